Background: an optimization exercise with open tools, aiming at small area, a short achievable clock period and few clock cycles. Do not read the settings as production practice.
At most, simulation tests tie the RTL to the original design; equivalence was not proved.
Runs are listed by start time; runs that overlapped did not see each other's results, and the first one shown may already differ from the original design.
The series may have gaps, and a smaller design here may also do less where the tests do not look.
The RTL of runs 8, 10, 17, 19, 21, 27, 28, 32, 33, 35, 37, 46 and 47 was laid out without a check of its function.

$ cat config.mk
export PLATFORM = sky130hd
export DESIGN_NAME = source_text_tokenizer_top
export DESIGN_NICKNAME = source_text_tokenizer_top
export VERILOG_FILES = /design/flow/design.v
export SDC_FILE = /design/flow/constraint.sdc
export NUM_CORES = 4
export LEC_CHECK = 0
export CAP_MARGIN = 20
export CORE_MARGIN = 2
export CORE_UTILIZATION = 30
export PLACE_DENSITY = 0.45
export SLEW_MARGIN = 20
$ cat constraint.sdc
create_clock -name core_clock -period 9.0 [get_ports {clk_i}]
set_input_delay 1.8000 -clock core_clock [delete_from_list [all_inputs] [get_ports {clk_i}]]
set_output_delay 1.8000 -clock core_clock [all_outputs]
set_load 0.01 [all_outputs]
$ cat design.v
package stt_pkg;
  localparam int unsigned OffsetBits   = 24;
  localparam int unsigned PositionBits = 16;
  localparam int unsigned KeywordChars = 8;
  localparam int unsigned TokenBits    = 86;
  localparam logic [OffsetBits-1:0]   OffMax = {OffsetBits{1'b1}};
  localparam logic [PositionBits-1:0] PosMax = {PositionBits{1'b1}};
  localparam logic [15:0]             LenMax = 16'hFFFF;
  localparam logic [3:0] MIdle     = 4'd0;
  localparam logic [3:0] MIdent    = 4'd1;
  localparam logic [3:0] MNumber   = 4'd2;
  localparam logic [3:0] MFraction = 4'd3;
  localparam logic [3:0] MString   = 4'd4;
  localparam logic [3:0] MEscape   = 4'd5;
  localparam logic [3:0] MComment  = 4'd6;
  localparam logic [3:0] MEnded    = 4'd7;
  localparam logic [2:0] PNone  = 3'd0;
  localparam logic [2:0] PSlash = 3'd1;
  localparam logic [2:0] PEq    = 3'd2;
  localparam logic [2:0] PBang  = 3'd3;
  localparam logic [2:0] PLt    = 3'd4;
  localparam logic [2:0] PGt    = 3'd5;
  localparam logic [2:0] PDot   = 3'd6;
  localparam logic [5:0] KEnd     = 6'd0;
  localparam logic [5:0] KIdent   = 6'd1;
  localparam logic [5:0] KNumber  = 6'd2;
  localparam logic [5:0] KString  = 6'd3;
  localparam logic [5:0] KKw0     = 6'd4;
  localparam logic [5:0] KLParen  = 6'd24;
  localparam logic [5:0] KRParen  = 6'd25;
  localparam logic [5:0] KLBrace  = 6'd26;
  localparam logic [5:0] KRBrace  = 6'd27;
  localparam logic [5:0] KSemi    = 6'd28;
  localparam logic [5:0] KComma   = 6'd29;
  localparam logic [5:0] KDot     = 6'd30;
  localparam logic [5:0] KAssign  = 6'd31;
  localparam logic [5:0] KBang    = 6'd33;
  localparam logic [5:0] KLt      = 6'd35;
  localparam logic [5:0] KGt      = 6'd37;
  localparam logic [5:0] KPlus    = 6'd39;
  localparam logic [5:0] KMinus   = 6'd40;
  localparam logic [5:0] KStar    = 6'd41;
  localparam logic [5:0] KSlash   = 6'd42;
  localparam logic [5:0] KStrByte = 6'd44;
  localparam logic [5:0] KBadChar = 6'd45;
  localparam logic [5:0] KUnterm  = 6'd46;
  localparam int unsigned NumKw = 20;
  typedef logic [KeywordChars*8-1:0] word_t;
  typedef struct packed {
    logic [5:0]  kind;
    logic [23:0] start_offset;
    logic [15:0] token_length;
    logic [15:0] token_line;
    logic [15:0] token_col;
    logic [7:0]  string_byte;
  } token_t;
  function automatic word_t kw_text(input logic [4:0] k);
    word_t w;
    w = '0;
    case (k)
      5'd0:  w[23:0] = {"t", "e", "l"};
      5'd1:  w[39:0] = {"t", "n", "i", "r", "p"};
      5'd2:  w[15:0] = {"f", "i"};
      5'd3:  w[31:0] = {"e", "s", "l", "e"};
      5'd4:  w[39:0] = {"e", "l", "i", "h", "w"};
      5'd5:  w[31:0] = {"e", "u", "r", "t"};
      5'd6:  w[39:0] = {"e", "s", "l", "a", "f"};
      5'd7:  w[23:0] = {"l", "i", "n"};
      5'd8:  w[23:0] = {"d", "n", "a"};
      5'd9:  w[15:0] = {"r", "o"};
      5'd10: w[15:0] = {"i", "u"};
      5'd11: w[31:0] = {"t", "i", "n", "i"};
      5'd12: w[31:0] = {"t", "x", "e", "t"};
      5'd13: w[47:0] = {"n", "o", "t", "t", "u", "b"};
      5'd14: w[39:0] = {"t", "u", "p", "n", "i"};
      5'd15: w[23:0] = {"n", "u", "r"};
      5'd16: w[39:0] = {"r", "a", "e", "l", "c"};
      5'd17: w[39:0] = {"e", "l", "t", "i", "t"};
      5'd18: w[47:0] = {"t", "c", "e", "l", "e", "s"};
      5'd19: w[63:0] = {"x", "o", "b", "k", "c", "e", "h", "c"};
      default: w = '0;
    endcase
    kw_text = w;
  endfunction
  function automatic logic [3:0] kw_len(input logic [4:0] k);
    logic [3:0] l;
    case (k)
      5'd0, 5'd7, 5'd8, 5'd15:                 l = 4'd3;
      5'd1, 5'd4, 5'd6, 5'd14, 5'd16, 5'd17:   l = 4'd5;
      5'd2, 5'd9, 5'd10:                       l = 4'd2;
      5'd3, 5'd5, 5'd11, 5'd12:                l = 4'd4;
      5'd13, 5'd18:                            l = 4'd6;
      5'd19:                                   l = 4'd8;
      default:                                 l = 4'd0;
    endcase
    kw_len = l;
  endfunction
  function automatic logic alpha_char(input logic [7:0] c);
    alpha_char = (c >= "a" && c <= "z") || (c >= "A" && c <= "Z") || c == "_";
  endfunction
  function automatic logic digit_char(input logic [7:0] c);
    digit_char = c >= "0" && c <= "9";
  endfunction
endpackage
module stt_kw_match (
  input  stt_pkg::word_t word_i,
  input  logic [15:0]    len_i,
  output logic [5:0]     kind_o
);
  always_comb begin
    kind_o = stt_pkg::KIdent;
    for (int k = stt_pkg::NumKw - 1; k >= 0; k--) begin
      if (len_i == {12'd0, stt_pkg::kw_len(5'(k))} && word_i == stt_pkg::kw_text(5'(k))) begin
        kind_o = stt_pkg::KKw0 + 6'(k);
      end
    end
  end
endmodule
module stt_core (
  input  logic                clk_i,
  input  logic                rst_ni,
  input  logic                step_i,
  input  logic [7:0]          text_byte_i,
  input  logic                end_of_text_i,
  output logic [2:0][stt_pkg::TokenBits-1:0] res_o,
  output logic [1:0]          res_n_o
);
  logic [3:0]  mode_q, mode_d;
  logic [2:0]  pend_q, pend_d;
  stt_pkg::word_t word_q, word_d;
  logic [15:0] len_q, len_d;
  logic [23:0] rs_off_q, rs_off_d;
  logic [15:0] rs_line_q, rs_line_d, rs_col_q, rs_col_d;
  logic [23:0] off_q, off_d;
  logic [15:0] line_q, line_d, col_q, col_d;
  logic        halt_q, halt_d;
  logic [23:0] op_off_q, op_off_d;
  logic [15:0] op_line_q, op_line_d, op_col_q, op_col_d;
  logic [7:0]  c;
  logic        eot, fall;
  logic [5:0]  kw_kind, k1;
  logic [15:0] len_inc;
  logic [3:0][stt_pkg::TokenBits-1:0] res_w;
  assign res_o = res_w[2:0];
  stt_kw_match u_kw (.word_i(word_q), .len_i(len_q), .kind_o(kw_kind));
  assign len_inc = (len_q < stt_pkg::LenMax) ? len_q + 16'd1 : len_q;
  function automatic stt_pkg::token_t tok(input logic [5:0] k, input logic [23:0] o,
                                          input logic [15:0] l, input logic [15:0] ln,
                                          input logic [15:0] cl, input logic [7:0] sb);
    tok = {k, o, l, ln, cl, sb};
  endfunction
  always_comb begin
    mode_d = mode_q; pend_d = pend_q; word_d = word_q; len_d = len_q;
    rs_off_d = rs_off_q; rs_line_d = rs_line_q; rs_col_d = rs_col_q;
    off_d = off_q; line_d = line_q; col_d = col_q; halt_d = halt_q;
    op_off_d = op_off_q; op_line_d = op_line_q; op_col_d = op_col_q;
    res_w = '0;
    res_n_o = 2'd0;
    fall = 1'b0;
    k1 = stt_pkg::KEnd;
    eot = end_of_text_i || (text_byte_i == 8'd0);
    c = eot ? 8'd0 : text_byte_i;
    if (halt_q) begin
    end else if (mode_q == stt_pkg::MEnded) begin
      res_w[0] = tok(stt_pkg::KEnd, off_q, 16'd0, line_q, col_q, 8'd0);
      res_n_o = 2'd1;
    end else begin
      case (mode_q)
        stt_pkg::MString: begin
          if (eot) begin
            res_w[0] = tok(stt_pkg::KUnterm, rs_off_q, 16'd0, rs_line_q, rs_col_q, 8'd0);
            res_n_o = 2'd1; halt_d = 1'b1;
          end else if (c == "\"") begin
            len_d = len_inc;
            res_w[0] = tok(stt_pkg::KString, rs_off_q, len_inc, rs_line_q, rs_col_q, 8'd0);
            res_n_o = 2'd1; mode_d = stt_pkg::MIdle;
          end else if (c == "\\") begin
            len_d = len_inc; mode_d = stt_pkg::MEscape;
          end else begin
            len_d = len_inc;
            res_w[0] = tok(stt_pkg::KStrByte, rs_off_q, 16'd0, rs_line_q, rs_col_q, c);
            res_n_o = 2'd1;
          end
        end
        stt_pkg::MEscape: begin
          if (eot) begin
            res_w[0] = tok(stt_pkg::KUnterm, rs_off_q, 16'd0, rs_line_q, rs_col_q, 8'd0);
            res_n_o = 2'd1; halt_d = 1'b1;
          end else begin
            len_d = len_inc; mode_d = stt_pkg::MString;
            res_w[0] = tok(stt_pkg::KStrByte, rs_off_q, 16'd0, rs_line_q, rs_col_q,
                           (c == "n") ? 8'h0A : (c == "t") ? 8'h09 : (c == "r") ? 8'h0D : c);
            res_n_o = 2'd1;
          end
        end
        stt_pkg::MComment: begin
          if (eot || c == 8'h0A) begin
            mode_d = stt_pkg::MIdle; fall = 1'b1;
          end
        end
        stt_pkg::MIdent: begin
          if (!eot && (stt_pkg::alpha_char(c) || stt_pkg::digit_char(c))) begin
            for (int i = 0; i < stt_pkg::KeywordChars; i++) begin
              if (len_q == 16'(i)) word_d[i*8 +: 8] = c;
            end
            len_d = len_inc;
          end else begin
            res_w[0] = tok(kw_kind, rs_off_q, len_q, rs_line_q, rs_col_q, 8'd0);
            res_n_o = 2'd1; mode_d = stt_pkg::MIdle; fall = 1'b1;
          end
        end
        stt_pkg::MNumber: begin
          if (pend_q == stt_pkg::PDot) begin
            pend_d = stt_pkg::PNone;
            if (!eot && stt_pkg::digit_char(c)) begin
              len_d = (len_q < 16'hFFFE) ? len_q + 16'd2 : stt_pkg::LenMax;
              mode_d = stt_pkg::MFraction;
            end else begin
              res_w[0] = tok(stt_pkg::KNumber, rs_off_q, len_q, rs_line_q, rs_col_q, 8'd0);
              res_w[1] = tok(stt_pkg::KDot, op_off_q, 16'd1, op_line_q, op_col_q, 8'd0);
              res_n_o = 2'd2; mode_d = stt_pkg::MIdle; fall = 1'b1;
            end
          end else if (!eot && stt_pkg::digit_char(c)) begin
            len_d = len_inc;
          end else if (!eot && c == ".") begin
            pend_d = stt_pkg::PDot;
            op_off_d = off_q; op_line_d = line_q; op_col_d = col_q;
          end else begin
            res_w[0] = tok(stt_pkg::KNumber, rs_off_q, len_q, rs_line_q, rs_col_q, 8'd0);
            res_n_o = 2'd1; mode_d = stt_pkg::MIdle; fall = 1'b1;
          end
        end
        stt_pkg::MFraction: begin
          if (!eot && stt_pkg::digit_char(c)) begin
            len_d = len_inc;
          end else begin
            res_w[0] = tok(stt_pkg::KNumber, rs_off_q, len_q, rs_line_q, rs_col_q, 8'd0);
            res_n_o = 2'd1; mode_d = stt_pkg::MIdle; fall = 1'b1;
          end
        end
        default: begin
          mode_d = stt_pkg::MIdle;
          pend_d = stt_pkg::PNone;
          if (pend_q == stt_pkg::PSlash) begin
            if (!eot && c == "/") begin
              mode_d = stt_pkg::MComment;
            end else begin
              res_w[0] = tok(stt_pkg::KSlash, op_off_q, 16'd1, op_line_q, op_col_q, 8'd0);
              res_n_o = 2'd1; fall = 1'b1;
            end
          end else if (pend_q >= stt_pkg::PEq && pend_q <= stt_pkg::PGt) begin
            case (pend_q)
              stt_pkg::PEq:   k1 = stt_pkg::KAssign;
              stt_pkg::PBang: k1 = stt_pkg::KBang;
              stt_pkg::PLt:   k1 = stt_pkg::KLt;
              default:        k1 = stt_pkg::KGt;
            endcase
            if (!eot && c == "=") begin
              res_w[0] = tok(k1 + 6'd1, op_off_q, 16'd2, op_line_q, op_col_q, 8'd0);
              res_n_o = 2'd1;
            end else begin
              res_w[0] = tok(k1, op_off_q, 16'd1, op_line_q, op_col_q, 8'd0);
              res_n_o = 2'd1; fall = 1'b1;
            end
          end else begin
            fall = 1'b1;
          end
        end
      endcase
      if (fall) begin
        if (eot) begin
          res_w[res_n_o] = tok(stt_pkg::KEnd, off_q, 16'd0, line_q, col_q, 8'd0);
          res_n_o = res_n_o + 2'd1; mode_d = stt_pkg::MEnded;
        end else if (c == " " || c == 8'h09 || c == 8'h0D || c == 8'h0A) begin
        end else if (stt_pkg::alpha_char(c) || stt_pkg::digit_char(c) || c == "\"") begin
          mode_d = stt_pkg::alpha_char(c) ? stt_pkg::MIdent :
                   stt_pkg::digit_char(c) ? stt_pkg::MNumber : stt_pkg::MString;
          len_d = 16'd1; rs_off_d = off_q; rs_line_d = line_q; rs_col_d = col_q;
          word_d = {{(stt_pkg::KeywordChars*8-8){1'b0}}, c};
        end else if (c == "/" || c == "=" || c == "!" || c == "<" || c == ">") begin
          pend_d = (c == "/") ? stt_pkg::PSlash : (c == "=") ? stt_pkg::PEq :
                   (c == "!") ? stt_pkg::PBang : (c == "<") ? stt_pkg::PLt : stt_pkg::PGt;
          op_off_d = off_q; op_line_d = line_q; op_col_d = col_q;
        end else begin
          case (c)
            "(":     k1 = stt_pkg::KLParen;
            ")":     k1 = stt_pkg::KRParen;
            "{":     k1 = stt_pkg::KLBrace;
            "}":     k1 = stt_pkg::KRBrace;
            ";":     k1 = stt_pkg::KSemi;
            ",":     k1 = stt_pkg::KComma;
            ".":     k1 = stt_pkg::KDot;
            "+":     k1 = stt_pkg::KPlus;
            "-":     k1 = stt_pkg::KMinus;
            "*":     k1 = stt_pkg::KStar;
            default: k1 = stt_pkg::KBadChar;
          endcase
          if (k1 == stt_pkg::KBadChar) begin
            res_w[res_n_o] = tok(k1, off_q, 16'd0, line_q, col_q, 8'd0);
            halt_d = 1'b1;
          end else begin
            res_w[res_n_o] = tok(k1, off_q, 16'd1, line_q, col_q, 8'd0);
          end
          res_n_o = res_n_o + 2'd1;
        end
      end
      if (!eot && !halt_d) begin
        if (off_q < stt_pkg::OffMax) off_d = off_q + 24'd1;
        if (c == 8'h0A) begin
          if (line_q < stt_pkg::PosMax) line_d = line_q + 16'd1;
          col_d = 16'd1;
        end else if (col_q < stt_pkg::PosMax) begin
          col_d = col_q + 16'd1;
        end
      end
    end
  end
  always_ff @(posedge clk_i or negedge rst_ni) begin
    if (!rst_ni) begin
      mode_q <= stt_pkg::MIdle; pend_q <= stt_pkg::PNone; word_q <= '0; len_q <= '0;
      rs_off_q <= '0; rs_line_q <= 16'd1; rs_col_q <= 16'd1;
      off_q <= '0; line_q <= 16'd1; col_q <= 16'd1; halt_q <= 1'b0;
      op_off_q <= '0; op_line_q <= 16'd1; op_col_q <= 16'd1;
    end else if (step_i) begin
      mode_q <= mode_d; pend_q <= pend_d; word_q <= word_d; len_q <= len_d;
      rs_off_q <= rs_off_d; rs_line_q <= rs_line_d; rs_col_q <= rs_col_d;
      off_q <= off_d; line_q <= line_d; col_q <= col_d; halt_q <= halt_d;
      op_off_q <= op_off_d; op_line_q <= op_line_d; op_col_q <= op_col_d;
    end
  end
endmodule
module source_text_tokenizer_top (
  input  logic        clk_i,
  input  logic        rst_ni,
  input  logic        in_valid,
  output logic        in_ready,
  input  logic [7:0]  in_text_byte,
  input  logic        in_end_of_text,
  output logic        out_valid,
  input  logic        out_ready,
  output logic [5:0]  out_kind,
  output logic [23:0] out_start_offset,
  output logic [15:0] out_token_length,
  output logic [15:0] out_token_line,
  output logic [15:0] out_token_col,
  output logic [7:0]  out_string_byte,
  output logic        out_last
);
  typedef logic [stt_pkg::TokenBits:0] entry_t;
  logic [2:0][stt_pkg::TokenBits-1:0] res;
  logic [1:0] res_n;
  logic       step;
  entry_t     fifo_q [4];
  entry_t     head;
  logic [1:0] rd_q, wr_q;
  logic [2:0] cnt_q;
  logic       pop;
  assign in_ready = (cnt_q <= 3'd1) || (cnt_q == 3'd2 && pop);
  assign step = in_valid && in_ready;
  assign pop = out_valid && out_ready;
  stt_core u_core (
    .clk_i, .rst_ni, .step_i(step),
    .text_byte_i(in_text_byte), .end_of_text_i(in_end_of_text),
    .res_o(res), .res_n_o(res_n)
  );
  always_ff @(posedge clk_i) begin
    if (step) begin
      for (int i = 0; i < 3; i++) begin
        if (2'(i) < res_n) begin
          fifo_q[wr_q + 2'(i)] <= {res[i], (2'(i + 1) == res_n)};
        end
      end
    end
  end
  always_ff @(posedge clk_i or negedge rst_ni) begin
    if (!rst_ni) begin
      rd_q <= '0; wr_q <= '0; cnt_q <= '0;
    end else begin
      if (step) wr_q <= wr_q + res_n;
      if (pop) rd_q <= rd_q + 2'd1;
      cnt_q <= cnt_q + (step ? {1'b0, res_n} : 3'd0) - {2'b0, pop};
    end
  end
  assign out_valid        = cnt_q != 3'd0;
  assign head = fifo_q[rd_q];
  assign {out_kind, out_start_offset, out_token_length, out_token_line, out_token_col,
          out_string_byte, out_last} = head;
endmodule
$ cat run.sh
#!/bin/bash
# synth_recipe.tcl (not shown) runs the flow's synth.tcl, then flattens the netlist and writes it again
# the make line also repeats each setting of config.mk as NAME=value (left out here)
make -C /OpenROAD-flow-scripts/flow DESIGN_CONFIG=/design/flow/config.mk WORK_HOME=/design/flow/orfs CLKGATE_MAP_FILE= SYNTH_SCRIPT=/design/flow/synth_recipe.tcl finish
==> results of run 1 <==
## critical path, cell delays in order
cell and delay [ps]:
clkdlybuf4s50_1 780, or4b_1 910, nor4_4 500, o21a_1 230
o21ai_4 120, ha_4 330, buf_4 490, mux2i_1 270
o22a_1 190, nand4_1 250, a31oi_1 500, nor2_1 180
o21ai_0 890, nor2_1 110
## through the flow
step                area, sq um  setup slack [ps]
detailed placement        42000              1250
floorplan                 39000              -399
CTS                       44400              1970
finish                    44500              1790
global placement          42000              1260
global route              44500              1640
## sequential cells by signal (all words and copies together), names as in the netlist
signal and count:
fifo_q 348, u_core.len_q 16, u_core.op_off_q 24, u_core.word_q 64, u_core.line_q 16, u_core.pend_q 3, cnt_q 3, u_core.off_q 24
rd_q 2, u_core.rs_line_q 16, u_core.op_line_q 16, u_core.rs_col_q 16, u_core.halt_q 1, u_core.col_q 16, u_core.rs_off_q 24, wr_q 2
u_core.mode_q 4, u_core.op_col_q 16
## final timing paths
path / cells past startpoint / slack, ps / to
worst min-delay path: 2 / 490 / u_core.word_q[58]
worst min register to register: 2 / 490 / u_core.word_q[58]
max in group asynchronous: 3 / 6240 / u_core.op_off_q[4]
worst max-delay path: 14 / 1790 / fifo_q[1][45]
worst max register to register: 12 / 3200 / fifo_q[1][45]
min in group asynchronous: 1 / 1030 / u_core.word_q[39]
## cell families (layout without fill, tap and decap cells)
family | Yosys count | after routing | share of synthesized area, %
buffers and inverters | 431 | 442 | 4.76
flip-flops | 611 | 611 | 43.7
AND/OR/NAND/NOR | 1350 | 1350 | 17.3
adder cells (fa/ha/maj) | 17 | 17 | 0.564
multiplexers | 246 | 246 | 9.80
AO/OA/AOI/OAI | 1211 | 1211 | 22.3
XOR/XNOR | 71 | 71 | 1.59
## per-layer routing
layer	global-route usage, %	vias to the layer above	wire length (microns)
met5	0	-	8
met4	12.5	2	9040
met3	6.80	443	19700
met2	41.9	2235	82500
met1	40.8	18700	84400
li1	-	15300	-
## cell usage after synthesis (16+ instances only)
master     instances  area [sq um]
o22ai_1           54           338
xor2_1            26           228
nand4_1           96           601
edfxtp_1         348         10500
clkbuf_1         223           837
or3_1             22           138
o22a_1            18           158
buf_2            108           541
mux2i_1           33           330
xnor2_1           45           394
nor2_1           281          1050
buf_1             35           131
a31oi_1           49           307
a211oi_1          31           233
nand2b_1          26           163
nand2_1          461          1730
ha_1              16           200
and2_1            35           219
a2bb2oi_1         21           184
a32oi_1           29           254
mux2_2           115          1290
o211ai_1          49           368
nor3_1            72           360
o221ai_1         119          1040
o21ai_0          256          1280
nor4_1            46           288
nor2b_1           18           113
a221oi_1          19           166
nand3_1          138           691
a21o_1            25           188
a21oi_1          114           571
inv_1             41           154
and3_1            28           175
a22o_1            57           499
mux4_2            97          2180
a22oi_1          121           908
dfrtp_1          257          6430
o21ai_1           54           270
## cell type report
| type | count | area share (%) |
|---|---|---|
| multi-input cells | 2895 | 45.8 |
| flip-flops and latches | 611 | 38.3 |
| repair buffers | 259 | 5.04 |
| well taps | 1742 | 4.90 |
| clock buffers | 109 | 4.79 |
| clock inverters | 29 | 0.690 |
| inverters | 45 | 0.397 |
## cells in the final DEF (no fill, tap or decap), types with 29 or more instances in the layout
cell / netlist / final
a31oi_1: 49 / 45
nor2_1: 281 / 276
clkbuf_16: 0 / 78
mux2_2: 115 / 115
a211oi_1: 31 / 30
inv_1: 41 / 41
o21ai_0: 256 / 253
clkdlybuf4s50_1: 0 / 100
o21ai_1: 54 / 53
a22o_1: 57 / 57
buf_4: 14 / 155
nand3_1: 138 / 137
o211ai_1: 49 / 49
mux2i_1: 33 / 33
a21oi_1: 114 / 112
nand4_1: 96 / 96
nand2_1: 461 / 460
a32oi_1: 29 / 29
o221ai_1: 119 / 119
nor4_1: 46 / 45
edfxtp_1: 348 / 348
mux4_2: 97 / 97
a22oi_1: 121 / 121
o22ai_1: 54 / 54
xnor2_1: 45 / 45
and2_1: 35 / 35
dfrtp_1: 257 / 255
nor3_1: 72 / 70
==> metrics.yaml, run 1 <==
hold_violations: 0
grt_pass1_wl_microns: 276000
postRouteAntennaNets: 0
fin_cells: 5690
start_util_pct: 30.2
nets: 3918
fp-row-count: 132
grtUsageTotal_pct: 28.9
cp-start-kind: "input port"
drc: 0
slew_violations: 0
holdCritPathClass: "flop to flop"
critPathRequiredTime_ps: 9390
syn_inst: 3937
seq_area_frac_synth_pct: 43.7
numCtsBuffers: 76
r2r_start: "u_core.mode_q[2]"
synth.distinct_cells: 124
min-delay-start: "u_core.word_q[58]"
ctsHoldBuffers: 0
clock_latency_ps: 700
die_area_sq_mm: 0.133
fillers: 13100
drive_above_1_share_pct: 15.1
cts_sinks: 611
post-route-util_pct: 34.4
syn-num-nets: 3967
cp_max_fo: 44
maxSlewHeadroom_pct: 16.6
wirelength_microns: 196000
worstPathArrival_ps: 7610
worst_clock_skew_ps: 37.7
finalSetupViolCount: 0
cts_tree: "built"
vias: 36600
fmax_mhz: 139
worstSetupPathType: "input port to flop"
period_needed_ps: 7210
die_x_microns: 365
dp_hpwl_microns: 135000
ys_seq_elements: 611
gp_congestion: 1.05
ys.flop_type: "edfxtp_1"
netlist_area_sq_mm: 0.0390
io_pins: 102
cap_violations: 0
cts_resized: 0
syn_avg_cell_area_sq_um: 9.91
tightest_slew_ps: 1230
critical_path.startpoint: "in_text_byte[7]"
wl_per_cell_microns: 34.4
fin_crit_sh_pct: 80.1
fin_tns_setup_ps: 0
grt_max_degree: 131
clockRootBuffer: "clkbuf_16"
antenna_found_initial: 2
synth_edf_count: 348
cts_setup_buffers: 0
ys_warn_count: 3
rsz0062_at_grt: "no"
syn_to_final_growth_pct: 14.0
diodes: 0
htreeDepth: 3
viasPerCell: 6.43
regArea_sq_mm: 0.0170
status: "complete, no violations"
die_y_microns: 365
placed_cells: 5552
grt_pass1_vias: 34600
grt-ovfl-total: 0
core_sq_mm: 0.129
clockBufferDepth: 3
numPortBuffers: 101
cp-end-kind: "flop"
async_reset_ff_share_pct: 43.0
path_clk_slew_ps: 60
dr.pass1.iters: 6
hold_slack_ps: 486
multi_input_area_sq_mm: 0.0204
drt_iter0_drc: 5357
Testbench counts, summed over its fixed seeds: cycles 24,027.
Power of run 1 is not shown: the default activity estimate is doubtful for this run.
--- run 2: outline of the changes from run 1 ---
design.v: 388 -> 443 lines; modules unchanged: 0
  stt_kw_match: edited, 14 -> 34 lines
  stt_core: edited, 213 -> 253 lines, shown in part
  source_text_tokenizer_top: edited, 57 -> 66 lines, not shown
  code outside the modules changed too, not shown
==> module stt_kw_match as of run 2 <==
module stt_kw_match (
  input  logic [7:0]  c_i,        
  input  logic [15:0] len_i,      
  input  logic        open_i,     
  input  logic [stt_pkg::NumKw-1:0] mask_i,
  output logic [stt_pkg::NumKw-1:0] mask_o,
  output logic [5:0]  kind_o      
);
  logic short_len;
  assign short_len = len_i[15:3] == 13'd0;
  logic [63:0] w;
  always_comb begin
    for (int k = 0; k < stt_pkg::NumKw; k++) begin
      w = stt_pkg::kw_text(k);
      if (open_i) begin
        mask_o[k] = c_i == w[7:0];
      end else begin
        mask_o[k] = 1'b0;
        for (int i = 1; i < stt_pkg::kw_len(k); i++) begin
          if (short_len && len_i[2:0] == 3'(i) && c_i == w[i*8 +: 8])
            mask_o[k] = mask_i[k];
        end
      end
    end
  end
  logic [5:0] kw_kind;
  always_comb begin
    kw_kind = 6'd0;
    for (int k = 0; k < stt_pkg::NumKw; k++) begin
      if (mask_i[k] && len_i == 16'(stt_pkg::kw_len(k))) kw_kind = kw_kind | (stt_pkg::KKw0 + 6'(k));
    end
    kind_o = (kw_kind != 6'd0) ? kw_kind : stt_pkg::KIdent;
  end
endmodule
==> module stt_core, changes in run 2, first 37 of 444 lines <==
@@ -1,212 +1,252 @@
 module stt_core (
-  input  logic                clk_i,
-  input  logic                rst_ni,
-  input  logic                step_i,
-  input  logic [7:0]          text_byte_i,
-  input  logic                end_of_text_i,
-  output logic [2:0][stt_pkg::TokenBits-1:0] res_o,
-  output logic [1:0]          res_n_o
+  input  logic        clk_i,
+  input  logic        rst_ni,
+  input  logic        go_i,
+  input  logic [7:0]  text_byte_i,
+  input  logic        end_of_text_i,
+  output logic        done_o,      
+  output logic        emit_o,      
+  output logic [5:0]  kind_o,
+  output logic [23:0] off_o,
+  output logic [15:0] len_o,
+  output logic [15:0] line_o,
+  output logic [15:0] col_o,
+  output logic [7:0]  sb_o
 );
-  logic [3:0]  mode_q, mode_d;
+  logic [2:0]  mode_q, mode_d;
   logic [2:0]  pend_q, pend_d;
-  stt_pkg::word_t word_q, word_d;
+  logic        halt_q, halt_d;
+  logic [23:0] off_q;
+  logic [15:0] line_q, col_q;
+  logic [23:0] rs_off_q;
+  logic [15:0] rs_line_q, rs_col_q;
   logic [15:0] len_q, len_d;
-  logic [23:0] rs_off_q, rs_off_d;
-  logic [15:0] rs_line_q, rs_line_d, rs_col_q, rs_col_d;
-  logic [23:0] off_q, off_d;
-  logic [15:0] line_q, line_d, col_q, col_d;
==> metrics.yaml, run 2 <==
numCtsBuffers: 31  # -59%
worst_clock_skew_ps: 21.0  # -16.7 ps
nets: 1634  # -58%
cp_top_family: "simple AND/OR/NAND/NOR gates"
cap_violations: 0  # unchanged
ys_seq_elements: 265  # -57%
clock_latency_ps: 580  # -120 ps
fmax_mhz: 178  # +28%
synthTopCellsByArea: "edfxtp_1, dfrtp_1, o21ai_0"
dp_hpwl_microns: 31400  # -77%
grtUsageTotal_pct: 17.2  # -12 points
slew_violations: 0  # unchanged
core_sq_mm: 0.0499  # -61%
wl_per_cell_microns: 19.7  # -43%
clockRootBuffer: "clkbuf_16"
ctsHoldBuffers: 0  # unchanged
cts_tree: "built"
synth.largest_area_cell: "edfxtp_1"
post-route-util_pct: 35.4  # +1.0 points
cp_cell_sequence: "clkdlybuf4s50_1 -> nand2b_1 -> and2_1 -> nand2b_1 -> inv_1 -> and3_1 -> and4_1 -> nand2_1 -> or3_1 -> nor2_1 -> xor2_1"
fin_crit_sh_pct: 62.6  # -18 points
fp-row-count: 82  # -38%
reg_top3: "out_start_offset (24), u_core.off_q (24), u_core.rs_off_q (24)"
fillers: 5080  # -61%
slowest_delay_ps: 870  # -40 ps
cp-start-kind: "input port"
design_area_sq_mm: 0.0177  # -60%
syn_inst: 1563  # -60%
grt_max_degree: 77  # -41%
tightest_slew_ps: 1180  # -54.7 ps
wirelength_microns: 45400  # -77%
htreeDepth: 1  # -2
cp-end-kind: "flop"
maxSlewHeadroom_pct: 20.8  # +4.1 points
die_x_microns: 228  # -37%
diodes: 0  # unchanged
critPathSlowestCell: "inv_1"
grt-ovfl-total: 0  # unchanged
drive_above_1_share_pct: 8.03  # -7.0 points
fin_tns_setup_ps: 0  # unchanged
rsz0062_at_grt: "no"
syn_avg_cell_area_sq_um: 9.62  # -2.9%
final_cell_mix: "edfxtp_1, nor2_1, nand2_1"
hold_violations: 0  # unchanged
drt_iter0_drc: 1106  # -79%
start_util_pct: 30.2  # about the same
period_needed_ps: 5630  # -1580 ps
grt_pass1_wl_microns: 72200  # -74%
numPortBuffers: 101  # unchanged
path_clk_slew_ps: 60  # about the same
crit_top_cell: "nand2b_1"
cp_max_fo: 22  # -50%
cts_sinks: 265  # -57%
die_y_microns: 228  # -37%
holdCritPathClass: "flop to flop"
worstPathArrival_ps: 6120  # -1490 ps
cts_resized: 0  # unchanged
path_buf_inv: 2  # unchanged
gp_congestion: 0.929  # -12%
cts_setup_buffers: 0  # unchanged
synth_top_cell_area_share_pct: 39.7  # +13 points
critPathRequiredTime_ps: 9490  # +100 ps
ys_warn_count: 3  # unchanged
pre_cts_slack_ps: 2780  # +1520 ps
vias: 12400  # -66%
syn_to_final_growth_pct: 17.4
grt_pass1_vias: 12200  # -65%
fin_ws_ps: 3370  # +1580 ps
place_area_sq_mm: 0.0166  # -60%
dr.pass1.iters: 6  # unchanged
worstSetupPathType: "input port to flop"
seq_area_frac_synth_pct: 50.7  # +7.0 points
ys.flop_type: "edfxtp_1"
clockBufferDepth: 3  # unchanged
drc: 0  # unchanged
viasPerCell: 5.39  # -16%
syn-num-nets: 1590  # -60%
async_reset_ff_share_pct: 24.9  # -18 points
antenna_found_initial: 0  # -2
die_area_sq_mm: 0.0519  # -61%
status: "complete, no violations"
yosysMostFrequentCell: "edfxtp_1"
synth.distinct_cells: 81  # -35%
synth_edf_count: 199  # -43%
finalSetupViolCount: 0  # unchanged
postRouteAntennaNets: 0  # unchanged
io_pins: 102  # unchanged
netlist_area_sq_mm: 0.0150  # -61%
synth_common_cells: "edfxtp_1, nor2_1, nand2_1"
final_common_cell: "edfxtp_1"
[run 2: kinds of logic (layout without fill, tap and decap cells)]
logic type,Yosys count,count (layout),synth area share (%)
AOI/OAI and AO/OA,404,404,17.0
muxes,32,32,2.40
and+or+nand+nor,621,621,20.8
xor gates and xnor gates,61,61,3.55
DFF,265,265,50.7
adders and majority gates,14,14,1.16
buffers and inverters,166,234,4.32
[run 2: final cells by class]
class / count / area (sq um) / area share (%)
sequential: 265 / 7630 / 43.2
multi-input combinational: 1132 / 6790 / 38.5
timing repair buffer: 121 / 1160 / 6.56
clock buffer: 41 / 853 / 4.83
tap: 672 / 841 / 4.76
inverter: 56 / 210 / 1.19
clock inverter: 16 / 178 / 1.01
[run 2: through the flow]
stage | cells | hold WS [ps]
after floorplan | 1563 | 423
after CTS | 2303 | 496
after detailed placement | 2246 | 487
final | 2303 | 509
after global routing | 2303 | 518
after global placement | 2246 | 489
[run 2: final timing paths]
kind	startpoint	to	slack, ps	cells past startpoint
setup / recovery	out_ready	u_core.line_q[12]	3370	11
hold / removal	u_core.line_q[9]	u_core.line_q[9]	510	1
setup reg to reg	hb_q[4]	out_token_col[14]	3470	15
hold reg to reg	u_core.line_q[9]	u_core.line_q[9]	510	1
max in group asynchronous	rst_ni	u_core.off_q[17]	7030	1
min in group asynchronous	rst_ni	u_core.line_q[11]	1360	1
[run 2: per-layer routing]
metal	up-vias	part of all wire, %	wire [microns]	track usage (%)
met1	6078	46	21100	24.3
met2	378	46	20900	27.3
met5	-	0	0	0
met3	80	4.8	2190	2.11
li1	5881	-	-	-
met4	0	2.8	1270	5.54
Testbench counts for the RTL of run 2, summed over its fixed seeds: cycles 24,263.
Power of run 2 is not shown: the default activity estimate is doubtful for this run.
==> run 3, diff against run 2 <==
--- a/config.mk
+++ b/config.mk
@@ -10,3 +10,4 @@
 export CORE_UTILIZATION = 30
 export PLACE_DENSITY = 0.45
+export SETUP_SLACK_MARGIN = 5
 export SLEW_MARGIN = 20
==> metrics.yaml, run 3 <==
status: "complete, no violations"
die_area_sq_mm: 0.0519  # unchanged
die_y_microns: 228  # unchanged
syn_to_final_growth_pct: 21.7
antenna_found_initial: 0  # unchanged
finalSetupViolCount: 0  # unchanged
fmax_mhz: 258  # +45%
vias: 12700  # +2.4%
cts_tree: "built"
ctsHoldBuffers: 0  # unchanged
netlist_area_sq_mm: 0.0150  # unchanged
fillers: 5127  # +0.93%
final_cell_mix: "edfxtp_1, nor2_1, nand2_1"
fin_crit_sh_pct: 43.1  # -19 points
final_common_cell: "edfxtp_1"
multi_input_area_sq_mm: 0.00701  # +3.3%
synth.largest_area_cell: "edfxtp_1"
wl_per_cell_microns: 20.3  # +3.0%
synth_edf_count: 199  # unchanged
dp_hpwl_microns: 32200  # +2.4%
rsz0062_at_grt: "yes"
path_clk_slew_ps: 60  # about the same
ys_warn_count: 3  # unchanged
fp-row-count: 82  # unchanged
ys.flop_type: "edfxtp_1"
core_sq_mm: 0.0499  # unchanged
syn_inst: 1563  # unchanged
cp-start-kind: "flop"
r2r_start: "hb_q[4]"
ys_seq_elements: 265  # unchanged
cap_violations: 0  # unchanged
drt_iter0_drc: 1329  # +20%
nets: 1676  # +2.6%
hold_slack_ps: 482  # -27.1 ps
critical_path.endpoint: "out_start_offset[17]"
critical_path.startpoint: "hb_q[4]"
reg_top3: "out_start_offset (24), u_core.off_q (24), u_core.rs_off_q (24)"
cp_max_fo: 8  # -64%
yosysMostFrequentCell: "edfxtp_1"
diodes: 0  # unchanged
slew_violations: 0  # unchanged
worstSetupPathType: "flop to flop"
die_x_microns: 228  # unchanged
grt_max_degree: 67  # -13%
drc: 0  # unchanged
io_pins: 102  # unchanged
gp_congestion: 0.933  # +0.42%
postRouteAntennaNets: 0  # unchanged
rrSetupSlack_ps: 5120  # +1650 ps
grt-ovfl-total: 0  # unchanged
grt_pass1_wl_microns: 73700  # +2.0%
clockRootBuffer: "clkbuf_16"
viasPerCell: 5.42  # +0.61%
syn_avg_cell_area_sq_um: 9.62  # unchanged
synth_top_cell_area_share_pct: 39.7  # unchanged
synth.distinct_cells: 81  # unchanged
synth_common_cells: "edfxtp_1, nor2_1, nand2_1"
dr.pass1.iters: 6  # unchanged
fin_tns_setup_ps: 0  # unchanged
syn-num-nets: 1590  # unchanged
clockBufferDepth: 3  # unchanged
period_needed_ps: 3880  # -1750 ps
synthTopCellsByArea: "edfxtp_1, dfrtp_1, o21ai_0"
r2r-end: "out_start_offset[17]"
async_reset_ff_share_pct: 24.9  # unchanged
reg2regPathDepth: 14  # -1
critPathRequiredTime_ps: 9430  # -60 ps
htreeDepth: 1  # unchanged
holdCritPathClass: "flop to flop"
start_util_pct: 30.2  # unchanged
worst_clock_skew_ps: 36.5  # +15.5 ps
maxSlewHeadroom_pct: 27.7  # +7.0 points
clock_latency_ps: 590  # about the same
worstPathArrival_ps: 4310  # -1810 ps
cp-end-kind: "flop"
numPortBuffers: 101  # unchanged
regArea_sq_mm: 0.00763  # about the same
cts_sinks: 265  # unchanged
grtUsageTotal_pct: 17.8  # +0.60 points
grt_pass1_vias: 12300  # +1.3%
wirelength_microns: 47700  # +4.9%
numCtsBuffers: 30  # -3.2%
hold_violations: 0  # unchanged
tightest_slew_ps: 1070  # -107 ps
drive_above_1_share_pct: 12.5  # +4.5 points
seq_area_frac_synth_pct: 50.7  # unchanged
-- run 3: cell type report --
type                            instances  share of cell area, %
Tap cell                              672                   4.59
Sequential cell                       265                   41.7
Clock inverter                         21                   1.36
Timing Repair Buffer                  162                   8.63
Clock buffer                           35                   4.20
Inverter                               56                   1.19
Multi-Input combinational cell       1133                   38.3
Timing Repair inverter                  1                 0.0273
-- run 3: kinds of logic (layout without fill, tap and decap cells) --
family	count (synthesis)	count (layout)	synth area share [%]
AND/OR/NAND/NOR	621	622	20.8
AO/OA/AOI/OAI	404	404	17.0
flip-flops	265	265	50.7
buffers and inverters	166	275	4.32
XOR/XNOR	61	61	3.55
multiplexers	32	32	2.40
adder cells (fa/ha/maj)	14	14	1.16
-- run 3: stage by stage --
step / worst slack, ps / std cells / area (sq um) / utilization (%)
floorplan: 4900 / 1563 / 15100 / -
global placement: 3390 / 2246 / 16600 / 33.4
detailed placement: 3290 / 2246 / 16600 / 33.4
CTS: 4970 / 2326 / 18000 / 36.1
global route: 4950 / 2345 / 18300 / 36.7
finish: 5120 / 2345 / 18300 / 36.7
-- run 3: per-layer routing --
layer  GRT usage, %  routed length (microns)
met1           23.8                    21000
met2           29.5                    22600
met3           2.38                     2650
met4           6.15                     1440
met5              0                        0
-- run 3: critical path, stage by stage (launching register included) --
cell and delay, ps:
edfxtp_1 500, or4b_4 650, nor4_4 380, nand3_2 160
a21oi_4 180, a21o_1 240, nor2_4 70, and3_2 240
ha_4 310, buf_12 150, buf_4 140, or4_1 510
nand2_1 70, a222oi_1 60, inv_1 80
-- run 3: how the worst min path moves through the flow --
stage / start / end / cells after the start
floorplan: u_core.col_q[3] / u_core.rs_col_q[3] / 0
detailed placement: u_core.col_q[9] / u_core.rs_col_q[9] / 0
global route: u_core.col_q[9] / u_core.rs_col_q[9] / 0
CTS: u_core.col_q[9] / u_core.rs_col_q[9] / 0
finish: u_core.col_q[9] / u_core.rs_col_q[9] / 0
global placement: u_core.col_q[9] / u_core.rs_col_q[9] / 0
-- run 3: repair_timing --
item,in CTS,in global routing
pin swaps,5,10
setup buffers,22,17
gates cloned,2,2
gates resized for setup,29,32
setup endpoints to repair,283,189
Power of run 3 is not shown: the default activity estimate is doubtful for this run.
==> run 4, diff against run 3 <==
--- a/config.mk
+++ b/config.mk
@@ -6,4 +6,5 @@
 export NUM_CORES = 4
 export LEC_CHECK = 0
+export ABC_AREA = 1
 export CAP_MARGIN = 20
 export CORE_MARGIN = 2
==> metrics.yaml, run 4 <==
status: "complete, no violations"
die_y_microns: 233  # +2.1%
drc: 0  # unchanged
yosysMostFrequentCell: "nand2_1"
worstSetupPathType: "flop to output port"
cp_max_fo: 12  # +4
htreeDepth: 2  # +1
viasPerCell: 5.07  # -6.5%
syn_avg_cell_area_sq_um: 8.08  # -16%
async_reset_ff_share_pct: 24.9  # unchanged
holdCritPathClass: "flop to flop"
wl_per_cell_microns: 18.8  # -7.5%
worst_clock_skew_ps: 36.6  # +0.0467 ps
postRouteAntennaNets: 0  # unchanged
hold_violations: 0  # unchanged
ys.flop_type: "edfxtp_1"
grt-ovfl-total: 0  # unchanged
numPortBuffers: 101  # unchanged
numCtsBuffers: 35  # +17%
cap_violations: 0  # unchanged
io_pins: 102  # unchanged
fp-row-count: 83  # +1.2%
critPathRequiredTime_ps: 7200  # -2230 ps
final_cell_mix: "nand2_1, nor2_1, inv_1"
final_common_cell: "nand2_1"
grt_max_degree: 74  # +10%
synth.largest_area_cell: "edfxtp_1"
diodes: 0  # unchanged
netlist_area_sq_mm: 0.0157  # +4.4%
grt_pass1_wl_microns: 79300  # +7.7%
core_sq_mm: 0.0515  # +3.3%
synth_edf_count: 199  # unchanged
synth_top_cell_area_share_pct: 38.1  # -1.7 points
antenna_found_initial: 0  # unchanged
synthTopCellsByArea: "edfxtp_1, dfrtp_1, nand2_1"
ys_seq_elements: 265  # unchanged
ys_warn_count: 3  # unchanged
start_util_pct: 30.5  # +0.31 points
pre_cts_slack_ps: 3610  # +320 ps
worstPathArrival_ps: 2040  # -2270 ps
synth.distinct_cells: 55  # -32%
gp_congestion: 0.911  # -2.4%
nets: 2077  # +24%
fin_crit_sh_pct: 42.6  # -0.47 points
syn-num-nets: 1969  # +24%
die_area_sq_mm: 0.0542  # +4.3%
grtUsageTotal_pct: 18.9  # +1.1 points
slew_violations: 0  # unchanged
period_needed_ps: 3840  # -42.6 ps
clock_latency_ps: 560  # -30 ps
rsz0062_at_grt: "no"
tightest_slew_ps: 1040  # -32.8 ps
cp-start-kind: "flop"
finalSetupViolCount: 0  # unchanged
fmax_mhz: 261  # +1.1%
vias: 14000  # +9.9%
grt_pass1_vias: 13600  # +10%
cts_tree: "built"
cts_sinks: 265  # unchanged
die_x_microns: 233  # +2.1%
rrSetupSlack_ps: 5230  # +110 ps
fin_ws_ps: 5160  # +42.6 ps
synth_common_cells: "nand2_1, nor2_1, inv_1"
clockRootBuffer: "clkbuf_16"
fillers: 5421  # +5.7%
syn_inst: 1942  # +24%
dp_hpwl_microns: 35400  # +10%
fin_tns_setup_ps: 0  # unchanged
dr.pass1.iters: 8  # +2
wirelength_microns: 51800  # +8.8%
path_clk_slew_ps: 50  # about the same
syn_to_final_growth_pct: 20.6
cp-end-kind: "output port"
reg_top3: "out_start_offset (24), u_core.off_q (24), u_core.rs_off_q (24)"
drive_above_1_share_pct: 7.80  # -4.7 points
drt_iter0_drc: 1099  # -17%
maxSlewHeadroom_pct: 30.0  # +2.3 points
clockBufferDepth: 3  # unchanged
seq_area_frac_synth_pct: 48.6  # -2.1 points
-- run 4: cells by family after synthesis --
family                     Yosys count  synth area share [%]
adders and majority gates           14                  1.12
buffers and inverters              295                  7.40
muxes                                2                 0.143
and+or+nand+nor                    949                  26.3
xor gates and xnor gates            59                  3.29
DFF                                265                  48.6
AOI/OAI and AO/OA                  358                  13.1
-- run 4: through the flow --
| step | instance area [sq um] | hold WS (ps) | util [%] | instances |
|---|---|---|---|---|
| 4_1_cts | 18700 | 476 | 36.3 | 2736 |
| 3_5_place_dp | 17400 | 463 | 33.7 | 2661 |
| 2_1_floorplan | 15800 | 423 | - | 1942 |
| 6_report | 18900 | 474 | 36.7 | 2757 |
| 5_1_grt | 18900 | 489 | 36.7 | 2757 |
| 3_3_place_gp | 17400 | 456 | 33.7 | 2661 |
-- run 4: path summary, 6_finish.rpt --
path                             startpoint              endpoint  cells after the start
min in group asynchronous            rst_ni      u_core.pend_q[1]                      1
max reg2reg                         hb_q[0]  u_core.rs_line_q[13]                     16
min reg2reg                u_core.line_q[9]   u_core.rs_line_q[9]                      0
max                                    sv_q              in_ready                      2
min                        u_core.line_q[9]   u_core.rs_line_q[9]                      0
max in group asynchronous            rst_ni             out_valid                      1
-- run 4: metal layers --
metal  vias up  track usage (%)  part of all wire (%)
li1       6843                -                     -
met1      6720             26.2                    47
met2       346             30.3                    46
met3        76             3.58                   4.9
met4         0             4.76                   1.9
met5         -                0                     0
-- run 4: cell type report --
cell class | count | area [sq um] | area share (%)
clock inverter | 20 | 225 | 1.19
inverter | 222 | 867 | 4.58
timing repair buffer | 141 | 1390 | 7.36
multi-input combinational | 1383 | 7020 | 37.1
tap | 680 | 851 | 4.49
clock buffer | 44 | 931 | 4.92
timing repair inverter | 2 | 12.5 | 0.0661
sequential | 265 | 7630 | 40.3
-- run 4: what timing repair did --
item,4_1_cts,5_1_grt
hold buffers,0,0
endpoints found under the setup margin,262,244
setup buffers,8,20
gates resized for setup,20,14
pin swaps,2,3
gates cloned,3,1
-- run 4: worst max-delay path, cell delays in order, from the launching register on --
cell and delay, ps:
dfrtp_1 570, clkinv_1 360, clkdlybuf4s50_1 580
Power of run 4 is not shown: the default activity estimate is doubtful for this run.
==> run 5, diff against run 4 <==
--- a/design.v
+++ b/design.v
@@ -127,15 +127,18 @@
   input  logic        rst_ni,
   input  logic        go_i,
+  input  logic        out_ready_i,
   input  logic [7:0]  text_byte_i,
   input  logic        end_of_text_i,
   output logic        done_o,      
-  output logic        emit_o,      
-  output logic [5:0]  kind_o,
-  output logic [23:0] off_o,
-  output logic [15:0] len_o,
-  output logic [15:0] line_o,
-  output logic [15:0] col_o,
-  output logic [7:0]  sb_o
+  output logic        out_valid_o,
+  output logic [5:0]  out_kind_o,
+  output logic [23:0] out_off_o,
+  output logic [15:0] out_len_o,
+  output logic [15:0] out_line_o,
+  output logic [15:0] out_col_o,
+  output logic [7:0]  out_sb_o,
+  output logic        out_last_o
 );
+  localparam logic [1:0] LRun = 2'd3;
   logic [2:0]  mode_q, mode_d;
   logic [2:0]  pend_q, pend_d;
@@ -143,13 +146,18 @@
   logic [23:0] off_q;
   logic [15:0] line_q, col_q;
-  logic [23:0] rs_off_q;
-  logic [15:0] rs_line_q, rs_col_q;
+  logic [23:0] p_off_q;              
+  logic [15:0] p_line_q, p_col_q;
   logic [15:0] len_q, len_d;
   logic        opsat_off_q, opsat_col_q;    
   logic [stt_pkg::NumKw-1:0] kwm_q, kwm_d;
+  logic        ov_q;
+  logic [5:0]  kind_q;
+  logic [7:0]  sb_q;
+  logic        last_q;
+  logic [1:0]  lsel_q;
   logic [7:0]  c;
   logic        eot;
   logic        is_alpha, is_digit, is_blank, is_lf, is_quote, is_bslash, is_dot, is_eq;
-  logic        is_slash, is_bang, is_lt, is_gt, is_hold;
+  logic        is_slash, is_bang, is_lt, is_gt, is_hold, is_open;
   logic [5:0]  single_kind;
   logic        is_single;
@@ -160,7 +168,7 @@
   logic [5:0]  close_kind, fall_kind;
   logic [1:0]  close_pos;
-  logic [15:0] close_len;
-  logic [15:0] fall_len;
-  logic        open_run, hold_op, advance;
+  logic [1:0]  close_len, fall_len;
+  logic [7:0]  sb;
+  logic        open_run, hold_op, advance, emit, more;
   assign eot = end_of_text_i || (text_byte_i == 8'd0);
   assign c = text_byte_i;
@@ -178,4 +186,5 @@
   assign is_gt     = c == ">";
   assign is_hold   = is_slash || is_eq || is_bang || is_lt || is_gt;
+  assign is_open   = is_alpha || is_digit || is_quote;
   always_comb begin
     is_single = 1'b1;
@@ -201,20 +210,20 @@
     fall_res = 1'b1;
     fall_kind = single_kind;
-    fall_len = 16'd1;
+    fall_len = 2'd1;
     if (eot) begin
-      fall_kind = stt_pkg::KEnd; fall_len = 16'd0;
-    end else if (is_blank || is_alpha || is_digit || is_quote || is_hold) begin
+      fall_kind = stt_pkg::KEnd; fall_len = 2'd0;
+    end else if (is_blank || is_open || is_hold) begin
       fall_res = 1'b0;
     end else if (!is_single) begin
-      fall_len = 16'd0;
+      fall_len = 2'd0;
     end
   end
   always_comb begin
     mode_d = mode_q; pend_d = pend_q; halt_d = halt_q; len_d = len_q;
-    close_res = 1'b0; close_kind = stt_pkg::KEnd; close_pos = stt_pkg::PosRun; close_len = 16'd0;
-    fall = 1'b0; split = 1'b0;
+    close_res = 1'b0; close_kind = stt_pkg::KEnd; close_pos = stt_pkg::PosRun; close_len = 2'd0;
+    fall = 1'b0; split = 1'b0; more = 1'b0;
     kw_open = 1'b0;
     open_run = 1'b0; hold_op = 1'b0;
-    sb_o = 8'd0;
+    sb = 8'd0;
     case (mode_q)
       stt_pkg::MString: begin
@@ -222,10 +231,10 @@
           close_res = 1'b1; close_kind = stt_pkg::KUnterm; halt_d = 1'b1;
         end else if (is_quote) begin
-          len_d = len_inc; close_res = 1'b1; close_kind = stt_pkg::KString; close_len = len_inc;
+          len_d = len_inc; close_res = 1'b1; close_kind = stt_pkg::KString; close_len = LRun;
           mode_d = stt_pkg::MIdle;
         end else if (is_bslash) begin
           len_d = len_inc; mode_d = stt_pkg::MEscape;
         end else begin
-          len_d = len_inc; close_res = 1'b1; close_kind = stt_pkg::KStrByte; sb_o = c;
+          len_d = len_inc; close_res = 1'b1; close_kind = stt_pkg::KStrByte; sb = c;
         end
       end
@@ -235,5 +244,5 @@
         end else begin
           len_d = len_inc; mode_d = stt_pkg::MString; close_res = 1'b1; close_kind = stt_pkg::KStrByte;
-          sb_o = (c == "n") ? 8'h0A : (c == "t") ? 8'h09 : (c == "r") ? 8'h0D : c;
+          sb = (c == "n") ? 8'h0A : (c == "t") ? 8'h09 : (c == "r") ? 8'h0D : c;
         end
       end
@@ -247,5 +256,5 @@
           len_d = len_inc;
         end else begin
-          close_res = 1'b1; close_kind = kw_kind; close_len = len_q;
+          close_res = 1'b1; close_kind = kw_kind; close_len = LRun;
           mode_d = stt_pkg::MIdle; fall = 1'b1;
         end
@@ -257,6 +266,6 @@
             mode_d = stt_pkg::MFraction; pend_d = stt_pkg::PNone;
           end else begin
-            close_res = 1'b1; close_kind = stt_pkg::KNumber; close_len = len_q;
-            mode_d = stt_pkg::MIdle; pend_d = stt_pkg::PDot; split = 1'b1;
+            close_res = 1'b1; close_kind = stt_pkg::KNumber; close_len = LRun;
+            mode_d = stt_pkg::MIdle; pend_d = stt_pkg::PDot; split = 1'b1; more = 1'b1;
           end
         end else if (!eot && is_digit) begin
@@ -265,5 +274,5 @@
           pend_d = stt_pkg::PDot; hold_op = 1'b1;
         end else begin
-          close_res = 1'b1; close_kind = stt_pkg::KNumber; close_len = len_q;
+          close_res = 1'b1; close_kind = stt_pkg::KNumber; close_len = LRun;
           mode_d = stt_pkg::MIdle; fall = 1'b1;
         end
@@ -280,5 +289,5 @@
               mode_d = stt_pkg::MComment;
             end else begin
-              close_res = 1'b1; close_kind = stt_pkg::KSlash; close_len = 16'd1; fall = 1'b1;
+              close_res = 1'b1; close_kind = stt_pkg::KSlash; close_len = 2'd1; fall = 1'b1;
             end
           end
@@ -286,17 +295,17 @@
             close_res = 1'b1;
             case (pend_q)
-              stt_pkg::PEq:     close_kind = stt_pkg::KAssign;
-              stt_pkg::PBang:   close_kind = stt_pkg::KBang;
-              stt_pkg::PLt:     close_kind = stt_pkg::KLt;
-              default: close_kind = stt_pkg::KGt;
+              stt_pkg::PEq:   close_kind = stt_pkg::KAssign;
+              stt_pkg::PBang: close_kind = stt_pkg::KBang;
+              stt_pkg::PLt:   close_kind = stt_pkg::KLt;
+              default:        close_kind = stt_pkg::KGt;
             endcase
             if (!eot && is_eq) begin
-              close_kind = close_kind + 6'd1; close_len = 16'd2;
+              close_kind = close_kind + 6'd1; close_len = 2'd2;
             end else begin
-              close_len = 16'd1; fall = 1'b1;
+              close_len = 2'd1; fall = 1'b1;
             end
           end
           stt_pkg::PDot: begin
-            close_res = 1'b1; close_kind = stt_pkg::KDot; close_len = 16'd1; fall = 1'b1;
+            close_res = 1'b1; close_kind = stt_pkg::KDot; close_len = 2'd1; fall = 1'b1;
           end
           default: begin
@@ -306,6 +315,6 @@
       end
     endcase
-    if (fall && close_res && fall_res) begin
-      split = 1'b1;
+    if (fall && close_res && (fall_res || (!eot && is_open))) begin
+      split = 1'b1; more = fall_res;
       mode_d = stt_pkg::MIdle; pend_d = stt_pkg::PNone;
     end
@@ -313,9 +322,10 @@
       if (eot) begin
         mode_d = stt_pkg::MEnded;
-      end else if (is_alpha || is_digit || is_quote) begin
+      end else if (is_open) begin
         mode_d = is_alpha ? stt_pkg::MIdent : is_digit ? stt_pkg::MNumber : stt_pkg::MString;
         len_d = 16'd1; open_run = 1'b1; kw_open = 1'b1;
       end else if (is_hold) begin
-        pend_d = is_slash ? stt_pkg::PSlash : is_eq ? stt_pkg::PEq : is_bang ? stt_pkg::PBang : is_lt ? stt_pkg::PLt : stt_pkg::PGt;
+        pend_d = is_slash ? stt_pkg::PSlash : is_eq ? stt_pkg::PEq : is_bang ? stt_pkg::PBang :
+                 is_lt ? stt_pkg::PLt : stt_pkg::PGt;
         hold_op = 1'b1;
       end else if (!is_blank && !is_single) begin
@@ -329,5 +339,5 @@
   end
   assign done_o = !split;
-  assign emit_o = close_res || (fall && fall_res);
+  assign emit = close_res || (fall && fall_res);
   assign advance = done_o && !eot && !halt_d && mode_q != stt_pkg::MEnded;
   logic [1:0]  pos_sel;
@@ -337,28 +347,24 @@
   assign op_col = opsat_col_q ? col_q : col_q - 16'd1;
   assign pos_sel = close_res ? close_pos : stt_pkg::PosCur;
-  assign kind_o  = close_res ? close_kind : fall_kind;
-  assign len_o   = close_res ? close_len : fall_len;
-  always_comb begin
-    case (pos_sel)
-      stt_pkg::PosRun:  begin off_o = rs_off_q; line_o = rs_line_q; col_o = rs_col_q; end
-      stt_pkg::PosOp:   begin off_o = op_off;   line_o = line_q;    col_o = op_col;   end
-      default: begin off_o = off_q;    line_o = line_q;    col_o = col_q;    end
-    endcase
-  end
   always_ff @(posedge clk_i or negedge rst_ni) begin
     if (!rst_ni) begin
       mode_q <= stt_pkg::MIdle; pend_q <= stt_pkg::PNone; halt_q <= 1'b0;
       off_q <= '0; line_q <= 16'd1; col_q <= 16'd1;
-    end else if (go_i) begin
-      mode_q <= mode_d; pend_q <= pend_d; halt_q <= halt_d;
-      if (advance) begin
-        if (off_q != stt_pkg::OffMax) off_q <= off_q + 24'd1;
-        if (is_lf) begin
-          if (line_q != stt_pkg::PosMax) line_q <= line_q + 16'd1;
-          col_q <= 16'd1;
-        end else if (col_q != stt_pkg::PosMax) begin
-          col_q <= col_q + 16'd1;
+      ov_q <= 1'b0;
+    end else begin
+      if (go_i) begin
+        mode_q <= mode_d; pend_q <= pend_d; halt_q <= halt_d;
+        if (advance) begin
+          if (off_q != stt_pkg::OffMax) off_q <= off_q + 24'd1;
+          if (is_lf) begin
+            if (line_q != stt_pkg::PosMax) line_q <= line_q + 16'd1;
+            col_q <= 16'd1;
+          end else if (col_q != stt_pkg::PosMax) begin
+            col_q <= col_q + 16'd1;
+          end
         end
       end
+      if (go_i) ov_q <= emit;
+      else if (out_ready_i) ov_q <= 1'b0;
     end
   end
@@ -367,12 +373,28 @@
       len_q <= len_d;
       kwm_q <= kwm_d;
-      if (open_run) begin
-        rs_off_q <= off_q; rs_line_q <= line_q; rs_col_q <= col_q;
-      end
       if (hold_op) begin
         opsat_off_q <= off_q == stt_pkg::OffMax; opsat_col_q <= col_q == stt_pkg::PosMax;
       end
+      if (open_run || (emit && pos_sel == stt_pkg::PosCur)) begin
+        p_off_q <= off_q; p_line_q <= line_q; p_col_q <= col_q;
+      end else if (emit && pos_sel == stt_pkg::PosOp) begin
+        p_off_q <= op_off; p_line_q <= line_q; p_col_q <= op_col;
+      end
+      if (emit) begin
+        kind_q <= close_res ? close_kind : fall_kind;
+        lsel_q <= close_res ? close_len : fall_len;
+        sb_q <= sb;
+        last_q <= !more;
+      end
     end
   end
+  assign out_valid_o = ov_q;
+  assign out_kind_o  = kind_q;
+  assign out_off_o   = p_off_q;
+  assign out_line_o  = p_line_q;
+  assign out_col_o   = p_col_q;
+  assign out_len_o   = (lsel_q == LRun) ? len_q : {14'd0, lsel_q};
+  assign out_sb_o    = sb_q;
+  assign out_last_o  = last_q;
 endmodule
 module source_text_tokenizer_top (
@@ -396,21 +418,18 @@
   logic [7:0] hb_q, sb_q;
   logic       he_q, se_q;
-  logic       take, go, done, emit;
-  logic [5:0]  r_kind;
-  logic [23:0] r_off;
-  logic [15:0] r_len, r_line, r_col;
-  logic [7:0]  r_sb;
+  logic       take, go, done;
   assign in_ready = !sv_q;
   assign take = in_valid && !sv_q;
   assign go = hv_q && (!out_valid || out_ready);
   stt_core u_core (
-    .clk_i, .rst_ni, .go_i(go),
-    .text_byte_i(hb_q), .end_of_text_i(he_q),
-    .done_o(done), .emit_o(emit),
-    .kind_o(r_kind), .off_o(r_off), .len_o(r_len), .line_o(r_line), .col_o(r_col), .sb_o(r_sb)
+    .clk_i, .rst_ni, .go_i(go), .out_ready_i(out_ready),
+    .text_byte_i(hb_q), .end_of_text_i(he_q), .done_o(done),
+    .out_valid_o(out_valid), .out_kind_o(out_kind), .out_off_o(out_start_offset),
+    .out_len_o(out_token_length), .out_line_o(out_token_line), .out_col_o(out_token_col),
+    .out_sb_o(out_string_byte), .out_last_o(out_last)
   );
   always_ff @(posedge clk_i or negedge rst_ni) begin
     if (!rst_ni) begin
-      hv_q <= 1'b0; sv_q <= 1'b0; out_valid <= 1'b0;
+      hv_q <= 1'b0; sv_q <= 1'b0;
     end else begin
       if (!hv_q || (go && done)) begin
@@ -420,6 +439,4 @@
         sv_q <= sv_q || take;
       end
-      if (go) out_valid <= emit;
-      else if (out_ready) out_valid <= 1'b0;
     end
   end
@@ -435,9 +452,4 @@
       sb_q <= in_text_byte; se_q <= in_end_of_text;
     end
-    if (go && emit) begin
-      out_kind <= r_kind; out_start_offset <= r_off; out_token_length <= r_len;
-      out_token_line <= r_line; out_token_col <= r_col; out_string_byte <= r_sb;
-      out_last <= done;
-    end
   end
 endmodule
--- a/config.mk
+++ b/config.mk
@@ -6,5 +6,4 @@
 export NUM_CORES = 4
 export LEC_CHECK = 0
-export ABC_AREA = 1
 export CAP_MARGIN = 20
 export CORE_MARGIN = 2
==> metrics.yaml, run 5 <==
ys_warn_count: 3  # unchanged
syn-num-nets: 1347  # -32%
reg_top3: "u_core.off_q (24), u_core.p_off_q (24), u_core.kwm_q (20)"
async_reset_ff_share_pct: 33.8  # +8.9 points
fin_crit_sh_pct: 43.5  # +0.81 points
numCtsBuffers: 17  # -51%
io_pins: 102  # unchanged
nets: 1401  # -33%
start_util_pct: 30.5  # +0.061 points
final_cell_mix: "edfxtp_1, nor2_1, clkdlybuf4s50_1"
yosysMostFrequentCell: "edfxtp_1"
cts_tree: "built"
r2r_start: "hb_q[4]"
grt_max_degree: 67  # -9.5%
clockRootBuffer: "clkbuf_16"
fin_tns_setup_ps: 0  # unchanged
synthTopCellsByArea: "edfxtp_1, dfrtp_1, xnor2_1"
synth_edf_count: 129  # -35%
grt_pass1_wl_microns: 59600  # -25%
ctsHoldBuffers: 0  # unchanged
reg2regPathDepth: 10  # -6
hold_path_depth: 0  # unchanged
worstPathArrival_ps: 4250  # +2210 ps
worst_clock_skew_ps: 12.4  # -24.2 ps
cp_max_fo: 17  # +5
dr.pass1.iters: 5  # -3
htreeDepth: 4  # +2
dp_hpwl_microns: 26000  # -27%
synth_top_cell_area_share_pct: 31.8  # -6.3 points
route.top_layer_used: "met4"
wl_met2_microns: 17800  # -26%
final_common_cell: "edfxtp_1"
syn_avg_cell_area_sq_um: 9.22  # +14%
syn_inst: 1322  # -32%
cp-end-kind: "flop"
drive_above_1_share_pct: 10.6  # +2.8 points
synth.distinct_cells: 84  # +53%
clockBufferDepth: 2  # -1
ys.flop_type: "edfxtp_1"
rsz0062_at_grt: "no"
fmax_mhz: 256  # -1.9%
worstSetupPathType: "flop to flop"
synth.largest_area_cell: "edfxtp_1"
drc: 0  # unchanged
drt_iter0_drc: 900  # -18%
met1_length_microns: 17600  # -27%
critPathRequiredTime_ps: 9330  # +2130 ps
antenna_found_initial: 0  # unchanged
cap_violations: 0  # unchanged
clock_latency_ps: 460  # -100 ps
slew_violations: 0  # unchanged
min-delay-start: "u_core.line_q[10]"
tightest_slew_ps: 1110  # +66.0 ps
die_x_microns: 206  # -12%
fp-row-count: 73  # -12%
wirelength_microns: 38500  # -26%
period_needed_ps: 3910  # +73.2 ps
syn_to_final_growth_pct: 18.9
netlist_area_sq_mm: 0.0122  # -22%
r2r-end: "u_core.off_q[14]"
grt_pass1_vias: 10300  # -24%
path_clk_slew_ps: 70  # +20 ps
rrSetupSlack_ps: 5090  # -140 ps
finalSetupViolCount: 0  # unchanged
maxSlewHeadroom_pct: 25.7  # -4.3 points
wl_met3_microns: 2240  # -12%
cp-start-kind: "flop"
synth_common_cells: "edfxtp_1, nor2_1, nand2_1"
ys_seq_elements: 195  # -26%
seq_area_frac_synth_pct: 45.4  # -3.3 points
cts_sinks: 195  # -26%
holdPathEnd: "u_core.p_line_q[10]"
core_sq_mm: 0.0399  # -23%
vias: 10700  # -24%
grt-ovfl-total: 0  # unchanged
holdCritPathClass: "flop to flop"
die_area_sq_mm: 0.0423  # -22%
die_y_microns: 206  # -12%
diodes: 0  # unchanged
numPortBuffers: 101  # unchanged
hold_violations: 0  # unchanged
grtUsageTotal_pct: 18.3  # -0.63 points
status: "complete, no violations"
wl_per_cell_microns: 20.1  # +6.9%
postRouteAntennaNets: 0  # unchanged
viasPerCell: 5.56  # +9.7%
gp_congestion: 0.886  # -2.8%
## run 5: cell families after synthesis
group / Yosys count / share of synthesized area (%)
simple gates: 577 / 25.0
compound gates: 297 / 15.7
flops: 195 / 45.4
buf+inv: 135 / 4.62
xor+xnor: 89 / 6.52
mux: 17 / 1.57
fa+ha+maj: 12 / 1.23
## run 5: how the worst max path moves through the flow
stage	slack, ps	from	to	cells past startpoint
after global routing	5000	hb_q[4]	u_core.off_q[14]	10
after global placement	3690	hb_q[1]	u_core.p_off_q[12]	8
final	5090	hb_q[4]	u_core.off_q[14]	10
after floorplan	5000	hb_q[4]	u_core.p_col_q[0]	12
after CTS	4920	hb_q[1]	u_core.p_off_q[5]	7
after detailed placement	3570	hb_q[1]	u_core.p_off_q[18]	8
## run 5: timing repair
action | in CTS | in global routing
pin swaps | 4 | 3
gates cloned | 3 | 1
setup endpoints to repair | 170 | 106
gates resized for setup | 16 | 10
setup buffers | 7 | 12
## run 5: worst max-delay path, cell delays in order (launching register included)
cell,delay (ps)
edfxtp_1,510
or4b_4,720
nor4_4,390
buf_4,210
nor4_4,50
a211oi_4,380
a21oi_4,120
buf_4,230
a211o_2,460
or4b_4,550
xnor2_2,140
## run 5: routing by layer
layer,vias to the layer above,track usage [%]
met4,0,6.27
met5,-,0
met2,384,28.8
met1,5212,25.1
li1,5003,-
met3,51,3.33
## run 5: area by class of cell
class	instances	area [sq um]
clock buffers	18	429
clock inverters	14	165
fillers	4034	25400
inverters	32	124
multi-input cells	995	6310
flip-flops and latches	195	5530
well taps	525	657
repair buffers	134	1270
repair inverters	1	5.00
## run 5: through the flow
stage	utilization [%]	instances	setup WS, ps	hold slack [ps]	area (sq um)
final	36.3	1914	5090	457	14500
after global placement	34.0	1859	3690	430	13600
after floorplan	-	1322	5000	425	12200
after CTS	35.9	1901	4920	461	14300
after global routing	36.3	1914	5000	468	14500
after detailed placement	34.0	1859	3570	445	13600
Testbench counts for the RTL of run 5, summed over its fixed seeds: cycles 24,452.
Power of run 5 is not shown: the default activity estimate is doubtful for this run.
==> run 6, diff against run 5 <==
--- a/config.mk
+++ b/config.mk
@@ -6,4 +6,5 @@
 export NUM_CORES = 4
 export LEC_CHECK = 0
+export ABC_CLOCK_PERIOD_IN_PS = 4000
 export CAP_MARGIN = 20
 export CORE_MARGIN = 2
==> metrics.yaml, run 6 <==
cp-end-kind: "flop"
antenna_found_initial: 0  # unchanged
grtUsageTotal_pct: 18.3  # unchanged
fin_tns_setup_ps: 0  # unchanged
worst_clock_skew_ps: 12.4  # unchanged
fp-row-count: 73  # unchanged
status: "complete, no violations"
postRouteAntennaNets: 0  # unchanged
final_common_cell: "edfxtp_1"
ys_warn_count: 3  # unchanged
syn_avg_cell_area_sq_um: 9.22  # unchanged
reg_top3: "u_core.off_q (24), u_core.p_off_q (24), u_core.kwm_q (20)"
fin_crit_sh_pct: 43.5  # unchanged
ys_seq_elements: 195  # unchanged
worstPathArrival_ps: 4250  # about the same
io_pins: 102  # unchanged
grt_max_degree: 67  # unchanged
maxSlewHeadroom_pct: 25.7  # unchanged
rrSetupSlack_ps: 5090  # about the same
period_needed_ps: 3910  # unchanged
cts_tree: "built"
syn_inst: 1322  # unchanged
core_sq_mm: 0.0399  # unchanged
reg2regPathDepth: 10  # unchanged
r2r-end: "u_core.off_q[14]"
cts_sinks: 195  # unchanged
viasPerCell: 5.56  # unchanged
fillers: 4034  # unchanged
nets: 1401  # unchanged
clock_latency_ps: 460  # about the same
cp_max_fo: 17  # unchanged
vias: 10700  # unchanged
dr.pass1.iters: 5  # unchanged
diodes: 0  # unchanged
drt_iter0_drc: 900  # unchanged
cp-start-kind: "flop"
path_clk_slew_ps: 70  # about the same
holdCritPathClass: "flop to flop"
wirelength_microns: 38500  # unchanged
grt_pass1_vias: 10300  # unchanged
holdPathEnd: "u_core.p_line_q[10]"
numCtsBuffers: 17  # unchanged
synthTopCellsByArea: "edfxtp_1, dfrtp_1, xnor2_1"
die_y_microns: 206  # unchanged
start_util_pct: 30.5  # unchanged
r2r_start: "hb_q[4]"
fmax_mhz: 256  # unchanged
grt_pass1_wl_microns: 59600  # unchanged
die_x_microns: 206  # unchanged
place_area_sq_mm: 0.0136  # unchanged
worstSetupPathType: "flop to flop"
synth_common_cells: "edfxtp_1, nor2_1, nand2_1"
finalSetupViolCount: 0  # unchanged
seq_area_frac_synth_pct: 45.4  # unchanged
yosysMostFrequentCell: "edfxtp_1"
min-delay-start: "u_core.line_q[10]"
syn_to_final_growth_pct: 18.9  # unchanged
slew_violations: 0  # unchanged
die_area_sq_mm: 0.0423  # unchanged
synth_edf_count: 129  # unchanged
gp_congestion: 0.886  # unchanged
dp_hpwl_microns: 26000  # unchanged
grt-ovfl-total: 0  # unchanged
async_reset_ff_share_pct: 33.8  # unchanged
hold_slack_ps: 457  # unchanged
ys.flop_type: "edfxtp_1"
synth_top_cell_area_share_pct: 31.8  # unchanged
netlist_area_sq_mm: 0.0122  # unchanged
critPathRequiredTime_ps: 9330  # about the same
drive_above_1_share_pct: 10.6  # unchanged
tightest_slew_ps: 1110  # unchanged
clockBufferDepth: 2  # unchanged
synth.distinct_cells: 84  # unchanged
final_cell_mix: "edfxtp_1, nor2_1, clkdlybuf4s50_1"
drc: 0  # unchanged
hold_path_depth: 0  # unchanged
hold_violations: 0  # unchanged
numPortBuffers: 101  # unchanged
syn-num-nets: 1347  # unchanged
clockRootBuffer: "clkbuf_16"
wl_per_cell_microns: 20.1  # unchanged
design_area_sq_mm: 0.0145  # unchanged
synth.largest_area_cell: "edfxtp_1"
rsz0062_at_grt: "no"
htreeDepth: 4  # unchanged
cap_violations: 0  # unchanged
-- run 6: cell counts in the layout (fill, tap and decap cells not counted) --
Identical to the previous run, type by type.
-- run 6: worst max-delay path by stage --
stage / startpoint / end / slack, ps / cells past startpoint
2_1_floorplan: hb_q[4] / u_core.p_col_q[0] / 5000 / 12
3_3_place_gp: hb_q[1] / u_core.p_off_q[12] / 3690 / 8
3_5_place_dp: hb_q[1] / u_core.p_off_q[18] / 3570 / 8
4_1_cts: hb_q[1] / u_core.p_off_q[5] / 4920 / 7
5_1_grt: hb_q[4] / u_core.off_q[14] / 5000 / 10
6_report: hb_q[4] / u_core.off_q[14] / 5090 / 10
-- run 6: critical path, stage by stage, from the launching register on --
cell	delay (ps)
edfxtp_1	510
or4b_4	720
nor4_4	390
buf_4	210
nor4_4	50
a211oi_4	380
a21oi_4	120
buf_4	230
a211o_2	460
or4b_4	550
xnor2_2	140
-- run 6: logic make-up (layout without fill, tap and decap cells) --
family	count (synthesis)	after routing	share of synthesized area (%)
compound gates	297	299	15.7
xor+xnor	89	89	6.52
fa+ha+maj	12	12	1.23
buf+inv	135	199	4.62
flops	195	195	45.4
mux	17	17	1.57
simple gates	577	578	25.0
-- run 6: metrics by stage --
step	instances	worst slack [ps]	util (%)
6_report	1914	5090	36.3
5_1_grt	1914	5000	36.3
4_1_cts	1901	4920	35.9
3_5_place_dp	1859	3570	34.0
3_3_place_gp	1859	3690	34.0
2_1_floorplan	1322	5000	-
-- run 6: what timing repair did --
item	in CTS	in global routing
setup buffers	7	12
pin swaps	4	3
cloned	3	1
hold buffers	0	0
gates resized for setup	16	10
endpoints found under the setup margin	170	106
-- run 6: area by class of cell --
class	count	area [sq um]	area share [%]
well taps	525	657	4.53
repair buffers	134	1270	8.76
inverters	32	124	0.855
multi-input cells	995	6310	43.6
repair inverters	1	5.00	0.0345
clock buffers	18	429	2.96
clock inverters	14	165	1.14
flip-flops and latches	195	5530	38.2
-- run 6: per-layer routing --
layer / vias up / track usage [%] / share of wire, %
li1: 5003 / - / -
met1: 5212 / 25.1 / 46
met2: 384 / 28.8 / 46
met3: 51 / 3.33 / 5.8
met4: 0 / 6.27 / 2.0
met5: - / 0 / 0
Power of run 6 is not shown: the default activity estimate is doubtful for this run.
==> run 7, diff against run 6 <==
--- a/config.mk
+++ b/config.mk
@@ -6,9 +6,8 @@
 export NUM_CORES = 4
 export LEC_CHECK = 0
-export ABC_CLOCK_PERIOD_IN_PS = 4000
 export CAP_MARGIN = 20
 export CORE_MARGIN = 2
-export CORE_UTILIZATION = 30
-export PLACE_DENSITY = 0.45
+export CORE_UTILIZATION = 60
+export PLACE_DENSITY = 0.7
 export SETUP_SLACK_MARGIN = 5
 export SLEW_MARGIN = 20
==> metrics.yaml, run 7 <==
postRouteAntennaNets: 0  # unchanged
ys.flop_type: "edfxtp_1"
final_cell_mix: "edfxtp_1, nor2_1, clkdlybuf4s50_1"
grt-ovfl-total: 0  # unchanged
maxSlewHeadroom_pct: 17.2  # -8.4 points
async_reset_ff_share_pct: 33.8  # unchanged
synth.distinct_cells: 84  # unchanged
slew_violations: 0  # unchanged
worstSetupPathType: "flop to flop"
critPathRequiredTime_ps: 9100  # -230 ps
cts_sinks: 195  # unchanged
status: "complete, no violations"
clock_latency_ps: 440  # -20 ps
post-route-util_pct: 69.8  # +33 points
wirelength_microns: 32900  # -14%
antenna_found_initial: 0  # unchanged
fin_tns_setup_ps: 0  # unchanged
finalSetupViolCount: 0  # unchanged
clockBufferDepth: 2  # unchanged
hold_violations: 0  # unchanged
cp-start-kind: "flop"
die_area_sq_mm: 0.0215  # -49%
syn_inst: 1322  # unchanged
start_util_pct: 60.6  # +30 points
ys_warn_count: 3  # unchanged
die_y_microns: 147  # -29%
cap_violations: 0  # unchanged
die_x_microns: 147  # -29%
syn_to_final_growth_pct: 15.0
numCtsBuffers: 17  # unchanged
cp-end-kind: "flop"
drive_above_1_share_pct: 9.67  # -0.91 points
netlist_area_sq_mm: 0.0122  # unchanged
numPortBuffers: 101  # unchanged
synthTopCellsByArea: "edfxtp_1, dfrtp_1, xnor2_1"
seq_area_frac_synth_pct: 45.4  # unchanged
synth.largest_area_cell: "edfxtp_1"
yosysMostFrequentCell: "edfxtp_1"
tightest_slew_ps: 1230  # +126 ps
period_needed_ps: 3850  # -60.9 ps
clockRootBuffer: "clkbuf_16"
synth_common_cells: "edfxtp_1, nor2_1, nand2_1"
fp-row-count: 52  # -29%
vias: 10800  # +1.3%
dr.pass1.iters: 6  # +1
io_pins: 102  # unchanged
path_clk_slew_ps: 80  # about the same
grt_pass1_vias: 10100  # -2.3%
drc: 0  # unchanged
wl_per_cell_microns: 20.0  # -0.38%
dp_hpwl_microns: 22400  # -14%
fin_crit_sh_pct: 42.8  # -0.68 points
worstPathArrival_ps: 3950  # -300 ps
nets: 1387  # -1.0%
grtUsageTotal_pct: 31.0  # +13 points
synth_edf_count: 129  # unchanged
synth_top_cell_area_share_pct: 31.8  # unchanged
final_common_cell: "edfxtp_1"
worst_clock_skew_ps: 11.7  # -0.718 ps
holdCritPathClass: "flop to flop"
diodes: 0  # unchanged
grt_max_degree: 67  # unchanged
reg_top3: "u_core.off_q (24), u_core.p_off_q (24), u_core.kwm_q (20)"
rsz0062_at_grt: "no"
syn_avg_cell_area_sq_um: 9.22  # unchanged
syn-num-nets: 1347  # unchanged
gp_congestion: 0.989  # +12%
viasPerCell: 6.56  # +18%
fmax_mhz: 260  # +1.6%
cts_tree: "built"
drt_iter0_drc: 1393  # +55%
core_sq_mm: 0.0201  # -50%
ys_seq_elements: 195  # unchanged
grt_pass1_wl_microns: 53600  # -10%
htreeDepth: 4  # unchanged
fillers: 1573  # -61%
cp_max_fo: 56  # +39
run 7: cell count changes in the layout (fill, tap and decap cells not counted), moves of 2 or more:
cell / previous run / this run
clkinv_8: 0 / 2
inv_6: 6 / 3
buf_4: 33 / 20
bufinv_16: 2 / 0
a21oi_4: 3 / 1
clkinv_4: 1 / 3
run 7: what timing repair did:
action | in CTS | in global routing
gates resized for setup | 13 | 13
setup buffers | 6 | 3
setup endpoints to repair | 190 | 76
pin swaps | 2 | 1
hold buffers | 0 | 0
hold endpoints to repair | 0 | 0
gates cloned | 2 | 0
run 7: final cells by class:
cell class | instances | area [sq um] | area share [%]
Inverter | 32 | 124 | 0.883
Sequential cell | 195 | 5530 | 39.4
Multi-Input combinational cell | 993 | 6270 | 44.7
Tap cell | 270 | 338 | 2.41
Clock inverter | 15 | 156 | 1.12
Timing Repair inverter | 1 | 5.00 | 0.0357
Timing Repair Buffer | 122 | 1180 | 8.39
Clock buffer | 17 | 425 | 3.03
run 7: kinds of logic (layout without fill, tap and decap cells):
group,count (synthesis),count (layout),share of synthesized area [%]
mux,17,17,1.57
flops,195,195,45.4
fa+ha+maj,12,12,1.23
compound gates,297,297,15.7
xor+xnor,89,89,6.52
buf+inv,135,187,4.62
simple gates,577,578,25.0
run 7: metrics by stage:
step	std cells	hold slack (ps)	area [sq um]	setup WS, ps
after floorplan	1322	425	12200	5000
after global placement	1602	431	13200	3910
after detailed placement	1602	434	13200	3740
after CTS	1642	453	13900	5010
after global routing	1645	471	14000	5030
final	1645	456	14000	5150
run 7: final timing paths:
path,start,end,slack [ps],depth (start not counted)
max,hb_q[6],u_core.p_col_q[10],5150,9
max reg2reg,hb_q[6],u_core.p_col_q[10],5150,9
min reg2reg,u_core.line_q[10],u_core.p_line_q[10],460,0
min in group asynchronous,rst_ni,u_core.line_q[4],1520,2
max in group asynchronous,rst_ni,u_core.mode_q[1],6820,2
min,u_core.line_q[10],u_core.p_line_q[10],460,0
run 7: critical path, stage by stage (launching register included):
cell and delay, ps:
edfxtp_1 540, or4_1 650, nor4_1 420, o21bai_1 200, or2_4 320, a2111oi_2 420, a21oi_2 80, buf_4 260
a31oi_4 250, buf_12 290
run 7: routing by layer:
| metal | track usage [%] | routed length, microns |
|---|---|---|
| met5 | 0 | 0 |
| met2 | 46.7 | 14800 |
| met3 | 5.78 | 3210 |
| met1 | 45.0 | 14000 |
| met4 | 11.1 | 874 |
Power of run 7 is not shown: the default activity estimate is doubtful for this run.
==> run 8, diff against run 7 <==
--- a/design.v
+++ b/design.v
@@ -88,4 +88,35 @@
     kw_len = l;
   endfunction
+  typedef struct packed {
+    logic eot;       
+    logic alpha;     
+    logic digit;     
+    logic blank;     
+    logic lf;
+    logic quote;
+    logic bslash;
+    logic dot;
+    logic eq;
+    logic slash;
+    logic hold;      
+    logic single;    
+  } cls_t;
+  function automatic cls_t classify(input logic [7:0] c, input logic end_of_text);
+    cls_t k;
+    k.eot    = end_of_text || c == 8'd0;
+    k.alpha  = (c >= "a" && c <= "z") || (c >= "A" && c <= "Z") || c == "_";
+    k.digit  = c >= "0" && c <= "9";
+    k.lf     = c == 8'h0A;
+    k.blank  = c == " " || c == 8'h09 || c == 8'h0D || c == 8'h0A;
+    k.quote  = c == "\"";
+    k.bslash = c == "\\";
+    k.dot    = c == ".";
+    k.eq     = c == "=";
+    k.slash  = c == "/";
+    k.hold   = c == "/" || c == "=" || c == "!" || c == "<" || c == ">";
+    k.single = c == "(" || c == ")" || c == "{" || c == "}" || c == ";" || c == "," ||
+               c == "." || c == "+" || c == "-" || c == "*";
+    classify = k;
+  endfunction
 endpackage
 module stt_kw_match (
@@ -129,5 +160,5 @@
   input  logic        out_ready_i,
   input  logic [7:0]  text_byte_i,
-  input  logic        end_of_text_i,
+  input  stt_pkg::cls_t cls_i,        
   output logic        done_o,      
   output logic        out_valid_o,
@@ -144,10 +175,14 @@
   logic [2:0]  pend_q, pend_d;
   logic        halt_q, halt_d;
-  logic [23:0] off_q;
+  logic [23:0] off_q;                
   logic [15:0] line_q, col_q;
+  logic        adv_q;                
+  logic        lastlf_q;             
+  logic [23:0] cur_off;              
+  logic [15:0] cur_line, cur_col;
   logic [23:0] p_off_q;              
   logic [15:0] p_line_q, p_col_q;
   logic [15:0] len_q, len_d;
-  logic        opsat_off_q, opsat_col_q;    
+  logic        ppend_q;                     
   logic [stt_pkg::NumKw-1:0] kwm_q, kwm_d;
   logic        ov_q;
@@ -171,22 +206,22 @@
   logic [7:0]  sb;
   logic        open_run, hold_op, advance, emit, more;
-  assign eot = end_of_text_i || (text_byte_i == 8'd0);
+  assign eot = cls_i.eot;
   assign c = text_byte_i;
-  assign is_alpha  = (c >= "a" && c <= "z") || (c >= "A" && c <= "Z") || c == "_";
-  assign is_digit  = c >= "0" && c <= "9";
-  assign is_lf     = c == 8'h0A;
-  assign is_blank  = c == " " || c == 8'h09 || c == 8'h0D || is_lf;
-  assign is_quote  = c == "\"";
-  assign is_bslash = c == "\\";
-  assign is_dot    = c == ".";
-  assign is_eq     = c == "=";
-  assign is_slash  = c == "/";
+  assign is_alpha  = cls_i.alpha;
+  assign is_digit  = cls_i.digit;
+  assign is_lf     = cls_i.lf;
+  assign is_blank  = cls_i.blank;
+  assign is_quote  = cls_i.quote;
+  assign is_bslash = cls_i.bslash;
+  assign is_dot    = cls_i.dot;
+  assign is_eq     = cls_i.eq;
+  assign is_slash  = cls_i.slash;
   assign is_bang   = c == "!";
   assign is_lt     = c == "<";
   assign is_gt     = c == ">";
-  assign is_hold   = is_slash || is_eq || is_bang || is_lt || is_gt;
+  assign is_hold   = cls_i.hold;
   assign is_open   = is_alpha || is_digit || is_quote;
+  assign is_single = cls_i.single;
   always_comb begin
-    is_single = 1'b1;
     case (c)
       "(":     single_kind = stt_pkg::KLParen;
@@ -200,8 +235,12 @@
       "-":     single_kind = stt_pkg::KMinus;
       "*":     single_kind = stt_pkg::KStar;
-      default: begin single_kind = stt_pkg::KBadChar; is_single = 1'b0; end
+      default: single_kind = stt_pkg::KBadChar;
     endcase
   end
   assign len_inc = (len_q != stt_pkg::LenMax) ? len_q + 16'd1 : len_q;
+  assign cur_off  = (adv_q && off_q != stt_pkg::OffMax) ? off_q + 24'd1 : off_q;
+  assign cur_line = (adv_q && lastlf_q && line_q != stt_pkg::PosMax) ? line_q + 16'd1 : line_q;
+  assign cur_col  = (adv_q && lastlf_q) ? 16'd1 :
+                    (adv_q && col_q != stt_pkg::PosMax) ? col_q + 16'd1 : col_q;
   stt_kw_match u_kw (
     .c_i(c), .len_i(len_q), .open_i(kw_open), .mask_i(kwm_q), .mask_o(kwm_d), .kind_o(kw_kind)
@@ -315,5 +354,5 @@
       end
     endcase
-    if (fall && close_res && (fall_res || (!eot && is_open))) begin
+    if (fall && close_res && (fall_res || (!eot && is_open && close_len == LRun))) begin
       split = 1'b1; more = fall_res;
       mode_d = stt_pkg::MIdle; pend_d = stt_pkg::PNone;
@@ -342,25 +381,16 @@
   assign advance = done_o && !eot && !halt_d && mode_q != stt_pkg::MEnded;
   logic [1:0]  pos_sel;
-  logic [23:0] op_off;
-  logic [15:0] op_col;
-  assign op_off = opsat_off_q ? off_q : off_q - 24'd1;
-  assign op_col = opsat_col_q ? col_q : col_q - 16'd1;
   assign pos_sel = close_res ? close_pos : stt_pkg::PosCur;
   always_ff @(posedge clk_i or negedge rst_ni) begin
     if (!rst_ni) begin
       mode_q <= stt_pkg::MIdle; pend_q <= stt_pkg::PNone; halt_q <= 1'b0;
-      off_q <= '0; line_q <= 16'd1; col_q <= 16'd1;
-      ov_q <= 1'b0;
+      off_q <= '0; line_q <= 16'd1; col_q <= 16'd1; adv_q <= 1'b0;
+      ov_q <= 1'b0; ppend_q <= 1'b0;
     end else begin
+      if (go_i) ppend_q <= open_run && emit;
       if (go_i) begin
         mode_q <= mode_d; pend_q <= pend_d; halt_q <= halt_d;
         if (advance) begin
-          if (off_q != stt_pkg::OffMax) off_q <= off_q + 24'd1;
-          if (is_lf) begin
-            if (line_q != stt_pkg::PosMax) line_q <= line_q + 16'd1;
-            col_q <= 16'd1;
-          end else if (col_q != stt_pkg::PosMax) begin
-            col_q <= col_q + 16'd1;
-          end
+          off_q <= cur_off; line_q <= cur_line; col_q <= cur_col; adv_q <= 1'b1;
         end
       end
@@ -373,11 +403,9 @@
       len_q <= len_d;
       kwm_q <= kwm_d;
-      if (hold_op) begin
-        opsat_off_q <= off_q == stt_pkg::OffMax; opsat_col_q <= col_q == stt_pkg::PosMax;
-      end
-      if (open_run || (emit && pos_sel == stt_pkg::PosCur)) begin
+      if (advance) lastlf_q <= is_lf;
+      if (emit && pos_sel == stt_pkg::PosCur || open_run && !emit) begin
+        p_off_q <= cur_off; p_line_q <= cur_line; p_col_q <= cur_col;
+      end else if (emit && pos_sel == stt_pkg::PosOp || ppend_q) begin
         p_off_q <= off_q; p_line_q <= line_q; p_col_q <= col_q;
-      end else if (emit && pos_sel == stt_pkg::PosOp) begin
-        p_off_q <= op_off; p_line_q <= line_q; p_col_q <= op_col;
       end
       if (emit) begin
@@ -417,6 +445,11 @@
   logic       hv_q, sv_q;
   logic [7:0] hb_q, sb_q;
-  logic       he_q, se_q;
+  logic       se_q;
+  stt_pkg::cls_t hc_q;
   logic       take, go, done;
+  logic [7:0] nb;
+  logic       ne;
+  assign nb = sv_q ? sb_q : in_text_byte;
+  assign ne = sv_q ? se_q : in_end_of_text;
   assign in_ready = !sv_q;
   assign take = in_valid && !sv_q;
@@ -424,5 +457,5 @@
   stt_core u_core (
     .clk_i, .rst_ni, .go_i(go), .out_ready_i(out_ready),
-    .text_byte_i(hb_q), .end_of_text_i(he_q), .done_o(done),
+    .text_byte_i(hb_q), .cls_i(hc_q), .done_o(done),
     .out_valid_o(out_valid), .out_kind_o(out_kind), .out_off_o(out_start_offset),
     .out_len_o(out_token_length), .out_line_o(out_token_line), .out_col_o(out_token_col),
@@ -443,8 +476,6 @@
   always_ff @(posedge clk_i) begin
     if (!hv_q || (go && done)) begin
-      if (sv_q) begin
-        hb_q <= sb_q; he_q <= se_q;
-      end else if (take) begin
-        hb_q <= in_text_byte; he_q <= in_end_of_text;
+      if (sv_q || take) begin
+        hb_q <= nb; hc_q <= stt_pkg::classify(nb, ne);
       end
     end
--- a/config.mk
+++ b/config.mk
@@ -8,6 +8,6 @@
 export CAP_MARGIN = 20
 export CORE_MARGIN = 2
-export CORE_UTILIZATION = 60
-export PLACE_DENSITY = 0.7
+export CORE_UTILIZATION = 30
+export PLACE_DENSITY = 0.45
 export SETUP_SLACK_MARGIN = 5
 export SLEW_MARGIN = 20
==> metrics.yaml, run 8 <==
syn_inst: 1353  # +2.3%
r2r_start: "hc_q[11]"
dr.pass1.iters: 5  # -1
netlist_area_sq_mm: 0.0128  # +4.8%
path_clk_slew_ps: 60  # -20 ps
yosysMostFrequentCell: "edfxtp_1"
drc: 0  # unchanged
reg2regPathDepth: 8  # -1
numCtsBuffers: 26  # +9
ys_warn_count: 3  # unchanged
tightest_slew_ps: 995  # -237 ps
fin_cells: 1959  # +19%
nets: 1424  # +2.7%
diodes: 0  # unchanged
final_common_cell: "edfxtp_1"
clock_latency_ps: 560  # +120 ps
holdPathEnd: "u_core.off_q[22]"
core_sq_mm: 0.0419  # +110%
clockRootBuffer: "clkbuf_16"
cts_tree: "built"
die_x_microns: 210  # +44%
drive_above_1_share_pct: 7.75  # -1.9 points
maxSlewHeadroom_pct: 32.8  # +16 points
vias: 10700  # -0.57%
cap_violations: 0  # unchanged
worstSetupPathType: "flop to output port"
syn_avg_cell_area_sq_um: 9.44  # +2.4%
viasPerCell: 5.48  # -17%
fin_ws_ps: 5090  # -56.8 ps
die_area_sq_mm: 0.0442  # +110%
dp_hpwl_microns: 26000  # +16%
async_reset_ff_share_pct: 32.9  # -1.0 points
grt_max_degree: 69  # +3.0%
placed_cells: 1908  # +19%
cp-end-kind: "output port"
fmax_mhz: 256  # -1.5%
holdCritPathClass: "flop to flop"
synth.largest_area_cell: "edfxtp_1"
r2r-end: "u_core.p_col_q[8]"
grt-ovfl-total: 0  # unchanged
ys_seq_elements: 207  # +6.2%
io_pins: 102  # unchanged
fp-row-count: 75  # +44%
pre_cts_slack_ps: 3840  # +96.9 ps
reg_top3: "u_core.off_q (24), u_core.p_off_q (24), u_core.kwm_q (20)"
synth_common_cells: "edfxtp_1, nor2_1, nand2_1"
slew_violations: 0  # unchanged
drt_iter0_drc: 894  # -36%
finalSetupViolCount: 0  # unchanged
grtUsageTotal_pct: 17.3  # -14 points
synth_edf_count: 139  # +7.8%
min-delay-start: "u_core.off_q[22]"
worstPathArrival_ps: 2110  # -1840 ps
fin_tns_setup_ps: 0  # unchanged
hold_violations: 0  # unchanged
clockBufferDepth: 3  # +1
wl_per_cell_microns: 19.7  # -1.7%
hold_path_depth: 1  # +1
die_y_microns: 210  # +44%
fin_crit_sh_pct: 43.4  # +0.63 points
grt_pass1_vias: 10400  # +3.8%
start_util_pct: 30.4  # -30 points
worst_clock_skew_ps: 21.0  # +9.31 ps
grt_pass1_wl_microns: 60800  # +13%
rsz0062_at_grt: "yes"
synth_top_cell_area_share_pct: 32.7  # +0.90 points
wirelength_microns: 38500  # +17%
cp-start-kind: "flop"
synthTopCellsByArea: "edfxtp_1, dfrtp_1, xor2_1"
period_needed_ps: 3910  # +56.8 ps
critPathRequiredTime_ps: 7200  # -1900 ps
gp_congestion: 0.880  # -11%
final_cell_mix: "edfxtp_1, nor2_1, nand2_1"
cts_sinks: 207  # +6.2%
synth.distinct_cells: 95  # +13%
antenna_found_initial: 0  # unchanged
cp_max_fo: 17  # -70%
status: "complete, no violations"
postRouteAntennaNets: 0  # unchanged
numPortBuffers: 101  # unchanged
ys.flop_type: "edfxtp_1"
seq_area_frac_synth_pct: 46.0  # +0.68 points
syn-num-nets: 1377  # +2.2%
htreeDepth: 1  # -3
syn_to_final_growth_pct: 18.1
rrSetupSlack_ps: 5190  # +40 ps
ctsHoldBuffers: 0  # unchanged
run 8: cell types whose count changed in the layout (fill, tap and decap cells not counted), sizes merged, moves of 22 or more:
cell / change
xnor2: -53
nand4: -26
o21ai: +22
nand3: -24
xor2: +53
o31ai: +28
run 8: cell type report:
cell class | instances | area, sq um
Timing Repair Buffer | 114 | 1130
Sequential cell | 207 | 5880
Inverter | 38 | 143
Multi-Input combinational cell | 1013 | 6380
Clock inverter | 10 | 153
Fill cell | 4199 | 26900
Tap cell | 539 | 674
Clock buffer | 38 | 737
run 8: what timing repair did:
action / CTS / global route
gates resized for setup: 7 / 5
endpoints found under the hold margin: 0 / 0
endpoints found under the setup margin: 136 / 128
setup buffers: 1 / 2
run 8: cells by family (layout without fill, tap and decap cells):
| group | after synthesis | after routing | synth area share [%] |
|---|---|---|---|
| AOI/OAI and AO/OA | 346 | 346 | 17.8 |
| buffers and inverters | 133 | 200 | 4.52 |
| and+or+nand+nor | 549 | 549 | 23.0 |
| adders and majority gates | 12 | 12 | 1.16 |
| xor gates and xnor gates | 89 | 89 | 6.10 |
| muxes | 17 | 17 | 1.41 |
| DFF | 207 | 207 | 46.0 |
run 8: worst max-delay path by stage:
stage | from | endpoint | slack [ps] | depth (start not counted)
detailed placement | out_ready | u_core.col_q[11] | 3840 | 9
finish | u_core.len_q[3] | out_token_length[3] | 5090 | 2
floorplan | out_ready | u_core.off_q[1] | 5260 | 9
global route | u_core.mode_q[1] | u_core.kwm_q[6] | 5000 | 8
global placement | out_ready | u_core.col_q[4] | 3890 | 9
CTS | u_core.lsel_q[1] | out_token_length[1] | 5000 | 2
run 8: per-layer routing:
| layer | track usage [%] | share of wire (%) |
|---|---|---|
| met1 | 25.4 | 48 |
| met2 | 26.2 | 44 |
| met3 | 2.85 | 6.0 |
| met4 | 4.50 | 1.8 |
| met5 | 0 | 0 |
run 8: per-stage QoR:
step / util (%) / hold slack (ps) / cell area, sq um
6_report: 36.0 / 505 / 15100
5_1_grt: 36.0 / 525 / 15100
4_1_cts: 35.8 / 506 / 15000
3_5_place_dp: 33.7 / 492 / 14100
3_3_place_gp: 33.7 / 490 / 14100
2_1_floorplan: - / 445 / 12800
run 8: critical path, cell delays in order, from the launching register on:
cell and delay [ps]:
edfxtp_1 760, and3_1 260, clkdlybuf4s50_1 530
Power of run 8 is not shown: the default activity estimate is doubtful for this run.
==> run 9, diff against run 8 <==
--- a/design.v
+++ b/design.v
@@ -88,35 +88,4 @@
     kw_len = l;
   endfunction
-  typedef struct packed {
-    logic eot;       
-    logic alpha;     
-    logic digit;     
-    logic blank;     
-    logic lf;
-    logic quote;
-    logic bslash;
-    logic dot;
-    logic eq;
-    logic slash;
-    logic hold;      
-    logic single;    
-  } cls_t;
-  function automatic cls_t classify(input logic [7:0] c, input logic end_of_text);
-    cls_t k;
-    k.eot    = end_of_text || c == 8'd0;
-    k.alpha  = (c >= "a" && c <= "z") || (c >= "A" && c <= "Z") || c == "_";
-    k.digit  = c >= "0" && c <= "9";
-    k.lf     = c == 8'h0A;
-    k.blank  = c == " " || c == 8'h09 || c == 8'h0D || c == 8'h0A;
-    k.quote  = c == "\"";
-    k.bslash = c == "\\";
-    k.dot    = c == ".";
-    k.eq     = c == "=";
-    k.slash  = c == "/";
-    k.hold   = c == "/" || c == "=" || c == "!" || c == "<" || c == ">";
-    k.single = c == "(" || c == ")" || c == "{" || c == "}" || c == ";" || c == "," ||
-               c == "." || c == "+" || c == "-" || c == "*";
-    classify = k;
-  endfunction
 endpackage
 module stt_kw_match (
@@ -160,5 +129,5 @@
   input  logic        out_ready_i,
   input  logic [7:0]  text_byte_i,
-  input  stt_pkg::cls_t cls_i,        
+  input  logic        end_of_text_i,
   output logic        done_o,      
   output logic        out_valid_o,
@@ -206,22 +175,22 @@
   logic [7:0]  sb;
   logic        open_run, hold_op, advance, emit, more;
-  assign eot = cls_i.eot;
+  assign eot = end_of_text_i || (text_byte_i == 8'd0);
   assign c = text_byte_i;
-  assign is_alpha  = cls_i.alpha;
-  assign is_digit  = cls_i.digit;
-  assign is_lf     = cls_i.lf;
-  assign is_blank  = cls_i.blank;
-  assign is_quote  = cls_i.quote;
-  assign is_bslash = cls_i.bslash;
-  assign is_dot    = cls_i.dot;
-  assign is_eq     = cls_i.eq;
-  assign is_slash  = cls_i.slash;
+  assign is_alpha  = (c >= "a" && c <= "z") || (c >= "A" && c <= "Z") || c == "_";
+  assign is_digit  = c >= "0" && c <= "9";
+  assign is_lf     = c == 8'h0A;
+  assign is_blank  = c == " " || c == 8'h09 || c == 8'h0D || is_lf;
+  assign is_quote  = c == "\"";
+  assign is_bslash = c == "\\";
+  assign is_dot    = c == ".";
+  assign is_eq     = c == "=";
+  assign is_slash  = c == "/";
   assign is_bang   = c == "!";
   assign is_lt     = c == "<";
   assign is_gt     = c == ">";
-  assign is_hold   = cls_i.hold;
+  assign is_hold   = is_slash || is_eq || is_bang || is_lt || is_gt;
   assign is_open   = is_alpha || is_digit || is_quote;
-  assign is_single = cls_i.single;
   always_comb begin
+    is_single = 1'b1;
     case (c)
       "(":     single_kind = stt_pkg::KLParen;
@@ -235,5 +204,5 @@
       "-":     single_kind = stt_pkg::KMinus;
       "*":     single_kind = stt_pkg::KStar;
-      default: single_kind = stt_pkg::KBadChar;
+      default: begin single_kind = stt_pkg::KBadChar; is_single = 1'b0; end
     endcase
   end
@@ -445,11 +414,6 @@
   logic       hv_q, sv_q;
   logic [7:0] hb_q, sb_q;
-  logic       se_q;
-  stt_pkg::cls_t hc_q;
+  logic       he_q, se_q;
   logic       take, go, done;
-  logic [7:0] nb;
-  logic       ne;
-  assign nb = sv_q ? sb_q : in_text_byte;
-  assign ne = sv_q ? se_q : in_end_of_text;
   assign in_ready = !sv_q;
   assign take = in_valid && !sv_q;
@@ -457,5 +421,5 @@
   stt_core u_core (
     .clk_i, .rst_ni, .go_i(go), .out_ready_i(out_ready),
-    .text_byte_i(hb_q), .cls_i(hc_q), .done_o(done),
+    .text_byte_i(hb_q), .end_of_text_i(he_q), .done_o(done),
     .out_valid_o(out_valid), .out_kind_o(out_kind), .out_off_o(out_start_offset),
     .out_len_o(out_token_length), .out_line_o(out_token_line), .out_col_o(out_token_col),
@@ -476,6 +440,8 @@
   always_ff @(posedge clk_i) begin
     if (!hv_q || (go && done)) begin
-      if (sv_q || take) begin
-        hb_q <= nb; hc_q <= stt_pkg::classify(nb, ne);
+      if (sv_q) begin
+        hb_q <= sb_q; he_q <= se_q;
+      end else if (take) begin
+        hb_q <= in_text_byte; he_q <= in_end_of_text;
       end
     end
==> metrics.yaml, run 9 <==
worstPathArrival_ps: 3940  # +1830 ps
synth_common_cells: "nor2_1, edfxtp_1, nand2_1"
core_sq_mm: 0.0397  # -5.3%
nets: 1382  # -2.9%
synth_edf_count: 128  # -7.9%
worstSetupPathType: "flop to flop"
synth.distinct_cells: 90  # -5.3%
maxSlewHeadroom_pct: 26.6  # -6.2 points
cp_max_fo: 56  # +39
netlist_area_sq_mm: 0.0121  # -5.6%
critPathRequiredTime_ps: 9090  # +1890 ps
multi_input_area_sq_mm: 0.00619  # -3.0%
pre_cts_slack_ps: 3310  # -524 ps
drt_iter0_drc: 856  # -4.3%
die_x_microns: 204  # -2.8%
drive_above_1_share_pct: 8.24  # +0.49 points
cts_sinks: 196  # -5.3%
regArea_sq_mm: 0.00555  # -5.6%
start_util_pct: 30.3  # -0.098 points
gp_congestion: 0.895  # +1.7%
syn-num-nets: 1322  # -4.0%
async_reset_ff_share_pct: 34.7  # +1.8 points
fin_ws_ps: 5150  # +59.5 ps
hold_path_depth: 2  # +1
ys_warn_count: 3  # unchanged
synth.largest_area_cell: "edfxtp_1"
numPortBuffers: 101  # unchanged
rsz0062_at_grt: "yes"
reg2regPathDepth: 9  # +1
cp-start-kind: "flop"
postRouteAntennaNets: 0  # unchanged
min-delay-start: "u_core.ppend_q"
hold_violations: 0  # unchanged
diodes: 0  # unchanged
synth_top_cell_area_share_pct: 31.9  # -0.81 points
status: "complete, no violations"
slew_violations: 0  # unchanged
fp-row-count: 73  # -2.7%
finalSetupViolCount: 0  # unchanged
die_y_microns: 204  # -2.8%
viasPerCell: 5.50  # +0.47%
clock_latency_ps: 460  # -100 ps
holdCritPathClass: "flop to flop"
final_common_cell: "nor2_1"
grt_pass1_vias: 9906  # -5.0%
clockBufferDepth: 2  # -1
rrSetupSlack_ps: 5150  # -40 ps
syn_avg_cell_area_sq_um: 9.28  # -1.7%
yosysMostFrequentCell: "nor2_1"
dp_hpwl_microns: 26000  # -0.25%
path_clk_slew_ps: 70  # about the same
wirelength_microns: 37100  # -3.8%
r2r_start: "hb_q[1]"
fin_tns_setup_ps: 0  # unchanged
cp-end-kind: "flop"
wl_per_cell_microns: 19.5  # -0.70%
worst_clock_skew_ps: 16.9  # -4.09 ps
syn_to_final_growth_pct: 18.3
ys_seq_elements: 196  # -5.3%
r2r-end: "u_core.p_off_q[12]"
grtUsageTotal_pct: 18.1  # +0.85 points
grt_max_degree: 69  # unchanged
fmax_mhz: 260  # +1.5%
final_cell_mix: "nor2_1, edfxtp_1, nand2_1"
numCtsBuffers: 17  # -35%
io_pins: 102  # unchanged
place_area_sq_mm: 0.0135  # -4.4%
tightest_slew_ps: 1100  # +106 ps
drc: 0  # unchanged
seq_area_frac_synth_pct: 46.0  # about the same
cap_violations: 0  # unchanged
antenna_found_initial: 0  # unchanged
fin_crit_sh_pct: 42.8  # -0.66 points
cts_tree: "built"
holdPathEnd: "u_core.ppend_q"
htreeDepth: 4  # +3
vias: 10400  # -2.7%
synthTopCellsByArea: "edfxtp_1, dfrtp_1, o21ai_0"
dr.pass1.iters: 6  # +1
grt_pass1_wl_microns: 58900  # -3.1%
period_needed_ps: 3850  # -59.5 ps
design_area_sq_mm: 0.0143  # -5.5%
syn_inst: 1299  # -4.0%
clockRootBuffer: "clkbuf_16"
ctsHoldBuffers: 0  # unchanged
die_area_sq_mm: 0.0418  # -5.5%
grt-ovfl-total: 0  # unchanged
hold_slack_ps: 493  # -11.9 ps
ys.flop_type: "edfxtp_1"
fillers: 4073  # -3.0%
reg_top3: "u_core.off_q (24), u_core.p_off_q (24), u_core.kwm_q (20)"
run 9: critical path: stages (launching register included):
cell      delay, ps
edfxtp_1        370
buf_4           260
or4_1           550
o32a_2          270
a311oi_4        470
o32ai_4         230
nor2_2          440
a21oi_1         200
a21oi_4         180
buf_6           450
run 9: timing repair:
item                                    CTS  global route
resized for setup                        17            12
pin swaps                                 0             1
endpoints found under the setup margin  183           186
setup buffers                             5             4
endpoints found under the hold margin     0             0
run 9: cells by family (layout without fill, tap and decap cells):
kind of cell / count (synthesis) / in the layout / share of synthesized area (%)
buffers and inverters: 108 / 181 / 3.81
muxes: 15 / 15 / 1.42
DFF: 196 / 196 / 46.0
xor gates and xnor gates: 87 / 87 / 6.32
AOI/OAI and AO/OA: 352 / 352 / 18.9
and+or+nand+nor: 531 / 531 / 22.5
adders and majority gates: 10 / 10 / 1.04
run 9: per-layer routing:
layer,GRT usage [%],vias up,part of all wire [%]
met5,0,-,0
met4,5.93,0,2.3
met3,2.98,48,4.5
met2,28.8,326,46
met1,25.0,5083,47
li1,-,4981,-
run 9: area by class of cell:
| class | instances | area share (%) |
|---|---|---|
| multi-input cells | 995 | 43.4 |
| flip-flops and latches | 196 | 38.9 |
| well taps | 525 | 4.61 |
| clock inverters | 14 | 0.860 |
| clock buffers | 18 | 3.01 |
| inverters | 25 | 0.790 |
| repair buffers | 124 | 8.45 |
run 9: how the worst max path moves through the flow:
stage | from | endpoint | slack, ps | cells past startpoint
global placement | out_ready | u_core.off_q[1] | 3280 | 11
floorplan | out_ready | u_core.off_q[1] | 5210 | 9
CTS | hb_q[1] | u_core.len_q[2] | 5010 | 9
detailed placement | out_ready | u_core.off_q[1] | 3310 | 11
finish | hb_q[1] | u_core.p_off_q[12] | 5150 | 9
global route | out_ready | u_core.col_q[4] | 4970 | 11
run 9: per-stage QoR:
stage	std cells	utilization, %
finish	1897	35.9
global route	1897	35.9
CTS	1893	35.6
detailed placement	1856	34.0
global placement	1856	34.0
floorplan	1299	-
Testbench counts for the RTL of run 9, summed over its fixed seeds: cycles 24,327.
Power of run 9 is not shown: the default activity estimate is doubtful for this run.
==> run 10, diff against run 9 <==
--- a/design.v
+++ b/design.v
@@ -90,36 +90,68 @@
 endpackage
 module stt_kw_match (
-  input  logic [7:0]  c_i,        
+  input  logic [7:0]  byte_i,     
   input  logic [15:0] len_i,      
   input  logic        open_i,     
-  input  logic [stt_pkg::NumKw-1:0] mask_i,
-  output logic [stt_pkg::NumKw-1:0] mask_o,
+  input  logic [5:0]  st_i,       
+  output logic [5:0]  st_o,
   output logic [5:0]  kind_o      
 );
-  logic short_len;
-  assign short_len = len_i[15:3] == 13'd0;
+  logic [4:0]  cand;
+  logic        alive;
+  logic [stt_pkg::NumKw-1:0] is_cand;
+  logic [25:0] is_letter;         
+  logic [8:0]  at;                
+  logic        stay, found;
   logic [63:0] w;
+  assign {alive, cand} = st_i;
   always_comb begin
+    for (int i = 0; i < 26; i++) is_letter[i] = byte_i == 8'("a" + i);
+    for (int i = 0; i < 9; i++) at[i] = len_i == 16'(i);
+    for (int k = 0; k < stt_pkg::NumKw; k++) is_cand[k] = alive && cand == 5'(k);
+  end
+  always_comb begin
+    stay = 1'b0;
+    found = 1'b0;
     for (int k = 0; k < stt_pkg::NumKw; k++) begin
       w = stt_pkg::kw_text(k);
-      if (open_i) begin
-        mask_o[k] = c_i == w[7:0];
-      end else begin
-        mask_o[k] = 1'b0;
-        for (int i = 1; i < stt_pkg::kw_len(k); i++) begin
-          if (short_len && len_i[2:0] == 3'(i) && c_i == w[i*8 +: 8])
-            mask_o[k] = mask_i[k];
-        end
+      for (int i = 1; i < stt_pkg::kw_len(k); i++) begin
+        if (is_cand[k] && at[i] && is_letter[w[i*8 +: 8] - 8'h61]) stay = 1'b1;
       end
+      if (is_cand[k] && at[stt_pkg::kw_len(k)]) found = 1'b1;
     end
   end
-  logic [5:0] kw_kind;
   always_comb begin
-    kw_kind = 6'd0;
-    for (int k = 0; k < stt_pkg::NumKw; k++) begin
-      if (mask_i[k] && len_i == 16'(stt_pkg::kw_len(k))) kw_kind = kw_kind | (stt_pkg::KKw0 + 6'(k));
+    st_o = 6'd0;
+    if (open_i) begin
+      st_o[5] = 1'b1;
+      if      (is_letter["l" - "a"]) st_o[4:0] = 5'd0;
+      else if (is_letter["p" - "a"]) st_o[4:0] = 5'd1;
+      else if (is_letter["i" - "a"]) st_o[4:0] = 5'd2;
+      else if (is_letter["e" - "a"]) st_o[4:0] = 5'd3;
+      else if (is_letter["w" - "a"]) st_o[4:0] = 5'd4;
+      else if (is_letter["t" - "a"]) st_o[4:0] = 5'd5;
+      else if (is_letter["f" - "a"]) st_o[4:0] = 5'd6;
+      else if (is_letter["n" - "a"]) st_o[4:0] = 5'd7;
+      else if (is_letter["a" - "a"]) st_o[4:0] = 5'd8;
+      else if (is_letter["o" - "a"]) st_o[4:0] = 5'd9;
+      else if (is_letter["u" - "a"]) st_o[4:0] = 5'd10;
+      else if (is_letter["b" - "a"]) st_o[4:0] = 5'd13;
+      else if (is_letter["r" - "a"]) st_o[4:0] = 5'd15;
+      else if (is_letter["c" - "a"]) st_o[4:0] = 5'd16;
+      else if (is_letter["s" - "a"]) st_o[4:0] = 5'd18;
+      else st_o[5] = 1'b0;
+    end else if (stay) begin
+      st_o = st_i;
+    end else begin
+      st_o[5] = 1'b1;
+      if      (is_cand[2]  && at[1] && is_letter["n" - "a"]) st_o[4:0] = 5'd11;
+      else if (is_cand[11] && at[2] && is_letter["p" - "a"]) st_o[4:0] = 5'd14;
+      else if (is_cand[5]  && at[1] && is_letter["e" - "a"]) st_o[4:0] = 5'd12;
+      else if (is_cand[5]  && at[1] && is_letter["i" - "a"]) st_o[4:0] = 5'd17;
+      else if (is_cand[16] && at[1] && is_letter["h" - "a"]) st_o[4:0] = 5'd19;
+      else st_o[5] = 1'b0;
     end
-    kind_o = (kw_kind != 6'd0) ? kw_kind : stt_pkg::KIdent;
   end
+  assign kind_o = found ? {1'b0, cand} + stt_pkg::KKw0 : stt_pkg::KIdent;
 endmodule
 module stt_core (
@@ -154,5 +186,5 @@
   logic [15:0] len_q, len_d;
   logic        ppend_q;                     
-  logic [stt_pkg::NumKw-1:0] kwm_q, kwm_d;
+  logic [5:0]  kwm_q, kwm_d;         
   logic        ov_q;
   logic [5:0]  kind_q;
@@ -213,5 +245,5 @@
                     (adv_q && col_q != stt_pkg::PosMax) ? col_q + 16'd1 : col_q;
   stt_kw_match u_kw (
-    .c_i(c), .len_i(len_q), .open_i(kw_open), .mask_i(kwm_q), .mask_o(kwm_d), .kind_o(kw_kind)
+    .byte_i(c), .len_i(len_q), .open_i(kw_open), .st_i(kwm_q), .st_o(kwm_d), .kind_o(kw_kind)
   );
   always_comb begin
==> metrics.yaml, run 10 <==
status: "complete, no violations"
synth_comb_area_leader: "simple AND/OR/NAND/NOR gates"
cts_tree: "built"
cap_violations: 0  # unchanged
rsz0062_at_grt: "yes"
ctsHoldBuffers: 0  # unchanged
async_reset_ff_share_pct: 37.4  # +2.7 points
syn_avg_cell_area_sq_um: 9.07  # -2.3%
htreeDepth: 4  # unchanged
gp_congestion: 0.888  # -0.77%
grt_pass1_wl_microns: 62700  # +6.4%
drive_above_1_share_pct: 9.60  # +1.4 points
worst_clock_skew_ps: 14.8  # -2.10 ps
cp-end-kind: "flop"
critPathRequiredTime_ps: 9330  # +240 ps
postRouteAntennaNets: 0  # unchanged
min-delay-start: "u_core.line_q[15]"
clockRootBuffer: "clkbuf_16"
final_cell_mix: "nand2_1, nor2_1, edfxtp_1"
slew_violations: 0  # unchanged
maxSlewHeadroom_pct: 35.3  # +8.7 points
fin_cells: 1959  # +3.3%
fmax_mhz: 256  # -1.4%
syn-num-nets: 1392  # +5.3%
cts_sinks: 182  # -7.1%
nets: 1439  # +4.1%
antenna_found_initial: 0  # unchanged
holdCritPathClass: "flop to flop"
fin_crit_sh_pct: 43.3  # +0.59 points
dp_hpwl_microns: 27200  # +4.7%
die_x_microns: 207  # +1.4%
hold_violations: 0  # unchanged
synth_common_cells: "nor2_1, nand2_1, edfxtp_1"
die_y_microns: 207  # +1.4%
reg_top3: "u_core.off_q (24), u_core.p_off_q (24)"
slowest_delay_ps: 470  # -80 ps
cp_cell_sequence: "clkdlybuf4s50_1 -> nand2b_1 -> nand2_1 -> or2_4 -> nor3_1 -> nand2_2 -> buf_6 -> nor3_2 -> mux2_2"
drt_iter0_drc: 1049  # +23%
wirelength_microns: 39900  # +7.7%
critical_path.startpoint: "out_ready"
period_needed_ps: 3900  # +52.8 ps
clock_latency_ps: 460  # about the same
pre_cts_slack_ps: 4410  # +1100 ps
grt-ovfl-total: 0  # unchanged
netlist_area_sq_mm: 0.0124  # +2.8%
numCtsBuffers: 17  # unchanged
synth.largest_area_cell: "edfxtp_1"
finalSetupViolCount: 0  # unchanged
syn_inst: 1367  # +5.2%
fin_tns_setup_ps: 0  # unchanged
fp-row-count: 74  # +1.4%
core_sq_mm: 0.0408  # +2.8%
diodes: 0  # unchanged
cp-start-kind: "input port"
post-route-util_pct: 35.5  # -0.36 points
start_util_pct: 30.4  # about the same
io_pins: 102  # unchanged
grtUsageTotal_pct: 18.2  # +0.13 points
fillers: 4189  # +2.8%
synth_xor_area_share_pct: 5.72  # -0.60 points
cp_max_fo: 45  # -20%
grt_max_degree: 69  # unchanged
ys_warn_count: 3  # unchanged
ys.flop_type: "edfxtp_1"
critPathSlowestCell: "clkdlybuf4s50_1"
ys_seq_elements: 182  # -7.1%
yosysMostFrequentCell: "nor2_1"
seq_area_frac_synth_pct: 41.4  # -4.6 points
drc: 0  # unchanged
synth_edf_count: 114  # -11%
yosys.area_share.simple_pct: 26.2  # +3.7 points
tightest_slew_ps: 967  # -134 ps
synth_compound_area_share_pct: 19.5  # +0.59 points
grt_pass1_vias: 10500  # +5.6%
die_area_sq_mm: 0.0430  # +2.7%
viasPerCell: 5.64  # +2.4%
synthTopCellsByArea: "edfxtp_1, dfrtp_1, xor2_1"
dr.pass1.iters: 6  # unchanged
r2r_start: "hb_q[5]"
fin_ws_ps: 5100  # -52.8 ps
path_clk_slew_ps: 70  # about the same
worstPathArrival_ps: 4240  # +300 ps
syn_to_final_growth_pct: 17.1
numPortBuffers: 101  # unchanged
synth_top_cell_area_share_pct: 27.6  # -4.3 points
worstSetupPathType: "input port to flop"
synth-adder-area-share_pct: 1.21  # +0.17 points
placed_cells: 1917  # +3.3%
clockBufferDepth: 2  # unchanged
synth.area.mux_share_pct: 1.50  # +0.083 points
vias: 11000  # +5.8%
wl_per_cell_microns: 20.4  # +4.3%
synth.distinct_cells: 93  # +3.3%
[run 10: repair_timing]
item                       CTS  global route
setup buffers                3             7
resized for setup            8            12
pin swaps                    0             2
setup endpoints to repair   99           110
[run 10: through the flow]
step | hold slack [ps] | area (sq um)
after floorplan | 474 | 12400
after global placement | 504 | 13800
after detailed placement | 504 | 13800
after CTS | 515 | 14400
after global routing | 533 | 14500
final | 512 | 14500
[run 10: kinds of logic after synthesis]
| logic type | count (synthesis) |
|---|---|
| buffers and inverters | 122 |
| xor gates and xnor gates | 81 |
| muxes | 17 |
| adders and majority gates | 12 |
| and+or+nand+nor | 581 |
| AOI/OAI and AO/OA | 372 |
| DFF | 182 |
[run 10: final cells by class]
| type | instances | area [sq um] | share of cell area, % |
|---|---|---|---|
| Clock inverter | 12 | 164 | 1.13 |
| Timing Repair Buffer | 128 | 1250 | 8.59 |
| Clock buffer | 20 | 437 | 3.01 |
| Tap cell | 532 | 666 | 4.59 |
| Multi-Input combinational cell | 1063 | 6790 | 46.8 |
| Sequential cell | 182 | 5130 | 35.3 |
| Inverter | 22 | 82.6 | 0.569 |
[run 10: critical path: cells and delay by family]
| kind | cells | cell delay [ps] |
|---|---|---|
| buffers and inverters | 2 | 720 |
| multiplexers | 1 | 360 |
| AND/OR/NAND/NOR | 6 | 1330 |
[run 10: per-layer routing]
layer,vias up,share of wire [%],global-route usage (%),wire [microns]
met2,371,47,28.8,18600
met1,5395,47,25.8,18600
met4,0,1.8,4.90,735
met5,-,0,0,0
met3,54,4.9,3.04,1940
li1,5223,-,-,-
[run 10: final timing paths]
check,to,slack [ps],depth (start not counted)
worst max-delay path,u_core.line_q[1],5100,9
worst min register to register,u_core.line_q[15],510,1
worst min-delay path,u_core.line_q[15],510,1
max in group asynchronous,u_core.mode_q[1],6820,1
min in group asynchronous,u_core.col_q[13],1470,1
worst max register to register,u_core.p_col_q[2],5220,11
Power of run 10 is not shown: the default activity estimate is doubtful for this run.
==> run 11, diff against run 10 <==
==> design.v: back to that of run 9 <==
==> flow/run.sh (new file) <==
#!/bin/bash
# The standard layout, with the port buffers made from the smallest buffer cell
set -euo pipefail
export BUFFER_PORTS_ARGS="-buffer_cell sky130_fd_sc_hd__buf_1"
bash standard.sh > standard_flow.log 2>&1
==> standard.sh (new file) <==
#!/bin/bash
# synth_recipe.tcl (not shown) runs the flow's synth.tcl, then flattens the netlist and writes it again
# the make line also repeats each setting of config.mk as NAME=value (left out here)
make -C /OpenROAD-flow-scripts/flow DESIGN_CONFIG=/design/flow/config.mk WORK_HOME=/design/flow/orfs CLKGATE_MAP_FILE= SYNTH_SCRIPT=/design/flow/synth_recipe.tcl "${@:-finish}"
removed: run.sh
==> metrics.yaml, run 11 <==
status: "complete, no violations"
regArea_sq_mm: 0.00555  # +8.2%
cp-start-kind: "flop"
cap_violations: 0  # unchanged
io_pins: 102  # unchanged
r2r-end: "u_core.off_q[1]"
path_clk_slew_ps: 80  # about the same
postRouteAntennaNets: 0  # unchanged
fin_tns_setup_ps: 0  # unchanged
multi_input_area_sq_mm: 0.00618  # -9.0%
period_needed_ps: 3830  # -66.6 ps
htreeDepth: 4  # unchanged
finalSetupViolCount: 0  # unchanged
rsz0062_at_grt: "no"
cts_tree: "built"
clock_latency_ps: 470  # about the same
r2r_start: "hb_q[1]"
syn_avg_cell_area_sq_um: 9.28  # +2.4%
tightest_slew_ps: 1060  # +89.2 ps
grt_max_degree: 69  # unchanged
numPortBuffers: 101  # unchanged
netlist_area_sq_mm: 0.0121  # -2.7%
holdPathEnd: "u_core.ppend_q"
viasPerCell: 5.50  # -2.4%
ys.flop_type: "edfxtp_1"
grt_pass1_wl_microns: 58600  # -6.4%
worstSetupPathType: "flop to flop"
wirelength_microns: 37100  # -7.0%
clockBufferDepth: 2  # unchanged
drive_above_1_share_pct: 8.52  # -1.1 points
final_common_cell: "nor2_1"
antenna_found_initial: 0  # unchanged
vias: 10400  # -5.5%
fmax_mhz: 261  # +1.7%
synth.distinct_cells: 90  # -3.2%
holdCritPathClass: "flop to flop"
cts_sinks: 196  # +7.7%
fin_crit_sh_pct: 42.6  # -0.74 points
hold_path_depth: 2  # +1
min-delay-start: "u_core.ppend_q"
synth_edf_count: 128  # +12%
dp_hpwl_microns: 25900  # -4.6%
die_x_microns: 204  # -1.3%
slew_violations: 0  # unchanged
worst_clock_skew_ps: 24.7  # +9.95 ps
nets: 1383  # -3.9%
reg2regPathDepth: 11  # unchanged
cp-end-kind: "flop"
syn_to_final_growth_pct: 13.6
fp-row-count: 73  # -1.4%
worstPathArrival_ps: 4180  # -60 ps
diodes: 0  # unchanged
syn-num-nets: 1322  # -5.0%
die_area_sq_mm: 0.0418  # -2.7%
drc: 0  # unchanged
fillers: 4218  # +0.69%
wl_per_cell_microns: 19.6  # -4.0%
rrSetupSlack_ps: 5170  # -50 ps
synth.largest_area_cell: "edfxtp_1"
numCtsBuffers: 17  # unchanged
ys_seq_elements: 196  # +7.7%
reg_top3: "u_core.off_q (24), u_core.p_off_q (24), u_core.kwm_q (20)"
grt-ovfl-total: 0  # unchanged
core_sq_mm: 0.0397  # -2.7%
cp_max_fo: 47  # +4.4%
synth_top_cell_area_share_pct: 31.9  # +4.3 points
grt_pass1_vias: 10100  # -3.4%
syn_inst: 1299  # -5.0%
die_y_microns: 204  # -1.3%
ys_warn_count: 3  # unchanged
hold_violations: 0  # unchanged
yosysMostFrequentCell: "nor2_1"
final_cell_mix: "nor2_1, edfxtp_1, nand2_1"
gp_congestion: 0.903  # +1.6%
async_reset_ff_share_pct: 34.7  # -2.7 points
dr.pass1.iters: 5  # -1
maxSlewHeadroom_pct: 29.6  # -5.7 points
grtUsageTotal_pct: 18.0  # -0.21 points
critPathRequiredTime_ps: 9350  # +20 ps
synthTopCellsByArea: "edfxtp_1, dfrtp_1, o21ai_0"
seq_area_frac_synth_pct: 46.0  # +4.6 points
drt_iter0_drc: 965  # -8.0%
clockRootBuffer: "clkbuf_16"
synth_common_cells: "nor2_1, edfxtp_1, nand2_1"
start_util_pct: 30.3  # about the same
==> run 11: cell count changes in the layout (fill, tap and decap cells not counted), moves of 13 or more <==
| cell | delta |
|---|---|
| buf_1 | +100 |
| clkdlybuf4s50_1 | -100 |
| nand3_1 | +23 |
| edfxtp_1 | +14 |
| nor2_1 | +13 |
==> run 11: cells by family after synthesis <==
family	Yosys count	synth area share [%]
and+or+nand+nor	531	22.5
AOI/OAI and AO/OA	352	18.9
DFF	196	46.0
buffers and inverters	108	3.81
xor gates and xnor gates	87	6.32
muxes	15	1.42
adders and majority gates	10	1.04
==> run 11: worst max path at each step <==
stage	startpoint	end	slack, ps	depth (start not counted)
floorplan	out_ready	u_core.off_q[1]	5210	9
global placement	out_ready	u_core.off_q[1]	3710	11
detailed placement	out_ready	u_core.off_q[1]	3730	11
CTS	hb_q[5]	u_core.p_col_q[5]	5010	9
global route	hb_q[1]	u_core.p_col_q[5]	5010	8
finish	hb_q[1]	u_core.off_q[1]	5170	11
==> run 11: final cells by class <==
| cell class | count | share of cell area (%) |
|---|---|---|
| tap | 525 | 4.79 |
| multi-input combinational | 995 | 45.1 |
| timing repair buffer | 125 | 4.22 |
| clock inverter | 15 | 1.38 |
| clock buffer | 17 | 3.11 |
| inverter | 25 | 0.904 |
| sequential | 196 | 40.5 |
==> run 11: per-stage QoR <==
step                      util (%)  setup slack, ps  hold slack, ps  area, sq um  cells
final                         34.5             5170             484        13700   1898
after global routing          34.5             5010             524        13700   1898
after CTS                     34.2             5010             492        13600   1894
after detailed placement      32.4             3730             476        12900   1857
after global placement        32.4             3710             471        12900   1857
after floorplan                  -             5210             451        12100   1299
==> run 11: what timing repair did <==
| action | 4_1_cts | 5_1_grt |
|---|---|---|
| setup buffers | 5 | 4 |
| setup endpoints to repair | 180 | 167 |
| hold buffers | 0 | 0 |
| resized for setup | 12 | 16 |
| pin swaps | 0 | 1 |
==> run 11: worst max-delay path, cell delays in order (launching register included) <==
cell and delay, ps:
edfxtp_1 360, buf_4 250, or4_1 560, o32a_2 270
a311oi_4 460, o311ai_0 240, a21o_2 310, o211ai_4 180
buf_8 330, inv_2 200, and2_4 220, mux2_4 290
==> run 11: layer usage <==
metal	share of wire [%]	wire, microns	global-route usage (%)
met1	46	17100	24.5
met2	47	17300	28.7
met3	5.2	1940	3.33
met4	2.1	783	6.19
met5	0	0	0
Testbench counts for the RTL of run 11, summed over its fixed seeds: cycles 24,327.
Power of run 11 is not shown: the default activity estimate is doubtful for this run.
==> run 12, diff against run 11 <==
==> flow/run.sh (replaced) <==
#!/bin/bash
set -euo pipefail
export BUFFER_PORTS_ARGS="-buffer_cell sky130_fd_sc_hd__buf_1"
export RECOVER_POWER=100
bash standard.sh > standard_flow.log 2>&1
==> metrics.yaml, run 12 <==
synth.distinct_cells: 90  # unchanged
die_area_sq_mm: 0.0418  # unchanged
rsz0062_at_grt: "no"
numPortBuffers: 101  # unchanged
ctsHoldBuffers: 0  # unchanged
grt-ovfl-total: 0  # unchanged
diodes: 0  # unchanged
syn-num-nets: 1322  # unchanged
tightest_slew_ps: 3910  # +2860 ps
antenna_found_initial: 0  # unchanged
design_area_sq_mm: 0.0135  # -1.6%
netlist_area_sq_mm: 0.0121  # unchanged
postRouteAntennaNets: 0  # unchanged
synth_xor_area_share_pct: 6.32  # unchanged
grt_pass1_vias: 10100  # unchanged
core_sq_mm: 0.0397  # unchanged
slew_violations: 123  # +123
syn_inst: 1299  # unchanged
fp-row-count: 73  # unchanged
die_x_microns: 204  # unchanged
synth-adder-area-share_pct: 1.04  # unchanged
cap_violations: 3  # +3
drt_iter0_drc: 985  # +2.1%
ys_warn_count: 3  # unchanged
gp_congestion: 0.903  # unchanged
post-route-util_pct: 33.9  # -0.54 points
finalSetupViolCount: 0  # unchanged
critPathRequiredTime_ps: 9110  # -240 ps
holdCritPathClass: "flop to flop"
drive_above_1_share_pct: 6.26  # -2.3 points
worstPathArrival_ps: 6090  # +1910 ps
synth_compound_area_share_pct: 18.9  # unchanged
numCtsBuffers: 17  # unchanged
die_y_microns: 204  # unchanged
async_reset_ff_share_pct: 34.7  # unchanged
fin_crit_sh_pct: 66.5  # +24 points
fmax_mhz: 167  # -36%
ys_seq_elements: 196  # unchanged
clockBufferDepth: 2  # unchanged
so.violations: "capacitance limit, slew limit"
period_needed_ps: 5980  # +2150 ps
place_area_sq_mm: 0.0129  # unchanged
cp-start-kind: "flop"
reg_top3: "u_core.off_q (24), u_core.p_off_q (24), u_core.kwm_q (20)"
worst_clock_skew_ps: 18.4  # -6.33 ps
path_clk_slew_ps: 80  # about the same
maxSlewHeadroom_pct: -161  # -190 points
nets: 1383  # unchanged
cp-end-kind: "flop"
cts_sinks: 196  # unchanged
fillers: 4256  # +0.90%
vias: 10400  # -0.22%
ys.flop_type: "edfxtp_1"
synth.largest_area_cell: "edfxtp_1"
viasPerCell: 5.49  # -0.22%
seq_area_frac_synth_pct: 46.0  # unchanged
drc: 0  # unchanged
final_cell_mix: "nor2_1, edfxtp_1, nand2_1"
wl_per_cell_microns: 19.5  # -0.29%
rrSetupSlack_ps: 3020  # -2150 ps
grt_max_degree: 69  # unchanged
htreeDepth: 4  # unchanged
io_pins: 102  # unchanged
worstSetupPathType: "flop to flop"
cts_tree: "built"
synth_top_cell_area_share_pct: 31.9  # unchanged
start_util_pct: 30.3  # unchanged
synth_comb_area_leader: "simple AND/OR/NAND/NOR gates"
dr.pass1.iters: 5  # unchanged
synth_edf_count: 128  # unchanged
dp_hpwl_microns: 25900  # unchanged
wirelength_microns: 37000  # -0.29%
hold_violations: 0  # unchanged
synth.area.mux_share_pct: 1.42  # unchanged
clockRootBuffer: "clkbuf_16"
final_common_cell: "nor2_1"
syn_avg_cell_area_sq_um: 9.28  # unchanged
cp_max_fo: 32  # -32%
status: "failed layout checks"
yosys.area_share.simple_pct: 22.5  # unchanged
yosysMostFrequentCell: "nor2_1"
synthTopCellsByArea: "edfxtp_1, dfrtp_1, o21ai_0"
syn_to_final_growth_pct: 11.8
synth_common_cells: "nor2_1, edfxtp_1, nand2_1"
grtUsageTotal_pct: 18.0  # unchanged
fin_tns_setup_ps: 0  # unchanged
grt_pass1_wl_microns: 58600  # unchanged
clock_latency_ps: 470  # about the same
==> run 12: cell counts after synthesis <==
Identical to the previous run, type by type.
==> run 12: stage by stage <==
step / std cells / hold WS, ps / setup slack, ps
global placement: 1857 / 471 / 3710
floorplan: 1299 / 451 / 5210
detailed placement: 1857 / 476 / 3730
finish: 1898 / 485 / 3020
CTS: 1894 / 492 / 5010
global route: 1898 / 524 / 2610
==> run 12: worst max-delay path, cell delays in order, from the launching register on <==
cell and delay (ps):
edfxtp_1 330, clkbuf_1 1030, a21oi_1 180, o32a_2 430, a311oi_1 810, a311o_1 250
nand2_1 170, nor3_1 2070, o21ai_0 330
==> run 12: layout make-up <==
cell class / instances / area (sq um) / share of cell area (%)
Clock buffer: 17 / 425 / 3.15
Timing Repair Buffer: 125 / 552 / 4.09
Inverter: 25 / 98.8 / 0.733
Sequential cell: 196 / 5550 / 41.2
Clock inverter: 15 / 189 / 1.40
Tap cell: 525 / 657 / 4.87
Multi-Input combinational cell: 995 / 6010 / 44.6
==> run 12: logic make-up after synthesis <==
family                   count (synthesis)
AND/OR/NAND/NOR                        531
adder cells (fa/ha/maj)                 10
buffers and inverters                  108
XOR/XNOR                                87
AO/OA/AOI/OAI                          352
flip-flops                             196
multiplexers                            15
==> run 12: final timing paths <==
path | cells after the start | start | end
max in group asynchronous | 2 | rst_ni | u_core.mode_q[1]
hold reg to reg | 2 | u_core.ppend_q | u_core.ppend_q
setup / recovery | 8 | hb_q[0] | u_core.len_q[11]
setup reg to reg | 8 | hb_q[0] | u_core.len_q[11]
hold / removal | 2 | u_core.ppend_q | u_core.ppend_q
min in group asynchronous | 2 | rst_ni | u_core.col_q[7]
==> run 12: repair_timing <==
item / 4_1_cts / 5_1_grt
setup endpoints to repair: 180 / 167
gates resized for setup: 12 / 16
pin swaps: 0 / 1
setup buffers: 5 / 4
==> run 12: layer usage <==
layer | vias to the layer above | share of wire (%) | track usage [%]
li1 | 4979 | - | -
met1 | 5085 | 46 | 24.5
met2 | 308 | 47 | 28.7
met3 | 46 | 5.0 | 3.33
met4 | 0 | 2.4 | 6.19
met5 | - | 0 | 0
Power of run 12 is not shown: the default activity estimate is doubtful for this run.
==> run 13, diff against run 12 <==
==> flow/run.sh (replaced) <==
#!/bin/bash
set -euo pipefail
export BUFFER_PORTS_ARGS="-buffer_cell sky130_fd_sc_hd__buf_1"
export CTS_ARGS="-sink_clustering_enable -repair_clock_nets -dont_use_dummy_load -buf_list sky130_fd_sc_hd__clkbuf_8"
bash standard.sh > standard_flow.log 2>&1
--- a/config.mk
+++ b/config.mk
@@ -8,6 +8,6 @@
 export CAP_MARGIN = 20
 export CORE_MARGIN = 2
-export CORE_UTILIZATION = 30
-export PLACE_DENSITY = 0.45
+export CORE_UTILIZATION = 60
+export PLACE_DENSITY = 0.7
 export SETUP_SLACK_MARGIN = 5
 export SLEW_MARGIN = 20
==> metrics.yaml, run 13 <==
postRouteAntennaNets: 0  # unchanged
drive_above_1_share_pct: 7.76  # +1.5 points
fin_crit_sh_pct: 43.0  # -23 points
worst_clock_skew_ps: 47.9  # +29.5 ps
worstPathArrival_ps: 4000  # -2090 ps
synth_common_cells: "nor2_1, edfxtp_1, nand2_1"
synth.largest_area_cell: "edfxtp_1"
dr.pass1.iters: 6  # +1
synth_top_cell_area_share_pct: 31.9  # unchanged
htreeDepth: 4  # unchanged
drc: 0  # unchanged
io_pins: 102  # unchanged
clock_latency_ps: 480  # about the same
cts_tree: "built"
netlist_area_sq_mm: 0.0121  # unchanged
vias: 10600  # +1.6%
gp_congestion: 0.936  # +3.7%
fin_tns_setup_ps: 0  # unchanged
status: "complete, no violations"
clockRootBuffer: "clkbuf_8"
slew_violations: 0  # -100%
grt_pass1_vias: 9814  # -2.9%
cp_top_family: "compound AO/OA/AOI/OAI gates"
nets: 1391  # +0.58%
cp_cell_sequence: "buf_4 -> or2_1 -> o41ai_2 -> o211ai_1 -> o32ai_4 -> a21o_2 -> o21bai_1 -> a31oi_1 -> nor2b_4"
synth.distinct_cells: 90  # unchanged
clockBufferDepth: 2  # unchanged
syn-num-nets: 1322  # unchanged
pre_cts_slack_ps: 3820  # +90.0 ps
path_clk_slew_ps: 80  # about the same
hold_violations: 0  # unchanged
cp-start-kind: "flop"
cp-end-kind: "flop"
fin_ws_ps: 5130  # +2110 ps
maxSlewHeadroom_pct: 33.9  # +190 points
start_util_pct: 61.6  # +31 points
ys.flop_type: "edfxtp_1"
synth_edf_count: 128  # unchanged
grt_pass1_wl_microns: 51800  # -12%
dp_hpwl_microns: 22300  # -14%
period_needed_ps: 3870  # -2110 ps
synthTopCellsByArea: "edfxtp_1, dfrtp_1, o21ai_0"
yosysMostFrequentCell: "nor2_1"
syn_inst: 1299  # unchanged
slowest_delay_ps: 650  # -1420 ps
grt-ovfl-total: 0  # unchanged
critPathRequiredTime_ps: 9130  # +20 ps
viasPerCell: 6.49  # +18%
core_sq_mm: 0.0196  # -51%
ys_warn_count: 3  # unchanged
syn_to_final_growth_pct: 7.63
fp-row-count: 51  # -30%
cap_violations: 0  # -3
final_cell_mix: "nor2_1, edfxtp_1, nand2_1"
die_y_microns: 146  # -29%
critPathSlowestCell: "o41ai_2"
finalSetupViolCount: 0  # unchanged
antenna_found_initial: 0  # unchanged
rsz0062_at_grt: "no"
async_reset_ff_share_pct: 34.7  # unchanged
syn_avg_cell_area_sq_um: 9.28  # unchanged
grtUsageTotal_pct: 30.2  # +12 points
die_area_sq_mm: 0.0212  # -49%
reg_top3: "u_core.off_q (24), u_core.p_off_q (24), u_core.kwm_q (20)"
numPortBuffers: 101  # unchanged
ys_seq_elements: 196  # unchanged
cts_sinks: 196  # unchanged
numCtsBuffers: 17  # unchanged
grt_max_degree: 69  # unchanged
drt_iter0_drc: 1027  # +4.3%
cp_max_fo: 11  # -66%
seq_area_frac_synth_pct: 46.0  # unchanged
fmax_mhz: 258  # +55%
die_x_microns: 146  # -29%
wirelength_microns: 32100  # -13%
worstSetupPathType: "flop to flop"
holdCritPathClass: "flop to flop"
path_buf_inv: 1  # unchanged
tightest_slew_ps: 987  # -2930 ps
wl_per_cell_microns: 19.6  # +0.75%
final_common_cell: "nor2_1"
[run 13: changes by cell type in the layout (fill, tap and decap cells not counted), sizes merged]
cell and change:
diode +1, clkinv -5, clkinvlp -2, buf +16, clkbuf -8, bufinv -2
inv -6
[run 13: timing repair]
| action | in CTS | in global routing |
|---|---|---|
| pin swaps | 0 | 1 |
| setup buffers | 11 | 9 |
| hold buffers | 0 | 0 |
| setup endpoints to repair | 177 | 94 |
| gates resized for setup | 10 | 8 |
[run 13: cell type report]
type	instances	area, sq um
fillers	1640	6610
inverters	25	98.8
repair buffers	133	637
well taps	265	332
multi-input cells	995	6120
clock buffers	17	234
diodes	1	2.50
flip-flops and latches	196	5550
[run 13: tightest hold or removal path, delay by kind of cell (launching register included)]
family           cells  cell delay [ps]
AO/OA/AOI/OAI        1               60
flip-flops           1              350
AND/OR/NAND/NOR      1               50
[run 13: cell families after synthesis]
group,count (synthesis),synth area share (%)
mux,15,1.42
flops,196,46.0
compound gates,352,18.9
simple gates,531,22.5
fa+ha+maj,10,1.04
buf+inv,108,3.81
xor+xnor,87,6.32
[run 13: metal layers]
layer  routed length (microns)  GRT usage, %  up-vias
li1                          -             -     4978
met1                     13700          42.3     5023
met2                     14900          47.6      523
met3                      2640          5.89       62
met4                       801          9.36        0
met5                         0             0        -
[run 13: path summary, 6_finish.rpt]
path	from	to	slack [ps]	depth (start not counted)
min	u_core.ppend_q	u_core.ppend_q	490	2
max in group asynchronous	rst_ni	u_core.mode_q[1]	6750	2
max reg2reg	hb_q[1]	hb_q[6]	5130	9
min in group asynchronous	rst_ni	u_core.col_q[8]	1540	2
max	hb_q[1]	hb_q[6]	5130	9
min reg2reg	u_core.ppend_q	u_core.ppend_q	490	2
[run 13: through the flow]
| step | util, % | hold WS (ps) | instance area, sq um | instances |
|---|---|---|---|---|
| 6_report | 66.2 | 492 | 13000 | 1632 |
| 5_1_grt | 66.2 | 538 | 13000 | 1631 |
| 3_5_place_dp | 63.9 | 478 | 12500 | 1594 |
| 4_1_cts | 65.7 | 495 | 12900 | 1622 |
| 3_3_place_gp | 63.9 | 479 | 12500 | 1594 |
| 2_1_floorplan | - | 451 | 12100 | 1299 |
Power of run 13 is not shown: the default activity estimate is doubtful for this run.
==> run 14, diff against run 13 <==
==> flow/run.sh (replaced) <==
#!/bin/bash
set -euo pipefail
export BUFFER_PORTS_ARGS="-buffer_cell sky130_fd_sc_hd__buf_1"
export CTS_ARGS="-sink_clustering_enable -repair_clock_nets -dont_use_dummy_load -buf_list sky130_fd_sc_hd__clkbuf_8 -sink_clustering_size 12"
bash standard.sh > standard_flow.log 2>&1
==> metrics.yaml, run 14 <==
seq_area_frac_synth_pct: 46.0  # unchanged
vias: 10600  # unchanged
die_y_microns: 146  # unchanged
synth_top_cell_area_share_pct: 31.9  # unchanged
syn_inst: 1299  # unchanged
fmax_mhz: 258  # unchanged
grt_pass1_vias: 9814  # unchanged
post-route-util_pct: 66.2  # unchanged
cap_violations: 0  # unchanged
worst_clock_skew_ps: 47.9  # unchanged
final_common_cell: "nor2_1"
route.top_layer_used: "met4"
viasPerCell: 6.49  # unchanged
nets: 1391  # unchanged
fillers: 1640  # unchanged
synth_common_cells: "nor2_1, edfxtp_1, nand2_1"
tightest_slew_ps: 987  # unchanged
status: "complete, no violations"
ys.flop_type: "edfxtp_1"
rsz0062_at_grt: "no"
r2r-end: "hb_q[6]"
finalSetupViolCount: 0  # unchanged
clock_latency_ps: 480  # about the same
reg2regPathDepth: 9  # unchanged
final_cell_mix: "nor2_1, edfxtp_1, nand2_1"
holdPathEnd: "u_core.ppend_q"
numPortBuffers: 101  # unchanged
syn-num-nets: 1322  # unchanged
syn_to_final_growth_pct: 7.63  # unchanged
grt_pass1_wl_microns: 51800  # unchanged
drive_above_1_share_pct: 7.76  # unchanged
drc: 0  # unchanged
ys_warn_count: 3  # unchanged
slew_violations: 0  # unchanged
netlist_area_sq_mm: 0.0121  # unchanged
start_util_pct: 61.6  # unchanged
clockBufferDepth: 2  # unchanged
fp-row-count: 51  # unchanged
grt-ovfl-total: 0  # unchanged
maxSlewHeadroom_pct: 33.9  # unchanged
wirelength_microns: 32100  # unchanged
worstSetupPathType: "flop to flop"
cp-end-kind: "flop"
cp_max_fo: 11  # unchanged
synth.distinct_cells: 90  # unchanged
hold_slack_ps: 492  # unchanged
dr.pass1.iters: 6  # unchanged
clockRootBuffer: "clkbuf_8"
synth.largest_area_cell: "edfxtp_1"
cp-start-kind: "flop"
wl_met2_microns: 14900  # unchanged
critPathRequiredTime_ps: 9130  # about the same
cts_tree: "built"
numCtsBuffers: 17  # unchanged
synth_edf_count: 128  # unchanged
htreeDepth: 4  # unchanged
wl_met3_microns: 2640  # unchanged
antenna_found_initial: 0  # unchanged
hold_violations: 0  # unchanged
fin_crit_sh_pct: 43.0  # unchanged
postRouteAntennaNets: 0  # unchanged
r2r_start: "hb_q[1]"
rrSetupSlack_ps: 5130  # about the same
yosysMostFrequentCell: "nor2_1"
die_x_microns: 146  # unchanged
met1_length_microns: 13700  # unchanged
period_needed_ps: 3870  # unchanged
syn_avg_cell_area_sq_um: 9.28  # unchanged
io_pins: 102  # unchanged
gp_congestion: 0.936  # unchanged
die_area_sq_mm: 0.0212  # unchanged
core_sq_mm: 0.0196  # unchanged
worstPathArrival_ps: 4000  # about the same
hold_path_depth: 2  # unchanged
cts_sinks: 196  # unchanged
reg_top3: "u_core.off_q (24), u_core.p_off_q (24), u_core.kwm_q (20)"
async_reset_ff_share_pct: 34.7  # unchanged
min-delay-start: "u_core.ppend_q"
fin_tns_setup_ps: 0  # unchanged
ys_seq_elements: 196  # unchanged
dp_hpwl_microns: 22300  # unchanged
synthTopCellsByArea: "edfxtp_1, dfrtp_1, o21ai_0"
grtUsageTotal_pct: 30.2  # unchanged
grt_max_degree: 69  # unchanged
path_clk_slew_ps: 80  # about the same
drt_iter0_drc: 1027  # unchanged
wl_per_cell_microns: 19.6  # unchanged
holdCritPathClass: "flop to flop"
[run 14: cell counts after synthesis]
No cell type changed its count.
[run 14: cell type report]
type / count / area (sq um) / share of cell area, %
tap: 265 / 332 / 2.55
antenna: 1 / 2.50 / 0.0193
multi-input combinational: 995 / 6120 / 47.2
inverter: 25 / 98.8 / 0.762
sequential: 196 / 5550 / 42.8
clock buffer: 17 / 234 / 1.80
timing repair buffer: 133 / 637 / 4.91
[run 14: worst max-delay path by stage]
stage               startpoint                 end  depth (start not counted)  slack, ps
finish                 hb_q[1]             hb_q[6]                          9       5130
global route           hb_q[7]             hb_q[6]                          8       4980
CTS                    hb_q[3]  u_core.p_col_q[12]                          9       5010
detailed placement   out_ready     u_core.off_q[1]                         11       3820
global placement     out_ready     u_core.off_q[1]                         11       3810
floorplan            out_ready     u_core.off_q[1]                          9       5210
[run 14: metrics by stage]
stage          area, sq um  setup slack [ps]  std cells
2_1_floorplan        12100              5210       1299
3_3_place_gp         12500              3810       1594
3_5_place_dp         12500              3820       1594
4_1_cts              12900              5010       1622
5_1_grt              13000              4980       1631
6_report             13000              5130       1632
[run 14: timing repair]
item                       in CTS  in global routing
setup buffers                  11                  9
pin swaps                       0                  1
hold buffers                    0                  0
setup endpoints to repair     177                 94
gates resized for setup        10                  8
hold endpoints to repair        0                  0
[run 14: metal layers]
layer / vias up / global-route usage [%]
met5: - / 0
met4: 0 / 9.36
met3: 62 / 5.89
met2: 523 / 47.6
met1: 5023 / 42.3
li1: 4978 / -
[run 14: worst max-delay path, stage by stage (launching register included)]
cell and delay [ps]:
edfxtp_1 480, buf_4 220, or2_1 320, o41ai_2 650
o211ai_1 300, o32ai_4 420, a21o_2 230, o21bai_1 110
a31oi_1 430, nor2b_4 380
[run 14: logic make-up after synthesis]
family / synth area share (%)
xor gates and xnor gates: 6.32
buffers and inverters: 3.81
adders and majority gates: 1.04
and+or+nand+nor: 22.5
DFF: 46.0
AOI/OAI and AO/OA: 18.9
muxes: 1.42
Power of run 14 is not shown: the default activity estimate is doubtful for this run.
==> run 15, diff against run 14 <==
==> flow/run.sh (replaced) <==
#!/bin/bash
set -euo pipefail
export BUFFER_PORTS_ARGS="-buffer_cell sky130_fd_sc_hd__buf_1"
export CTS_ARGS="-sink_clustering_enable -repair_clock_nets -dont_use_dummy_load -root_buf sky130_fd_sc_hd__clkbuf_16 -buf_list sky130_fd_sc_hd__clkbuf_8"
bash standard.sh > standard_flow.log 2>&1
==> metrics.yaml, run 15 <==
fp-row-count: 51  # unchanged
hold_violations: 0  # unchanged
cts_sinks: 196  # unchanged
path_buf_inv: 3  # +2
ys_seq_elements: 196  # unchanged
synth_comb_area_leader: "simple AND/OR/NAND/NOR gates"
cp-end-kind: "flop"
clock_latency_ps: 410  # -70 ps
numCtsBuffers: 17  # unchanged
wirelength_microns: 32000  # about the same
grtUsageTotal_pct: 30.2  # about the same
yosysMostFrequentCell: "nor2_1"
die_area_sq_mm: 0.0212  # unchanged
dp_hpwl_microns: 22300  # unchanged
worstSetupPathType: "flop to flop"
vias: 10600  # -0.20%
critPathSlowestCell: "nor4_1"
diodes: 0  # -1
cp_cell_sequence: "buf_4 -> or4_1 -> o32a_2 -> a21o_1 -> nor4_1 -> nand4_1 -> o211ai_4 -> buf_6 -> inv_2 -> and2_4 -> mux2_4"
worstPathArrival_ps: 4160  # +160 ps
cp_top_family: "simple AND/OR/NAND/NOR gates"
syn_to_final_growth_pct: 7.70  # about the same
cp_max_fo: 47  # +36
synth_common_cells: "nor2_1, edfxtp_1, nand2_1"
drive_above_1_share_pct: 7.76  # unchanged
syn_inst: 1299  # unchanged
synth.largest_area_cell: "edfxtp_1"
gp_congestion: 0.936  # unchanged
maxSlewHeadroom_pct: 33.3  # -0.55 points
cap_violations: 0  # unchanged
seq_area_frac_synth_pct: 46.0  # unchanged
slowest_delay_ps: 610  # -40 ps
drt_iter0_drc: 971  # -5.5%
netlist_area_sq_mm: 0.0121  # unchanged
synth.distinct_cells: 90  # unchanged
grt_pass1_wl_microns: 51800  # about the same
die_y_microns: 146  # unchanged
die_x_microns: 146  # unchanged
regArea_sq_mm: 0.00555  # unchanged
multi_input_area_sq_mm: 0.00612  # unchanged
antenna_found_initial: 0  # unchanged
postRouteAntennaNets: 0  # unchanged
grt-ovfl-total: 0  # unchanged
fmax_mhz: 257  # -0.70%
path_clk_slew_ps: 80  # about the same
numPortBuffers: 101  # unchanged
tightest_slew_ps: 996  # +8.27 ps
drc: 0  # unchanged
fin_tns_setup_ps: 0  # unchanged
async_reset_ff_share_pct: 34.7  # unchanged
synth-adder-area-share_pct: 1.04  # unchanged
grt_pass1_vias: 9810  # -0.041%
reg_top3: "u_core.off_q (24), u_core.p_off_q (24), u_core.kwm_q (20)"
critPathRequiredTime_ps: 9260  # +130 ps
clockRootBuffer: "clkbuf_16"
viasPerCell: 6.48  # -0.14%
fin_ws_ps: 5100  # -27.2 ps
yosys.area_share.simple_pct: 22.5  # unchanged
rsz0062_at_grt: "no"
dr.pass1.iters: 8  # +2
cts_tree: "built"
ys.flop_type: "edfxtp_1"
grt_max_degree: 69  # unchanged
nets: 1391  # unchanged
wl_per_cell_microns: 19.6  # about the same
core_sq_mm: 0.0196  # unchanged
ctsHoldBuffers: 0  # unchanged
synth_edf_count: 128  # unchanged
synth.area.mux_share_pct: 1.42  # unchanged
clockBufferDepth: 2  # unchanged
slew_violations: 0  # unchanged
status: "complete, no violations"
fillers: 1634  # -0.37%
syn_avg_cell_area_sq_um: 9.28  # unchanged
final_common_cell: "nor2_1"
htreeDepth: 4  # unchanged
ys_warn_count: 3  # unchanged
worst_clock_skew_ps: 45.9  # -2.02 ps
syn-num-nets: 1322  # unchanged
finalSetupViolCount: 0  # unchanged
cp-start-kind: "flop"
synth_xor_area_share_pct: 6.32  # unchanged
final_cell_mix: "nor2_1, edfxtp_1, nand2_1"
start_util_pct: 61.6  # unchanged
synth_compound_area_share_pct: 18.9  # unchanged
synthTopCellsByArea: "edfxtp_1, dfrtp_1, o21ai_0"
pre_cts_slack_ps: 3820  # unchanged
holdCritPathClass: "flop to flop"
fin_crit_sh_pct: 43.3  # +0.30 points
synth_top_cell_area_share_pct: 31.9  # unchanged
period_needed_ps: 3900  # +27.2 ps
io_pins: 102  # unchanged
## run 15: worst paths after layout
| check | from | endpoint | slack [ps] | depth (start not counted) |
|---|---|---|---|---|
| max | hb_q[0] | u_core.off_q[1] | 5100 | 11 |
| min in group asynchronous | rst_ni | u_core.col_q[8] | 1610 | 2 |
| min reg2reg | u_core.ppend_q | u_core.ppend_q | 490 | 2 |
| min | u_core.ppend_q | u_core.ppend_q | 490 | 2 |
| max in group asynchronous | rst_ni | u_core.mode_q[1] | 6670 | 2 |
| max reg2reg | hb_q[0] | u_core.off_q[1] | 5100 | 11 |
## run 15: logic make-up after synthesis
group                      count (synthesis)
DFF                                      196
adders and majority gates                 10
and+or+nand+nor                          531
muxes                                     15
xor gates and xnor gates                  87
AOI/OAI and AO/OA                        352
buffers and inverters                    108
## run 15: routing by layer
metal	global-route usage, %	wire (microns)	share of wire (%)	vias to the layer above
met1	42.4	13600	43	4999
met5	0	0	0	-
met3	5.83	2730	8.5	64
met4	9.02	723	2.3	0
li1	-	-	-	4979
met2	47.9	15000	47	523
## run 15: repair_timing
item / in CTS / in global routing
pin swaps: 0 / 1
gates resized for setup: 10 / 8
setup buffers: 11 / 9
endpoints found under the setup margin: 177 / 98
hold endpoints to repair: 0 / 0
## run 15: stage by stage
step,cells,area [sq um],hold WS (ps),utilization [%]
6_report,1631,13000,492,66.3
5_1_grt,1631,13000,537,66.3
4_1_cts,1622,12900,494,65.8
3_5_place_dp,1594,12500,478,63.9
3_3_place_gp,1594,12500,479,63.9
2_1_floorplan,1299,12100,451,-
## run 15: worst register-to-register path, delay by kind of cell (launching register included)
family	cells	cell delay [ps]
buffers and inverters	3	860
AOI/OAI and AO/OA	3	650
muxes	1	280
and+or+nand+nor	4	1630
DFF	1	370
## run 15: area by class of cell
type | count | share of cell area [%]
Multi-Input combinational cell | 995 | 47.2
Clock buffer | 17 | 1.89
Sequential cell | 196 | 42.7
Tap cell | 265 | 2.55
Timing Repair Buffer | 133 | 4.90
Inverter | 25 | 0.761
Power of run 15 is not shown: the default activity estimate is doubtful for this run.
==> run 16, diff against run 15 <==
==> flow/run.sh (replaced) <==
#!/bin/bash
set -euo pipefail
export BUFFER_PORTS_ARGS="-buffer_cell sky130_fd_sc_hd__buf_1"
export CTS_ARGS="-sink_clustering_enable -repair_clock_nets -dont_use_dummy_load -buf_list sky130_fd_sc_hd__clkbuf_8 -sink_buffer_max_cap_derate 0.6"
export SETUP_SLACK_MARGIN=5.5
bash standard.sh > standard_flow.log 2>&1
--- a/config.mk
+++ b/config.mk
@@ -10,4 +10,3 @@
 export CORE_UTILIZATION = 60
 export PLACE_DENSITY = 0.7
-export SETUP_SLACK_MARGIN = 5
 export SLEW_MARGIN = 20
==> metrics.yaml, run 16 <==
dr.pass1.iters: 6  # -2
grtUsageTotal_pct: 31.3  # +1.1 points
holdCritPathClass: "flop to flop"
worst_clock_skew_ps: 50.5  # +4.58 ps
die_y_microns: 146  # unchanged
ctsHoldBuffers: 0  # unchanged
syn_inst: 1299  # unchanged
clock_latency_ps: 490  # +80 ps
multi_input_area_sq_mm: 0.00631  # +3.0%
wirelength_microns: 34600  # +8.1%
numCtsBuffers: 17  # unchanged
maxSlewHeadroom_pct: 28.9  # -4.4 points
dp_hpwl_microns: 22800  # +2.3%
syn_to_final_growth_pct: 12.1
drc: 0  # unchanged
die_area_sq_mm: 0.0212  # unchanged
grtUsageMet1_pct: 42.0  # -0.36 points
start_util_pct: 61.6  # unchanged
ys_warn_count: 3  # unchanged
final_cell_mix: "nor2_1, edfxtp_1, nand2_1"
worstPathArrival_ps: 3690  # -470 ps
regArea_sq_mm: 0.00555  # unchanged
seq_area_frac_synth_pct: 46.0  # unchanged
yosysMostFrequentCell: "nor2_1"
final_common_cell: "nor2_1"
grt_util_met3_pct: 4.39  # -1.4 points
core_sq_mm: 0.0196  # unchanged
netlist_area_sq_mm: 0.0121  # unchanged
path_clk_slew_ps: 100  # +20 ps
reg_top3: "u_core.off_q (24), u_core.p_off_q (24), u_core.kwm_q (20)"
vias: 11000  # +4.5%
viasPerCell: 6.65  # +2.7%
numPortBuffers: 101  # unchanged
fp-row-count: 51  # unchanged
fin_crit_sh_pct: 38.3  # -5.0 points
die_x_microns: 146  # unchanged
ys.flop_type: "edfxtp_1"
grt_max_degree: 69  # unchanged
synth_edf_count: 128  # unchanged
tightest_slew_ps: 1060  # +62.0 ps
synth_common_cells: "nor2_1, edfxtp_1, nand2_1"
gp_congestion: 0.941  # +0.57%
rsz0062_at_grt: "yes"
drt_iter0_drc: 1209  # +25%
syn-num-nets: 1322  # unchanged
worstSetupPathType: "flop to flop"
synth.largest_area_cell: "edfxtp_1"
cp_max_fo: 10  # -79%
ys_seq_elements: 196  # unchanged
cap_violations: 0  # unchanged
grt_pass1_wl_microns: 53500  # +3.1%
clockRootBuffer: "clkbuf_8"
synth.distinct_cells: 90  # unchanged
cp-end-kind: "flop"
grt_pass1_vias: 10100  # +3.1%
io_pins: 102  # unchanged
cts_tree: "built"
postRouteAntennaNets: 0  # unchanged
htreeDepth: 4  # unchanged
critPathRequiredTime_ps: 9240  # -20 ps
drive_above_1_share_pct: 11.2  # +3.4 points
fin_tns_setup_ps: 0  # unchanged
fmax_mhz: 290  # +13%
clockBufferDepth: 2  # unchanged
nets: 1419  # +2.0%
cts_sinks: 196  # unchanged
slew_violations: 0  # unchanged
wl_per_cell_microns: 20.9  # +6.2%
grt-ovfl-total: 0  # unchanged
synthTopCellsByArea: "edfxtp_1, dfrtp_1, o21ai_0"
synth_top_cell_area_share_pct: 31.9  # unchanged
period_needed_ps: 3450  # -446 ps
syn_avg_cell_area_sq_um: 9.28  # unchanged
gr-usage-met2_pct: 50.4  # +2.6 points
finalSetupViolCount: 0  # unchanged
fillers: 1578  # -3.4%
antenna_found_initial: 2  # +2
grt_busiest_layer: "met2"
async_reset_ff_share_pct: 34.7  # unchanged
cp-start-kind: "flop"
status: "complete, no violations"
hold_violations: 0  # unchanged
## run 16: cell types whose count changed in the layout (fill, tap and decap cells not counted), sizes merged
cell	delta
buf	+21
clkbuf	+6
nor2b	+1
diode	+2
## run 16: layout make-up
type                    count  share of cell area (%)
multi-input cells         996                    46.7
flip-flops and latches    196                    41.1
repair buffers            160                    7.26
well taps                 265                    2.45
clock buffers              17                    1.73
inverters                  25                   0.805
diodes                      2                  0.0370
## run 16: kinds of logic after synthesis
kind of cell               count (synthesis)  share of synthesized area, %
DFF                                      196                          46.0
and+or+nand+nor                          531                          22.5
adders and majority gates                 10                          1.04
AOI/OAI and AO/OA                        352                          18.9
xor gates and xnor gates                  87                          6.32
muxes                                     15                          1.42
buffers and inverters                    108                          3.81
## run 16: through the flow
stage / instance area, sq um / instances / util, % / worst slack (ps) / hold WS [ps]
detailed placement: 12600 / 1591 / 64.1 / 4450 / 478
finish: 13500 / 1661 / 69.0 / 5550 / 512
CTS: 13100 / 1631 / 66.6 / 5390 / 501
global route: 13500 / 1661 / 69.0 / 5480 / 522
floorplan: 12200 / 1299 / - / 5410 / 451
global placement: 12600 / 1591 / 64.1 / 4510 / 467
## run 16: critical path, cell delays in order (launching register included)
cell and delay (ps):
edfxtp_1 510, clkbuf_2 250, buf_4 140, nand2_1 60, o32a_4 430, a311oi_4 300
buf_6 160, a311oi_2 60, nor3_2 290, a31o_2 410, and2_1 230, mux2_2 360
## run 16: metal layers
metal	share of wire, %	wire length (microns)
met5	0	0
met3	7.7	2680
met1	41	14000
met4	4.3	1500
met2	47	16400
## run 16: path summary, 6_finish.rpt
path	from	end	slack (ps)	cells after the start
worst min-delay path	u_core.line_q[6]	u_core.line_q[6]	510	1
worst max-delay path	hb_q[3]	u_core.p_off_q[1]	5550	11
min in group asynchronous	rst_ni	u_core.col_q[7]	1500	2
worst min register to register	u_core.line_q[6]	u_core.line_q[6]	510	1
worst max register to register	hb_q[3]	u_core.p_off_q[1]	5550	11
max in group asynchronous	rst_ni	u_core.mode_q[1]	6800	2
## run 16: what timing repair did
item,4_1_cts,5_1_grt
setup endpoints to repair,246,186
setup buffers,22,21
pin swaps,0,9
cloned,1,7
resized for setup,23,34
Power of run 16 is not shown: the default activity estimate is doubtful for this run.
==> run 17, diff against run 16 <==
==> design.v: back to that of run 8 <==
==> metrics.yaml, run 17 <==
reg_top3: "u_core.off_q (24), u_core.p_off_q (24), u_core.kwm_q (20)"
htreeDepth: 2  # -2
clock_latency_ps: 530  # +40 ps
antenna_found_initial: 0  # -2
io_pins: 102  # unchanged
synth_common_cells: "edfxtp_1, nor2_1, nand2_1"
cap_violations: 0  # unchanged
grt_pass1_vias: 10300  # +1.6%
hold_violations: 0  # unchanged
critPathRequiredTime_ps: 9400  # +160 ps
netlist_area_sq_mm: 0.0128  # +5.9%
fp-row-count: 53  # +3.9%
holdCritPathClass: "flop to flop"
syn_to_final_growth_pct: 8.20
synth_edf_count: 139  # +8.6%
worstPathArrival_ps: 3880  # +190 ps
slew_violations: 0  # unchanged
synth_top_cell_area_share_pct: 32.7  # +0.81 points
syn-num-nets: 1377  # +4.2%
tightest_slew_ps: 1080  # +20.5 ps
grt_busiest_layer: "met2"
clockBufferDepth: 3  # +1
path_clk_slew_ps: 50  # -50 ps
diodes: 0  # -2
grtUsageMet1_pct: 44.4  # +2.4 points
syn_inst: 1353  # +4.2%
seq_area_frac_synth_pct: 46.0  # about the same
grt-ovfl-total: 0  # unchanged
maxSlewHeadroom_pct: 27.1  # -1.8 points
cts_sinks: 207  # +5.6%
worst_clock_skew_ps: 51.4  # +0.933 ps
status: "complete, no violations"
final_common_cell: "edfxtp_1"
finalSetupViolCount: 0  # unchanged
nets: 1435  # +1.1%
final_cell_mix: "edfxtp_1, nor2_1, nand2_1"
ys.flop_type: "edfxtp_1"
wirelength_microns: 33400  # -3.4%
fin_crit_sh_pct: 38.6  # +0.25 points
worstSetupPathType: "input port to flop"
ys_warn_count: 3  # unchanged
dr.pass1.iters: 5  # -1
fin_tns_setup_ps: 0  # unchanged
synth.largest_area_cell: "edfxtp_1"
async_reset_ff_share_pct: 32.9  # -1.8 points
synthTopCellsByArea: "edfxtp_1, dfrtp_1, xor2_1"
placed_cells: 1640  # +3.1%
gr-usage-met2_pct: 45.1  # -5.3 points
synth.distinct_cells: 95  # +5.6%
ys_seq_elements: 207  # +5.6%
rsz0062_at_grt: "yes"
grt_max_degree: 69  # unchanged
postRouteAntennaNets: 0  # unchanged
syn_avg_cell_area_sq_um: 9.44  # +1.7%
dp_hpwl_microns: 22600  # -0.74%
start_util_pct: 60.9  # -0.61 points
die_y_microns: 150  # +2.8%
cts_tree: "built"
vias: 11000  # -0.68%
die_area_sq_mm: 0.0225  # +5.8%
gp_congestion: 0.959  # +1.9%
drive_above_1_share_pct: 8.66  # -2.5 points
drt_iter0_drc: 1156  # -4.4%
grtUsageTotal_pct: 30.0  # -1.3 points
fin_cells: 1684  # +1.4%
fmax_mhz: 288  # -0.65%
cp-start-kind: "input port"
numCtsBuffers: 36  # +19
period_needed_ps: 3470  # +22.5 ps
die_x_microns: 150  # +2.8%
grt_pass1_wl_microns: 54000  # +0.92%
clockRootBuffer: "clkbuf_8"
numPortBuffers: 101  # unchanged
drc: 0  # unchanged
core_sq_mm: 0.0210  # +7.0%
grt_util_met3_pct: 5.37  # +0.98 points
viasPerCell: 6.51  # -2.0%
cp_max_fo: 56  # +46
wl_per_cell_microns: 19.9  # -4.8%
cp-end-kind: "flop"
yosysMostFrequentCell: "edfxtp_1"
-- run 17: cell types whose count changed after synthesis, sizes merged, moves of 10 or more --
cell | before | now
edfxtp | 128 | 139
nor3 | 40 | 69
nor2 | 132 | 121
o31ai | 20 | 36
o211ai | 20 | 6
o21ai | 113 | 103
inv | 24 | 37
buf | 25 | 39
nand2 | 120 | 109
-- run 17: cells by family (layout without fill, tap and decap cells) --
group / count (synthesis) / count (layout) / share of synthesized area (%)
AND/OR/NAND/NOR: 549 / 550 / 23.0
AO/OA/AOI/OAI: 346 / 346 / 17.8
flip-flops: 207 / 207 / 46.0
buffers and inverters: 133 / 188 / 4.52
XOR/XNOR: 89 / 89 / 6.10
multiplexers: 17 / 17 / 1.41
adder cells (fa/ha/maj): 12 / 12 / 1.16
-- run 17: critical path, stage by stage --
cell and delay [ps]:
buf_1 80, nand2b_1 190, and2_2 300, nand2_2 190, nor4_2 320, o211ai_4 110, buf_6 250, or2_1 290
mux2_1 320
-- run 17: cell type report --
type,instances,area (sq um)
timing repair buffer,114,512
multi-input combinational,1014,6440
fill,1730,7140
tap,275,344
clock buffer,36,495
sequential,207,5880
inverter,38,146
-- run 17: through the flow --
step | hold slack (ps) | instance area [sq um] | util, % | setup WS, ps
final | 510 | 13800 | 65.9 | 5530
after CTS | 514 | 13700 | 65.4 | 5500
after global placement | 493 | 13100 | 62.7 | 4640
after floorplan | 445 | 12800 | - | 5500
after global routing | 535 | 13800 | 65.9 | 5440
after detailed placement | 500 | 13100 | 62.7 | 4560
-- run 17: worst paths after layout --
path,start,end,slack [ps],cells past startpoint
worst max register to register,hc_q[11],hb_q[0],5660,8
worst min register to register,u_core.off_q[8],u_core.off_q[8],510,1
max in group asynchronous,rst_ni,u_core.mode_q[1],6900,1
worst max-delay path,out_ready,u_core.off_q[1],5530,9
min in group asynchronous,rst_ni,u_core.col_q[8],1420,1
worst min-delay path,u_core.off_q[8],u_core.off_q[8],510,1
-- run 17: per-layer routing --
metal	vias up	routed length [microns]
li1	5148	-
met1	5156	14700
met2	597	15100
met3	69	2920
met4	0	680
met5	-	0
-- run 17: timing repair --
item	in CTS	in global routing
hold buffers	0	0
cloned	1	0
resized for setup	15	13
pin swaps	0	1
endpoints found under the setup margin	230	151
endpoints found under the hold margin	0	0
setup buffers	1	6
Power of run 17 is not shown: the default activity estimate is doubtful for this run.
==> run 18, diff against run 17 <==
--- a/design.v
+++ b/design.v
@@ -88,35 +88,4 @@
     kw_len = l;
   endfunction
-  typedef struct packed {
-    logic eot;       
-    logic alpha;     
-    logic digit;     
-    logic blank;     
-    logic lf;
-    logic quote;
-    logic bslash;
-    logic dot;
-    logic eq;
-    logic slash;
-    logic hold;      
-    logic single;    
-  } cls_t;
-  function automatic cls_t classify(input logic [7:0] c, input logic end_of_text);
-    cls_t k;
-    k.eot    = end_of_text || c == 8'd0;
-    k.alpha  = (c >= "a" && c <= "z") || (c >= "A" && c <= "Z") || c == "_";
-    k.digit  = c >= "0" && c <= "9";
-    k.lf     = c == 8'h0A;
-    k.blank  = c == " " || c == 8'h09 || c == 8'h0D || c == 8'h0A;
-    k.quote  = c == "\"";
-    k.bslash = c == "\\";
-    k.dot    = c == ".";
-    k.eq     = c == "=";
-    k.slash  = c == "/";
-    k.hold   = c == "/" || c == "=" || c == "!" || c == "<" || c == ">";
-    k.single = c == "(" || c == ")" || c == "{" || c == "}" || c == ";" || c == "," ||
-               c == "." || c == "+" || c == "-" || c == "*";
-    classify = k;
-  endfunction
 endpackage
 module stt_kw_match (
@@ -160,5 +129,5 @@
   input  logic        out_ready_i,
   input  logic [7:0]  text_byte_i,
-  input  stt_pkg::cls_t cls_i,        
+  input  logic        end_of_text_i,
   output logic        done_o,      
   output logic        out_valid_o,
@@ -206,22 +175,22 @@
   logic [7:0]  sb;
   logic        open_run, hold_op, advance, emit, more;
-  assign eot = cls_i.eot;
+  assign eot = end_of_text_i || (text_byte_i == 8'd0);
   assign c = text_byte_i;
-  assign is_alpha  = cls_i.alpha;
-  assign is_digit  = cls_i.digit;
-  assign is_lf     = cls_i.lf;
-  assign is_blank  = cls_i.blank;
-  assign is_quote  = cls_i.quote;
-  assign is_bslash = cls_i.bslash;
-  assign is_dot    = cls_i.dot;
-  assign is_eq     = cls_i.eq;
-  assign is_slash  = cls_i.slash;
+  assign is_alpha  = (c >= "a" && c <= "z") || (c >= "A" && c <= "Z") || c == "_";
+  assign is_digit  = c >= "0" && c <= "9";
+  assign is_lf     = c == 8'h0A;
+  assign is_blank  = c == " " || c == 8'h09 || c == 8'h0D || is_lf;
+  assign is_quote  = c == "\"";
+  assign is_bslash = c == "\\";
+  assign is_dot    = c == ".";
+  assign is_eq     = c == "=";
+  assign is_slash  = c == "/";
   assign is_bang   = c == "!";
   assign is_lt     = c == "<";
   assign is_gt     = c == ">";
-  assign is_hold   = cls_i.hold;
+  assign is_hold   = is_slash || is_eq || is_bang || is_lt || is_gt;
   assign is_open   = is_alpha || is_digit || is_quote;
-  assign is_single = cls_i.single;
   always_comb begin
+    is_single = 1'b1;
     case (c)
       "(":     single_kind = stt_pkg::KLParen;
@@ -235,5 +204,5 @@
       "-":     single_kind = stt_pkg::KMinus;
       "*":     single_kind = stt_pkg::KStar;
-      default: single_kind = stt_pkg::KBadChar;
+      default: begin single_kind = stt_pkg::KBadChar; is_single = 1'b0; end
     endcase
   end
@@ -382,4 +351,7 @@
   logic [1:0]  pos_sel;
   assign pos_sel = close_res ? close_pos : stt_pkg::PosCur;
+  logic p_load, p_from_last;
+  assign p_load = (emit && pos_sel != stt_pkg::PosRun) || (open_run && !emit) || ppend_q;
+  assign p_from_last = ppend_q || (mode_q == stt_pkg::MIdle && pend_q != stt_pkg::PNone);
   always_ff @(posedge clk_i or negedge rst_ni) begin
     if (!rst_ni) begin
@@ -404,8 +376,8 @@
       kwm_q <= kwm_d;
       if (advance) lastlf_q <= is_lf;
-      if (emit && pos_sel == stt_pkg::PosCur || open_run && !emit) begin
-        p_off_q <= cur_off; p_line_q <= cur_line; p_col_q <= cur_col;
-      end else if (emit && pos_sel == stt_pkg::PosOp || ppend_q) begin
-        p_off_q <= off_q; p_line_q <= line_q; p_col_q <= col_q;
+      if (p_load) begin
+        p_off_q  <= p_from_last ? off_q  : cur_off;
+        p_line_q <= p_from_last ? line_q : cur_line;
+        p_col_q  <= p_from_last ? col_q  : cur_col;
       end
       if (emit) begin
@@ -445,11 +417,6 @@
   logic       hv_q, sv_q;
   logic [7:0] hb_q, sb_q;
-  logic       se_q;
-  stt_pkg::cls_t hc_q;
+  logic       he_q, se_q;
   logic       take, go, done;
-  logic [7:0] nb;
-  logic       ne;
-  assign nb = sv_q ? sb_q : in_text_byte;
-  assign ne = sv_q ? se_q : in_end_of_text;
   assign in_ready = !sv_q;
   assign take = in_valid && !sv_q;
@@ -457,5 +424,5 @@
   stt_core u_core (
     .clk_i, .rst_ni, .go_i(go), .out_ready_i(out_ready),
-    .text_byte_i(hb_q), .cls_i(hc_q), .done_o(done),
+    .text_byte_i(hb_q), .end_of_text_i(he_q), .done_o(done),
     .out_valid_o(out_valid), .out_kind_o(out_kind), .out_off_o(out_start_offset),
     .out_len_o(out_token_length), .out_line_o(out_token_line), .out_col_o(out_token_col),
@@ -476,6 +443,8 @@
   always_ff @(posedge clk_i) begin
     if (!hv_q || (go && done)) begin
-      if (sv_q || take) begin
-        hb_q <= nb; hc_q <= stt_pkg::classify(nb, ne);
+      if (sv_q) begin
+        hb_q <= sb_q; he_q <= se_q;
+      end else if (take) begin
+        hb_q <= in_text_byte; he_q <= in_end_of_text;
       end
     end
==> flow/run.sh (replaced) <==
#!/bin/bash
set -euo pipefail
export BUFFER_PORTS_ARGS="-buffer_cell sky130_fd_sc_hd__buf_1"
export CTS_ARGS="-sink_clustering_enable -repair_clock_nets -dont_use_dummy_load -buf_list sky130_fd_sc_hd__clkbuf_8 -sink_buffer_max_cap_derate 0.6"
export SETUP_SLACK_MARGIN=5.8
bash standard.sh > standard_flow.log 2>&1
==> metrics.yaml, run 18 <==
fin_crit_sh_pct: 36.5  # -2.1 points
drc: 0  # unchanged
ys_seq_elements: 196  # -5.3%
worst_clock_skew_ps: 44.8  # -6.63 ps
path_clk_slew_ps: 100  # +50 ps
grt_pass1_wl_microns: 53800  # -0.33%
period_needed_ps: 3290  # -186 ps
seq_area_frac_synth_pct: 46.5  # +0.52 points
ys_warn_count: 3  # unchanged
synth_top_cell_area_share_pct: 32.2  # -0.43 points
netlist_area_sq_mm: 0.0119  # -6.7%
cp-start-kind: "flop"
synth.distinct_cells: 83  # -13%
dr.pass1.iters: 8  # +3
vias: 11400  # +4.2%
antenna_found_initial: 0  # unchanged
numPortBuffers: 101  # unchanged
worstSetupPathType: "flop to flop"
fin_tns_setup_ps: 0  # unchanged
status: "complete, no violations"
holdPathEnd: "u_core.off_q[11]"
post-route-util_pct: 72.8  # +6.9 points
start_util_pct: 61.2  # +0.30 points
wl_per_cell_microns: 20.4  # +2.8%
io_pins: 102  # unchanged
grt_pass1_vias: 10000  # -2.3%
drive_above_1_share_pct: 18.2  # +9.6 points
syn_avg_cell_area_sq_um: 9.18  # -2.7%
cts_sinks: 196  # -5.3%
holdCritPathClass: "flop to flop"
path_buf_inv: 3  # +1
yosysMostFrequentCell: "nand2_1"
slew_violations: 0  # unchanged
clockBufferDepth: 2  # -1
hold_slack_ps: 513  # +2.79 ps
syn_to_final_growth_pct: 18.9
grt-ovfl-total: 0  # unchanged
crit_top_cell: "buf_4"
reg2regPathDepth: 12  # +4
slowest_delay_ps: 460  # +140 ps
numCtsBuffers: 17  # -53%
viasPerCell: 6.63  # +1.7%
cp_max_fo: 28  # -50%
fmax_mhz: 304  # +5.7%
cts_tree: "built"
synth_edf_count: 128  # -7.9%
syn-num-nets: 1321  # -4.1%
hold_path_depth: 1  # unchanged
r2r-end: "u_core.p_off_q[10]"
syn_inst: 1298  # -4.1%
critPathRequiredTime_ps: 9210  # -190 ps
async_reset_ff_share_pct: 34.7  # +1.8 points
tightest_slew_ps: 912  # -166 ps
synth_common_cells: "nand2_1, edfxtp_1, nor2_1"
maxSlewHeadroom_pct: 39.2  # +12 points
final_common_cell: "nand2_1"
die_x_microns: 145  # -3.3%
rsz0062_at_grt: "yes"
postRouteAntennaNets: 0  # unchanged
htreeDepth: 4  # +2
dp_hpwl_microns: 21700  # -3.9%
grt_max_degree: 69  # unchanged
cp-end-kind: "flop"
diodes: 0  # unchanged
nets: 1485  # +3.5%
die_area_sq_mm: 0.0210  # -6.5%
final_cell_mix: "nand2_1, edfxtp_1, nor2_1"
critical_path.startpoint: "hb_q[6]"
synthTopCellsByArea: "edfxtp_1, dfrtp_1, nand2_1"
synth.largest_area_cell: "edfxtp_1"
worstPathArrival_ps: 3490  # -390 ps
r2r_start: "hb_q[6]"
cp_top_family: "simple AND/OR/NAND/NOR gates"
core_sq_mm: 0.0195  # -7.1%
rrSetupSlack_ps: 5710  # +50 ps
drt_iter0_drc: 1579  # +37%
critPathSlowestCell: "edfxtp_1"
wirelength_microns: 35200  # +5.3%
grtUsageTotal_pct: 31.9  # +1.9 points
fp-row-count: 51  # -3.8%
die_y_microns: 145  # -3.3%
gp_congestion: 0.983  # +2.5%
clock_latency_ps: 500  # -30 ps
clockRootBuffer: "clkbuf_8"
reg_top3: "u_core.off_q (24), u_core.p_off_q (24), u_core.kwm_q (20)"
finalSetupViolCount: 0  # unchanged
hold_violations: 0  # unchanged
min-delay-start: "u_core.off_q[11]"
ys.flop_type: "edfxtp_1"
cap_violations: 0  # unchanged
cp_cell_sequence: "buf_4 -> nor3b_4 -> nand3_1 -> o21a_2 -> o211ai_1 -> a31oi_4 -> buf_4 -> nor2b_4 -> nand3_2 -> a21oi_2 -> nor2_4 -> bufbuf_16"
-- run 18: through the flow --
stage          cells  cell area (sq um)  worst slack (ps)
6_report        1725              14200              5710
5_1_grt         1725              14200              5660
3_3_place_gp    1594              12500              3540
3_5_place_dp    1594              12500              3430
2_1_floorplan   1298              12100              5430
4_1_cts         1667              13400              5700
-- run 18: cells by family (layout without fill, tap and decap cells) --
logic type | after synthesis | after routing | share of synthesized area, %
AND/OR/NAND/NOR | 562 | 564 | 23.9
adder cells (fa/ha/maj) | 10 | 10 | 1.05
multiplexers | 13 | 13 | 1.22
flip-flops | 196 | 196 | 46.5
AO/OA/AOI/OAI | 342 | 342 | 18.3
XOR/XNOR | 78 | 78 | 5.79
buffers and inverters | 97 | 257 | 3.20
-- run 18: cell type report --
cell class / instances / area, sq um
well taps: 265 / 332
clock buffers: 17 / 234
inverters: 19 / 90.1
multi-input cells: 1007 / 6520
fillers: 1454 / 5290
flip-flops and latches: 196 / 5560
repair buffers: 219 / 1430
repair inverters: 2 / 15.0
-- run 18: how the worst max path moves through the flow --
stage	endpoint	slack [ps]	cells past startpoint
2_1_floorplan	u_core.p_col_q[0]	5430	11
3_3_place_gp	u_core.col_q[3]	3540	10
3_5_place_dp	u_core.col_q[11]	3430	10
4_1_cts	u_core.kind_q[0]	5700	9
5_1_grt	u_core.p_off_q[14]	5660	13
6_report	u_core.p_off_q[10]	5710	12
-- run 18: worst register-to-register path, delay by kind of cell, from the launching register on --
kind                   cells  cell delay, ps
AOI/OAI and AO/OA          4             850
buffers and inverters      3             730
DFF                        1             460
and+or+nand+nor            5             990
-- run 18: routing by layer --
metal / global-route usage (%) / wire [microns] / up-vias
met5: 0 / 0 / -
met4: 11.1 / 1250 / 0
met3: 4.91 / 3460 / 133
met2: 48.4 / 15800 / 760
met1: 46.9 / 14800 / 5371
li1: - / - / 5169
-- run 18: what timing repair did --
item,4_1_cts,5_1_grt
setup buffers,51,56
setup endpoints to repair,246,213
hold buffers,0,0
pin swaps,7,13
gates resized for setup,53,67
gates cloned,5,2
endpoints found under the hold margin,0,0
Testbench counts for the RTL of run 18, summed over its fixed seeds: cycles 24,327.
Power of run 18 is not shown: the default activity estimate is doubtful for this run.
==> run 19, diff against run 18 <==
--- a/design.v
+++ b/design.v
@@ -88,4 +88,42 @@
     kw_len = l;
   endfunction
+  localparam logic [3:0] CBlank  = 4'b0000;    
+  localparam logic [3:0] CLf     = 4'b0001;
+  localparam logic [3:0] CAlpha  = 4'b0010;    
+  localparam logic [3:0] CDigit  = 4'b0011;
+  localparam logic [3:0] CQuote  = 4'b0100;
+  localparam logic [3:0] CBslash = 4'b0101;
+  localparam logic [3:0] CEot    = 4'b0110;    
+  localparam logic [3:0] CEq     = 4'b1000;
+  localparam logic [3:0] CSlash  = 4'b1001;
+  localparam logic [3:0] CBang   = 4'b1010;
+  localparam logic [3:0] CLt     = 4'b1011;
+  localparam logic [3:0] CGt     = 4'b1100;
+  localparam logic [3:0] CDot    = 4'b1101;
+  localparam logic [3:0] CSingle = 4'b1110;    
+  localparam logic [3:0] CBad    = 4'b1111;
+  function automatic logic [3:0] byte_class(input logic [7:0] c, input logic end_of_text);
+    logic [3:0] k;
+    if (end_of_text || c == 8'd0) k = CEot;
+    else if ((c >= "a" && c <= "z") || (c >= "A" && c <= "Z") || c == "_") k = CAlpha;
+    else if (c >= "0" && c <= "9") k = CDigit;
+    else begin
+      case (c)
+        " ", 8'h09, 8'h0D: k = CBlank;
+        8'h0A:             k = CLf;
+        "\"":              k = CQuote;
+        "\\":             k = CBslash;
+        "=":               k = CEq;
+        "/":               k = CSlash;
+        "!":               k = CBang;
+        "<":               k = CLt;
+        ">":               k = CGt;
+        ".":               k = CDot;
+        "(", ")", "{", "}", ";", ",", "+", "-", "*": k = CSingle;
+        default:           k = CBad;
+      endcase
+    end
+    byte_class = k;
+  endfunction
 endpackage
 module stt_kw_match (
@@ -129,5 +167,5 @@
   input  logic        out_ready_i,
   input  logic [7:0]  text_byte_i,
-  input  logic        end_of_text_i,
+  input  logic [3:0]  cls_i,        
   output logic        done_o,      
   output logic        out_valid_o,
@@ -175,22 +213,22 @@
   logic [7:0]  sb;
   logic        open_run, hold_op, advance, emit, more;
-  assign eot = end_of_text_i || (text_byte_i == 8'd0);
+  assign eot = cls_i == stt_pkg::CEot;
   assign c = text_byte_i;
-  assign is_alpha  = (c >= "a" && c <= "z") || (c >= "A" && c <= "Z") || c == "_";
-  assign is_digit  = c >= "0" && c <= "9";
-  assign is_lf     = c == 8'h0A;
-  assign is_blank  = c == " " || c == 8'h09 || c == 8'h0D || is_lf;
-  assign is_quote  = c == "\"";
-  assign is_bslash = c == "\\";
-  assign is_dot    = c == ".";
-  assign is_eq     = c == "=";
-  assign is_slash  = c == "/";
-  assign is_bang   = c == "!";
-  assign is_lt     = c == "<";
-  assign is_gt     = c == ">";
-  assign is_hold   = is_slash || is_eq || is_bang || is_lt || is_gt;
+  assign is_alpha  = cls_i == stt_pkg::CAlpha;
+  assign is_digit  = cls_i == stt_pkg::CDigit;
+  assign is_lf     = cls_i == stt_pkg::CLf;
+  assign is_blank  = cls_i[3:1] == 3'b000;
+  assign is_quote  = cls_i == stt_pkg::CQuote;
+  assign is_bslash = cls_i == stt_pkg::CBslash;
+  assign is_dot    = cls_i == stt_pkg::CDot;
+  assign is_eq     = cls_i == stt_pkg::CEq;
+  assign is_slash  = cls_i == stt_pkg::CSlash;
+  assign is_bang   = cls_i == stt_pkg::CBang;
+  assign is_lt     = cls_i == stt_pkg::CLt;
+  assign is_gt     = cls_i == stt_pkg::CGt;
+  assign is_hold   = cls_i[3] && cls_i <= stt_pkg::CGt;
   assign is_open   = is_alpha || is_digit || is_quote;
+  assign is_single = cls_i == stt_pkg::CDot || cls_i == stt_pkg::CSingle;
   always_comb begin
-    is_single = 1'b1;
     case (c)
       "(":     single_kind = stt_pkg::KLParen;
@@ -204,5 +242,5 @@
       "-":     single_kind = stt_pkg::KMinus;
       "*":     single_kind = stt_pkg::KStar;
-      default: begin single_kind = stt_pkg::KBadChar; is_single = 1'b0; end
+      default: single_kind = stt_pkg::KBadChar;
     endcase
   end
@@ -417,6 +455,11 @@
   logic       hv_q, sv_q;
   logic [7:0] hb_q, sb_q;
-  logic       he_q, se_q;
+  logic [3:0] hc_q;
+  logic       se_q;
+  logic [7:0] nb;
+  logic       ne;
   logic       take, go, done;
+  assign nb = sv_q ? sb_q : in_text_byte;
+  assign ne = sv_q ? se_q : in_end_of_text;
   assign in_ready = !sv_q;
   assign take = in_valid && !sv_q;
@@ -424,5 +467,5 @@
   stt_core u_core (
     .clk_i, .rst_ni, .go_i(go), .out_ready_i(out_ready),
-    .text_byte_i(hb_q), .end_of_text_i(he_q), .done_o(done),
+    .text_byte_i(hb_q), .cls_i(hc_q), .done_o(done),
     .out_valid_o(out_valid), .out_kind_o(out_kind), .out_off_o(out_start_offset),
     .out_len_o(out_token_length), .out_line_o(out_token_line), .out_col_o(out_token_col),
@@ -443,8 +486,6 @@
   always_ff @(posedge clk_i) begin
     if (!hv_q || (go && done)) begin
-      if (sv_q) begin
-        hb_q <= sb_q; he_q <= se_q;
-      end else if (take) begin
-        hb_q <= in_text_byte; he_q <= in_end_of_text;
+      if (sv_q || take) begin
+        hb_q <= nb; hc_q <= stt_pkg::byte_class(nb, ne);
       end
     end
==> flow/run.sh (replaced) <==
#!/bin/bash
set -euo pipefail
export BUFFER_PORTS_ARGS="-buffer_cell sky130_fd_sc_hd__buf_1"
export CTS_ARGS="-sink_clustering_enable -repair_clock_nets -dont_use_dummy_load -buf_list sky130_fd_sc_hd__clkbuf_8 -sink_buffer_max_cap_derate 0.6"
export SETUP_SLACK_MARGIN=5.5
bash standard.sh > standard_flow.log 2>&1
==> metrics.yaml, run 19 <==
synthTopCellsByArea: "edfxtp_1, dfrtp_1, o21ai_0"
synth_edf_count: 131  # +2.3%
clock_latency_ps: 480  # -20 ps
synth_top_cell_area_share_pct: 30.6  # -1.6 points
holdCritPathClass: "flop to flop"
syn_avg_cell_area_sq_um: 9.05  # -1.5%
yosysMostFrequentCell: "nand2_1"
seq_area_frac_synth_pct: 43.9  # -2.6 points
fmax_mhz: 290  # -4.6%
cp-end-kind: "flop"
core_sq_mm: 0.0210  # +8.0%
io_pins: 102  # unchanged
dr.pass1.iters: 5  # -3
numCtsBuffers: 17  # unchanged
slowest_delay_ps: 450  # about the same
period_needed_ps: 3440  # +157 ps
slew_violations: 0  # unchanged
async_reset_ff_share_pct: 34.2  # -0.52 points
r2r_start: "hc_q[1]"
fin_tns_setup_ps: 0  # unchanged
wirelength_microns: 35300  # about the same
worstPathArrival_ps: 3840  # +350 ps
die_x_microns: 150  # +3.7%
hold_violations: 0  # unchanged
wl_per_cell_microns: 20.2  # -1.3%
critPathSlowestCell: "or3_4"
fillers: 1806  # +24%
htreeDepth: 4  # unchanged
path_buf_inv: 3  # unchanged
cp_cell_sequence: "buf_1 -> nand2b_4 -> nand2_8 -> or2_4 -> or4_4 -> or3_4 -> buf_4 -> buf_4 -> nor4_4 -> xor2_1"
ys_warn_count: 3  # unchanged
finalSetupViolCount: 0  # unchanged
cts_sinks: 199  # +1.5%
final_cell_mix: "nand2_1, edfxtp_1, nor2_1"
viasPerCell: 6.62  # about the same
cap_violations: 0  # unchanged
dp_hpwl_microns: 23600  # +8.7%
synth.largest_area_cell: "edfxtp_1"
drc: 0  # unchanged
synth.distinct_cells: 99  # +19%
min-delay-start: "u_core.off_q[7]"
reg_top3: "u_core.off_q (24), u_core.p_off_q (24), u_core.kwm_q (20)"
start_util_pct: 61.1  # -0.18 points
syn_inst: 1419  # +9.3%
fin_crit_sh_pct: 38.3  # +1.7 points
grtUsageTotal_pct: 31.0  # -0.86 points
die_area_sq_mm: 0.0226  # +7.5%
die_y_microns: 150  # +3.7%
postRouteAntennaNets: 0  # unchanged
drt_iter0_drc: 1001  # -37%
ys_seq_elements: 199  # +1.5%
cp_top_family: "simple AND/OR/NAND/NOR gates"
fp-row-count: 53  # +3.9%
final_common_cell: "nand2_1"
nets: 1500  # +1.0%
worst_clock_skew_ps: 45.2  # +0.447 ps
cp-start-kind: "input port"
grt_max_degree: 69  # unchanged
critical_path.startpoint: "out_ready"
diodes: 0  # unchanged
crit_top_cell: "buf_4"
clockRootBuffer: "clkbuf_8"
path_clk_slew_ps: 120  # +20 ps
ys.flop_type: "edfxtp_1"
syn_to_final_growth_pct: 8.00
grt_pass1_vias: 10600  # +5.8%
numPortBuffers: 101  # unchanged
gp_congestion: 0.973  # -1.1%
tightest_slew_ps: 960  # +47.5 ps
netlist_area_sq_mm: 0.0128  # +7.7%
fin_ws_ps: 5560  # -157 ps
grt_pass1_wl_microns: 55700  # +3.6%
rsz0062_at_grt: "yes"
rrSetupSlack_ps: 5660  # -50 ps
syn-num-nets: 1443  # +9.2%
cts_tree: "built"
maxSlewHeadroom_pct: 35.0  # -4.2 points
synth_common_cells: "nand2_1, edfxtp_1, nor2_1"
vias: 11600  # +1.3%
status: "complete, no violations"
critPathRequiredTime_ps: 9390  # +180 ps
cp_max_fo: 6  # -79%
worstSetupPathType: "input port to flop"
grt-ovfl-total: 0  # unchanged
pre_cts_slack_ps: 4620  # +1190 ps
antenna_found_initial: 0  # unchanged
clockBufferDepth: 2  # unchanged
hold_slack_ps: 523  # +10.3 ps
drive_above_1_share_pct: 9.02  # -9.2 points
[run 19: cell type report]
cell class | count | area, sq um | area share (%)
Clock buffer | 17 | 234 | 1.69
Inverter | 26 | 106 | 0.767
Multi-Input combinational cell | 1094 | 6870 | 49.6
Sequential cell | 199 | 5640 | 40.7
Tap cell | 275 | 344 | 2.48
Timing Repair Buffer | 138 | 667 | 4.81
[run 19: cell families after synthesis]
kind of cell | count (synthesis) | synth area share, %
compound gates | 369 | 18.5
xor+xnor | 91 | 6.21
fa+ha+maj | 12 | 1.15
buf+inv | 128 | 4.20
flops | 199 | 43.9
mux | 14 | 1.18
simple gates | 606 | 24.9
[run 19: what timing repair did]
action                                 CTS  global route
resized for setup                        9            12
setup buffers                           12            15
setup endpoints to repair              109           141
gates cloned                             2             0
endpoints found under the hold margin    0             0
hold buffers                             0             0
pin swaps                                4             8
[run 19: path summary, 6_finish.rpt]
path | cells past startpoint | endpoint
setup reg to reg | 7 | hc_q[3]
hold / removal | 1 | u_core.off_q[7]
hold reg to reg | 1 | u_core.off_q[7]
max in group asynchronous | 2 | u_core.mode_q[0]
min in group asynchronous | 2 | u_core.col_q[4]
setup / recovery | 10 | u_core.line_q[15]
[run 19: metrics by stage]
step	util [%]	cells	area (sq um)
floorplan	-	1419	12900
global placement	63.3	1703	13300
detailed placement	63.3	1703	13300
CTS	65.1	1734	13700
global route	65.9	1749	13900
finish	65.9	1749	13900
[run 19: metal layers]
metal	vias up	part of all wire, %	GRT usage, %
met5	-	0	0
met4	0	2.1	10.8
met3	67	8.3	4.91
met2	598	45	46.3
met1	5527	45	46.0
li1	5394	-	-
Power of run 19 is not shown: the default activity estimate is doubtful for this run.
==> run 20, diff against run 19 <==
==> design.v: back to that of run 18 <==
==> flow/run.sh (replaced) <==
#!/bin/bash
set -euo pipefail
export BUFFER_PORTS_ARGS="-buffer_cell sky130_fd_sc_hd__buf_1"
export CTS_ARGS="-sink_clustering_enable -repair_clock_nets -dont_use_dummy_load -buf_list sky130_fd_sc_hd__clkbuf_8 -sink_buffer_max_cap_derate 0.6"
export SETUP_SLACK_MARGIN=5.25
bash standard.sh > standard_flow.log 2>&1
==> metrics.yaml, run 20 <==
syn-num-nets: 1321  # -8.5%
holdCritPathClass: "flop to flop"
seq_area_frac_synth_pct: 46.5  # +2.6 points
finalSetupViolCount: 0  # unchanged
antenna_found_initial: 0  # unchanged
clockBufferDepth: 2  # unchanged
fin_crit_sh_pct: 40.3  # +2.0 points
slowest_delay_ps: 670  # +220 ps
critical_path.startpoint: "hb_q[4]"
wl_per_cell_microns: 19.9  # -1.1%
rsz0062_at_grt: "yes"
cp-start-kind: "flop"
wirelength_microns: 32500  # -7.8%
r2r-end: "u_core.kwm_q[2]"
diodes: 0  # unchanged
cp_top_family: "simple AND/OR/NAND/NOR gates"
grt-ovfl-total: 0  # unchanged
drc: 0  # unchanged
cts_tree: "built"
crit_cells: 9  # -1
synthTopCellsByArea: "edfxtp_1, dfrtp_1, nand2_1"
gp_congestion: 0.964  # -0.97%
netlist_area_sq_mm: 0.0119  # -7.1%
tightest_slew_ps: 901  # -58.7 ps
die_x_microns: 145  # -3.5%
grt_pass1_vias: 9793  # -7.8%
die_y_microns: 145  # -3.5%
postRouteAntennaNets: 0  # unchanged
cts_sinks: 196  # -1.5%
r2r_start: "hb_q[4]"
ys.flop_type: "edfxtp_1"
start_util_pct: 61.2  # +0.18 points
fp-row-count: 51  # -3.8%
synth_top_cell_area_share_pct: 32.2  # +1.6 points
numCtsBuffers: 17  # unchanged
clockRootBuffer: "clkbuf_8"
reg2regPathDepth: 9  # +2
dp_hpwl_microns: 22000  # -6.9%
critPathRequiredTime_ps: 9120  # -270 ps
clock_latency_ps: 480  # about the same
ys_warn_count: 3  # unchanged
critical_path.endpoint: "u_core.kwm_q[2]"
numPortBuffers: 101  # unchanged
maxSlewHeadroom_pct: 39.6  # +4.6 points
rrSetupSlack_ps: 5380  # -280 ps
syn_avg_cell_area_sq_um: 9.18  # +1.5%
drt_iter0_drc: 1279  # +28%
final_common_cell: "nand2_1"
syn_inst: 1298  # -8.5%
grtUsageTotal_pct: 30.7  # -0.36 points
period_needed_ps: 3620  # +179 ps
ctsHoldBuffers: 0  # unchanged
cp-end-kind: "flop"
slew_violations: 0  # unchanged
worstSetupPathType: "flop to flop"
synth.distinct_cells: 83  # -16%
worstPathArrival_ps: 3740  # -100 ps
htreeDepth: 4  # unchanged
drive_above_1_share_pct: 7.76  # -1.3 points
hold_violations: 0  # unchanged
path_clk_slew_ps: 120  # about the same
io_pins: 102  # unchanged
grt_max_degree: 69  # unchanged
viasPerCell: 6.55  # -1.1%
die_area_sq_mm: 0.0210  # -7.0%
grt_pass1_wl_microns: 52100  # -6.4%
reg_top3: "u_core.off_q (24), u_core.p_off_q (24), u_core.kwm_q (20)"
vias: 10700  # -7.7%
fmax_mhz: 276  # -4.9%
cp_cell_sequence: "or4b_4 -> o41ai_1 -> nand2_1 -> nor3_1 -> a31oi_2 -> o21ai_0 -> nand3_1 -> buf_4 -> a41oi_1"
synth_edf_count: 128  # -2.3%
ys_seq_elements: 196  # -1.5%
status: "complete, no violations"
syn_to_final_growth_pct: 8.08  # about the same
synth.largest_area_cell: "edfxtp_1"
final_cell_mix: "nand2_1, edfxtp_1, nor2_1"
cap_violations: 0  # unchanged
yosysMostFrequentCell: "nand2_1"
worst_clock_skew_ps: 52.0  # +6.72 ps
path_buf_inv: 1  # -2
nets: 1391  # -7.3%
async_reset_ff_share_pct: 34.7  # +0.52 points
synth_common_cells: "nand2_1, edfxtp_1, nor2_1"
critPathSlowestCell: "or4b_4"
core_sq_mm: 0.0195  # -7.4%
cp_max_fo: 37  # +31
dr.pass1.iters: 8  # +3
fin_tns_setup_ps: 0  # unchanged
-- run 20: cell types whose count changed after synthesis, moves of 8 or more --
cell / delta
a22o_1: +10
buf_2: -15
nand2_1: +9
nand3_1: +12
nand4_1: -11
nor3_1: -26
nor4_1: -8
o21ai_0: -21
o31ai_1: +8
-- run 20: how the worst min path moves through the flow --
stage,startpoint,endpoint,slack (ps),cells past startpoint
floorplan,u_core.off_q[11],u_core.off_q[11],470,1
global placement,u_core.line_q[15],u_core.line_q[15],500,1
detailed placement,u_core.off_q[11],u_core.off_q[11],500,1
CTS,u_core.off_q[11],u_core.off_q[11],520,1
global route,u_core.line_q[15],u_core.line_q[15],530,1
finish,u_core.off_q[11],u_core.off_q[11],520,1
-- run 20: final cells by class --
class	instances	area [sq um]
Clock buffer	17	234
Fill cell	1621	6580
Inverter	19	87.6
Multi-Input combinational cell	1006	6080
Sequential cell	196	5550
Tap cell	265	332
Timing Repair Buffer	127	593
Timing Repair inverter	1	5.00
-- run 20: metrics by stage --
| stage | hold slack [ps] | utilization [%] | cells | instance area, sq um | worst slack, ps |
|---|---|---|---|---|---|
| after global routing | 528 | 66.2 | 1631 | 12900 | 5160 |
| after CTS | 521 | 65.6 | 1623 | 12800 | 5250 |
| after global placement | 496 | 63.7 | 1596 | 12400 | 3610 |
| after detailed placement | 501 | 63.7 | 1596 | 12400 | 3550 |
| final | 523 | 66.2 | 1631 | 12900 | 5380 |
| after floorplan | 474 | - | 1298 | 11900 | 5290 |
-- run 20: worst reg2reg max path, stage by stage, from the launching register on --
cell and delay (ps):
edfxtp_1 520, or4b_4 680, o41ai_1 570, nand2_1 170
nor3_1 270, a31oi_2 110, o21ai_0 170, nand3_1 170
buf_4 290, a41oi_1 350
-- run 20: logic make-up (layout without fill, tap and decap cells) --
group | count (synthesis) | count (layout) | share of synthesized area (%)
xor+xnor | 78 | 78 | 5.79
simple gates | 562 | 563 | 23.9
flops | 196 | 196 | 46.5
mux | 13 | 13 | 1.22
compound gates | 342 | 342 | 18.3
buf+inv | 97 | 164 | 3.20
fa+ha+maj | 10 | 10 | 1.05
-- run 20: what timing repair did --
action,in CTS,in global routing
resized for setup,13,13
pin swaps,1,3
cloned,2,0
endpoints found under the setup margin,163,194
setup buffers,8,8
-- run 20: metal layers --
layer	up-vias	GRT usage (%)	part of all wire, %
met5	-	0	0
met2	572	46.0	45
met3	73	6.13	8.6
met1	5085	45.3	44
li1	4960	-	-
met4	0	9.01	2.4
Testbench counts for the RTL of run 20, summed over its fixed seeds: cycles 24,327.
Power of run 20 is not shown: the default activity estimate is doubtful for this run.
==> run 21, diff against run 20 <==
--- a/design.v
+++ b/design.v
@@ -156,8 +156,9 @@
   logic [stt_pkg::NumKw-1:0] kwm_q, kwm_d;
   logic        ov_q;
-  logic [5:0]  kind_q;
-  logic [7:0]  sb_q;
+  logic        strb_q;               
+  logic [7:0]  data_q;               
   logic        last_q;
-  logic [1:0]  lsel_q;
+  logic [5:0]  res_kind;
+  logic [1:0]  res_lsel;
   logic [7:0]  c;
   logic        eot;
@@ -382,7 +383,6 @@
       end
       if (emit) begin
-        kind_q <= close_res ? close_kind : fall_kind;
-        lsel_q <= close_res ? close_len : fall_len;
-        sb_q <= sb;
+        strb_q <= res_kind == stt_pkg::KStrByte;
+        data_q <= (res_kind == stt_pkg::KStrByte) ? sb : {res_lsel, res_kind};
         last_q <= !more;
       end
@@ -390,10 +390,12 @@
   end
   assign out_valid_o = ov_q;
-  assign out_kind_o  = kind_q;
+  assign res_kind = close_res ? close_kind : fall_kind;
+  assign res_lsel = close_res ? close_len : fall_len;
+  assign out_kind_o  = strb_q ? stt_pkg::KStrByte : data_q[5:0];
   assign out_off_o   = p_off_q;
   assign out_line_o  = p_line_q;
   assign out_col_o   = p_col_q;
-  assign out_len_o   = (lsel_q == LRun) ? len_q : {14'd0, lsel_q};
-  assign out_sb_o    = sb_q;
+  assign out_len_o   = strb_q ? 16'd0 : (data_q[7:6] == LRun) ? len_q : {14'd0, data_q[7:6]};
+  assign out_sb_o    = strb_q ? data_q : 8'd0;
   assign out_last_o  = last_q;
 endmodule
==> flow/run.sh (replaced) <==
#!/bin/bash
set -euo pipefail
export BUFFER_PORTS_ARGS="-buffer_cell sky130_fd_sc_hd__buf_1"
export CTS_ARGS="-sink_clustering_enable -repair_clock_nets -dont_use_dummy_load -buf_list sky130_fd_sc_hd__clkbuf_8 -sink_buffer_max_cap_derate 0.6"
export SETUP_SLACK_MARGIN=5.5
bash standard.sh > standard_flow.log 2>&1
==> metrics.yaml, run 21 <==
status: "complete, no violations"
die_area_sq_mm: 0.0213  # +1.5%
reg_top3: "u_core.off_q (24), u_core.p_off_q (24), u_core.kwm_q (20)"
worstSetupPathType: "flop to flop"
grt-ovfl-total: 0  # unchanged
cts_sinks: 189  # -3.6%
numCtsBuffers: 17  # unchanged
fmax_mhz: 283  # +2.4%
async_reset_ff_share_pct: 36.0  # +1.3 points
viasPerCell: 6.64  # +1.3%
synthTopCellsByArea: "edfxtp_1, dfrtp_1, xor2_1"
synth_common_cells: "nor2_1, edfxtp_1, nand2_1"
synth_edf_count: 121  # -5.5%
critPathRequiredTime_ps: 9150  # +30 ps
fin_tns_setup_ps: 0  # unchanged
die_y_microns: 146  # +0.72%
wl_per_cell_microns: 20.7  # +3.7%
gp_congestion: 1.01  # +4.9%
tightest_slew_ps: 1070  # +170 ps
clockRootBuffer: "clkbuf_8"
grtUsageTotal_pct: 31.4  # +0.77 points
syn_avg_cell_area_sq_um: 9.19  # +0.10%
vias: 11200  # +4.5%
syn_inst: 1316  # +1.4%
grt_pass1_wl_microns: 53900  # +3.4%
cp-end-kind: "flop"
cts_tree: "built"
final_cell_mix: "nor2_1, edfxtp_1, nand2_1"
maxSlewHeadroom_pct: 27.7  # -12 points
nets: 1443  # +3.7%
antenna_found_initial: 0  # unchanged
numPortBuffers: 101  # unchanged
path_clk_slew_ps: 80  # -40 ps
regArea_sq_mm: 0.00534  # -3.8%
seq_area_frac_synth_pct: 44.1  # -2.4 points
fp-row-count: 51  # unchanged
finalSetupViolCount: 0  # unchanged
min-delay-start: "u_core.line_q[0]"
critical_path.startpoint: "hb_q[6]"
rsz0062_at_grt: "yes"
netlist_area_sq_mm: 0.0121  # +1.5%
die_x_microns: 146  # +0.72%
drc: 0  # unchanged
clock_latency_ps: 480  # about the same
ctsHoldBuffers: 0  # unchanged
worstPathArrival_ps: 3680  # -60 ps
fin_crit_sh_pct: 39.3  # -0.96 points
postRouteAntennaNets: 0  # unchanged
holdCritPathClass: "flop to flop"
start_util_pct: 61.5  # +0.31 points
synth.largest_area_cell: "edfxtp_1"
io_pins: 102  # unchanged
slew_violations: 0  # unchanged
drt_iter0_drc: 1350  # +5.6%
cap_violations: 0  # unchanged
grt_max_degree: 69  # unchanged
grt_pass1_vias: 10000  # +2.3%
clockBufferDepth: 2  # unchanged
syn_to_final_growth_pct: 13.3
multi_input_area_sq_mm: 0.00667  # +9.7%
hold_violations: 0  # unchanged
core_sq_mm: 0.0197  # +0.98%
yosysMostFrequentCell: "nor2_1"
drive_above_1_share_pct: 14.5  # +6.7 points
r2r_start: "hb_q[6]"
worst_clock_skew_ps: 36.4  # -15.6 ps
diodes: 0  # unchanged
ys_seq_elements: 189  # -3.6%
wirelength_microns: 34800  # +7.1%
ys_warn_count: 3  # unchanged
synth_top_cell_area_share_pct: 30.0  # -2.2 points
dp_hpwl_microns: 23100  # +5.1%
syn-num-nets: 1339  # +1.4%
dr.pass1.iters: 8  # unchanged
cp-start-kind: "flop"
ys.flop_type: "edfxtp_1"
fillers: 1552  # -4.3%
period_needed_ps: 3540  # -86.3 ps
cp_max_fo: 9  # -76%
synth.distinct_cells: 88  # +6.0%
htreeDepth: 4  # unchanged
final_common_cell: "nor2_1"
==> run 21: per-layer routing <==
layer,vias to the layer above,GRT usage [%],wire length [microns]
li1,5093,-,-
met1,5253,47.1,15000
met2,718,46.0,15000
met3,110,6.61,3750
met4,0,9.81,1080
met5,-,0,0
==> run 21: worst paths after layout <==
path,end,slack (ps),cells after the start
max,hb_q[5],5460,9
min,u_core.line_q[0],510,1
max reg2reg,hb_q[5],5460,9
min reg2reg,u_core.line_q[0],510,1
max in group asynchronous,u_core.mode_q[0],6780,2
min in group asynchronous,u_core.col_q[2],1550,2
==> run 21: repair_timing <==
action | 4_1_cts | 5_1_grt
resized for setup | 26 | 36
endpoints found under the setup margin | 220 | 197
pin swaps | 4 | 12
cloned | 2 | 3
setup buffers | 29 | 33
==> run 21: kinds of logic (layout without fill, tap and decap cells) <==
family | count (synthesis) | count (layout) | share of synthesized area (%)
AND/OR/NAND/NOR | 554 | 556 | 24.2
multiplexers | 14 | 14 | 1.29
adder cells (fa/ha/maj) | 10 | 10 | 1.03
AO/OA/AOI/OAI | 350 | 350 | 18.9
flip-flops | 189 | 189 | 44.1
buffers and inverters | 108 | 208 | 3.79
XOR/XNOR | 91 | 91 | 6.59
==> run 21: stage by stage <==
| step | util [%] | area, sq um | cells | setup WS, ps | hold WS [ps] |
|---|---|---|---|---|---|
| 2_1_floorplan | - | 12200 | 1316 | 5380 | 474 |
| 3_3_place_gp | 64.0 | 12600 | 1598 | 3840 | 498 |
| 3_5_place_dp | 64.0 | 12600 | 1598 | 3740 | 504 |
| 4_1_cts | 67.3 | 13200 | 1646 | 5510 | 514 |
| 5_1_grt | 69.7 | 13700 | 1683 | 5280 | 526 |
| 6_report | 69.7 | 13700 | 1683 | 5460 | 512 |
==> run 21: final cells by class <==
class / count / area share (%)
timing repair buffer: 174 / 7.70
inverter: 17 / 0.520
multi-input combinational: 1021 / 48.7
clock buffer: 17 / 1.71
tap: 265 / 2.42
sequential: 189 / 39.0
==> run 21: critical path, cell delays in order (launching register included) <==
cell and delay [ps]:
edfxtp_1 490, buf_4 220, or4b_4 630, o31ai_4 260, nand2_1 180, a211o_4 390, nand2_2 220, nor3b_1 90
o31ai_1 390, o21a_2 350
Power of run 21 is not shown: the default activity estimate is doubtful for this run.
==> run 22, diff against run 21 <==
--- a/design.v
+++ b/design.v
@@ -156,9 +156,8 @@
   logic [stt_pkg::NumKw-1:0] kwm_q, kwm_d;
   logic        ov_q;
-  logic        strb_q;               
-  logic [7:0]  data_q;               
+  logic [5:0]  kind_q;
+  logic [7:0]  sb_q;
   logic        last_q;
-  logic [5:0]  res_kind;
-  logic [1:0]  res_lsel;
+  logic [1:0]  lsel_q;
   logic [7:0]  c;
   logic        eot;
@@ -383,6 +382,7 @@
       end
       if (emit) begin
-        strb_q <= res_kind == stt_pkg::KStrByte;
-        data_q <= (res_kind == stt_pkg::KStrByte) ? sb : {res_lsel, res_kind};
+        kind_q <= close_res ? close_kind : fall_kind;
+        lsel_q <= close_res ? close_len : fall_len;
+        sb_q <= sb;
         last_q <= !more;
       end
@@ -390,12 +390,10 @@
   end
   assign out_valid_o = ov_q;
-  assign res_kind = close_res ? close_kind : fall_kind;
-  assign res_lsel = close_res ? close_len : fall_len;
-  assign out_kind_o  = strb_q ? stt_pkg::KStrByte : data_q[5:0];
+  assign out_kind_o  = kind_q;
   assign out_off_o   = p_off_q;
   assign out_line_o  = p_line_q;
   assign out_col_o   = p_col_q;
-  assign out_len_o   = strb_q ? 16'd0 : (data_q[7:6] == LRun) ? len_q : {14'd0, data_q[7:6]};
-  assign out_sb_o    = strb_q ? data_q : 8'd0;
+  assign out_len_o   = (lsel_q == LRun) ? len_q : {14'd0, lsel_q};
+  assign out_sb_o    = sb_q;
   assign out_last_o  = last_q;
 endmodule
==> flow/run.sh (replaced) <==
#!/bin/bash
set -euo pipefail
export BUFFER_PORTS_ARGS="-buffer_cell sky130_fd_sc_hd__buf_1"
export CTS_ARGS="-sink_clustering_enable -repair_clock_nets -dont_use_dummy_load -root_buf sky130_fd_sc_hd__clkbuf_16 -buf_list sky130_fd_sc_hd__clkbuf_8 -sink_clustering_size 12"
export SETUP_SLACK_MARGIN=5.5
bash standard.sh > standard_flow.log 2>&1
==> metrics.yaml, run 22 <==
finalSetupViolCount: 0  # unchanged
synth_edf_count: 128  # +5.8%
fin_crit_sh_pct: 38.4  # -0.90 points
die_area_sq_mm: 0.0210  # -1.4%
drt_iter0_drc: 1252  # -7.3%
cts_tree: "built"
io_pins: 102  # unchanged
postRouteAntennaNets: 0  # unchanged
synth_compound_area_share_pct: 18.3  # -0.67 points
async_reset_ff_share_pct: 34.7  # -1.3 points
synth_top_cell_area_share_pct: 32.2  # +2.2 points
hold_path_depth: 1  # unchanged
rrSetupSlack_ps: 5590  # +130 ps
numCtsBuffers: 17  # unchanged
htreeDepth: 4  # unchanged
fin_ws_ps: 5540  # +80.9 ps
synth.distinct_cells: 83  # -5.7%
critPathRequiredTime_ps: 9290  # +140 ps
final_common_cell: "nand2_1"
reg_top3: "u_core.off_q (24), u_core.p_off_q (24), u_core.kwm_q (20)"
clock_latency_ps: 410  # -70 ps
core_sq_mm: 0.0195  # -0.97%
die_y_microns: 145  # -0.72%
pre_cts_slack_ps: 3290  # -450 ps
synth_xor_area_share_pct: 5.79  # -0.79 points
drc: 0  # unchanged
slowest_delay_ps: 540  # -90 ps
syn_to_final_growth_pct: 10.6
fin_tns_setup_ps: 0  # unchanged
path_clk_slew_ps: 90  # about the same
gp_congestion: 0.966  # -4.4%
rsz0062_at_grt: "yes"
worst_clock_skew_ps: 48.2  # +11.8 ps
maxSlewHeadroom_pct: 39.7  # +12 points
grtUsageTotal_pct: 30.8  # -0.59 points
grt_pass1_wl_microns: 52300  # -3.0%
worstPathArrival_ps: 3740  # +60 ps
cp-end-kind: "flop"
grt-ovfl-total: 0  # unchanged
wirelength_microns: 32900  # -5.6%
nets: 1411  # -2.2%
status: "complete, no violations"
drive_above_1_share_pct: 10.5  # -4.0 points
reg2regPathDepth: 11  # +2
placed_cells: 1595  # -0.19%
worstSetupPathType: "input port to flop"
dr.pass1.iters: 6  # -2
min-delay-start: "u_core.line_q[15]"
netlist_area_sq_mm: 0.0119  # -1.5%
grt_max_degree: 69  # unchanged
dp_hpwl_microns: 21800  # -5.7%
final_cell_mix: "nand2_1, edfxtp_1, nor2_1"
hold_slack_ps: 514  # +2.17 ps
grt_pass1_vias: 9703  # -3.1%
wl_per_cell_microns: 19.9  # -3.8%
ys_warn_count: 3  # unchanged
fp-row-count: 51  # unchanged
yosys.area_share.simple_pct: 23.9  # -0.31 points
r2r-end: "u_core.off_q[1]"
fin_cells: 1651  # -1.9%
synth_common_cells: "nand2_1, edfxtp_1, nor2_1"
holdPathEnd: "u_core.line_q[15]"
ys_seq_elements: 196  # +3.7%
diodes: 0  # unchanged
synth-adder-area-share_pct: 1.05  # +0.015 points
synthTopCellsByArea: "edfxtp_1, dfrtp_1, nand2_1"
synth.area.mux_share_pct: 1.22  # -0.075 points
critPathSlowestCell: "or4_4"
synth_comb_area_leader: "simple AND/OR/NAND/NOR gates"
viasPerCell: 6.52  # -1.8%
hold_violations: 0  # unchanged
cp_cell_sequence: "buf_1 -> nand2b_4 -> nand2_8 -> or2_4 -> clkinvlp_4 -> o2111a_2 -> nand3_4 -> or4_4 -> xnor2_2"
period_needed_ps: 3460  # -80.9 ps
slew_violations: 0  # unchanged
seq_area_frac_synth_pct: 46.5  # +2.4 points
r2r_start: "hb_q[5]"
ctsHoldBuffers: 0  # unchanged
cts_sinks: 196  # +3.7%
vias: 10800  # -3.6%
cap_violations: 0  # unchanged
cp_max_fo: 24  # +15
tightest_slew_ps: 904  # -167 ps
syn_inst: 1298  # -1.4%
clockBufferDepth: 2  # unchanged
holdCritPathClass: "flop to flop"
syn_avg_cell_area_sq_um: 9.18  # -0.10%
synth.largest_area_cell: "edfxtp_1"
clockRootBuffer: "clkbuf_16"
cp-start-kind: "input port"
fmax_mhz: 289  # +2.3%
antenna_found_initial: 0  # unchanged
syn-num-nets: 1321  # -1.3%
start_util_pct: 61.2  # -0.31 points
ys.flop_type: "edfxtp_1"
numPortBuffers: 101  # unchanged
yosysMostFrequentCell: "nand2_1"
die_x_microns: 145  # -0.72%
-- run 22: cell count changes after synthesis, sizes merged, moves of 9 or more --
cell / previous run / this run
xor2: 62 / 39
or2: 17 / 8
and3: 20 / 43
nor2: 132 / 120
buf: 25 / 15
and2: 31 / 17
a21oi: 96 / 87
xnor2: 29 / 39
nand3: 51 / 71
nand2: 119 / 155
a31oi: 13 / 26
nor3: 52 / 36
-- run 22: kinds of logic (layout without fill, tap and decap cells) --
| group | Yosys count | in the layout |
|---|---|---|
| simple gates | 562 | 563 |
| compound gates | 342 | 342 |
| flops | 196 | 196 |
| buf+inv | 97 | 184 |
| xor+xnor | 78 | 78 |
| mux | 13 | 13 |
| fa+ha+maj | 10 | 10 |
-- run 22: metal layers --
layer | part of all wire, % | wire, microns | track usage (%) | vias to the layer above
li1 | - | - | - | 4998
met1 | 44 | 14500 | 46.3 | 5133
met2 | 45 | 14700 | 46.4 | 570
met3 | 8.8 | 2890 | 4.34 | 67
met4 | 2.2 | 738 | 9.85 | 0
met5 | 0 | 0 | 0 | -
-- run 22: cell type report --
type                            count  area, sq um
Fill cell                        1618         6280
Clock buffer                       17          245
Tap cell                          265          332
Multi-Input combinational cell   1006         6210
Timing Repair inverter              2         13.8
Sequential cell                   196         5550
Timing Repair Buffer              146          744
Inverter                           19         91.3
-- run 22: how the worst max path moves through the flow --
stage / startpoint / slack, ps / endpoint / depth (start not counted)
3_3_place_gp: out_ready / 3420 / u_core.col_q[2] / 10
2_1_floorplan: hb_q[7] / 5430 / u_core.p_col_q[0] / 11
6_report: out_ready / 5540 / u_core.off_q[21] / 9
5_1_grt: hb_q[6] / 5430 / u_core.p_col_q[6] / 11
4_1_cts: u_core.mode_q[2] / 5500 / hb_q[4] / 9
3_5_place_dp: out_ready / 3290 / u_core.col_q[9] / 10
-- run 22: timing repair --
item / 4_1_cts / 5_1_grt
cloned: 2 / 1
resized for setup: 31 / 21
pin swaps: 2 / 10
setup endpoints to repair: 228 / 168
setup buffers: 11 / 25
-- run 22: stage by stage --
step	util, %	cell area [sq um]
3_5_place_dp	63.9	12400
4_1_cts	66.2	12900
5_1_grt	67.8	13200
6_report	67.8	13200
3_3_place_gp	63.9	12400
2_1_floorplan	-	12000
-- run 22: critical path, delay by kind of cell --
family | cells | cell delay [ps]
AO/OA/AOI/OAI | 1 | 230
XOR/XNOR | 1 | 140
buffers and inverters | 2 | 190
AND/OR/NAND/NOR | 5 | 1370
Testbench counts for the RTL of run 22, summed over its fixed seeds: cycles 24,327.
Power of run 22 is not shown: the default activity estimate is doubtful for this run.
==> run 23, diff against run 22 <==
==> flow/run.sh (replaced) <==
#!/bin/bash
set -euo pipefail
export BUFFER_PORTS_ARGS="-buffer_cell sky130_fd_sc_hd__buf_1"
export CTS_ARGS="-sink_clustering_enable -repair_clock_nets -dont_use_dummy_load -buf_list sky130_fd_sc_hd__clkbuf_8 -sink_clustering_size 10 -sink_clustering_max_diameter 50"
export SETUP_SLACK_MARGIN=5.5
bash standard.sh > standard_flow.log 2>&1
==> metrics.yaml, run 23 <==
cp_max_fo: 24  # unchanged
hold_violations: 0  # unchanged
holdPathEnd: "u_core.line_q[15]"
synth_common_cells: "nand2_1, edfxtp_1, nor2_1"
multi_input_area_sq_mm: 0.00620  # about the same
wirelength_microns: 32800  # -0.30%
fin_tns_setup_ps: 0  # unchanged
holdCritPathClass: "flop to flop"
start_util_pct: 61.2  # unchanged
critPathSlowestCell: "or4_4"
cap_violations: 0  # unchanged
syn_to_final_growth_pct: 10.2
synth.distinct_cells: 83  # unchanged
synth_xor_area_share_pct: 5.79  # unchanged
gp_congestion: 0.966  # unchanged
grt_max_degree: 69  # unchanged
ys.flop_type: "edfxtp_1"
path_clk_slew_ps: 90  # about the same
vias: 10800  # -0.12%
synth.area.mux_share_pct: 1.22  # unchanged
netlist_area_sq_mm: 0.0119  # unchanged
yosys.area_share.simple_pct: 23.9  # unchanged
async_reset_ff_share_pct: 34.7  # unchanged
critPathRequiredTime_ps: 9360  # +70 ps
syn-num-nets: 1321  # unchanged
grt_pass1_vias: 9768  # +0.67%
rsz0062_at_grt: "yes"
htreeDepth: 4  # unchanged
die_y_microns: 145  # unchanged
clockRootBuffer: "clkbuf_8"
fin_ws_ps: 5560  # +18.3 ps
final_common_cell: "nand2_1"
finalSetupViolCount: 0  # unchanged
regArea_sq_mm: 0.00555  # unchanged
status: "complete, no violations"
synth.largest_area_cell: "edfxtp_1"
fin_cells: 1647  # -0.24%
cp-end-kind: "flop"
maxSlewHeadroom_pct: 38.7  # -0.97 points
r2r_start: "u_core.mode_q[0]"
io_pins: 102  # unchanged
synthTopCellsByArea: "edfxtp_1, dfrtp_1, nand2_1"
fp-row-count: 51  # unchanged
drive_above_1_share_pct: 10.3  # -0.11 points
slowest_delay_ps: 540  # about the same
grt-ovfl-total: 0  # unchanged
clock_latency_ps: 480  # +70 ps
nets: 1407  # -0.28%
syn_inst: 1298  # unchanged
hold_path_depth: 1  # unchanged
r2r-end: "u_core.off_q[21]"
antenna_found_initial: 0  # unchanged
tightest_slew_ps: 919  # +14.6 ps
seq_area_frac_synth_pct: 46.5  # unchanged
grt_pass1_wl_microns: 52400  # +0.21%
rrSetupSlack_ps: 5580  # about the same
fin_crit_sh_pct: 38.2  # -0.20 points
ys_warn_count: 3  # unchanged
wl_per_cell_microns: 19.9  # about the same
final_cell_mix: "nand2_1, edfxtp_1, nor2_1"
die_area_sq_mm: 0.0210  # unchanged
fillers: 1629  # +0.68%
min-delay-start: "u_core.line_q[15]"
synth_top_cell_area_share_pct: 32.2  # unchanged
worst_clock_skew_ps: 47.0  # -1.18 ps
slew_violations: 0  # unchanged
numPortBuffers: 101  # unchanged
drc: 0  # unchanged
core_sq_mm: 0.0195  # unchanged
cts_tree: "built"
syn_avg_cell_area_sq_um: 9.18  # unchanged
cts_sinks: 196  # unchanged
grtUsageTotal_pct: 30.9  # +0.046 points
worstPathArrival_ps: 3790  # +50 ps
reg_top3: "u_core.off_q (24), u_core.p_off_q (24), u_core.kwm_q (20)"
drt_iter0_drc: 1226  # -2.1%
cp_top_family: "simple AND/OR/NAND/NOR gates"
dp_hpwl_microns: 21800  # unchanged
ctsHoldBuffers: 0  # unchanged
ys_seq_elements: 196  # unchanged
die_x_microns: 145  # unchanged
synth_edf_count: 128  # unchanged
reg2regPathDepth: 9  # -2
path_buf_inv: 2  # unchanged
synth-adder-area-share_pct: 1.05  # unchanged
cp_cell_sequence: "buf_1 -> nand2b_4 -> nand2_8 -> or2_4 -> clkinvlp_4 -> o2111a_2 -> nand3_4 -> or4_4 -> xnor2_2"
yosysMostFrequentCell: "nand2_1"
placed_cells: 1595  # unchanged
synth_compound_area_share_pct: 18.3  # unchanged
viasPerCell: 6.53  # +0.12%
pre_cts_slack_ps: 3290  # unchanged
postRouteAntennaNets: 0  # unchanged
period_needed_ps: 3440  # -18.3 ps
worstSetupPathType: "input port to flop"
cp-start-kind: "input port"
synth_comb_area_leader: "simple AND/OR/NAND/NOR gates"
fmax_mhz: 291  # +0.53%
numCtsBuffers: 17  # unchanged
dr.pass1.iters: 6  # unchanged
clockBufferDepth: 2  # unchanged
diodes: 0  # unchanged
## run 23: area by class of cell
cell class,instances,share of cell area (%)
clock buffer,17,1.78
timing repair inverter,1,0.0381
tap,265,2.52
inverter,19,0.657
multi-input combinational,1006,47.2
sequential,196,42.3
timing repair buffer,143,5.48
## run 23: cell families (layout without fill, tap and decap cells)
group,Yosys count,after routing
AO/OA/AOI/OAI,342,342
flip-flops,196,196
multiplexers,13,13
XOR/XNOR,78,78
adder cells (fa/ha/maj),10,10
buffers and inverters,97,180
AND/OR/NAND/NOR,562,563
## run 23: how the worst max path moves through the flow
stage / startpoint / to / slack, ps / cells after the start
6_report: out_ready / u_core.off_q[21] / 5560 / 9
5_1_grt: u_core.mode_q[0] / u_core.col_q[9] / 5460 / 10
4_1_cts: u_core.mode_q[2] / u_core.line_q[12] / 5510 / 9
3_5_place_dp: out_ready / u_core.col_q[9] / 3290 / 10
3_3_place_gp: out_ready / u_core.col_q[2] / 3420 / 10
2_1_floorplan: hb_q[7] / u_core.p_col_q[0] / 5430 / 11
## run 23: repair_timing
action,CTS,global route
gates cloned,2,0
endpoints found under the hold margin,0,0
pin swaps,2,1
setup buffers,14,19
setup endpoints to repair,228,170
resized for setup,29,22
## run 23: worst register-to-register path: stages, from the launching register on
cell	delay, ps
dfrtp_2	560
or3b_2	560
nor4_4	410
o22ai_1	130
a211oi_2	340
nand2b_1	200
o2111a_2	280
nand3_4	190
or4_4	540
xnor2_2	140
## run 23: through the flow
stage / area, sq um / utilization, % / hold slack (ps)
finish: 13100 / 67.5 / 517
global route: 13100 / 67.5 / 528
detailed placement: 12400 / 63.9 / 503
floorplan: 12000 / - / 474
global placement: 12400 / 63.9 / 488
CTS: 12900 / 66.3 / 519
## run 23: routing by layer
layer / track usage, % / routed length, microns / part of all wire, % / vias to the layer above
met1: 46.2 / 14400 / 44 / 5090
li1: - / - / - / 4995
met3: 4.65 / 2880 / 8.8 / 69
met4: 10.3 / 770 / 2.4 / 0
met2: 46.2 / 14700 / 45 / 601
met5: 0 / 0 / 0 / -
Power of run 23 is not shown: the default activity estimate is doubtful for this run.
==> run 24, diff against run 23 <==
==> flow/run.sh (replaced) <==
#!/bin/bash
set -euo pipefail
export BUFFER_PORTS_ARGS="-buffer_cell sky130_fd_sc_hd__buf_1"
export CTS_ARGS="-sink_clustering_enable -repair_clock_nets -dont_use_dummy_load -buf_list sky130_fd_sc_hd__clkbuf_8 -sink_buffer_max_cap_derate 0.6"
export SETUP_SLACK_MARGIN=5.5
bash standard.sh > standard_flow.log 2>&1
--- a/config.mk
+++ b/config.mk
@@ -8,5 +8,5 @@
 export CAP_MARGIN = 20
 export CORE_MARGIN = 2
-export CORE_UTILIZATION = 60
-export PLACE_DENSITY = 0.7
+export CORE_UTILIZATION = 70
+export PLACE_DENSITY = 0.8
 export SLEW_MARGIN = 20
==> metrics.yaml, run 24 <==
status: "complete, no violations"
period_needed_ps: 3500  # +60.0 ps
worstPathArrival_ps: 3870  # +80 ps
min-delay-start: "u_core.off_q[13]"
synth.largest_area_cell: "edfxtp_1"
reg_top3: "u_core.off_q (24), u_core.p_off_q (24), u_core.kwm_q (20)"
cp_max_fo: 7  # -71%
synth_top_cell_area_share_pct: 32.2  # unchanged
syn_to_final_growth_pct: 10.0
cap_violations: 0  # unchanged
gp_congestion: 1.01  # +4.1%
cp_cell_sequence: "or4b_4 -> nor4_4 -> o22ai_1 -> a211oi_2 -> nand2b_1 -> o2111a_2 -> nand3_4 -> or4_4 -> xnor2_2"
vias: 11300  # +5.4%
grtUsageTotal_pct: 36.9  # +6.0 points
viasPerCell: 7.06  # +8.2%
design_area_sq_mm: 0.0131  # -0.13%
yosysMostFrequentCell: "nand2_1"
dp_hpwl_microns: 22100  # +1.3%
r2r_start: "hb_q[6]"
grt_pass1_vias: 10100  # +3.2%
synthTopCellsByArea: "edfxtp_1, dfrtp_1, nand2_1"
htreeDepth: 4  # unchanged
placed_cells: 1549  # -2.9%
pre_cts_slack_ps: 3440  # +146 ps
r2r-end: "u_core.off_q[21]"
drc: 0  # unchanged
worst_clock_skew_ps: 43.9  # -3.06 ps
antenna_found_initial: 0  # unchanged
hold_violations: 0  # unchanged
ctsHoldBuffers: 0  # unchanged
grt_pass1_wl_microns: 52500  # +0.25%
tightest_slew_ps: 954  # +35.5 ps
grt-ovfl-total: 0  # unchanged
die_y_microns: 134  # -7.2%
die_x_microns: 134  # -7.2%
holdPathEnd: "u_core.off_q[13]"
ys.flop_type: "edfxtp_1"
nets: 1410  # +0.21%
grt_max_degree: 69  # unchanged
finalSetupViolCount: 0  # unchanged
syn-num-nets: 1321  # unchanged
rrSetupSlack_ps: 5500  # -80 ps
fin_cells: 1605  # -2.6%
fin_ws_ps: 5500  # -60.0 ps
clockRootBuffer: "clkbuf_8"
fin_crit_sh_pct: 38.9  # +0.67 points
numPortBuffers: 101  # unchanged
path_buf_inv: 0  # -2
io_pins: 102  # unchanged
worstSetupPathType: "flop to flop"
cp-start-kind: "flop"
numCtsBuffers: 17  # unchanged
holdCritPathClass: "flop to flop"
async_reset_ff_share_pct: 34.7  # unchanged
final_cell_mix: "nand2_1, edfxtp_1, nor2_1"
cts_sinks: 196  # unchanged
dr.pass1.iters: 6  # unchanged
cp-end-kind: "flop"
drt_iter0_drc: 1818  # +48%
seq_area_frac_synth_pct: 46.5  # unchanged
synth_common_cells: "nand2_1, edfxtp_1, nor2_1"
final_common_cell: "nand2_1"
fin_tns_setup_ps: 0  # unchanged
wl_per_cell_microns: 21.3  # +7.2%
fmax_mhz: 286  # -1.7%
diodes: 0  # unchanged
syn_inst: 1298  # unchanged
syn_avg_cell_area_sq_um: 9.18  # unchanged
netlist_area_sq_mm: 0.0119  # unchanged
fp-row-count: 47  # -7.8%
critPathRequiredTime_ps: 9370  # about the same
clock_latency_ps: 500  # +20 ps
ys_seq_elements: 196  # unchanged
slowest_delay_ps: 630  # +90 ps
wirelength_microns: 34200  # +4.5%
reg2regPathDepth: 9  # unchanged
die_area_sq_mm: 0.0181  # -14%
maxSlewHeadroom_pct: 36.1  # -2.7 points
synth_edf_count: 128  # unchanged
postRouteAntennaNets: 0  # unchanged
start_util_pct: 71.6  # +10 points
ys_warn_count: 3  # unchanged
place_area_sq_mm: 0.0124  # -0.51%
clockBufferDepth: 2  # unchanged
core_sq_mm: 0.0166  # -14%
hold_path_depth: 1  # unchanged
cp_top_family: "simple AND/OR/NAND/NOR gates"
rsz0062_at_grt: "yes"
slew_violations: 0  # unchanged
critPathSlowestCell: "or4b_4"
synth.distinct_cells: 83  # unchanged
cts_tree: "built"
drive_above_1_share_pct: 10.4  # +0.050 points
path_clk_slew_ps: 120  # +30 ps
-- run 24: cell counts after synthesis --
Identical to the previous run, type by type.
-- run 24: cell families (layout without fill, tap and decap cells) --
family | count (synthesis) | count (layout) | synth area share, %
AO/OA/AOI/OAI | 342 | 343 | 18.3
buffers and inverters | 97 | 181 | 3.20
AND/OR/NAND/NOR | 562 | 564 | 23.9
adder cells (fa/ha/maj) | 10 | 10 | 1.05
multiplexers | 13 | 13 | 1.22
flip-flops | 196 | 196 | 46.5
XOR/XNOR | 78 | 78 | 5.79
-- run 24: worst register-to-register path, cell delays in order (launching register included) --
cell and delay, ps:
edfxtp_1 520, or4b_4 630, nor4_4 470, o22ai_1 160, a211oi_2 320, nand2b_1 180, o2111a_2 280, nand3_4 160
or4_4 540, xnor2_2 150
-- run 24: timing repair --
action	CTS	global route
pin swaps	3	8
gates resized for setup	24	25
endpoints found under the hold margin	0	0
setup buffers	9	25
endpoints found under the setup margin	211	197
cloned	3	2
-- run 24: metrics by stage --
step | utilization [%] | hold WS [ps]
6_report | 78.8 | 518
5_1_grt | 78.8 | 540
4_1_cts | 76.7 | 519
3_5_place_dp | 74.3 | 500
3_3_place_gp | 74.3 | 494
2_1_floorplan | - | 474
-- run 24: area by class of cell --
cell class	instances	area (sq um)
clock buffer	17	234
fill	1102	3530
inverter	19	86.3
multi-input combinational	1008	6200
sequential	196	5550
tap	220	275
timing repair buffer	144	759
timing repair inverter	1	5.00
-- run 24: metal layers --
layer / routed length (microns) / share of wire (%) / up-vias / track usage (%)
met3: 4190 / 12 / 134 / 7.58
met5: 0 / 0 / - / 0
li1: - / - / 4994 / -
met2: 15500 / 45 / 866 / 56.3
met4: 1120 / 3.3 / 0 / 13.6
met1: 13400 / 39 / 5345 / 52.8
-- run 24: how the worst max path moves through the flow --
| stage | startpoint | to | slack (ps) | cells past startpoint |
|---|---|---|---|---|
| 2_1_floorplan | hb_q[7] | u_core.p_col_q[0] | 5430 | 11 |
| 3_3_place_gp | out_ready | u_core.col_q[2] | 3560 | 10 |
| 3_5_place_dp | out_ready | u_core.col_q[11] | 3440 | 10 |
| 4_1_cts | hb_q[5] | u_core.off_q[21] | 5510 | 10 |
| 5_1_grt | hb_q[6] | u_core.len_q[3] | 5450 | 10 |
| 6_report | hb_q[6] | u_core.off_q[21] | 5500 | 9 |
Power of run 24 is not shown: the default activity estimate is doubtful for this run.
==> run 25, diff against run 24 <==
--- a/config.mk
+++ b/config.mk
@@ -8,5 +8,5 @@
 export CAP_MARGIN = 20
 export CORE_MARGIN = 2
-export CORE_UTILIZATION = 70
-export PLACE_DENSITY = 0.8
+export CORE_UTILIZATION = 60
+export PLACE_DENSITY = 0.7
 export SLEW_MARGIN = 20
==> metrics.yaml, run 25 <==
yosysMostFrequentCell: "nand2_1"
dr.pass1.iters: 6  # unchanged
synth.distinct_cells: 83  # unchanged
worst_clock_skew_ps: 47.0  # +3.06 ps
fin_crit_sh_pct: 38.2  # -0.67 points
antenna_found_initial: 0  # unchanged
path_buf_inv: 2  # +2
cp-end-kind: "flop"
slew_violations: 0  # unchanged
cp_top_family: "simple AND/OR/NAND/NOR gates"
reg_top3: "u_core.off_q (24), u_core.p_off_q (24), u_core.kwm_q (20)"
drc: 0  # unchanged
die_x_microns: 145  # +7.8%
nets: 1407  # -0.21%
clockBufferDepth: 2  # unchanged
wirelength_microns: 32800  # -4.3%
fmax_mhz: 291  # +1.7%
gp_congestion: 0.966  # -3.9%
worstSetupPathType: "input port to flop"
cp-start-kind: "input port"
grt_pass1_vias: 9768  # -3.1%
slowest_delay_ps: 540  # -90 ps
ys.flop_type: "edfxtp_1"
core_sq_mm: 0.0195  # +17%
hold_slack_ps: 517  # -1.66 ps
fin_tns_setup_ps: 0  # unchanged
die_y_microns: 145  # +7.8%
grt_max_degree: 69  # unchanged
critPathSlowestCell: "or4_4"
ctsHoldBuffers: 0  # unchanged
synth.largest_area_cell: "edfxtp_1"
final_cell_mix: "nand2_1, edfxtp_1, nor2_1"
maxSlewHeadroom_pct: 38.7  # +2.7 points
dp_hpwl_microns: 21800  # -1.3%
htreeDepth: 4  # unchanged
async_reset_ff_share_pct: 34.7  # unchanged
path_clk_slew_ps: 90  # -30 ps
cts_tree: "built"
cp_max_fo: 24  # +17
clockRootBuffer: "clkbuf_8"
place_area_sq_mm: 0.0124  # +0.52%
tightest_slew_ps: 919  # -35.5 ps
cp_cell_sequence: "buf_1 -> nand2b_4 -> nand2_8 -> or2_4 -> clkinvlp_4 -> o2111a_2 -> nand3_4 -> or4_4 -> xnor2_2"
diodes: 0  # unchanged
vias: 10800  # -5.2%
synth_common_cells: "nand2_1, edfxtp_1, nor2_1"
wl_per_cell_microns: 19.9  # -6.8%
holdCritPathClass: "flop to flop"
grt-ovfl-total: 0  # unchanged
grtUsageTotal_pct: 30.9  # -6.0 points
numPortBuffers: 101  # unchanged
rsz0062_at_grt: "yes"
synthTopCellsByArea: "edfxtp_1, dfrtp_1, nand2_1"
hold_violations: 0  # unchanged
viasPerCell: 6.53  # -7.6%
status: "complete, no violations"
finalSetupViolCount: 0  # unchanged
rrSetupSlack_ps: 5580  # +80 ps
syn_inst: 1298  # unchanged
drt_iter0_drc: 1226  # -33%
syn_to_final_growth_pct: 10.2
syn-num-nets: 1321  # unchanged
cts_sinks: 196  # unchanged
postRouteAntennaNets: 0  # unchanged
seq_area_frac_synth_pct: 46.5  # unchanged
io_pins: 102  # unchanged
synth_edf_count: 128  # unchanged
clock_latency_ps: 480  # -20 ps
cap_violations: 0  # unchanged
fp-row-count: 51  # +8.5%
ys_seq_elements: 196  # unchanged
netlist_area_sq_mm: 0.0119  # unchanged
syn_avg_cell_area_sq_um: 9.18  # unchanged
start_util_pct: 61.2  # -10 points
die_area_sq_mm: 0.0210  # +16%
ys_warn_count: 3  # unchanged
final_common_cell: "nand2_1"
numCtsBuffers: 17  # unchanged
critPathRequiredTime_ps: 9360  # about the same
worstPathArrival_ps: 3790  # -80 ps
design_area_sq_mm: 0.0131  # +0.13%
synth_top_cell_area_share_pct: 32.2  # unchanged
grt_pass1_wl_microns: 52400  # -0.25%
period_needed_ps: 3440  # -60.0 ps
drive_above_1_share_pct: 10.3  # -0.050 points
==> run 25: area by class of cell <==
| type | instances | area (sq um) |
|---|---|---|
| fill | 1629 | 6330 |
| inverter | 19 | 86.3 |
| sequential | 196 | 5550 |
| timing repair buffer | 143 | 719 |
| multi-input combinational | 1006 | 6200 |
| tap | 265 | 332 |
| timing repair inverter | 1 | 5.00 |
| clock buffer | 17 | 234 |
==> run 25: layer usage <==
layer  global-route usage, %  routed length, microns  vias to the layer above
met2                    46.2                   14700                      601
met5                       0                       0                        -
li1                        -                       -                     4995
met3                    4.65                    2880                       69
met1                    46.2                   14400                     5090
met4                    10.3                     770                        0
==> run 25: path summary, 6_finish.rpt <==
path	cells after the start	from	end
min in group asynchronous	2	rst_ni	u_core.line_q[3]
worst min-delay path	1	u_core.line_q[15]	u_core.line_q[15]
worst min register to register	1	u_core.line_q[15]	u_core.line_q[15]
max in group asynchronous	2	rst_ni	u_core.mode_q[0]
worst max-delay path	9	out_ready	u_core.off_q[21]
worst max register to register	9	u_core.mode_q[0]	u_core.off_q[21]
==> run 25: repair_timing <==
action,in CTS,in global routing
hold endpoints to repair,0,0
setup buffers,14,19
cloned,2,0
pin swaps,2,1
setup endpoints to repair,228,170
resized for setup,29,22
==> run 25: metrics by stage <==
stage | util, % | setup slack, ps | instances
2_1_floorplan | - | 5430 | 1298
3_3_place_gp | 63.9 | 3420 | 1595
3_5_place_dp | 63.9 | 3290 | 1595
4_1_cts | 66.3 | 5510 | 1628
5_1_grt | 67.5 | 5460 | 1647
6_report | 67.5 | 5560 | 1647
==> run 25: cells by family (layout without fill, tap and decap cells) <==
group,Yosys count,after routing,share of synthesized area (%)
AO/OA/AOI/OAI,342,342,18.3
XOR/XNOR,78,78,5.79
adder cells (fa/ha/maj),10,10,1.05
buffers and inverters,97,180,3.20
flip-flops,196,196,46.5
multiplexers,13,13,1.22
AND/OR/NAND/NOR,562,563,23.9
Power of run 25 is not shown: the default activity estimate is doubtful for this run.
==> run 26, diff against run 25 <==
==> flow/run.sh (replaced) <==
#!/bin/bash
set -euo pipefail
export BUFFER_PORTS_ARGS="-buffer_cell sky130_fd_sc_hd__buf_1"
export CTS_ARGS="-sink_clustering_enable -repair_clock_nets -dont_use_dummy_load -buf_list sky130_fd_sc_hd__clkbuf_8 -sink_buffer_max_cap_derate 0.6"
export SETUP_SLACK_MARGIN=5.65
bash standard.sh > standard_flow.log 2>&1
==> metrics.yaml, run 26 <==
status: "complete, no violations"
cp_max_fo: 5  # -79%
slew_violations: 0  # unchanged
worst_clock_skew_ps: 48.3  # +1.30 ps
core_sq_mm: 0.0195  # unchanged
numCtsBuffers: 17  # unchanged
seq_area_frac_synth_pct: 46.5  # unchanged
syn_avg_cell_area_sq_um: 9.18  # unchanged
wl_per_cell_microns: 20.3  # +2.2%
die_y_microns: 145  # unchanged
critical_path.startpoint: "hb_q[7]"
ys_warn_count: 3  # unchanged
cp-end-kind: "flop"
ys_seq_elements: 196  # unchanged
die_x_microns: 145  # unchanged
clockRootBuffer: "clkbuf_8"
period_needed_ps: 3340  # -101 ps
critPathRequiredTime_ps: 9370  # about the same
drc: 0  # unchanged
nets: 1432  # +1.8%
synth_edf_count: 128  # unchanged
io_pins: 102  # unchanged
htreeDepth: 4  # unchanged
path_clk_slew_ps: 120  # +30 ps
postRouteAntennaNets: 0  # unchanged
fmax_mhz: 300  # +3.0%
ys.flop_type: "edfxtp_1"
crit_top_cell: "buf_4"
viasPerCell: 6.58  # +0.78%
ctsHoldBuffers: 0  # unchanged
synth.distinct_cells: 83  # unchanged
cp_cell_sequence: "or4b_4 -> nor4_4 -> o22ai_1 -> a211oi_2 -> buf_4 -> a311oi_2 -> o21ai_2 -> buf_4 -> nand3_4 -> or4_4 -> xnor2_2"
clock_latency_ps: 480  # about the same
grt-ovfl-total: 0  # unchanged
hold_path_depth: 1  # unchanged
r2r-end: "u_core.off_q[21]"
r2r_start: "hb_q[7]"
vias: 11000  # +2.3%
post-route-util_pct: 69.0  # +1.5 points
reg2regPathDepth: 11  # +2
antenna_found_initial: 0  # unchanged
wirelength_microns: 34000  # +3.7%
synth.largest_area_cell: "edfxtp_1"
synthTopCellsByArea: "edfxtp_1, dfrtp_1, nand2_1"
fin_tns_setup_ps: 0  # unchanged
syn_inst: 1298  # unchanged
fin_crit_sh_pct: 37.1  # -1.1 points
drive_above_1_share_pct: 12.6  # +2.2 points
numPortBuffers: 101  # unchanged
grt_max_degree: 69  # unchanged
yosysMostFrequentCell: "nand2_1"
final_cell_mix: "nand2_1, edfxtp_1, nor2_1"
min-delay-start: "u_core.off_q[11]"
grt_pass1_wl_microns: 52400  # about the same
start_util_pct: 61.2  # unchanged
final_common_cell: "nand2_1"
rrSetupSlack_ps: 5660  # +80 ps
drt_iter0_drc: 1295  # +5.6%
holdCritPathClass: "flop to flop"
cts_tree: "built"
dr.pass1.iters: 12  # +6
syn_to_final_growth_pct: 12.7
pre_cts_slack_ps: 3900  # +612 ps
cts_sinks: 196  # unchanged
grtUsageTotal_pct: 30.8  # -0.054 points
diodes: 0  # unchanged
syn-num-nets: 1321  # unchanged
reg_top3: "u_core.off_q (24), u_core.p_off_q (24), u_core.kwm_q (20)"
cp-start-kind: "flop"
fin_ws_ps: 5660  # +101 ps
gp_congestion: 1.03  # +6.9%
grt_pass1_vias: 9923  # +1.6%
fp-row-count: 51  # unchanged
holdPathEnd: "u_core.off_q[11]"
maxSlewHeadroom_pct: 39.9  # +1.1 points
finalSetupViolCount: 0  # unchanged
critPathSlowestCell: "or4b_4"
async_reset_ff_share_pct: 34.7  # unchanged
synth_top_cell_area_share_pct: 32.2  # unchanged
tightest_slew_ps: 902  # -16.8 ps
worstPathArrival_ps: 3700  # -90 ps
fillers: 1552  # -4.7%
hold_violations: 0  # unchanged
synth_common_cells: "nand2_1, edfxtp_1, nor2_1"
worstSetupPathType: "flop to flop"
dp_hpwl_microns: 21900  # +0.24%
cap_violations: 0  # unchanged
die_area_sq_mm: 0.0210  # unchanged
netlist_area_sq_mm: 0.0119  # unchanged
rsz0062_at_grt: "yes"
clockBufferDepth: 2  # unchanged
slowest_delay_ps: 610  # +70 ps
==> run 26: cell types whose count changed in the layout (fill, tap and decap cells not counted), sizes merged <==
cell,before,now
inv,16,17
buf,143,165
clkbuf,17,19
clkinv,1,2
nand2,155,156
clkinvlp,3,1
==> run 26: logic make-up (layout without fill, tap and decap cells) <==
group	after synthesis	after routing	share of synthesized area, %
AOI/OAI and AO/OA	342	342	18.3
xor gates and xnor gates	78	78	5.79
adders and majority gates	10	10	1.05
buffers and inverters	97	204	3.20
DFF	196	196	46.5
muxes	13	13	1.22
and+or+nand+nor	562	564	23.9
==> run 26: timing repair <==
item,CTS,global route
cloned,3,1
pin swaps,6,8
setup buffers,23,33
gates resized for setup,37,30
endpoints found under the setup margin,212,200
==> run 26: through the flow <==
step / cell area [sq um] / hold WS (ps) / std cells
after floorplan: 12000 / 474 / 1298
after global placement: 12400 / 498 / 1595
after detailed placement: 12400 / 506 / 1595
after CTS: 13000 / 518 / 1638
after global routing: 13400 / 525 / 1672
final: 13400 / 521 / 1672
==> run 26: routing by layer <==
layer / wire length (microns) / track usage [%]
met5: 0 / 0
met4: 949 / 10.1
met3: 3400 / 5.79
met2: 15100 / 45.9
met1: 14500 / 45.6
==> run 26: area by class of cell <==
cell class              count  area, sq um  share of cell area, %
inverters                  19          100                  0.745
multi-input cells        1007         6290                   46.8
well taps                 265          332                   2.47
clock buffers              17          234                   1.74
repair inverters            1         8.76                 0.0652
repair buffers            167          918                   6.84
flip-flops and latches    196         5550                   41.3
==> run 26: worst max-delay path by stage <==
stage,end,slack [ps],cells after the start
after CTS,u_core.off_q[1],5660,10
after global routing,u_core.off_q[21],5560,11
after detailed placement,u_core.col_q[13],3900,10
after floorplan,u_core.p_col_q[0],5430,11
after global placement,u_core.col_q[2],4000,10
final,u_core.off_q[21],5660,11
==> run 26: worst max-delay path: cells and delay by family (launching register included) <==
family,cells,cell delay (ps)
simple gates,4,1640
compound gates,4,650
flops,1,480
buf+inv,2,340
xor+xnor,1,140
Power of run 26 is not shown: the default activity estimate is doubtful for this run.
==> run 27, diff against run 26 <==
--- a/design.v
+++ b/design.v
@@ -90,36 +90,68 @@
 endpackage
 module stt_kw_match (
-  input  logic [7:0]  c_i,        
+  input  logic [7:0]  byte_i,     
   input  logic [15:0] len_i,      
   input  logic        open_i,     
-  input  logic [stt_pkg::NumKw-1:0] mask_i,
-  output logic [stt_pkg::NumKw-1:0] mask_o,
+  input  logic [5:0]  st_i,       
+  output logic [5:0]  st_o,
   output logic [5:0]  kind_o      
 );
-  logic short_len;
-  assign short_len = len_i[15:3] == 13'd0;
+  logic [4:0]  cand;
+  logic        alive;
+  logic [stt_pkg::NumKw-1:0] is_cand;
+  logic [25:0] is_letter;         
+  logic [8:0]  at;                
+  logic        stay, found;
   logic [63:0] w;
+  assign {alive, cand} = st_i;
   always_comb begin
+    for (int i = 0; i < 26; i++) is_letter[i] = byte_i == 8'("a" + i);
+    for (int i = 0; i < 9; i++) at[i] = len_i == 16'(i);
+    for (int k = 0; k < stt_pkg::NumKw; k++) is_cand[k] = alive && cand == 5'(k);
+  end
+  always_comb begin
+    stay = 1'b0;
+    found = 1'b0;
     for (int k = 0; k < stt_pkg::NumKw; k++) begin
       w = stt_pkg::kw_text(k);
-      if (open_i) begin
-        mask_o[k] = c_i == w[7:0];
-      end else begin
-        mask_o[k] = 1'b0;
-        for (int i = 1; i < stt_pkg::kw_len(k); i++) begin
-          if (short_len && len_i[2:0] == 3'(i) && c_i == w[i*8 +: 8])
-            mask_o[k] = mask_i[k];
-        end
+      for (int i = 1; i < stt_pkg::kw_len(k); i++) begin
+        if (is_cand[k] && at[i] && is_letter[w[i*8 +: 8] - 8'h61]) stay = 1'b1;
       end
+      if (is_cand[k] && at[stt_pkg::kw_len(k)]) found = 1'b1;
     end
   end
-  logic [5:0] kw_kind;
   always_comb begin
-    kw_kind = 6'd0;
-    for (int k = 0; k < stt_pkg::NumKw; k++) begin
-      if (mask_i[k] && len_i == 16'(stt_pkg::kw_len(k))) kw_kind = kw_kind | (stt_pkg::KKw0 + 6'(k));
+    st_o = 6'd0;
+    if (open_i) begin
+      st_o[5] = 1'b1;
+      if      (is_letter["l" - "a"]) st_o[4:0] = 5'd0;
+      else if (is_letter["p" - "a"]) st_o[4:0] = 5'd1;
+      else if (is_letter["i" - "a"]) st_o[4:0] = 5'd2;
+      else if (is_letter["e" - "a"]) st_o[4:0] = 5'd3;
+      else if (is_letter["w" - "a"]) st_o[4:0] = 5'd4;
+      else if (is_letter["t" - "a"]) st_o[4:0] = 5'd5;
+      else if (is_letter["f" - "a"]) st_o[4:0] = 5'd6;
+      else if (is_letter["n" - "a"]) st_o[4:0] = 5'd7;
+      else if (is_letter["a" - "a"]) st_o[4:0] = 5'd8;
+      else if (is_letter["o" - "a"]) st_o[4:0] = 5'd9;
+      else if (is_letter["u" - "a"]) st_o[4:0] = 5'd10;
+      else if (is_letter["b" - "a"]) st_o[4:0] = 5'd13;
+      else if (is_letter["r" - "a"]) st_o[4:0] = 5'd15;
+      else if (is_letter["c" - "a"]) st_o[4:0] = 5'd16;
+      else if (is_letter["s" - "a"]) st_o[4:0] = 5'd18;
+      else st_o[5] = 1'b0;
+    end else if (stay) begin
+      st_o = st_i;
+    end else begin
+      st_o[5] = 1'b1;
+      if      (is_cand[2]  && at[1] && is_letter["n" - "a"]) st_o[4:0] = 5'd11;
+      else if (is_cand[11] && at[2] && is_letter["p" - "a"]) st_o[4:0] = 5'd14;
+      else if (is_cand[5]  && at[1] && is_letter["e" - "a"]) st_o[4:0] = 5'd12;
+      else if (is_cand[5]  && at[1] && is_letter["i" - "a"]) st_o[4:0] = 5'd17;
+      else if (is_cand[16] && at[1] && is_letter["h" - "a"]) st_o[4:0] = 5'd19;
+      else st_o[5] = 1'b0;
     end
-    kind_o = (kw_kind != 6'd0) ? kw_kind : stt_pkg::KIdent;
   end
+  assign kind_o = found ? {1'b0, cand} + stt_pkg::KKw0 : stt_pkg::KIdent;
 endmodule
 module stt_core (
@@ -154,5 +186,5 @@
   logic [15:0] len_q, len_d;
   logic        ppend_q;                     
-  logic [stt_pkg::NumKw-1:0] kwm_q, kwm_d;
+  logic [5:0]  kwm_q, kwm_d;         
   logic        ov_q;
   logic [5:0]  kind_q;
@@ -213,5 +245,5 @@
                     (adv_q && col_q != stt_pkg::PosMax) ? col_q + 16'd1 : col_q;
   stt_kw_match u_kw (
-    .c_i(c), .len_i(len_q), .open_i(kw_open), .mask_i(kwm_q), .mask_o(kwm_d), .kind_o(kw_kind)
+    .byte_i(c), .len_i(len_q), .open_i(kw_open), .st_i(kwm_q), .st_o(kwm_d), .kind_o(kw_kind)
   );
   always_comb begin
==> flow/run.sh (replaced) <==
#!/bin/bash
set -euo pipefail
export BUFFER_PORTS_ARGS="-buffer_cell sky130_fd_sc_hd__buf_1"
export CTS_ARGS="-sink_clustering_enable -repair_clock_nets -dont_use_dummy_load -buf_list sky130_fd_sc_hd__clkbuf_8 -sink_buffer_max_cap_derate 0.6"
export SETUP_SLACK_MARGIN=5.5
bash standard.sh > standard_flow.log 2>&1
==> metrics.yaml, run 27 <==
status: "complete, no violations"
seq_area_frac_synth_pct: 41.3  # -5.3 points
critPathRequiredTime_ps: 9170  # -200 ps
syn_inst: 1385  # +6.7%
reg_top3: "u_core.off_q (24), u_core.p_off_q (24)"
worst_clock_skew_ps: 52.3  # +4.02 ps
finalSetupViolCount: 0  # unchanged
vias: 11500  # +4.6%
holdCritPathClass: "flop to flop"
worstSetupPathType: "flop to flop"
fmax_mhz: 287  # -4.4%
syn_to_final_growth_pct: 8.31
grt-ovfl-total: 0  # unchanged
cts_sinks: 182  # -7.1%
slew_violations: 0  # unchanged
nets: 1465  # +2.3%
fp-row-count: 52  # +2.0%
yosysMostFrequentCell: "nand2_1"
synth.largest_area_cell: "edfxtp_1"
start_util_pct: 61.2  # about the same
cts_tree: "built"
final_common_cell: "nand2_1"
final_cell_mix: "nand2_1, edfxtp_1, nor2_1"
htreeDepth: 4  # unchanged
ys_warn_count: 3  # unchanged
fin_tns_setup_ps: 0  # unchanged
synth.distinct_cells: 106  # +28%
numCtsBuffers: 17  # unchanged
cp-start-kind: "flop"
cap_violations: 0  # unchanged
fillers: 1708  # +10%
die_area_sq_mm: 0.0219  # +4.1%
core_sq_mm: 0.0203  # +4.3%
drt_iter0_drc: 1332  # +2.9%
postRouteAntennaNets: 0  # unchanged
async_reset_ff_share_pct: 37.4  # +2.7 points
synth_edf_count: 114  # -11%
wl_per_cell_microns: 21.2  # +4.5%
grt_max_degree: 69  # unchanged
clock_latency_ps: 480  # about the same
syn_avg_cell_area_sq_um: 8.97  # -2.3%
regArea_sq_mm: 0.00513  # -7.6%
multi_input_area_sq_mm: 0.00690  # +9.8%
ys.flop_type: "edfxtp_1"
synth_top_cell_area_share_pct: 27.5  # -4.7 points
die_x_microns: 148  # +2.1%
dr.pass1.iters: 6  # -6
wirelength_microns: 36300  # +6.8%
ctsHoldBuffers: 0  # unchanged
grt_pass1_wl_microns: 57300  # +9.4%
syn-num-nets: 1410  # +6.7%
grt_pass1_vias: 10700  # +7.9%
numPortBuffers: 101  # unchanged
ys_seq_elements: 182  # -7.1%
hold_violations: 0  # unchanged
tightest_slew_ps: 975  # +72.4 ps
maxSlewHeadroom_pct: 34.6  # -5.3 points
synthTopCellsByArea: "edfxtp_1, dfrtp_1, nand2_1"
worstPathArrival_ps: 3660  # -40 ps
synth_common_cells: "nand2_1, edfxtp_1, nor2_1"
cp-end-kind: "flop"
drive_above_1_share_pct: 10.2  # -2.4 points
io_pins: 102  # unchanged
period_needed_ps: 3490  # +153 ps
viasPerCell: 6.74  # +2.4%
drc: 0  # unchanged
grtUsageTotal_pct: 32.7  # +1.8 points
dp_hpwl_microns: 24500  # +12%
rsz0062_at_grt: "no"
gp_congestion: 1.01  # -1.8%
antenna_found_initial: 1  # +1
netlist_area_sq_mm: 0.0124  # +4.3%
clockBufferDepth: 2  # unchanged
fin_crit_sh_pct: 38.8  # +1.7 points
path_clk_slew_ps: 120  # about the same
die_y_microns: 148  # +2.1%
clockRootBuffer: "clkbuf_8"
cp_max_fo: 11  # +6
-- run 27: changes by cell type in the layout (fill, tap and decap cells not counted), sizes merged, moves of 16 or more --
cell and change:
a21oi -28, nand2 -25, buf -23, nand4 +16, nor3 +16
-- run 27: critical path, cell delays in order (launching register included) --
cell	delay, ps
edfxtp_1	570
or4_1	650
nor4_1	760
nand3_1	280
o21ai_0	370
a211oi_1	120
o311a_1	130
nand4_1	180
o22ai_4	130
-- run 27: cells by family (layout without fill, tap and decap cells) --
logic type	Yosys count	after routing	synth area share (%)
adders and majority gates	13	13	1.29
DFF	182	182	41.3
buffers and inverters	138	190	4.76
other	0	1	0
muxes	20	20	1.83
xor gates and xnor gates	90	90	6.34
AOI/OAI and AO/OA	356	357	19.3
and+or+nand+nor	586	586	25.2
-- run 27: metal layers --
layer	vias up	track usage (%)	share of wire, %	routed length [microns]
met2	650	52.7	48	17300
met4	0	13.9	4.0	1430
met1	5445	43.7	40	14500
met3	121	5.93	8.3	3030
li1	5297	-	-	-
met5	-	0	0	0
-- run 27: cell type report --
class	instances	share of cell area [%]
Sequential cell	182	38.1
Timing Repair Buffer	144	5.49
Antenna cell	1	0.0186
Multi-Input combinational cell	1066	51.3
Inverter	28	0.809
Clock buffer	17	1.74
Timing Repair inverter	1	0.0372
Tap cell	270	2.51
-- run 27: timing repair --
item	CTS	global route
setup buffers	10	17
gates cloned	1	2
endpoints found under the setup margin	174	102
pin swaps	2	7
gates resized for setup	24	16
-- run 27: path summary, 6_finish.rpt --
path,startpoint,to,slack [ps],cells after the start
max,u_core.len_q[4],u_core.kwm_q[5],5510,8
min,u_core.off_q[13],u_core.off_q[13],530,1
max reg2reg,u_core.len_q[4],u_core.kwm_q[5],5510,8
min reg2reg,u_core.off_q[13],u_core.off_q[13],530,1
max in group asynchronous,rst_ni,u_core.mode_q[1],6810,2
min in group asynchronous,rst_ni,u_core.col_q[9],1520,2
-- run 27: through the flow --
stage / worst slack (ps) / util (%) / hold WS (ps) / cells / cell area, sq um
final: 5510 / 66.3 / 527 / 1709 / 13500
after global routing: 5470 / 66.3 / 534 / 1708 / 13500
after CTS: 5510 / 65.1 / 523 / 1689 / 13200
after detailed placement: 4630 / 63.1 / 506 / 1661 / 12800
after global placement: 4740 / 63.1 / 494 / 1661 / 12800
after floorplan: 5080 / - / 474 / 1385 / 12500
Power of run 27 is not shown: the default activity estimate is doubtful for this run.
==> run 28, diff against run 27 <==
--- a/design.v
+++ b/design.v
@@ -90,68 +90,36 @@
 endpackage
 module stt_kw_match (
-  input  logic [7:0]  byte_i,     
+  input  logic [7:0]  c_i,        
   input  logic [15:0] len_i,      
   input  logic        open_i,     
-  input  logic [5:0]  st_i,       
-  output logic [5:0]  st_o,
+  input  logic [stt_pkg::NumKw-1:0] mask_i,
+  output logic [stt_pkg::NumKw-1:0] mask_o,
   output logic [5:0]  kind_o      
 );
-  logic [4:0]  cand;
-  logic        alive;
-  logic [stt_pkg::NumKw-1:0] is_cand;
-  logic [25:0] is_letter;         
-  logic [8:0]  at;                
-  logic        stay, found;
+  logic short_len;
+  assign short_len = len_i[15:3] == 13'd0;
   logic [63:0] w;
-  assign {alive, cand} = st_i;
   always_comb begin
-    for (int i = 0; i < 26; i++) is_letter[i] = byte_i == 8'("a" + i);
-    for (int i = 0; i < 9; i++) at[i] = len_i == 16'(i);
-    for (int k = 0; k < stt_pkg::NumKw; k++) is_cand[k] = alive && cand == 5'(k);
-  end
-  always_comb begin
-    stay = 1'b0;
-    found = 1'b0;
     for (int k = 0; k < stt_pkg::NumKw; k++) begin
       w = stt_pkg::kw_text(k);
-      for (int i = 1; i < stt_pkg::kw_len(k); i++) begin
-        if (is_cand[k] && at[i] && is_letter[w[i*8 +: 8] - 8'h61]) stay = 1'b1;
+      if (open_i) begin
+        mask_o[k] = c_i == w[7:0];
+      end else begin
+        mask_o[k] = 1'b0;
+        for (int i = 1; i < stt_pkg::kw_len(k); i++) begin
+          if (short_len && len_i[2:0] == 3'(i) && c_i == w[i*8 +: 8])
+            mask_o[k] = mask_i[k];
+        end
       end
-      if (is_cand[k] && at[stt_pkg::kw_len(k)]) found = 1'b1;
     end
   end
+  logic [5:0] kw_kind;
   always_comb begin
-    st_o = 6'd0;
-    if (open_i) begin
-      st_o[5] = 1'b1;
-      if      (is_letter["l" - "a"]) st_o[4:0] = 5'd0;
-      else if (is_letter["p" - "a"]) st_o[4:0] = 5'd1;
-      else if (is_letter["i" - "a"]) st_o[4:0] = 5'd2;
-      else if (is_letter["e" - "a"]) st_o[4:0] = 5'd3;
-      else if (is_letter["w" - "a"]) st_o[4:0] = 5'd4;
-      else if (is_letter["t" - "a"]) st_o[4:0] = 5'd5;
-      else if (is_letter["f" - "a"]) st_o[4:0] = 5'd6;
-      else if (is_letter["n" - "a"]) st_o[4:0] = 5'd7;
-      else if (is_letter["a" - "a"]) st_o[4:0] = 5'd8;
-      else if (is_letter["o" - "a"]) st_o[4:0] = 5'd9;
-      else if (is_letter["u" - "a"]) st_o[4:0] = 5'd10;
-      else if (is_letter["b" - "a"]) st_o[4:0] = 5'd13;
-      else if (is_letter["r" - "a"]) st_o[4:0] = 5'd15;
-      else if (is_letter["c" - "a"]) st_o[4:0] = 5'd16;
-      else if (is_letter["s" - "a"]) st_o[4:0] = 5'd18;
-      else st_o[5] = 1'b0;
-    end else if (stay) begin
-      st_o = st_i;
-    end else begin
-      st_o[5] = 1'b1;
-      if      (is_cand[2]  && at[1] && is_letter["n" - "a"]) st_o[4:0] = 5'd11;
-      else if (is_cand[11] && at[2] && is_letter["p" - "a"]) st_o[4:0] = 5'd14;
-      else if (is_cand[5]  && at[1] && is_letter["e" - "a"]) st_o[4:0] = 5'd12;
-      else if (is_cand[5]  && at[1] && is_letter["i" - "a"]) st_o[4:0] = 5'd17;
-      else if (is_cand[16] && at[1] && is_letter["h" - "a"]) st_o[4:0] = 5'd19;
-      else st_o[5] = 1'b0;
+    kw_kind = 6'd0;
+    for (int k = 0; k < stt_pkg::NumKw; k++) begin
+      if (mask_i[k] && len_i == 16'(stt_pkg::kw_len(k))) kw_kind = kw_kind | (stt_pkg::KKw0 + 6'(k));
     end
+    kind_o = (kw_kind != 6'd0) ? kw_kind : stt_pkg::KIdent;
   end
-  assign kind_o = found ? {1'b0, cand} + stt_pkg::KKw0 : stt_pkg::KIdent;
 endmodule
 module stt_core (
@@ -186,5 +154,5 @@
   logic [15:0] len_q, len_d;
   logic        ppend_q;                     
-  logic [5:0]  kwm_q, kwm_d;         
+  logic [stt_pkg::NumKw-1:0] kwm_q, kwm_d;
   logic        ov_q;
   logic [5:0]  kind_q;
@@ -245,5 +213,5 @@
                     (adv_q && col_q != stt_pkg::PosMax) ? col_q + 16'd1 : col_q;
   stt_kw_match u_kw (
-    .byte_i(c), .len_i(len_q), .open_i(kw_open), .st_i(kwm_q), .st_o(kwm_d), .kind_o(kw_kind)
+    .c_i(c), .len_i(len_q), .open_i(kw_open), .mask_i(kwm_q), .mask_o(kwm_d), .kind_o(kw_kind)
   );
   always_comb begin
@@ -390,9 +358,9 @@
       mode_q <= stt_pkg::MIdle; pend_q <= stt_pkg::PNone; halt_q <= 1'b0;
       off_q <= '0; line_q <= 16'd1; col_q <= 16'd1; adv_q <= 1'b0;
-      ov_q <= 1'b0; ppend_q <= 1'b0;
+      ov_q <= 1'b0; ppend_q <= 1'b0; len_q <= '0;
     end else begin
       if (go_i) ppend_q <= open_run && emit;
       if (go_i) begin
-        mode_q <= mode_d; pend_q <= pend_d; halt_q <= halt_d;
+        mode_q <= mode_d; pend_q <= pend_d; halt_q <= halt_d; len_q <= len_d;
         if (advance) begin
           off_q <= cur_off; line_q <= cur_line; col_q <= cur_col; adv_q <= 1'b1;
@@ -405,5 +373,4 @@
   always_ff @(posedge clk_i) begin
     if (go_i) begin
-      len_q <= len_d;
       kwm_q <= kwm_d;
       if (advance) lastlf_q <= is_lf;
==> metrics.yaml, run 28 <==
drive_above_1_share_pct: 17.4  # +7.3 points
final_common_cell: "nand2_1"
numPortBuffers: 101  # unchanged
core_sq_mm: 0.0196  # -3.5%
period_needed_ps: 3510  # +25.5 ps
gp_congestion: 0.979  # -3.5%
cap_violations: 0  # unchanged
grt-ovfl-total: 0  # unchanged
path_clk_slew_ps: 100  # -20 ps
die_x_microns: 146  # -1.4%
syn_inst: 1315  # -5.1%
dr.pass1.iters: 5  # -1
htreeDepth: 4  # unchanged
maxSlewHeadroom_pct: 40.9  # +6.3 points
worstSetupPathType: "flop to flop"
grt_max_degree: 68  # -1.4%
nets: 1459  # -0.41%
postRouteAntennaNets: 0  # unchanged
finalSetupViolCount: 0  # unchanged
antenna_found_initial: 0  # -1
ys_warn_count: 3  # unchanged
fp-row-count: 51  # -1.9%
dp_hpwl_microns: 23000  # -5.9%
hold_violations: 0  # unchanged
synthTopCellsByArea: "edfxtp_1, dfrtp_1, nand2_1"
critPathRequiredTime_ps: 9340  # +170 ps
seq_area_frac_synth_pct: 45.3  # +4.0 points
tightest_slew_ps: 886  # -88.6 ps
synth_top_cell_area_share_pct: 27.9  # +0.31 points
drt_iter0_drc: 1108  # -17%
ys_seq_elements: 196  # +7.7%
cts_sinks: 196  # +7.7%
syn_to_final_growth_pct: 17.5
rsz0062_at_grt: "yes"
reg_top3: "u_core.off_q (24), u_core.p_off_q (24), u_core.kwm_q (20)"
slew_violations: 0  # unchanged
syn-num-nets: 1338  # -5.1%
rrSetupSlack_ps: 5490  # -30 ps
clockRootBuffer: "clkbuf_8"
ys.flop_type: "edfxtp_1"
synth.distinct_cells: 89  # -16%
cp-end-kind: "flop"
drc: 0  # unchanged
final_cell_mix: "nand2_1, edfxtp_1, nor2_1"
grtUsageTotal_pct: 33.4  # +0.74 points
post-route-util_pct: 72.4  # +6.1 points
start_util_pct: 61.6  # +0.42 points
worst_clock_skew_ps: 41.4  # -10.9 ps
ctsHoldBuffers: 0  # unchanged
grt_pass1_vias: 10600  # -1.2%
numCtsBuffers: 17  # unchanged
clock_latency_ps: 480  # about the same
clockBufferDepth: 2  # unchanged
cp-start-kind: "flop"
cts_tree: "built"
netlist_area_sq_mm: 0.0121  # -2.8%
yosysMostFrequentCell: "nand2_1"
fin_tns_setup_ps: 0  # unchanged
reg2regPathDepth: 10  # +2
die_area_sq_mm: 0.0213  # -2.8%
worstPathArrival_ps: 3850  # +190 ps
wirelength_microns: 36400  # +0.45%
diodes: 0  # -1
io_pins: 102  # unchanged
status: "complete, no violations"
async_reset_ff_share_pct: 42.9  # +5.5 points
viasPerCell: 6.72  # -0.22%
vias: 11400  # -0.81%
synth_edf_count: 112  # -1.8%
die_y_microns: 146  # -1.4%
synth_common_cells: "nand2_1, edfxtp_1, nor2_1"
fmax_mhz: 285  # -0.73%
hold_path_depth: 1  # unchanged
fin_crit_sh_pct: 39.1  # +0.28 points
cp_max_fo: 12  # +1
syn_avg_cell_area_sq_um: 9.18  # +2.3%
grt_pass1_wl_microns: 56700  # -1.1%
synth.largest_area_cell: "edfxtp_1"
wl_per_cell_microns: 21.4  # +1.0%
holdCritPathClass: "flop to flop"
==> run 28: cell types whose count changed after synthesis, sizes merged, moves of 10 or more <==
| cell | change |
|---|---|
| nor4 | -10 |
| nand4 | -12 |
| or3 | +13 |
| nand3 | -20 |
| buf | -12 |
| a21oi | +36 |
| nand2 | +17 |
| inv | -11 |
| dfrtp | +16 |
| a31oi | -11 |
| o21ai | -20 |
==> run 28: layout make-up <==
| type | instances | area, sq um |
|---|---|---|
| clock buffer | 17 | 234 |
| sequential | 196 | 5470 |
| tap | 265 | 332 |
| inverter | 17 | 63.8 |
| fill | 1501 | 5410 |
| multi-input combinational | 1017 | 6930 |
| timing repair buffer | 187 | 1150 |
==> run 28: critical path: stages (launching register included) <==
cell and delay (ps):
edfxtp_1 470, buf_4 180, nand2b_1 460, nor2b_4 160, a21oi_1 180, nor2b_1 60
o221ai_1 640, nand2_1 270, or3b_4 560, and4b_1 230, xor2_1 150
==> run 28: logic make-up (layout without fill, tap and decap cells) <==
kind of cell / count (synthesis) / count (layout) / synth area share, %
XOR/XNOR: 87 / 87 / 6.31
AND/OR/NAND/NOR: 552 / 556 / 23.8
flip-flops: 196 / 196 / 45.3
multiplexers: 15 / 15 / 1.38
buffers and inverters: 111 / 221 / 3.69
adder cells (fa/ha/maj): 10 / 10 / 1.04
AO/OA/AOI/OAI: 344 / 349 / 18.5
==> run 28: timing repair <==
item,4_1_cts,5_1_grt
pin swaps,13,18
hold endpoints to repair,0,0
endpoints found under the setup margin,207,143
gates resized for setup,55,59
setup buffers,43,34
gates cloned,10,1
==> run 28: worst paths after layout <==
check                                     to         startpoint
setup / recovery           u_core.line_q[15]            hb_q[6]
hold / removal             u_core.line_q[12]  u_core.line_q[12]
setup reg to reg           u_core.line_q[15]            hb_q[6]
hold reg to reg            u_core.line_q[12]  u_core.line_q[12]
max in group asynchronous   u_core.mode_q[0]             rst_ni
min in group asynchronous    u_core.col_q[6]             rst_ni
==> run 28: metal layers <==
layer  track usage, %  vias up  part of all wire [%]
met3             5.39      146                   8.3
met5                0        -                     0
li1                 -     5126                     -
met4             16.4        0                   5.0
met2             54.8      700                    48
met1             43.3     5448                    39
==> run 28: through the flow <==
step                hold WS (ps)  cell area, sq um  setup WS [ps]  std cells
floorplan                    471             12300           5130       1315
global placement             491             12600           4190       1594
detailed placement           496             12600           3980       1594
CTS                          508             13600           5440       1664
global route                 530             14200           5420       1699
finish                       511             14200           5490       1699
Power of run 28 is not shown: the default activity estimate is doubtful for this run.
==> run 29, diff against run 28 <==
--- a/design.v
+++ b/design.v
@@ -358,9 +358,9 @@
       mode_q <= stt_pkg::MIdle; pend_q <= stt_pkg::PNone; halt_q <= 1'b0;
       off_q <= '0; line_q <= 16'd1; col_q <= 16'd1; adv_q <= 1'b0;
-      ov_q <= 1'b0; ppend_q <= 1'b0; len_q <= '0;
+      ov_q <= 1'b0; ppend_q <= 1'b0;
     end else begin
       if (go_i) ppend_q <= open_run && emit;
       if (go_i) begin
-        mode_q <= mode_d; pend_q <= pend_d; halt_q <= halt_d; len_q <= len_d;
+        mode_q <= mode_d; pend_q <= pend_d; halt_q <= halt_d;
         if (advance) begin
           off_q <= cur_off; line_q <= cur_line; col_q <= cur_col; adv_q <= 1'b1;
@@ -373,4 +373,5 @@
   always_ff @(posedge clk_i) begin
     if (go_i) begin
+      len_q <= len_d;
       kwm_q <= kwm_d;
       if (advance) lastlf_q <= is_lf;
==> flow/run.sh (replaced) <==
#!/bin/bash
set -euo pipefail
export BUFFER_PORTS_ARGS="-buffer_cell sky130_fd_sc_hd__buf_1"
export CTS_ARGS="-sink_clustering_enable -repair_clock_nets -dont_use_dummy_load -buf_list sky130_fd_sc_hd__clkbuf_8 -sink_buffer_max_cap_derate 0.6"
export SETUP_SLACK_MARGIN=5.5
bash standard.sh MATCH_CELL_FOOTPRINT=0 finish > standard_flow.log 2>&1
==> metrics.yaml, run 29 <==
reg_top3: "u_core.off_q (24), u_core.p_off_q (24), u_core.kwm_q (20)"
netlist_area_sq_mm: 0.0119  # -1.3%
finalSetupViolCount: 0  # unchanged
critPathRequiredTime_ps: 9370  # +30 ps
syn-num-nets: 1321  # -1.3%
diodes: 0  # unchanged
yosysMostFrequentCell: "nand2_1"
cts_tree: "built"
antenna_found_initial: 0  # unchanged
wirelength_microns: 33200  # -9.0%
synthTopCellsByArea: "edfxtp_1, dfrtp_1, nand2_1"
synth_top_cell_area_share_pct: 32.2  # +4.4 points
grtUsageTotal_pct: 31.1  # -2.3 points
htreeDepth: 4  # unchanged
grt-ovfl-total: 0  # unchanged
dp_hpwl_microns: 21700  # -5.6%
final_cell_mix: "nand2_1, edfxtp_1, nor2_1"
async_reset_ff_share_pct: 34.7  # -8.2 points
cp-start-kind: "input port"
gp_congestion: 0.949  # -3.1%
die_y_microns: 145  # -0.63%
synth_common_cells: "nand2_1, edfxtp_1, nor2_1"
r2r-end: "u_core.off_q[21]"
reg2regPathDepth: 9  # -1
wl_per_cell_microns: 20.0  # -6.6%
synth.distinct_cells: 83  # -6.7%
status: "complete, no violations"
grt_pass1_vias: 9773  # -7.6%
syn_to_final_growth_pct: 10.6
cp_cell_sequence: "buf_1 -> nand2b_4 -> nand2_4 -> or2_4 -> clkinvlp_4 -> o2111a_2 -> nand3_4 -> or4_4 -> xnor2_2"
vias: 10900  # -4.7%
drt_iter0_drc: 1434  # +29%
grt_pass1_wl_microns: 52900  # -6.6%
worst_clock_skew_ps: 50.1  # +8.71 ps
cap_violations: 0  # unchanged
fin_crit_sh_pct: 38.7  # -0.39 points
rsz0062_at_grt: "yes"
die_area_sq_mm: 0.0210  # -1.3%
postRouteAntennaNets: 0  # unchanged
hold_violations: 0  # unchanged
final_common_cell: "nand2_1"
clockRootBuffer: "clkbuf_8"
cp_max_fo: 12  # unchanged
ys_seq_elements: 196  # unchanged
slowest_delay_ps: 540  # -100 ps
fmax_mhz: 287  # +1.0%
critical_path.startpoint: "out_ready"
r2r_start: "hb_q[7]"
worstPathArrival_ps: 3850  # about the same
period_needed_ps: 3480  # -35.2 ps
cts_sinks: 196  # unchanged
maxSlewHeadroom_pct: 38.5  # -2.4 points
io_pins: 102  # unchanged
path_buf_inv: 2  # +1
crit_cells: 9  # -1
slew_violations: 0  # unchanged
ys_warn_count: 3  # unchanged
viasPerCell: 6.57  # -2.2%
clockBufferDepth: 2  # unchanged
holdCritPathClass: "flop to flop"
rrSetupSlack_ps: 5520  # +40 ps
syn_inst: 1298  # -1.3%
die_x_microns: 145  # -0.63%
nets: 1416  # -2.9%
clock_latency_ps: 480  # about the same
tightest_slew_ps: 923  # +36.5 ps
synth_edf_count: 128  # +14%
core_sq_mm: 0.0195  # -0.65%
worstSetupPathType: "input port to flop"
dr.pass1.iters: 8  # +3
fin_tns_setup_ps: 0  # unchanged
ys.flop_type: "edfxtp_1"
numCtsBuffers: 17  # unchanged
path_clk_slew_ps: 120  # +20 ps
critical_path.endpoint: "u_core.off_q[21]"
drive_above_1_share_pct: 11.0  # -6.4 points
seq_area_frac_synth_pct: 46.5  # +1.3 points
start_util_pct: 61.2  # -0.39 points
syn_avg_cell_area_sq_um: 9.18  # about the same
synth.largest_area_cell: "edfxtp_1"
grt_max_degree: 69  # +1.5%
critPathSlowestCell: "or4_4"
cp_top_family: "simple AND/OR/NAND/NOR gates"
fillers: 1621  # +8.0%
numPortBuffers: 101  # unchanged
drc: 0  # unchanged
fp-row-count: 51  # unchanged
cp-end-kind: "flop"
==> run 29: layout make-up <==
cell class / count / area (sq um) / area share, %
clock buffers: 17 / 234 / 1.77
inverters: 19 / 91.3 / 0.693
multi-input cells: 1007 / 6190 / 46.9
flip-flops and latches: 196 / 5550 / 42.1
well taps: 265 / 332 / 2.51
repair buffers: 151 / 785 / 5.95
repair inverters: 1 / 5.00 / 0.0380
==> run 29: how the worst min path moves through the flow <==
stage	cells past startpoint	end	startpoint	slack [ps]
floorplan	1	u_core.off_q[11]	u_core.off_q[11]	470
global placement	1	u_core.off_q[11]	u_core.off_q[11]	490
detailed placement	1	u_core.off_q[11]	u_core.off_q[11]	500
CTS	1	u_core.off_q[11]	u_core.off_q[11]	510
global route	1	u_core.off_q[13]	u_core.off_q[13]	540
finish	1	u_core.off_q[11]	u_core.off_q[11]	510
==> run 29: cells by family after synthesis <==
| family | Yosys count | synth area share [%] |
|---|---|---|
| AND/OR/NAND/NOR | 562 | 23.9 |
| AO/OA/AOI/OAI | 342 | 18.3 |
| flip-flops | 196 | 46.5 |
| multiplexers | 13 | 1.22 |
| adder cells (fa/ha/maj) | 10 | 1.05 |
| buffers and inverters | 97 | 3.20 |
| XOR/XNOR | 78 | 5.79 |
==> run 29: repair_timing <==
item	CTS	global route
resized for setup	31	22
hold buffers	0	0
pin swaps	3	7
endpoints found under the hold margin	0	0
endpoints found under the setup margin	229	197
cloned	3	0
setup buffers	9	32
==> run 29: layer usage <==
| layer | global-route usage, % | vias up | part of all wire (%) | wire [microns] |
|---|---|---|---|---|
| li1 | - | 5013 | - | - |
| met1 | 46.6 | 5231 | 44 | 14600 |
| met2 | 47.0 | 580 | 45 | 14900 |
| met5 | 0 | - | 0 | 0 |
| met4 | 8.81 | 0 | 2.3 | 774 |
| met3 | 4.94 | 59 | 8.8 | 2910 |
==> run 29: stage by stage <==
stage / hold WS (ps) / setup WS (ps) / instances / utilization (%) / instance area, sq um
floorplan: 474 / 5440 / 1298 / - / 12000
global placement: 488 / 3450 / 1595 / 63.9 / 12400
detailed placement: 495 / 3370 / 1595 / 63.9 / 12400
CTS: 512 / 5490 / 1624 / 66.0 / 12800
global route: 543 / 5450 / 1656 / 67.8 / 13200
finish: 512 / 5520 / 1656 / 67.8 / 13200
Testbench counts for the RTL of run 29, summed over its fixed seeds: cycles 24,327.
Power of run 29 is not shown: the default activity estimate is doubtful for this run.
==> run 30, diff against run 29 <==
==> flow/run.sh (replaced) <==
#!/bin/bash
set -euo pipefail
export BUFFER_PORTS_ARGS="-buffer_cell sky130_fd_sc_hd__buf_1"
export CTS_ARGS="-sink_clustering_enable -repair_clock_nets -dont_use_dummy_load -buf_list sky130_fd_sc_hd__clkbuf_8 -sink_buffer_max_cap_derate 0.6"
export SETUP_SLACK_MARGIN=5.5
bash standard.sh > standard_flow.log 2>&1
--- a/config.mk
+++ b/config.mk
@@ -6,7 +6,7 @@
 export NUM_CORES = 4
 export LEC_CHECK = 0
-export CAP_MARGIN = 20
+export CAP_MARGIN = 5
 export CORE_MARGIN = 2
 export CORE_UTILIZATION = 60
 export PLACE_DENSITY = 0.7
-export SLEW_MARGIN = 20
+export SLEW_MARGIN = 5
==> metrics.yaml, run 30 <==
cts_tree: "built"
synth.largest_area_cell: "edfxtp_1"
dp_hpwl_microns: 21800  # +0.29%
final_cell_mix: "nand2_1, edfxtp_1, nor2_1"
holdCritPathClass: "flop to flop"
finalSetupViolCount: 0  # unchanged
critical_path.startpoint: "out_ready"
cp-start-kind: "input port"
htreeDepth: 4  # unchanged
fmax_mhz: 291  # +1.2%
nets: 1407  # -0.64%
wl_per_cell_microns: 19.9  # -0.70%
rsz0062_at_grt: "yes"
slowest_delay_ps: 540  # about the same
tightest_slew_ps: 919  # -3.56 ps
drt_iter0_drc: 1226  # -15%
period_needed_ps: 3440  # -42.3 ps
r2r-end: "u_core.off_q[21]"
io_pins: 102  # unchanged
viasPerCell: 6.53  # -0.64%
synth_edf_count: 128  # unchanged
grt-ovfl-total: 0  # unchanged
numCtsBuffers: 17  # unchanged
synth.distinct_cells: 83  # unchanged
synth.area.mux_share_pct: 1.22  # unchanged
fin_tns_setup_ps: 0  # unchanged
cp_max_fo: 24  # +12
syn_avg_cell_area_sq_um: 9.18  # unchanged
die_y_microns: 145  # unchanged
syn_inst: 1298  # unchanged
antenna_found_initial: 0  # unchanged
synth-adder-area-share_pct: 1.05  # unchanged
vias: 10800  # -1.2%
final_common_cell: "nand2_1"
syn-num-nets: 1321  # unchanged
synth_common_cells: "nand2_1, edfxtp_1, nor2_1"
reg2regPathDepth: 9  # unchanged
rrSetupSlack_ps: 5580  # +60 ps
path_clk_slew_ps: 90  # -30 ps
postRouteAntennaNets: 0  # unchanged
start_util_pct: 61.2  # unchanged
worstSetupPathType: "input port to flop"
critPathRequiredTime_ps: 9360  # about the same
r2r_start: "u_core.mode_q[0]"
gp_congestion: 0.966  # +1.8%
critical_path.endpoint: "u_core.off_q[21]"
synth_top_cell_area_share_pct: 32.2  # unchanged
grt_pass1_wl_microns: 52400  # -0.99%
grt_pass1_vias: 9768  # -0.051%
wirelength_microns: 32800  # -1.2%
status: "complete, no violations"
async_reset_ff_share_pct: 34.7  # unchanged
pre_cts_slack_ps: 3290  # -83.9 ps
ys.flop_type: "edfxtp_1"
worst_clock_skew_ps: 47.0  # -3.10 ps
synth_xor_area_share_pct: 5.79  # unchanged
drc: 0  # unchanged
cp-end-kind: "flop"
synth_compound_area_share_pct: 18.3  # unchanged
maxSlewHeadroom_pct: 38.7  # +0.24 points
cts_sinks: 196  # unchanged
syn_to_final_growth_pct: 10.2
synthTopCellsByArea: "edfxtp_1, dfrtp_1, nand2_1"
drive_above_1_share_pct: 10.3  # -0.65 points
worstPathArrival_ps: 3790  # -60 ps
synth_comb_area_leader: "simple AND/OR/NAND/NOR gates"
grtUsageTotal_pct: 30.9  # -0.20 points
cap_violations: 0  # unchanged
fp-row-count: 51  # unchanged
hold_violations: 0  # unchanged
cp_cell_sequence: "buf_1 -> nand2b_4 -> nand2_8 -> or2_4 -> clkinvlp_4 -> o2111a_2 -> nand3_4 -> or4_4 -> xnor2_2"
die_area_sq_mm: 0.0210  # unchanged
critPathSlowestCell: "or4_4"
clock_latency_ps: 480  # about the same
clockRootBuffer: "clkbuf_8"
grt_max_degree: 69  # unchanged
yosysMostFrequentCell: "nand2_1"
core_sq_mm: 0.0195  # unchanged
ys_warn_count: 3  # unchanged
diodes: 0  # unchanged
ys_seq_elements: 196  # unchanged
reg_top3: "u_core.off_q (24), u_core.p_off_q (24), u_core.kwm_q (20)"
seq_area_frac_synth_pct: 46.5  # unchanged
slew_violations: 0  # unchanged
netlist_area_sq_mm: 0.0119  # unchanged
dr.pass1.iters: 6  # -2
die_x_microns: 145  # unchanged
ctsHoldBuffers: 0  # unchanged
yosys.area_share.simple_pct: 23.9  # unchanged
fin_ws_ps: 5560  # +42.3 ps
fin_crit_sh_pct: 38.2  # -0.47 points
numPortBuffers: 101  # unchanged
clockBufferDepth: 2  # unchanged
[run 30: logic make-up (layout without fill, tap and decap cells)]
family | after synthesis | in the layout
compound gates | 342 | 342
flops | 196 | 196
fa+ha+maj | 10 | 10
mux | 13 | 13
buf+inv | 97 | 180
xor+xnor | 78 | 78
simple gates | 562 | 563
[run 30: repair_timing]
action,4_1_cts,5_1_grt
pin swaps,2,1
setup endpoints to repair,228,170
gates cloned,2,0
setup buffers,14,19
gates resized for setup,29,22
[run 30: through the flow]
step	hold slack [ps]	std cells	instance area (sq um)	utilization, %
floorplan	474	1298	12000	-
global placement	488	1595	12400	63.9
detailed placement	503	1595	12400	63.9
CTS	519	1628	12900	66.3
global route	528	1647	13100	67.5
finish	517	1647	13100	67.5
[run 30: layout make-up]
| type | instances | area, sq um |
|---|---|---|
| Multi-Input combinational cell | 1006 | 6200 |
| Fill cell | 1629 | 6330 |
| Timing Repair Buffer | 143 | 719 |
| Tap cell | 265 | 332 |
| Sequential cell | 196 | 5550 |
| Clock buffer | 17 | 234 |
| Timing Repair inverter | 1 | 5.00 |
| Inverter | 19 | 86.3 |
[run 30: how the worst min path moves through the flow]
stage | start | cells after the start | to
final | u_core.line_q[15] | 1 | u_core.line_q[15]
after global placement | u_core.off_q[11] | 1 | u_core.off_q[11]
after global routing | u_core.line_q[15] | 1 | u_core.line_q[15]
after floorplan | u_core.off_q[11] | 1 | u_core.off_q[11]
after detailed placement | u_core.line_q[15] | 1 | u_core.line_q[15]
after CTS | u_core.line_q[15] | 1 | u_core.line_q[15]
[run 30: critical path, delay by kind of cell]
family          cells  cell delay (ps)
compound gates      1              270
simple gates        5             1380
xor+xnor            1              140
buf+inv             2              200
[run 30: metal layers]
layer,global-route usage [%],wire length [microns],vias up
met5,0,0,-
met2,46.2,14700,601
met3,4.65,2880,69
met1,46.2,14400,5090
li1,-,-,4995
met4,10.3,770,0
Power of run 30 is not shown: the default activity estimate is doubtful for this run.
==> run 31, diff against run 30 <==
--- a/config.mk
+++ b/config.mk
@@ -6,7 +6,8 @@
 export NUM_CORES = 4
 export LEC_CHECK = 0
-export CAP_MARGIN = 5
+export CAP_MARGIN = 20
 export CORE_MARGIN = 2
 export CORE_UTILIZATION = 60
+export GPL_ROUTABILITY_DRIVEN = 0
 export PLACE_DENSITY = 0.7
-export SLEW_MARGIN = 5
+export SLEW_MARGIN = 20
==> metrics.yaml, run 31 <==
dp_hpwl_microns: 21500  # -1.5%
wl_per_cell_microns: 19.7  # -0.71%
hold_path_depth: 1  # unchanged
holdCritPathClass: "flop to flop"
drc: 0  # unchanged
grtUsageTotal_pct: 30.2  # -0.65 points
ys_warn_count: 3  # unchanged
fmax_mhz: 288  # -0.87%
drt_iter0_drc: 1293  # +5.5%
min-delay-start: "u_core.off_q[16]"
synth_top_cell_area_share_pct: 32.2  # unchanged
slowest_delay_ps: 680  # +140 ps
reg_top3: "u_core.off_q (24), u_core.p_off_q (24), u_core.kwm_q (20)"
cts_sinks: 196  # unchanged
period_needed_ps: 3470  # +30.0 ps
syn_to_final_growth_pct: 9.27
post-route-util_pct: 66.9  # -0.56 points
clockRootBuffer: "clkbuf_8"
synth_common_cells: "nand2_1, edfxtp_1, nor2_1"
worstSetupPathType: "flop to flop"
fin_crit_sh_pct: 38.5  # +0.33 points
regArea_sq_mm: 0.00555  # unchanged
dr.pass1.iters: 6  # unchanged
nets: 1395  # -0.85%
start_util_pct: 61.2  # unchanged
fin_tns_setup_ps: 0  # unchanged
vias: 10700  # -0.12%
antenna_found_initial: 0  # unchanged
status: "complete, no violations"
core_sq_mm: 0.0195  # unchanged
postRouteAntennaNets: 0  # unchanged
numPortBuffers: 101  # unchanged
syn-num-nets: 1321  # unchanged
io_pins: 102  # unchanged
path_clk_slew_ps: 100  # about the same
rrSetupSlack_ps: 5530  # -50 ps
cp_cell_sequence: "or4b_4 -> nor4_4 -> o22ai_1 -> a211oi_2 -> nand2b_1 -> o2111a_2 -> nand3_4 -> or4_4 -> xnor2_2"
viasPerCell: 6.57  # +0.61%
finalSetupViolCount: 0  # unchanged
die_x_microns: 145  # unchanged
critPathRequiredTime_ps: 9350  # about the same
cp-end-kind: "flop"
grt_pass1_vias: 9624  # -1.5%
synthTopCellsByArea: "edfxtp_1, dfrtp_1, nand2_1"
seq_area_frac_synth_pct: 46.5  # unchanged
r2r_start: "hb_q[7]"
path_buf_inv: 0  # -2
reg2regPathDepth: 9  # unchanged
cp_top_family: "simple AND/OR/NAND/NOR gates"
ys_seq_elements: 196  # unchanged
diodes: 0  # unchanged
synth.distinct_cells: 83  # unchanged
grt_max_degree: 69  # unchanged
die_y_microns: 145  # unchanged
clockBufferDepth: 2  # unchanged
maxSlewHeadroom_pct: 40.2  # +1.4 points
worstPathArrival_ps: 3820  # +30 ps
placed_cells: 1595  # unchanged
grt_pass1_wl_microns: 51400  # -1.8%
yosysMostFrequentCell: "nand2_1"
wirelength_microns: 32300  # -1.4%
slew_violations: 0  # unchanged
numCtsBuffers: 17  # unchanged
drive_above_1_share_pct: 9.49  # -0.86 points
rsz0062_at_grt: "yes"
synth_edf_count: 128  # unchanged
syn_avg_cell_area_sq_um: 9.18  # unchanged
async_reset_ff_share_pct: 34.7  # unchanged
final_cell_mix: "nand2_1, edfxtp_1, nor2_1"
cp_max_fo: 9  # -63%
multi_input_area_sq_mm: 0.00618  # -0.38%
cp-start-kind: "flop"
critPathSlowestCell: "or4b_4"
fillers: 1610  # -1.2%
fp-row-count: 51  # unchanged
netlist_area_sq_mm: 0.0119  # unchanged
hold_violations: 0  # unchanged
grt-ovfl-total: 0  # unchanged
fin_cells: 1635  # -0.73%
cap_violations: 0  # unchanged
clock_latency_ps: 480  # about the same
cts_tree: "built"
ys.flop_type: "edfxtp_1"
synth.largest_area_cell: "edfxtp_1"
hold_slack_ps: 520  # +3.20 ps
htreeDepth: 4  # unchanged
syn_inst: 1298  # unchanged
holdPathEnd: "u_core.off_q[16]"
worst_clock_skew_ps: 53.1  # +6.07 ps
r2r-end: "u_core.off_q[21]"
final_common_cell: "nand2_1"
tightest_slew_ps: 898  # -21.3 ps
die_area_sq_mm: 0.0210  # unchanged
run 31: how the worst max path moves through the flow:
| stage | startpoint | to | slack, ps | cells past startpoint |
|---|---|---|---|---|
| floorplan | hb_q[7] | u_core.p_col_q[0] | 5430 | 11 |
| global placement | out_ready | u_core.col_q[11] | 3420 | 10 |
| detailed placement | out_ready | u_core.col_q[3] | 3280 | 10 |
| CTS | u_core.mode_q[2] | hb_q[4] | 5520 | 9 |
| global route | hb_q[2] | u_core.line_q[15] | 5470 | 12 |
| finish | hb_q[7] | u_core.off_q[21] | 5530 | 9 |
run 31: cells by family (layout without fill, tap and decap cells):
logic type	after synthesis	count (layout)	synth area share, %
AOI/OAI and AO/OA	342	342	18.3
xor gates and xnor gates	78	78	5.79
adders and majority gates	10	10	1.05
buffers and inverters	97	168	3.20
DFF	196	196	46.5
muxes	13	13	1.22
and+or+nand+nor	562	563	23.9
run 31: area by class of cell:
class | count | share of cell area, %
multi-input cells | 1006 | 47.5
flip-flops and latches | 196 | 42.6
repair buffers | 131 | 4.87
well taps | 265 | 2.55
clock buffers | 17 | 1.80
inverters | 19 | 0.663
repair inverters | 1 | 0.0384
run 31: layer usage:
metal | vias up | track usage [%] | share of wire (%)
li1 | 4961 | - | -
met1 | 5050 | 44.8 | 44
met2 | 649 | 46.3 | 45
met3 | 82 | 5.57 | 9.4
met4 | 0 | 7.38 | 2.1
met5 | - | 0 | 0
run 31: what timing repair did:
| item | in CTS | in global routing |
|---|---|---|
| setup buffers | 8 | 13 |
| endpoints found under the setup margin | 229 | 146 |
| resized for setup | 31 | 18 |
| pin swaps | 1 | 4 |
| gates cloned | 2 | 0 |
| hold buffers | 0 | 0 |
run 31: metrics by stage:
stage / setup slack, ps / area, sq um
2_1_floorplan: 5430 / 12000
3_3_place_gp: 3420 / 12400
3_5_place_dp: 3280 / 12400
4_1_cts: 5520 / 12900
5_1_grt: 5470 / 13000
6_report: 5530 / 13000
run 31: worst register-to-register path, cell delays in order, from the launching register on:
cell,delay [ps]
edfxtp_1,540
or4b_4,680
nor4_4,330
o22ai_1,140
a211oi_2,360
nand2b_1,180
o2111a_2,280
nand3_4,190
or4_4,540
xnor2_2,140
Power of run 31 is not shown: the default activity estimate is doubtful for this run.
==> run 32, diff against run 31 <==
--- a/design.v
+++ b/design.v
@@ -208,8 +208,14 @@
   end
   assign len_inc = (len_q != stt_pkg::LenMax) ? len_q + 16'd1 : len_q;
-  assign cur_off  = (adv_q && off_q != stt_pkg::OffMax) ? off_q + 24'd1 : off_q;
-  assign cur_line = (adv_q && lastlf_q && line_q != stt_pkg::PosMax) ? line_q + 16'd1 : line_q;
-  assign cur_col  = (adv_q && lastlf_q) ? 16'd1 :
-                    (adv_q && col_q != stt_pkg::PosMax) ? col_q + 16'd1 : col_q;
+  always_comb begin
+    logic c;
+    c = adv_q && off_q != stt_pkg::OffMax;
+    for (int i = 0; i < 24; i++) begin cur_off[i] = off_q[i] ^ c; c = c & off_q[i]; end
+    c = adv_q && lastlf_q && line_q != stt_pkg::PosMax;
+    for (int i = 0; i < 16; i++) begin cur_line[i] = line_q[i] ^ c; c = c & line_q[i]; end
+    c = adv_q && col_q != stt_pkg::PosMax;
+    for (int i = 0; i < 16; i++) begin cur_col[i] = col_q[i] ^ c; c = c & col_q[i]; end
+    if (adv_q && lastlf_q) cur_col = 16'd1;
+  end
   stt_kw_match u_kw (
     .c_i(c), .len_i(len_q), .open_i(kw_open), .mask_i(kwm_q), .mask_o(kwm_d), .kind_o(kw_kind)
--- a/config.mk
+++ b/config.mk
@@ -9,5 +9,4 @@
 export CORE_MARGIN = 2
 export CORE_UTILIZATION = 60
-export GPL_ROUTABILITY_DRIVEN = 0
 export PLACE_DENSITY = 0.7
 export SLEW_MARGIN = 20
==> metrics.yaml, run 32 <==
htreeDepth: 4  # unchanged
grt_pass1_vias: 10400  # +8.4%
finalSetupViolCount: 0  # unchanged
wirelength_microns: 38300  # +19%
clockBufferDepth: 2  # unchanged
cp_max_fo: 3  # -6
final_common_cell: "nand2_1"
holdCritPathClass: "flop to flop"
async_reset_ff_share_pct: 34.7  # unchanged
tightest_slew_ps: 949  # +51.7 ps
die_y_microns: 147  # +1.7%
rrSetupSlack_ps: 3620  # -1910 ps
syn_avg_cell_area_sq_um: 9.83  # +7.1%
synth_common_cells: "nand2_1, edfxtp_1, nor2_1"
ys_warn_count: 3  # unchanged
postRouteAntennaNets: 0  # unchanged
viasPerCell: 6.59  # +0.34%
reg_top3: "u_core.off_q (24), u_core.p_off_q (24), u_core.kwm_q (20)"
hold_violations: 0  # unchanged
holdPathEnd: "hb_q[7]"
synth.largest_area_cell: "edfxtp_1"
path_clk_slew_ps: 90  # about the same
period_needed_ps: 5380  # +1910 ps
netlist_area_sq_mm: 0.0123  # +3.4%
critPathSlowestCell: "or4_1"
synth.distinct_cells: 89  # +7.2%
die_area_sq_mm: 0.0217  # +3.3%
path_buf_inv: 0  # unchanged
grt-ovfl-total: 0  # unchanged
grt_max_degree: 69  # unchanged
fin_tns_setup_ps: 0  # unchanged
cts_tree: "built"
reg2regPathDepth: 28  # +19
worstSetupPathType: "flop to flop"
start_util_pct: 61.1  # -0.12 points
min-delay-start: "sb_q[7]"
final_cell_mix: "nand2_1, edfxtp_1, buf_4"
synth_edf_count: 128  # unchanged
crit_top_cell: "ha_4"
rsz0062_at_grt: "yes"
r2r-end: "u_core.p_off_q[22]"
clockRootBuffer: "clkbuf_8"
io_pins: 102  # unchanged
fp-row-count: 52  # +2.0%
hold_path_depth: 1  # unchanged
ys_seq_elements: 196  # unchanged
diodes: 0  # unchanged
fmax_mhz: 186  # -36%
synth_top_cell_area_share_pct: 31.2  # -1.1 points
r2r_start: "u_core.off_q[20]"
drc: 0  # unchanged
worstPathArrival_ps: 5600  # +1780 ps
dr.pass1.iters: 9  # +3
gp_congestion: 1.01
cp-end-kind: "flop"
syn_to_final_growth_pct: 26.8
worst_clock_skew_ps: 50.5  # -2.61 ps
cp_top_family: "adder cells"
critPathRequiredTime_ps: 9220  # -130 ps
antenna_found_initial: 0  # unchanged
yosysMostFrequentCell: "nand2_1"
numCtsBuffers: 17  # unchanged
cap_violations: 0  # unchanged
syn_inst: 1254  # -3.4%
synthTopCellsByArea: "edfxtp_1, dfrtp_1, nand2_1"
die_x_microns: 147  # +1.7%
seq_area_frac_synth_pct: 45.0  # -1.5 points
syn-num-nets: 1328  # +0.53%
grtUsageTotal_pct: 33.8  # +3.6 points
drive_above_1_share_pct: 29.6  # +20 points
wl_per_cell_microns: 22.3  # +13%
grt_pass1_wl_microns: 57300  # +11%
status: "complete, no violations"
ys.flop_type: "edfxtp_1"
core_sq_mm: 0.0202  # +3.6%
clock_latency_ps: 490  # about the same
numPortBuffers: 101  # unchanged
nets: 1522  # +9.1%
vias: 11300  # +5.3%
maxSlewHeadroom_pct: 36.7  # -3.4 points
fin_crit_sh_pct: 59.8  # +21 points
cp-start-kind: "flop"
cts_sinks: 196  # unchanged
slew_violations: 0  # unchanged
slowest_delay_ps: 510  # -170 ps
dp_hpwl_microns: 22300  # +3.9%
drt_iter0_drc: 1402  # +8.4%
==> run 32: worst max path at each step <==
stage / start / slack [ps] / cells after the start / end
after global routing: u_core.off_q[12] / 3490 / 28 / u_core.p_off_q[22]
after global placement: u_core.off_q[16] / 3650 / 27 / u_core.off_q[22]
after CTS: u_core.off_q[16] / 3640 / 28 / u_core.p_off_q[22]
final: u_core.off_q[20] / 3620 / 28 / u_core.p_off_q[22]
after detailed placement: u_core.off_q[16] / 3560 / 28 / u_core.p_off_q[22]
after floorplan: u_core.off_q[21] / 3820 / 27 / u_core.off_q[22]
==> run 32: final cells by class <==
class / count / area, sq um
Sequential cell: 196 / 5580
Multi-Input combinational cell: 962 / 7480
Fill cell: 1277 / 4540
Timing Repair Buffer: 258 / 1940
Clock buffer: 17 / 234
Inverter: 13 / 67.6
Tap cell: 270 / 338
==> run 32: worst register-to-register path: cells and delay by family, from the launching register on <==
kind,cells,cell delay (ps)
AO/OA/AOI/OAI,1,270
adder cells (fa/ha/maj),23,3650
flip-flops,1,400
AND/OR/NAND/NOR,4,780
==> run 32: repair_timing <==
action | CTS | global route
resized for setup | 87 | 47
pin swaps | 25 | 21
gates cloned | 10 | 1
setup endpoints to repair | 237 | 202
hold endpoints to repair | 0 | 0
setup buffers | 106 | 34
hold buffers | 0 | 0
==> run 32: cells by family after synthesis <==
logic type / share of synthesized area [%]
buf+inv: 3.95
compound gates: 14.4
mux: 8.39
flops: 45.0
xor+xnor: 0.710
simple gates: 21.4
fa+ha+maj: 6.19
==> run 32: routing by layer <==
layer | wire [microns] | track usage [%] | up-vias
met5 | 0 | 0 | -
met4 | 1540 | 12.5 | 0
met3 | 3870 | 7.08 | 150
met2 | 17300 | 51.6 | 749
met1 | 15600 | 48.0 | 5402
li1 | - | - | 5011
==> run 32: per-stage QoR <==
stage | area, sq um | setup WS, ps | utilization [%] | std cells | hold WS (ps)
6_report | 15600 | 3620 | 77.5 | 1716 | 545
5_1_grt | 15600 | 3490 | 77.5 | 1716 | 549
4_1_cts | 15200 | 3640 | 75.1 | 1681 | 542
3_5_place_dp | 13500 | 3560 | 67.0 | 1548 | 502
3_3_place_gp | 13500 | 3650 | 67.0 | 1548 | 479
2_1_floorplan | 13200 | 3820 | - | 1254 | 463
Power of run 32 is not shown: the default activity estimate is doubtful for this run.
==> run 33, diff against run 32 <==
--- a/design.v
+++ b/design.v
@@ -207,5 +207,14 @@
     endcase
   end
-  assign len_inc = (len_q != stt_pkg::LenMax) ? len_q + 16'd1 : len_q;
+  logic [15:0] len_inc2;
+  always_comb begin
+    logic c;
+    c = len_q != stt_pkg::LenMax;
+    for (int i = 0; i < 16; i++) begin len_inc[i] = len_q[i] ^ c; c = c & len_q[i]; end
+    c = 1'b1;
+    len_inc2[0] = len_q[0];
+    for (int i = 1; i < 16; i++) begin len_inc2[i] = len_q[i] ^ c; c = c & len_q[i]; end
+    if (len_q[15:1] == 15'h7FFF) len_inc2 = stt_pkg::LenMax;
+  end
   always_comb begin
     logic c;
@@ -277,5 +286,5 @@
         if (pend_q == stt_pkg::PDot) begin
           if (!eot && is_digit) begin
-            len_d = (len_q < 16'hFFFE) ? len_q + 16'd2 : stt_pkg::LenMax;
+            len_d = len_inc2;
             mode_d = stt_pkg::MFraction; pend_d = stt_pkg::PNone;
           end else begin
==> metrics.yaml, run 33 <==
status: "complete, no violations"
ys_seq_elements: 196  # unchanged
grt_pass1_vias: 10300  # -1.3%
fin_tns_setup_ps: 0  # unchanged
finalSetupViolCount: 0  # unchanged
pre_cts_slack_ps: 3510  # -41.3 ps
vias: 10700  # -5.5%
synth.distinct_cells: 82  # -7.9%
fmax_mhz: 186  # +0.23%
dr.pass1.iters: 9  # unchanged
worstPathArrival_ps: 5710  # +110 ps
dp_hpwl_microns: 21000  # -5.9%
die_x_microns: 145  # -1.6%
grtUsageTotal_pct: 31.8  # -2.0 points
final_cell_mix: "nand2_1, edfxtp_1, buf_1"
critPathRequiredTime_ps: 9350  # +130 ps
rsz0062_at_grt: "yes"
seq_area_frac_synth_pct: 46.6  # +1.5 points
die_y_microns: 145  # -1.6%
synth_edf_count: 128  # unchanged
cts_tree: "built"
worstSetupPathType: "flop to flop"
numCtsBuffers: 17  # unchanged
rrSetupSlack_ps: 3630  # about the same
yosysMostFrequentCell: "nand2_1"
netlist_area_sq_mm: 0.0119  # -3.3%
diodes: 0  # unchanged
holdCritPathClass: "flop to flop"
grt_max_degree: 69  # unchanged
final_common_cell: "nand2_1"
ys_warn_count: 3  # unchanged
syn_avg_cell_area_sq_um: 9.72  # -1.1%
io_pins: 102  # unchanged
grt_pass1_wl_microns: 54000  # -5.8%
cap_violations: 0  # unchanged
fin_ws_ps: 3630  # +12.5 ps
antenna_found_initial: 0  # unchanged
min-delay-start: "u_core.off_q[23]"
core_sq_mm: 0.0195  # -3.5%
ctsHoldBuffers: 0  # unchanged
async_reset_ff_share_pct: 34.7  # unchanged
drive_above_1_share_pct: 27.7  # -1.9 points
start_util_pct: 61.2  # +0.11 points
fin_crit_sh_pct: 59.6  # -0.14 points
synth_top_cell_area_share_pct: 32.3  # +1.1 points
ys.flop_type: "edfxtp_1"
reg2regPathDepth: 27  # -3.6%
numPortBuffers: 101  # unchanged
fin_cells: 1651  # -3.8%
wirelength_microns: 34800  # -9.0%
wl_per_cell_microns: 21.1  # -5.4%
tightest_slew_ps: 1020  # +66.3 ps
multi_input_area_sq_mm: 0.00753  # +0.74%
postRouteAntennaNets: 0  # unchanged
synth_common_cells: "nand2_1, edfxtp_1, nor2_1"
syn-num-nets: 1321  # -0.53%
cts_sinks: 196  # unchanged
path_clk_slew_ps: 120  # +30 ps
period_needed_ps: 5370  # -12.5 ps
cp-end-kind: "flop"
cp-start-kind: "flop"
htreeDepth: 4  # unchanged
synth.largest_area_cell: "edfxtp_1"
gp_congestion: 0.950  # -5.4%
drt_iter0_drc: 1025  # -27%
reg_top3: "u_core.off_q (24), u_core.p_off_q (24), u_core.kwm_q (20)"
hold_path_depth: 1  # unchanged
holdPathEnd: "u_core.off_q[23]"
regArea_sq_mm: 0.00556  # -0.22%
syn_to_final_growth_pct: 26.4
clock_latency_ps: 500  # about the same
grt-ovfl-total: 0  # unchanged
viasPerCell: 6.48  # -1.8%
maxSlewHeadroom_pct: 32.1  # -4.6 points
syn_inst: 1226  # -2.2%
clockBufferDepth: 2  # unchanged
cp_max_fo: 2  # -1
drc: 0  # unchanged
slew_violations: 0  # unchanged
placed_cells: 1529  # -1.2%
synthTopCellsByArea: "edfxtp_1, dfrtp_1, ha_1"
fp-row-count: 51  # -1.9%
r2r_start: "u_core.off_q[0]"
r2r-end: "u_core.off_q[22]"
clockRootBuffer: "clkbuf_8"
hold_violations: 0  # unchanged
worst_clock_skew_ps: 47.9  # -2.53 ps
fillers: 1255  # -1.7%
die_area_sq_mm: 0.0210  # -3.2%
nets: 1483  # -2.6%
## run 33: cell types whose count changed after synthesis, sizes merged, moves of 7 or more
| cell | before | now |
|---|---|---|
| a21boi | 4 | 18 |
| mux2 | 75 | 48 |
| o221ai | 3 | 10 |
| nor2 | 94 | 87 |
| or4 | 4 | 11 |
| and3 | 30 | 23 |
| and2 | 25 | 9 |
| a31o | 1 | 16 |
| nand3 | 35 | 42 |
| nand2 | 221 | 230 |
| ha | 61 | 82 |
## run 33: layer usage
layer  wire (microns)  track usage [%]  vias up
li1                 -                -     4890
met1            14300             42.4     5184
met2            17200             53.6      537
met3             2510             4.47       80
met4              872             11.1        0
met5                0                0        -
## run 33: cells by family after synthesis
group           Yosys count  synth area share, %
flops                   196                 46.6
buf+inv                  92                 3.19
compound gates          280                 15.6
xor+xnor                  7                0.514
fa+ha+maj                82                 8.61
mux                      52                 4.87
simple gates            517                 20.7
## run 33: stage by stage
step	util [%]	hold slack (ps)	instance area [sq um]
detailed placement	68.9	524	13400
global route	77.4	569	15100
global placement	68.9	506	13400
CTS	74.9	530	14600
floorplan	-	484	13000
finish	77.4	551	15100
## run 33: layout make-up
class / instances / area share (%)
multi-input cells: 944 / 50.0
repair buffers: 210 / 8.48
flip-flops and latches: 196 / 36.9
clock buffers: 17 / 1.55
well taps: 265 / 2.20
inverters: 17 / 0.623
repair inverters: 2 / 0.216
## run 33: worst max-delay path by stage
stage,from,endpoint,slack (ps),cells past startpoint
2_1_floorplan,u_core.off_q[22],u_core.off_q[22],3840,27
3_3_place_gp,u_core.off_q[2],u_core.off_q[22],3640,27
3_5_place_dp,u_core.off_q[2],u_core.off_q[22],3510,27
4_1_cts,u_core.off_q[18],u_core.off_q[22],3600,27
5_1_grt,u_core.off_q[12],u_core.off_q[22],3520,27
6_report,u_core.off_q[0],u_core.off_q[22],3630,27
## run 33: timing repair
| action | CTS | global route |
|---|---|---|
| gates resized for setup | 73 | 62 |
| setup endpoints to repair | 232 | 204 |
| pin swaps | 37 | 34 |
| gates cloned | 5 | 4 |
| setup buffers | 75 | 21 |
## run 33: worst max-delay path: stages (launching register included)
cell and delay [ps]:
dfrtp_1 380, nand4_1 180, or4_4 480, o31a_1 270, ha_2 190, ha_4 160
ha_4 150, ha_4 160, ha_4 150, ha_4 160, ha_4 150, ha_4 150
ha_4 150, ha_4 150, ha_4 150, ha_4 150, ha_4 150, ha_4 160
ha_4 160, ha_4 150, ha_4 150, ha_4 150, ha_4 150, ha_4 150
ha_4 160, ha_4 160, ha_4 200, mux2_2 260
Power of run 33 is not shown: the default activity estimate is doubtful for this run.
==> run 34, diff against run 33 <==
--- a/design.v
+++ b/design.v
@@ -207,24 +207,9 @@
     endcase
   end
-  logic [15:0] len_inc2;
-  always_comb begin
-    logic c;
-    c = len_q != stt_pkg::LenMax;
-    for (int i = 0; i < 16; i++) begin len_inc[i] = len_q[i] ^ c; c = c & len_q[i]; end
-    c = 1'b1;
-    len_inc2[0] = len_q[0];
-    for (int i = 1; i < 16; i++) begin len_inc2[i] = len_q[i] ^ c; c = c & len_q[i]; end
-    if (len_q[15:1] == 15'h7FFF) len_inc2 = stt_pkg::LenMax;
-  end
-  always_comb begin
-    logic c;
-    c = adv_q && off_q != stt_pkg::OffMax;
-    for (int i = 0; i < 24; i++) begin cur_off[i] = off_q[i] ^ c; c = c & off_q[i]; end
-    c = adv_q && lastlf_q && line_q != stt_pkg::PosMax;
-    for (int i = 0; i < 16; i++) begin cur_line[i] = line_q[i] ^ c; c = c & line_q[i]; end
-    c = adv_q && col_q != stt_pkg::PosMax;
-    for (int i = 0; i < 16; i++) begin cur_col[i] = col_q[i] ^ c; c = c & col_q[i]; end
-    if (adv_q && lastlf_q) cur_col = 16'd1;
-  end
+  assign len_inc = (len_q != stt_pkg::LenMax) ? len_q + 16'd1 : len_q;
+  assign cur_off  = (adv_q && off_q != stt_pkg::OffMax) ? off_q + 24'd1 : off_q;
+  assign cur_line = (adv_q && lastlf_q && line_q != stt_pkg::PosMax) ? line_q + 16'd1 : line_q;
+  assign cur_col  = (adv_q && lastlf_q) ? 16'd1 :
+                    (adv_q && col_q != stt_pkg::PosMax) ? col_q + 16'd1 : col_q;
   stt_kw_match u_kw (
     .c_i(c), .len_i(len_q), .open_i(kw_open), .mask_i(kwm_q), .mask_o(kwm_d), .kind_o(kw_kind)
@@ -286,5 +271,5 @@
         if (pend_q == stt_pkg::PDot) begin
           if (!eot && is_digit) begin
-            len_d = len_inc2;
+            len_d = (len_q < 16'hFFFE) ? len_q + 16'd2 : stt_pkg::LenMax;
             mode_d = stt_pkg::MFraction; pend_d = stt_pkg::PNone;
           end else begin
==> flow/run.sh (replaced) <==
#!/bin/bash
set -euo pipefail
export BUFFER_PORTS_ARGS="-buffer_cell sky130_fd_sc_hd__buf_1"
export CTS_ARGS="-sink_clustering_enable -repair_clock_nets -dont_use_dummy_load -buf_list sky130_fd_sc_hd__clkbuf_8 -sink_buffer_max_cap_derate 0.6"
export SETUP_SLACK_MARGIN=5.65
bash standard.sh > standard_flow.log 2>&1
--- a/config.mk
+++ b/config.mk
@@ -9,4 +9,5 @@
 export CORE_MARGIN = 2
 export CORE_UTILIZATION = 60
+export GPL_ROUTABILITY_DRIVEN = 0
 export PLACE_DENSITY = 0.7
 export SLEW_MARGIN = 20
==> metrics.yaml, run 34 <==
hold_path_depth: 1  # unchanged
ys_warn_count: 3  # unchanged
status: "complete, no violations"
critical_path.startpoint: "u_core.mode_q[2]"
viasPerCell: 6.65  # +2.7%
route.top_layer_used: "met4"
period_needed_ps: 3390  # -1970 ps
numPortBuffers: 101  # unchanged
diodes: 0  # unchanged
wirelength_microns: 34000  # -2.2%
synth.distinct_cells: 83  # +1.2%
dr.pass1.iters: 6  # -3
synth.largest_area_cell: "edfxtp_1"
cap_violations: 0  # unchanged
numCtsBuffers: 17  # unchanged
yosysMostFrequentCell: "nand2_1"
grt_max_degree: 69  # unchanged
grtUsageTotal_pct: 31.2  # -0.61 points
io_pins: 102  # unchanged
vias: 11100  # +3.8%
cts_sinks: 196  # unchanged
synth_top_cell_area_share_pct: 32.2  # about the same
clockBufferDepth: 2  # unchanged
tightest_slew_ps: 935  # -81.0 ps
rrSetupSlack_ps: 5610  # +1970 ps
ys_seq_elements: 196  # unchanged
wl_per_cell_microns: 20.4  # -3.3%
grt-ovfl-total: 0  # unchanged
syn_to_final_growth_pct: 13.0
synth_common_cells: "nand2_1, edfxtp_1, nor2_1"
nets: 1430  # -3.6%
crit_cells: 11  # -59%
finalSetupViolCount: 0  # unchanged
worstSetupPathType: "flop to flop"
cp-end-kind: "flop"
cp_max_fo: 11  # +9
wl_met2_microns: 14900  # -13%
reg_top3: "u_core.off_q (24), u_core.p_off_q (24), u_core.kwm_q (20)"
postRouteAntennaNets: 0  # unchanged
die_x_microns: 145  # about the same
met1_length_microns: 14600  # +1.9%
ys.flop_type: "edfxtp_1"
fmax_mhz: 295  # +58%
async_reset_ff_share_pct: 34.7  # unchanged
syn_inst: 1298  # +5.9%
reg2regPathDepth: 11  # -59%
wl_met3_microns: 3520  # +40%
cp_cell_sequence: "or3b_2 -> nor4_4 -> o22ai_1 -> a211oi_2 -> buf_4 -> a311oi_2 -> o21ai_4 -> nand3_4 -> buf_6 -> nor2_2 -> mux2_2"
critPathRequiredTime_ps: 9370  # +20 ps
worst_clock_skew_ps: 47.9  # -0.0195 ps
rsz0062_at_grt: "yes"
core_sq_mm: 0.0195  # unchanged
dp_hpwl_microns: 21600  # +2.7%
die_area_sq_mm: 0.0210  # about the same
slew_violations: 0  # unchanged
critical_path.endpoint: "u_core.line_q[1]"
drive_above_1_share_pct: 12.7  # -15 points
drt_iter0_drc: 1727  # +68%
holdCritPathClass: "flop to flop"
r2r_start: "u_core.mode_q[2]"
final_common_cell: "nand2_1"
path_clk_slew_ps: 120  # about the same
cp_top_family: "simple AND/OR/NAND/NOR gates"
slowest_delay_ps: 560  # +80 ps
grt_pass1_wl_microns: 52800  # -2.4%
antenna_found_initial: 0  # unchanged
clock_latency_ps: 500  # about the same
path_buf_inv: 2  # +2
htreeDepth: 4  # unchanged
synthTopCellsByArea: "edfxtp_1, dfrtp_1, nand2_1"
cts_tree: "built"
drc: 0  # unchanged
cp-start-kind: "flop"
start_util_pct: 61.2  # about the same
seq_area_frac_synth_pct: 46.5  # about the same
synth_edf_count: 128  # unchanged
r2r-end: "u_core.line_q[1]"
hold_violations: 0  # unchanged
grt_pass1_vias: 9824  # -4.6%
clockRootBuffer: "clkbuf_8"
critPathSlowestCell: "dfrtp_4"
syn_avg_cell_area_sq_um: 9.18  # -5.5%
fp-row-count: 51  # unchanged
fin_crit_sh_pct: 37.7  # -22 points
syn-num-nets: 1321  # unchanged
maxSlewHeadroom_pct: 37.7  # +5.6 points
worstPathArrival_ps: 3760  # -1950 ps
final_cell_mix: "nand2_1, edfxtp_1, nor2_1"
netlist_area_sq_mm: 0.0119  # about the same
die_y_microns: 145  # about the same
fin_tns_setup_ps: 0  # unchanged
run 34: cell count changes after synthesis, sizes merged, moves of 20 or more:
cell   before  now
xor2        1   39
nor2       87  120
nand3      42   71
and3       23   43
nand2     230  155
o21ai      65   93
xnor2       6   39
ha         82   10
mux2       48   12
run 34: worst min-delay path by stage:
stage / start / to
after detailed placement: u_core.off_q[11] / u_core.off_q[11]
after CTS: u_core.off_q[11] / u_core.off_q[11]
final: u_core.off_q[11] / u_core.off_q[11]
after floorplan: u_core.off_q[11] / u_core.off_q[11]
after global placement: u_core.off_q[16] / u_core.off_q[16]
after global routing: u_core.off_q[11] / u_core.off_q[11]
run 34: area by class of cell:
type | instances | area (sq um)
inverters | 19 | 100
well taps | 265 | 332
clock buffers | 17 | 234
repair inverters | 2 | 17.5
flip-flops and latches | 196 | 5560
repair buffers | 164 | 920
multi-input cells | 1007 | 6310
fillers | 1551 | 6000
run 34: repair_timing:
item                                   4_1_cts  5_1_grt
endpoints found under the hold margin        0        0
hold buffers                                 0        0
pin swaps                                    5        5
gates resized for setup                     45       31
cloned                                       3        2
setup endpoints to repair                  210      192
setup buffers                               26       26
run 34: stage by stage:
stage,instance area (sq um),util [%],setup WS [ps],hold slack [ps],cells
2_1_floorplan,12000,-,5430,474,1298
3_3_place_gp,12500,64.0,4020,499,1596
3_5_place_dp,12500,64.0,3910,501,1596
4_1_cts,13100,67.2,5620,519,1642
5_1_grt,13500,69.2,5520,535,1670
6_report,13500,69.2,5610,516,1670
run 34: cell families (layout without fill, tap and decap cells):
logic type | after synthesis | count (layout) | share of synthesized area [%]
compound gates | 342 | 342 | 18.3
xor+xnor | 78 | 78 | 5.79
fa+ha+maj | 10 | 10 | 1.05
buf+inv | 97 | 202 | 3.20
flops | 196 | 196 | 46.5
mux | 13 | 13 | 1.22
simple gates | 562 | 564 | 23.9
run 34: worst reg2reg max path, stage by stage (launching register included):
cell,delay (ps)
dfrtp_4,560
or3b_2,550
nor4_4,440
o22ai_1,140
a211oi_2,340
buf_4,200
a311oi_2,60
o21ai_4,140
nand3_4,200
buf_6,200
nor2_2,120
mux2_2,350
run 34: layer usage:
metal,GRT usage (%),vias to the layer above
li1,-,5032
met1,46.4,5251
met3,6.10,110
met5,0,-
met2,45.7,708
met4,11.2,0
Testbench counts for the RTL of run 34, summed over its fixed seeds: cycles 24,327.
Power of run 34 is not shown: the default activity estimate is doubtful for this run.
==> run 35, diff against run 34 <==
--- a/design.v
+++ b/design.v
@@ -208,8 +208,7 @@
   end
   assign len_inc = (len_q != stt_pkg::LenMax) ? len_q + 16'd1 : len_q;
-  assign cur_off  = (adv_q && off_q != stt_pkg::OffMax) ? off_q + 24'd1 : off_q;
-  assign cur_line = (adv_q && lastlf_q && line_q != stt_pkg::PosMax) ? line_q + 16'd1 : line_q;
-  assign cur_col  = (adv_q && lastlf_q) ? 16'd1 :
-                    (adv_q && col_q != stt_pkg::PosMax) ? col_q + 16'd1 : col_q;
+  assign cur_off  = !adv_q ? 24'd0 : (off_q != stt_pkg::OffMax) ? off_q + 24'd1 : off_q;
+  assign cur_line = !adv_q ? 16'd1 : (lastlf_q && line_q != stt_pkg::PosMax) ? line_q + 16'd1 : line_q;
+  assign cur_col  = !adv_q || lastlf_q ? 16'd1 : (col_q != stt_pkg::PosMax) ? col_q + 16'd1 : col_q;
   stt_kw_match u_kw (
     .c_i(c), .len_i(len_q), .open_i(kw_open), .mask_i(kwm_q), .mask_o(kwm_d), .kind_o(kw_kind)
@@ -357,5 +356,5 @@
     if (!rst_ni) begin
       mode_q <= stt_pkg::MIdle; pend_q <= stt_pkg::PNone; halt_q <= 1'b0;
-      off_q <= '0; line_q <= 16'd1; col_q <= 16'd1; adv_q <= 1'b0;
+      adv_q <= 1'b0;
       ov_q <= 1'b0; ppend_q <= 1'b0;
     end else begin
@@ -363,7 +362,5 @@
       if (go_i) begin
         mode_q <= mode_d; pend_q <= pend_d; halt_q <= halt_d;
-        if (advance) begin
-          off_q <= cur_off; line_q <= cur_line; col_q <= cur_col; adv_q <= 1'b1;
-        end
+        if (advance) adv_q <= 1'b1;
       end
       if (go_i) ov_q <= emit;
@@ -375,5 +372,7 @@
       len_q <= len_d;
       kwm_q <= kwm_d;
-      if (advance) lastlf_q <= is_lf;
+      if (advance) begin
+        off_q <= cur_off; line_q <= cur_line; col_q <= cur_col; lastlf_q <= is_lf;
+      end
       if (p_load) begin
         p_off_q  <= p_from_last ? off_q  : cur_off;
==> flow/run.sh (replaced) <==
#!/bin/bash
set -euo pipefail
export BUFFER_PORTS_ARGS="-buffer_cell sky130_fd_sc_hd__buf_1"
export CTS_ARGS="-sink_clustering_enable -repair_clock_nets -dont_use_dummy_load -buf_list sky130_fd_sc_hd__clkbuf_8 -sink_buffer_max_cap_derate 0.6"
export SETUP_SLACK_MARGIN=5.5
bash standard.sh > standard_flow.log 2>&1
--- a/config.mk
+++ b/config.mk
@@ -9,5 +9,4 @@
 export CORE_MARGIN = 2
 export CORE_UTILIZATION = 60
-export GPL_ROUTABILITY_DRIVEN = 0
 export PLACE_DENSITY = 0.7
 export SLEW_MARGIN = 20
==> metrics.yaml, run 35 <==
holdPathEnd: "hb_q[3]"
worst_clock_skew_ps: 33.1  # -14.8 ps
vias: 11300  # +1.4%
synth_top_cell_area_share_pct: 44.1  # +12 points
cp-start-kind: "flop"
yosysMostFrequentCell: "edfxtp_1"
wirelength_microns: 34900  # +2.5%
io_pins: 102  # unchanged
ctsHoldBuffers: 0  # unchanged
syn-num-nets: 1379  # +4.4%
cp_cell_sequence: "buf_4 -> buf_4 -> nand3_1 -> o21ai_0 -> a22oi_1 -> nand3_1 -> o311a_4 -> or4_4 -> a211o_4 -> and3b_2"
synthTopCellsByArea: "edfxtp_1, nor2_1, nand2_1"
hold_path_depth: 1  # unchanged
status: "complete, no violations"
wl_per_cell_microns: 20.5  # +0.49%
dr.pass1.iters: 6  # unchanged
slew_violations: 0  # unchanged
ys_seq_elements: 196  # unchanged
fp-row-count: 52  # +2.0%
multi_input_area_sq_mm: 0.00647  # +2.6%
viasPerCell: 6.61  # -0.58%
cp-end-kind: "flop"
synth_edf_count: 184  # +44%
cts_sinks: 196  # unchanged
syn_to_final_growth_pct: 9.86
syn_avg_cell_area_sq_um: 9.24  # +0.58%
critPathRequiredTime_ps: 9200  # -170 ps
drc: 0  # unchanged
cap_violations: 0  # unchanged
synth_common_cells: "edfxtp_1, nor2_1, nand2_1"
antenna_found_initial: 0  # unchanged
netlist_area_sq_mm: 0.0125  # +5.1%
async_reset_ff_share_pct: 6.12  # -29 points
seq_area_frac_synth_pct: 46.5  # about the same
r2r_start: "hb_q[1]"
fin_crit_sh_pct: 38.7  # +0.97 points
worstSetupPathType: "flop to flop"
synth.largest_area_cell: "edfxtp_1"
hold_slack_ps: 548  # +31.9 ps
cp_max_fo: 13  # +2
period_needed_ps: 3480  # +87.1 ps
htreeDepth: 4  # unchanged
critPathSlowestCell: "or4_4"
clockBufferDepth: 2  # unchanged
final_common_cell: "edfxtp_1"
finalSetupViolCount: 0  # unchanged
rrSetupSlack_ps: 5520  # -90 ps
drt_iter0_drc: 1227  # -29%
hold_violations: 0  # unchanged
die_y_microns: 148  # +2.4%
clockRootBuffer: "clkbuf_8"
grt_max_degree: 68  # -1.4%
syn_inst: 1356  # +4.5%
r2r-end: "hb_q[6]"
maxSlewHeadroom_pct: 39.0  # +1.3 points
fillers: 1692  # +9.1%
grtUsageTotal_pct: 31.1  # -0.12 points
core_sq_mm: 0.0204  # +4.6%
regArea_sq_mm: 0.00583  # +5.0%
path_clk_slew_ps: 90  # -30 ps
numPortBuffers: 101  # unchanged
postRouteAntennaNets: 0  # unchanged
grt-ovfl-total: 0  # unchanged
dp_hpwl_microns: 22900  # +6.3%
nets: 1459  # +2.0%
die_x_microns: 148  # +2.4%
slowest_delay_ps: 570  # about the same
cts_tree: "built"
holdCritPathClass: "flop to flop"
ys_warn_count: 3  # unchanged
grt_pass1_vias: 10200  # +3.8%
worstPathArrival_ps: 3690  # -70 ps
numCtsBuffers: 17  # unchanged
tightest_slew_ps: 913  # -21.8 ps
min-delay-start: "sb_q[3]"
reg2regPathDepth: 10  # -1
clock_latency_ps: 480  # -20 ps
reg_top3: "u_core.off_q (24), u_core.p_off_q (24), u_core.kwm_q (20)"
rsz0062_at_grt: "no"
start_util_pct: 61.5  # +0.25 points
die_area_sq_mm: 0.0220  # +4.9%
ys.flop_type: "edfxtp_1"
fin_tns_setup_ps: 0  # unchanged
drive_above_1_share_pct: 10.5  # -2.2 points
final_cell_mix: "edfxtp_1, nor2_1, nand2_1"
diodes: 0  # unchanged
fmax_mhz: 287  # -2.5%
grt_pass1_wl_microns: 54100  # +2.5%
synth.distinct_cells: 89  # +7.2%
gp_congestion: 0.950
==> run 35: metrics by stage <==
step	utilization [%]	worst slack, ps	area [sq um]	instances
after floorplan	-	5500	12600	1356
after global placement	63.5	4720	12900	1638
after detailed placement	63.5	4700	12900	1638
after CTS	66.4	5460	13500	1686
after global routing	67.6	5470	13800	1704
final	67.6	5520	13800	1704
==> run 35: final cells by class <==
type | count | area share (%)
Inverter | 20 | 0.591
Timing Repair Buffer | 153 | 5.80
Multi-Input combinational cell | 1048 | 47.1
Clock buffer | 17 | 1.70
Tap cell | 270 | 2.46
Sequential cell | 196 | 42.4
==> run 35: per-layer routing <==
metal / global-route usage, % / up-vias / routed length (microns)
met5: 0 / - / 0
met2: 51.5 / 630 / 16900
met3: 4.26 / 138 / 2540
met4: 14.1 / 0 / 1520
met1: 41.0 / 5268 / 13900
li1: - / 5225 / -
==> run 35: worst max path at each step <==
| stage | cells after the start | from | endpoint | slack, ps |
|---|---|---|---|---|
| CTS | 7 | out_ready | u_core.col_q[2] | 5460 |
| global placement | 7 | out_ready | u_core.col_q[9] | 4720 |
| floorplan | 7 | out_ready | u_core.col_q[0] | 5500 |
| finish | 10 | hb_q[1] | hb_q[6] | 5520 |
| detailed placement | 7 | out_ready | u_core.col_q[9] | 4700 |
| global route | 10 | hb_q[3] | hb_q[6] | 5470 |
==> run 35: worst max-delay path: cells and delay by family (launching register included) <==
family / cells / cell delay (ps)
and+or+nand+nor: 4 / 1150
AOI/OAI and AO/OA: 4 / 1150
DFF: 1 / 490
buffers and inverters: 2 / 430
==> run 35: timing repair <==
action,CTS,global route
setup endpoints to repair,200,166
pin swaps,8,13
gates cloned,3,2
resized for setup,26,19
setup buffers,28,16
endpoints found under the hold margin,0,0
==> run 35: cell families after synthesis <==
kind of cell             count (synthesis)  synth area share [%]
flip-flops                             196                  46.5
XOR/XNOR                                48                  3.36
AND/OR/NAND/NOR                        602                  24.3
multiplexers                            34                  2.88
AO/OA/AOI/OAI                          349                  18.3
adder cells (fa/ha/maj)                 10                 0.999
buffers and inverters                  117                  3.68
Power of run 35 is not shown: the default activity estimate is doubtful for this run.
==> run 36, diff against run 35 <==
--- a/design.v
+++ b/design.v
@@ -208,7 +208,8 @@
   end
   assign len_inc = (len_q != stt_pkg::LenMax) ? len_q + 16'd1 : len_q;
-  assign cur_off  = !adv_q ? 24'd0 : (off_q != stt_pkg::OffMax) ? off_q + 24'd1 : off_q;
-  assign cur_line = !adv_q ? 16'd1 : (lastlf_q && line_q != stt_pkg::PosMax) ? line_q + 16'd1 : line_q;
-  assign cur_col  = !adv_q || lastlf_q ? 16'd1 : (col_q != stt_pkg::PosMax) ? col_q + 16'd1 : col_q;
+  assign cur_off  = (adv_q && off_q != stt_pkg::OffMax) ? off_q + 24'd1 : off_q;
+  assign cur_line = (adv_q && lastlf_q && line_q != stt_pkg::PosMax) ? line_q + 16'd1 : line_q;
+  assign cur_col  = (adv_q && lastlf_q) ? 16'd1 :
+                    (adv_q && col_q != stt_pkg::PosMax) ? col_q + 16'd1 : col_q;
   stt_kw_match u_kw (
     .c_i(c), .len_i(len_q), .open_i(kw_open), .mask_i(kwm_q), .mask_o(kwm_d), .kind_o(kw_kind)
@@ -356,5 +357,5 @@
     if (!rst_ni) begin
       mode_q <= stt_pkg::MIdle; pend_q <= stt_pkg::PNone; halt_q <= 1'b0;
-      adv_q <= 1'b0;
+      off_q <= '0; line_q <= 16'd1; col_q <= 16'd1; adv_q <= 1'b0;
       ov_q <= 1'b0; ppend_q <= 1'b0;
     end else begin
@@ -362,5 +363,7 @@
       if (go_i) begin
         mode_q <= mode_d; pend_q <= pend_d; halt_q <= halt_d;
-        if (advance) adv_q <= 1'b1;
+        if (advance) begin
+          off_q <= cur_off; line_q <= cur_line; col_q <= cur_col; adv_q <= 1'b1;
+        end
       end
       if (go_i) ov_q <= emit;
@@ -372,7 +375,5 @@
       len_q <= len_d;
       kwm_q <= kwm_d;
-      if (advance) begin
-        off_q <= cur_off; line_q <= cur_line; col_q <= cur_col; lastlf_q <= is_lf;
-      end
+      if (advance) lastlf_q <= is_lf;
       if (p_load) begin
         p_off_q  <= p_from_last ? off_q  : cur_off;
==> flow/run.sh (replaced) <==
#!/bin/bash
set -euo pipefail
export BUFFER_PORTS_ARGS="-buffer_cell sky130_fd_sc_hd__buf_1"
export CTS_ARGS="-sink_clustering_enable -repair_clock_nets -dont_use_dummy_load -buf_list sky130_fd_sc_hd__clkbuf_16"
export SETUP_SLACK_MARGIN=5.5
bash standard.sh > standard_flow.log 2>&1
==> metrics.yaml, run 36 <==
ctsHoldBuffers: 0  # unchanged
fin_tns_setup_ps: 0  # unchanged
cts_tree: "built"
critPathRequiredTime_ps: 9320  # +120 ps
wirelength_microns: 33200  # -5.0%
finalSetupViolCount: 0  # unchanged
status: "complete, no violations"
path_clk_slew_ps: 70  # -20 ps
postRouteAntennaNets: 0  # unchanged
dr.pass1.iters: 5  # -1
die_y_microns: 145  # -2.4%
netlist_area_sq_mm: 0.0119  # -4.8%
final_common_cell: "nand2_1"
nets: 1409  # -3.4%
wl_per_cell_microns: 20.1  # -1.8%
worstPathArrival_ps: 3750  # +60 ps
grt-ovfl-total: 0  # unchanged
seq_area_frac_synth_pct: 46.5  # about the same
cp-start-kind: "input port"
synth_top_cell_area_share_pct: 32.2  # -12 points
syn-num-nets: 1321  # -4.2%
cp_cell_sequence: "buf_1 -> nand2b_4 -> nand2_8 -> or2_4 -> clkinvlp_4 -> o2111a_2 -> nand3_4 -> or4_4 -> xnor2_2"
numCtsBuffers: 17  # unchanged
ys_seq_elements: 196  # unchanged
drc: 0  # unchanged
io_pins: 102  # unchanged
core_sq_mm: 0.0195  # -4.4%
grtUsageTotal_pct: 31.1  # about the same
synth_compound_area_share_pct: 18.3  # about the same
slew_violations: 0  # unchanged
grt_pass1_wl_microns: 52800  # -2.3%
syn_inst: 1298  # -4.3%
syn_avg_cell_area_sq_um: 9.18  # -0.57%
yosysMostFrequentCell: "nand2_1"
synth_xor_area_share_pct: 5.79  # +2.4 points
cp_max_fo: 24  # +11
drive_above_1_share_pct: 10.3  # -0.20 points
synth.distinct_cells: 83  # -6.7%
die_x_microns: 145  # -2.4%
ys_warn_count: 3  # unchanged
synthTopCellsByArea: "edfxtp_1, dfrtp_1, nand2_1"
antenna_found_initial: 0  # unchanged
hold_violations: 0  # unchanged
period_needed_ps: 3430  # -47.8 ps
cts_sinks: 196  # unchanged
htreeDepth: 4  # unchanged
drt_iter0_drc: 1150  # -6.3%
viasPerCell: 6.57  # -0.61%
grt_max_degree: 69  # +1.5%
synth_common_cells: "nand2_1, edfxtp_1, nor2_1"
syn_to_final_growth_pct: 12.1
fp-row-count: 51  # -1.9%
dp_hpwl_microns: 21800  # -4.8%
synth.area.mux_share_pct: 1.22  # -1.7 points
clock_latency_ps: 450  # -30 ps
rsz0062_at_grt: "no"
maxSlewHeadroom_pct: 38.0  # -1.0 points
vias: 10800  # -3.8%
holdCritPathClass: "flop to flop"
numPortBuffers: 101  # unchanged
slowest_delay_ps: 550  # -20 ps
worst_clock_skew_ps: 32.6  # -0.579 ps
fillers: 1582  # -6.5%
fin_crit_sh_pct: 38.2  # -0.53 points
start_util_pct: 61.2  # -0.25 points
critPathSlowestCell: "or4_4"
cp-end-kind: "flop"
fmax_mhz: 291  # +1.4%
async_reset_ff_share_pct: 34.7  # +29 points
worstSetupPathType: "input port to flop"
ys.flop_type: "edfxtp_1"
grt_pass1_vias: 9831  # -3.6%
synth_comb_area_leader: "simple AND/OR/NAND/NOR gates"
gp_congestion: 0.966  # +1.6%
synth_edf_count: 128  # -30%
tightest_slew_ps: 930  # +17.3 ps
final_cell_mix: "nand2_1, edfxtp_1, nor2_1"
reg_top3: "u_core.off_q (24), u_core.p_off_q (24), u_core.kwm_q (20)"
die_area_sq_mm: 0.0210  # -4.7%
clockRootBuffer: "clkbuf_16"
yosys.area_share.simple_pct: 23.9  # -0.37 points
synth.largest_area_cell: "edfxtp_1"
clockBufferDepth: 2  # unchanged
cap_violations: 0  # unchanged
synth-adder-area-share_pct: 1.05  # +0.051 points
diodes: 0  # unchanged
run 36: cell count changes after synthesis, moves of 15 or more:
cell	previous run	this run
edfxtp_1	184	128
dfrtp_1	12	66
nor2_1	159	120
xor2_1	20	39
mux2i_1	18	1
clkbuf_1	77	62
nand3_1	55	70
run 36: worst paths after layout:
| path | start | end | slack, ps | cells after the start |
|---|---|---|---|---|
| worst max-delay path | out_ready | u_core.off_q[21] | 5570 | 9 |
| worst min-delay path | u_core.line_q[15] | u_core.line_q[15] | 510 | 1 |
| worst max register to register | u_core.mode_q[0] | u_core.off_q[21] | 5580 | 9 |
| worst min register to register | u_core.line_q[15] | u_core.line_q[15] | 510 | 1 |
| max in group asynchronous | rst_ni | u_core.mode_q[0] | 6740 | 2 |
| min in group asynchronous | rst_ni | u_core.off_q[10] | 1570 | 2 |
run 36: what timing repair did:
action                                  4_1_cts  5_1_grt
resized for setup                            29       23
setup buffers                                14       20
cloned                                        2        1
endpoints found under the setup margin      228      186
pin swaps                                     2        4
run 36: kinds of logic after synthesis:
logic type | count (synthesis)
fa+ha+maj | 10
simple gates | 562
flops | 196
buf+inv | 97
compound gates | 342
xor+xnor | 78
mux | 13
run 36: final cells by class:
type / count / area (sq um) / area share (%)
timing repair buffer: 144 / 739 / 5.53
inverter: 19 / 91.3 / 0.683
clock buffer: 17 / 425 / 3.18
timing repair inverter: 2 / 13.8 / 0.103
sequential: 196 / 5550 / 41.5
tap: 265 / 332 / 2.48
multi-input combinational: 1006 / 6210 / 46.5
run 36: layer usage:
metal  wire length, microns  global-route usage, %  part of all wire (%)
met1                  14500                   46.7                    44
met2                  14900                   46.5                    45
met3                   3090                   5.47                   9.3
met4                    702                   8.71                   2.1
met5                      0                      0                     0
run 36: per-stage QoR:
step           setup slack (ps)  hold WS (ps)  cell area [sq um]  instances  utilization [%]
2_1_floorplan              5430           474              12000       1298                -
3_3_place_gp               3420           488              12400       1595             63.9
3_5_place_dp               3290           503              12400       1595             63.9
4_1_cts                    5510           515              13100       1628             67.3
5_1_grt                    5510           524              13400       1649             68.7
6_report                   5570           512              13400       1649             68.7
run 36: critical path: cells and delay by family:
kind,cells,cell delay [ps]
compound gates,1,220
simple gates,5,1390
buf+inv,2,190
xor+xnor,1,140
Testbench counts for the RTL of run 36, summed over its fixed seeds: cycles 24,327.
Power of run 36 is not shown: the default activity estimate is doubtful for this run.
==> run 37, diff against run 36 <==
--- a/design.v
+++ b/design.v
@@ -88,4 +88,36 @@
     kw_len = l;
   endfunction
+  function automatic logic [23:0] sat_inc24(input logic [23:0] x, input logic en);
+    logic [5:0] g;
+    logic [23:0] r;
+    logic bc, c;
+    for (int k = 0; k < 6; k++) g[k] = &x[4*k +: 4];
+    bc = en && !(&g);
+    for (int k = 0; k < 6; k++) begin
+      c = bc;
+      for (int j = 0; j < 4; j++) begin
+        r[4*k+j] = x[4*k+j] ^ c;
+        c = c & x[4*k+j];
+      end
+      bc = bc & g[k];
+    end
+    sat_inc24 = r;
+  endfunction
+  function automatic logic [15:0] sat_inc16(input logic [15:0] x, input logic en);
+    logic [3:0] g;
+    logic [15:0] r;
+    logic bc, c;
+    for (int k = 0; k < 4; k++) g[k] = &x[4*k +: 4];
+    bc = en && !(&g);
+    for (int k = 0; k < 4; k++) begin
+      c = bc;
+      for (int j = 0; j < 4; j++) begin
+        r[4*k+j] = x[4*k+j] ^ c;
+        c = c & x[4*k+j];
+      end
+      bc = bc & g[k];
+    end
+    sat_inc16 = r;
+  endfunction
 endpackage
 module stt_kw_match (
@@ -208,8 +240,7 @@
   end
   assign len_inc = (len_q != stt_pkg::LenMax) ? len_q + 16'd1 : len_q;
-  assign cur_off  = (adv_q && off_q != stt_pkg::OffMax) ? off_q + 24'd1 : off_q;
-  assign cur_line = (adv_q && lastlf_q && line_q != stt_pkg::PosMax) ? line_q + 16'd1 : line_q;
-  assign cur_col  = (adv_q && lastlf_q) ? 16'd1 :
-                    (adv_q && col_q != stt_pkg::PosMax) ? col_q + 16'd1 : col_q;
+  assign cur_off  = stt_pkg::sat_inc24(off_q, adv_q);
+  assign cur_line = stt_pkg::sat_inc16(line_q, adv_q && lastlf_q);
+  assign cur_col  = (adv_q && lastlf_q) ? 16'd1 : stt_pkg::sat_inc16(col_q, adv_q);
   stt_kw_match u_kw (
     .c_i(c), .len_i(len_q), .open_i(kw_open), .mask_i(kwm_q), .mask_o(kwm_d), .kind_o(kw_kind)
==> flow/run.sh (replaced) <==
#!/bin/bash
set -euo pipefail
export BUFFER_PORTS_ARGS="-buffer_cell sky130_fd_sc_hd__buf_1"
export CTS_ARGS="-sink_clustering_enable -repair_clock_nets -dont_use_dummy_load -buf_list sky130_fd_sc_hd__clkbuf_8 -sink_buffer_max_cap_derate 0.6"
export SETUP_SLACK_MARGIN=5.5
bash standard.sh > standard_flow.log 2>&1
==> metrics.yaml, run 37 <==
status: "complete, no violations"
vias: 10900  # +0.63%
fmax_mhz: 288  # -1.1%
ys_warn_count: 3  # unchanged
fillers: 1635  # +3.4%
cp_max_fo: 17  # -29%
start_util_pct: 61.7  # +0.43 points
rrSetupSlack_ps: 5580  # about the same
clockRootBuffer: "clkbuf_8"
critPathRequiredTime_ps: 9360  # +40 ps
maxSlewHeadroom_pct: 32.3  # -5.7 points
hold_violations: 0  # unchanged
seq_area_frac_synth_pct: 45.9  # -0.63 points
viasPerCell: 6.65  # +1.3%
ys.flop_type: "edfxtp_1"
final_common_cell: "nand2_1"
antenna_found_initial: 0  # unchanged
netlist_area_sq_mm: 0.0121  # +1.4%
min-delay-start: "u_core.off_q[19]"
grt_pass1_vias: 9864  # +0.34%
die_area_sq_mm: 0.0213  # +1.3%
syn_avg_cell_area_sq_um: 9.43  # +2.7%
drc: 0  # unchanged
cap_violations: 0  # unchanged
reg_top3: "u_core.off_q (24), u_core.p_off_q (24), u_core.kwm_q (20)"
clock_latency_ps: 480  # +30 ps
core_sq_mm: 0.0196  # +0.66%
synthTopCellsByArea: "edfxtp_1, dfrtp_1, nand2_1"
diodes: 0  # unchanged
numPortBuffers: 101  # unchanged
rsz0062_at_grt: "yes"
ys_seq_elements: 196  # unchanged
grt_max_degree: 69  # unchanged
gp_congestion: 0.992  # +2.7%
syn_to_final_growth_pct: 10.4
synth.largest_area_cell: "edfxtp_1"
cp-end-kind: "flop"
path_clk_slew_ps: 90  # +20 ps
fp-row-count: 51  # unchanged
syn-num-nets: 1343  # +1.7%
drive_above_1_share_pct: 12.7  # +2.5 points
dp_hpwl_microns: 22600  # +3.5%
worstSetupPathType: "input port to flop"
syn_inst: 1281  # -1.3%
cts_tree: "built"
worstPathArrival_ps: 3830  # +80 ps
wl_met3_microns: 3500  # +13%
worst_clock_skew_ps: 42.7  # +10.1 ps
final_cell_mix: "nand2_1, edfxtp_1, buf_1"
grt_pass1_wl_microns: 54800  # +3.7%
cts_sinks: 196  # unchanged
met1_length_microns: 14900  # +2.9%
grtUsageTotal_pct: 32.4  # +1.3 points
yosysMostFrequentCell: "nand2_1"
synth.distinct_cells: 85  # +2.4%
critPathSlowestCell: "or2_4"
route.top_layer_used: "met4"
ctsHoldBuffers: 0  # unchanged
drt_iter0_drc: 1223  # +6.3%
r2r-end: "u_core.col_q[1]"
fin_crit_sh_pct: 38.6  # +0.43 points
dr.pass1.iters: 6  # +1
htreeDepth: 4  # unchanged
slew_violations: 0  # unchanged
numCtsBuffers: 17  # unchanged
grt-ovfl-total: 0  # unchanged
async_reset_ff_share_pct: 34.7  # unchanged
cp-start-kind: "input port"
die_y_microns: 146  # +0.66%
wl_per_cell_microns: 21.4  # +6.6%
synth_common_cells: "nand2_1, edfxtp_1, nor2_1"
cp_cell_sequence: "buf_1 -> nand2b_4 -> nand2_8 -> or2_4 -> clkinv_16 -> nand4_1 -> a41oi_2 -> buf_12 -> and2_4 -> mux2_2"
die_x_microns: 146  # +0.66%
reg2regPathDepth: 9  # unchanged
holdPathEnd: "u_core.off_q[19]"
slowest_delay_ps: 350  # -200 ps
r2r_start: "hb_q[0]"
synth_edf_count: 128  # unchanged
holdCritPathClass: "flop to flop"
wl_met2_microns: 15400  # +3.3%
nets: 1437  # +2.0%
io_pins: 102  # unchanged
fin_tns_setup_ps: 0  # unchanged
finalSetupViolCount: 0  # unchanged
tightest_slew_ps: 1020  # +84.9 ps
postRouteAntennaNets: 0  # unchanged
synth_top_cell_area_share_pct: 31.8  # -0.43 points
wirelength_microns: 35100  # +5.9%
hold_path_depth: 1  # unchanged
clockBufferDepth: 2  # unchanged
period_needed_ps: 3470  # +39.0 ps
-- run 37: changes by cell type in the layout (fill, tap and decap cells not counted), sizes merged, moves of 7 or more --
cell	before	now
xor2	39	2
o31ai	22	10
nand3	72	64
nor4	21	7
xnor2	39	26
mux2	12	41
or4	1	8
a21oi	87	76
a21boi	5	15
and3	43	30
ha	10	49
a31o	2	14
nor2	120	94
nand2	155	211
-- run 37: metrics by stage --
stage               area (sq um)  setup WS (ps)  utilization, %  instances  hold slack (ps)
finish                     13300           5530            68.1       1638              536
global route               13300           5470            68.1       1638              556
CTS                        13100           5500            67.0       1621              531
detailed placement         12600           4220            64.1       1577              515
global placement           12600           4260            64.1       1577              506
floorplan                  12200           5240               -       1281              485
-- run 37: timing repair --
item,in CTS,in global routing
resized for setup,23,19
cloned,9,3
setup endpoints to repair,212,207
pin swaps,4,6
setup buffers,18,14
-- run 37: critical path: cells and delay by family --
| kind | cells | cell delay [ps] |
|---|---|---|
| buffers and inverters | 3 | 380 |
| AO/OA/AOI/OAI | 1 | 290 |
| multiplexers | 1 | 350 |
| AND/OR/NAND/NOR | 5 | 1000 |
-- run 37: per-layer routing --
layer / up-vias / track usage [%]
li1: 4955 / -
met1: 5156 / 47.4
met2: 673 / 48.6
met3: 115 / 5.74
met4: 0 / 11.6
met5: - / 0
-- run 37: worst max-delay path by stage --
stage | startpoint | to | slack [ps] | cells after the start
after detailed placement | hb_q[1] | hb_q[5] | 4220 | 9
final | out_ready | u_core.off_q[18] | 5530 | 10
after global placement | hb_q[1] | u_core.off_q[21] | 4260 | 9
after global routing | hb_q[0] | hb_q[5] | 5470 | 9
after floorplan | out_ready | u_core.off_q[21] | 5240 | 11
after CTS | u_core.mode_q[2] | u_core.col_q[13] | 5500 | 7
-- run 37: final cells by class --
| cell class | instances | area, sq um | share of cell area (%) |
|---|---|---|---|
| Multi-Input combinational cell | 995 | 6340 | 47.5 |
| Sequential cell | 196 | 5550 | 41.6 |
| Timing Repair Buffer | 147 | 781 | 5.85 |
| Tap cell | 265 | 332 | 2.49 |
| Clock buffer | 17 | 234 | 1.75 |
| Inverter | 17 | 90.1 | 0.675 |
| Timing Repair inverter | 1 | 11.3 | 0.0844 |
-- run 37: cells by family (layout without fill, tap and decap cells) --
family                   Yosys count  after routing  synth area share (%)
AND/OR/NAND/NOR                  547            556                  21.7
AO/OA/AOI/OAI                    320            321                  17.5
flip-flops                       196            196                  45.9
buffers and inverters            100            182                  3.89
adder cells (fa/ha/maj)           49             49                  5.07
multiplexers                      41             41                  3.88
XOR/XNOR                          28             28                  2.03
Power of run 37 is not shown: the default activity estimate is doubtful for this run.
==> run 38, diff against run 37 <==
--- a/design.v
+++ b/design.v
@@ -88,36 +88,4 @@
     kw_len = l;
   endfunction
-  function automatic logic [23:0] sat_inc24(input logic [23:0] x, input logic en);
-    logic [5:0] g;
-    logic [23:0] r;
-    logic bc, c;
-    for (int k = 0; k < 6; k++) g[k] = &x[4*k +: 4];
-    bc = en && !(&g);
-    for (int k = 0; k < 6; k++) begin
-      c = bc;
-      for (int j = 0; j < 4; j++) begin
-        r[4*k+j] = x[4*k+j] ^ c;
-        c = c & x[4*k+j];
-      end
-      bc = bc & g[k];
-    end
-    sat_inc24 = r;
-  endfunction
-  function automatic logic [15:0] sat_inc16(input logic [15:0] x, input logic en);
-    logic [3:0] g;
-    logic [15:0] r;
-    logic bc, c;
-    for (int k = 0; k < 4; k++) g[k] = &x[4*k +: 4];
-    bc = en && !(&g);
-    for (int k = 0; k < 4; k++) begin
-      c = bc;
-      for (int j = 0; j < 4; j++) begin
-        r[4*k+j] = x[4*k+j] ^ c;
-        c = c & x[4*k+j];
-      end
-      bc = bc & g[k];
-    end
-    sat_inc16 = r;
-  endfunction
 endpackage
 module stt_kw_match (
@@ -240,7 +208,8 @@
   end
   assign len_inc = (len_q != stt_pkg::LenMax) ? len_q + 16'd1 : len_q;
-  assign cur_off  = stt_pkg::sat_inc24(off_q, adv_q);
-  assign cur_line = stt_pkg::sat_inc16(line_q, adv_q && lastlf_q);
-  assign cur_col  = (adv_q && lastlf_q) ? 16'd1 : stt_pkg::sat_inc16(col_q, adv_q);
+  assign cur_off  = (adv_q && off_q != stt_pkg::OffMax) ? off_q + 24'd1 : off_q;
+  assign cur_line = (adv_q && lastlf_q && line_q != stt_pkg::PosMax) ? line_q + 16'd1 : line_q;
+  assign cur_col  = (adv_q && lastlf_q) ? 16'd1 :
+                    (adv_q && col_q != stt_pkg::PosMax) ? col_q + 16'd1 : col_q;
   stt_kw_match u_kw (
     .c_i(c), .len_i(len_q), .open_i(kw_open), .mask_i(kwm_q), .mask_o(kwm_d), .kind_o(kw_kind)
@@ -302,6 +271,5 @@
         if (pend_q == stt_pkg::PDot) begin
           if (!eot && is_digit) begin
-            len_d = (len_q < 16'hFFFE) ? len_q + 16'd2 : stt_pkg::LenMax;
-            mode_d = stt_pkg::MFraction; pend_d = stt_pkg::PNone;
+            len_d = len_inc; mode_d = stt_pkg::MFraction; pend_d = stt_pkg::PNone; split = 1'b1;
           end else begin
             close_res = 1'b1; close_kind = stt_pkg::KNumber; close_len = LRun;
==> metrics.yaml, run 38 <==
grt-ovfl-total: 0  # unchanged
fp-row-count: 50  # -2.0%
holdCritPathClass: "flop to flop"
wirelength_microns: 29500  # -16%
synth_edf_count: 128  # unchanged
async_reset_ff_share_pct: 34.7  # unchanged
cap_violations: 0  # unchanged
synthTopCellsByArea: "edfxtp_1, dfrtp_1, xor2_1"
cts_tree: "built"
die_area_sq_mm: 0.0205  # -3.8%
clockRootBuffer: "clkbuf_8"
numCtsBuffers: 17  # unchanged
cts_sinks: 196  # unchanged
start_util_pct: 61.6  # about the same
synth_common_cells: "edfxtp_1, nand2_1, nor2_1"
nets: 1283  # -11%
viasPerCell: 6.35  # -4.6%
core_sq_mm: 0.0188  # -3.9%
worstSetupPathType: "input port to flop"
dr.pass1.iters: 6  # unchanged
clock_latency_ps: 470  # about the same
vias: 9643  # -12%
final_common_cell: "edfxtp_1"
drc: 0  # unchanged
synth.largest_area_cell: "edfxtp_1"
synth.distinct_cells: 92  # +8.2%
yosysMostFrequentCell: "edfxtp_1"
gp_congestion: 0.958  # -3.4%
ys_warn_count: 3  # unchanged
fin_crit_sh_pct: 38.3  # -0.27 points
hold_violations: 0  # unchanged
cp-start-kind: "input port"
syn_inst: 1168  # -8.8%
wl_per_cell_microns: 19.4  # -9.4%
grt_pass1_wl_microns: 45700  # -17%
die_y_microns: 143  # -1.9%
drt_iter0_drc: 855  # -30%
slowest_delay_ps: 420  # +70 ps
period_needed_ps: 3450  # -24.2 ps
netlist_area_sq_mm: 0.0116  # -4.0%
antenna_found_initial: 0  # unchanged
reg_top3: "u_core.off_q (24), u_core.p_off_q (24), u_core.kwm_q (20)"
final_cell_mix: "edfxtp_1, buf_1, nand2_1"
syn_avg_cell_area_sq_um: 9.93  # +5.3%
fmax_mhz: 290  # +0.70%
grt_max_degree: 69  # unchanged
path_buf_inv: 2  # -1
dp_hpwl_microns: 19700  # -13%
path_clk_slew_ps: 110  # +20 ps
syn-num-nets: 1190  # -11%
grt_pass1_vias: 8699  # -12%
worst_clock_skew_ps: 32.7  # -10.0 ps
io_pins: 102  # unchanged
postRouteAntennaNets: 0  # unchanged
ctsHoldBuffers: 0  # unchanged
status: "complete, no violations"
diodes: 0  # unchanged
ys.flop_type: "edfxtp_1"
drive_above_1_share_pct: 14.1  # +1.4 points
worstPathArrival_ps: 3850  # +20 ps
ys_seq_elements: 196  # unchanged
clockBufferDepth: 2  # unchanged
cp_top_family: "simple AND/OR/NAND/NOR gates"
syn_to_final_growth_pct: 9.83
numPortBuffers: 101  # unchanged
critPathRequiredTime_ps: 9400  # +40 ps
rsz0062_at_grt: "no"
cp_cell_sequence: "buf_1 -> nor2b_4 -> nand2b_4 -> or2_4 -> a211oi_2 -> o211ai_4 -> buf_12 -> or2_2 -> o21ai_1"
grtUsageTotal_pct: 28.3  # -4.1 points
die_x_microns: 143  # -1.9%
cp-end-kind: "flop"
htreeDepth: 4  # unchanged
synth_top_cell_area_share_pct: 33.1  # +1.3 points
tightest_slew_ps: 1180  # +161 ps
finalSetupViolCount: 0  # unchanged
maxSlewHeadroom_pct: 21.0  # -11 points
critPathSlowestCell: "or2_2"
slew_violations: 0  # unchanged
fillers: 1479  # -9.5%
fin_tns_setup_ps: 0  # unchanged
seq_area_frac_synth_pct: 47.8  # +1.9 points
cp_max_fo: 58  # +41
## run 38: what timing repair did
item                       4_1_cts  5_1_grt
setup buffers                   11       25
cloned                           0        3
setup endpoints to repair      211      137
resized for setup               16       15
pin swaps                        3        0
## run 38: final cells by class
class | count | area [sq um] | area share [%]
flip-flops and latches | 196 | 5550 | 43.5
inverters | 25 | 97.6 | 0.766
well taps | 260 | 325 | 2.55
repair buffers | 148 | 781 | 6.13
clock buffers | 17 | 234 | 1.84
multi-input cells | 873 | 5760 | 45.2
## run 38: final timing paths
check	start	cells after the start	endpoint	slack [ps]
worst max-delay path	out_ready	9	u_core.col_q[7]	5550
worst min-delay path	u_core.line_q[10]	1	u_core.line_q[10]	520
worst max register to register	hb_q[5]	9	u_core.p_col_q[14]	5570
worst min register to register	u_core.line_q[10]	1	u_core.line_q[10]	520
max in group asynchronous	rst_ni	2	u_core.mode_q[0]	6790
min in group asynchronous	rst_ni	2	u_core.off_q[3]	1520
## run 38: kinds of logic after synthesis
logic type / share of synthesized area [%]
compound gates: 15.6
xor+xnor: 6.64
buf+inv: 3.90
mux: 1.77
flops: 47.8
fa+ha+maj: 0.970
simple gates: 23.3
## run 38: per-stage QoR
stage          area (sq um)  cells  util, %  hold slack, ps  setup WS, ps
6_report              12700   1519     67.7             519          5550
3_5_place_dp          12100   1463     64.2             505          4320
4_1_cts               12500   1491     66.3             517          5410
2_1_floorplan         11700   1168        -             443          5080
5_1_grt               12700   1519     67.7             548          5490
3_3_place_gp          12100   1463     64.2             496          4400
## run 38: layer usage
layer	global-route usage, %	vias to the layer above	routed length [microns]
li1	-	4504	-
met1	40.0	4591	12700
met2	44.4	465	13800
met3	3.99	83	1980
met4	10.7	0	1030
met5	0	-	0
Testbench counts for the RTL of run 38, summed over its fixed seeds: cycles 24,429.
Power of run 38 is not shown: the default activity estimate is doubtful for this run.
==> run 39, diff against run 38 <==
==> flow/run.sh (replaced) <==
#!/bin/bash
set -euo pipefail
export BUFFER_PORTS_ARGS="-buffer_cell sky130_fd_sc_hd__buf_1"
export CTS_ARGS="-sink_clustering_enable -repair_clock_nets -dont_use_dummy_load -buf_list sky130_fd_sc_hd__clkbuf_8 -sink_buffer_max_cap_derate 0.6"
export SETUP_SLACK_MARGIN=5.8
bash standard.sh > standard_flow.log 2>&1
==> metrics.yaml, run 39 <==
maxSlewHeadroom_pct: 36.3  # +15 points
tightest_slew_ps: 948  # -227 ps
postRouteAntennaNets: 0  # unchanged
syn_to_final_growth_pct: 19.3
final_cell_mix: "edfxtp_1, buf_1, nand2_1"
grt_pass1_wl_microns: 47500  # +3.9%
vias: 10300  # +6.9%
worstSetupPathType: "flop to flop"
synthTopCellsByArea: "edfxtp_1, dfrtp_1, xor2_1"
grt_util_met3_pct: 6.07  # +2.1 points
cp-start-kind: "flop"
drt_iter0_drc: 1245  # +46%
cp-end-kind: "flop"
dr.pass1.iters: 6  # unchanged
syn_avg_cell_area_sq_um: 9.93  # unchanged
status: "complete, no violations"
ys_warn_count: 3  # unchanged
synth.distinct_cells: 92  # unchanged
antenna_found_initial: 0  # unchanged
critPathRequiredTime_ps: 9200  # -200 ps
path_clk_slew_ps: 110  # about the same
ys.flop_type: "edfxtp_1"
grt_busiest_layer: "met2"
seq_area_frac_synth_pct: 47.8  # unchanged
cts_tree: "built"
r2r_start: "hb_q[1]"
core_sq_mm: 0.0188  # unchanged
clockBufferDepth: 2  # unchanged
async_reset_ff_share_pct: 34.7  # unchanged
dp_hpwl_microns: 19600  # -0.31%
gp_congestion: 0.967  # +0.93%
r2r-end: "u_core.len_q[13]"
critical_path.endpoint: "u_core.len_q[13]"
diodes: 0  # unchanged
grt_pass1_vias: 9177  # +5.5%
ctsHoldBuffers: 0  # unchanged
rrSetupSlack_ps: 5640  # +70 ps
htreeDepth: 4  # unchanged
grt_max_degree: 69  # unchanged
reg2regPathDepth: 14  # +5
clock_latency_ps: 480  # about the same
clockRootBuffer: "clkbuf_8"
min-delay-start: "u_core.line_q[10]"
cap_violations: 0  # unchanged
cp_max_fo: 8  # -86%
grtUsageMet1_pct: 39.0  # -0.97 points
numCtsBuffers: 17  # unchanged
yosysMostFrequentCell: "edfxtp_1"
final_common_cell: "edfxtp_1"
synth.largest_area_cell: "edfxtp_1"
numPortBuffers: 101  # unchanged
fin_crit_sh_pct: 37.3  # -1.0 points
drive_above_1_share_pct: 20.9  # +6.8 points
die_x_microns: 143  # unchanged
grtUsageTotal_pct: 29.8  # +1.5 points
fp-row-count: 50  # unchanged
nets: 1356  # +5.7%
hold_violations: 0  # unchanged
critical_path.startpoint: "hb_q[1]"
wirelength_microns: 33700  # +14%
slew_violations: 0  # unchanged
worstPathArrival_ps: 3560  # -290 ps
synth_top_cell_area_share_pct: 33.1  # unchanged
netlist_area_sq_mm: 0.0116  # unchanged
io_pins: 102  # unchanged
synth_common_cells: "edfxtp_1, nand2_1, nor2_1"
syn_inst: 1168  # unchanged
gr-usage-met2_pct: 49.0  # +4.6 points
drc: 0  # unchanged
die_area_sq_mm: 0.0205  # unchanged
start_util_pct: 61.6  # unchanged
grt-ovfl-total: 0  # unchanged
reg_top3: "u_core.off_q (24), u_core.p_off_q (24), u_core.kwm_q (20)"
syn-num-nets: 1190  # unchanged
rsz0062_at_grt: "yes"
period_needed_ps: 3360  # -89.8 ps
ys_seq_elements: 196  # unchanged
worst_clock_skew_ps: 37.2  # +4.52 ps
hold_slack_ps: 529  # +10.3 ps
viasPerCell: 6.48  # +2.0%
fmax_mhz: 298  # +2.7%
cts_sinks: 196  # unchanged
synth_edf_count: 128  # unchanged
wl_per_cell_microns: 21.2  # +9.1%
holdCritPathClass: "flop to flop"
finalSetupViolCount: 0  # unchanged
die_y_microns: 143  # unchanged
fin_tns_setup_ps: 0  # unchanged
==> run 39: cell counts after synthesis <==
Identical to the previous run, type by type.
==> run 39: how the worst min path moves through the flow <==
stage,end,cells past startpoint
global route,u_core.line_q[10],1
CTS,u_core.line_q[10],1
detailed placement,u_core.line_q[10],1
finish,u_core.line_q[10],1
floorplan,u_core.adv_q,2
global placement,u_core.line_q[15],1
==> run 39: what timing repair did <==
item	4_1_cts	5_1_grt
gates resized for setup	39	61
pin swaps	17	23
setup endpoints to repair	249	221
cloned	6	11
setup buffers	56	39
==> run 39: logic make-up after synthesis <==
| family | after synthesis | share of synthesized area (%) |
|---|---|---|
| and+or+nand+nor | 484 | 23.3 |
| AOI/OAI and AO/OA | 272 | 15.6 |
| DFF | 196 | 47.8 |
| buffers and inverters | 101 | 3.90 |
| xor gates and xnor gates | 88 | 6.64 |
| muxes | 18 | 1.77 |
| adders and majority gates | 9 | 0.970 |
==> run 39: metrics by stage <==
step	worst slack, ps	instance area [sq um]	std cells	utilization (%)
final	5640	13800	1592	73.5
after CTS	5800	13100	1542	69.3
after global placement	4280	12100	1463	64.3
after floorplan	5080	11700	1168	-
after global routing	5540	13800	1592	73.5
after detailed placement	4210	12100	1463	64.3
==> run 39: cell type report <==
class,instances,area (sq um)
well taps,260,325
fillers,1321,4980
multi-input cells,875,6070
clock buffers,17,234
inverters,25,97.6
flip-flops and latches,196,5550
repair buffers,218,1570
repair inverters,1,5.00
==> run 39: metal layers <==
metal  part of all wire [%]  vias up
met5                      0        -
met4                    4.0        0
met3                    8.4      120
met2                     48      608
met1                     40     4903
li1                       -     4679
==> run 39: worst max-delay path: stages (launching register included) <==
cell and delay [ps]:
edfxtp_1 510, buf_4 200, buf_4 130, nand2_1 230, nand4_1 170, a21oi_1 450
o41ai_4 160, buf_4 160, a31oi_4 320, buf_6 160, o21ai_4 70, nor4_4 150
buf_4 210, buf_12 140, a311oi_1 40
Power of run 39 is not shown: the default activity estimate is doubtful for this run.
==> run 40, diff against run 39 <==
==> flow/run.sh (replaced) <==
#!/bin/bash
set -euo pipefail
export BUFFER_PORTS_ARGS="-buffer_cell sky130_fd_sc_hd__buf_1"
export CTS_ARGS="-sink_clustering_enable -repair_clock_nets -dont_use_dummy_load -buf_list sky130_fd_sc_hd__clkbuf_8 -sink_buffer_max_cap_derate 0.6"
export SETUP_SLACK_MARGIN=5.65
bash standard.sh > standard_flow.log 2>&1
==> metrics.yaml, run 40 <==
status: "complete, no violations"
critPathSlowestCell: "or2_2"
syn-num-nets: 1190  # unchanged
grt_pass1_vias: 9028  # -1.6%
synth.largest_area_cell: "edfxtp_1"
cp_cell_sequence: "buf_1 -> nor2b_4 -> nand2b_4 -> or2_4 -> a211oi_4 -> o211ai_4 -> buf_12 -> or2_2 -> o31ai_1"
seq_area_frac_synth_pct: 47.8  # unchanged
fin_cells: 1535  # -3.6%
drc: 0  # unchanged
die_y_microns: 143  # unchanged
vias: 9770  # -5.2%
tightest_slew_ps: 1060  # +111 ps
slew_violations: 0  # unchanged
grt_busiest_layer: "met2"
grt_max_degree: 69  # unchanged
synth.distinct_cells: 92  # unchanged
core_sq_mm: 0.0188  # unchanged
io_pins: 102  # unchanged
die_x_microns: 143  # unchanged
fmax_mhz: 303  # +1.8%
postRouteAntennaNets: 0  # unchanged
ctsHoldBuffers: 0  # unchanged
gr-usage-met2_pct: 47.2  # -1.8 points
synth_edf_count: 128  # unchanged
grt-ovfl-total: 0  # unchanged
ys_warn_count: 3  # unchanged
grt_util_met3_pct: 5.06  # -1.0 points
dp_hpwl_microns: 19500  # -0.65%
wirelength_microns: 30100  # -11%
placed_cells: 1464  # +0.068%
netlist_area_sq_mm: 0.0116  # unchanged
grtUsageTotal_pct: 29.4  # -0.31 points
clock_latency_ps: 480  # about the same
cp_top_family: "simple AND/OR/NAND/NOR gates"
clockBufferDepth: 2  # unchanged
fillers: 1515  # +15%
die_area_sq_mm: 0.0205  # unchanged
gp_congestion: 0.972  # +0.61%
async_reset_ff_share_pct: 34.7  # unchanged
slowest_delay_ps: 400  # -110 ps
cap_violations: 0  # unchanged
worstPathArrival_ps: 3690  # +130 ps
cp-end-kind: "flop"
ys_seq_elements: 196  # unchanged
maxSlewHeadroom_pct: 28.8  # -7.4 points
ys.flop_type: "edfxtp_1"
holdCritPathClass: "flop to flop"
cts_sinks: 196  # unchanged
syn_inst: 1168  # unchanged
cts_tree: "built"
rsz0062_at_grt: "no"
synth_top_cell_area_share_pct: 33.1  # unchanged
worstSetupPathType: "input port to flop"
finalSetupViolCount: 0  # unchanged
syn_to_final_growth_pct: 11.9
drive_above_1_share_pct: 15.7  # -5.3 points
grtUsageMet1_pct: 40.6  # +1.6 points
yosysMostFrequentCell: "edfxtp_1"
path_buf_inv: 2  # -4
dr.pass1.iters: 6  # unchanged
final_common_cell: "edfxtp_1"
clockRootBuffer: "clkbuf_8"
htreeDepth: 4  # unchanged
reg_top3: "u_core.off_q (24), u_core.p_off_q (24), u_core.kwm_q (20)"
synthTopCellsByArea: "edfxtp_1, dfrtp_1, xor2_1"
critPathRequiredTime_ps: 9390  # +190 ps
cp_max_fo: 30  # +22
period_needed_ps: 3300  # -57.8 ps
start_util_pct: 61.6  # unchanged
grt_pass1_wl_microns: 47400  # -0.25%
hold_violations: 0  # unchanged
fin_crit_sh_pct: 36.7  # -0.64 points
diodes: 0  # unchanged
path_clk_slew_ps: 110  # about the same
syn_avg_cell_area_sq_um: 9.93  # unchanged
numCtsBuffers: 17  # unchanged
numPortBuffers: 101  # unchanged
synth_common_cells: "edfxtp_1, nand2_1, nor2_1"
worst_clock_skew_ps: 34.4  # -2.76 ps
antenna_found_initial: 0  # unchanged
viasPerCell: 6.36  # -1.7%
wl_per_cell_microns: 19.6  # -7.5%
nets: 1299  # -4.2%
fin_tns_setup_ps: 0  # unchanged
fp-row-count: 50  # unchanged
final_cell_mix: "edfxtp_1, buf_1, nand2_1"
drt_iter0_drc: 1017  # -18%
cp-start-kind: "input port"
[run 40: path summary, 6_finish.rpt]
path	from	endpoint	slack, ps	depth (start not counted)
setup reg to reg	hb_q[4]	u_core.p_col_q[12]	5740	9
hold / removal	u_core.line_q[15]	u_core.line_q[15]	510	1
setup / recovery	out_ready	u_core.col_q[2]	5700	9
hold reg to reg	u_core.line_q[15]	u_core.line_q[15]	510	1
max in group asynchronous	rst_ni	u_core.mode_q[2]	6790	2
min in group asynchronous	rst_ni	u_core.off_q[2]	1500	2
[run 40: cell families (layout without fill, tap and decap cells)]
group                    Yosys count  in the layout  share of synthesized area (%)
XOR/XNOR                          88             88                           6.64
AND/OR/NAND/NOR                  484            487                           23.3
multiplexers                      18             18                           1.77
AO/OA/AOI/OAI                    272            272                           15.6
adder cells (fa/ha/maj)            9              9                          0.970
buffers and inverters            101            205                           3.90
flip-flops                       196            196                           47.8
[run 40: worst reg2reg max path, cell delays in order (launching register included)]
cell      delay (ps)
edfxtp_1         430
buf_4            200
or4b_4           650
nor3_4           340
nor2_1           140
nor3_1           340
o211ai_1         210
a221oi_4         280
buf_4            160
buf_12           190
[run 40: repair_timing]
item,in CTS,in global routing
endpoints found under the setup margin,231,151
setup buffers,36,13
pin swaps,5,6
endpoints found under the hold margin,0,0
cloned,3,2
resized for setup,22,19
[run 40: final cells by class]
cell class | count | area [sq um] | area share [%]
multi-input cells | 874 | 5840 | 45.0
flip-flops and latches | 196 | 5550 | 42.7
repair buffers | 163 | 938 | 7.23
well taps | 260 | 325 | 2.51
clock buffers | 17 | 234 | 1.80
inverters | 25 | 97.6 | 0.752
[run 40: per-layer routing]
layer  wire length [microns]  vias to the layer above
li1                        -                     4539
met1                   12600                     4658
met2                   14400                      493
met3                    2310                       80
met4                     803                        0
met5                       0                        -
[run 40: stage by stage]
step	util (%)	instance area, sq um	worst slack, ps	hold WS, ps
global route	69.0	13000	5620	542
finish	69.0	13000	5700	510
global placement	64.3	12100	4330	499
detailed placement	64.3	12100	4240	499
floorplan	-	11700	5080	443
CTS	67.9	12800	5590	517
Power of run 40 is not shown: the default activity estimate is doubtful for this run.
==> run 41, diff against run 40 <==
--- a/config.mk
+++ b/config.mk
@@ -9,4 +9,4 @@
 export CORE_MARGIN = 2
 export CORE_UTILIZATION = 60
-export PLACE_DENSITY = 0.7
+export PLACE_DENSITY = 0.65
 export SLEW_MARGIN = 20
==> metrics.yaml, run 41 <==
synth.distinct_cells: 92  # unchanged
synthTopCellsByArea: "edfxtp_1, dfrtp_1, xor2_1"
path_buf_inv: 2  # unchanged
grt_pass1_vias: 8942  # -0.95%
grt_pass1_wl_microns: 46700  # -1.5%
antenna_found_initial: 0  # unchanged
diodes: 0  # unchanged
cts_tree: "built"
gp_congestion: 0.998  # +2.6%
synth_top_cell_area_share_pct: 33.1  # unchanged
drc: 0  # unchanged
dr.pass1.iters: 6  # unchanged
synth.largest_area_cell: "edfxtp_1"
die_area_sq_mm: 0.0205  # unchanged
yosysMostFrequentCell: "edfxtp_1"
netlist_area_sq_mm: 0.0116  # unchanged
cp_max_fo: 17  # -43%
numPortBuffers: 101  # unchanged
ys_warn_count: 3  # unchanged
final_common_cell: "edfxtp_1"
io_pins: 102  # unchanged
holdCritPathClass: "flop to flop"
status: "complete, no violations"
final_cell_mix: "edfxtp_1, buf_1, nand2_1"
maxSlewHeadroom_pct: 35.3  # +6.4 points
core_sq_mm: 0.0188  # unchanged
fin_tns_setup_ps: 0  # unchanged
hold_violations: 0  # unchanged
finalSetupViolCount: 0  # unchanged
clock_latency_ps: 480  # about the same
numCtsBuffers: 17  # unchanged
critPathSlowestCell: "nor4_1"
cp-end-kind: "flop"
fin_crit_sh_pct: 37.4  # +0.76 points
path_clk_slew_ps: 90  # -20 ps
syn_inst: 1168  # unchanged
cp-start-kind: "flop"
cts_sinks: 196  # unchanged
cap_violations: 0  # unchanged
slowest_delay_ps: 520  # +120 ps
slew_violations: 0  # unchanged
wl_per_cell_microns: 19.7  # +0.34%
fmax_mhz: 297  # -2.0%
die_x_microns: 143  # unchanged
critPathRequiredTime_ps: 9340  # -50 ps
ctsHoldBuffers: 0  # unchanged
synth_edf_count: 128  # unchanged
grt-ovfl-total: 0  # unchanged
post-route-util_pct: 69.3  # +0.38 points
tightest_slew_ps: 971  # -88.1 ps
cp_cell_sequence: "buf_4 -> and2_1 -> a211oi_2 -> o21ai_2 -> nor4_1 -> nand4_1 -> o211ai_4 -> bufbuf_16 -> nor4_2 -> xor2_1"
synth_common_cells: "edfxtp_1, nand2_1, nor2_1"
worstSetupPathType: "flop to flop"
period_needed_ps: 3370  # +68.0 ps
viasPerCell: 6.41  # +0.73%
worst_clock_skew_ps: 44.0  # +9.55 ps
grtUsageTotal_pct: 29.0  # -0.43 points
fillers: 1466  # -3.2%
dp_hpwl_microns: 19800  # +1.6%
syn-num-nets: 1190  # unchanged
htreeDepth: 4  # unchanged
drt_iter0_drc: 1203  # +18%
cp_top_family: "simple AND/OR/NAND/NOR gates"
drive_above_1_share_pct: 16.4  # +0.70 points
wirelength_microns: 30500  # +1.2%
syn_to_final_growth_pct: 12.5
vias: 9925  # +1.6%
seq_area_frac_synth_pct: 47.8  # unchanged
postRouteAntennaNets: 0  # unchanged
die_y_microns: 143  # unchanged
syn_avg_cell_area_sq_um: 9.93  # unchanged
grt_max_degree: 69  # unchanged
worstPathArrival_ps: 3710  # +20 ps
nets: 1312  # +1.0%
rsz0062_at_grt: "yes"
ys_seq_elements: 196  # unchanged
ys.flop_type: "edfxtp_1"
clockRootBuffer: "clkbuf_8"
async_reset_ff_share_pct: 34.7  # unchanged
clockBufferDepth: 2  # unchanged
start_util_pct: 61.6  # unchanged
reg_top3: "u_core.off_q (24), u_core.p_off_q (24), u_core.kwm_q (20)"
fp-row-count: 50  # unchanged
[run 41: what timing repair did]
item / 4_1_cts / 5_1_grt
endpoints found under the hold margin: 0 / 0
gates cloned: 3 / 2
gates resized for setup: 29 / 13
pin swaps: 9 / 8
setup buffers: 40 / 21
endpoints found under the setup margin: 231 / 179
[run 41: cell families (layout without fill, tap and decap cells)]
kind of cell	after synthesis	count (layout)	share of synthesized area, %
buffers and inverters	101	218	3.90
xor gates and xnor gates	88	88	6.64
DFF	196	196	47.8
AOI/OAI and AO/OA	272	273	15.6
adders and majority gates	9	9	0.970
muxes	18	18	1.77
and+or+nand+nor	484	486	23.3
[run 41: path summary, 6_finish.rpt]
kind	cells past startpoint	start	slack, ps	to
max	10	hb_q[1]	5630	u_core.line_q[6]
min	1	u_core.off_q[23]	520	u_core.off_q[23]
max reg2reg	10	hb_q[1]	5630	u_core.line_q[6]
min reg2reg	1	u_core.off_q[23]	520	u_core.off_q[23]
max in group asynchronous	2	rst_ni	6760	u_core.mode_q[2]
min in group asynchronous	2	rst_ni	1530	u_core.off_q[3]
[run 41: layout make-up]
| type | instances | area (sq um) | share of cell area, % |
|---|---|---|---|
| multi-input cells | 874 | 5830 | 44.6 |
| repair buffers | 175 | 1020 | 7.78 |
| well taps | 260 | 325 | 2.49 |
| flip-flops and latches | 196 | 5550 | 42.5 |
| repair inverters | 1 | 7.51 | 0.0575 |
| inverters | 25 | 97.6 | 0.747 |
| clock buffers | 17 | 234 | 1.79 |
[run 41: per-layer routing]
| metal | GRT usage [%] | vias to the layer above | wire (microns) |
|---|---|---|---|
| li1 | - | 4574 | - |
| met1 | 40.1 | 4687 | 12800 |
| met2 | 45.9 | 553 | 14200 |
| met3 | 6.07 | 111 | 2400 |
| met4 | 9.54 | 0 | 1040 |
| met5 | 0 | - | 0 |
[run 41: through the flow]
stage	cells	hold slack, ps	worst slack, ps	area (sq um)
final	1548	518	5630	13100
after global routing	1548	524	5570	13100
after CTS	1525	516	5640	12800
after detailed placement	1465	499	4440	12100
after global placement	1465	500	4490	12100
after floorplan	1168	443	5080	11700
Power of run 41 is not shown: the default activity estimate is doubtful for this run.
==> run 42, diff against run 41 <==
--- a/config.mk
+++ b/config.mk
@@ -9,4 +9,4 @@
 export CORE_MARGIN = 2
 export CORE_UTILIZATION = 60
-export PLACE_DENSITY = 0.65
+export PLACE_DENSITY = 0.75
 export SLEW_MARGIN = 20
==> metrics.yaml, run 42 <==
gp_congestion: 0.992  # -0.58%
netlist_area_sq_mm: 0.0116  # unchanged
r2r_start: "hb_q[1]"
postRouteAntennaNets: 0  # unchanged
fin_tns_setup_ps: 0  # unchanged
grtUsageTotal_pct: 28.2  # -0.79 points
syn_inst: 1168  # unchanged
fin_crit_sh_pct: 36.6  # -0.79 points
async_reset_ff_share_pct: 34.7  # unchanged
synth_common_cells: "edfxtp_1, nand2_1, nor2_1"
cp_max_fo: 28  # +11
numCtsBuffers: 17  # unchanged
holdPathEnd: "u_core.line_q[10]"
nets: 1296  # -1.2%
dr.pass1.iters: 6  # unchanged
final_cell_mix: "edfxtp_1, buf_1, nand2_1"
synth.distinct_cells: 92  # unchanged
diodes: 0  # unchanged
min-delay-start: "u_core.line_q[10]"
worstPathArrival_ps: 3450  # -260 ps
reg2regPathDepth: 11  # +1
path_clk_slew_ps: 110  # +20 ps
synth.largest_area_cell: "edfxtp_1"
htreeDepth: 4  # unchanged
drc: 0  # unchanged
drt_iter0_drc: 1147  # -4.7%
die_area_sq_mm: 0.0205  # unchanged
fillers: 1481  # +1.0%
worstSetupPathType: "flop to flop"
reg_top3: "u_core.off_q (24), u_core.p_off_q (24), u_core.kwm_q (20)"
start_util_pct: 61.6  # unchanged
slew_violations: 0  # unchanged
clockBufferDepth: 2  # unchanged
maxSlewHeadroom_pct: 36.0  # +0.75 points
cap_violations: 0  # unchanged
die_y_microns: 143  # unchanged
r2r-end: "u_core.p_off_q[13]"
ys_warn_count: 3  # unchanged
wirelength_microns: 30000  # -1.5%
ys_seq_elements: 196  # unchanged
vias: 9840  # -0.86%
syn-num-nets: 1190  # unchanged
cp-end-kind: "flop"
grt_pass1_wl_microns: 45600  # -2.3%
grt_max_degree: 69  # unchanged
tightest_slew_ps: 953  # -18.5 ps
clock_latency_ps: 470  # about the same
viasPerCell: 6.42  # +0.18%
drive_above_1_share_pct: 15.5  # -0.89 points
io_pins: 102  # unchanged
synthTopCellsByArea: "edfxtp_1, dfrtp_1, xor2_1"
numPortBuffers: 101  # unchanged
period_needed_ps: 3300  # -71.0 ps
clockRootBuffer: "clkbuf_8"
syn_avg_cell_area_sq_um: 9.93  # unchanged
fmax_mhz: 303  # +2.2%
ctsHoldBuffers: 0  # unchanged
finalSetupViolCount: 0  # unchanged
cp-start-kind: "flop"
cts_sinks: 196  # unchanged
critPathRequiredTime_ps: 9150  # -190 ps
fp-row-count: 50  # unchanged
synth_edf_count: 128  # unchanged
ys.flop_type: "edfxtp_1"
rrSetupSlack_ps: 5700  # +70 ps
worst_clock_skew_ps: 39.9  # -4.09 ps
dp_hpwl_microns: 19400  # -2.0%
core_sq_mm: 0.0188  # unchanged
wl_per_cell_microns: 19.6  # -0.50%
hold_violations: 0  # unchanged
rsz0062_at_grt: "no"
holdCritPathClass: "flop to flop"
die_x_microns: 143  # unchanged
synth_top_cell_area_share_pct: 33.1  # unchanged
cts_tree: "built"
grt_pass1_vias: 8819  # -1.4%
status: "complete, no violations"
grt-ovfl-total: 0  # unchanged
antenna_found_initial: 0  # unchanged
syn_to_final_growth_pct: 11.9
yosysMostFrequentCell: "edfxtp_1"
hold_path_depth: 1  # unchanged
final_common_cell: "edfxtp_1"
hold_slack_ps: 520  # +2.48 ps
seq_area_frac_synth_pct: 47.8  # unchanged
==> run 42: cell counts after synthesis <==
Identical to the previous run, type by type.
==> run 42: cell families (layout without fill, tap and decap cells) <==
logic type | after synthesis | after routing | share of synthesized area (%)
AND/OR/NAND/NOR | 484 | 487 | 23.3
AO/OA/AOI/OAI | 272 | 272 | 15.6
flip-flops | 196 | 196 | 47.8
adder cells (fa/ha/maj) | 9 | 9 | 0.970
XOR/XNOR | 88 | 88 | 6.64
multiplexers | 18 | 18 | 1.77
buffers and inverters | 101 | 202 | 3.90
==> run 42: what timing repair did <==
| action | CTS | global route |
|---|---|---|
| endpoints found under the setup margin | 230 | 194 |
| setup buffers | 23 | 24 |
| gates cloned | 2 | 3 |
| pin swaps | 3 | 10 |
| resized for setup | 23 | 21 |
==> run 42: layer usage <==
layer | share of wire, % | track usage [%] | vias to the layer above
met5 | 0 | 0 | -
met4 | 1.9 | 8.34 | 0
met3 | 8.5 | 4.59 | 60
met2 | 48 | 45.9 | 557
met1 | 42 | 39.2 | 4695
li1 | - | - | 4528
==> run 42: cell type report <==
type                       count  area (sq um)  area share, %
clock buffer                  17           234           1.80
inverter                      25          97.6          0.751
multi-input combinational    874          5880           45.3
sequential                   196          5550           42.7
tap                          260           325           2.50
timing repair buffer         160           902           6.95
==> run 42: worst max path at each step <==
stage                     startpoint            endpoint  slack [ps]
after floorplan            out_ready   u_core.p_col_q[0]        5080
after global placement     out_ready    u_core.col_q[15]        4310
after detailed placement   out_ready     u_core.col_q[1]        4240
after CTS                  out_ready    u_core.col_q[12]        5650
after global routing         hb_q[1]    u_core.len_q[13]        5580
final                        hb_q[1]  u_core.p_off_q[13]        5700
==> run 42: per-stage QoR <==
| stage | cell area [sq um] | std cells | util (%) | setup slack, ps |
|---|---|---|---|---|
| floorplan | 11700 | 1168 | - | 5080 |
| global placement | 12100 | 1463 | 64.3 | 4310 |
| detailed placement | 12100 | 1463 | 64.3 | 4240 |
| CTS | 12600 | 1505 | 67.1 | 5650 |
| global route | 13000 | 1532 | 69.0 | 5580 |
| finish | 13000 | 1532 | 69.0 | 5700 |
==> run 42: critical path, stage by stage, from the launching register on <==
cell       delay [ps]
edfxtp_1          500
buf_4             180
buf_4             130
and3b_1           170
o21ai_0           290
a2111oi_4         120
buf_4             170
o41ai_4           520
o211ai_1          200
a221oi_4          260
buf_4             200
buf_6             260
Power of run 42 is not shown: the default activity estimate is doubtful for this run.
==> run 43, diff against run 42 <==
--- a/config.mk
+++ b/config.mk
@@ -9,4 +9,5 @@
 export CORE_MARGIN = 2
 export CORE_UTILIZATION = 60
-export PLACE_DENSITY = 0.75
+export GPL_TIMING_DRIVEN = 0
+export PLACE_DENSITY = 0.7
 export SLEW_MARGIN = 20
==> metrics.yaml, run 43 <==
dp_hpwl_microns: 21900  # +13%
vias: 10100  # +2.2%
multi_input_area_sq_mm: 0.00597  # +1.5%
synth_common_cells: "edfxtp_1, nand2_1, nor2_1"
grt_pass1_wl_microns: 48100  # +5.4%
fmax_mhz: 296  # -2.5%
grt_max_degree: 30  # -57%
drc: 0  # unchanged
regArea_sq_mm: 0.00555  # about the same
gp_congestion: 0.967  # -2.5%
cp_max_fo: 10  # -64%
numCtsBuffers: 17  # unchanged
holdCritPathClass: "flop to flop"
synth_edf_count: 128  # unchanged
cp-start-kind: "flop"
synthTopCellsByArea: "edfxtp_1, dfrtp_1, xor2_1"
cts_sinks: 196  # unchanged
clockBufferDepth: 2  # unchanged
async_reset_ff_share_pct: 34.7  # unchanged
clock_latency_ps: 480  # about the same
yosysMostFrequentCell: "edfxtp_1"
die_y_microns: 143  # unchanged
status: "complete, no violations"
htreeDepth: 4  # unchanged
fillers: 1430  # -3.4%
ys_seq_elements: 196  # unchanged
core_sq_mm: 0.0188  # unchanged
grt_pass1_vias: 9081  # +3.0%
place_area_sq_mm: 0.0125  # +3.1%
syn-num-nets: 1190  # unchanged
drt_iter0_drc: 1008  # -12%
synth.largest_area_cell: "edfxtp_1"
dr.pass1.iters: 6  # unchanged
grtUsageTotal_pct: 30.0  # +1.8 points
io_pins: 102  # unchanged
ys_warn_count: 3  # unchanged
wirelength_microns: 31100  # +3.8%
wl_per_cell_microns: 19.5  # -0.58%
fp-row-count: 50  # unchanged
ys.flop_type: "edfxtp_1"
die_x_microns: 143  # unchanged
diodes: 0  # unchanged
period_needed_ps: 3380  # +83.1 ps
cap_violations: 0  # unchanged
grt-ovfl-total: 0  # unchanged
syn_avg_cell_area_sq_um: 9.93  # unchanged
final_common_cell: "edfxtp_1"
pre_cts_slack_ps: 4910  # +673 ps
reg_top3: "u_core.off_q (24), u_core.p_off_q (24), u_core.kwm_q (20)"
worst_clock_skew_ps: 42.9  # +3.01 ps
maxSlewHeadroom_pct: 33.6  # -2.4 points
fin_crit_sh_pct: 37.6  # +0.92 points
critPathRequiredTime_ps: 9160  # about the same
slew_violations: 0  # unchanged
nets: 1363  # +5.2%
netlist_area_sq_mm: 0.0116  # unchanged
rsz0062_at_grt: "yes"
synth_top_cell_area_share_pct: 33.1  # unchanged
seq_area_frac_synth_pct: 47.8  # unchanged
syn_inst: 1168  # unchanged
start_util_pct: 61.6  # unchanged
worstPathArrival_ps: 3540  # +90 ps
path_clk_slew_ps: 110  # about the same
final_cell_mix: "edfxtp_1, buf_1, nand2_1"
synth.distinct_cells: 92  # unchanged
tightest_slew_ps: 989  # +36.3 ps
fin_ws_ps: 5620  # -83.1 ps
finalSetupViolCount: 0  # unchanged
drive_above_1_share_pct: 17.3  # +1.8 points
numPortBuffers: 101  # unchanged
die_area_sq_mm: 0.0205  # unchanged
postRouteAntennaNets: 0  # unchanged
cp-end-kind: "flop"
worstSetupPathType: "flop to flop"
viasPerCell: 6.29  # -2.0%
hold_slack_ps: 516  # -3.86 ps
clockRootBuffer: "clkbuf_8"
syn_to_final_growth_pct: 16.7
fin_tns_setup_ps: 0  # unchanged
design_area_sq_mm: 0.0135  # +4.3%
antenna_found_initial: 0  # unchanged
cts_tree: "built"
hold_violations: 0  # unchanged
[run 43: cell counts after synthesis]
Identical to the previous run, type by type.
[run 43: layer usage]
metal  up-vias  part of all wire [%]  GRT usage, %
met5         -                     0             0
met4         0                   3.0          9.48
met3        79                   6.9          4.39
met2       517                    47          48.0
met1      4811                    43          42.4
li1       4654                     -             -
[run 43: stage by stage]
stage | util (%) | std cells
final | 71.9 | 1599
after detailed placement | 66.3 | 1534
after global placement | 65.7 | 1529
after global routing | 71.9 | 1599
after floorplan | - | 1168
after CTS | 69.3 | 1568
[run 43: logic make-up after synthesis]
kind of cell / after synthesis / share of synthesized area (%)
DFF: 196 / 47.8
muxes: 18 / 1.77
and+or+nand+nor: 484 / 23.3
xor gates and xnor gates: 88 / 6.64
adders and majority gates: 9 / 0.970
buffers and inverters: 101 / 3.90
AOI/OAI and AO/OA: 272 / 15.6
[run 43: area by class of cell]
class	count	area share, %
tap	260	2.40
multi-input combinational	871	44.0
timing repair inverter	1	0.0369
sequential	196	41.0
clock buffer	17	1.73
timing repair buffer	153	6.76
buffer	76	3.35
inverter	25	0.720
[run 43: worst paths after layout]
check | from | slack [ps] | endpoint | depth (start not counted)
max in group asynchronous | rst_ni | 6860 | u_core.col_q[0] | 3
hold / removal | u_core.line_q[15] | 520 | u_core.line_q[15] | 1
min in group asynchronous | rst_ni | 1300 | u_core.line_q[13] | 1
setup / recovery | hb_q[2] | 5620 | u_core.kind_q[1] | 10
hold reg to reg | u_core.line_q[15] | 520 | u_core.line_q[15] | 1
setup reg to reg | hb_q[2] | 5620 | u_core.kind_q[1] | 10
[run 43: timing repair]
item | 4_1_cts | 5_1_grt
setup buffers | 16 | 28
endpoints found under the setup margin | 198 | 174
cloned | 1 | 3
hold buffers | 0 | 0
resized for setup | 39 | 62
pin swaps | 11 | 30
[run 43: critical path, cell delays in order, from the launching register on]
cell	delay [ps]
edfxtp_1	490
clkbuf_4	250
and3b_2	290
nand4_1	190
o31ai_1	270
nand2_1	170
o22ai_4	310
buf_4	210
nor2_1	60
buf_2	200
o41ai_1	620
Power of run 43 is not shown: the default activity estimate is doubtful for this run.
==> run 44, diff against run 43 <==
==> flow/run.sh (replaced) <==
#!/bin/bash
set -euo pipefail
export BUFFER_PORTS_ARGS="-buffer_cell sky130_fd_sc_hd__buf_1"
export CTS_ARGS="-sink_clustering_enable -repair_clock_nets -dont_use_dummy_load -buf_list sky130_fd_sc_hd__clkbuf_8 -sink_buffer_max_cap_derate 0.6"
export SETUP_SLACK_MARGIN=5.6
bash standard.sh > standard_flow.log 2>&1
--- a/config.mk
+++ b/config.mk
@@ -9,5 +9,4 @@
 export CORE_MARGIN = 2
 export CORE_UTILIZATION = 60
-export GPL_TIMING_DRIVEN = 0
 export PLACE_DENSITY = 0.7
 export SLEW_MARGIN = 20
==> metrics.yaml, run 44 <==
cp-end-kind: "flop"
final_cell_mix: "edfxtp_1, buf_1, nand2_1"
die_x_microns: 143  # unchanged
die_y_microns: 143  # unchanged
cp_max_fo: 17  # +7
period_needed_ps: 3360  # -22.3 ps
clockRootBuffer: "clkbuf_8"
syn_to_final_growth_pct: 12.1
cp_top_family: "compound AO/OA/AOI/OAI gates"
dp_hpwl_microns: 19900  # -9.0%
ctsHoldBuffers: 0  # unchanged
drc: 0  # unchanged
holdCritPathClass: "flop to flop"
dr.pass1.iters: 7  # +1
synthTopCellsByArea: "edfxtp_1, dfrtp_1, xor2_1"
synth_edf_count: 128  # unchanged
async_reset_ff_share_pct: 34.7  # unchanged
htreeDepth: 4  # unchanged
wirelength_microns: 30700  # -1.4%
numPortBuffers: 101  # unchanged
fin_tns_setup_ps: 0  # unchanged
path_clk_slew_ps: 110  # about the same
finalSetupViolCount: 0  # unchanged
tightest_slew_ps: 959  # -29.5 ps
fillers: 1502  # +5.0%
diodes: 0  # unchanged
numCtsBuffers: 17  # unchanged
synth.distinct_cells: 92  # unchanged
yosysMostFrequentCell: "edfxtp_1"
grt_pass1_wl_microns: 47600  # -0.93%
die_area_sq_mm: 0.0205  # unchanged
clock_latency_ps: 470  # about the same
synth_common_cells: "edfxtp_1, nand2_1, nor2_1"
vias: 9886  # -1.7%
hold_violations: 0  # unchanged
cts_sinks: 196  # unchanged
ys.flop_type: "edfxtp_1"
reg_top3: "u_core.off_q (24), u_core.p_off_q (24), u_core.kwm_q (20)"
clockBufferDepth: 2  # unchanged
drive_above_1_share_pct: 15.7  # -1.5 points
ys_warn_count: 3  # unchanged
worstSetupPathType: "flop to flop"
cap_violations: 0  # unchanged
critPathSlowestCell: "or4_4"
cp-start-kind: "flop"
regArea_sq_mm: 0.00555  # about the same
multi_input_area_sq_mm: 0.00581  # -2.6%
fin_crit_sh_pct: 37.3  # -0.25 points
syn_inst: 1168  # unchanged
antenna_found_initial: 0  # unchanged
drt_iter0_drc: 911  # -9.6%
io_pins: 102  # unchanged
fin_cells: 1544  # -3.4%
fp-row-count: 50  # unchanged
slowest_delay_ps: 580  # -40 ps
nets: 1308  # -4.0%
grt_pass1_vias: 9077  # -0.044%
viasPerCell: 6.40  # +1.8%
final_common_cell: "edfxtp_1"
worst_clock_skew_ps: 41.8  # -1.07 ps
netlist_area_sq_mm: 0.0116  # unchanged
syn_avg_cell_area_sq_um: 9.93  # unchanged
path_buf_inv: 3  # unchanged
gp_congestion: 0.927  # -4.2%
critPathRequiredTime_ps: 9330  # +170 ps
postRouteAntennaNets: 0  # unchanged
ys_seq_elements: 196  # unchanged
seq_area_frac_synth_pct: 47.8  # unchanged
grt_max_degree: 69  # +130%
maxSlewHeadroom_pct: 35.6  # +2.0 points
grtUsageTotal_pct: 29.6  # -0.41 points
rsz0062_at_grt: "yes"
syn-num-nets: 1190  # unchanged
synth.largest_area_cell: "edfxtp_1"
cts_tree: "built"
cp_cell_sequence: "buf_4 -> or4_4 -> o21ai_2 -> o21ai_2 -> o41ai_4 -> a31oi_4 -> buf_4 -> o211ai_4 -> buf_12 -> nor2_2 -> mux2_4"
worstPathArrival_ps: 3690  # +150 ps
synth_top_cell_area_share_pct: 33.1  # unchanged
fmax_mhz: 298  # +0.66%
status: "complete, no violations"
start_util_pct: 61.6  # unchanged
core_sq_mm: 0.0188  # unchanged
slew_violations: 0  # unchanged
wl_per_cell_microns: 19.9  # +2.1%
grt-ovfl-total: 0  # unchanged
placed_cells: 1465  # -4.5%
==> run 44: cell count changes in the layout (fill, tap and decap cells not counted), sizes merged <==
cell,change
clkbuf,-47
buf,-10
clkinvlp,-1
nand2b,+1
o211ai,+1
or2,+1
==> run 44: layout make-up <==
cell class | instances | share of cell area [%]
timing repair buffer | 172 | 7.64
inverter | 25 | 0.750
multi-input combinational | 874 | 44.6
clock buffer | 17 | 1.80
tap | 260 | 2.50
sequential | 196 | 42.7
==> run 44: worst paths after layout <==
path / from / slack [ps] / cells after the start / end
worst min register to register: u_core.line_q[10] / 520 / 1 / u_core.line_q[10]
min in group asynchronous: rst_ni / 1500 / 2 / u_core.off_q[2]
worst min-delay path: u_core.line_q[10] / 520 / 1 / u_core.line_q[10]
worst max-delay path: hb_q[0] / 5640 / 11 / u_core.line_q[1]
max in group asynchronous: rst_ni / 6790 / 2 / u_core.mode_q[2]
worst max register to register: hb_q[0] / 5640 / 11 / u_core.line_q[1]
==> run 44: layer usage <==
metal | vias up | GRT usage [%] | share of wire [%]
met5 | - | 0 | 0
met4 | 0 | 10.6 | 2.5
met3 | 61 | 5.30 | 6.7
met2 | 460 | 47.6 | 48
met1 | 4804 | 40.4 | 43
li1 | 4561 | - | -
==> run 44: worst register-to-register path, stage by stage, from the launching register on <==
cell and delay (ps):
edfxtp_1 380, buf_4 200, or4_4 590, o21ai_2 230
o21ai_2 180, o41ai_4 540, a31oi_4 100, buf_4 180
o211ai_4 270, buf_12 220, nor2_2 70, mux2_4 300
==> run 44: logic make-up (layout without fill, tap and decap cells) <==
group	count (synthesis)	count (layout)	synth area share, %
XOR/XNOR	88	88	6.64
flip-flops	196	196	47.8
adder cells (fa/ha/maj)	9	9	0.970
AND/OR/NAND/NOR	484	486	23.3
buffers and inverters	101	214	3.90
multiplexers	18	18	1.77
AO/OA/AOI/OAI	272	273	15.6
==> run 44: through the flow <==
step                utilization (%)  instance area, sq um  setup slack (ps)  hold slack [ps]
floorplan                         -                 11700              5080              443
global placement               64.3                 12100              4100              498
detailed placement             64.3                 12100              4020              503
CTS                            67.4                 12700              5500              521
global route                   69.1                 13000              5550              549
finish                         69.1                 13000              5640              524
==> run 44: repair_timing <==
item / CTS / global route
endpoints found under the setup margin: 230 / 152
resized for setup: 20 / 16
pin swaps: 7 / 10
cloned: 2 / 4
setup buffers: 31 / 25
Power of run 44 is not shown: the default activity estimate is doubtful for this run.
==> run 45, diff against run 44 <==
==> flow/run.sh (replaced) <==
#!/bin/bash
set -euo pipefail
export BUFFER_PORTS_ARGS="-buffer_cell sky130_fd_sc_hd__buf_1"
export CTS_ARGS="-sink_clustering_enable -repair_clock_nets -dont_use_dummy_load -buf_list sky130_fd_sc_hd__clkbuf_8 -sink_buffer_max_cap_derate 0.6"
export SETUP_SLACK_MARGIN=5.72
bash standard.sh > standard_flow.log 2>&1
==> metrics.yaml, run 45 <==
numPortBuffers: 101  # unchanged
hold_violations: 0  # unchanged
path_clk_slew_ps: 110  # about the same
drt_iter0_drc: 1086  # +19%
synth_edf_count: 128  # unchanged
clockRootBuffer: "clkbuf_8"
ys.flop_type: "edfxtp_1"
grt_pass1_vias: 9147  # +0.77%
synth_compound_area_share_pct: 15.6  # unchanged
rsz0062_at_grt: "yes"
syn_avg_cell_area_sq_um: 9.93  # unchanged
wirelength_microns: 31100  # +1.3%
drc: 0  # unchanged
postRouteAntennaNets: 0  # unchanged
maxSlewHeadroom_pct: 36.0  # +0.41 points
synth.distinct_cells: 92  # unchanged
r2r-end: "u_core.line_q[6]"
yosysMostFrequentCell: "edfxtp_1"
diodes: 0  # unchanged
clockBufferDepth: 2  # unchanged
die_y_microns: 143  # unchanged
cts_sinks: 196  # unchanged
drive_above_1_share_pct: 17.1  # +1.4 points
nets: 1315  # +0.54%
synth_comb_area_leader: "simple AND/OR/NAND/NOR gates"
fin_ws_ps: 5630  # -14.2 ps
cap_violations: 0  # unchanged
dr.pass1.iters: 8  # +1
hold_path_depth: 1  # unchanged
synthTopCellsByArea: "edfxtp_1, dfrtp_1, xor2_1"
yosys.area_share.simple_pct: 23.3  # unchanged
die_area_sq_mm: 0.0205  # unchanged
synth_xor_area_share_pct: 6.64  # unchanged
synth_common_cells: "edfxtp_1, nand2_1, nor2_1"
ys_seq_elements: 196  # unchanged
reg2regPathDepth: 10  # -1
min-delay-start: "u_core.line_q[10]"
critPathRequiredTime_ps: 9330  # about the same
synth.area.mux_share_pct: 1.77  # unchanged
ys_warn_count: 3  # unchanged
synth.largest_area_cell: "edfxtp_1"
fin_cells: 1551  # +0.45%
slew_violations: 0  # unchanged
cts_tree: "built"
grt_max_degree: 69  # unchanged
fillers: 1465  # -2.5%
pre_cts_slack_ps: 4180  # +162 ps
holdCritPathClass: "flop to flop"
final_cell_mix: "edfxtp_1, buf_1, nand2_1"
syn-num-nets: 1190  # unchanged
grtUsageTotal_pct: 29.5  # -0.060 points
holdPathEnd: "u_core.line_q[10]"
grt_pass1_wl_microns: 47600  # about the same
synth_top_cell_area_share_pct: 33.1  # unchanged
rrSetupSlack_ps: 5630  # about the same
finalSetupViolCount: 0  # unchanged
reg_top3: "u_core.off_q (24), u_core.p_off_q (24), u_core.kwm_q (20)"
htreeDepth: 4  # unchanged
cp_max_fo: 15  # -2
fp-row-count: 50  # unchanged
syn_inst: 1168  # unchanged
final_common_cell: "edfxtp_1"
cp-end-kind: "flop"
fin_crit_sh_pct: 37.5  # +0.16 points
viasPerCell: 6.48  # +1.1%
cp-start-kind: "flop"
ctsHoldBuffers: 0  # unchanged
fmax_mhz: 296  # -0.42%
core_sq_mm: 0.0188  # unchanged
status: "complete, no violations"
io_pins: 102  # unchanged
dp_hpwl_microns: 19300  # -3.3%
die_x_microns: 143  # unchanged
start_util_pct: 61.6  # unchanged
worst_clock_skew_ps: 42.0  # +0.182 ps
wl_per_cell_microns: 20.0  # +0.83%
seq_area_frac_synth_pct: 47.8  # unchanged
period_needed_ps: 3370  # +14.2 ps
vias: 10000  # +1.6%
fin_tns_setup_ps: 0  # unchanged
tightest_slew_ps: 953  # -6.17 ps
grt-ovfl-total: 0  # unchanged
gp_congestion: 0.979  # +5.7%
worstPathArrival_ps: 3700  # about the same
syn_to_final_growth_pct: 13.8
synth-adder-area-share_pct: 0.970  # unchanged
clock_latency_ps: 470  # about the same
worstSetupPathType: "flop to flop"
async_reset_ff_share_pct: 34.7  # unchanged
placed_cells: 1464  # -0.068%
netlist_area_sq_mm: 0.0116  # unchanged
numCtsBuffers: 17  # unchanged
antenna_found_initial: 0  # unchanged
r2r_start: "hb_q[0]"
-- run 45: cell counts after synthesis --
No cell type changed its count.
-- run 45: stage by stage --
stage	hold slack (ps)	instance area, sq um	util, %
6_report	516	13200	70.1
4_1_cts	522	12800	68.2
2_1_floorplan	443	11700	-
5_1_grt	539	13200	70.1
3_5_place_dp	504	12100	64.3
3_3_place_gp	500	12100	64.3
-- run 45: worst max path at each step --
stage,start,to,slack [ps],cells after the start
final,hb_q[0],u_core.line_q[6],5630,10
after floorplan,out_ready,u_core.p_col_q[0],5080,4
after CTS,u_core.lsel_q[1],out_token_length[1],5740,2
after global placement,out_ready,u_core.col_q[1],4320,9
after detailed placement,out_ready,u_core.col_q[15],4180,9
after global routing,hb_q[0],u_core.line_q[15],5550,12
-- run 45: logic make-up (layout without fill, tap and decap cells) --
group	Yosys count	in the layout
and+or+nand+nor	484	487
DFF	196	196
AOI/OAI and AO/OA	272	272
muxes	18	18
xor gates and xnor gates	88	88
buffers and inverters	101	221
adders and majority gates	9	9
-- run 45: per-layer routing --
metal | track usage (%) | share of wire (%)
met2 | 46.7 | 47
met5 | 0 | 0
met4 | 10.8 | 3.8
met3 | 5.57 | 8.4
met1 | 40.7 | 41
-- run 45: critical path, stage by stage (launching register included) --
cell and delay, ps:
edfxtp_1 510, or4_4 610, o21ai_4 260, o21ai_4 120, nor4_1 590, nand4_1 330, o211ai_4 250, buf_4 190
clkbuf_16 190, nor4_2 60, xor2_1 150
-- run 45: final cells by class --
class,instances,area (sq um),area share [%]
Tap cell,260,325,2.46
Multi-Input combinational cell,874,5900,44.7
Inverter,25,97.6,0.739
Sequential cell,196,5550,42.0
Clock buffer,17,234,1.77
Timing Repair Buffer,179,1100,8.30
-- run 45: what timing repair did --
item	in CTS	in global routing
endpoints found under the hold margin	0	0
resized for setup	30	26
cloned	5	2
setup buffers	39	24
pin swaps	8	15
endpoints found under the setup margin	232	188
Power of run 45 is not shown: the default activity estimate is doubtful for this run.
==> run 46, diff against run 45 <==
--- a/design.v
+++ b/design.v
@@ -156,8 +156,9 @@
   logic [stt_pkg::NumKw-1:0] kwm_q, kwm_d;
   logic        ov_q;
-  logic [5:0]  kind_q;
-  logic [7:0]  sb_q;
+  logic        strb_q;               
+  logic [7:0]  data_q;               
   logic        last_q;
-  logic [1:0]  lsel_q;
+  logic [5:0]  res_kind;
+  logic [1:0]  res_lsel;
   logic [7:0]  c;
   logic        eot;
@@ -381,7 +382,6 @@
       end
       if (emit) begin
-        kind_q <= close_res ? close_kind : fall_kind;
-        lsel_q <= close_res ? close_len : fall_len;
-        sb_q <= sb;
+        strb_q <= res_kind == stt_pkg::KStrByte;
+        data_q <= (res_kind == stt_pkg::KStrByte) ? sb : {res_lsel, res_kind};
         last_q <= !more;
       end
@@ -389,10 +389,12 @@
   end
   assign out_valid_o = ov_q;
-  assign out_kind_o  = kind_q;
+  assign res_kind = close_res ? close_kind : fall_kind;
+  assign res_lsel = close_res ? close_len : fall_len;
+  assign out_kind_o  = strb_q ? stt_pkg::KStrByte : data_q[5:0];
   assign out_off_o   = p_off_q;
   assign out_line_o  = p_line_q;
   assign out_col_o   = p_col_q;
-  assign out_len_o   = (lsel_q == LRun) ? len_q : {14'd0, lsel_q};
-  assign out_sb_o    = sb_q;
+  assign out_len_o   = strb_q ? 16'd0 : (data_q[7:6] == LRun) ? len_q : {14'd0, data_q[7:6]};
+  assign out_sb_o    = strb_q ? data_q : 8'd0;
   assign out_last_o  = last_q;
 endmodule
==> flow/run.sh (replaced) <==
#!/bin/bash
set -euo pipefail
export BUFFER_PORTS_ARGS="-buffer_cell sky130_fd_sc_hd__buf_1"
export CTS_ARGS="-sink_clustering_enable -repair_clock_nets -dont_use_dummy_load -buf_list sky130_fd_sc_hd__clkbuf_8 -sink_buffer_max_cap_derate 0.6"
export SETUP_SLACK_MARGIN=5.65
bash standard.sh > standard_flow.log 2>&1
==> metrics.yaml, run 46 <==
status: "complete, no violations"
numCtsBuffers: 17  # unchanged
fin_tns_setup_ps: 0  # unchanged
cap_violations: 0  # unchanged
slowest_delay_ps: 520  # -90 ps
wirelength_microns: 34500  # +11%
viasPerCell: 6.61  # +2.0%
cp_top_family: "compound AO/OA/AOI/OAI gates"
holdCritPathClass: "flop to flop"
synth_edf_count: 121  # -5.5%
synth.largest_area_cell: "edfxtp_1"
ys.flop_type: "edfxtp_1"
start_util_pct: 60.9  # -0.70 points
cp-start-kind: "flop"
grt_pass1_wl_microns: 51900  # +8.9%
drt_iter0_drc: 1343  # +24%
netlist_area_sq_mm: 0.0114  # -2.1%
final_common_cell: "edfxtp_1"
ys_warn_count: 3  # unchanged
worst_clock_skew_ps: 39.5  # -2.47 ps
drive_above_1_share_pct: 18.2  # +1.1 points
async_reset_ff_share_pct: 36.0  # +1.3 points
period_needed_ps: 3580  # +203 ps
synth.distinct_cells: 85  # -7.6%
maxSlewHeadroom_pct: 36.9  # +0.96 points
synthTopCellsByArea: "edfxtp_1, dfrtp_1, nand2_1"
die_y_microns: 142  # -1.0%
cts_tree: "built"
grt_pass1_vias: 9514  # +4.0%
rsz0062_at_grt: "yes"
syn_to_final_growth_pct: 18.3
grt-ovfl-total: 0  # unchanged
syn-num-nets: 1230  # +3.4%
ys_seq_elements: 189  # -3.6%
htreeDepth: 4  # unchanged
worstSetupPathType: "flop to flop"
syn_inst: 1208  # +3.4%
dr.pass1.iters: 6  # -2
finalSetupViolCount: 0  # unchanged
die_area_sq_mm: 0.0200  # -2.1%
cp_max_fo: 7  # -8
synth_top_cell_area_share_pct: 32.0  # -1.1 points
ctsHoldBuffers: 0  # unchanged
worstPathArrival_ps: 3780  # +80 ps
grtUsageTotal_pct: 33.2  # +3.7 points
syn_avg_cell_area_sq_um: 9.40  # -5.4%
fp-row-count: 50  # unchanged
fmax_mhz: 280  # -5.7%
fin_crit_sh_pct: 39.7  # +2.3 points
numPortBuffers: 101  # unchanged
vias: 10600  # +5.1%
grt_max_degree: 69  # unchanged
dp_hpwl_microns: 21300  # +10%
core_sq_mm: 0.0186  # -1.0%
seq_area_frac_synth_pct: 47.0  # -0.81 points
antenna_found_initial: 0  # unchanged
gp_congestion: 0.978  # about the same
clockRootBuffer: "clkbuf_8"
slew_violations: 0  # unchanged
clockBufferDepth: 2  # unchanged
reg_top3: "u_core.off_q (24), u_core.p_off_q (24), u_core.kwm_q (20)"
critPathRequiredTime_ps: 9210  # -120 ps
wl_per_cell_microns: 21.6  # +7.7%
synth_common_cells: "edfxtp_1, nand2_1, nor2_1"
tightest_slew_ps: 946  # -7.04 ps
drc: 0  # unchanged
final_cell_mix: "edfxtp_1, nand2_1, nor2_1"
cts_sinks: 189  # -3.6%
postRouteAntennaNets: 0  # unchanged
die_x_microns: 142  # -1.0%
nets: 1387  # +5.5%
cp_cell_sequence: "buf_1 -> o21ai_0 -> a311o_1 -> o32a_1 -> a21o_4 -> or4_4 -> a221oi_2 -> nor2_1 -> nor2_4 -> buf_6 -> buf_12 -> buf_16"
clock_latency_ps: 490  # +20 ps
path_buf_inv: 4  # +2
cp-end-kind: "flop"
diodes: 0  # unchanged
io_pins: 102  # unchanged
hold_violations: 0  # unchanged
rrSetupSlack_ps: 5420  # -200 ps
critPathSlowestCell: "or4_4"
path_clk_slew_ps: 100  # about the same
-- run 46: cell types whose count changed after synthesis, moves of 9 or more --
| cell | previous run | this run |
|---|---|---|
| a21oi_1 | 58 | 77 |
| nand3_1 | 55 | 64 |
| o31ai_1 | 11 | 26 |
| nor3_2 | 22 | 2 |
| xnor2_1 | 26 | 43 |
| nand2_1 | 99 | 121 |
| buf_2 | 23 | 10 |
| clkbuf_1 | 45 | 54 |
| and2_1 | 10 | 29 |
| xor2_1 | 62 | 39 |
| nor2_1 | 99 | 116 |
| o21ai_1 | 17 | 3 |
-- run 46: what timing repair did --
action	CTS	global route
gates resized for setup	71	59
pin swaps	16	18
setup buffers	58	30
hold endpoints to repair	0	0
endpoints found under the setup margin	209	129
cloned	10	6
-- run 46: logic make-up after synthesis --
family | after synthesis | share of synthesized area, %
xor gates and xnor gates | 82 | 6.32
muxes | 16 | 1.56
DFF | 189 | 47.0
and+or+nand+nor | 524 | 24.1
buffers and inverters | 98 | 3.75
AOI/OAI and AO/OA | 290 | 16.3
adders and majority gates | 9 | 0.992
-- run 46: final timing paths --
| path | from | endpoint | cells after the start |
|---|---|---|---|
| setup / recovery | hb_q[2] | u_core.p_off_q[7] | 12 |
| hold / removal | u_core.off_q[7] | u_core.off_q[7] | 1 |
| setup reg to reg | hb_q[2] | u_core.p_off_q[7] | 12 |
| hold reg to reg | u_core.off_q[7] | u_core.off_q[7] | 1 |
| max in group asynchronous | rst_ni | u_core.mode_q[0] | 2 |
| min in group asynchronous | rst_ni | u_core.col_q[4] | 2 |
-- run 46: through the flow --
step | instance area, sq um | worst slack (ps) | hold slack (ps) | instances | utilization, %
after CTS | 12900 | 5500 | 513 | 1561 | 69.2
after detailed placement | 11800 | 3970 | 499 | 1476 | 63.3
after global routing | 13400 | 5400 | 531 | 1597 | 72.0
after global placement | 11800 | 4090 | 496 | 1476 | 63.3
after floorplan | 11400 | 5070 | 474 | 1208 | -
final | 13400 | 5420 | 517 | 1597 | 72.0
-- run 46: final cells by class --
class,instances,area (sq um)
clock buffer,17,234
inverter,24,110
multi-input combinational,928,6030
sequential,189,5340
fill,1417,5210
tap,234,293
timing repair inverter,2,13.8
timing repair buffer,203,1410
-- run 46: layer usage --
layer,wire length (microns),global-route usage [%]
met1,13600,43.5
met4,1620,13.1
met3,2450,5.16
met5,0,0
met2,16900,55.8
Power of run 46 is not shown: the default activity estimate is doubtful for this run.
==> run 47, diff against run 46 <==
--- a/design.v
+++ b/design.v
@@ -92,4 +92,5 @@
   input  logic [7:0]  c_i,        
   input  logic [15:0] len_i,      
+  input  logic        len_small_i,   
   input  logic        open_i,     
   input  logic [stt_pkg::NumKw-1:0] mask_i,
@@ -98,5 +99,5 @@
 );
   logic short_len;
-  assign short_len = len_i[15:3] == 13'd0;
+  assign short_len = len_small_i && !len_i[3];
   logic [63:0] w;
   always_comb begin
@@ -118,5 +119,5 @@
     kw_kind = 6'd0;
     for (int k = 0; k < stt_pkg::NumKw; k++) begin
-      if (mask_i[k] && len_i == 16'(stt_pkg::kw_len(k))) kw_kind = kw_kind | (stt_pkg::KKw0 + 6'(k));
+      if (mask_i[k] && len_small_i && len_i[3:0] == 4'(stt_pkg::kw_len(k))) kw_kind = kw_kind | (stt_pkg::KKw0 + 6'(k));
     end
     kind_o = (kw_kind != 6'd0) ? kw_kind : stt_pkg::KIdent;
@@ -153,12 +154,12 @@
   logic [15:0] p_line_q, p_col_q;
   logic [15:0] len_q, len_d;
+  logic        len_small_q, len_small_d;    
   logic        ppend_q;                     
   logic [stt_pkg::NumKw-1:0] kwm_q, kwm_d;
   logic        ov_q;
-  logic        strb_q;               
-  logic [7:0]  data_q;               
+  logic [5:0]  kind_q;
+  logic [7:0]  sb_q;
   logic        last_q;
-  logic [5:0]  res_kind;
-  logic [1:0]  res_lsel;
+  logic [1:0]  lsel_q;
   logic [7:0]  c;
   logic        eot;
@@ -214,5 +215,5 @@
                     (adv_q && col_q != stt_pkg::PosMax) ? col_q + 16'd1 : col_q;
   stt_kw_match u_kw (
-    .c_i(c), .len_i(len_q), .open_i(kw_open), .mask_i(kwm_q), .mask_o(kwm_d), .kind_o(kw_kind)
+    .c_i(c), .len_i(len_q), .len_small_i(len_small_q), .open_i(kw_open), .mask_i(kwm_q), .mask_o(kwm_d), .kind_o(kw_kind)
   );
   always_comb begin
@@ -229,5 +230,5 @@
   end
   always_comb begin
-    mode_d = mode_q; pend_d = pend_q; halt_d = halt_q; len_d = len_q;
+    mode_d = mode_q; pend_d = pend_q; halt_d = halt_q; len_d = len_q; len_small_d = len_small_q;
     close_res = 1'b0; close_kind = stt_pkg::KEnd; close_pos = stt_pkg::PosRun; close_len = 2'd0;
     fall = 1'b0; split = 1'b0; more = 1'b0;
@@ -240,10 +241,10 @@
           close_res = 1'b1; close_kind = stt_pkg::KUnterm; halt_d = 1'b1;
         end else if (is_quote) begin
-          len_d = len_inc; close_res = 1'b1; close_kind = stt_pkg::KString; close_len = LRun;
+          len_d = len_inc; len_small_d = len_small_q && len_q[3:0] != 4'hF; close_res = 1'b1; close_kind = stt_pkg::KString; close_len = LRun;
           mode_d = stt_pkg::MIdle;
         end else if (is_bslash) begin
-          len_d = len_inc; mode_d = stt_pkg::MEscape;
+          len_d = len_inc; len_small_d = len_small_q && len_q[3:0] != 4'hF; mode_d = stt_pkg::MEscape;
         end else begin
-          len_d = len_inc; close_res = 1'b1; close_kind = stt_pkg::KStrByte; sb = c;
+          len_d = len_inc; len_small_d = len_small_q && len_q[3:0] != 4'hF; close_res = 1'b1; close_kind = stt_pkg::KStrByte; sb = c;
         end
       end
@@ -252,5 +253,5 @@
           close_res = 1'b1; close_kind = stt_pkg::KUnterm; halt_d = 1'b1;
         end else begin
-          len_d = len_inc; mode_d = stt_pkg::MString; close_res = 1'b1; close_kind = stt_pkg::KStrByte;
+          len_d = len_inc; len_small_d = len_small_q && len_q[3:0] != 4'hF; mode_d = stt_pkg::MString; close_res = 1'b1; close_kind = stt_pkg::KStrByte;
           sb = (c == "n") ? 8'h0A : (c == "t") ? 8'h09 : (c == "r") ? 8'h0D : c;
         end
@@ -263,5 +264,5 @@
       stt_pkg::MIdent: begin
         if (!eot && (is_alpha || is_digit)) begin
-          len_d = len_inc;
+          len_d = len_inc; len_small_d = len_small_q && len_q[3:0] != 4'hF;
         end else begin
           close_res = 1'b1; close_kind = kw_kind; close_len = LRun;
@@ -272,5 +273,5 @@
         if (pend_q == stt_pkg::PDot) begin
           if (!eot && is_digit) begin
-            len_d = len_inc; mode_d = stt_pkg::MFraction; pend_d = stt_pkg::PNone; split = 1'b1;
+            len_d = len_inc; len_small_d = len_small_q && len_q[3:0] != 4'hF; mode_d = stt_pkg::MFraction; pend_d = stt_pkg::PNone; split = 1'b1;
           end else begin
             close_res = 1'b1; close_kind = stt_pkg::KNumber; close_len = LRun;
@@ -278,5 +279,5 @@
           end
         end else if (!eot && is_digit) begin
-          len_d = len_inc;
+          len_d = len_inc; len_small_d = len_small_q && len_q[3:0] != 4'hF;
         end else if (!eot && is_dot && mode_q == stt_pkg::MNumber) begin
           pend_d = stt_pkg::PDot; hold_op = 1'b1;
@@ -332,5 +333,5 @@
       end else if (is_open) begin
         mode_d = is_alpha ? stt_pkg::MIdent : is_digit ? stt_pkg::MNumber : stt_pkg::MString;
-        len_d = 16'd1; open_run = 1'b1; kw_open = 1'b1;
+        len_d = 16'd1; len_small_d = 1'b1; open_run = 1'b1; kw_open = 1'b1;
       end else if (is_hold) begin
         pend_d = is_slash ? stt_pkg::PSlash : is_eq ? stt_pkg::PEq : is_bang ? stt_pkg::PBang :
@@ -342,5 +343,5 @@
     end
     if (halt_q) begin
-      mode_d = mode_q; pend_d = pend_q; halt_d = halt_q; len_d = len_q;
+      mode_d = mode_q; pend_d = pend_q; halt_d = halt_q; len_d = len_q; len_small_d = len_small_q;
       close_res = 1'b0; fall = 1'b0; split = 1'b0; open_run = 1'b0; hold_op = 1'b0;
     end
@@ -374,4 +375,5 @@
     if (go_i) begin
       len_q <= len_d;
+      len_small_q <= len_small_d;
       kwm_q <= kwm_d;
       if (advance) lastlf_q <= is_lf;
@@ -382,6 +384,7 @@
       end
       if (emit) begin
-        strb_q <= res_kind == stt_pkg::KStrByte;
-        data_q <= (res_kind == stt_pkg::KStrByte) ? sb : {res_lsel, res_kind};
+        kind_q <= close_res ? close_kind : fall_kind;
+        lsel_q <= close_res ? close_len : fall_len;
+        sb_q <= sb;
         last_q <= !more;
       end
@@ -389,12 +392,10 @@
   end
   assign out_valid_o = ov_q;
-  assign res_kind = close_res ? close_kind : fall_kind;
-  assign res_lsel = close_res ? close_len : fall_len;
-  assign out_kind_o  = strb_q ? stt_pkg::KStrByte : data_q[5:0];
+  assign out_kind_o  = kind_q;
   assign out_off_o   = p_off_q;
   assign out_line_o  = p_line_q;
   assign out_col_o   = p_col_q;
-  assign out_len_o   = strb_q ? 16'd0 : (data_q[7:6] == LRun) ? len_q : {14'd0, data_q[7:6]};
-  assign out_sb_o    = strb_q ? data_q : 8'd0;
+  assign out_len_o   = (lsel_q == LRun) ? len_q : {14'd0, lsel_q};
+  assign out_sb_o    = sb_q;
   assign out_last_o  = last_q;
 endmodule
==> metrics.yaml, run 47 <==
status: "complete, no violations"
rsz0062_at_grt: "yes"
holdCritPathClass: "flop to flop"
placed_cells: 1497  # +1.4%
viasPerCell: 6.66  # +0.77%
diodes: 0  # unchanged
worstPathArrival_ps: 3680  # -100 ps
htreeDepth: 4  # unchanged
worst_clock_skew_ps: 49.0  # +9.43 ps
reg2regPathDepth: 10  # -2
r2r_start: "hb_q[1]"
core_sq_mm: 0.0189  # +1.3%
synth_top_cell_area_share_pct: 33.3  # +1.3 points
cts_tree: "built"
min-delay-start: "u_core.line_q[0]"
synth_common_cells: "edfxtp_1, nand2_1, nor2_1"
nets: 1364  # -1.7%
synth.distinct_cells: 89  # +4.7%
grt_pass1_vias: 9568  # +0.57%
cp-start-kind: "flop"
clockBufferDepth: 2  # unchanged
cap_violations: 0  # unchanged
yosysMostFrequentCell: "edfxtp_1"
hold_violations: 0  # unchanged
fp-row-count: 50  # unchanged
rrSetupSlack_ps: 5520  # +90 ps
cp_max_fo: 19  # +12
fin_tns_setup_ps: 0  # unchanged
cp-end-kind: "flop"
holdPathEnd: "u_core.line_q[0]"
finalSetupViolCount: 0  # unchanged
synthTopCellsByArea: "edfxtp_1, dfrtp_1, xor2_1"
final_cell_mix: "edfxtp_1, nand2_1, nor2_1, buf_1, dfrtp_1"
syn-num-nets: 1232  # +0.16%
antenna_found_initial: 0  # unchanged
clockRootBuffer: "clkbuf_8"
postRouteAntennaNets: 0  # unchanged
wl_per_cell_microns: 21.9  # +1.4%
numPortBuffers: 101  # unchanged
seq_area_frac_synth_pct: 47.9  # +0.91 points
cts_sinks: 197  # +4.2%
final_common_cell: "edfxtp_1"
ys.flop_type: "edfxtp_1"
grtUsageTotal_pct: 32.7  # -0.50 points
die_y_microns: 143  # +1.2%
netlist_area_sq_mm: 0.0116  # +2.5%
syn_to_final_growth_pct: 19.2
ys_seq_elements: 197  # +4.2%
worstSetupPathType: "flop to flop"
drt_iter0_drc: 1100  # -18%
place_area_sq_mm: 0.0122  # +3.6%
numCtsBuffers: 17  # unchanged
synth.largest_area_cell: "edfxtp_1"
hold_path_depth: 1  # unchanged
slew_violations: 0  # unchanged
die_area_sq_mm: 0.0205  # +2.4%
io_pins: 102  # unchanged
dr.pass1.iters: 6  # unchanged
wirelength_microns: 35000  # +1.6%
syn_inst: 1210  # +0.17%
fin_crit_sh_pct: 38.7  # -1.0 points
fin_cells: 1600  # +0.19%
drc: 0  # unchanged
period_needed_ps: 3480  # -92.0 ps
dp_hpwl_microns: 21300  # -0.15%
vias: 10700  # +0.96%
r2r-end: "u_core.kwm_q[16]"
synth_edf_count: 129  # +6.6%
drive_above_1_share_pct: 18.6  # +0.39 points
async_reset_ff_share_pct: 34.5  # -1.5 points
gp_congestion: 1.06  # +8.3%
grt-ovfl-total: 0  # unchanged
start_util_pct: 61.6  # +0.70 points
clock_latency_ps: 500  # about the same
fmax_mhz: 287  # +2.6%
critPathRequiredTime_ps: 9190  # -20 ps
grt_max_degree: 69  # unchanged
reg_top3: "u_core.off_q (24), u_core.p_off_q (24), u_core.kwm_q (20)"
tightest_slew_ps: 934  # -11.7 ps
maxSlewHeadroom_pct: 37.4  # +0.49 points
syn_avg_cell_area_sq_um: 9.62  # +2.3%
path_clk_slew_ps: 100  # about the same
grt_pass1_wl_microns: 51800  # about the same
ys_warn_count: 3  # unchanged
die_x_microns: 143  # +1.2%
design_area_sq_mm: 0.0139  # +3.3%
-- run 47: routing by layer --
layer  vias to the layer above  GRT usage (%)  wire [microns]  part of all wire, %
met4                         0           13.5            1550                  4.4
met2                       648           53.7           16900                   48
met3                       128           5.83            2960                  8.4
li1                       4798              -               -                    -
met1                      5080           43.2           13600                   39
met5                         -              0               0                    0
-- run 47: worst max path at each step --
stage | slack, ps | to | start | cells after the start
floorplan | 5420 | u_core.line_q[1] | out_ready | 8
global placement | 4500 | u_core.p_off_q[8] | hb_q[4] | 8
detailed placement | 4440 | u_core.p_off_q[19] | hb_q[4] | 8
CTS | 5570 | u_core.p_off_q[1] | hb_q[6] | 10
global route | 5450 | u_core.kwm_q[9] | hb_q[1] | 10
finish | 5520 | u_core.kwm_q[16] | hb_q[1] | 10
-- run 47: repair_timing --
item / 4_1_cts / 5_1_grt
pin swaps: 10 / 16
endpoints found under the setup margin: 213 / 206
cloned: 9 / 7
setup buffers: 48 / 22
resized for setup: 61 / 62
hold buffers: 0 / 0
-- run 47: layout make-up --
cell class                      instances  area, sq um
Timing Repair Buffer                  185         1270
Multi-Input combinational cell        916         6360
Tap cell                              260          325
Fill cell                            1404         5020
Sequential cell                       197         5580
Clock buffer                           17          234
Inverter                               25         98.8
-- run 47: metrics by stage --
step | hold slack, ps | utilization [%] | worst slack, ps
global route | 546 | 73.4 | 5450
floorplan | 481 | - | 5420
finish | 520 | 73.4 | 5520
global placement | 500 | 64.7 | 4500
CTS | 519 | 70.4 | 5570
detailed placement | 505 | 64.7 | 4440
-- run 47: cells by family after synthesis --
| family | count (synthesis) | share of synthesized area [%] |
|---|---|---|
| AO/OA/AOI/OAI | 274 | 15.6 |
| XOR/XNOR | 87 | 6.54 |
| adder cells (fa/ha/maj) | 9 | 0.967 |
| buffers and inverters | 106 | 4.02 |
| flip-flops | 197 | 47.9 |
| multiplexers | 18 | 1.70 |
| AND/OR/NAND/NOR | 519 | 23.3 |
-- run 47: critical path, stage by stage (launching register included) --
cell,delay (ps)
edfxtp_1,360
clkbuf_2,200
buf_4,230
nand2b_1,230
or4_4,580
o21ai_4,260
a41oi_4,230
o21a_2,220
or4_4,490
buf_12,200
a21oi_1,200
Power of run 47 is not shown: the default activity estimate is doubtful for this run.
==> run 48, diff against run 47 <==
==> design.v: back to that of run 38 <==
--- a/config.mk
+++ b/config.mk
@@ -8,5 +8,5 @@
 export CAP_MARGIN = 20
 export CORE_MARGIN = 2
-export CORE_UTILIZATION = 60
+export CORE_UTILIZATION = 55
 export PLACE_DENSITY = 0.7
 export SLEW_MARGIN = 20
==> metrics.yaml, run 48 <==
viasPerCell: 6.34  # -4.8%
multi_input_area_sq_mm: 0.00585  # -8.0%
htreeDepth: 4  # unchanged
hold_violations: 0  # unchanged
synthTopCellsByArea: "edfxtp_1, dfrtp_1, xor2_1"
dr.pass1.iters: 7  # +1
grt_pass1_vias: 9209  # -3.8%
place_area_sq_mm: 0.0121  # -0.74%
start_util_pct: 55.5  # -6.1 points
cp_max_fo: 28  # +9
path_clk_slew_ps: 90  # about the same
antenna_found_initial: 0  # unchanged
regArea_sq_mm: 0.00555  # -0.58%
synth_common_cells: "edfxtp_1, nand2_1, nor2_1"
netlist_area_sq_mm: 0.0116  # -0.33%
grtUsageTotal_pct: 26.9  # -5.9 points
period_needed_ps: 3420  # -59.0 ps
wl_per_cell_microns: 19.9  # -9.1%
numPortBuffers: 101  # unchanged
drive_above_1_share_pct: 16.6  # -2.0 points
ys.flop_type: "edfxtp_1"
rrSetupSlack_ps: 5580  # +60 ps
grt_pass1_wl_microns: 47400  # -8.5%
final_cell_mix: "edfxtp_1, buf_1, nand2_1"
slew_violations: 0  # unchanged
hold_path_depth: 1  # unchanged
placed_cells: 1480  # -1.1%
clockRootBuffer: "clkbuf_8"
final_common_cell: "edfxtp_1"
reg2regPathDepth: 6  # -4
cts_sinks: 196  # -0.51%
fin_tns_setup_ps: 0  # unchanged
worstPathArrival_ps: 3600  # -80 ps
r2r_start: "u_core.mode_q[2]"
syn_inst: 1168  # -3.5%
synth.largest_area_cell: "edfxtp_1"
wirelength_microns: 31200  # -11%
vias: 9931  # -6.8%
cp-start-kind: "flop"
syn-num-nets: 1190  # -3.4%
critical_path.startpoint: "u_core.mode_q[2]"
synth_edf_count: 128  # -0.78%
core_sq_mm: 0.0209  # +11%
fin_cells: 1566  # -2.1%
fillers: 1735  # +24%
fmax_mhz: 292  # +1.7%
syn_avg_cell_area_sq_um: 9.93  # +3.3%
grt-ovfl-total: 0  # unchanged
drc: 0  # unchanged
synth_top_cell_area_share_pct: 33.1  # -0.15 points
grt_max_degree: 69  # unchanged
synth.distinct_cells: 92  # +3.4%
yosysMostFrequentCell: "edfxtp_1"
reg_top3: "u_core.off_q (24), u_core.p_off_q (24), u_core.kwm_q (20)"
numCtsBuffers: 17  # unchanged
maxSlewHeadroom_pct: 36.1  # -1.3 points
async_reset_ff_share_pct: 34.7  # +0.18 points
cts_tree: "built"
seq_area_frac_synth_pct: 47.8  # -0.099 points
cap_violations: 0  # unchanged
io_pins: 102  # unchanged
clock_latency_ps: 480  # -20 ps
die_area_sq_mm: 0.0223  # +8.5%
r2r-end: "u_core.p_col_q[10]"
status: "complete, no violations"
die_y_microns: 149  # +4.2%
holdCritPathClass: "flop to flop"
worstSetupPathType: "flop to flop"
tightest_slew_ps: 958  # +24.0 ps
fp-row-count: 53  # +6.0%
ctsHoldBuffers: 0  # unchanged
design_area_sq_mm: 0.0132  # -5.1%
finalSetupViolCount: 0  # unchanged
nets: 1315  # -3.6%
fin_crit_sh_pct: 38.1  # -0.66 points
drt_iter0_drc: 1059  # -3.7%
ys_warn_count: 3  # unchanged
postRouteAntennaNets: 0  # unchanged
rsz0062_at_grt: "yes"
gp_congestion: 0.949  # -10%
worst_clock_skew_ps: 48.4  # -0.540 ps
die_x_microns: 149  # +4.2%
ys_seq_elements: 196  # -0.51%
cp-end-kind: "flop"
syn_to_final_growth_pct: 13.4
clockBufferDepth: 2  # unchanged
diodes: 0  # unchanged
dp_hpwl_microns: 19800  # -7.0%
holdPathEnd: "u_core.off_q[23]"
min-delay-start: "u_core.off_q[23]"
critPathRequiredTime_ps: 9170  # -20 ps
==> run 48: cell count changes in the layout (fill, tap and decap cells not counted), moves of 11 or more <==
| cell | delta |
|---|---|
| o31ai_1 | -14 |
| nand2_1 | -18 |
| o21ai_0 | +19 |
| a21oi_1 | +15 |
| a21oi_2 | -11 |
==> run 48: timing repair <==
item,4_1_cts,5_1_grt
setup endpoints to repair,229,181
resized for setup,23,18
gates cloned,4,4
setup buffers,36,25
pin swaps,7,10
==> run 48: per-layer routing <==
metal,track usage (%),part of all wire (%)
met3,4.22,7.8
met5,0,0
met1,37.4,42
met4,12.0,3.8
met2,41.8,46
==> run 48: final cells by class <==
type                       count  area share [%]
multi-input combinational    875            44.4
sequential                   196            42.2
tap                          275            2.61
clock buffer                  17            1.78
inverter                      25           0.741
timing repair buffer         178            8.27
==> run 48: critical path, stage by stage (launching register included) <==
cell       delay (ps)
dfrtp_1           780
inv_1             290
or4_4             610
a32oi_4           360
o211ai_1          240
a221oi_4          470
bufbuf_16         410
==> run 48: how the worst max path moves through the flow <==
stage | end | slack, ps | cells past startpoint
after floorplan | u_core.p_col_q[0] | 5080 | 4
after global placement | u_core.col_q[1] | 4310 | 9
after detailed placement | u_core.col_q[1] | 4200 | 9
after CTS | u_core.p_off_q[5] | 5650 | 10
after global routing | u_core.p_col_q[10] | 5460 | 10
final | u_core.p_col_q[10] | 5580 | 6
==> run 48: through the flow <==
| step | hold slack, ps | utilization, % | setup slack [ps] |
|---|---|---|---|
| floorplan | 443 | - | 5080 |
| global placement | 499 | 58.1 | 4310 |
| detailed placement | 504 | 58.1 | 4200 |
| CTS | 513 | 61.3 | 5650 |
| global route | 535 | 63.0 | 5460 |
| finish | 514 | 63.0 | 5580 |
==> run 48: cells by family (layout without fill, tap and decap cells) <==
family,after synthesis,after routing,synth area share (%)
and+or+nand+nor,484,488,23.3
AOI/OAI and AO/OA,272,272,15.6
DFF,196,196,47.8
buffers and inverters,101,220,3.90
xor gates and xnor gates,88,88,6.64
muxes,18,18,1.77
adders and majority gates,9,9,0.970
Testbench counts for the RTL of run 48, summed over its fixed seeds: cycles 24,429.
Power of run 48 is not shown: the default activity estimate is doubtful for this run.
==> run 49, diff against run 48 <==
--- a/config.mk
+++ b/config.mk
@@ -8,5 +8,5 @@
 export CAP_MARGIN = 20
 export CORE_MARGIN = 2
-export CORE_UTILIZATION = 55
+export CORE_UTILIZATION = 65
 export PLACE_DENSITY = 0.7
 export SLEW_MARGIN = 20
==> metrics.yaml, run 49 <==
status: "complete, no violations"
postRouteAntennaNets: 0  # unchanged
crit_top_cell: "buf_4"
crit_cells: 11  # +5
die_x_microns: 138  # -7.8%
start_util_pct: 66.9  # +11 points
path_clk_slew_ps: 100  # about the same
numPortBuffers: 101  # unchanged
wl_per_cell_microns: 20.5  # +3.1%
core_sq_mm: 0.0174  # -17%
fp-row-count: 48  # -9.4%
critPathRequiredTime_ps: 9340  # +170 ps
drc: 0  # unchanged
reg2regPathDepth: 11  # +5
slew_violations: 0  # unchanged
grt_pass1_vias: 8971  # -2.6%
cp_cell_sequence: "buf_4 -> or4_4 -> o211ai_1 -> a32oi_1 -> a32oi_4 -> o221ai_2 -> o211ai_4 -> buf_4 -> buf_6 -> nor4_4 -> xor2_1"
cap_violations: 0  # unchanged
reg_top3: "u_core.off_q (24), u_core.p_off_q (24), u_core.kwm_q (20)"
cp_max_fo: 14  # -50%
rrSetupSlack_ps: 5700  # +130 ps
final_cell_mix: "edfxtp_1, buf_1, nand2_1"
viasPerCell: 6.67  # +5.2%
seq_area_frac_synth_pct: 47.8  # unchanged
diodes: 0  # unchanged
slowest_delay_ps: 510  # -270 ps
ys.flop_type: "edfxtp_1"
synth_top_cell_area_share_pct: 33.1  # unchanged
io_pins: 102  # unchanged
finalSetupViolCount: 0  # unchanged
clock_latency_ps: 500  # +20 ps
vias: 9984  # +0.53%
ctsHoldBuffers: 0  # unchanged
yosysMostFrequentCell: "edfxtp_1"
ys_warn_count: 3  # unchanged
wirelength_microns: 30700  # -1.4%
syn_avg_cell_area_sq_um: 9.93  # unchanged
rsz0062_at_grt: "yes"
syn_to_final_growth_pct: 11.1
dp_hpwl_microns: 19400  # -1.8%
r2r_start: "hb_q[7]"
synth_edf_count: 128  # unchanged
syn-num-nets: 1190  # unchanged
critical_path.endpoint: "u_core.off_q[7]"
drive_above_1_share_pct: 15.3  # -1.2 points
syn_inst: 1168  # unchanged
numCtsBuffers: 17  # unchanged
ys_seq_elements: 196  # unchanged
worst_clock_skew_ps: 44.9  # -3.54 ps
tightest_slew_ps: 1000  # +41.7 ps
synthTopCellsByArea: "edfxtp_1, dfrtp_1, xor2_1"
netlist_area_sq_mm: 0.0116  # unchanged
clockBufferDepth: 2  # unchanged
drt_iter0_drc: 1227  # +16%
grt-ovfl-total: 0  # unchanged
dr.pass1.iters: 6  # -1
synth.largest_area_cell: "edfxtp_1"
synth_common_cells: "edfxtp_1, nand2_1, nor2_1"
htreeDepth: 4  # unchanged
nets: 1296  # -1.4%
antenna_found_initial: 0  # unchanged
critPathSlowestCell: "edfxtp_1"
critical_path.startpoint: "hb_q[7]"
maxSlewHeadroom_pct: 32.8  # -3.3 points
cp-end-kind: "flop"
cp_top_family: "compound AO/OA/AOI/OAI gates"
die_area_sq_mm: 0.0189  # -15%
worstPathArrival_ps: 3630  # +30 ps
r2r-end: "u_core.off_q[7]"
holdCritPathClass: "flop to flop"
gp_congestion: 0.995  # +4.9%
clockRootBuffer: "clkbuf_8"
grt_pass1_wl_microns: 47500  # +0.13%
grtUsageTotal_pct: 32.4  # +5.6 points
cts_tree: "built"
grt_max_degree: 69  # unchanged
cp-start-kind: "flop"
worstSetupPathType: "flop to flop"
cts_sinks: 196  # unchanged
final_common_cell: "edfxtp_1"
synth.distinct_cells: 92  # unchanged
period_needed_ps: 3300  # -128 ps
fmax_mhz: 303  # +3.9%
async_reset_ff_share_pct: 34.7  # unchanged
hold_violations: 0  # unchanged
path_buf_inv: 3  # +1
fin_tns_setup_ps: 0  # unchanged
fin_crit_sh_pct: 36.6  # -1.4 points
die_y_microns: 138  # -7.8%
## run 49: cell counts after synthesis
No cell type changed its count.
## run 49: worst min-delay path by stage
stage / end / depth (start not counted) / from / slack, ps
6_report: u_core.line_q[15] / 1 / u_core.line_q[15] / 530
5_1_grt: u_core.line_q[15] / 1 / u_core.line_q[15] / 530
4_1_cts: u_core.line_q[15] / 1 / u_core.line_q[15] / 520
3_5_place_dp: u_core.line_q[10] / 1 / u_core.line_q[10] / 510
3_3_place_gp: u_core.line_q[15] / 1 / u_core.line_q[15] / 500
2_1_floorplan: u_core.adv_q / 2 / u_core.adv_q / 440
## run 49: what timing repair did
action                     4_1_cts  5_1_grt
gates resized for setup         23       16
setup endpoints to repair      231      139
gates cloned                     3        4
pin swaps                        6        9
setup buffers                   32       13
## run 49: logic make-up (layout without fill, tap and decap cells)
group | Yosys count | count (layout) | share of synthesized area [%]
simple gates | 484 | 487 | 23.3
compound gates | 272 | 272 | 15.6
flops | 196 | 196 | 47.8
buf+inv | 101 | 202 | 3.90
xor+xnor | 88 | 88 | 6.64
mux | 18 | 18 | 1.77
fa+ha+maj | 9 | 9 | 0.970
## run 49: worst reg2reg max path: cells and delay by family, from the launching register on
kind                      cells  cell delay [ps]
DFF                           1              510
buffers and inverters         3              580
xor gates and xnor gates      1              160
AOI/OAI and AO/OA             5             1340
and+or+nand+nor               2              570
## run 49: area by class of cell
| type | instances | area, sq um |
|---|---|---|
| sequential | 196 | 5550 |
| timing repair buffer | 160 | 912 |
| fill | 1290 | 4460 |
| multi-input combinational | 874 | 5820 |
| inverter | 25 | 97.6 |
| tap | 225 | 282 |
| clock buffer | 17 | 234 |
## run 49: routing by layer
layer  up-vias  GRT usage, %  share of wire [%]
li1       4519             -                  -
met1      4752          47.3                 43
met2       627          47.6                 44
met3        86          7.51                 10
met4         0          11.3                2.9
met5         -             0                  0
## run 49: through the flow
stage,util [%],cell area (sq um),instances,hold WS [ps],worst slack (ps)
6_report,74.3,12900,1497,528,5700
5_1_grt,74.3,12900,1497,532,5560
4_1_cts,73.0,12700,1480,521,5650
3_5_place_dp,69.5,12100,1428,506,4180
3_3_place_gp,69.5,12100,1428,501,4340
2_1_floorplan,-,11700,1168,443,5080
Power of run 49 is not shown: the default activity estimate is doubtful for this run.
==> run 50, diff against run 49 <==
--- a/config.mk
+++ b/config.mk
@@ -9,4 +9,4 @@
 export CORE_MARGIN = 2
 export CORE_UTILIZATION = 65
-export PLACE_DENSITY = 0.7
+export PLACE_DENSITY = 0.75
 export SLEW_MARGIN = 20
==> metrics.yaml, run 50 <==
worstPathArrival_ps: 3630  # about the same
cp-start-kind: "flop"
worstSetupPathType: "flop to flop"
final_common_cell: "edfxtp_1"
synth.area.mux_share_pct: 1.77  # unchanged
dr.pass1.iters: 6  # unchanged
fin_ws_ps: 5700  # unchanged
synth_top_cell_area_share_pct: 33.1  # unchanged
nets: 1296  # unchanged
ys_seq_elements: 196  # unchanged
path_clk_slew_ps: 100  # about the same
numPortBuffers: 101  # unchanged
htreeDepth: 4  # unchanged
final_cell_mix: "edfxtp_1, buf_1, nand2_1"
start_util_pct: 66.9  # unchanged
syn_avg_cell_area_sq_um: 9.93  # unchanged
wirelength_microns: 30700  # unchanged
syn-num-nets: 1190  # unchanged
hold_slack_ps: 528  # unchanged
maxSlewHeadroom_pct: 32.8  # unchanged
yosys.area_share.simple_pct: 23.3  # unchanged
cp-end-kind: "flop"
post-route-util_pct: 74.3  # unchanged
synth.distinct_cells: 92  # unchanged
grt-ovfl-total: 0  # unchanged
rrSetupSlack_ps: 5700  # about the same
critPathRequiredTime_ps: 9340  # about the same
grt_max_degree: 69  # unchanged
gp_congestion: 0.995  # unchanged
synth_comb_area_leader: "simple AND/OR/NAND/NOR gates"
die_x_microns: 138  # unchanged
io_pins: 102  # unchanged
synth_common_cells: "edfxtp_1, nand2_1, nor2_1"
wl_per_cell_microns: 20.5  # unchanged
fin_tns_setup_ps: 0  # unchanged
drive_above_1_share_pct: 15.3  # unchanged
period_needed_ps: 3300  # unchanged
clockRootBuffer: "clkbuf_8"
synth_compound_area_share_pct: 15.6  # unchanged
tightest_slew_ps: 1000  # unchanged
fp-row-count: 48  # unchanged
worst_clock_skew_ps: 44.9  # unchanged
core_sq_mm: 0.0174  # unchanged
vias: 9984  # unchanged
cts_sinks: 196  # unchanged
diodes: 0  # unchanged
syn_to_final_growth_pct: 11.1  # unchanged
grt_pass1_wl_microns: 47500  # unchanged
die_y_microns: 138  # unchanged
cap_violations: 0  # unchanged
slew_violations: 0  # unchanged
clockBufferDepth: 2  # unchanged
synthTopCellsByArea: "edfxtp_1, dfrtp_1, xor2_1"
holdCritPathClass: "flop to flop"
viasPerCell: 6.67  # unchanged
grt_pass1_vias: 8971  # unchanged
status: "complete, no violations"
hold_violations: 0  # unchanged
die_area_sq_mm: 0.0189  # unchanged
drt_iter0_drc: 1227  # unchanged
drc: 0  # unchanged
async_reset_ff_share_pct: 34.7  # unchanged
antenna_found_initial: 0  # unchanged
rsz0062_at_grt: "yes"
seq_area_frac_synth_pct: 47.8  # unchanged
grtUsageTotal_pct: 32.4  # unchanged
netlist_area_sq_mm: 0.0116  # unchanged
fin_crit_sh_pct: 36.6  # unchanged
fmax_mhz: 303  # unchanged
cp_max_fo: 14  # unchanged
reg_top3: "u_core.off_q (24), u_core.p_off_q (24), u_core.kwm_q (20)"
fillers: 1290  # unchanged
ys_warn_count: 3  # unchanged
clock_latency_ps: 500  # about the same
postRouteAntennaNets: 0  # unchanged
finalSetupViolCount: 0  # unchanged
dp_hpwl_microns: 19400  # unchanged
synth.largest_area_cell: "edfxtp_1"
yosysMostFrequentCell: "edfxtp_1"
ys.flop_type: "edfxtp_1"
synth_edf_count: 128  # unchanged
syn_inst: 1168  # unchanged
synth-adder-area-share_pct: 0.970  # unchanged
pre_cts_slack_ps: 4180  # unchanged
cts_tree: "built"
synth_xor_area_share_pct: 6.64  # unchanged
numCtsBuffers: 17  # unchanged
-- run 50: kinds of logic (layout without fill, tap and decap cells) --
group / count (synthesis) / after routing
AND/OR/NAND/NOR: 484 / 487
buffers and inverters: 101 / 202
XOR/XNOR: 88 / 88
flip-flops: 196 / 196
AO/OA/AOI/OAI: 272 / 272
adder cells (fa/ha/maj): 9 / 9
multiplexers: 18 / 18
-- run 50: through the flow --
step,cell area (sq um),cells
floorplan,11700,1168
global placement,12100,1428
detailed placement,12100,1428
CTS,12700,1480
global route,12900,1497
finish,12900,1497
-- run 50: cell type report --
type | count | area [sq um] | area share [%]
inverter | 25 | 97.6 | 0.757
tap | 225 | 282 | 2.18
clock buffer | 17 | 234 | 1.81
multi-input combinational | 874 | 5820 | 45.1
timing repair buffer | 160 | 912 | 7.07
sequential | 196 | 5550 | 43.0
-- run 50: repair_timing --
item,CTS,global route
pin swaps,6,9
endpoints found under the hold margin,0,0
gates resized for setup,23,16
setup buffers,32,13
setup endpoints to repair,231,139
hold buffers,0,0
gates cloned,3,4
-- run 50: worst paths after layout --
path,start,to,depth (start not counted)
worst max-delay path,hb_q[7],u_core.off_q[7],11
worst min-delay path,u_core.line_q[15],u_core.line_q[15],1
worst max register to register,hb_q[7],u_core.off_q[7],11
worst min register to register,u_core.line_q[15],u_core.line_q[15],1
max in group asynchronous,rst_ni,u_core.mode_q[0],2
min in group asynchronous,rst_ni,u_core.off_q[1],2
-- run 50: worst max-delay path, cell delays in order, from the launching register on --
cell and delay, ps:
edfxtp_1 510, buf_4 200, or4_4 510, o211ai_1 280, a32oi_1 150, a32oi_4 390, o221ai_2 220, o211ai_4 300
buf_4 170, buf_6 200, nor4_4 50, xor2_1 160
-- run 50: routing by layer --
| metal | wire length [microns] | global-route usage, % |
|---|---|---|
| met3 | 3070 | 7.51 |
| met4 | 886 | 11.3 |
| met2 | 13700 | 47.6 |
| met5 | 0 | 0 |
| met1 | 13100 | 47.3 |
Power of run 50 is not shown: the default activity estimate is doubtful for this run.

## separate check: timing with driven ports
The flow's constraints put no driver on any port. The routed layouts listed below were extracted and timed again, unchanged, in two steps. Step 1 sets driving cells, clkbuf_16 on the clock port and buf_2 on the other inputs (assumed; they add their load-dependent delay and slew). Step 2 times the ports against the registers' clock, not the clock port: input delays grow and output delays shrink by t, the midpoint of the rising clock arrivals with the driver on. a / b / c = ideal ports / drivers / drivers and shift; a / b = the first two.
run | t (ns) | slack for setup (ns) | worst register clock-pin slew, ns
run 1 | 0.755 | 1.787 / 1.831 / 1.076 | 0.07 / 0.07
run 2 | 0.629 | 3.369 / 3.397 / 2.769 | 0.07 / 0.07
run 3 | 0.629 | 5.119 / 5.119 / 4.552 | 0.06 / 0.06
run 4 | 0.598 | 5.162 / 5.109 / 4.650 | 0.06 / 0.06
run 5 | 0.508 | 5.089 / 5.089 / 4.626 | 0.08 / 0.08
run 6 | 0.508 | 5.089 / 5.089 / 4.626 | 0.08 / 0.08
run 7 | 0.480 | 5.150 / 5.133 / 4.711 | 0.08 / 0.08
run 8 | 0.603 | 5.093 / 5.036 / 4.661 | 0.06 / 0.06
run 9 | 0.502 | 5.152 / 5.152 / 4.711 | 0.08 / 0.08
run 10 | 0.497 | 5.100 / 5.088 / 4.591 | 0.08 / 0.08
run 11 | 0.514 | 5.166 / 5.166 / 4.728 | 0.08 / 0.08
run 12 | 0.514 | 3.018 / 3.018 / 3.018 | 0.08 / 0.08
run 13 | 0.503 | 5.131 / 5.131 / 4.728 | 0.12 / 0.12
run 14 | 0.503 | 5.131 / 5.131 / 4.728 | 0.12 / 0.12
run 15 | 0.438 | 5.103 / 5.103 / 4.740 | 0.12 / 0.12
run 16 | 0.518 | 5.550 / 5.550 / 5.192 | 0.12 / 0.12
run 17 | 0.549 | 5.527 / 5.545 / 4.996 | 0.06 / 0.06
run 18 | 0.520 | 5.713 / 5.713 / 5.298 | 0.12 / 0.12
run 19 | 0.508 | 5.556 / 5.571 / 5.063 | 0.12 / 0.12
run 20 | 0.498 | 5.377 / 5.377 / 4.944 | 0.12 / 0.12
run 21 | 0.503 | 5.464 / 5.464 / 5.026 | 0.12 / 0.12
run 22 | 0.437 | 5.544 / 5.565 / 5.128 | 0.12 / 0.12
run 23 | 0.496 | 5.563 / 5.575 / 5.081 | 0.12 / 0.12
run 24 | 0.522 | 5.503 / 5.503 / 5.050 | 0.12 / 0.12
run 25 | 0.496 | 5.563 / 5.575 / 5.081 | 0.12 / 0.12
run 26 | 0.500 | 5.664 / 5.664 / 5.207 | 0.12 / 0.12
run 27 | 0.504 | 5.511 / 5.511 / 5.152 | 0.12 / 0.12
run 28 | 0.509 | 5.485 / 5.483 / 5.074 | 0.11 / 0.11
run 29 | 0.503 | 5.520 / 5.524 / 5.038 | 0.12 / 0.12
run 30 | 0.496 | 5.563 / 5.575 / 5.081 | 0.12 / 0.12
run 31 | 0.491 | 5.533 / 5.533 / 5.087 | 0.12 / 0.12
run 32 | 0.510 | 3.622 / 3.622 / 3.622 | 0.12 / 0.12
run 33 | 0.518 | 3.634 / 3.634 / 3.634 | 0.12 / 0.12
run 34 | 0.516 | 5.605 / 5.605 / 5.142 | 0.12 / 0.12
run 35 | 0.503 | 5.518 / 5.518 / 5.151 | 0.11 / 0.11
run 36 | 0.472 | 5.566 / 5.576 / 5.113 | 0.08 / 0.08
run 37 | 0.504 | 5.527 / 5.509 / 5.005 | 0.12 / 0.12
run 38 | 0.492 | 5.551 / 5.562 / 5.070 | 0.11 / 0.11
run 39 | 0.508 | 5.641 / 5.641 / 5.299 | 0.11 / 0.11
run 40 | 0.506 | 5.699 / 5.699 / 5.209 | 0.11 / 0.11
run 41 | 0.503 | 5.631 / 5.631 / 5.211 | 0.11 / 0.11
run 42 | 0.489 | 5.702 / 5.689 / 5.297 | 0.11 / 0.11
run 43 | 0.507 | 5.619 / 5.619 / 5.119 | 0.11 / 0.11
run 44 | 0.496 | 5.641 / 5.641 / 5.240 | 0.11 / 0.11
run 45 | 0.491 | 5.627 / 5.627 / 5.308 | 0.11 / 0.11
run 46 | 0.511 | 5.424 / 5.424 / 5.232 | 0.11 / 0.11
run 47 | 0.522 | 5.516 / 5.516 / 5.147 | 0.12 / 0.12
run 48 | 0.499 | 5.575 / 5.575 / 5.314 | 0.12 / 0.12
run 49 | 0.520 | 5.703 / 5.681 / 5.256 | 0.11 / 0.11
run 50 | 0.520 | 5.703 / 5.681 / 5.256 | 0.11 / 0.11
For run 1, which loses most, drivers alone change the setup slack by +0.044 ns; drivers and shift together by -0.711 ns.
